Source: an optimization exercise on an open RTL-to-GDS flow (aim: small area, a short achievable clock period and few clock cycles per item). Production flows keep margins and buffers that such runs may drop. RTL that was checked went through simulation tests only; none was proved equivalent to the original. Runs are listed by start time; runs that overlapped did not see each other's results, and the first one shown may already differ from the original design. The series may have gaps, and a smaller design here may also do less where the tests do not look. For runs 2 to 8, 12 to 22, 24, 26, 27, 29 to 35, 38 to 41, 44, 46 to 50, 52 and 59, only the layout was checked, not whether the RTL still works. Power is estimated from default activity; no workload was simulated.

**flow/config.mk**
```make
export PLATFORM = sky130hd
export DESIGN_NAME = pkt_lkp_top
export DESIGN_NICKNAME = pkt_lkp_top
export VERILOG_FILES = /design/flow/design.v
export SDC_FILE = /design/flow/constraint.sdc
export NUM_CORES = 4
export LEC_CHECK = 0
export CAP_MARGIN = 20
export CORE_MARGIN = 2
export CORE_UTILIZATION = 40
export SLEW_MARGIN = 20
```
**flow/constraint.sdc**
```tcl
create_clock -name core_clock -period 4.0 [get_ports {clk}]
set_input_delay 0.8000 -clock core_clock [delete_from_list [all_inputs] [get_ports {clk}]]
set_output_delay 0.8000 -clock core_clock [all_outputs]
set_load 0.01 [all_outputs]
```
**flow/design.v**
```verilog
`timescale 1ns/1ps
package pkt_lkp_pkg;
    localparam int LKP_INFO_W     = 20;
    localparam int ODR_ID_W       = 3;
    localparam int PAYLOAD_W      = 64;
    localparam int REQ_ID_W       = 10;
    localparam int ROB_DEPTH      = 8;
    localparam int ROB_IDX_W      = 3;
    localparam int LKP_FIFO_DEPTH = 4;
    localparam int LKP_FIFO_IDX_W = 2;
    localparam int PKT_META_W     = 1 + LKP_INFO_W + ODR_ID_W + 1;
    localparam int LKP_REQ_W      = LKP_INFO_W + REQ_ID_W;
    typedef logic [LKP_INFO_W-1:0] lkp_info_t;
    typedef logic [ODR_ID_W-1:0]   odr_id_t;
    typedef logic [PAYLOAD_W-1:0]  payload_t;
    typedef logic [REQ_ID_W-1:0]   req_id_t;
    typedef logic [ROB_IDX_W-1:0]  rob_idx_t;
    typedef struct packed {
        logic      lkp_en;
        lkp_info_t lkp_info;
        odr_id_t   odr_id;
        logic      so;
    } pkt_meta_t;
    typedef struct packed {
        lkp_info_t info;
        req_id_t   req_id;
    } lkp_req_t;
    typedef struct packed {
        lkp_info_t rslt;
        odr_id_t   odr_id;
        logic      so;
        payload_t  payload;
    } out_pkt_t;
endpackage
`timescale 1ns/1ps
module lkp_req_fifo
(
    input  logic     clk,
    input  logic     rst_i,
    input  logic     push_i,
    input  pkt_lkp_pkg::lkp_req_t req_i,
    input  logic     lkp_rdy_i,
    output logic     full_o,
    output logic     lkp_vld_o,
    output pkt_lkp_pkg::lkp_req_t lkp_req_o
);
    logic [pkt_lkp_pkg::LKP_REQ_W-1:0]  mem_q [pkt_lkp_pkg::LKP_FIFO_DEPTH];
    logic [pkt_lkp_pkg::LKP_FIFO_IDX_W:0]   wr_ptr_q;
    logic [pkt_lkp_pkg::LKP_FIFO_IDX_W:0]   rd_ptr_q;
    logic [pkt_lkp_pkg::LKP_FIFO_IDX_W-1:0] wr_idx;
    logic [pkt_lkp_pkg::LKP_FIFO_IDX_W-1:0] rd_idx;
    logic                      empty;
    logic                      pop;
    assign wr_idx = wr_ptr_q[pkt_lkp_pkg::LKP_FIFO_IDX_W-1:0];
    assign rd_idx = rd_ptr_q[pkt_lkp_pkg::LKP_FIFO_IDX_W-1:0];
    assign empty  = (wr_ptr_q == rd_ptr_q);
    assign full_o = (wr_idx == rd_idx) &&
                    (wr_ptr_q[pkt_lkp_pkg::LKP_FIFO_IDX_W] != rd_ptr_q[pkt_lkp_pkg::LKP_FIFO_IDX_W]);
    assign lkp_vld_o = !empty;
    assign lkp_req_o = mem_q[rd_idx];
    assign pop       = lkp_vld_o && lkp_rdy_i;
    always_ff @(posedge clk)
    begin
        if (rst_i)
        begin
            wr_ptr_q <= '0;
            rd_ptr_q <= '0;
        end
        else
        begin
            if (push_i && !full_o)
                wr_ptr_q <= wr_ptr_q + 1'b1;
            if (pop)
                rd_ptr_q <= rd_ptr_q + 1'b1;
        end
    end
    always_ff @(posedge clk)
    begin
        if (push_i && !full_o)
            mem_q[wr_idx] <= req_i;
    end
endmodule
`timescale 1ns/1ps
module payload_ram
(
    input  logic     clk,
    input  logic     wr_i,
    input  pkt_lkp_pkg::rob_idx_t wr_idx_i,
    input  pkt_lkp_pkg::payload_t wr_data_i,
    input  pkt_lkp_pkg::rob_idx_t rd_idx_i,
    output pkt_lkp_pkg::payload_t rd_data_o
);
    pkt_lkp_pkg::payload_t mem_q [pkt_lkp_pkg::ROB_DEPTH];
    always_ff @(posedge clk)
    begin
        if (wr_i)
            mem_q[wr_idx_i] <= wr_data_i;
    end
    always_ff @(posedge clk)
    begin
        rd_data_o <= mem_q[rd_idx_i];
    end
endmodule
`timescale 1ns/1ps
module rob_ctrl
(
    input  logic      clk,
    input  logic      rst_i,
    input  logic      pkt_vld_i,
    input  pkt_lkp_pkg::pkt_meta_t pkt_meta_i,
    input  logic      lkp_fifo_full_i,
    input  logic      rsp_vld_i,
    input  pkt_lkp_pkg::req_id_t   rsp_id_i,
    input  pkt_lkp_pkg::lkp_info_t rsp_rslt_i,
    input  logic      egress_free_i,
    output logic      pkt_rdy_o,
    output logic      lkp_push_o,
    output pkt_lkp_pkg::lkp_req_t  lkp_req_o,
    output logic      ram_wr_o,
    output pkt_lkp_pkg::rob_idx_t  ram_wr_idx_o,
    output pkt_lkp_pkg::rob_idx_t  ram_rd_idx_o,
    output logic      retire_o,
    output pkt_lkp_pkg::lkp_info_t retire_rslt_o,
    output pkt_lkp_pkg::pkt_meta_t retire_meta_o
);
    logic [pkt_lkp_pkg::ROB_IDX_W:0]   head_q;
    logic [pkt_lkp_pkg::ROB_IDX_W:0]   tail_q;
    logic [pkt_lkp_pkg::ROB_DEPTH-1:0] done_q;
    pkt_lkp_pkg::lkp_info_t            rslt_q [pkt_lkp_pkg::ROB_DEPTH];
    logic [pkt_lkp_pkg::PKT_META_W-1:0] meta_q [pkt_lkp_pkg::ROB_DEPTH];
    pkt_lkp_pkg::rob_idx_t head_idx;
    pkt_lkp_pkg::rob_idx_t tail_idx;
    pkt_lkp_pkg::rob_idx_t rsp_idx;
    logic     rob_empty;
    logic     rob_full;
    logic     accept;
    logic     retire_now;
    assign head_idx = head_q[pkt_lkp_pkg::ROB_IDX_W-1:0];
    assign tail_idx = tail_q[pkt_lkp_pkg::ROB_IDX_W-1:0];
    assign rsp_idx  = rsp_id_i[pkt_lkp_pkg::ROB_IDX_W-1:0];
    assign rob_empty = (head_q == tail_q);
    assign rob_full  = (head_idx == tail_idx) && (head_q[pkt_lkp_pkg::ROB_IDX_W] != tail_q[pkt_lkp_pkg::ROB_IDX_W]);
    assign pkt_rdy_o = !rob_full && !lkp_fifo_full_i;
    assign accept    = pkt_vld_i && pkt_rdy_o;
    assign lkp_push_o       = accept && pkt_meta_i.lkp_en;
    assign lkp_req_o = {pkt_meta_i.lkp_info,
                        {(pkt_lkp_pkg::REQ_ID_W-pkt_lkp_pkg::ROB_IDX_W){1'b0}}, tail_idx};
    assign ram_wr_o     = accept;
    assign ram_wr_idx_o = tail_idx;
    assign retire_now   = !rob_empty && done_q[head_idx] && egress_free_i;
    assign ram_rd_idx_o = head_idx;
    always_ff @(posedge clk)
    begin
        if (rst_i)
        begin
            head_q   <= '0;
            tail_q   <= '0;
            done_q   <= '0;
            retire_o <= 1'b0;
        end
        else
        begin
            retire_o <= retire_now;
            if (retire_now)
            begin
                done_q[head_idx] <= 1'b0;
                head_q           <= head_q + 1'b1;
            end
            if (accept)
            begin
                done_q[tail_idx] <= !pkt_meta_i.lkp_en;
                tail_q           <= tail_q + 1'b1;
            end
            if (rsp_vld_i)
                done_q[rsp_idx] <= 1'b1;
        end
    end
    always_ff @(posedge clk)
    begin
        if (accept)
        begin
            meta_q[tail_idx] <= pkt_meta_i;
            rslt_q[tail_idx] <= '0;
        end
        if (rsp_vld_i)
            rslt_q[rsp_idx] <= rsp_rslt_i;
    end
    always_ff @(posedge clk)
    begin
        if (retire_now)
        begin
            retire_rslt_o <= rslt_q[head_idx];
            retire_meta_o <= meta_q[head_idx];
        end
    end
endmodule
`timescale 1ns/1ps
module pkt_egress
(
    input  logic      clk,
    input  logic      rst_i,
    input  logic      retire_i,
    input  pkt_lkp_pkg::lkp_info_t rslt_i,
    input  pkt_lkp_pkg::pkt_meta_t meta_i,
    input  pkt_lkp_pkg::payload_t  payload_i,
    input  logic      d_rdy_i,
    output logic      free_o,
    output logic      d_vld_o,
    output pkt_lkp_pkg::out_pkt_t  d_pkt_o
);
    assign free_o = !retire_i && !d_vld_o;
    always_ff @(posedge clk)
    begin
        if (rst_i)
        begin
            d_vld_o <= 1'b0;
        end
        else
        begin
            if (retire_i)
                d_vld_o <= 1'b1;
            else if (d_vld_o && d_rdy_i)
                d_vld_o <= 1'b0;
        end
    end
    always_ff @(posedge clk)
    begin
        if (retire_i)
        begin
            d_pkt_o <= {rslt_i, meta_i.odr_id, meta_i.so, payload_i};
        end
    end
endmodule
`timescale 1ns/1ps
module pkt_lkp_top
(
    input  logic      clk,
    input  logic      rst_i,
    input  logic      b2c_pkt_vld_i,
    input  logic      b2c_pkt_lkp_en_i,
    input  pkt_lkp_pkg::lkp_info_t b2c_pkt_lkp_info_i,
    input  pkt_lkp_pkg::odr_id_t   b2c_pkt_odr_id_i,
    input  logic      b2c_pkt_so_i,
    input  pkt_lkp_pkg::payload_t  b2c_pkt_payload_i,
    output logic      c2b_pkt_rdy_o,
    output logic      c2a_lkp_vld_o,
    output pkt_lkp_pkg::lkp_info_t c2a_lkp_info_o,
    output pkt_lkp_pkg::req_id_t   c2a_lkp_req_id_o,
    input  logic      a2c_lkp_rdy_i,
    input  logic      a2c_lkp_rsp_vld_i,
    input  pkt_lkp_pkg::req_id_t   a2c_lkp_rsp_id_i,
    input  pkt_lkp_pkg::lkp_info_t a2c_lkp_rslt_i,
    output logic      c2d_pkt_vld_o,
    output pkt_lkp_pkg::lkp_info_t c2d_pkt_lkp_rslt_o,
    output pkt_lkp_pkg::odr_id_t   c2d_pkt_odr_id_o,
    output logic      c2d_pkt_so_o,
    output pkt_lkp_pkg::payload_t  c2d_pkt_payload_o,
    input  logic      d2c_pkt_rdy_i
);
    pkt_lkp_pkg::pkt_meta_t b_meta;
    logic      lkp_push;
    pkt_lkp_pkg::lkp_req_t  lkp_push_req;
    pkt_lkp_pkg::lkp_req_t  lkp_head_req;
    logic      lkp_fifo_full;
    logic      ram_wr;
    pkt_lkp_pkg::rob_idx_t  ram_wr_idx;
    pkt_lkp_pkg::rob_idx_t  ram_rd_idx;
    pkt_lkp_pkg::payload_t  ram_rd_data;
    logic      retire;
    pkt_lkp_pkg::lkp_info_t retire_rslt;
    pkt_lkp_pkg::pkt_meta_t retire_meta;
    logic      egress_free;
    pkt_lkp_pkg::out_pkt_t  d_pkt;
    assign b_meta = {b2c_pkt_lkp_en_i, b2c_pkt_lkp_info_i, b2c_pkt_odr_id_i, b2c_pkt_so_i};
    rob_ctrl u_rob_ctrl (
        .clk             (clk),
        .rst_i           (rst_i),
        .pkt_vld_i       (b2c_pkt_vld_i),
        .pkt_meta_i      (b_meta),
        .lkp_fifo_full_i (lkp_fifo_full),
        .rsp_vld_i       (a2c_lkp_rsp_vld_i),
        .rsp_id_i        (a2c_lkp_rsp_id_i),
        .rsp_rslt_i      (a2c_lkp_rslt_i),
        .egress_free_i   (egress_free),
        .pkt_rdy_o       (c2b_pkt_rdy_o),
        .lkp_push_o      (lkp_push),
        .lkp_req_o       (lkp_push_req),
        .ram_wr_o        (ram_wr),
        .ram_wr_idx_o    (ram_wr_idx),
        .ram_rd_idx_o    (ram_rd_idx),
        .retire_o        (retire),
        .retire_rslt_o   (retire_rslt),
        .retire_meta_o   (retire_meta)
    );
    lkp_req_fifo u_lkp_req_fifo (
        .clk       (clk),
        .rst_i     (rst_i),
        .push_i    (lkp_push),
        .req_i     (lkp_push_req),
        .lkp_rdy_i (a2c_lkp_rdy_i),
        .full_o    (lkp_fifo_full),
        .lkp_vld_o (c2a_lkp_vld_o),
        .lkp_req_o (lkp_head_req)
    );
    assign c2a_lkp_info_o   = lkp_head_req.info;
    assign c2a_lkp_req_id_o = lkp_head_req.req_id;
    payload_ram u_payload_ram (
        .clk       (clk),
        .wr_i      (ram_wr),
        .wr_idx_i  (ram_wr_idx),
        .wr_data_i (b2c_pkt_payload_i),
        .rd_idx_i  (ram_rd_idx),
        .rd_data_o (ram_rd_data)
    );
    pkt_egress u_pkt_egress (
        .clk       (clk),
        .rst_i     (rst_i),
        .retire_i  (retire),
        .rslt_i    (retire_rslt),
        .meta_i    (retire_meta),
        .payload_i (ram_rd_data),
        .d_rdy_i   (d2c_pkt_rdy_i),
        .free_o    (egress_free),
        .d_vld_o   (c2d_pkt_vld_o),
        .d_pkt_o   (d_pkt)
    );
    assign c2d_pkt_lkp_rslt_o = d_pkt.rslt;
    assign c2d_pkt_odr_id_o   = d_pkt.odr_id;
    assign c2d_pkt_so_o       = d_pkt.so;
    assign c2d_pkt_payload_o  = d_pkt.payload;
endmodule
```
**flow/run.sh**
```bash
#!/bin/bash
# synth_recipe.tcl (not shown) runs the flow's synth.tcl, then flattens the netlist and writes it again
# the make line also repeats each setting of config.mk as NAME=value (left out here)
make -C /OpenROAD-flow-scripts/flow DESIGN_CONFIG=/design/flow/config.mk WORK_HOME=/design/flow/orfs CLKGATE_MAP_FILE= SYNTH_SCRIPT=/design/flow/synth_recipe.tcl finish
```
==> results of run 1 <==
## layer usage
| metal | global-route usage | wire length [um] |
|---|---|---|
| met2 | 0.292 | 41100 |
| met5 | 0 | 67 |
| met3 | 0.0301 | 4040 |
| met4 | 0.0465 | 1420 |
| met1 | 0.216 | 33300 |
## cells in the final DEF, fill, tap and decap left out, types with 5 or more instances in the layout
| cell type | n |
|---|---|
| sky130_fd_sc_hd__ha_1 | 16 |
| sky130_fd_sc_hd__nor2_2 | 6 |
| sky130_fd_sc_hd__inv_1 | 14 |
| sky130_fd_sc_hd__and3_1 | 26 |
| sky130_fd_sc_hd__clkbuf_16 | 104 |
| sky130_fd_sc_hd__a21oi_1 | 9 |
| sky130_fd_sc_hd__nor2_1 | 17 |
| sky130_fd_sc_hd__conb_1 | 7 |
| sky130_fd_sc_hd__xor2_1 | 6 |
| sky130_fd_sc_hd__nand2_1 | 284 |
| sky130_fd_sc_hd__buf_4 | 35 |
| sky130_fd_sc_hd__clkinv_1 | 20 |
| sky130_fd_sc_hd__clkdlybuf4s50_1 | 231 |
| sky130_fd_sc_hd__bufinv_16 | 6 |
| sky130_fd_sc_hd__buf_12 | 17 |
| sky130_fd_sc_hd__clkbuf_1 | 28 |
| sky130_fd_sc_hd__nand4_1 | 7 |
| sky130_fd_sc_hd__o22ai_2 | 6 |
| sky130_fd_sc_hd__and2_1 | 140 |
| sky130_fd_sc_hd__xnor2_1 | 10 |
| sky130_fd_sc_hd__clkinvlp_4 | 7 |
| sky130_fd_sc_hd__nor2_4 | 6 |
| sky130_fd_sc_hd__edfxtp_1 | 908 |
| sky130_fd_sc_hd__clkinv_2 | 18 |
| sky130_fd_sc_hd__mux4_2 | 199 |
| sky130_fd_sc_hd__nor3_1 | 5 |
| sky130_fd_sc_hd__nand3b_1 | 5 |
| sky130_fd_sc_hd__dfxtp_1 | 86 |
| sky130_fd_sc_hd__nand3_1 | 7 |
## cell usage after synthesis (15+ instances only)
cell type                  count  area (um2)
sky130_fd_sc_hd__nor2_1       29         109
sky130_fd_sc_hd__inv_1        15        56.3
sky130_fd_sc_hd__clkbuf_1     54         203
sky130_fd_sc_hd__and2_1      140         876
sky130_fd_sc_hd__edfxtp_1    908       27300
sky130_fd_sc_hd__dfxtp_1      90        1800
sky130_fd_sc_hd__ha_1         16         200
sky130_fd_sc_hd__buf_2        19        95.1
sky130_fd_sc_hd__and3_1       26         163
sky130_fd_sc_hd__buf_4        16         120
sky130_fd_sc_hd__mux4_2      199        4480
sky130_fd_sc_hd__nand2_1     284        1070
## power groups by stage
stage | Clock (mW) | Combinational (mW) | Sequential (mW)
after CTS | 9.46 | 1.17 | 11.8
after floorplan | 0 | 0.618 | 12.0
after global routing | 9.86 | 1.24 | 11.8
after detailed placement | 0 | 1.16 | 12.0
final | 9.19 | 1.14 | 11.8
after global placement | 0 | 1.14 | 12.0
## worst max-delay path, cell delays in order, from the launching register on
cell and delay (ns):
sky130_fd_sc_hd__dfxtp_1 0.73, sky130_fd_sc_hd__xnor2_1 0.23, sky130_fd_sc_hd__nand4_2 0.23, sky130_fd_sc_hd__nand2_1 0.31
sky130_fd_sc_hd__inv_1 0.08, sky130_fd_sc_hd__clkdlybuf4s50_1 0.51
## worst paths after layout
kind / slack (ns) / startpoint / to / cells past startpoint
max reg2reg: 1.17 / u_rob_ctrl.head_q[1]$_SDFFE_PP0N_ / u_rob_ctrl.retire_meta_o[3]$_DFFE_PN_ / 5
min reg2reg: 0.40 / u_payload_ram.rd_data_o[58]$_DFF_P_ / u_pkt_egress.d_pkt_o[58]$_DFFE_PP_ / 0
max: 0.46 / u_rob_ctrl.tail_q[1]$_SDFFE_PP0P_ / c2b_pkt_rdy_o / 5
min: 0.40 / u_payload_ram.rd_data_o[58]$_DFF_P_ / u_pkt_egress.d_pkt_o[58]$_DFFE_PP_ / 0
## layout make-up
| type | count | area [um2] |
|---|---|---|
| Sequential cell | 998 | 29100 |
| Multi-Input combinational cell | 815 | 7910 |
| Fill cell | 7620 | 48100 |
| Timing Repair Buffer | 283 | 2920 |
| Clock inverter | 59 | 522 |
| Tap cell | 1254 | 1570 |
| Clock buffer | 136 | 2760 |
| Inverter | 16 | 63.8 |
## flip-flops by register name, summed over array words and instances, names as in the netlist, named ones only
register                  flops
u_rob_ctrl.rslt_q           160
u_lkp_req_fifo.mem_q         92
u_rob_ctrl.retire_meta_o      4
u_rob_ctrl.meta_q            32
u_pkt_egress.d_pkt_o         88
u_lkp_req_fifo.rd_ptr_q       3
u_rob_ctrl.tail_q             4
u_lkp_req_fifo.wr_ptr_q       3
u_payload_ram.mem_q         512
u_rob_ctrl.retire_o           1
u_rob_ctrl.done_q             8
u_pkt_egress.d_vld_o          1
u_payload_ram.rd_data_o      64
u_rob_ctrl.head_q             4
u_rob_ctrl.retire_rslt_o     20
## through the flow
| step | utilization | worst slack, ns |
|---|---|---|
| after floorplan | - | -0.979 |
| after global placement | 0.447 | 0.899 |
| after detailed placement | 0.447 | 0.897 |
| after CTS | 0.482 | 0.412 |
| after global routing | 0.482 | 0.356 |
| final | 0.482 | 0.463 |
## cell families after synthesis
logic type	synth area share
mux	0.123
simple gates	0.0685
flops	0.778
other cells	0.000100
compound gates	0.00734
fa+ha+maj	0.00536
xor+xnor	0.00375
buf+inv	0.0139
==> flow_summary.rst, run 1 <==
.. list-table::
   :header-rows: 1

   * - Metric
     - Value
   * - Flip-flop and latch count after synthesis
     - approximately 1000
   * - Cell variety after synth
     - 52
   * - Worst skew pair latency
     - between 0.6 and 0.7 ns
   * - Hold buffer count at cts
     - 0
   * - WHS
     - between 0.4 and 0.5 ns
   * - Wire length of the first global-routing pass
     - approximately 120000 um
   * - Remaining max-slew budget at the tightest pin
     - 0.329
   * - Core Region
     - approximately 93000 um2
   * - Average wire length per cell after detail routing
     - between 20 and 25 um
   * - Final worst path period need
     - approximately 3.5 ns
   * - Post-layout nets
     - 2358
   * - Worst path required time
     - ~3.2 ns
   * - Number of CTS-inserted buffers
     - 103
   * - Clock transition time at the flip-flop clock pins of the worst setup and hold paths
     - 0.06 ns
   * - RSZ-0062 raised after global routing
     - false
   * - Via count of the first global-routing pass
     - 19188
   * - Post-detailed-route DRC marker count
     - 0
   * - # clock sinks
     - about 1000
   * - Setup violations, final
     - 0
   * - Count of warnings emitted by yosys
     - 4
   * - Area grow syn2layout
     - 20.0%
   * - TritonCTS clock tree
     - built
   * - Total Power Consumption
     - between 20 and 25 mW
   * - Number of placement rows
     - around 110
   * - Worst setup path category
     - register to output port
   * - Fraction of layout instances using a drive strength above 1
     - 0.186
   * - Syn avg cell area
     - just under 20 um2
   * - Total I/O pin count
     - around 250
   * - Total routing usage reported by global routing
     - 0.168
   * - Proportion of power drawn by combinational gates
     - 0.052
   * - Number of enable flip-flop cells after synthesis
     - about 900
   * - Outcome
     - no timing/DRC/antenna violations
   * - Main flop type after synthesis
     - sky130_fd_sc_hd__edfxtp_1
   * - Fraction of power spent switching nets
     - 0.208
   * - Starting density of the core
     - 0.402
   * - Iteration count of the initial detailed-routing pass
     - 4
   * - Post-route setup TNS
     - 0 ns
   * - Setup fix buffers added after clock tree synthesis
     - 0
   * - Number of maximum-capacitance violations
     - 0
   * - Overall die width
     - between 300 and 400 um
   * - Number of endpoints with negative hold slack in the final report
     - 0
   * - Routability congestion estimate
     - 0.756
   * - Leakage power
     - approximately 15 nW
   * - Number of antenna violations at the first check in global routing
     - 5
   * - Total instance count after detailed placement
     - 3366
   * - Via density per instance
     - slightly above 5
   * - Maximum clock insertion buffer count
     - 3
   * - Largest clock skew in the final design
     - about 0.017 ns
   * - Clk root buf
     - sky130_fd_sc_hd__clkbuf_16
   * - Vias
     - between 15000 and 20000
   * - Buffers added on ports
     - 231
   * - Post-route non-filler standard cell count
     - between 3000 and 4000
   * - Transition at the pin with the smallest max-transition slack
     - ~1 ns
   * - Remaining global-route overflow
     - 0
   * - Pins over their slew limit
     - 0
   * - Number of instances in the synthesized netlist
     - between 1500 and 2000
   * - Maximum number of pins on one net before global-route repair
     - around 120
   * - Largest vdd supply drop
     - 0.000324 V
   * - Highest clock rate
     - roughly 280 MHz
   * - Final design area excluding fillers
     - 44800 um2
   * - Internal power of the cells
     - between 15 and 20 mW
   * - Total power divided by cell area
     - roughly 490 nW/um2
   * - Critical path launch point type
     - register
   * - Instance area at placement
     - about 42000 um2
   * - Total of cells resized after clock tree synthesis
     - 0
   * - Antenna Nets Post-Route
     - 0
   * - Die ar.
     - about 96000 um2
   * - Tcrit/Tclk final
     - 0.884
   * - Arr. time, crit path
     - about 2.7 ns
   * - Hold crit path type
     - register to register
   * - WL final
     - between 70000 and 80000 um
   * - H-Tree Depth
     - 3
   * - FFs w/ async S/R, synth
     - 0
   * - Power share of the sequential group
     - 0.533
   * - Number of violations reported at the end of detailed-routing iteration 0
     - 1069
   * - Switching component of the power
     - roughly 4.6 mW
   * - Type of element capturing the critical path
     - output port
   * - Proportion of synthesized chip area in sequential cells
     - 0.778
   * - Half-perimeter wire length after detailed placement
     - between 40000 and 50000 um
   * - Share of power burned in the clock network
     - 0.416
   * - Die H
     - slightly above 300 um
   * - Post-synthesis instance area
     - around 37000 um2
   * - Antenna diode count
     - 0
   * - Maximum fanout encountered on the critical timing path
     - 14
Testbench counts, summed over its fixed seeds: cycles 9,691, items 3,200.
==> run 2: changes to the inputs <==
==> flow/design.v (replaced) <==
`timescale 1ns/1ps
package pkt_lkp_pkg;
    localparam int LKP_INFO_W     = 20;
    localparam int ODR_ID_W       = 3;
    localparam int PAYLOAD_W      = 64;
    localparam int REQ_ID_W       = 10;
    localparam int ROB_DEPTH      = 8;
    localparam int ROB_IDX_W      = 3;
    localparam int LKP_FIFO_DEPTH = 4;
    localparam int LKP_FIFO_IDX_W = 2;
    localparam int PKT_META_W     = 1 + LKP_INFO_W + ODR_ID_W + 1;
    localparam int LKP_REQ_W      = LKP_INFO_W + REQ_ID_W;
    typedef logic [LKP_INFO_W-1:0] lkp_info_t;
    typedef logic [ODR_ID_W-1:0]   odr_id_t;
    typedef logic [PAYLOAD_W-1:0]  payload_t;
    typedef logic [REQ_ID_W-1:0]   req_id_t;
    typedef logic [ROB_IDX_W-1:0]  rob_idx_t;
    typedef struct packed {
        logic      lkp_en;
        lkp_info_t lkp_info;
        odr_id_t   odr_id;
        logic      so;
    } pkt_meta_t;
    typedef struct packed {
        lkp_info_t info;
        req_id_t   req_id;
    } lkp_req_t;
    typedef struct packed {
        lkp_info_t rslt;
        odr_id_t   odr_id;
        logic      so;
        payload_t  payload;
    } out_pkt_t;
endpackage
`timescale 1ns/1ps
module pkt_lkp_top
(
    input  logic      clk,
    input  logic      rst_i,
    input  logic      b2c_pkt_vld_i,
    input  logic      b2c_pkt_lkp_en_i,
    input  pkt_lkp_pkg::lkp_info_t b2c_pkt_lkp_info_i,
    input  pkt_lkp_pkg::odr_id_t   b2c_pkt_odr_id_i,
    input  logic      b2c_pkt_so_i,
    input  pkt_lkp_pkg::payload_t  b2c_pkt_payload_i,
    output logic      c2b_pkt_rdy_o,
    output logic      c2a_lkp_vld_o,
    output pkt_lkp_pkg::lkp_info_t c2a_lkp_info_o,
    output pkt_lkp_pkg::req_id_t   c2a_lkp_req_id_o,
    input  logic      a2c_lkp_rdy_i,
    input  logic      a2c_lkp_rsp_vld_i,
    input  pkt_lkp_pkg::req_id_t   a2c_lkp_rsp_id_i,
    input  pkt_lkp_pkg::lkp_info_t a2c_lkp_rslt_i,
    output logic      c2d_pkt_vld_o,
    output pkt_lkp_pkg::lkp_info_t c2d_pkt_lkp_rslt_o,
    output pkt_lkp_pkg::odr_id_t   c2d_pkt_odr_id_o,
    output logic      c2d_pkt_so_o,
    output pkt_lkp_pkg::payload_t  c2d_pkt_payload_o,
    input  logic      d2c_pkt_rdy_i
);
    localparam int N      = 8;
    localparam int IW     = $clog2(N);
    localparam int RW     = pkt_lkp_pkg::LKP_INFO_W;
    localparam int DW     = pkt_lkp_pkg::ODR_ID_W + 1 + pkt_lkp_pkg::PAYLOAD_W;
    logic [IW-1:0] head_q, tail_q, head_inc, tail_inc;
    logic          full_q, full_d;
    logic          rdy_q;
    logic          accept, retire;
    assign head_inc = (head_q == IW'(N-1)) ? '0 : head_q + 1'b1;
    assign tail_inc = (tail_q == IW'(N-1)) ? '0 : tail_q + 1'b1;
    logic          req_vld_q, req_vld_d;
    logic [RW-1:0] req_info_q;
    logic [IW-1:0] req_tag_q;
    logic          req_push;
    assign c2a_lkp_vld_o    = req_vld_q || (b2c_pkt_vld_i && b2c_pkt_lkp_en_i && rdy_q);
    assign c2a_lkp_info_o   = req_vld_q ? req_info_q : b2c_pkt_lkp_info_i;
    assign c2a_lkp_req_id_o = pkt_lkp_pkg::REQ_ID_W'(req_vld_q ? req_tag_q : tail_q);
    assign c2b_pkt_rdy_o = rdy_q;
    assign accept        = b2c_pkt_vld_i && rdy_q;
    assign req_push      = accept && b2c_pkt_lkp_en_i;
    always_comb
    begin
        req_vld_d = req_vld_q;
        if (req_push)
            req_vld_d = !a2c_lkp_rdy_i;
        else if (a2c_lkp_rdy_i)
            req_vld_d = 1'b0;
    end
    always_ff @(posedge clk)
    begin
        if (rst_i)
            req_vld_q <= 1'b0;
        else
            req_vld_q <= req_vld_d;
    end
    always_ff @(posedge clk)
    begin
        if (req_push)
        begin
            req_info_q <= b2c_pkt_lkp_info_i;
            req_tag_q  <= tail_q;
        end
    end
    logic [DW-1:0] data_q [N];
    logic [RW-1:0] rslt_q [N];
    logic [N-1:0]  lkp_q;
    logic [N-1:0]  done_q;
    logic [IW-1:0] rsp_idx;
    logic          head_done;
    logic          head_rsp;
    logic          out_free;
    assign rsp_idx   = a2c_lkp_rsp_id_i[IW-1:0];
    assign head_done = done_q[head_q];
    assign head_rsp  = a2c_lkp_rsp_vld_i && (rsp_idx == head_q);
    assign out_free  = !c2d_pkt_vld_o || d2c_pkt_rdy_i;
    assign retire    = out_free && (head_done || head_rsp);
    always_ff @(posedge clk)
    begin
        if (accept)
        begin
            data_q[tail_q] <= {b2c_pkt_odr_id_i, b2c_pkt_so_i, b2c_pkt_payload_i};
            lkp_q[tail_q]  <= b2c_pkt_lkp_en_i;
        end
        if (a2c_lkp_rsp_vld_i)
            rslt_q[rsp_idx] <= a2c_lkp_rslt_i;
    end
    always_comb
    begin
        full_d = full_q;
        if (accept && !retire)
            full_d = (tail_inc == head_q);
        else if (retire && !accept)
            full_d = 1'b0;
    end
    always_ff @(posedge clk)
    begin
        if (rst_i)
        begin
            head_q <= '0;
            tail_q <= '0;
            full_q <= 1'b0;
            rdy_q  <= 1'b0;
            done_q <= '0;
        end
        else
        begin
            full_q <= full_d;
            rdy_q  <= !full_d && !req_vld_d;
            if (a2c_lkp_rsp_vld_i)
                done_q[rsp_idx] <= 1'b1;
            if (retire)
            begin
                done_q[head_q] <= 1'b0;
                head_q         <= head_inc;
            end
            if (accept)
            begin
                done_q[tail_q] <= !b2c_pkt_lkp_en_i;
                tail_q         <= tail_inc;
            end
        end
    end
    logic [RW-1:0] out_rslt;
    assign out_rslt = head_done ? (rslt_q[head_q] & {RW{lkp_q[head_q]}}) : a2c_lkp_rslt_i;
    always_ff @(posedge clk)
    begin
        if (rst_i)
            c2d_pkt_vld_o <= 1'b0;
        else if (out_free)
            c2d_pkt_vld_o <= retire;
    end
    always_ff @(posedge clk)
    begin
        if (retire)
        begin
            c2d_pkt_lkp_rslt_o <= out_rslt;
            {c2d_pkt_odr_id_o, c2d_pkt_so_o, c2d_pkt_payload_o} <= data_q[head_q];
        end
    end
endmodule
==> run 2 against run 1 <==
Effect of this change: clock skew rose by 0.020 ns; clock power down 17%; design area is 14% lower; sequential power fell by 15%.
==> flow_summary.rst, run 2 <==
.. list-table::
   :header-rows: 1

   * - Metric
     - Value
   * - Outcome
     - no timing/DRC/antenna violations
   * - Wire length of the first global-routing pass
     - 101000 um
   * - Number of placement rows
     - a little over 100
   * - Starting density of the core
     - 0.405
   * - Worst path required time
     - approximately 3.2 ns
   * - Iteration count of the initial detailed-routing pass
     - 5
   * - Post-detailed-route DRC marker count
     - 0
   * - Largest vdd supply drop
     - about 0.00033 V
   * - Number of antenna violations at the first check in global routing
     - 10
   * - Half-perimeter wire length after detailed placement
     - 35600 um
   * - Number of endpoints with negative hold slack in the final report
     - 0
   * - Buffers added on ports
     - about 230
   * - Setup violations, final
     - 0
   * - Clock transition time at the flip-flop clock pins of the worst setup and hold paths
     - around 0.06 ns
   * - # clock sinks
     - roughly 840
   * - Number of enable flip-flop cells after synthesis
     - approximately 800
   * - Adder-cell share of the synthesized area
     - 0.00506
   * - FFs w/ async S/R, synth
     - 0
   * - Area grow syn2layout
     - 20.4%
   * - Main flop type after synthesis
     - sky130_fd_sc_hd__edfxtp_1
   * - WL final
     - ~68000 um
   * - Remaining global-route overflow
     - 0
   * - Crit-path slowest cell
     - sky130_fd_sc_hd__dfxtp_1
   * - Maximum fanout encountered on the critical timing path
     - 18
   * - Final worst path period need
     - roughly 3.7 ns
   * - Flip-flop and latch count after synthesis
     - 844
   * - Fraction of layout instances using a drive strength above 1
     - 0.247
   * - Remaining max-slew budget at the tightest pin
     - 0.279
   * - Core Region
     - between 70000 and 80000 um2
   * - Critical register-to-register path startpoint
     - tail_q[0]$_SDFFE_PP0P_
   * - Launch point of the critical path
     - tail_q[0]$_SDFFE_PP0P_
   * - Leakage power
     - 11.8 nW
   * - Routability congestion estimate
     - between 0.7 and 0.8
   * - Sequence of cells on the critical path
     - inv_1 > o21ai_0 > clkdlybuf4s50_1
   * - Arr. time, crit path
     - 2.92 ns
   * - Cell variety after synth
     - 48
   * - Die ar.
     - 82600 um2
   * - Top cells by count, synth
     - 823 x sky130_fd_sc_hd__edfxtp_1, 180 x sky130_fd_sc_hd__mux4_2, 94 x sky130_fd_sc_hd__mux2_2
   * - Number of instances in the synthesized netlist
     - around 1400
   * - Number of maximum-capacitance violations
     - 0
   * - Count of buffering cells on the critical path with inverters included
     - 2
   * - Share of the synthesized area in the top cell type
     - 0.769
   * - Synthesized-area fraction occupied by xor and xnor cells
     - 0.00245
   * - Total of cells resized after clock tree synthesis
     - 0
   * - TritonCTS clock tree
     - built
   * - Via count of the first global-routing pass
     - 15964
   * - Critical path launch point type
     - register
   * - Total Power Consumption
     - around 19 mW
   * - Number of CTS-inserted buffers
     - 87
[run 2: area by class of cell]
class	count	area share
Sequential cell	844	0.650
Multi-Input combinational cell	504	0.173
Timing Repair Buffer	266	0.0717
Clock buffer	108	0.0586
Tap cell	1050	0.0340
Clock inverter	45	0.0113
Inverter	10	0.000970
Antenna cell	1	0.0000647
[run 2: power breakdown]
part | internal, mW | total [mW] | leakage [nW] | switching (mW)
logic | 0.689 | 1.34 | 2.91 | 0.650
registers | 9.96 | 10.0 | 7.63 | 0.0838
clock network | 4.31 | 7.61 | 1.31 | 3.31
total | 15.0 | 19.0 | 11.8 | 4.04
[run 2: worst paths after layout]
check / slack (ns) / endpoint
worst min-delay path: 0.56 / lkp_q[1]$_DFFE_PP_
worst max-delay path: 0.28 / c2a_lkp_req_id_o[0]
worst min register to register: 0.56 / lkp_q[1]$_DFFE_PP_
worst max register to register: 1.09 / lkp_q[2]$_DFFE_PP_
[run 2: metal layers]
layer / global-route usage / vias up
met1: 0.222 / 7815
met3: 0.0379 / 99
li1: - / 6535
met4: 0.0464 / 20
met5: 0 / -
met2: 0.270 / 395
[run 2: through the flow]
step	TNS, ns	cells	hold WS, ns	area (um2)	worst slack [ns]
floorplan	-158.30	1439	0.431	32200	-0.598
global placement	0	2674	0.535	36000	0.608
detailed placement	0	2674	0.549	36000	0.574
CTS	0	2827	0.563	38700	0.322
global route	0	2827	0.603	38700	0.241
finish	0	2828	0.562	38700	0.283
[run 2: worst min-delay path: stages (launching register included)]
cell and delay [ns]:
sky130_fd_sc_hd__edfxtp_1 0.34, sky130_fd_sc_hd__nand2_1 0.05, sky130_fd_sc_hd__o21ai_0 0.06
==> run 3: changes to the inputs <==
--- a/flow/design.v
+++ b/flow/design.v
@@ -58,7 +58,7 @@
     output pkt_lkp_pkg::payload_t  c2d_pkt_payload_o,
     input  logic      d2c_pkt_rdy_i
 );
-    localparam int N      = 8;
+    localparam int N      = 4;
     localparam int IW     = $clog2(N);
     localparam int RW     = pkt_lkp_pkg::LKP_INFO_W;
     localparam int DW     = pkt_lkp_pkg::ODR_ID_W + 1 + pkt_lkp_pkg::PAYLOAD_W;
==> run 3 against run 2 <==
Effect of this change: power shrank 37%; flip-flop and latch count shrank 364; clock power decreased by 43%; sequential power fell by 39%; die area shrank 45%; setup slack gained 0.58 ns; final cell count shrank 41%; first-iteration DRC count decreased by 49%; routed wire length fell by 47%; area after synthesis decreased by 45%; global-route usage is 0.62 points lower; largest cell class unchanged.
==> flow_summary.rst, run 3 <==
.. list-table::
   :header-rows: 1

   * - Metric
     - Value
   * - Arr. time, crit path
     - 2.34 ns
   * - Post-route setup TNS
     - 0 ns
   * - Leakage power
     - 7.15 nW
   * - Internal power of the cells
     - approximately 9.2 mW
   * - Total of cells resized after clock tree synthesis
     - 0
   * - TritonCTS clock tree
     - built
   * - Worst setup path category
     - input port to output port
   * - Maximum clock insertion buffer count
     - 3
   * - Post-layout nets
     - 1191
   * - Highest clock rate
     - approximately 320 MHz
   * - Highest metal layer with signal wires
     - met5
   * - Hold buffer count at cts
     - 0
   * - Slack of the worst reg-to-reg path
     - roughly 1.2 ns
   * - Number of placement rows
     - 76
   * - Remaining max-slew budget at the tightest pin
     - 0.284
   * - Most frequent CP cell
     - sky130_fd_sc_hd__clkdlybuf4s50_1
   * - Sequence of cells on the critical path
     - clkdlybuf4s50_1 > and3_1 > nor2_1 > inv_1 > clkdlybuf4s50_1
   * - Via count of the first global-routing pass
     - a little under 9000
   * - Total power divided by cell area
     - roughly 540 nW/um2
   * - Setup fix buffers added after clock tree synthesis
     - 0
   * - Total I/O pin count
     - between 200 and 250
   * - Transition at the pin with the smallest max-transition slack
     - about 1.1 ns
   * - Average wire length per cell after detail routing
     - approximately 21 um
   * - Largest register FFs
     - approximately 270
   * - Number of cell instances on the worst register-to-register path
     - 5
   * - Critical register-to-register path startpoint
     - head_q[0]$_SDFFE_PP0N_
   * - # clock sinks
     - between 400 and 500
   * - Vias
     - ~8300
   * - Share of power burned in the clock network
     - 0.364
   * - Power share of the sequential group
     - 0.509
   * - Die ar.
     - between 40000 and 50000 um2
   * - Type of element capturing the critical path
     - output port
   * - Detailed route wirelength on metal2
     - 17600 um
   * - Maximum number of pins on one net before global-route repair
     - slightly below 60
   * - Flip-flop and latch count after synthesis
     - 480
   * - Fraction of layout instances using a drive strength above 1
     - 0.200
   * - Number of antenna violations at the first check in global routing
     - 3
   * - Maximum fanout encountered on the critical timing path
     - 6
   * - RSZ-0062 raised after global routing
     - false
   * - Count of buffering cells on the critical path with inverters included
     - 3
   * - Pre-CTS setup slack
     - between 0.8 and 0.9 ns
   * - Area grow syn2layout
     - 26.4%
   * - Number of maximum-capacitance violations
     - 0
   * - Met3 routed WL
     - ~2800 um
   * - Overall die width
     - around 210 um
   * - Cell with the most instances after synthesis
     - sky130_fd_sc_hd__edfxtp_1
   * - Outcome
     - no timing/DRC/antenna violations
   * - Top cells by area in the synthesized netlist
     - sky130_fd_sc_hd__edfxtp_1 80%, sky130_fd_sc_hd__mux4_2 12%, sky130_fd_sc_hd__dfxtp_1 1.6%, sky130_fd_sc_hd__mux2_2 1.3%, sky130_fd_sc_hd__nand2_1 1.0%
   * - Hold crit path type
     - register to register
[run 3: worst max path at each step]
stage                                 endpoint  depth (start not counted)              startpoint  slack (ns)
2_1_floorplan           data_q[0][0]$_DFFE_PP_                          4  tail_q[0]$_SDFFE_PP0N_        0.97
3_3_place_gp                     c2a_lkp_vld_o                          5        b2c_pkt_lkp_en_i        0.83
3_5_place_dp   c2d_pkt_payload_o[34]$_DFFE_PN_                          6     a2c_lkp_rsp_id_i[0]        0.82
4_1_cts                      c2a_lkp_info_o[1]                          2    req_vld_q$_SDFF_PP0_        0.60
5_1_grt                          c2a_lkp_vld_o                          5        b2c_pkt_lkp_en_i        0.74
6_report                         c2a_lkp_vld_o                          5        b2c_pkt_lkp_en_i        0.86
[run 3: cell families (layout without fill, tap and decap cells)]
logic type      after synthesis  after routing  synth area share
flops                       480            480             0.812
mux                         112            112             0.129
simple gates                105            105            0.0268
buf+inv                      51            352            0.0135
compound gates               25             25           0.00904
fa+ha+maj                    10             10           0.00712
xor+xnor                      4              4           0.00199
other cells                   1              9          0.000213
[run 3: routing by layer]
metal / vias to the layer above / GRT usage
met4: 6 / 0.0524
met1: 4318 / 0.197
met3: 65 / 0.0533
met5: - / 0
li1: 3762 / -
met2: 194 / 0.263
[run 3: power by group through the flow]
stage               clock, mW  combinational, mW  sequential, mW
floorplan                   0              0.776            6.20
global placement            0               1.55            6.20
detailed placement          0               1.56            6.21
CTS                      4.47               1.57            6.11
global route             4.66               1.65            6.13
finish                   4.35               1.53            6.09
[run 3: area by class of cell]
cell class                 instances  area [um2]
fill                            3486       21000
tap                              585         732
timing repair buffer             249        2500
clock inverter                    38         274
multi-input combinational        264        3120
antenna                            1        2.50
clock buffer                      54        1270
sequential                       480       14300
inverter                          11        43.8
==> run 4: changes to the inputs <==
--- a/flow/config.mk
+++ b/flow/config.mk
@@ -8,4 +8,6 @@
 export CAP_MARGIN = 20
 export CORE_MARGIN = 2
 export CORE_UTILIZATION = 40
+export SETUP_SLACK_MARGIN = 2.0
 export SLEW_MARGIN = 20
+export TNS_END_PERCENT = 100
==> run 4 against run 3 <==
Effect of this change: power rose by 4.4%; area after synthesis stayed put; global-route usage is 1.6 points higher; via count grew 3.8%; routed wire length rose by 12%; clock power up 9.9%; clock skew grew 0.0063 ns; sequential share of layout area is 1.2 points lower; synthesized cell count stayed put; die area stayed put; utilization grew 1.0 points; largest cell class unchanged; largest power group unchanged.
==> flow_summary.rst, run 4 <==
.. list-table::
   :header-rows: 1

   * - Metric
     - Value
   * - Cell taking the most area after synthesis
     - sky130_fd_sc_hd__edfxtp_1
   * - Transition at the pin with the smallest max-transition slack
     - roughly 1.1 ns
   * - Fraction of layout instances using a drive strength above 1
     - 0.348
   * - Final design area excluding fillers
     - 22700 um2
   * - Die H
     - about 210 um
   * - Overall die width
     - 214 um
   * - Number of antenna violations at the first check in global routing
     - 4
   * - Area grow syn2layout
     - 28.9%
   * - Total I/O pin count
     - around 250
   * - Post-layout nets
     - roughly 1200
   * - Final worst path period need
     - approximately 2.4 ns
   * - Pre-CTS setup slack
     - between 0.9 and 1 ns
   * - Number of instances in the synthesized netlist
     - about 800
   * - Hold crit path type
     - input port to register
   * - Iteration count of the initial detailed-routing pass
     - 5
   * - # clock sinks
     - 480
   * - Switching component of the power
     - 2.91 mW
   * - Maximum fanout encountered on the critical timing path
     - 2
   * - Number of violations reported at the end of detailed-routing iteration 0
     - around 620
   * - Synthesized-area fraction occupied by xor and xnor cells
     - 0.00199
   * - Outcome
     - no timing/DRC/antenna violations
   * - Adder-cell share of the synthesized area
     - 0.00712
   * - Remaining max-slew budget at the tightest pin
     - 0.257
   * - Worst path required time
     - about 3.2 ns
   * - Fraction of power spent switching nets
     - 0.233
   * - Leakage power
     - roughly 7.7 nW
   * - Vias
     - approximately 8700
   * - WHS
     - 0.441 ns
   * - Power share of the sequential group
     - 0.482
   * - Cell with the most instances after synthesis
     - sky130_fd_sc_hd__edfxtp_1
   * - Half-perimeter wire length after detailed placement
     - around 21000 um
   * - Combined area of the multi-input logic cells
     - 3340 um2
   * - Clk root buf
     - sky130_fd_sc_hd__clkbuf_16
   * - Count of warnings emitted by yosys
     - 1
   * - Routability congestion estimate
     - about 0.7
   * - Cell variety after synth
     - 36
   * - Number of maximum-capacitance violations
     - 0
   * - Total instance count after detailed placement
     - 1589
   * - Total routing usage reported by global routing
     - 0.175
   * - Largest vdd supply drop
     - roughly 0.00032 V
   * - Maximum clock insertion buffer count
     - 3
   * - Post-route non-filler standard cell count
     - around 1700
   * - Multiplexer fraction of the synthesized cell area
     - 0.129
   * - Instance area at placement
     - 20700 um2
   * - Share of the synthesized area in compound gates (AO/OA/AOI/OAI)
     - 0.00904
   * - WL final
     - between 30000 and 40000 um
   * - Remaining global-route overflow
     - 0
   * - Critical Path Max Stage Delay
     - between 0.4 and 0.5 ns
   * - Top cells by area in the synthesized netlist
     - sky130_fd_sc_hd__edfxtp_1 80%, sky130_fd_sc_hd__mux4_2 12%, sky130_fd_sc_hd__dfxtp_1 1.6%, sky130_fd_sc_hd__mux2_2 1.3%, sky130_fd_sc_hd__nand2_1 1.0%
run 4: power groups by stage:
stage	Sequential [mW]	Combinational [mW]	Clock, mW
after floorplan	6.19	0.791	0
after global placement	6.20	1.55	0
after global routing	6.05	1.84	5.09
after CTS	6.04	1.67	4.90
after detailed placement	6.20	1.56	0
final	6.03	1.70	4.78
run 4: worst paths after layout:
check / startpoint / endpoint / depth (start not counted) / slack, ns
min: b2c_pkt_lkp_info_i[7] / req_info_q[7]$_DFFE_PP_ / 1 / 0.44
min reg2reg: tail_q[1]$_SDFFE_PP0N_ / req_tag_q[1]$_DFFE_PP_ / 0 / 0.49
max reg2reg: head_q[0]$_SDFFE_PP0N_ / rdy_q$_SDFF_PP0_ / 8 / 2.03
max: b2c_pkt_lkp_info_i[11] / c2a_lkp_info_o[11] / 3 / 1.59
run 4: metal layers:
metal	global-route usage	vias to the layer above	share of wire
li1	-	3880	-
met1	0.227	4495	0.42
met2	0.284	241	0.49
met3	0.0568	45	0.080
met4	0.0484	0	0.016
met5	0	-	0
run 4: final cells by class:
cell class / instances / share of cell area
timing repair inverter: 3 / 0.00149
sequential: 480 / 0.631
clock inverter: 30 / 0.0153
antenna: 3 / 0.000331
multi-input combinational: 269 / 0.147
timing repair buffer: 288 / 0.109
tap: 585 / 0.0323
clock buffer: 65 / 0.0600
inverter: 11 / 0.00315
run 4: worst max-delay path, delay by kind of cell:
family                 cells  cell delay (ns)
buffers and inverters      2             0.53
muxes                      1             0.27
run 4: cells by family after synthesis:
logic type      after synthesis
other cells                   1
flops                       480
simple gates                105
compound gates               25
xor+xnor                      4
mux                         112
buf+inv                      51
fa+ha+maj                    10
==> run 5: changes to the inputs <==
--- a/flow/design.v
+++ b/flow/design.v
@@ -58,7 +58,7 @@
     output pkt_lkp_pkg::payload_t  c2d_pkt_payload_o,
     input  logic      d2c_pkt_rdy_i
 );
-    localparam int N      = 4;
+    localparam int N      = 8;
     localparam int IW     = $clog2(N);
     localparam int RW     = pkt_lkp_pkg::LKP_INFO_W;
     localparam int DW     = pkt_lkp_pkg::ODR_ID_W + 1 + pkt_lkp_pkg::PAYLOAD_W;
==> run 5 against run 4 <==
Effect of this change: utilization down 0.53 points; fmax shrank 3.4%; synthesized cell count is 82% higher; sequential share of layout area decreased by 1.8 points; critical path type is now register to output port; area after synthesis up 83%; power rose by 62%; largest cell class unchanged; via count is 82% higher; routed wire length up 94%.
==> flow_summary.rst, run 5 <==
.. list-table::
   :header-rows: 1

   * - Metric
     - Value
   * - Half-perimeter wire length after detailed placement
     - 36100 um
   * - Depth of the worst hold-timing path
     - 2
   * - FFs w/ async S/R, synth
     - 0
   * - Register area
     - about 25000 um2
   * - Top cell family by delay on the critical path
     - buffers and inverters
   * - Maximum fanout encountered on the critical timing path
     - 6
   * - Iteration count of the initial detailed-routing pass
     - 5
   * - Top cells by count, synth
     - 823 x sky130_fd_sc_hd__edfxtp_1, 180 x sky130_fd_sc_hd__mux4_2, 94 x sky130_fd_sc_hd__mux2_2
   * - Largest register FFs
     - between 500 and 600
   * - Main flop type after synthesis
     - sky130_fd_sc_hd__edfxtp_1
   * - Number of CTS-inserted buffers
     - 87
   * - Leakage power
     - 13.1 nW
   * - Count of buffering cells on the critical path with inverters included
     - 3
   * - Top cells by area in the synthesized netlist
     - sky130_fd_sc_hd__edfxtp_1 77%, sky130_fd_sc_hd__mux4_2 13%, sky130_fd_sc_hd__mux2_2 3.3%, sky130_fd_sc_hd__dfxtp_1 1.3%, sky130_fd_sc_hd__mux2i_1 0.72%
   * - Largest vdd supply drop
     - between 0.0003 and 0.0004 V
   * - TritonCTS clock tree
     - built
   * - Combined area of the multi-input logic cells
     - 7300 um2
   * - Most common library cell in the layout ignoring fill and taps
     - sky130_fd_sc_hd__edfxtp_1
   * - Final worst path period need
     - between 2 and 2.5 ns
   * - Routability congestion estimate
     - ~0.76
   * - Post-synthesis instance area
     - around 32000 um2
   * - Vias
     - ~16000
   * - Post-detailed-route DRC marker count
     - 0
   * - Fraction of layout instances using a drive strength above 1
     - 0.397
   * - Antenna Nets Post-Route
     - 0
   * - Transition at the pin with the smallest max-transition slack
     - approximately 0.88 ns
   * - Average wire length per cell after detail routing
     - 26.2 um
   * - Critical Path Max Stage Delay
     - approximately 0.37 ns
   * - Critical path launch point type
     - register
   * - Sequence of cells on the critical path
     - buf_12 > buf_16 > mux2_4 > buf_6
   * - Core Region
     - 79300 um2
   * - Total power divided by cell area
     - just under 500 nW/um2
   * - Cell taking the most area after synthesis
     - sky130_fd_sc_hd__edfxtp_1
   * - Total I/O pin count
     - roughly 250
   * - Critical path depth
     - 4
   * - Total of cells resized after clock tree synthesis
     - 610
   * - Outcome
     - no timing/DRC/antenna violations
   * - Remaining max-slew budget at the tightest pin
     - 0.413
   * - Number of cell instances on the worst register-to-register path
     - 8
   * - Maximum number of pins on one net before global-route repair
     - 73
   * - Tcrit/Tclk final
     - 0.624
   * - Count of warnings emitted by yosys
     - 1
   * - Total Power Consumption
     - ~20 mW
   * - Top library cells by usage in the layout, fill and taps aside
     - 823 x sky130_fd_sc_hd__edfxtp_1, 180 x sky130_fd_sc_hd__mux4_2, 111 x sky130_fd_sc_hd__clkdlybuf4s50_1, 102 x sky130_fd_sc_hd__clkbuf_16, 82 x sky130_fd_sc_hd__buf_2
   * - Number of enable flip-flop cells after synthesis
     - about 800
   * - Die H
     - 287 um
   * - Crit-path slowest cell
     - sky130_fd_sc_hd__dfxtp_4
   * - Total routing usage reported by global routing
     - 0.179
   * - Number of instances in the synthesized netlist
     - between 1000 and 1500
run 5: cell families after synthesis:
logic type	Yosys count	share of synthesized area
fa+ha+maj	13	0.00506
xor+xnor	9	0.00245
mux	298	0.167
simple gates	112	0.0165
other cells	1	0.000117
flops	844	0.782
buf+inv	91	0.0127
compound gates	65	0.0141
run 5: final timing paths:
path                                    from                    endpoint  slack (ns)
setup / recovery        req_vld_q$_SDFF_PP0_           c2a_lkp_info_o[8]        1.50
hold / removal    c2d_pkt_vld_o$_SDFFE_PP0P_  c2d_pkt_vld_o$_SDFFE_PP0P_        0.55
setup reg to reg      head_q[0]$_SDFFE_PP0N_            rdy_q$_SDFF_PP0_        1.80
hold reg to reg   c2d_pkt_vld_o$_SDFFE_PP0P_  c2d_pkt_vld_o$_SDFFE_PP0P_        0.55
run 5: where the power goes:
part	total, mW	internal, mW	switching [mW]
Clock	8.30	4.88	3.42
Sequential	10.0	9.96	0.0719
Combinational	1.87	0.990	0.876
run 5: routing by layer:
layer  routed length, um  vias up  share of wire  GRT usage
li1                    -     6781              -          -
met1               31900     8368           0.41      0.235
met2               38200      477           0.50      0.294
met3                5320      118          0.069     0.0510
met4                1490       22          0.019     0.0445
met5                 145        -         0.0019          0
run 5: metrics by stage:
step / setup WS [ns] / cell area [um2]
2_1_floorplan: 0.860 / 32400
3_3_place_gp: 0.746 / 36100
3_5_place_dp: 0.767 / 36100
4_1_cts: 1.45 / 39800
5_1_grt: 1.43 / 41100
6_report: 1.50 / 41100
run 5: cell type report:
class	instances	area share
multi-input combinational	506	0.178
sequential	844	0.612
clock inverter	55	0.0170
antenna	1	0.0000609
inverter	10	0.00131
timing repair buffer	370	0.105
clock buffer	104	0.0545
tap	1050	0.0320
==> run 6: changes to the inputs <==
--- a/flow/design.v
+++ b/flow/design.v
@@ -58,7 +58,7 @@
     output pkt_lkp_pkg::payload_t  c2d_pkt_payload_o,
     input  logic      d2c_pkt_rdy_i
 );
-    localparam int N      = 8;
+    localparam int N      = 4;
     localparam int IW     = $clog2(N);
     localparam int RW     = pkt_lkp_pkg::LKP_INFO_W;
     localparam int DW     = pkt_lkp_pkg::ODR_ID_W + 1 + pkt_lkp_pkg::PAYLOAD_W;
--- a/flow/config.mk
+++ b/flow/config.mk
@@ -8,6 +8,6 @@
 export CAP_MARGIN = 20
 export CORE_MARGIN = 2
 export CORE_UTILIZATION = 40
-export SETUP_SLACK_MARGIN = 2.0
+export SETUP_SLACK_MARGIN = 2.5
 export SLEW_MARGIN = 20
 export TNS_END_PERCENT = 100
==> run 6 against run 5 <==
Effect of this change: die area shrank 45%; via count shrank 41%; routed wire length shrank 42%; global-route usage grew 1.4 points; clock power shrank 49%; fmax grew 0.44%; combinational power grew about 30%; setup slack gained 0.011 ns; critical path type unchanged; largest cell class unchanged.
==> flow_summary.rst, run 6 <==
.. list-table::
   :header-rows: 1

   * - Metric
     - Value
   * - Number of endpoints with negative hold slack in the final report
     - 0
   * - Wire length of the first global-routing pass
     - about 62000 um
   * - Area grow syn2layout
     - 42.1%
   * - Cell with the most instances after synthesis
     - sky130_fd_sc_hd__edfxtp_1
   * - Share of the synthesized area in compound gates (AO/OA/AOI/OAI)
     - 0.00904
   * - Reg-to-Reg End
     - done_q[2]$_SDFF_PP0_
   * - Total instance count after detailed placement
     - ~1600
   * - Multiplexer fraction of the synthesized cell area
     - 0.129
   * - Top cells by area in the synthesized netlist
     - sky130_fd_sc_hd__edfxtp_1 80%, sky130_fd_sc_hd__mux4_2 12%, sky130_fd_sc_hd__dfxtp_1 1.6%, sky130_fd_sc_hd__mux2_2 1.3%, sky130_fd_sc_hd__nand2_1 1.0%
   * - Sequence of cells on the critical path
     - buf_12 > buf_16 > mux2_4 > buf_6
   * - Antenna Nets Post-Route
     - 0
   * - Remaining global-route overflow
     - 0
   * - Met3 routed WL
     - between 3000 and 4000 um
   * - Crit-path slowest cell
     - sky130_fd_sc_hd__dfxtp_4
   * - Slack of the worst reg-to-reg path
     - a little over 2 ns
   * - Hold crit path type
     - input port to register
   * - Sequential Power
     - around 6 mW
   * - Main flop type after synthesis
     - sky130_fd_sc_hd__edfxtp_1
   * - Reported clock group power
     - 4.25 mW
   * - Worst path required time
     - about 3.2 ns
   * - Highest-utilization routing layer at the global route stage
     - met2
   * - Hold Crit Endpoint
     - req_info_q[6]$_DFFE_PP_
   * - Routed length on met1
     - 18000 um
   * - Count of buffering cells on the critical path with inverters included
     - 3
   * - Power share of the sequential group
     - 0.474
   * - Highest metal layer with signal wires
     - met5
   * - Outcome
     - no timing/DRC/antenna violations
   * - Critical register-to-register path startpoint
     - head_q[0]$_SDFFE_PP0N_
   * - Number of maximum-capacitance violations
     - 0
   * - Die H
     - ~210 um
   * - Number of CTS-inserted buffers
     - 49
   * - Utilization after layout
     - 0.577
   * - Number of cell instances on the worst register-to-register path
     - 7
   * - Worst hold start
     - b2c_pkt_lkp_info_i[6]
   * - Simple-gate area share of the yosys netlist
     - 0.0268
   * - Starting density of the core
     - 0.406
   * - Total I/O pin count
     - between 200 and 250
   * - Post-route non-filler standard cell count
     - about 1800
   * - Share of power burned in the clock network
     - 0.334
   * - Grt met1 use
     - 0.241
   * - Vias
     - between 9000 and 10000
   * - Total routing usage reported by global routing
     - 0.192
   * - Top cells by count, synth
     - 466 x sky130_fd_sc_hd__edfxtp_1, 90 x sky130_fd_sc_hd__mux4_2, 49 x sky130_fd_sc_hd__nand2_1
   * - Total Power Consumption
     - between 10 and 15 mW
   * - Setup violations, final
     - 0
   * - Top library cells by usage in the layout, fill and taps aside
     - 466 x sky130_fd_sc_hd__edfxtp_1, 102 x sky130_fd_sc_hd__clkdlybuf4s50_1, 91 x sky130_fd_sc_hd__mux4_2, 84 x sky130_fd_sc_hd__buf_2, 72 x sky130_fd_sc_hd__buf_6
   * - Synthesized-area fraction occupied by xor and xnor cells
     - 0.00199
   * - Leakage power
     - 8.61 nW
   * - Via density per instance
     - 5.08
-- run 6: cell count changes in the layout (fill, tap and decap cells not counted), moves of 11 or more --
| cell | delta |
|---|---|
| sky130_fd_sc_hd__a31oi_1 | -11 |
| sky130_fd_sc_hd__buf_6 | +16 |
| sky130_fd_sc_hd__bufinv_16 | -12 |
| sky130_fd_sc_hd__clkbuf_16 | -40 |
| sky130_fd_sc_hd__edfxtp_1 | -357 |
| sky130_fd_sc_hd__mux2_2 | -70 |
| sky130_fd_sc_hd__mux2i_1 | -21 |
| sky130_fd_sc_hd__mux4_2 | -89 |
| sky130_fd_sc_hd__nand3_2 | +15 |
-- run 6: what timing repair did --
action,4_1_cts,5_1_grt
resized for setup,667,81
cloned,35,15
setup endpoints to repair,668,568
setup buffers,76,29
pin swaps,11,13
-- run 6: logic make-up after synthesis --
kind of cell / Yosys count
AO/OA/AOI/OAI: 25
multiplexers: 112
XOR/XNOR: 4
flip-flops: 480
buffers and inverters: 51
adder cells (fa/ha/maj): 10
other: 1
AND/OR/NAND/NOR: 105
-- run 6: worst register-to-register path: cells and delay by family (launching register included) --
kind            cells  cell delay, ns
flops               1            0.37
buf+inv             2            0.18
simple gates        1            0.08
compound gates      3            0.71
mux                 1            0.56
-- run 6: final cells by class --
class | instances | area, um2 | share of cell area
flip-flops and latches | 480 | 14300 | 0.573
repair buffers | 390 | 4530 | 0.181
multi-input cells | 270 | 3700 | 0.148
clock buffers | 60 | 1290 | 0.0516
well taps | 585 | 732 | 0.0293
clock inverters | 29 | 189 | 0.00757
repair inverters | 10 | 168 | 0.00671
inverters | 11 | 71.3 | 0.00286
==> run 7: changes to the inputs <==
--- a/flow/design.v
+++ b/flow/design.v
@@ -68,37 +68,64 @@
     logic          accept, retire;
     assign head_inc = (head_q == IW'(N-1)) ? '0 : head_q + 1'b1;
     assign tail_inc = (tail_q == IW'(N-1)) ? '0 : tail_q + 1'b1;
-    logic          req_vld_q, req_vld_d;
-    logic [RW-1:0] req_info_q;
-    logic [IW-1:0] req_tag_q;
     logic          req_push;
-    assign c2a_lkp_vld_o    = req_vld_q || (b2c_pkt_vld_i && b2c_pkt_lkp_en_i && rdy_q);
-    assign c2a_lkp_info_o   = req_vld_q ? req_info_q : b2c_pkt_lkp_info_i;
-    assign c2a_lkp_req_id_o = pkt_lkp_pkg::REQ_ID_W'(req_vld_q ? req_tag_q : tail_q);
+    logic          req_block_d;
     assign c2b_pkt_rdy_o = rdy_q;
     assign accept        = b2c_pkt_vld_i && rdy_q;
     assign req_push      = accept && b2c_pkt_lkp_en_i;
+    logic          m_vld_q, s_vld_q, m_vld_d, s_vld_d;
+    logic [RW-1:0] m_info_q, s_info_q;
+    logic [IW-1:0] m_tag_q, s_tag_q;
+    logic          req_pop;
+    assign c2a_lkp_vld_o    = m_vld_q;
+    assign c2a_lkp_info_o   = m_info_q;
+    assign c2a_lkp_req_id_o = pkt_lkp_pkg::REQ_ID_W'(m_tag_q);
+    assign req_pop          = m_vld_q && a2c_lkp_rdy_i;
     always_comb
     begin
-        req_vld_d = req_vld_q;
-        if (req_push)
-            req_vld_d = !a2c_lkp_rdy_i;
-        else if (a2c_lkp_rdy_i)
-            req_vld_d = 1'b0;
-    end
+        m_vld_d = m_vld_q;
+        s_vld_d = s_vld_q;
+        if (!m_vld_q || req_pop)
+        begin
+            m_vld_d = s_vld_q || req_push;
+            s_vld_d = s_vld_q && req_push;
+        end
+        else if (req_push)
+            s_vld_d = 1'b1;
+    end
+    assign req_block_d = s_vld_d;
     always_ff @(posedge clk)
     begin
         if (rst_i)
-            req_vld_q <= 1'b0;
+        begin
+            m_vld_q <= 1'b0;
+            s_vld_q <= 1'b0;
+        end
         else
-            req_vld_q <= req_vld_d;
-    end
-    always_ff @(posedge clk)
-    begin
-        if (req_push)
-        begin
-            req_info_q <= b2c_pkt_lkp_info_i;
-            req_tag_q  <= tail_q;
+        begin
+            m_vld_q <= m_vld_d;
+            s_vld_q <= s_vld_d;
+        end
+    end
+    always_ff @(posedge clk)
+    begin
+        if (!m_vld_q || req_pop)
+        begin
+            if (s_vld_q)
+            begin
+                m_info_q <= s_info_q;
+                m_tag_q  <= s_tag_q;
+            end
+            else if (req_push)
+            begin
+                m_info_q <= b2c_pkt_lkp_info_i;
+                m_tag_q  <= tail_q;
+            end
+        end
+        if (req_push && (s_vld_q || (m_vld_q && !req_pop)))
+        begin
+            s_info_q <= b2c_pkt_lkp_info_i;
+            s_tag_q  <= tail_q;
         end
     end
     logic [DW-1:0] data_q [N];
@@ -145,7 +172,7 @@
         else
         begin
             full_q <= full_d;
-            rdy_q  <= !full_d && !req_vld_d;
+            rdy_q  <= !full_d && !req_block_d;
             if (a2c_lkp_rsp_vld_i)
                 done_q[rsp_idx] <= 1'b1;
             if (retire)
==> run 7 against run 6 <==
Effect of this change: register-to-register slack lost 0.11 ns; first-iteration DRC count decreased by 1.1%; synthesized cell count increased by 3.4%; utilization increased by 0.49 points; largest power group unchanged; combinational power fell by 5%; final cell count is 3.5% higher; count of clock-buffer cells in the layout rose by 9.
==> flow_summary.rst, run 7 <==
.. list-table::
   :header-rows: 1

   * - Metric
     - Value
   * - Cell variety after synth
     - 33
   * - Antenna Nets Post-Route
     - 0
   * - Routed length on met1
     - approximately 19000 um
   * - Main flop type after synthesis
     - sky130_fd_sc_hd__edfxtp_1
   * - Reported clock group power
     - just over 5 mW
   * - Iteration count of the initial detailed-routing pass
     - 5
   * - Type of element capturing the critical path
     - register
   * - Wire length of the first global-routing pass
     - approximately 67000 um
   * - Syn avg cell area
     - between 20 and 25 um2
   * - Maximum clock insertion buffer count
     - 3
   * - H-Tree Depth
     - 2
   * - # clock sinks
     - 503
   * - Die ar.
     - approximately 47000 um2
   * - Area grow syn2layout
     - 44.2%
   * - Outcome
     - no timing/DRC/antenna violations
   * - Number of endpoints with negative hold slack in the final report
     - 0
   * - Grt met1 use
     - 0.253
   * - Met3 routed WL
     - roughly 3500 um
   * - Arr. time, crit path
     - between 2 and 3 ns
   * - Average wire length per cell after detail routing
     - roughly 25 um
   * - Die H
     - roughly 220 um
   * - Worst path required time
     - 4.48 ns
   * - Adder-cell share of the synthesized area
     - 0.00739
   * - Switching component of the power
     - roughly 3.1 mW
   * - Clk root buf
     - sky130_fd_sc_hd__clkbuf_16
   * - Half-perimeter wire length after detailed placement
     - roughly 22000 um
   * - Pins over their slew limit
     - 0
   * - Final worst path period need
     - 2.08 ns
   * - Met2 GRT Util
     - 0.329
   * - Internal power of the cells
     - 10.5 mW
   * - Post-route setup TNS
     - 0 ns
   * - RSZ-0062 raised after global routing
     - true
   * - Top library cells by usage in the layout, fill and taps aside
     - 488 x sky130_fd_sc_hd__edfxtp_1, 109 x sky130_fd_sc_hd__clkdlybuf4s50_1, 95 x sky130_fd_sc_hd__buf_2, 92 x sky130_fd_sc_hd__mux4_2, 64 x sky130_fd_sc_hd__clkbuf_16
   * - Fraction of power spent switching nets
     - 0.231
   * - Tcrit/Tclk final
     - 0.520
   * - WL final
     - 47300 um
   * - Share of the synthesized area in the top cell type
     - 0.802
   * - Post-route setup slack
     - 1.92 ns
   * - Proportion of synthesized chip area in sequential cells
     - 0.818
   * - Vias
     - 9710
   * - Met3 Resource Use GR
     - 0.0600
   * - Comb pwr
     - roughly 2.3 mW
   * - Via count of the first global-routing pass
     - just over 10000
   * - Multiplexer fraction of the synthesized cell area
     - 0.124
   * - Critical path launch point type
     - register
   * - FFs w/ async S/R, synth
     - 0
   * - Core Region
     - roughly 45000 um2
   * - Number of placement rows
     - between 70 and 80
   * - Post-synthesis instance area
     - approximately 18000 um2
==> run 7: what timing repair did <==
action	CTS	global route
resized for setup	675	67
gates cloned	47	12
setup endpoints to repair	712	528
pin swaps	19	25
setup buffers	92	15
==> run 7: worst max path at each step <==
| stage | startpoint | endpoint | depth (start not counted) |
|---|---|---|---|
| after floorplan | a2c_lkp_rsp_id_i[1] | done_q[0]$_SDFF_PP0_ | 5 |
| after detailed placement | a2c_lkp_rsp_id_i[0] | c2d_pkt_payload_o[4]$_DFFE_PN_ | 5 |
| after global placement | a2c_lkp_rsp_id_i[0] | c2d_pkt_payload_o[5]$_DFFE_PN_ | 5 |
| final | done_q[2]$_SDFF_PP0_ | rdy_q$_SDFF_PP0_ | 6 |
| after global routing | head_q[1]$_SDFFE_PP0N_ | rdy_q$_SDFF_PP0_ | 6 |
| after CTS | head_q[1]$_SDFFE_PP0N_ | rdy_q$_SDFF_PP0_ | 6 |
==> run 7: per-stage QoR <==
| step | power (mW) | cell area, um2 | util |
|---|---|---|---|
| after floorplan | 7.17 | 18700 | - |
| after global placement | 7.84 | 21700 | 0.478 |
| after detailed placement | 7.86 | 21700 | 0.478 |
| after CTS | 13.6 | 25600 | 0.566 |
| after global routing | 14.1 | 26400 | 0.582 |
| final | 13.7 | 26400 | 0.582 |
==> run 7: area by class of cell <==
| class | instances | area (um2) |
|---|---|---|
| fillers | 3334 | 18900 |
| flip-flops and latches | 503 | 15000 |
| repair buffers | 408 | 5050 |
| multi-input cells | 280 | 3710 |
| clock buffers | 69 | 1440 |
| well taps | 600 | 751 |
| clock inverters | 29 | 369 |
| inverters | 9 | 51.3 |
| diodes | 2 | 5.00 |
==> run 8: changes to the inputs <==
--- a/flow/config.mk
+++ b/flow/config.mk
@@ -8,6 +8,6 @@
 export CAP_MARGIN = 20
 export CORE_MARGIN = 2
 export CORE_UTILIZATION = 40
-export SETUP_SLACK_MARGIN = 2.5
+export SETUP_SLACK_MARGIN = 2.0
 export SLEW_MARGIN = 20
 export TNS_END_PERCENT = 100
==> run 8 against run 7 <==
Effect of this change: still clean on timing, DRC and antenna; synthesized cell count is the same; critical path depth stayed put; setup slack better by 0.042 ns; global-route usage fell by 3.3 points; register-to-register slack improved by 0.04 ns; fmax up 2.1%; first-iteration DRC count down 21%; design area decreased by 13%; flip-flop and latch count is the same.
==> flow_summary.rst, run 8 <==
.. list-table::
   :header-rows: 1

   * - Metric
     - Value
   * - Outcome
     - no timing/DRC/antenna violations
   * - Met3 Resource Use GR
     - 0.0554
   * - Highest-utilization routing layer at the global route stage
     - met2
   * - Flip-flop and latch count after synthesis
     - between 500 and 600
   * - Number of placement rows
     - 78
   * - Tap cells
     - 600
   * - Non-clock inverter instance count of the final layout
     - 9
   * - FFs w/ async S/R, synth
     - 0
   * - Total of clock buffers placed in the layout
     - 65
   * - Total power divided by cell area
     - approximately 530 nW/um2
   * - Number of endpoints with negative hold slack in the final report
     - 0
   * - Fraction of standard cell area in multi-input logic
     - 0.147
   * - # clock sinks
     - 503
   * - Post-synthesis instance area
     - roughly 18000 um2
   * - Slack of the worst reg-to-reg path
     - around 2 ns
   * - Number of violations reported at the end of detailed-routing iteration 0
     - 576
   * - Combined area of the multi-input logic cells
     - approximately 3400 um2
   * - Average wire length per cell after detail routing
     - ~23 um
   * - Cell with the most instances after synthesis
     - sky130_fd_sc_hd__edfxtp_1
   * - Reg-to-Reg End
     - rdy_q$_SDFF_PP0_
   * - Pwr top
     - registers
   * - Number of ordinary and repair buffers in the finished layout
     - roughly 280
   * - Proportion of synthesized chip area in sequential cells
     - 0.818
   * - Utilization after layout
     - 0.508
   * - Critical Path Max Stage Delay
     - 0.54 ns
   * - Setup violations, final
     - 0
   * - Worst setup path category
     - register to register
   * - Post-detailed-route DRC marker count
     - 0
   * - Number of enable flip-flop cells after synthesis
     - roughly 500
   * - RSZ-0062 raised after global routing
     - true
   * - Maximum number of pins on one net before global-route repair
     - 55
   * - Reported clock group power
     - around 4.5 mW
   * - Setup fix buffers added after clock tree synthesis
     - 19
   * - Total routing usage reported by global routing
     - 0.165
   * - Worst skew pair latency
     - 0.60 ns
   * - Clk root buf
     - sky130_fd_sc_hd__clkbuf_16
   * - Number of maximum-capacitance violations
     - 0
   * - Clock transition time at the flip-flop clock pins of the worst setup and hold paths
     - approximately 0.06 ns
   * - Multi-input combinational cell count
     - between 200 and 300
   * - Comb pwr
     - 1.41 mW
   * - Fraction of layout instances using a drive strength above 1
     - 0.323
   * - Share of power burned in the clock network
     - 0.367
   * - Crit-path slowest cell
     - sky130_fd_sc_hd__mux4_2
   * - TritonCTS clock tree
     - built
   * - Number of cell instances on the worst register-to-register path
     - 6
   * - Count of buffering cells on the critical path with inverters included
     - 1
   * - Critical register-to-register path startpoint
     - done_q[1]$_SDFF_PP0_
   * - Critical path depth
     - 6
   * - Arr. time, crit path
     - 2.52 ns
[run 8: metrics by stage]
step	std cells	hold slack (ns)	setup slack, ns	power (mW)	cell area, um2
2_1_floorplan	822	0.461	0.890	7.09	18400
3_3_place_gp	1635	0.519	0.989	7.80	21500
3_5_place_dp	1635	0.517	0.963	7.82	21500
4_1_cts	1749	0.511	1.87	12.3	22900
5_1_grt	1764	0.554	1.91	12.6	23000
6_report	1766	0.533	1.96	12.1	23000
[run 8: routing by layer]
layer	wire [um]	vias up
li1	-	3973
met1	16400	4622
met2	19600	263
met3	3100	78
met4	971	10
met5	68	-
[run 8: worst min-delay path by stage]
stage,from,endpoint,slack [ns]
finish,full_q$_SDFF_PP0_,full_q$_SDFF_PP0_,0.53
global route,s_info_q[18]$_DFFE_PP_,m_info_q[18]$_DFFE_PP_,0.55
CTS,c2d_pkt_vld_o$_SDFFE_PP0P_,c2d_pkt_vld_o$_SDFFE_PP0P_,0.51
detailed placement,full_q$_SDFF_PP0_,full_q$_SDFF_PP0_,0.52
global placement,c2d_pkt_vld_o$_SDFFE_PP0P_,c2d_pkt_vld_o$_SDFFE_PP0P_,0.52
floorplan,full_q$_SDFF_PP0_,full_q$_SDFF_PP0_,0.46
[run 8: cells by family (layout without fill, tap and decap cells)]
family,Yosys count,in the layout,share of synthesized area
AND/OR/NAND/NOR,106,112,0.0264
other,1,10,0.000205
XOR/XNOR,4,4,0.00192
adder cells (fa/ha/maj),11,11,0.00739
AO/OA/AOI/OAI,30,30,0.0101
flip-flops,503,503,0.818
buffers and inverters,48,381,0.0116
multiplexers,112,115,0.124
==> run 9: changes to the inputs <==
--- a/flow/design.v
+++ b/flow/design.v
@@ -59,7 +59,7 @@
     input  logic      d2c_pkt_rdy_i
 );
     localparam int N      = 4;
-    localparam int IW     = $clog2(N);
+    localparam int IW     = 2;
     localparam int RW     = pkt_lkp_pkg::LKP_INFO_W;
     localparam int DW     = pkt_lkp_pkg::ODR_ID_W + 1 + pkt_lkp_pkg::PAYLOAD_W;
     logic [IW-1:0] head_q, tail_q, head_inc, tail_inc;
==> run 9 against run 8 <==
Effect of this change: utilization is the same; worst hold slack is the same; still clean; first-iteration DRC count did not move; clock skew stayed put; register-to-register slack hardly changed; critical path depth unchanged; combinational power is essentially flat.
==> flow_summary.rst, run 9 <==
.. list-table::
   :header-rows: 1

   * - Metric
     - Value
   * - Number of instances in the synthesized netlist
     - about 820
   * - Post-route setup TNS
     - 0 ns
   * - Outcome
     - no timing/DRC/antenna violations
   * - Routability congestion estimate
     - roughly 0.71
   * - Overall die width
     - around 220 um
   * - Vias
     - between 8000 and 9000
   * - Setup violations, final
     - 0
   * - Iteration count of the initial detailed-routing pass
     - 4
   * - Critical path launch point type
     - register
   * - Critical path depth
     - 6
   * - # clock sinks
     - about 500
   * - H-Tree Depth
     - 2
   * - Type of element capturing the critical path
     - register
   * - Hold buffer count at cts
     - 0
   * - Number of enable flip-flop cells after synthesis
     - 488
   * - Share of the synthesized area in the top cell type
     - 0.802
   * - Cell variety after synth
     - 33
   * - Starting density of the core
     - 0.404
   * - Number of cell instances on the worst register-to-register path
     - 6
   * - Total I/O pin count
     - between 200 and 250
   * - Pins over their slew limit
     - 0
   * - Proportion of power drawn by combinational gates
     - 0.116
   * - Remaining max-slew budget at the tightest pin
     - 0.316
   * - Fraction of power spent switching nets
     - 0.228
   * - Number of antenna violations at the first check in global routing
     - 7
   * - Top library cells by usage in the layout, fill and taps aside
     - 488 x sky130_fd_sc_hd__edfxtp_1, 113 x sky130_fd_sc_hd__clkdlybuf4s50_1, 111 x sky130_fd_sc_hd__buf_2, 91 x sky130_fd_sc_hd__mux4_2, 53 x sky130_fd_sc_hd__nand2_1
   * - Area grow syn2layout
     - 25.9%
   * - Half-perimeter wire length after detailed placement
     - 22300 um
   * - Capture point of the critical path
     - rdy_q$_SDFF_PP0_
   * - Instance area at placement
     - ~22000 um2
   * - Final worst path period need
     - between 2 and 2.5 ns
   * - Number of endpoints with negative hold slack in the final report
     - 0
   * - Post-synthesis instance area
     - about 18000 um2
   * - Highest clock rate
     - approximately 500 MHz
   * - Total power divided by cell area
     - approximately 530 nW/um2
   * - Final design area excluding fillers
     - about 23000 um2
   * - Buffers added on ports
     - roughly 230
   * - Fraction of layout instances using a drive strength above 1
     - 0.323
   * - Die H
     - 218 um
   * - Number of placement rows
     - slightly below 80
   * - Maximum number of pins on one net before global-route repair
     - 55
   * - Wire length of the first global-routing pass
     - 57700 um
   * - FFs w/ async S/R, synth
     - 0
   * - Number of maximum-capacitance violations
     - 0
   * - Largest register FFs
     - between 200 and 300
   * - FILL cells
     - about 3700
   * - Top cells by count, synth
     - 488 x sky130_fd_sc_hd__edfxtp_1, 90 x sky130_fd_sc_hd__mux4_2, 53 x sky130_fd_sc_hd__nand2_1
   * - Hold Crit Endpoint
     - full_q$_SDFF_PP0_
   * - Worst skew pair latency
     - around 0.6 ns
[run 9: timing repair]
action	4_1_cts	5_1_grt
pin swaps	6	4
setup endpoints to repair	501	235
setup buffers	19	10
cloned	5	5
gates resized for setup	470	18
[run 9: area by class of cell]
| type | count | area, um2 | share of cell area |
|---|---|---|---|
| sequential | 503 | 15000 | 0.651 |
| multi-input combinational | 280 | 3380 | 0.147 |
| timing repair buffer | 282 | 2310 | 0.100 |
| clock buffer | 65 | 1330 | 0.0578 |
| tap | 600 | 751 | 0.0326 |
| clock inverter | 25 | 226 | 0.00984 |
| inverter | 9 | 36.3 | 0.00158 |
| antenna | 2 | 5.00 | 0.000218 |
[run 9: logic make-up after synthesis]
kind of cell,after synthesis,synth area share
AND/OR/NAND/NOR,106,0.0264
XOR/XNOR,4,0.00192
flip-flops,503,0.818
other,1,0.000205
multiplexers,112,0.124
buffers and inverters,48,0.0116
AO/OA/AOI/OAI,30,0.0101
adder cells (fa/ha/maj),11,0.00739
[run 9: tightest hold or removal path: stages (launching register included)]
cell and delay [ns]:
sky130_fd_sc_hd__dfxtp_1 0.30, sky130_fd_sc_hd__nand3b_1 0.11, sky130_fd_sc_hd__a21oi_1 0.07
[run 9: layer usage]
layer | global-route usage | up-vias | share of wire
met2 | 0.266 | 263 | 0.49
li1 | - | 3973 | -
met4 | 0.0576 | 10 | 0.024
met5 | 0 | - | 0.0017
met1 | 0.211 | 4622 | 0.41
met3 | 0.0554 | 78 | 0.077
[run 9: power by group through the flow]
stage	combinational (mW)	clock (mW)	sequential [mW]
after floorplan	0.664	0	6.43
after global placement	1.41	0	6.39
after detailed placement	1.43	0	6.39
after CTS	1.41	4.58	6.26
after global routing	1.53	4.78	6.28
final	1.41	4.45	6.26
Testbench counts for the RTL of run 9, summed over its fixed seeds: cycles 9,384, items 3,200.
==> run 10: changes to the inputs <==
==> flow/flow/run.sh (new file) <==
#!/bin/bash
# Standard layout, with plain buffers on the ports and footprint-free resizing.
set -euo pipefail
bash standard.sh MATCH_CELL_FOOTPRINT=0 "BUFFER_PORTS_ARGS=-buffer_cell sky130_fd_sc_hd__buf_1" finish > make_finish.log 2>&1
==> flow/standard.sh (new file) <==
#!/bin/bash
# synth_recipe.tcl (not shown) runs the flow's synth.tcl, then flattens the netlist and writes it again
# the make line also repeats each setting of config.mk as NAME=value (left out here)
make -C /OpenROAD-flow-scripts/flow DESIGN_CONFIG=/design/flow/config.mk WORK_HOME=/design/flow/orfs CLKGATE_MAP_FILE= SYNTH_SCRIPT=/design/flow/synth_recipe.tcl "${@:-finish}"
removed: flow/run.sh
==> run 10 against run 9 <==
Effect of this change: critical path depth is the same; still clean on timing, DRC and antenna; sequential share of layout area up 2.8 points; count of clock-buffer cells in the layout rose by 7; utilization fell by 2.1 points; global-route usage decreased by 0.18 points; die area unchanged; sequential power hardly changed; register-to-register slack hardly changed; design area is 4.1% lower; power is essentially flat; highest routed layer unchanged; non-clock buffer count shrank 10; final cell count down 0.68%.
==> flow_summary.rst, run 10 <==
.. list-table::
   :header-rows: 1

   * - Metric
     - Value
   * - Number of maximum-capacitance violations
     - 0
   * - Cell variety after synth
     - 33
   * - Share of power burned in the clock network
     - 0.377
   * - Post-detailed-route DRC marker count
     - 0
   * - Largest clock skew in the final design
     - roughly 0.025 ns
   * - Total instance count after detailed placement
     - around 1600
   * - Arr. time, crit path
     - 2.53 ns
   * - Worst setup path category
     - register to register
   * - Hold buffer count at cts
     - 0
   * - Post-route setup TNS
     - 0 ns
   * - Maximum fanout encountered on the critical timing path
     - 6
   * - Maximum number of pins on one net before global-route repair
     - 60
   * - Overall die width
     - 218 um
   * - Worst path required time
     - between 4 and 5 ns
   * - WHS
     - a little over 0.4 ns
   * - Largest register FFs
     - ~270
   * - RSZ-0062 raised after global routing
     - true
   * - Post-layout nets
     - 1250
   * - FILL cells
     - around 3700
   * - FFs w/ async S/R, synth
     - 0
   * - Power share of the sequential group
     - 0.516
   * - Core Region
     - ~45000 um2
   * - Highest-utilization routing layer at the global route stage
     - met2
   * - Hold crit path type
     - input port to register
   * - Die H
     - ~220 um
   * - Type of element capturing the critical path
     - register
   * - Total power divided by cell area
     - approximately 550 nW/um2
   * - H-Tree Depth
     - 2
   * - Top library cells by usage in the layout, fill and taps aside
     - 488 x sky130_fd_sc_hd__edfxtp_1, 209 x sky130_fd_sc_hd__buf_1, 90 x sky130_fd_sc_hd__mux4_2, 54 x sky130_fd_sc_hd__clkbuf_16, 53 x sky130_fd_sc_hd__nand2_1
   * - Iteration count of the initial detailed-routing pass
     - 5
   * - Utilization after layout
     - 0.487
   * - Starting density of the core
     - 0.404
   * - Number of cell instances on the worst register-to-register path
     - 6
   * - Die ar.
     - 47400 um2
   * - Total routing usage reported by global routing
     - 0.164
   * - Final design area excluding fillers
     - 22100 um2
   * - Total Power Consumption
     - approximately 12 mW
   * - Outcome
     - no timing/DRC/antenna violations
   * - Largest vdd supply drop
     - ~0.00037 V
   * - Launch point of the critical path
     - head_q[1]$_SDFFE_PP0N_
   * - Reg-to-Reg End
     - rdy_q$_SDFF_PP0_
   * - Post-route setup slack
     - roughly 2.0 ns
   * - Cell with the most instances after synthesis
     - sky130_fd_sc_hd__edfxtp_1
   * - Critical path launch point type
     - register
   * - TritonCTS clock tree
     - built
   * - Number of antenna violations at the first check in global routing
     - 7
   * - Via density per instance
     - ~5
   * - Pre-CTS setup slack
     - between 1 and 1.5 ns
   * - Total I/O pin count
     - ~250
[run 10: cell counts after synthesis]
No cell type changed its count.
[run 10: repair_timing]
| action | in CTS | in global routing |
|---|---|---|
| resized for setup | 38 | 25 |
| setup endpoints to repair | 315 | 284 |
| setup buffers | 12 | 7 |
| gates cloned | 6 | 2 |
| pin swaps | 3 | 3 |
[run 10: cells by family (layout without fill, tap and decap cells)]
logic type,count (synthesis),after routing
AOI/OAI and AO/OA,30,30
xor gates and xnor gates,4,4
adders and majority gates,11,11
buffers and inverters,48,372
DFF,503,503
muxes,112,113
other,1,10
and+or+nand+nor,106,111
[run 10: final cells by class]
type	count	area [um2]	share of cell area
diodes	2	5.00	0.000227
clock buffers	72	1420	0.0642
clock inverters	19	199	0.00902
inverters	9	33.8	0.00153
multi-input cells	277	3310	0.150
flip-flops and latches	503	15000	0.679
well taps	600	751	0.0340
repair buffers	272	1370	0.0622
[run 10: power groups by stage]
stage | Combinational, mW | Sequential (mW) | Clock (mW)
after floorplan | 0.664 | 6.43 | 0
after global placement | 1.15 | 6.38 | 0
after detailed placement | 1.16 | 6.39 | 0
after CTS | 1.30 | 6.26 | 4.71
after global routing | 1.42 | 6.28 | 4.90
final | 1.30 | 6.26 | 4.57
[run 10: worst max-delay path: stages (launching register included)]
cell	delay (ns)
sky130_fd_sc_hd__dfxtp_4	0.35
sky130_fd_sc_hd__mux4_2	0.54
sky130_fd_sc_hd__a31oi_4	0.21
sky130_fd_sc_hd__nor2_4	0.10
sky130_fd_sc_hd__buf_12	0.16
sky130_fd_sc_hd__or4_4	0.41
sky130_fd_sc_hd__and3_4	0.16
[run 10: metal layers]
layer,up-vias,part of all wire
met5,-,0.0012
met4,6,0.013
met3,44,0.085
met2,268,0.49
met1,4523,0.41
li1,3949,-
==> run 11: changes to the inputs <==
==> flow/run.sh (new file) <==
#!/bin/bash
# synth_recipe.tcl (not shown) runs the flow's synth.tcl, then flattens the netlist and writes it again
# the make line also repeats each setting of config.mk as NAME=value (left out here)
make -C /OpenROAD-flow-scripts/flow DESIGN_CONFIG=/design/flow/config.mk WORK_HOME=/design/flow/orfs CLKGATE_MAP_FILE= SYNTH_SCRIPT=/design/flow/synth_recipe.tcl finish
--- a/flow/config.mk
+++ b/flow/config.mk
@@ -8,6 +8,7 @@
 export CAP_MARGIN = 20
 export CORE_MARGIN = 2
 export CORE_UTILIZATION = 40
+export CTS_BUF_LIST = sky130_fd_sc_hd__clkbuf_8
 export SETUP_SLACK_MARGIN = 2.0
 export SLEW_MARGIN = 20
 export TNS_END_PERCENT = 100
removed: flow/flow/run.sh
removed: flow/standard.sh
==> run 11 against run 10 <==
Effect of this change: via count is 3.0% higher; clock power is 6.8% lower; sequential power hardly changed; non-clock buffer count is 1 higher; critical path depth stayed put; largest power group unchanged; clock skew is 0.0050 ns higher; critical endpoint unchanged; still clean on timing, DRC and antenna; fmax is 0.84% lower; routed wire length is 2.9% higher.
==> flow_summary.rst, run 11 <==
.. list-table::
   :header-rows: 1

   * - Metric
     - Value
   * - Overall die width
     - 218 um
   * - Top library cells by usage in the layout, fill and taps aside
     - 488 x sky130_fd_sc_hd__edfxtp_1, 113 x sky130_fd_sc_hd__clkdlybuf4s50_1, 103 x sky130_fd_sc_hd__buf_2, 92 x sky130_fd_sc_hd__mux4_2, 86 x sky130_fd_sc_hd__clkbuf_8
   * - Iteration count of the initial detailed-routing pass
     - 5
   * - Internal power of the cells
     - about 9 mW
   * - Largest register FFs
     - between 200 and 300
   * - Maximum number of pins on one net before global-route repair
     - 55
   * - Transition at the pin with the smallest max-transition slack
     - between 1 and 1.5 ns
   * - Wire length of the first global-routing pass
     - 59000 um
   * - Post-route setup TNS
     - 0 ns
   * - TritonCTS clock tree
     - built
   * - Arr. time, crit path
     - approximately 2.6 ns
   * - Pre-CTS setup slack
     - around 0.96 ns
   * - Routability congestion estimate
     - slightly above 0.7
   * - Post-route setup slack
     - between 1.5 and 2 ns
   * - Cell variety after synth
     - 33
   * - Die H
     - 218 um
   * - # clock sinks
     - ~500
   * - Hold buffer count at cts
     - 0
   * - Type of element capturing the critical path
     - register
   * - Total instance count after detailed placement
     - about 1600
   * - Setup fix buffers added after clock tree synthesis
     - 18
   * - Pins over their slew limit
     - 0
   * - Remaining max-slew budget at the tightest pin
     - 0.297
   * - Top cell family by delay on the critical path
     - simple AND/OR/NAND/NOR gates
   * - Via density per instance
     - approximately 5.0
   * - Fraction of power spent switching nets
     - 0.244
   * - Core Region
     - ~45000 um2
   * - Count of buffering cells on the critical path with inverters included
     - 1
   * - Total of cells resized after clock tree synthesis
     - 485
   * - Maximum fanout encountered on the critical timing path
     - 6
   * - Depth of the worst hold-timing path
     - 2
   * - Number of violations reported at the end of detailed-routing iteration 0
     - a little under 600
   * - Number of placement rows
     - 78
   * - Post-route non-filler standard cell count
     - 1820
   * - Flip-flop and latch count after synthesis
     - 503
   * - Number of CTS-inserted buffers
     - 84
   * - Power share of the sequential group
     - 0.524
   * - Starting density of the core
     - 0.404
   * - Post-layout nets
     - around 1300
   * - Worst skew pair latency
     - 0.66 ns
   * - Proportion of synthesized chip area in sequential cells
     - 0.818
   * - Outcome
     - no timing/DRC/antenna violations
   * - FILL cells
     - between 3000 and 4000
   * - RSZ-0062 raised after global routing
     - true
   * - Hold crit path type
     - register to register
   * - Share of power burned in the clock network
     - 0.357
   * - Clock transition time at the flip-flop clock pins of the worst setup and hold paths
     - roughly 0.060 ns
   * - Top cells by count, synth
     - 488 x sky130_fd_sc_hd__edfxtp_1, 90 x sky130_fd_sc_hd__mux4_2, 53 x sky130_fd_sc_hd__nand2_1
   * - Count of warnings emitted by yosys
     - 1
[run 11: layout make-up]
class                           count  area (um2)  share of cell area
Clock inverter                     71         432              0.0188
Multi-Input combinational cell    279        3370               0.147
Timing Repair Buffer              273        2300              0.0997
Sequential cell                   503       15000               0.650
Inverter                            9        33.8             0.00147
Antenna cell                        1        2.50            0.000109
Tap cell                          600         751              0.0326
Clock buffer                       84        1160              0.0502
[run 11: path summary, 6_finish.rpt]
path,from,end,slack (ns)
setup / recovery,done_q[3]$_SDFF_PP0_,rdy_q$_SDFF_PP0_,1.94
hold / removal,s_tag_q[0]$_DFFE_PP_,m_tag_q[0]$_DFFE_PP_,0.54
setup reg to reg,done_q[3]$_SDFF_PP0_,rdy_q$_SDFF_PP0_,1.94
hold reg to reg,s_tag_q[0]$_DFFE_PP_,m_tag_q[0]$_DFFE_PP_,0.54
[run 11: per-stage QoR]
stage | util | instance area, um2
after floorplan | - | 18400
after global routing | 0.508 | 23000
after detailed placement | 0.475 | 21500
after CTS | 0.506 | 22900
final | 0.508 | 23000
after global placement | 0.475 | 21500
[run 11: worst min-delay path, cell delays in order, from the launching register on]
cell and delay, ns:
sky130_fd_sc_hd__edfxtp_1 0.32, sky130_fd_sc_hd__nand2_1 0.04, sky130_fd_sc_hd__o21ai_0 0.06
[run 11: cell families after synthesis]
kind of cell | synth area share
flip-flops | 0.818
adder cells (fa/ha/maj) | 0.00739
multiplexers | 0.124
buffers and inverters | 0.0116
AO/OA/AOI/OAI | 0.0101
other | 0.000205
AND/OR/NAND/NOR | 0.0264
XOR/XNOR | 0.00192
[run 11: per-layer routing]
metal	track usage	part of all wire
met5	0	0.0013
met4	0.0510	0.022
met3	0.0709	0.086
met2	0.275	0.49
met1	0.210	0.40
==> run 12: changes to the inputs <==
==> flow/design.v (replaced) <==
`timescale 1ns/1ps
package pkt_lkp_pkg;
    localparam int LKP_INFO_W     = 20;
    localparam int ODR_ID_W       = 3;
    localparam int PAYLOAD_W      = 64;
    localparam int REQ_ID_W       = 10;
    localparam int ROB_DEPTH      = 8;
    localparam int ROB_IDX_W      = 3;
    localparam int LKP_FIFO_DEPTH = 4;
    localparam int LKP_FIFO_IDX_W = 2;
    localparam int PKT_META_W     = 1 + LKP_INFO_W + ODR_ID_W + 1;
    localparam int LKP_REQ_W      = LKP_INFO_W + REQ_ID_W;
    typedef logic [LKP_INFO_W-1:0] lkp_info_t;
    typedef logic [ODR_ID_W-1:0]   odr_id_t;
    typedef logic [PAYLOAD_W-1:0]  payload_t;
    typedef logic [REQ_ID_W-1:0]   req_id_t;
    typedef logic [ROB_IDX_W-1:0]  rob_idx_t;
    typedef struct packed {
        logic      lkp_en;
        lkp_info_t lkp_info;
        odr_id_t   odr_id;
        logic      so;
    } pkt_meta_t;
    typedef struct packed {
        lkp_info_t info;
        req_id_t   req_id;
    } lkp_req_t;
    typedef struct packed {
        lkp_info_t rslt;
        odr_id_t   odr_id;
        logic      so;
        payload_t  payload;
    } out_pkt_t;
endpackage
`timescale 1ns/1ps
module pkt_lkp_top
(
    input  logic      clk,
    input  logic      rst_i,
    input  logic      b2c_pkt_vld_i,
    input  logic      b2c_pkt_lkp_en_i,
    input  pkt_lkp_pkg::lkp_info_t b2c_pkt_lkp_info_i,
    input  pkt_lkp_pkg::odr_id_t   b2c_pkt_odr_id_i,
    input  logic      b2c_pkt_so_i,
    input  pkt_lkp_pkg::payload_t  b2c_pkt_payload_i,
    output logic      c2b_pkt_rdy_o,
    output logic      c2a_lkp_vld_o,
    output pkt_lkp_pkg::lkp_info_t c2a_lkp_info_o,
    output pkt_lkp_pkg::req_id_t   c2a_lkp_req_id_o,
    input  logic      a2c_lkp_rdy_i,
    input  logic      a2c_lkp_rsp_vld_i,
    input  pkt_lkp_pkg::req_id_t   a2c_lkp_rsp_id_i,
    input  pkt_lkp_pkg::lkp_info_t a2c_lkp_rslt_i,
    output logic      c2d_pkt_vld_o,
    output pkt_lkp_pkg::lkp_info_t c2d_pkt_lkp_rslt_o,
    output pkt_lkp_pkg::odr_id_t   c2d_pkt_odr_id_o,
    output logic      c2d_pkt_so_o,
    output pkt_lkp_pkg::payload_t  c2d_pkt_payload_o,
    input  logic      d2c_pkt_rdy_i
);
    localparam int N      = 4;
    localparam int IW     = 2;
    localparam int TW     = IW + 1;
    localparam int RW     = pkt_lkp_pkg::LKP_INFO_W;
    localparam int DW     = pkt_lkp_pkg::ODR_ID_W + 1 + pkt_lkp_pkg::PAYLOAD_W;
    logic [IW-1:0] head_q, tail_q, head_inc, tail_inc;
    logic          head_w_q, tail_w_q;
    logic [TW-1:0] head_tag, tail_tag;
    logic          full_q, full_d;
    logic          rdy_q;
    logic          accept, load;
    logic          slots_busy;
    assign head_inc = (head_q == IW'(N-1)) ? '0 : head_q + 1'b1;
    assign tail_inc = (tail_q == IW'(N-1)) ? '0 : tail_q + 1'b1;
    assign head_tag = {head_w_q, head_q};
    assign tail_tag = {tail_w_q, tail_q};
    assign slots_busy = full_q || (head_q != tail_q);
    logic          req_push;
    logic          req_block_d;
    assign c2b_pkt_rdy_o = rdy_q;
    assign accept        = b2c_pkt_vld_i && rdy_q;
    assign req_push      = accept && b2c_pkt_lkp_en_i;
    logic          req_vld_q, req_vld_d;
    logic [RW-1:0] req_info_q;
    logic [TW-1:0] req_tag_q;
    assign c2a_lkp_vld_o    = req_vld_q || (b2c_pkt_vld_i && b2c_pkt_lkp_en_i && rdy_q);
    assign c2a_lkp_info_o   = req_vld_q ? req_info_q : b2c_pkt_lkp_info_i;
    assign c2a_lkp_req_id_o = pkt_lkp_pkg::REQ_ID_W'(req_vld_q ? req_tag_q : tail_tag);
    always_comb
    begin
        req_vld_d = req_vld_q;
        if (req_push)
            req_vld_d = !a2c_lkp_rdy_i;
        else if (a2c_lkp_rdy_i)
            req_vld_d = 1'b0;
    end
    assign req_block_d = req_vld_d;
    always_ff @(posedge clk)
    begin
        if (rst_i)
            req_vld_q <= 1'b0;
        else
            req_vld_q <= req_vld_d;
    end
    always_ff @(posedge clk)
    begin
        if (req_push)
        begin
            req_info_q <= b2c_pkt_lkp_info_i;
            req_tag_q  <= tail_tag;
        end
    end
    logic [DW-1:0] data_q [N];
    logic [RW-1:0] rslt_q [N];
    logic [N-1:0]  lkp_q;
    logic [N-1:0]  done_q;
    logic [IW-1:0] rsp_idx;
    logic          head_done;
    logic          head_rsp;
    logic          out_rsp;
    logic          slot_rsp;
    logic          out_full_q, out_done_q, out_full_d, out_done_d;
    logic [TW-1:0] out_tag_q;
    logic          out_free;
    logic          vld_d;
    assign rsp_idx   = a2c_lkp_rsp_id_i[IW-1:0];
    assign head_done = done_q[head_q];
    assign head_rsp  = a2c_lkp_rsp_vld_i && (a2c_lkp_rsp_id_i[TW-1:0] == head_tag);
    assign out_rsp   = a2c_lkp_rsp_vld_i && out_full_q && !out_done_q &&
                       (a2c_lkp_rsp_id_i[TW-1:0] == out_tag_q);
    assign slot_rsp  = a2c_lkp_rsp_vld_i && !out_rsp;
    assign out_free  = !out_full_q || (c2d_pkt_vld_o && d2c_pkt_rdy_i);
    assign load      = out_free && slots_busy;
    always_ff @(posedge clk)
    begin
        if (accept)
        begin
            data_q[tail_q] <= {b2c_pkt_odr_id_i, b2c_pkt_so_i, b2c_pkt_payload_i};
            lkp_q[tail_q]  <= b2c_pkt_lkp_en_i;
        end
        if (slot_rsp)
            rslt_q[rsp_idx] <= a2c_lkp_rslt_i;
    end
    always_comb
    begin
        full_d = full_q;
        if (accept && !load)
            full_d = (tail_inc == head_q);
        else if (load && !accept)
            full_d = 1'b0;
    end
    always_ff @(posedge clk)
    begin
        if (rst_i)
        begin
            head_q   <= '0;
            tail_q   <= '0;
            head_w_q <= 1'b0;
            tail_w_q <= 1'b0;
            full_q   <= 1'b0;
            rdy_q    <= 1'b0;
            done_q   <= '0;
        end
        else
        begin
            full_q <= full_d;
            rdy_q  <= !full_d && !req_block_d;
            if (slot_rsp)
                done_q[rsp_idx] <= 1'b1;
            if (load)
            begin
                done_q[head_q] <= 1'b0;
                head_q         <= head_inc;
                if (head_q == IW'(N-1))
                    head_w_q <= !head_w_q;
            end
            if (accept)
            begin
                done_q[tail_q] <= !b2c_pkt_lkp_en_i;
                tail_q         <= tail_inc;
                if (tail_q == IW'(N-1))
                    tail_w_q <= !tail_w_q;
            end
        end
    end
    logic [RW-1:0] out_rslt;
    assign out_rslt = (load && head_done) ? (rslt_q[head_q] & {RW{lkp_q[head_q]}}) : a2c_lkp_rslt_i;
    always_comb
    begin
        out_full_d = out_full_q;
        out_done_d = out_done_q;
        if (load)
        begin
            out_full_d = 1'b1;
            out_done_d = head_done || head_rsp;
        end
        else
        begin
            if (c2d_pkt_vld_o && d2c_pkt_rdy_i)
                out_full_d = 1'b0;
            if (out_rsp)
                out_done_d = 1'b1;
        end
    end
    assign vld_d = out_full_d && out_done_d;
    always_ff @(posedge clk)
    begin
        if (rst_i)
        begin
            out_full_q    <= 1'b0;
            out_done_q    <= 1'b0;
            c2d_pkt_vld_o <= 1'b0;
        end
        else
        begin
            out_full_q    <= out_full_d;
            out_done_q    <= out_done_d;
            c2d_pkt_vld_o <= vld_d;
        end
    end
    always_ff @(posedge clk)
    begin
        if (load)
        begin
            out_tag_q <= head_tag;
            {c2d_pkt_odr_id_o, c2d_pkt_so_o, c2d_pkt_payload_o} <= data_q[head_q];
        end
        if (load || out_rsp)
            c2d_pkt_lkp_rslt_o <= out_rslt;
    end
endmodule
==> flow/flow/run.sh (new file) <==
#!/bin/bash
# Standard layout, with plain buffers on the ports and footprint-free resizing.
set -euo pipefail
bash standard.sh MATCH_CELL_FOOTPRINT=0 "BUFFER_PORTS_ARGS=-buffer_cell sky130_fd_sc_hd__buf_1" finish > make_finish.log 2>&1
==> flow/standard.sh (new file) <==
#!/bin/bash
# synth_recipe.tcl (not shown) runs the flow's synth.tcl, then flattens the netlist and writes it again
# the make line also repeats each setting of config.mk as NAME=value (left out here)
make -C /OpenROAD-flow-scripts/flow DESIGN_CONFIG=/design/flow/config.mk WORK_HOME=/design/flow/orfs CLKGATE_MAP_FILE= SYNTH_SCRIPT=/design/flow/synth_recipe.tcl "${@:-finish}"
--- a/flow/config.mk
+++ b/flow/config.mk
@@ -8,7 +8,6 @@
 export CAP_MARGIN = 20
 export CORE_MARGIN = 2
 export CORE_UTILIZATION = 40
-export CTS_BUF_LIST = sky130_fd_sc_hd__clkbuf_8
 export SETUP_SLACK_MARGIN = 2.0
 export SLEW_MARGIN = 20
 export TNS_END_PERCENT = 100
removed: flow/run.sh
==> run 12 against run 11 <==
Effect of this change: fmax decreased by 13%; count of clock-buffer cells in the layout fell by 16; area after synthesis shrank 1.3%; critical path type is now register to output port.
==> flow_summary.rst, run 12 <==
.. list-table::
   :header-rows: 1

   * - Metric
     - Value
   * - Outcome
     - no timing/DRC/antenna violations
   * - Number of enable flip-flop cells after synthesis
     - 470
   * - Highest-utilization routing layer at the global route stage
     - met2
   * - Met2 GRT Util
     - 0.258
   * - Most common library cell in the layout ignoring fill and taps
     - sky130_fd_sc_hd__edfxtp_1
   * - Hold Crit Endpoint
     - req_vld_q$_SDFF_PP0_
   * - Top cells by count, synth
     - 470 x sky130_fd_sc_hd__edfxtp_1, 90 x sky130_fd_sc_hd__mux4_2, 36 x sky130_fd_sc_hd__nand2_1
   * - Routability congestion estimate
     - 0.742
   * - Share of the synthesized area in compound gates (AO/OA/AOI/OAI)
     - 0.0184
   * - Power share of the sequential group
     - 0.476
   * - Critical Path Max Stage Delay
     - 0.37 ns
   * - Count of warnings emitted by yosys
     - 1
   * - Top cells by area in the synthesized netlist
     - sky130_fd_sc_hd__edfxtp_1 78%, sky130_fd_sc_hd__mux4_2 11%, sky130_fd_sc_hd__dfxtp_1 2.0%, sky130_fd_sc_hd__mux2_2 1.3%, sky130_fd_sc_hd__nand2b_1 0.76%
   * - Sequence of cells on the critical path
     - buf_12 > mux2_2 > buf_1
   * - Internal power of the cells
     - ~10 mW
   * - Average wire length per cell after detail routing
     - roughly 22 um
   * - Post-layout nets
     - about 1300
   * - Tcrit/Tclk final
     - 0.590
   * - Adder-cell share of the synthesized area
     - 0.00694
   * - Highest clock rate
     - 424 MHz
   * - Cell taking the most area after synthesis
     - sky130_fd_sc_hd__edfxtp_1
   * - Main flop type after synthesis
     - sky130_fd_sc_hd__edfxtp_1
   * - WHS
     - ~0.42 ns
   * - Share of power burned in the clock network
     - 0.340
   * - Utilization after layout
     - 0.494
   * - Proportion of power drawn by combinational gates
     - 0.184
   * - Fraction of power spent switching nets
     - 0.262
   * - Flip-flop and latch count after synthesis
     - roughly 490
   * - Clk root buf
     - sky130_fd_sc_hd__clkbuf_16
   * - Iteration count of the initial detailed-routing pass
     - 5
   * - Overall die width
     - roughly 220 um
   * - Transition at the pin with the smallest max-transition slack
     - about 1.0 ns
   * - Remaining max-slew budget at the tightest pin
     - 0.307
   * - Number of violations reported at the end of detailed-routing iteration 0
     - 532
   * - Die ar.
     - approximately 47000 um2
   * - Post-detailed-route DRC marker count
     - 0
   * - Capture point of the critical path
     - c2a_lkp_info_o[14]
   * - Vias
     - slightly below 9000
   * - Met3 Resource Use GR
     - 0.0518
   * - Type of element capturing the critical path
     - output port
   * - Total power divided by cell area
     - 637 nW/um2
   * - TritonCTS clock tree
     - built
   * - Arr. time, crit path
     - 1.56 ns
   * - RSZ-0062 raised after global routing
     - true
   * - Switching component of the power
     - 3.65 mW
   * - Number of CTS-inserted buffers
     - 52
   * - Post-synthesis instance area
     - about 18000 um2
   * - Syn avg cell area
     - 21.8 um2
   * - Starting density of the core
     - 0.406
-- run 12: cell types whose count changed in the layout (fill, tap and decap cells not counted), moves of 18 or more --
| cell | delta |
|---|---|
| sky130_fd_sc_hd__nand2b_1 | +21 |
| sky130_fd_sc_hd__edfxtp_1 | -18 |
| sky130_fd_sc_hd__buf_2 | -102 |
| sky130_fd_sc_hd__clkdlybuf4s50_1 | -113 |
| sky130_fd_sc_hd__clkbuf_16 | +52 |
| sky130_fd_sc_hd__buf_1 | +218 |
| sky130_fd_sc_hd__clkbuf_8 | -83 |
| sky130_fd_sc_hd__o21ai_1 | +20 |
-- run 12: layer usage --
layer | up-vias | wire length [um]
li1 | 3961 | -
met1 | 4501 | 16100
met2 | 242 | 18100
met3 | 64 | 2850
met4 | 4 | 819
met5 | - | 29
-- run 12: cells by family after synthesis --
kind of cell               after synthesis
DFF                                    488
muxes                                  111
and+or+nand+nor                         93
buffers and inverters                   59
AOI/OAI and AO/OA                       52
xor gates and xnor gates                12
adders and majority gates               10
other                                    1
-- run 12: through the flow --
step	worst slack [ns]	std cells	area [um2]
after detailed placement	0.979	1625	19700
final	1.64	1752	21900
after floorplan	1.85	832	18200
after global placement	0.971	1625	19700
after global routing	1.57	1752	21900
after CTS	1.58	1747	21800
-- run 12: timing repair --
action	CTS	global route
gates cloned	8	1
hold buffers	0	0
resized for setup	48	11
setup endpoints to repair	442	169
pin swaps	5	1
setup buffers	20	4
-- run 12: layout make-up --
cell class                      count  area, um2
Clock buffer                       68       1390
Clock inverter                     26        299
Fill cell                        3671      22500
Inverter                           18       97.6
Multi-Input combinational cell    293       3540
Sequential cell                   488      14500
Tap cell                          592        741
Timing Repair Buffer              266       1350
Timing Repair inverter              1       8.76
==> run 13: changes to the inputs <==
--- a/flow/design.v
+++ b/flow/design.v
@@ -80,34 +80,59 @@
     assign c2b_pkt_rdy_o = rdy_q;
     assign accept        = b2c_pkt_vld_i && rdy_q;
     assign req_push      = accept && b2c_pkt_lkp_en_i;
-    logic          req_vld_q, req_vld_d;
-    logic [RW-1:0] req_info_q;
-    logic [TW-1:0] req_tag_q;
-    assign c2a_lkp_vld_o    = req_vld_q || (b2c_pkt_vld_i && b2c_pkt_lkp_en_i && rdy_q);
-    assign c2a_lkp_info_o   = req_vld_q ? req_info_q : b2c_pkt_lkp_info_i;
-    assign c2a_lkp_req_id_o = pkt_lkp_pkg::REQ_ID_W'(req_vld_q ? req_tag_q : tail_tag);
+    logic          m_vld_q, s_vld_q, m_vld_d, s_vld_d;
+    logic [RW-1:0] m_info_q, s_info_q;
+    logic [TW-1:0] m_tag_q, s_tag_q;
+    logic          req_pop;
+    assign c2a_lkp_vld_o    = m_vld_q;
+    assign c2a_lkp_info_o   = m_info_q;
+    assign c2a_lkp_req_id_o = pkt_lkp_pkg::REQ_ID_W'(m_tag_q);
+    assign req_pop          = m_vld_q && a2c_lkp_rdy_i;
     always_comb
     begin
-        req_vld_d = req_vld_q;
-        if (req_push)
-            req_vld_d = !a2c_lkp_rdy_i;
-        else if (a2c_lkp_rdy_i)
-            req_vld_d = 1'b0;
-    end
-    assign req_block_d = req_vld_d;
+        m_vld_d = m_vld_q;
+        s_vld_d = s_vld_q;
+        if (!m_vld_q || req_pop)
+        begin
+            m_vld_d = s_vld_q || req_push;
+            s_vld_d = s_vld_q && req_push;
+        end
+        else if (req_push)
+            s_vld_d = 1'b1;
+    end
+    assign req_block_d = s_vld_d;
     always_ff @(posedge clk)
     begin
         if (rst_i)
-            req_vld_q <= 1'b0;
-        else
-            req_vld_q <= req_vld_d;
-    end
-    always_ff @(posedge clk)
-    begin
-        if (req_push)
-        begin
-            req_info_q <= b2c_pkt_lkp_info_i;
-            req_tag_q  <= tail_tag;
+        begin
+            m_vld_q <= 1'b0;
+            s_vld_q <= 1'b0;
+        end
+        else
+        begin
+            m_vld_q <= m_vld_d;
+            s_vld_q <= s_vld_d;
+        end
+    end
+    always_ff @(posedge clk)
+    begin
+        if (!m_vld_q || req_pop)
+        begin
+            if (s_vld_q)
+            begin
+                m_info_q <= s_info_q;
+                m_tag_q  <= s_tag_q;
+            end
+            else if (req_push)
+            begin
+                m_info_q <= b2c_pkt_lkp_info_i;
+                m_tag_q  <= tail_tag;
+            end
+        end
+        if (req_push && (s_vld_q || (m_vld_q && !req_pop)))
+        begin
+            s_info_q <= b2c_pkt_lkp_info_i;
+            s_tag_q  <= tail_tag;
         end
     end
     logic [DW-1:0] data_q [N];
==> run 13 against run 12 <==
Effect of this change: synthesized cell count grew 3.5%; area after synthesis up 4.1%; setup slack improved by 0.34 ns; worst hold slack got worse by 0.0085 ns; utilization is 0.76 points lower; non-clock buffer count shrank 8; sequential share of layout area grew 1.2 points; register-to-register slack barely moved; combinational power about the same; critical path type is now register to register; largest cell class unchanged; largest power group unchanged.
==> flow_summary.rst, run 13 <==
.. list-table::
   :header-rows: 1

   * - Metric
     - Value
   * - Number of endpoints with negative hold slack in the final report
     - 0
   * - Outcome
     - no timing/DRC/antenna violations
   * - Antenna Nets Post-Route
     - 0
   * - Launch point of the critical path
     - tail_q[0]$_SDFFE_PP0P_
   * - Number of instances in the synthesized netlist
     - 855
   * - Largest vdd supply drop
     - ~0.00040 V
   * - Number of violations reported at the end of detailed-routing iteration 0
     - 855
   * - H-Tree Depth
     - 2
   * - Via density per instance
     - 5.01
   * - Cell taking the most area after synthesis
     - sky130_fd_sc_hd__edfxtp_1
   * - Cell with the most instances after synthesis
     - sky130_fd_sc_hd__edfxtp_1
   * - RSZ-0062 raised after global routing
     - true
   * - Reg-to-Reg End
     - data_q[2][32]$_DFFE_PP_
   * - Pre-CTS setup slack
     - 1.12 ns
   * - Highest clock rate
     - just under 500 MHz
   * - Average wire length per cell after detail routing
     - 21.2 um
   * - Critical path launch point type
     - register
   * - Total instance count after detailed placement
     - 1671
   * - Iteration count of the initial detailed-routing pass
     - 7
   * - Flip-flop and latch count after synthesis
     - 512
   * - Hold buffer count at cts
     - 0
   * - Worst skew pair latency
     - around 0.6 ns
   * - Die ar.
     - approximately 49000 um2
   * - Post-layout nets
     - 1273
   * - Transition at the pin with the smallest max-transition slack
     - slightly below 0.9 ns
   * - Largest clock skew in the final design
     - 0.0203 ns
   * - Critical register-to-register path startpoint
     - tail_q[0]$_SDFFE_PP0P_
   * - Maximum clock insertion buffer count
     - 3
   * - Final design area excluding fillers
     - between 20000 and 25000 um2
   * - Hold crit path type
     - input port to register
   * - Number of CTS-inserted buffers
     - between 50 and 60
   * - Total power divided by cell area
     - around 640 nW/um2
   * - Combinational family with the most area after synthesis
     - multiplexers
   * - Slack of the worst reg-to-reg path
     - slightly below 2 ns
   * - Type of element capturing the critical path
     - register
   * - Half-perimeter wire length after detailed placement
     - roughly 22000 um
   * - Arr. time, crit path
     - approximately 2.3 ns
   * - Count of warnings emitted by yosys
     - 1
   * - Worst path required time
     - 4.28 ns
   * - Final worst path period need
     - a little over 2 ns
   * - Multiplexer fraction of the synthesized cell area
     - 0.121
   * - Main flop type after synthesis
     - sky130_fd_sc_hd__edfxtp_1
   * - Maximum number of pins on one net before global-route repair
     - 61
   * - # clock sinks
     - just over 500
   * - Worst setup path category
     - register to register
   * - Synthesized-area fraction occupied by xor and xnor cells
     - 0.00560
   * - Post-synthesis instance area
     - approximately 19000 um2
   * - Maximum fanout encountered on the critical timing path
     - 37
   * - Clk root buf
     - sky130_fd_sc_hd__clkbuf_16
[run 13: cell types whose count changed in the layout (fill, tap and decap cells not counted), sizes merged, moves of 3 or more]
cell / delta
edfxtp: +23
nand2: +4
buf: -19
and3: -3
nor3: -3
clkinv: +9
clkbuf: +9
[run 13: per-layer routing]
layer / share of wire / wire length, um / vias to the layer above
met4: 0.020 / 759 / 6
li1: - / - / 4058
met2: 0.47 / 18000 / 245
met5: 0.0011 / 43 / -
met1: 0.42 / 16000 / 4586
met3: 0.082 / 3100 / 64
[run 13: what timing repair did]
action                                  in CTS  in global routing
gates cloned                                 4                  1
endpoints found under the setup margin     455                237
pin swaps                                    1                  3
setup buffers                               11                  2
resized for setup                           25                 20
[run 13: cell type report]
type	instances	area share
sequential	512	0.673
multi-input combinational	295	0.157
clock buffer	66	0.0623
timing repair buffer	258	0.0534
tap	607	0.0336
clock inverter	34	0.0163
inverter	17	0.00355
antenna	1	0.000111
[run 13: worst max-delay path, stage by stage, from the launching register on]
cell	delay, ns
sky130_fd_sc_hd__dfxtp_4	0.40
sky130_fd_sc_hd__inv_1	0.21
sky130_fd_sc_hd__ha_1	0.19
sky130_fd_sc_hd__and3_4	0.55
sky130_fd_sc_hd__buf_12	0.32
[run 13: cell families (layout without fill, tap and decap cells)]
| family | Yosys count | after routing |
|---|---|---|
| xor+xnor | 12 | 12 |
| mux | 111 | 111 |
| buf+inv | 59 | 375 |
| other cells | 1 | 8 |
| compound gates | 52 | 53 |
| flops | 512 | 512 |
| fa+ha+maj | 11 | 11 |
| simple gates | 97 | 101 |
[run 13: where the power goes]
| part | switching (mW) | internal (mW) |
|---|---|---|
| clock network | 2.03 | 2.96 |
| registers | 0.217 | 6.69 |
| logic | 1.53 | 1.01 |
| total | 3.78 | 10.7 |
==> run 14: changes to the inputs <==
--- a/flow/design.v
+++ b/flow/design.v
@@ -65,6 +65,7 @@
     localparam int DW     = pkt_lkp_pkg::ODR_ID_W + 1 + pkt_lkp_pkg::PAYLOAD_W;
     logic [IW-1:0] head_q, tail_q, head_inc, tail_inc;
     logic          head_w_q, tail_w_q;
+    logic [N-1:0]  tail_oh_q;
     logic [TW-1:0] head_tag, tail_tag;
     logic          full_q, full_d;
     logic          rdy_q;
@@ -158,10 +159,13 @@
     assign load      = out_free && slots_busy;
     always_ff @(posedge clk)
     begin
-        if (accept)
-        begin
-            data_q[tail_q] <= {b2c_pkt_odr_id_i, b2c_pkt_so_i, b2c_pkt_payload_i};
-            lkp_q[tail_q]  <= b2c_pkt_lkp_en_i;
+        for (int i = 0; i < N; i++)
+        begin
+            if (accept && tail_oh_q[i])
+            begin
+                data_q[i] <= {b2c_pkt_odr_id_i, b2c_pkt_so_i, b2c_pkt_payload_i};
+                lkp_q[i]  <= b2c_pkt_lkp_en_i;
+            end
         end
         if (slot_rsp)
             rslt_q[rsp_idx] <= a2c_lkp_rslt_i;
@@ -180,6 +184,7 @@
         begin
             head_q   <= '0;
             tail_q   <= '0;
+            tail_oh_q <= N'(1);
             head_w_q <= 1'b0;
             tail_w_q <= 1'b0;
             full_q   <= 1'b0;
@@ -203,6 +208,7 @@
             begin
                 done_q[tail_q] <= !b2c_pkt_lkp_en_i;
                 tail_q         <= tail_inc;
+                tail_oh_q      <= {tail_oh_q[N-2:0], tail_oh_q[N-1]};
                 if (tail_q == IW'(N-1))
                     tail_w_q <= !tail_w_q;
             end
--- a/flow/config.mk
+++ b/flow/config.mk
@@ -7,7 +7,8 @@
 export LEC_CHECK = 0
 export CAP_MARGIN = 20
 export CORE_MARGIN = 2
-export CORE_UTILIZATION = 40
+export CORE_UTILIZATION = 60
+export PLACE_DENSITY = 0.75
 export SETUP_SLACK_MARGIN = 2.0
 export SLEW_MARGIN = 20
 export TNS_END_PERCENT = 100
==> run 14 against run 13 <==
Effect of this change: die area is 32% lower; largest cell class unchanged; critical path depth stayed put; clock skew is 0.0027 ns lower; via count grew 12%; largest power group unchanged.
==> flow_summary.rst, run 14 <==
.. list-table::
   :header-rows: 1

   * - Metric
     - Value
   * - Outcome
     - no timing/DRC/antenna violations
   * - Top cells by area in the synthesized netlist
     - sky130_fd_sc_hd__edfxtp_1 78%, sky130_fd_sc_hd__a222oi_1 3.6%, sky130_fd_sc_hd__mux4_2 2.5%, sky130_fd_sc_hd__dfxtp_1 2.4%, sky130_fd_sc_hd__a21oi_1 2.1%
   * - Count of warnings emitted by yosys
     - 2
   * - Clock transition time at the flip-flop clock pins of the worst setup and hold paths
     - 0.06 ns
   * - WHS
     - 0.444 ns
   * - Number of cell instances on the worst register-to-register path
     - 4
   * - Post-synthesis instance area
     - between 15000 and 20000 um2
   * - Starting density of the core
     - 0.614
   * - # clock sinks
     - ~520
   * - Final worst path period need
     - between 2 and 2.5 ns
   * - Top cells by count, synth
     - 493 x sky130_fd_sc_hd__edfxtp_1, 80 x sky130_fd_sc_hd__nor2_1, 79 x sky130_fd_sc_hd__a21oi_1
   * - Transition at the pin with the smallest max-transition slack
     - approximately 1.1 ns
   * - Worst hold start
     - b2c_pkt_lkp_info_i[5]
   * - Reg-to-Reg End
     - data_q[1][35]$_DFFE_PP_
   * - FILL cells
     - 1901
   * - Post-route setup TNS
     - 0 ns
   * - Number of maximum-capacitance violations
     - 0
   * - Critical path launch point type
     - input port
   * - Die H
     - 181 um
   * - Hold crit path type
     - input port to register
   * - Number of instances in the synthesized netlist
     - slightly above 1000
   * - Worst path required time
     - about 4.2 ns
   * - Launch point of the critical path
     - a2c_lkp_rsp_id_i[1]
   * - Share of the synthesized area in the top cell type
     - 0.785
   * - Share of power burned in the clock network
     - 0.301
   * - Tcrit/Tclk final
     - 0.513
   * - Maximum fanout encountered on the critical timing path
     - 20
   * - Total power divided by cell area
     - between 600 and 700 nW/um2
   * - Critical register-to-register path startpoint
     - rdy_q$_SDFF_PP0_
   * - Post-layout nets
     - 1404
   * - Type of element capturing the critical path
     - register
   * - Routability congestion estimate
     - 0.713
   * - WL final
     - approximately 38000 um
   * - Wire length of the first global-routing pass
     - between 50000 and 60000 um
   * - Largest vdd supply drop
     - between 0.0005 and 0.0006 V
   * - Capture point of the critical path
     - rslt_q[1][2]$_DFFE_PP_
   * - Switching component of the power
     - ~4.3 mW
   * - Number of antenna violations at the first check in global routing
     - 3
   * - Slack of the worst reg-to-reg path
     - roughly 2.1 ns
   * - Antenna Nets Post-Route
     - 0
   * - Vias
     - 10053
   * - Worst setup path category
     - input port to register
   * - Largest register FFs
     - approximately 270
   * - Iteration count of the initial detailed-routing pass
     - 7
   * - Number of CTS-inserted buffers
     - 49
   * - Pins over their slew limit
     - 0
   * - Buffers added on ports
     - around 230
   * - RSZ-0062 raised after global routing
     - true
   * - Setup violations, final
     - 0
run 14: kinds of logic (layout without fill, tap and decap cells):
family | count (synthesis) | after routing | synth area share
flops | 516 | 516 | 0.809
compound gates | 193 | 194 | 0.0820
simple gates | 141 | 142 | 0.0309
buf+inv | 99 | 382 | 0.0251
mux | 45 | 45 | 0.0393
xor+xnor | 12 | 12 | 0.00696
fa+ha+maj | 10 | 10 | 0.00663
other cells | 1 | 7 | 0.000199
run 14: worst max-delay path, cell delays in order:
cell	delay [ns]
sky130_fd_sc_hd__clkbuf_2	0.28
sky130_fd_sc_hd__xnor2_4	0.26
sky130_fd_sc_hd__a41oi_2	0.22
sky130_fd_sc_hd__nor2b_4	0.64
run 14: what timing repair did:
action	4_1_cts	5_1_grt
gates resized for setup	19	6
cloned	3	2
pin swaps	2	2
endpoints found under the setup margin	308	176
setup buffers	3	4
run 14: stage by stage:
step	power (mW)	setup slack (ns)	util	cells	instance area, um2
detailed placement	10.3	1.17	0.659	1602	20300
global route	15.6	1.88	0.717	1704	22000
floorplan	9.23	1.47	-	1023	19100
CTS	14.9	1.94	0.714	1698	22000
finish	14.9	1.95	0.717	1704	22000
global placement	10.2	1.17	0.659	1602	20300
run 14: layout make-up:
type	instances	area, um2	share of cell area
clock buffer	63	1330	0.0603
clock inverter	27	258	0.0117
inverter	34	191	0.00868
multi-input combinational	410	3330	0.151
sequential	516	15300	0.693
tap	396	495	0.0225
timing repair buffer	256	1160	0.0527
timing repair inverter	2	10.0	0.000454
run 14: per-layer routing:
metal / track usage / share of wire / vias to the layer above
met5: 0 / 0.0011 / -
met4: 0.0667 / 0.017 / 6
met3: 0.0613 / 0.087 / 56
met2: 0.390 / 0.50 / 421
met1: 0.297 / 0.39 / 4985
li1: - / - / 4585
==> run 15: changes to the inputs <==
--- a/flow/config.mk
+++ b/flow/config.mk
@@ -7,8 +7,7 @@
 export LEC_CHECK = 0
 export CAP_MARGIN = 20
 export CORE_MARGIN = 2
-export CORE_UTILIZATION = 60
-export PLACE_DENSITY = 0.75
+export CORE_UTILIZATION = 40
 export SETUP_SLACK_MARGIN = 2.0
 export SLEW_MARGIN = 20
 export TNS_END_PERCENT = 100
==> run 15 against run 14 <==
Effect of this change: combinational power grew 9.1%; non-clock buffer count is 7 higher; register-to-register slack got worse by 0.05 ns; synthesized cell count unchanged; largest cell class unchanged; die area rose by 49%; count of clock-buffer cells in the layout rose by 4; utilization is 23 points lower; setup slack better by 0.10 ns; first-iteration DRC count decreased by 2.7%; via count grew 0.32%; global-route usage is 6.1 points lower; sequential share of layout area is 1.5 points lower.
==> flow_summary.rst, run 15 <==
.. list-table::
   :header-rows: 1

   * - Metric
     - Value
   * - Number of cell instances on the worst register-to-register path
     - 3
   * - Number of placement rows
     - ~80
   * - Most common library cell in the layout ignoring fill and taps
     - sky130_fd_sc_hd__edfxtp_1
   * - Post-route setup TNS
     - 0 ns
   * - Post-synthesis instance area
     - approximately 19000 um2
   * - Proportion of synthesized chip area in sequential cells
     - 0.809
   * - Critical Path Max Stage Delay
     - 0.50 ns
   * - Core Region
     - about 47000 um2
   * - Area grow syn2layout
     - 19.5%
   * - Starting density of the core
     - 0.405
   * - Flip-flop and latch count after synthesis
     - approximately 520
   * - Worst path required time
     - ~4.3 ns
   * - Clock transition time at the flip-flop clock pins of the worst setup and hold paths
     - 0.06 ns
   * - Crit-path slowest cell
     - sky130_fd_sc_hd__o21ai_4
   * - Total power divided by cell area
     - a little under 700 nW/um2
   * - Via count of the first global-routing pass
     - 10199
   * - Simple-gate area share of the yosys netlist
     - 0.0309
   * - WHS
     - around 0.41 ns
   * - Number of violations reported at the end of detailed-routing iteration 0
     - 929
   * - Outcome
     - no timing/DRC/antenna violations
   * - Remaining global-route overflow
     - 0
   * - Post-route setup slack
     - between 2 and 2.5 ns
   * - Arr. time, crit path
     - between 2 and 2.5 ns
   * - Post-detailed-route DRC marker count
     - 0
   * - Main flop type after synthesis
     - sky130_fd_sc_hd__edfxtp_1
   * - Setup violations, final
     - 0
   * - RSZ-0062 raised after global routing
     - true
   * - Number of CTS-inserted buffers
     - 53
   * - Clk root buf
     - sky130_fd_sc_hd__clkbuf_16
   * - Maximum number of pins on one net before global-route repair
     - 74
   * - Met3 Resource Use GR
     - 0.0527
   * - WL final
     - around 43000 um
   * - Hold crit path type
     - input port to register
   * - Slack of the worst reg-to-reg path
     - 2.05 ns
[run 15: cell counts after synthesis]
No cell type changed its count.
[run 15: cell families after synthesis]
group                    Yosys count
XOR/XNOR                          12
AO/OA/AOI/OAI                    193
other                              1
buffers and inverters             99
AND/OR/NAND/NOR                  141
flip-flops                       516
multiplexers                      45
adder cells (fa/ha/maj)           10
[run 15: stage by stage]
stage               utilization  instances  power, mW
CTS                       0.481       1918       15.3
global placement          0.442       1812       10.4
floorplan                     -       1023       9.23
detailed placement        0.442       1812       10.4
global route              0.484       1929       16.1
finish                    0.485       1930       15.3
[run 15: worst register-to-register path, stage by stage (launching register included)]
cell,delay [ns]
sky130_fd_sc_hd__dfxtp_4,0.49
sky130_fd_sc_hd__mux2_2,0.46
sky130_fd_sc_hd__o21ai_4,0.50
sky130_fd_sc_hd__o31ai_1,0.22
[run 15: report_power, final]
| group | switching (mW) | internal [mW] | total, mW |
|---|---|---|---|
| logic | 2.36 | 1.24 | 3.60 |
| registers | 0.258 | 6.87 | 7.13 |
| clock network | 1.97 | 2.63 | 4.61 |
[run 15: repair_timing]
action	CTS	global route
gates cloned	4	5
setup buffers	10	5
pin swaps	4	2
gates resized for setup	23	19
setup endpoints to repair	316	138
[run 15: layout make-up]
class,count,area (um2),area share
antenna,2,5.00,0.000222
clock buffer,67,1390,0.0616
clock inverter,25,203,0.00899
inverter,34,195,0.00865
multi-input combinational,413,3390,0.150
sequential,516,15300,0.677
tap,607,759,0.0337
timing repair buffer,263,1320,0.0585
timing repair inverter,3,22.5,0.000998
[run 15: layer usage]
layer / vias to the layer above / share of wire
li1: 4616 / -
met1: 5112 / 0.41
met2: 289 / 0.49
met3: 62 / 0.076
met4: 6 / 0.020
met5: - / 0.00095
==> run 16: changes to the inputs <==
--- a/flow/config.mk
+++ b/flow/config.mk
@@ -8,6 +8,6 @@
 export CAP_MARGIN = 20
 export CORE_MARGIN = 2
 export CORE_UTILIZATION = 40
-export SETUP_SLACK_MARGIN = 2.0
+export SETUP_SLACK_MARGIN = 2.3
 export SLEW_MARGIN = 20
 export TNS_END_PERCENT = 100
==> run 16 against run 15 <==
Effect of this change: final cell count increased by 4.4%; design area increased by 8.1%; utilization up 3.9 points; largest power group unchanged; still clean; via count grew 4.6%; count of clock-buffer cells in the layout is 1 lower.
==> flow_summary.rst, run 16 <==
.. list-table::
   :header-rows: 1

   * - Metric
     - Value
   * - Remaining global-route overflow
     - 0
   * - H-Tree Depth
     - 2
   * - Share of the synthesized area in compound gates (AO/OA/AOI/OAI)
     - 0.0820
   * - Sequence of cells on the critical path
     - clkbuf_2
   * - Die ar.
     - a little under 50000 um2
   * - Main flop type after synthesis
     - sky130_fd_sc_hd__edfxtp_1
   * - Post-route setup TNS
     - 0 ns
   * - Type of element capturing the critical path
     - output port
   * - Utilization after layout
     - 0.524
   * - Via density per instance
     - 5.24
   * - Post-route non-filler standard cell count
     - roughly 2000
   * - Multi-input combinational cell count
     - approximately 420
   * - Number of instances in the synthesized netlist
     - about 1000
   * - Critical path launch point type
     - register
   * - Instance area at placement
     - around 20000 um2
   * - Outcome
     - no timing/DRC/antenna violations
   * - Post-detailed-route DRC marker count
     - 0
   * - Half-perimeter wire length after detailed placement
     - roughly 22000 um
   * - Core Region
     - roughly 47000 um2
   * - Fraction of power spent switching nets
     - 0.301
   * - Cell variety after synth
     - 50
   * - Post-layout nets
     - 1496
   * - Number of CTS-inserted buffers
     - 53
   * - Combined area of the multi-input logic cells
     - ~3700 um2
   * - Adder-cell share of the synthesized area
     - 0.00663
   * - Die H
     - 221 um
   * - Total routing usage reported by global routing
     - 0.187
   * - Total of clock buffers placed in the layout
     - between 60 and 70
   * - WL final
     - 47600 um
   * - Final design area excluding fillers
     - between 20000 and 25000 um2
   * - Multiplexer fraction of the synthesized cell area
     - 0.0393
   * - Synthesized-area fraction occupied by xor and xnor cells
     - 0.00696
   * - Number of enable flip-flop cells after synthesis
     - 493
   * - Top cells by count, synth
     - 493 x sky130_fd_sc_hd__edfxtp_1, 80 x sky130_fd_sc_hd__nor2_1, 79 x sky130_fd_sc_hd__a21oi_1
   * - Most common library cell in the layout ignoring fill and taps
     - sky130_fd_sc_hd__edfxtp_1
   * - Tcrit/Tclk final
     - 0.499
   * - Simple-gate area share of the yosys netlist
     - 0.0309
   * - Total Power Consumption
     - approximately 17 mW
   * - Clk root buf
     - sky130_fd_sc_hd__clkbuf_16
   * - Count of warnings emitted by yosys
     - 2
   * - Non-clock inverter instance count of the final layout
     - 38
   * - Cell taking the most area after synthesis
     - sky130_fd_sc_hd__edfxtp_1
   * - Average wire length per cell after detail routing
     - 23.6 um
   * - Overall die width
     - roughly 220 um
   * - Transition at the pin with the smallest max-transition slack
     - around 0.65 ns
   * - Share of the synthesized area in the top cell type
     - 0.785
   * - Maximum clock insertion buffer count
     - 3
   * - Critical Path Max Stage Delay
     - approximately 0.44 ns
   * - Vias
     - between 10000 and 15000
==> run 16: cell counts after synthesis <==
No cell type changed its count.
==> run 16: logic make-up after synthesis <==
logic type | count (synthesis)
DFF | 516
and+or+nand+nor | 141
xor gates and xnor gates | 12
other | 1
AOI/OAI and AO/OA | 193
adders and majority gates | 10
buffers and inverters | 99
muxes | 45
==> run 16: path summary, 6_finish.rpt <==
check                                                     from                                to  slack, ns  cells after the start
worst min-delay path                     b2c_pkt_lkp_info_i[9]             s_info_q[9]$_DFFE_PP_       0.41                      1
worst max-delay path            c2d_pkt_payload_o[4]$_DFFE_PN_              c2d_pkt_payload_o[4]       2.00                      1
worst min register to register       tail_oh_q[3]$_SDFFE_PP0P_         tail_oh_q[3]$_SDFFE_PP0P_       0.47                      2
worst max register to register          head_q[0]$_SDFFE_PP0N_  c2d_pkt_lkp_rslt_o[11]$_DFFE_PP_       2.12                      6
==> run 16: routing by layer <==
metal / vias up / GRT usage / routed length [um]
met5: - / 0 / 69
met4: 10 / 0.0455 / 689
met3: 68 / 0.0509 / 3540
met2: 354 / 0.316 / 23900
met1: 5339 / 0.239 / 19400
li1: 4779 / - / -
==> run 16: repair_timing <==
action / CTS / global route
hold endpoints to repair: 0 / 0
gates cloned: 23 / 10
gates resized for setup: 176 / 84
endpoints found under the setup margin: 541 / 282
setup buffers: 45 / 22
pin swaps: 43 / 71
==> run 16: power by group through the flow <==
stage | sequential (mW) | combinational [mW] | clock [mW]
after floorplan | 7.40 | 1.87 | 0
after global placement | 7.24 | 3.10 | 0
after detailed placement | 7.25 | 3.12 | 0
after CTS | 7.14 | 4.19 | 5.17
after global routing | 7.19 | 4.91 | 5.39
final | 7.13 | 4.58 | 5.06
==> run 17: changes to the inputs <==
--- a/flow/design.v
+++ b/flow/design.v
@@ -69,6 +69,8 @@
     logic [TW-1:0] head_tag, tail_tag;
     logic          full_q, full_d;
     logic          rdy_q;
+    logic          rdy;
+    logic          pred_q;
     logic          accept, load;
     logic          slots_busy;
     assign head_inc = (head_q == IW'(N-1)) ? '0 : head_q + 1'b1;
@@ -78,8 +80,9 @@
     assign slots_busy = full_q || (head_q != tail_q);
     logic          req_push;
     logic          req_block_d;
-    assign c2b_pkt_rdy_o = rdy_q;
-    assign accept        = b2c_pkt_vld_i && rdy_q;
+    assign rdy           = rdy_q || (pred_q && d2c_pkt_rdy_i);
+    assign c2b_pkt_rdy_o = rdy;
+    assign accept        = b2c_pkt_vld_i && rdy;
     assign req_push      = accept && b2c_pkt_lkp_en_i;
     logic          m_vld_q, s_vld_q, m_vld_d, s_vld_d;
     logic [RW-1:0] m_info_q, s_info_q;
@@ -189,12 +192,14 @@
             tail_w_q <= 1'b0;
             full_q   <= 1'b0;
             rdy_q    <= 1'b0;
+            pred_q   <= 1'b0;
             done_q   <= '0;
         end
         else
         begin
             full_q <= full_d;
             rdy_q  <= !full_d && !req_block_d;
+            pred_q <= full_d && vld_d && !req_block_d;
             if (slot_rsp)
                 done_q[rsp_idx] <= 1'b1;
             if (load)
--- a/flow/config.mk
+++ b/flow/config.mk
@@ -8,6 +8,6 @@
 export CAP_MARGIN = 20
 export CORE_MARGIN = 2
 export CORE_UTILIZATION = 40
-export SETUP_SLACK_MARGIN = 2.3
+export SETUP_SLACK_MARGIN = 2.0
 export SLEW_MARGIN = 20
 export TNS_END_PERCENT = 100
==> run 17 against run 16 <==
Effect of this change: sequential power is 3.6% lower; flip-flop and latch count is 1 higher; clock skew is 0.0044 ns lower; global-route usage is 1.5 points lower; combinational power is 36% lower; clock power is 1% lower; sequential share of layout area is 3.2 points higher; utilization is 3.4 points lower; power is 12% lower; non-clock buffer count is 54 lower; fmax is 3.5% lower; setup slack worse by 0.072 ns.
==> flow_summary.rst, run 17 <==
.. list-table::
   :header-rows: 1

   * - Metric
     - Value
   * - Setup fix buffers added after clock tree synthesis
     - 13
   * - Overall die width
     - between 200 and 250 um
   * - Critical register-to-register path startpoint
     - tail_q[1]$_SDFFE_PP0N_
   * - Via count of the first global-routing pass
     - around 10000
   * - WHS
     - 0.405 ns
   * - FFs w/ async S/R, synth
     - 0
   * - Setup violations, final
     - 0
   * - Hold buffer count at cts
     - 0
   * - Grt met1 use
     - 0.217
   * - Number of antenna violations at the first check in global routing
     - 5
   * - Met3 Resource Use GR
     - 0.0600
   * - Wire length of the first global-routing pass
     - approximately 64000 um
   * - Die H
     - ~220 um
   * - Antenna Nets Post-Route
     - 0
   * - Worst path required time
     - 3.20 ns
   * - Launch point of the critical path
     - d2c_pkt_rdy_i
   * - Syn avg cell area
     - roughly 19 um2
   * - Total power divided by cell area
     - ~640 nW/um2
   * - Top cells by count, synth
     - 493 x sky130_fd_sc_hd__edfxtp_1, 100 x sky130_fd_sc_hd__inv_1, 69 x sky130_fd_sc_hd__mux2i_1
   * - Transition at the pin with the smallest max-transition slack
     - between 1 and 1.5 ns
   * - Total of cells resized after clock tree synthesis
     - slightly above 40
   * - Hold Crit Endpoint
     - s_info_q[5]$_DFFE_PP_
   * - Number of enable flip-flop cells after synthesis
     - just under 500
   * - Cell taking the most area after synthesis
     - sky130_fd_sc_hd__edfxtp_1
   * - Maximum fanout encountered on the critical timing path
     - 3
   * - Largest register FFs
     - approximately 270
   * - Slack of the worst reg-to-reg path
     - between 2 and 2.5 ns
   * - Number of cell instances on the worst register-to-register path
     - 5
   * - Depth of the worst hold-timing path
     - 1
   * - TritonCTS clock tree
     - built
   * - Largest clock skew in the final design
     - approximately 0.014 ns
   * - Arr. time, crit path
     - between 1 and 1.5 ns
   * - Post-route non-filler standard cell count
     - a little under 2000
   * - Top library cells by usage in the layout, fill and taps aside
     - 493 x sky130_fd_sc_hd__edfxtp_1, 207 x sky130_fd_sc_hd__buf_1, 95 x sky130_fd_sc_hd__inv_1, 69 x sky130_fd_sc_hd__mux2i_1, 68 x sky130_fd_sc_hd__a222oi_1
   * - Proportion of synthesized chip area in sequential cells
     - 0.800
   * - Sequence of cells on the critical path
     - buf_4 > a21oi_4 > inv_4 > buf_6
   * - Total instance count after detailed placement
     - between 1500 and 2000
   * - Area grow syn2layout
     - 21.6%
   * - Total routing usage reported by global routing
     - 0.172
   * - Remaining global-route overflow
     - 0
   * - Fraction of layout instances using a drive strength above 1
     - 0.180
   * - WL final
     - 43700 um
   * - Critical path launch point type
     - input port
   * - Routability congestion estimate
     - about 0.75
   * - Outcome
     - no timing/DRC/antenna violations
   * - Total I/O pin count
     - around 250
   * - Highest clock rate
     - 483 MHz
   * - Half-perimeter wire length after detailed placement
     - approximately 22000 um
   * - Final design area excluding fillers
     - 23200 um2
## run 17: cell count changes after synthesis, sizes merged, moves of 3 or more
cell and change:
mux2i +67, nor4 +4, nand3 -3, nor2 -68, inv +68, o21ai -4
and3 +3, nand4 +3, o221ai -3, a21oi -70, buf -7
## run 17: layer usage
layer / share of wire / wire [um] / up-vias
met5: 0.0011 / 46 / -
met4: 0.021 / 898 / 8
met3: 0.081 / 3550 / 77
met2: 0.48 / 21100 / 299
met1: 0.41 / 18100 / 5191
li1: - / - / 4618
## run 17: per-stage QoR
stage	total power [mW]	worst slack, ns
floorplan	8.58	1.42
global placement	9.54	1.12
detailed placement	9.58	1.11
CTS	14.9	1.93
global route	15.5	1.91
finish	14.8	1.93
## run 17: kinds of logic after synthesis
family,synth area share
AO/OA/AOI/OAI,0.0579
XOR/XNOR,0.00675
adder cells (fa/ha/maj),0.00714
buffers and inverters,0.0336
flip-flops,0.800
multiplexers,0.0745
other,0.000196
AND/OR/NAND/NOR,0.0196
## run 17: area by class of cell
type / instances / area (um2)
fill: 4026 / 24200
sequential: 517 / 15300
multi-input combinational: 348 / 3430
timing repair buffer: 282 / 1490
clock buffer: 71 / 1450
tap: 615 / 769
inverter: 102 / 430
clock inverter: 30 / 333
timing repair inverter: 2 / 18.8
antenna: 1 / 2.50
## run 17: where the power goes
| group | switching [mW] | leakage [nW] | internal (mW) | total [mW] |
|---|---|---|---|---|
| registers | 0.209 | 4.72 | 6.66 | 6.87 |
| logic | 1.83 | 2.54 | 1.12 | 2.95 |
| clock network | 2.08 | 0.850 | 2.94 | 5.01 |
| total | 4.11 | 8.10 | 10.7 | 14.8 |
## run 17: critical path: cells and delay by family
kind	cells	cell delay, ns
buf+inv	3	0.29
compound gates	1	0.17
==> run 18: changes to the inputs <==
--- a/flow/design.v
+++ b/flow/design.v
@@ -69,8 +69,6 @@
     logic [TW-1:0] head_tag, tail_tag;
     logic          full_q, full_d;
     logic          rdy_q;
-    logic          rdy;
-    logic          pred_q;
     logic          accept, load;
     logic          slots_busy;
     assign head_inc = (head_q == IW'(N-1)) ? '0 : head_q + 1'b1;
@@ -80,9 +78,8 @@
     assign slots_busy = full_q || (head_q != tail_q);
     logic          req_push;
     logic          req_block_d;
-    assign rdy           = rdy_q || (pred_q && d2c_pkt_rdy_i);
-    assign c2b_pkt_rdy_o = rdy;
-    assign accept        = b2c_pkt_vld_i && rdy;
+    assign c2b_pkt_rdy_o = rdy_q;
+    assign accept        = b2c_pkt_vld_i && rdy_q;
     assign req_push      = accept && b2c_pkt_lkp_en_i;
     logic          m_vld_q, s_vld_q, m_vld_d, s_vld_d;
     logic [RW-1:0] m_info_q, s_info_q;
@@ -192,14 +189,12 @@
             tail_w_q <= 1'b0;
             full_q   <= 1'b0;
             rdy_q    <= 1'b0;
-            pred_q   <= 1'b0;
             done_q   <= '0;
         end
         else
         begin
             full_q <= full_d;
             rdy_q  <= !full_d && !req_block_d;
-            pred_q <= full_d && vld_d && !req_block_d;
             if (slot_rsp)
                 done_q[rsp_idx] <= 1'b1;
             if (load)
--- a/flow/config.mk
+++ b/flow/config.mk
@@ -8,6 +8,8 @@
 export CAP_MARGIN = 20
 export CORE_MARGIN = 2
 export CORE_UTILIZATION = 40
+export CTS_CLUSTER_DIAMETER = 100
+export CTS_CLUSTER_SIZE = 30
 export SETUP_SLACK_MARGIN = 2.0
 export SLEW_MARGIN = 20
 export TNS_END_PERCENT = 100
==> run 18 against run 17 <==
Effect of this change: still clean; clock power is 47% lower; design area fell by 7.2%; fmax rose by 0.71%; setup slack gained 0.015 ns; combinational power grew 19%.
==> flow_summary.rst, run 18 <==
.. list-table::
   :header-rows: 1

   * - Metric
     - Value
   * - Largest clock skew in the final design
     - approximately 0.023 ns
   * - Share of power burned in the clock network
     - 0.200
   * - Number of instances in the synthesized netlist
     - a little over 1000
   * - Cell with the most instances after synthesis
     - sky130_fd_sc_hd__edfxtp_1
   * - Maximum clock insertion buffer count
     - 3
   * - Comb pwr
     - 3.51 mW
   * - Total of cells resized after clock tree synthesis
     - 16
   * - H-Tree Depth
     - 1
   * - Pwr top
     - registers
   * - Highest clock rate
     - 487 MHz
   * - Via density per instance
     - between 5 and 6
   * - Post-route non-filler standard cell count
     - about 1900
   * - RSZ-0062 raised after global routing
     - true
   * - Most common library cell in the layout ignoring fill and taps
     - sky130_fd_sc_hd__edfxtp_1
   * - Crit-path slowest cell
     - sky130_fd_sc_hd__nor2b_2
   * - Worst hold start
     - b2c_pkt_lkp_info_i[10]
   * - Wire length of the first global-routing pass
     - between 60000 and 70000 um
   * - FFs w/ async S/R, synth
     - 0
   * - Flip-flop and latch count after synthesis
     - 516
   * - Cell variety after synth
     - 50
   * - Via count of the first global-routing pass
     - just under 10000
   * - Share of the synthesized area in the top cell type
     - 0.785
   * - Total routing usage reported by global routing
     - 0.164
   * - TritonCTS clock tree
     - built
   * - Number of endpoints with negative hold slack in the final report
     - 0
   * - Hold crit path type
     - input port to register
   * - Iteration count of the initial detailed-routing pass
     - 7
   * - Arr. time, crit path
     - approximately 2.3 ns
   * - Largest register FFs
     - between 200 and 300
   * - Number of CTS-inserted buffers
     - 21
   * - Die H
     - 221 um
   * - Largest vdd supply drop
     - around 0.00040 V
   * - Fraction of power spent switching nets
     - 0.308
   * - Top cells by area in the synthesized netlist
     - sky130_fd_sc_hd__edfxtp_1 78%, sky130_fd_sc_hd__a222oi_1 3.6%, sky130_fd_sc_hd__mux4_2 2.5%, sky130_fd_sc_hd__dfxtp_1 2.4%, sky130_fd_sc_hd__a21oi_1 2.1%
   * - Remaining global-route overflow
     - 0
   * - Buffers added on ports
     - between 200 and 250
   * - Number of placement rows
     - 79
   * - Sequence of cells on the critical path
     - clkbuf_2 > xnor2_4 > a41oi_2 > nor2b_2
   * - Half-perimeter wire length after detailed placement
     - ~22000 um
   * - Number of violations reported at the end of detailed-routing iteration 0
     - roughly 800
   * - Outcome
     - no timing/DRC/antenna violations
   * - Maximum number of pins on one net before global-route repair
     - 74
   * - Routability congestion estimate
     - ~0.75
   * - Top library cells by usage in the layout, fill and taps aside
     - 493 x sky130_fd_sc_hd__edfxtp_1, 221 x sky130_fd_sc_hd__buf_1, 79 x sky130_fd_sc_hd__a21oi_1, 78 x sky130_fd_sc_hd__nor2_1, 68 x sky130_fd_sc_hd__a222oi_1
   * - Cell taking the most area after synthesis
     - sky130_fd_sc_hd__edfxtp_1
   * - Met2 GRT Util
     - 0.281
   * - Fraction of layout instances using a drive strength above 1
     - 0.134
   * - Area grow syn2layout
     - 14.2%
   * - Setup violations, final
     - 0
-- run 18: cell count changes after synthesis, moves of 19 or more --
cell                      previous run  this run
sky130_fd_sc_hd__a21oi_1             9        79
sky130_fd_sc_hd__nor2_1             12        80
sky130_fd_sc_hd__inv_1             100        33
sky130_fd_sc_hd__mux2i_1            69         2
sky130_fd_sc_hd__o31ai_1            20         1
sky130_fd_sc_hd__o31ai_2             0        19
-- run 18: worst max-delay path, delay by kind of cell --
family / cells / cell delay [ns]
compound gates: 1 / 0.30
xor+xnor: 1 / 0.26
buf+inv: 1 / 0.30
simple gates: 1 / 0.59
-- run 18: path summary, 6_finish.rpt --
kind	to	cells after the start
max reg2reg	c2d_pkt_lkp_rslt_o[18]$_DFFE_PP_	3
min	s_info_q[10]$_DFFE_PP_	1
max	rslt_q[1][12]$_DFFE_PP_	4
min reg2reg	tail_oh_q[3]$_SDFFE_PP0P_	2
-- run 18: cells by family after synthesis --
kind of cell    share of synthesized area
buf+inv                            0.0251
xor+xnor                          0.00696
fa+ha+maj                         0.00663
compound gates                     0.0820
simple gates                       0.0309
flops                               0.809
other cells                      0.000199
mux                                0.0393
-- run 18: final cells by class --
cell class | count | area (um2) | area share
Antenna cell | 1 | 2.50 | 0.000116
Sequential cell | 516 | 15300 | 0.709
Inverter | 34 | 195 | 0.00906
Clock buffer | 28 | 573 | 0.0266
Tap cell | 607 | 759 | 0.0352
Multi-Input combinational cell | 412 | 3370 | 0.156
Timing Repair inverter | 2 | 13.8 | 0.000639
Clock inverter | 2 | 46.3 | 0.00215
Timing Repair Buffer | 261 | 1310 | 0.0609
==> run 19: changes to the inputs <==
--- a/flow/config.mk
+++ b/flow/config.mk
@@ -8,8 +8,8 @@
 export CAP_MARGIN = 20
 export CORE_MARGIN = 2
 export CORE_UTILIZATION = 40
-export CTS_CLUSTER_DIAMETER = 100
-export CTS_CLUSTER_SIZE = 30
+export CTS_CLUSTER_DIAMETER = 80
+export CTS_CLUSTER_SIZE = 22
 export SETUP_SLACK_MARGIN = 2.0
 export SLEW_MARGIN = 20
 export TNS_END_PERCENT = 100
==> run 19 against run 18 <==
Effect of this change: worst hold slack worse by 0.028 ns; highest routed layer unchanged; still clean; via count increased by 0.21%; synthesized cell count is the same.
==> flow_summary.rst, run 19 <==
.. list-table::
   :header-rows: 1

   * - Metric
     - Value
   * - Outcome
     - no timing/DRC/antenna violations
   * - Tap cells
     - between 600 and 700
   * - Total instance count after detailed placement
     - between 1500 and 2000
   * - Maximum fanout encountered on the critical timing path
     - 13
   * - Via count of the first global-routing pass
     - 9854
   * - Total I/O pin count
     - between 200 and 250
   * - Synthesized-area fraction occupied by xor and xnor cells
     - 0.00696
   * - Cell variety after synth
     - 50
   * - Fraction of area in registers
     - 0.701
   * - Average wire length per cell after detail routing
     - 22.0 um
   * - Fraction of standard cell area in multi-input logic
     - 0.155
   * - Share of power burned in the clock network
     - 0.228
   * - Highest clock rate
     - roughly 500 MHz
   * - Post-detailed-route DRC marker count
     - 0
   * - Count of warnings emitted by yosys
     - 2
   * - Via density per instance
     - between 5 and 6
   * - Number of maximum-capacitance violations
     - 0
   * - Flip-flop and latch count after synthesis
     - between 500 and 600
   * - Total Power Consumption
     - approximately 14 mW
   * - Total of clock buffers placed in the layout
     - 38
   * - Post-route non-filler standard cell count
     - 1881
   * - Multi-input combinational cell count
     - between 400 and 500
   * - Sequence of cells on the critical path
     - clkbuf_2 > xnor2_4 > a41oi_2 > and2_2
   * - Top library cells by usage in the layout, fill and taps aside
     - 493 x sky130_fd_sc_hd__edfxtp_1, 210 x sky130_fd_sc_hd__buf_1, 79 x sky130_fd_sc_hd__a21oi_1, 78 x sky130_fd_sc_hd__nor2_1, 68 x sky130_fd_sc_hd__a222oi_1
   * - Setup violations, final
     - 0
   * - WL final
     - a little over 40000 um
   * - Final worst path period need
     - 1.97 ns
   * - FFs w/ async S/R, synth
     - 0
   * - Maximum clock insertion buffer count
     - 3
   * - Number of sequential cells in the layout
     - a little over 500
   * - Antenna Nets Post-Route
     - 0
   * - Post-synthesis instance area
     - about 19000 um2
   * - Die ar.
     - 48900 um2
   * - Multiplexer fraction of the synthesized cell area
     - 0.0393
   * - Largest register FFs
     - around 270
   * - Critical path launch point type
     - input port
   * - TritonCTS clock tree
     - built
   * - Number of violations reported at the end of detailed-routing iteration 0
     - between 900 and 1000
   * - WHS
     - ~0.41 ns
   * - Utilization after layout
     - 0.468
   * - Register area
     - between 15000 and 20000 um2
   * - Top cells by count, synth
     - 493 x sky130_fd_sc_hd__edfxtp_1, 80 x sky130_fd_sc_hd__nor2_1, 79 x sky130_fd_sc_hd__a21oi_1
   * - Remaining max-slew budget at the tightest pin
     - 0.534
   * - Main flop type after synthesis
     - sky130_fd_sc_hd__edfxtp_1
   * - Proportion of power drawn by combinational gates
     - 0.254
   * - Hold buffer count at cts
     - 0
   * - Largest clock skew in the final design
     - between 0.01 and 0.015 ns
   * - Pins over their slew limit
     - 0
   * - Cell taking the most area after synthesis
     - sky130_fd_sc_hd__edfxtp_1
run 19: cells by family after synthesis:
group | count (synthesis)
compound gates | 193
xor+xnor | 12
fa+ha+maj | 10
buf+inv | 99
flops | 516
mux | 45
other cells | 1
simple gates | 141
run 19: repair_timing:
action / 4_1_cts / 5_1_grt
pin swaps: 4 / 1
endpoints found under the setup margin: 318 / 101
setup buffers: 10 / 7
gates resized for setup: 26 / 19
gates cloned: 4 / 3
run 19: power groups by stage:
stage / registers [mW] / clock network, mW / logic, mW
final: 7.11 / 3.12 / 3.48
after global placement: 7.23 / 0 / 3.14
after CTS: 7.13 / 3.23 / 3.38
after global routing: 7.17 / 3.42 / 3.84
after floorplan: 7.40 / 0 / 1.83
after detailed placement: 7.24 / 0 / 3.16
run 19: worst paths after layout:
check / endpoint / from / cells after the start / slack [ns]
hold reg to reg: tail_oh_q[3]$_SDFFE_PP0P_ / tail_oh_q[3]$_SDFFE_PP0P_ / 2 / 0.47
setup / recovery: rslt_q[2][13]$_DFFE_PP_ / a2c_lkp_rsp_id_i[1] / 4 / 2.03
setup reg to reg: c2d_pkt_payload_o[1]$_DFFE_PN_ / tail_q[0]$_SDFFE_PP0P_ / 5 / 2.09
hold / removal: s_info_q[10]$_DFFE_PP_ / b2c_pkt_lkp_info_i[10] / 1 / 0.41
run 19: layer usage:
metal | vias to the layer above | GRT usage | part of all wire
met4 | 6 | 0.0299 | 0.011
li1 | 4524 | - | -
met3 | 37 | 0.0489 | 0.076
met2 | 257 | 0.274 | 0.49
met5 | - | 0 | 0.00099
met1 | 4965 | 0.212 | 0.42
==> run 20: changes to the inputs <==
--- a/flow/design.v
+++ b/flow/design.v
@@ -69,6 +69,7 @@
     logic [TW-1:0] head_tag, tail_tag;
     logic          full_q, full_d;
     logic          rdy_q;
+    logic          rdy;
     logic          accept, load;
     logic          slots_busy;
     assign head_inc = (head_q == IW'(N-1)) ? '0 : head_q + 1'b1;
@@ -78,8 +79,9 @@
     assign slots_busy = full_q || (head_q != tail_q);
     logic          req_push;
     logic          req_block_d;
-    assign c2b_pkt_rdy_o = rdy_q;
-    assign accept        = b2c_pkt_vld_i && rdy_q;
+    assign rdy           = rdy_q;
+    assign c2b_pkt_rdy_o = rdy;
+    assign accept        = b2c_pkt_vld_i && rdy;
     assign req_push      = accept && b2c_pkt_lkp_en_i;
     logic          m_vld_q, s_vld_q, m_vld_d, s_vld_d;
     logic [RW-1:0] m_info_q, s_info_q;
@@ -117,6 +119,12 @@
     end
     always_ff @(posedge clk)
     begin
+        if (rst_i)
+        begin
+            m_info_q <= '0;
+            m_tag_q  <= '0;
+        end
+        else
         if (!m_vld_q || req_pop)
         begin
             if (s_vld_q)
@@ -144,7 +152,6 @@
     logic          head_done;
     logic          head_rsp;
     logic          out_rsp;
-    logic          slot_rsp;
     logic          out_full_q, out_done_q, out_full_d, out_done_d;
     logic [TW-1:0] out_tag_q;
     logic          out_free;
@@ -154,7 +161,12 @@
     assign head_rsp  = a2c_lkp_rsp_vld_i && (a2c_lkp_rsp_id_i[TW-1:0] == head_tag);
     assign out_rsp   = a2c_lkp_rsp_vld_i && out_full_q && !out_done_q &&
                        (a2c_lkp_rsp_id_i[TW-1:0] == out_tag_q);
-    assign slot_rsp  = a2c_lkp_rsp_vld_i && !out_rsp;
+    logic [N-1:0]  gen_q;
+    logic [N-1:0]  slot_wr;
+    always_comb
+        for (int i = 0; i < N; i++)
+            slot_wr[i] = a2c_lkp_rsp_vld_i && (rsp_idx == IW'(i)) &&
+                         (a2c_lkp_rsp_id_i[IW] == gen_q[i]);
     assign out_free  = !out_full_q || (c2d_pkt_vld_o && d2c_pkt_rdy_i);
     assign load      = out_free && slots_busy;
     always_ff @(posedge clk)
@@ -165,10 +177,11 @@
             begin
                 data_q[i] <= {b2c_pkt_odr_id_i, b2c_pkt_so_i, b2c_pkt_payload_i};
                 lkp_q[i]  <= b2c_pkt_lkp_en_i;
-            end
-        end
-        if (slot_rsp)
-            rslt_q[rsp_idx] <= a2c_lkp_rslt_i;
+                gen_q[i]  <= tail_w_q;
+            end
+            if (slot_wr[i])
+                rslt_q[i] <= a2c_lkp_rslt_i;
+        end
     end
     always_comb
     begin
@@ -195,8 +208,7 @@
         begin
             full_q <= full_d;
             rdy_q  <= !full_d && !req_block_d;
-            if (slot_rsp)
-                done_q[rsp_idx] <= 1'b1;
+            done_q <= done_q | slot_wr;
             if (load)
             begin
                 done_q[head_q] <= 1'b0;
@@ -252,11 +264,21 @@
     always_ff @(posedge clk)
     begin
         if (load)
-        begin
             out_tag_q <= head_tag;
-            {c2d_pkt_odr_id_o, c2d_pkt_so_o, c2d_pkt_payload_o} <= data_q[head_q];
-        end
-        if (load || out_rsp)
-            c2d_pkt_lkp_rslt_o <= out_rslt;
+    end
+    always_ff @(posedge clk)
+    begin
+        if (rst_i)
+        begin
+            {c2d_pkt_odr_id_o, c2d_pkt_so_o, c2d_pkt_payload_o} <= '0;
+            c2d_pkt_lkp_rslt_o <= '0;
+        end
+        else
+        begin
+            if (load)
+                {c2d_pkt_odr_id_o, c2d_pkt_so_o, c2d_pkt_payload_o} <= data_q[head_q];
+            if (load || out_rsp)
+                c2d_pkt_lkp_rslt_o <= out_rslt;
+        end
     end
 endmodule
==> run 20 against run 19 <==
Effect of this change: critical path depth rose by 2; routed wire length rose by 16%; die area rose by 0.95%; setup slack improved by 0.019 ns.
==> flow_summary.rst, run 20 <==
.. list-table::
   :header-rows: 1

   * - Metric
     - Value
   * - Outcome
     - no timing/DRC/antenna violations
   * - Largest register FFs
     - 272
   * - Remaining max-slew budget at the tightest pin
     - 0.312
   * - Proportion of power drawn by combinational gates
     - 0.302
   * - Number of cell instances on the worst register-to-register path
     - 6
   * - Vias
     - approximately 12000
   * - Routed length on met1
     - ~21000 um
   * - Number of placement rows
     - 79
   * - Top library cells by usage in the layout, fill and taps aside
     - 386 x sky130_fd_sc_hd__edfxtp_1, 218 x sky130_fd_sc_hd__buf_1, 194 x sky130_fd_sc_hd__nand2_1, 126 x sky130_fd_sc_hd__dfxtp_1, 88 x sky130_fd_sc_hd__a222oi_1
   * - Number of violations reported at the end of detailed-routing iteration 0
     - 1022
   * - Number of instances in the synthesized netlist
     - between 1000 and 1500
   * - Comb pwr
     - roughly 4.3 mW
   * - Critical register-to-register path startpoint
     - tail_q[1]$_SDFFE_PP0N_
   * - Launch point of the critical path
     - tail_q[1]$_SDFFE_PP0N_
   * - Crit-path slowest cell
     - sky130_fd_sc_hd__dfxtp_2
   * - Most common library cell in the layout ignoring fill and taps
     - sky130_fd_sc_hd__edfxtp_1
   * - Worst setup path category
     - register to register
   * - Syn avg cell area
     - 14.8 um2
   * - Die H
     - around 220 um
   * - Data-path buffer share of cell area in the final layout
     - 0.0727
   * - Largest vdd supply drop
     - approximately 0.00053 V
   * - Fraction of power spent switching nets
     - 0.337
   * - Clk root buf
     - sky130_fd_sc_hd__clkbuf_16
   * - Reg-to-Reg End
     - c2d_pkt_lkp_rslt_o[0]$_SDFFE_PP0P_
   * - Fraction of layout instances using a drive strength above 1
     - 0.114
   * - Post-synthesis instance area
     - between 15000 and 20000 um2
   * - Largest cell class
     - sequential cells
   * - Area grow syn2layout
     - 17.0%
   * - Sequence of cells on the critical path
     - xor2_4 > o31ai_4 > bufinv_8 > or2_1 > buf_6 > a311oi_2
   * - Instance area at placement
     - ~21000 um2
   * - Grt met1 use
     - 0.253
   * - Routability congestion estimate
     - 0.730
   * - Final worst path period need
     - a little under 2 ns
   * - Switching component of the power
     - roughly 4.8 mW
   * - Highest-utilization routing layer at the global route stage
     - met2
   * - Overall die width
     - between 200 and 250 um
   * - Capture point of the critical path
     - c2d_pkt_lkp_rslt_o[0]$_SDFFE_PP0P_
   * - Core Region
     - approximately 47000 um2
   * - Number of ordinary and repair buffers in the finished layout
     - 285
   * - Power share of the sequential group
     - 0.463
   * - Count of buffering cells on the critical path with inverters included
     - 2
   * - Total of clock buffers placed in the layout
     - 47
   * - Flip-flop and latch count after synthesis
     - 518
   * - Highest clock rate
     - slightly above 500 MHz
   * - Top cells by area in the synthesized netlist
     - sky130_fd_sc_hd__edfxtp_1 61%, sky130_fd_sc_hd__dfxtp_1 14%, sky130_fd_sc_hd__a222oi_1 4.6%, sky130_fd_sc_hd__nand2_1 3.9%, sky130_fd_sc_hd__o211ai_1 2.7%
   * - Average wire length per cell after detail routing
     - 22.5 um
   * - Type of element capturing the critical path
     - register
   * - Number of endpoints with negative hold slack in the final report
     - 0
   * - Remaining global-route overflow
     - 0
==> run 20: worst min path at each step <==
stage / startpoint / to / slack, ns / cells after the start
after floorplan: tail_oh_q[3]$_SDFFE_PP0N_ / tail_oh_q[3]$_SDFFE_PP0N_ / 0.44 / 2
after global placement: c2d_pkt_payload_o[45]$_SDFFE_PP0N_ / c2d_pkt_payload_o[45]$_SDFFE_PP0N_ / 0.44 / 2
after detailed placement: c2d_pkt_payload_o[8]$_SDFFE_PP0N_ / c2d_pkt_payload_o[8]$_SDFFE_PP0N_ / 0.44 / 2
after CTS: b2c_pkt_lkp_info_i[17] / s_info_q[17]$_DFFE_PP_ / 0.38 / 1
after global routing: b2c_pkt_lkp_info_i[7] / s_info_q[7]$_DFFE_PP_ / 0.39 / 1
final: b2c_pkt_lkp_info_i[9] / s_info_q[9]$_DFFE_PP_ / 0.42 / 1
==> run 20: cell families after synthesis <==
| group | share of synthesized area |
|---|---|
| muxes | 0.0144 |
| xor gates and xnor gates | 0.00683 |
| buffers and inverters | 0.0283 |
| AOI/OAI and AO/OA | 0.137 |
| other | 0.000197 |
| DFF | 0.747 |
| adders and majority gates | 0.00788 |
| and+or+nand+nor | 0.0585 |
==> run 20: per-stage QoR <==
stage	utilization	setup slack (ns)	total power, mW	std cells	hold WS [ns]
4_1_cts	0.472	2.00	14.2	2122	0.382
5_1_grt	0.477	1.95	14.9	2134	0.391
6_report	0.477	2.05	14.2	2135	0.416
3_3_place_gp	0.444	1.19	10.4	2050	0.438
2_1_floorplan	-	1.46	9.16	1292	0.437
3_5_place_dp	0.444	1.17	10.5	2050	0.444
==> run 21: changes to the inputs <==
--- a/flow/config.mk
+++ b/flow/config.mk
@@ -10,6 +10,6 @@
 export CORE_UTILIZATION = 40
 export CTS_CLUSTER_DIAMETER = 80
 export CTS_CLUSTER_SIZE = 22
-export SETUP_SLACK_MARGIN = 2.0
+export SETUP_SLACK_MARGIN = 2.3
 export SLEW_MARGIN = 20
 export TNS_END_PERCENT = 100
==> run 21 against run 20 <==
Effect of this change: synthesized cell count unchanged; power increased by 10%; fmax increased by 3.7%; first-iteration DRC count increased by 7.8%; routed wire length increased by 12%; clock skew increased by 0.0050 ns; design area increased by 8.5%; global-route usage increased by 2.0 points; die area unchanged; utilization increased by 4.1 points; final cell count increased by 2.9%; sequential power increased by 2%; critical path type is now register to output port; largest cell class unchanged; highest routed layer unchanged.
==> flow_summary.rst, run 21 <==
.. list-table::
   :header-rows: 1

   * - Metric
     - Value
   * - Post-detailed-route DRC marker count
     - 0
   * - Number of cell instances on the worst register-to-register path
     - 5
   * - Outcome
     - no timing/DRC/antenna violations
   * - Worst path required time
     - roughly 3.2 ns
   * - Hold crit path type
     - input port to register
   * - Flip-flop and latch count after synthesis
     - 518
   * - Type of element capturing the critical path
     - output port
   * - Pwr top
     - registers
   * - Number of endpoints with negative hold slack in the final report
     - 0
   * - Worst skew pair latency
     - ~0.60 ns
   * - Via density per instance
     - 5.63
   * - Setup fix buffers added after clock tree synthesis
     - 52
   * - Total routing usage reported by global routing
     - 0.209
   * - Antenna Nets Post-Route
     - 0
   * - Post-route setup TNS
     - 0 ns
   * - Worst setup path category
     - register to output port
   * - Sequential Power
     - 6.73 mW
   * - Cell variety after synth
     - 47
   * - Most common library cell in the layout ignoring fill and taps
     - sky130_fd_sc_hd__edfxtp_1
   * - Setup violations, final
     - 0
   * - Power share of the sequential group
     - 0.431
   * - Routability congestion estimate
     - approximately 0.74
   * - Largest register FFs
     - around 270
   * - Top cell family by delay on the critical path
     - flip-flops
   * - Met2 GRT Util
     - 0.362
   * - Buffers added on ports
     - ~230
   * - Internal power of the cells
     - around 10 mW
   * - Share of the synthesized area in the top cell type
     - 0.608
   * - Proportion of power drawn by combinational gates
     - 0.368
   * - Hold buffer count at cts
     - 0
   * - Total of cells resized after clock tree synthesis
     - 550
   * - Synthesized-area fraction occupied by xor and xnor cells
     - 0.00683
   * - Proportion of synthesized chip area in sequential cells
     - 0.747
   * - Number of antenna violations at the first check in global routing
     - 5
   * - Maximum clock insertion buffer count
     - 3
   * - Maximum number of pins on one net before global-route repair
     - 47
   * - Clk root buf
     - sky130_fd_sc_hd__clkbuf_16
   * - H-Tree Depth
     - 1
   * - Post-layout nets
     - between 1500 and 2000
   * - Final worst path period need
     - 1.88 ns
   * - Number of enable flip-flop cells after synthesis
     - 386
   * - Adder-cell share of the synthesized area
     - 0.00788
   * - Number of instances in the synthesized netlist
     - ~1300
   * - Number of CTS-inserted buffers
     - 29
   * - Clock transition time at the flip-flop clock pins of the worst setup and hold paths
     - 0.09 ns
   * - Top cells by area in the synthesized netlist
     - sky130_fd_sc_hd__edfxtp_1 61%, sky130_fd_sc_hd__dfxtp_1 14%, sky130_fd_sc_hd__a222oi_1 4.6%, sky130_fd_sc_hd__nand2_1 3.9%, sky130_fd_sc_hd__o211ai_1 2.7%
   * - Via count of the first global-routing pass
     - between 10000 and 15000
   * - RSZ-0062 raised after global routing
     - true
   * - Critical Path Max Stage Delay
     - about 0.37 ns
==> run 21: layout make-up <==
type / instances / area (um2)
sequential: 518 / 14400
timing repair inverter: 3 / 26.3
tap: 607 / 759
antenna: 1 / 2.50
inverter: 13 / 113
clock inverter: 7 / 78.8
clock buffer: 47 / 803
fill: 3895 / 22600
multi-input combinational: 656 / 4700
timing repair buffer: 344 / 3300
==> run 21: worst max-delay path by stage <==
stage | from | to | slack [ns] | cells after the start
3_3_place_gp | a2c_lkp_rsp_id_i[2] | rslt_q[2][11]$_DFFE_PP_ | 1.31 | 4
2_1_floorplan | b2c_pkt_vld_i | data_q[0][0]$_DFFE_PP_ | 1.46 | 4
4_1_cts | c2d_pkt_payload_o[22]$_SDFFE_PP0N_ | c2d_pkt_payload_o[22] | 2.10 | 1
6_report | c2d_pkt_vld_o$_SDFF_PP0_ | c2d_pkt_vld_o | 2.12 | 1
3_5_place_dp | a2c_lkp_rsp_id_i[2] | rslt_q[1][11]$_DFFE_PP_ | 1.28 | 4
5_1_grt | head_q[0]$_SDFFE_PP0N_ | c2d_pkt_payload_o[20]$_SDFFE_PP0N_ | 2.07 | 8
==> run 21: layer usage <==
metal | vias to the layer above | share of wire | wire, um
met5 | - | 0.0013 | 69
met3 | 76 | 0.066 | 3550
met2 | 377 | 0.50 | 27000
met4 | 10 | 0.024 | 1280
li1 | 5622 | - | -
met1 | 6277 | 0.41 | 22100
==> run 21: logic make-up after synthesis <==
family | Yosys count
xor gates and xnor gates | 14
DFF | 518
AOI/OAI and AO/OA | 319
buffers and inverters | 124
adders and majority gates | 12
and+or+nand+nor | 273
muxes | 25
other | 1
==> run 22: changes to the inputs <==
--- a/flow/config.mk
+++ b/flow/config.mk
@@ -12,4 +12,4 @@
 export CTS_CLUSTER_SIZE = 22
 export SETUP_SLACK_MARGIN = 2.3
 export SLEW_MARGIN = 20
-export TNS_END_PERCENT = 100
+export TNS_END_PERCENT = 5
==> run 22 against run 21 <==
Effect of this change: register-to-register slack lost 0.02 ns; synthesized cell count is the same; routed wire length shrank 0.55%; setup slack lost 0.029 ns; final cell count shrank 0.64%; via count is essentially flat; global-route usage grew 0.15 points; utilization shrank 2.1 points.
==> flow_summary.rst, run 22 <==
.. list-table::
   :header-rows: 1

   * - Metric
     - Value
   * - Transition at the pin with the smallest max-transition slack
     - between 0.9 and 1 ns
   * - Outcome
     - no timing/DRC/antenna violations
   * - Routed length on met1
     - roughly 23000 um
   * - FILL cells
     - ~4000
   * - Vias
     - about 12000
   * - Total power divided by cell area
     - about 660 nW/um2
   * - Count of warnings emitted by yosys
     - 3
   * - Worst skew pair latency
     - slightly below 0.6 ns
   * - Half-perimeter wire length after detailed placement
     - roughly 25000 um
   * - Leakage power
     - 7.41 nW
   * - Post-route setup TNS
     - 0 ns
   * - Fraction of layout instances using a drive strength above 1
     - 0.205
   * - Setup violations, final
     - 0
   * - Starting density of the core
     - 0.407
   * - Share of the synthesized area in the top cell type
     - 0.608
   * - Post-layout nets
     - 1691
   * - Maximum clock insertion buffer count
     - 3
   * - Count of buffering cells on the critical path with inverters included
     - 1
   * - Cell variety after synth
     - 47
   * - Post-route setup slack
     - between 2 and 2.5 ns
   * - Pre-CTS setup slack
     - roughly 1.2 ns
   * - RSZ-0062 raised after global routing
     - true
   * - Largest clock skew in the final design
     - 0.0226 ns
   * - Worst setup path category
     - register to output port
   * - Tcrit/Tclk final
     - 0.477
   * - Remaining global-route overflow
     - 0
   * - Number of antenna violations at the first check in global routing
     - 1
   * - FFs w/ async S/R, synth
     - 0
   * - Total routing usage reported by global routing
     - 0.211
   * - Main flop type after synthesis
     - sky130_fd_sc_hd__edfxtp_1
   * - Top cells by area in the synthesized netlist
     - sky130_fd_sc_hd__edfxtp_1 61%, sky130_fd_sc_hd__dfxtp_1 14%, sky130_fd_sc_hd__a222oi_1 4.6%, sky130_fd_sc_hd__nand2_1 3.9%, sky130_fd_sc_hd__o211ai_1 2.7%
   * - Core Region
     - 46800 um2
   * - Met2 GRT Util
     - 0.366
   * - Highest-utilization routing layer at the global route stage
     - met2
   * - Wire length of the first global-routing pass
     - between 70000 and 80000 um
   * - Utilization after layout
     - 0.496
   * - Die ar.
     - approximately 49000 um2
   * - Met3 Resource Use GR
     - 0.0329
   * - Number of enable flip-flop cells after synthesis
     - about 390
   * - Worst path required time
     - 3.20 ns
   * - WHS
     - about 0.42 ns
   * - Post-synthesis instance area
     - approximately 19000 um2
   * - Clk root buf
     - sky130_fd_sc_hd__clkbuf_16
   * - Total Power Consumption
     - between 15 and 20 mW
   * - Number of maximum-capacitance violations
     - 0
   * - Cell with the most instances after synthesis
     - sky130_fd_sc_hd__edfxtp_1
   * - Routability congestion estimate
     - roughly 0.74
   * - Buffers added on ports
     - between 200 and 250
   * - Final worst path period need
     - ~1.9 ns
[run 22: cell families (layout without fill, tap and decap cells)]
logic type	count (synthesis)	after routing	synth area share
DFF	518	518	0.747
adders and majority gates	12	12	0.00788
and+or+nand+nor	273	273	0.0585
muxes	25	25	0.0144
buffers and inverters	124	403	0.0283
AOI/OAI and AO/OA	319	322	0.137
xor gates and xnor gates	14	14	0.00683
other	1	8	0.000197
[run 22: timing repair]
| item | 4_1_cts | 5_1_grt |
|---|---|---|
| pin swaps | 33 | 11 |
| setup buffers | 43 | 6 |
| gates resized for setup | 178 | 65 |
| gates cloned | 28 | 1 |
| endpoints found under the hold margin | 0 | 0 |
| setup endpoints to repair | 548 | 488 |
[run 22: final timing paths]
kind	cells past startpoint	slack (ns)	end
worst max-delay path	1	2.09	c2d_pkt_odr_id_o[0]
worst min-delay path	1	0.42	s_info_q[1]$_DFFE_PP_
worst max register to register	7	2.12	c2d_pkt_lkp_rslt_o[1]$_SDFFE_PP0P_
worst min register to register	2	0.46	c2d_pkt_payload_o[45]$_SDFFE_PP0N_
[run 22: layout make-up]
type                       count  area (um2)  area share
timing repair buffer         335        2470       0.107
timing repair inverter         4        27.5     0.00119
multi-input combinational    653        4660       0.201
inverter                      13         100     0.00432
tap                          607         759      0.0328
clock buffer                  45         786      0.0339
clock inverter                 6        86.3     0.00372
antenna                        1        2.50    0.000108
sequential                   518       14300       0.616
[run 22: report_power, final]
part	total [mW]	switching (mW)	internal [mW]
registers	6.61	0.300	6.31
logic	5.45	3.26	2.18
clock network	3.15	1.70	1.45
total	15.2	5.27	9.94
[run 22: per-stage QoR]
step,area [um2],cells
after floorplan,19200,1292
after global placement,20700,2052
after detailed placement,20700,2052
after CTS,23000,2174
after global routing,23200,2181
final,23200,2182
==> run 23: changes to the inputs <==
--- a/flow/design.v
+++ b/flow/design.v
@@ -66,6 +66,7 @@
     logic [IW-1:0] head_q, tail_q, head_inc, tail_inc;
     logic          head_w_q, tail_w_q;
     logic [N-1:0]  tail_oh_q;
+    logic [N-1:0]  head_oh_q;
     logic [TW-1:0] head_tag, tail_tag;
     logic          full_q, full_d;
     logic          rdy_q;
@@ -157,7 +158,19 @@
     logic          out_free;
     logic          vld_d;
     assign rsp_idx   = a2c_lkp_rsp_id_i[IW-1:0];
-    assign head_done = done_q[head_q];
+    logic [DW-1:0] head_data;
+    logic [RW-1:0] head_rslt;
+    always_comb
+    begin
+        head_data = '0;
+        head_rslt = '0;
+        for (int i = 0; i < N; i++)
+        begin
+            head_data = head_data | (data_q[i] & {DW{head_oh_q[i]}});
+            head_rslt = head_rslt | (rslt_q[i] & {RW{head_oh_q[i] & lkp_q[i]}});
+        end
+    end
+    assign head_done = |(done_q & head_oh_q);
     assign head_rsp  = a2c_lkp_rsp_vld_i && (a2c_lkp_rsp_id_i[TW-1:0] == head_tag);
     assign out_rsp   = a2c_lkp_rsp_vld_i && out_full_q && !out_done_q &&
                        (a2c_lkp_rsp_id_i[TW-1:0] == out_tag_q);
@@ -196,6 +209,7 @@
         if (rst_i)
         begin
             head_q   <= '0;
+            head_oh_q <= N'(1);
             tail_q   <= '0;
             tail_oh_q <= N'(1);
             head_w_q <= 1'b0;
@@ -213,6 +227,7 @@
             begin
                 done_q[head_q] <= 1'b0;
                 head_q         <= head_inc;
+                head_oh_q      <= {head_oh_q[N-2:0], head_oh_q[N-1]};
                 if (head_q == IW'(N-1))
                     head_w_q <= !head_w_q;
             end
@@ -227,7 +242,7 @@
         end
     end
     logic [RW-1:0] out_rslt;
-    assign out_rslt = (load && head_done) ? (rslt_q[head_q] & {RW{lkp_q[head_q]}}) : a2c_lkp_rslt_i;
+    assign out_rslt = (load && head_done) ? head_rslt : a2c_lkp_rslt_i;
     always_comb
     begin
         out_full_d = out_full_q;
@@ -276,7 +291,7 @@
         else
         begin
             if (load)
-                {c2d_pkt_odr_id_o, c2d_pkt_so_o, c2d_pkt_payload_o} <= data_q[head_q];
+                {c2d_pkt_odr_id_o, c2d_pkt_so_o, c2d_pkt_payload_o} <= head_data;
             if (load || out_rsp)
                 c2d_pkt_lkp_rslt_o <= out_rslt;
         end
--- a/flow/config.mk
+++ b/flow/config.mk
@@ -5,11 +5,12 @@
 export SDC_FILE = /design/flow/constraint.sdc
 export NUM_CORES = 4
 export LEC_CHECK = 0
+export ABC_AREA = 1
 export CAP_MARGIN = 20
 export CORE_MARGIN = 2
 export CORE_UTILIZATION = 40
 export CTS_CLUSTER_DIAMETER = 80
 export CTS_CLUSTER_SIZE = 22
-export SETUP_SLACK_MARGIN = 2.3
+export SETUP_SLACK_MARGIN = 2.0
 export SLEW_MARGIN = 20
-export TNS_END_PERCENT = 5
+export TNS_END_PERCENT = 100
==> run 23 against run 22 <==
Effect of this change: die area up 2.8%; sequential share of layout area up 2.5 points; still clean; utilization down 3.6 points.
==> flow_summary.rst, run 23 <==
.. list-table::
   :header-rows: 1

   * - Metric
     - Value
   * - Most common library cell in the layout ignoring fill and taps
     - sky130_fd_sc_hd__edfxtp_1
   * - Multi-input combinational cell count
     - approximately 950
   * - TritonCTS clock tree
     - built
   * - Top library cells by usage in the layout, fill and taps aside
     - 386 x sky130_fd_sc_hd__edfxtp_1, 370 x sky130_fd_sc_hd__nand2_1, 214 x sky130_fd_sc_hd__buf_1, 207 x sky130_fd_sc_hd__nand3_1, 151 x sky130_fd_sc_hd__a21oi_1
   * - Post-route non-filler standard cell count
     - between 2000 and 3000
   * - Number of ordinary and repair buffers in the finished layout
     - 265
   * - Via count of the first global-routing pass
     - roughly 13000
   * - Number of enable flip-flop cells after synthesis
     - slightly below 400
   * - Maximum clock insertion buffer count
     - 3
   * - Area grow syn2layout
     - 14.1%
   * - Power share of the sequential group
     - 0.477
   * - Count of warnings emitted by yosys
     - 3
   * - Outcome
     - no timing/DRC/antenna violations
   * - Total I/O pin count
     - ~250
   * - Largest cell class
     - sequential cells
   * - Via density per instance
     - between 5 and 6
   * - Final worst path period need
     - between 1.5 and 2 ns
   * - Clk root buf
     - sky130_fd_sc_hd__clkbuf_16
   * - Die ar.
     - slightly above 50000 um2
   * - Depth of the worst hold-timing path
     - 1
   * - Transition at the pin with the smallest max-transition slack
     - between 1 and 1.5 ns
   * - Cell variety after synth
     - 29
   * - Type of element capturing the critical path
     - output port
   * - Cell with the most instances after synthesis
     - sky130_fd_sc_hd__edfxtp_1
   * - Top cells by count, synth
     - 386 x sky130_fd_sc_hd__edfxtp_1, 376 x sky130_fd_sc_hd__nand2_1, 207 x sky130_fd_sc_hd__nand3_1
   * - Total routing usage reported by global routing
     - 0.188
   * - Reported clock group power
     - between 3 and 4 mW
   * - Flip-flop and latch count after synthesis
     - 522
   * - Slack of the worst reg-to-reg path
     - about 2.2 ns
   * - Cell taking the most area after synthesis
     - sky130_fd_sc_hd__edfxtp_1
   * - Internal power of the cells
     - roughly 9.4 mW
   * - Routability congestion estimate
     - between 0.7 and 0.8
   * - Fraction of power spent switching nets
     - 0.355
   * - Worst path required time
     - 3.20 ns
   * - RSZ-0062 raised after global routing
     - false
   * - Post-route setup TNS
     - 0 ns
   * - Number of violations reported at the end of detailed-routing iteration 0
     - between 1000 and 1500
   * - Main flop type after synthesis
     - sky130_fd_sc_hd__edfxtp_1
   * - Number of instances in the synthesized netlist
     - roughly 1700
   * - Number of cell instances on the worst register-to-register path
     - 5
   * - Syn avg cell area
     - ~12 um2
   * - Reg-to-Reg End
     - data_q[1][30]$_DFFE_PP_
   * - Starting density of the core
     - 0.403
   * - Number of endpoints with negative hold slack in the final report
     - 0
   * - Total Power Consumption
     - 14.6 mW
   * - Overall die width
     - 225 um
   * - Share of power burned in the clock network
     - 0.231
   * - Data-path buffer share of cell area in the final layout
     - 0.0595
   * - Largest register FFs
     - roughly 270
==> run 23: cell types whose count changed after synthesis, sizes merged, moves of 20 or more <==
cell     before  now
a21oi        82  153
o21ai         2   98
a222oi       88    0
o211ai       68    0
a31oi         3   24
a211oi       24    1
nand4         0   46
nand2       197  377
a311oi       20    0
mux2i        23    0
inv          12   98
nor3         27    0
o2111ai      20    0
nand3         3  208
==> run 23: worst max-delay path by stage <==
| stage | to | slack, ns | cells past startpoint | start |
|---|---|---|---|---|
| after detailed placement | m_info_q[7]$_SDFFE_PP0P_ | 0.89 | 9 | b2c_pkt_vld_i |
| after global placement | m_info_q[19]$_SDFFE_PP0P_ | 0.96 | 9 | b2c_pkt_vld_i |
| after floorplan | data_q[0][0]$_DFFE_PP_ | 1.53 | 5 | b2c_pkt_vld_i |
| after CTS | m_info_q[7]$_SDFFE_PP0P_ | 1.96 | 6 | s_vld_q$_SDFF_PP0_ |
| after global routing | c2d_pkt_payload_o[55] | 2.00 | 1 | c2d_pkt_payload_o[55]$_SDFFE_PP0N_ |
| final | c2d_pkt_lkp_rslt_o[17] | 2.06 | 1 | c2d_pkt_lkp_rslt_o[17]$_SDFFE_PP0P_ |
==> run 23: layer usage <==
metal	GRT usage	routed length, um	vias up
met5	0	0	-
met4	0.0419	791	0
li1	-	-	6260
met2	0.318	23500	408
met3	0.0355	3420	60
met1	0.252	21600	6415
==> run 23: kinds of logic after synthesis <==
family / count (synthesis) / share of synthesized area
AOI/OAI and AO/OA: 276 / 0.0723
xor gates and xnor gates: 3 / 0.00134
other: 1 / 0.000191
DFF: 522 / 0.730
adders and majority gates: 9 / 0.00575
buffers and inverters: 209 / 0.0444
and+or+nand+nor: 654 / 0.146
Testbench counts for the RTL of run 23, summed over its fixed seeds: cycles 8,406, items 3,200.
==> run 24: changes to the inputs <==
--- a/flow/design.v
+++ b/flow/design.v
@@ -71,6 +71,7 @@
     logic          full_q, full_d;
     logic          rdy_q;
     logic          rdy;
+    logic          pred_q;
     logic          accept, load;
     logic          slots_busy;
     assign head_inc = (head_q == IW'(N-1)) ? '0 : head_q + 1'b1;
@@ -80,69 +81,45 @@
     assign slots_busy = full_q || (head_q != tail_q);
     logic          req_push;
     logic          req_block_d;
-    assign rdy           = rdy_q;
+    assign rdy           = rdy_q || (pred_q && d2c_pkt_rdy_i);
     assign c2b_pkt_rdy_o = rdy;
     assign accept        = b2c_pkt_vld_i && rdy;
     assign req_push      = accept && b2c_pkt_lkp_en_i;
-    logic          m_vld_q, s_vld_q, m_vld_d, s_vld_d;
-    logic [RW-1:0] m_info_q, s_info_q;
-    logic [TW-1:0] m_tag_q, s_tag_q;
-    logic          req_pop;
-    assign c2a_lkp_vld_o    = m_vld_q;
-    assign c2a_lkp_info_o   = m_info_q;
-    assign c2a_lkp_req_id_o = pkt_lkp_pkg::REQ_ID_W'(m_tag_q);
-    assign req_pop          = m_vld_q && a2c_lkp_rdy_i;
-    always_comb
-    begin
-        m_vld_d = m_vld_q;
-        s_vld_d = s_vld_q;
-        if (!m_vld_q || req_pop)
-        begin
-            m_vld_d = s_vld_q || req_push;
-            s_vld_d = s_vld_q && req_push;
-        end
-        else if (req_push)
-            s_vld_d = 1'b1;
-    end
-    assign req_block_d = s_vld_d;
-    always_ff @(posedge clk)
-    begin
-        if (rst_i)
-        begin
-            m_vld_q <= 1'b0;
-            s_vld_q <= 1'b0;
-        end
-        else
-        begin
-            m_vld_q <= m_vld_d;
-            s_vld_q <= s_vld_d;
-        end
-    end
-    always_ff @(posedge clk)
-    begin
-        if (rst_i)
-        begin
-            m_info_q <= '0;
-            m_tag_q  <= '0;
-        end
-        else
-        if (!m_vld_q || req_pop)
-        begin
-            if (s_vld_q)
-            begin
-                m_info_q <= s_info_q;
-                m_tag_q  <= s_tag_q;
-            end
-            else if (req_push)
-            begin
-                m_info_q <= b2c_pkt_lkp_info_i;
-                m_tag_q  <= tail_tag;
-            end
-        end
-        if (req_push && (s_vld_q || (m_vld_q && !req_pop)))
-        begin
-            s_info_q <= b2c_pkt_lkp_info_i;
-            s_tag_q  <= tail_tag;
+    logic          req_vld_q, req_vld_d;
+    logic [RW-1:0] req_info_q;
+    logic [TW-1:0] req_tag_q;
+    logic          req_direct;
+    assign req_direct       = b2c_pkt_vld_i && b2c_pkt_lkp_en_i && rdy;
+    assign c2a_lkp_vld_o    = req_vld_q || req_direct;
+    assign c2a_lkp_info_o   = req_info_q | (b2c_pkt_lkp_info_i & {RW{!req_vld_q}});
+    assign c2a_lkp_req_id_o = pkt_lkp_pkg::REQ_ID_W'(req_tag_q | (tail_tag & {TW{!req_vld_q}}));
+    always_comb
+    begin
+        req_vld_d = req_vld_q;
+        if (req_push)
+            req_vld_d = !(req_direct && a2c_lkp_rdy_i);
+        else if (a2c_lkp_rdy_i)
+            req_vld_d = 1'b0;
+    end
+    assign req_block_d = req_vld_d;
+    always_ff @(posedge clk)
+    begin
+        if (rst_i)
+            req_vld_q <= 1'b0;
+        else
+            req_vld_q <= req_vld_d;
+    end
+    always_ff @(posedge clk)
+    begin
+        if (rst_i || !req_vld_d)
+        begin
+            req_info_q <= '0;
+            req_tag_q  <= '0;
+        end
+        else if (!req_vld_q)
+        begin
+            req_info_q <= b2c_pkt_lkp_info_i;
+            req_tag_q  <= tail_tag;
         end
     end
     logic [DW-1:0] data_q [N];
@@ -216,12 +193,14 @@
             tail_w_q <= 1'b0;
             full_q   <= 1'b0;
             rdy_q    <= 1'b0;
+            pred_q   <= 1'b0;
             done_q   <= '0;
         end
         else
         begin
             full_q <= full_d;
             rdy_q  <= !full_d && !req_block_d;
+            pred_q <= full_d && vld_d && !req_block_d;
             done_q <= done_q | slot_wr;
             if (load)
             begin
--- a/flow/config.mk
+++ b/flow/config.mk
@@ -5,7 +5,6 @@
 export SDC_FILE = /design/flow/constraint.sdc
 export NUM_CORES = 4
 export LEC_CHECK = 0
-export ABC_AREA = 1
 export CAP_MARGIN = 20
 export CORE_MARGIN = 2
 export CORE_UTILIZATION = 40
==> run 24 against run 23 <==
Effect of this change: still clean on timing, DRC and antenna; power is 14% lower; design area is 5.0% lower; sequential power is 8.8% lower; area after synthesis is 6.4% lower; routed wire length is 6.2% lower; critical path depth is 3 higher; die area is 6.2% lower; flip-flop and latch count is 23 lower; critical path type unchanged; largest cell class unchanged.
==> flow_summary.rst, run 24 <==
.. list-table::
   :header-rows: 1

   * - Metric
     - Value
   * - Post-synthesis instance area
     - 18400 um2
   * - Number of violations reported at the end of detailed-routing iteration 0
     - between 700 and 800
   * - Register area
     - between 10000 and 15000 um2
   * - Starting density of the core
     - 0.404
   * - Critical Path Max Stage Delay
     - about 0.42 ns
   * - Clk root buf
     - sky130_fd_sc_hd__clkbuf_16
   * - Sequence of cells on the critical path
     - clkinvlp_4 > buf_6 > a21o_1 > clkbuf_2
   * - Top cells by count, synth
     - 363 x sky130_fd_sc_hd__edfxtp_1, 136 x sky130_fd_sc_hd__a22oi_1, 136 x sky130_fd_sc_hd__dfxtp_1
   * - Critical path launch point type
     - register
   * - Die ar.
     - between 40000 and 50000 um2
   * - Number of endpoints with negative hold slack in the final report
     - 0
   * - Buffers added on ports
     - 231
   * - Via count of the first global-routing pass
     - approximately 11000
   * - Critical path depth
     - 4
   * - Post-route setup slack
     - ~1.6 ns
   * - Main flop type after synthesis
     - sky130_fd_sc_hd__edfxtp_1
   * - Cell taking the most area after synthesis
     - sky130_fd_sc_hd__edfxtp_1
   * - Maximum fanout encountered on the critical timing path
     - 12
   * - Clock transition time at the flip-flop clock pins of the worst setup and hold paths
     - approximately 0.09 ns
   * - Pwr top
     - registers
   * - Die H
     - ~220 um
   * - Final design area excluding fillers
     - ~21000 um2
   * - # clock sinks
     - 499
   * - Top cells by area in the synthesized netlist
     - sky130_fd_sc_hd__edfxtp_1 59%, sky130_fd_sc_hd__dfxtp_1 15%, sky130_fd_sc_hd__a22oi_1 5.6%, sky130_fd_sc_hd__a311oi_1 3.0%, sky130_fd_sc_hd__nand2_1 1.7%
   * - Post-route non-filler standard cell count
     - ~2100
   * - Number of maximum-capacitance violations
     - 0
   * - Type of element capturing the critical path
     - output port
   * - Post-layout nets
     - ~1600
   * - Number of instances in the synthesized netlist
     - between 1000 and 1500
   * - Largest clock skew in the final design
     - 0.0193 ns
   * - Hold Crit Endpoint
     - req_info_q[1]$_SDFFE_PP0N_
   * - Wire length of the first global-routing pass
     - ~67000 um
   * - Arr. time, crit path
     - about 1.6 ns
   * - Slack of the worst reg-to-reg path
     - about 2.1 ns
   * - Comb pwr
     - ~3.1 mW
   * - Reg-to-Reg End
     - c2d_pkt_lkp_rslt_o[0]$_SDFFE_PP0P_
   * - Count of warnings emitted by yosys
     - 3
   * - Via density per instance
     - roughly 5.5
   * - Hold buffer count at cts
     - 0
   * - Number of antenna violations at the first check in global routing
     - 2
   * - Critical register-to-register path startpoint
     - tail_q[0]$_SDFFE_PP0N_
   * - Final worst path period need
     - approximately 2.4 ns
   * - Depth of the worst hold-timing path
     - 3
   * - Worst path required time
     - ~3.2 ns
   * - Routability congestion estimate
     - 0.733
   * - Antenna Nets Post-Route
     - 0
   * - Area grow syn2layout
     - 15.8%
   * - Outcome
     - no timing/DRC/antenna violations
   * - Switching component of the power
     - slightly below 4 mW
[run 24: cell types whose count changed after synthesis, moves of 55 or more]
cell,delta
sky130_fd_sc_hd__a22oi_1,+136
sky130_fd_sc_hd__nor2_1,+55
sky130_fd_sc_hd__nand2_1,-295
sky130_fd_sc_hd__inv_1,-56
sky130_fd_sc_hd__nand3_1,-160
sky130_fd_sc_hd__a21oi_1,-96
sky130_fd_sc_hd__a311oi_1,+62
sky130_fd_sc_hd__o21ai_0,-84
[run 24: through the flow]
stage | hold slack (ns) | util
finish | 0.458 | 0.468
global route | 0.430 | 0.468
detailed placement | 0.451 | 0.439
global placement | 0.445 | 0.439
floorplan | 0.432 | -
CTS | 0.427 | 0.465
[run 24: per-layer routing]
layer  track usage  vias to the layer above  share of wire
met4        0.0401                        4          0.014
met1         0.235                     5817           0.43
met3        0.0418                       53          0.071
li1              -                     5310              -
met2         0.318                      329           0.49
met5             0                        -        0.00058
[run 24: final cells by class]
class	instances	area share
Clock buffer	45	0.0370
Tap cell	600	0.0353
Clock inverter	6	0.00406
Timing Repair Buffer	274	0.0680
Timing Repair inverter	3	0.00112
Inverter	37	0.00848
Multi-Input combinational cell	630	0.204
Sequential cell	499	0.642
[run 24: logic make-up (layout without fill, tap and decap cells)]
family          Yosys count  after routing  share of synthesized area
compound gates          328            328                      0.139
other cells               1              7                   0.000204
xor+xnor                 15             15                    0.00798
flops                   499            499                      0.742
simple gates            270            271                     0.0683
fa+ha+maj                 9              9                    0.00614
buf+inv                 143            365                     0.0358
[run 24: timing repair]
item / CTS / global route
gates resized for setup: 48 / 31
pin swaps: 2 / 2
setup buffers: 13 / 2
gates cloned: 1 / 5
endpoints found under the setup margin: 318 / 147
==> run 25: changes to the inputs <==
==> flow/design.v: back to that of run 23 <==
==> run 25 against run 24 <==
Effect of this change: area after synthesis increased by 4.6%; critical path depth shrank 3; global-route usage up 0.21 points; register-to-register slack about the same; via count hardly changed; design area rose by 2.9%; routed wire length rose by 0.75%; final cell count grew 1.2%; worst hold slack lost 0.0024 ns; combinational power is 11% lower; critical path type unchanged; critical endpoint is now c2d_pkt_payload_o[39]; largest cell class unchanged; largest power group unchanged.
==> flow_summary.rst, run 25 <==
.. list-table::
   :header-rows: 1

   * - Metric
     - Value
   * - Critical Path Max Stage Delay
     - approximately 0.35 ns
   * - Routability congestion estimate
     - 0.725
   * - Count of warnings emitted by yosys
     - 3
   * - Overall die width
     - 223 um
   * - Buffers added on ports
     - between 200 and 250
   * - Hold crit path type
     - input port to register
   * - Depth of the worst hold-timing path
     - 1
   * - Flip-flop and latch count after synthesis
     - between 500 and 600
   * - Total of cells resized after clock tree synthesis
     - 23
   * - Top cells by area in the synthesized netlist
     - sky130_fd_sc_hd__edfxtp_1 60%, sky130_fd_sc_hd__dfxtp_1 14%, sky130_fd_sc_hd__a22oi_1 5.4%, sky130_fd_sc_hd__a311oi_1 3.1%, sky130_fd_sc_hd__nand3_1 2.1%
   * - Data-path buffer share of cell area in the final layout
     - 0.0550
   * - Outcome
     - no timing/DRC/antenna violations
   * - Maximum number of pins on one net before global-route repair
     - 69
   * - Reported clock group power
     - ~3.6 mW
   * - Tap cells
     - a little over 600
   * - Switching component of the power
     - about 4.0 mW
   * - Register area
     - between 10000 and 15000 um2
   * - Total power divided by cell area
     - between 500 and 600 nW/um2
   * - Final worst path period need
     - 1.94 ns
   * - Critical path launch point type
     - register
   * - Critical path depth
     - 1
   * - Setup violations, final
     - 0
   * - Share of the synthesized area in the top cell type
     - 0.604
   * - Worst path required time
     - approximately 3.2 ns
   * - Top cell family by delay on the critical path
     - flip-flops
   * - Maximum fanout encountered on the critical timing path
     - 2
   * - Fraction of area in clock buffers and inverters
     - 0.0499
   * - Number of sequential cells in the layout
     - between 500 and 600
   * - Average wire length per cell after detail routing
     - about 22 um
   * - Final design area excluding fillers
     - around 22000 um2
   * - Core Region
     - 47500 um2
   * - Number of antenna violations at the first check in global routing
     - 6
   * - H-Tree Depth
     - 2
   * - Wire length of the first global-routing pass
     - 70400 um
   * - Number of cell instances on the worst register-to-register path
     - 4
   * - Internal power of the cells
     - 9.01 mW
   * - Top library cells by usage in the layout, fill and taps aside
     - 386 x sky130_fd_sc_hd__edfxtp_1, 217 x sky130_fd_sc_hd__buf_1, 138 x sky130_fd_sc_hd__a22oi_1, 126 x sky130_fd_sc_hd__dfxtp_1, 98 x sky130_fd_sc_hd__nor2_1
   * - Via density per instance
     - approximately 5.4
   * - Fraction of power spent switching nets
     - 0.308
   * - Total instance count after detailed placement
     - just over 2000
   * - Largest cell class
     - sequential cells
   * - Type of element capturing the critical path
     - output port
   * - Half-perimeter wire length after detailed placement
     - approximately 25000 um
   * - Total routing usage reported by global routing
     - 0.186
   * - Transition at the pin with the smallest max-transition slack
     - approximately 0.97 ns
   * - Pwr top
     - registers
   * - Tcrit/Tclk final
     - 0.486
   * - Area grow syn2layout
     - 14.0%
   * - Count of buffering cells on the critical path with inverters included
     - 1
-- run 25: cell count changes after synthesis, moves of 19 or more --
cell,before,now
sky130_fd_sc_hd__mux2i_1,0,23
sky130_fd_sc_hd__nand2_1,81,33
sky130_fd_sc_hd__a211oi_1,0,23
sky130_fd_sc_hd__nand2b_1,19,0
sky130_fd_sc_hd__nor2_1,76,99
sky130_fd_sc_hd__a21oi_1,56,30
sky130_fd_sc_hd__edfxtp_1,363,386
sky130_fd_sc_hd__nor3_1,4,24
sky130_fd_sc_hd__nand3_1,47,82
-- run 25: layer usage --
metal,up-vias,global-route usage,share of wire
li1,5398,-,-
met4,12,0.0414,0.017
met3,70,0.0537,0.066
met2,296,0.313,0.49
met5,-,0,0.0016
met1,5738,0.238,0.43
-- run 25: final timing paths --
path,startpoint,to,slack [ns]
max,c2d_pkt_payload_o[39]$_SDFFE_PP0N_,c2d_pkt_payload_o[39],2.06
min,b2c_pkt_lkp_info_i[13],s_info_q[13]$_DFFE_PP_,0.46
max reg2reg,head_oh_q[2]$_SDFFE_PP0N_,c2d_pkt_lkp_rslt_o[7]$_SDFFE_PP0P_,2.08
min reg2reg,tail_oh_q[3]$_SDFFE_PP0N_,tail_oh_q[3]$_SDFFE_PP0N_,0.46
-- run 25: logic make-up (layout without fill, tap and decap cells) --
family / after synthesis / after routing / synth area share
other: 1 / 7 / 0.000195
and+or+nand+nor: 276 / 276 / 0.0669
muxes: 23 / 23 / 0.0120
adders and majority gates: 9 / 9 / 0.00587
xor gates and xnor gates: 16 / 16 / 0.00730
DFF: 522 / 522 / 0.746
AOI/OAI and AO/OA: 299 / 299 / 0.126
buffers and inverters: 143 / 352 / 0.0364
Testbench counts for the RTL of run 25, summed over its fixed seeds: cycles 8,406, items 3,200.
==> run 26: changes to the inputs <==
--- a/flow/design.v
+++ b/flow/design.v
@@ -71,6 +71,7 @@
     logic          full_q, full_d;
     logic          rdy_q;
     logic          rdy;
+    logic          pred_q;
     logic          accept, load;
     logic          slots_busy;
     assign head_inc = (head_q == IW'(N-1)) ? '0 : head_q + 1'b1;
@@ -80,69 +81,52 @@
     assign slots_busy = full_q || (head_q != tail_q);
     logic          req_push;
     logic          req_block_d;
-    assign rdy           = rdy_q;
+    assign rdy           = rdy_q || (pred_q && d2c_pkt_rdy_i);
     assign c2b_pkt_rdy_o = rdy;
     assign accept        = b2c_pkt_vld_i && rdy;
     assign req_push      = accept && b2c_pkt_lkp_en_i;
-    logic          m_vld_q, s_vld_q, m_vld_d, s_vld_d;
-    logic [RW-1:0] m_info_q, s_info_q;
-    logic [TW-1:0] m_tag_q, s_tag_q;
-    logic          req_pop;
-    assign c2a_lkp_vld_o    = m_vld_q;
-    assign c2a_lkp_info_o   = m_info_q;
-    assign c2a_lkp_req_id_o = pkt_lkp_pkg::REQ_ID_W'(m_tag_q);
-    assign req_pop          = m_vld_q && a2c_lkp_rdy_i;
-    always_comb
-    begin
-        m_vld_d = m_vld_q;
-        s_vld_d = s_vld_q;
-        if (!m_vld_q || req_pop)
-        begin
-            m_vld_d = s_vld_q || req_push;
-            s_vld_d = s_vld_q && req_push;
-        end
-        else if (req_push)
-            s_vld_d = 1'b1;
-    end
-    assign req_block_d = s_vld_d;
-    always_ff @(posedge clk)
-    begin
-        if (rst_i)
-        begin
-            m_vld_q <= 1'b0;
-            s_vld_q <= 1'b0;
-        end
-        else
-        begin
-            m_vld_q <= m_vld_d;
-            s_vld_q <= s_vld_d;
-        end
-    end
-    always_ff @(posedge clk)
-    begin
-        if (rst_i)
-        begin
-            m_info_q <= '0;
-            m_tag_q  <= '0;
-        end
-        else
-        if (!m_vld_q || req_pop)
-        begin
-            if (s_vld_q)
-            begin
-                m_info_q <= s_info_q;
-                m_tag_q  <= s_tag_q;
-            end
-            else if (req_push)
-            begin
-                m_info_q <= b2c_pkt_lkp_info_i;
-                m_tag_q  <= tail_tag;
-            end
-        end
-        if (req_push && (s_vld_q || (m_vld_q && !req_pop)))
-        begin
-            s_info_q <= b2c_pkt_lkp_info_i;
-            s_tag_q  <= tail_tag;
+    logic          req_vld_q, req_vld_d;
+    logic          req_idle_q;
+    logic [RW-1:0] req_info_q;
+    logic [TW-1:0] req_tag_q;
+    logic          req_direct;
+    assign req_direct       = b2c_pkt_vld_i && b2c_pkt_lkp_en_i && rdy;
+    assign c2a_lkp_vld_o    = req_vld_q || req_direct;
+    assign c2a_lkp_info_o   = req_info_q | (b2c_pkt_lkp_info_i & {RW{req_idle_q}});
+    assign c2a_lkp_req_id_o = pkt_lkp_pkg::REQ_ID_W'(req_tag_q | (tail_tag & {TW{req_idle_q}}));
+    always_comb
+    begin
+        req_vld_d = req_vld_q;
+        if (req_push)
+            req_vld_d = !(req_direct && a2c_lkp_rdy_i);
+        else if (a2c_lkp_rdy_i)
+            req_vld_d = 1'b0;
+    end
+    assign req_block_d = req_vld_d;
+    always_ff @(posedge clk)
+    begin
+        if (rst_i)
+        begin
+            req_vld_q  <= 1'b0;
+            req_idle_q <= 1'b1;
+        end
+        else
+        begin
+            req_vld_q  <= req_vld_d;
+            req_idle_q <= !req_vld_d;
+        end
+    end
+    always_ff @(posedge clk)
+    begin
+        if (rst_i || !req_vld_d)
+        begin
+            req_info_q <= '0;
+            req_tag_q  <= '0;
+        end
+        else if (!req_vld_q)
+        begin
+            req_info_q <= b2c_pkt_lkp_info_i;
+            req_tag_q  <= tail_tag;
         end
     end
     logic [DW-1:0] data_q [N];
@@ -216,12 +200,14 @@
             tail_w_q <= 1'b0;
             full_q   <= 1'b0;
             rdy_q    <= 1'b0;
+            pred_q   <= 1'b0;
             done_q   <= '0;
         end
         else
         begin
             full_q <= full_d;
             rdy_q  <= !full_d && !req_block_d;
+            pred_q <= full_d && vld_d && !req_block_d;
             done_q <= done_q | slot_wr;
             if (load)
             begin
==> run 26 against run 25 <==
Effect of this change: area after synthesis down 2.2%; still clean on timing, DRC and antenna; utilization up 0.86 points; combinational power up about 20%; clock power down 11%; clock skew up 0.0063 ns; flip-flop and latch count down 22; fmax down 14%; critical path depth up 4; register-to-register slack better by 0.08 ns.
==> flow_summary.rst, run 26 <==
.. list-table::
   :header-rows: 1

   * - Metric
     - Value
   * - Outcome
     - no timing/DRC/antenna violations
   * - Highest clock rate
     - ~440 MHz
   * - Cell with the most instances after synthesis
     - sky130_fd_sc_hd__edfxtp_1
   * - Highest metal layer with signal wires
     - met5
   * - RSZ-0062 raised after global routing
     - true
   * - Maximum number of pins on one net before global-route repair
     - 66
   * - Routability congestion estimate
     - 0.731
   * - Met3 routed WL
     - between 3000 and 4000 um
   * - Worst path required time
     - between 3 and 4 ns
   * - Combinational family with the most area after synthesis
     - compound AO/OA/AOI/OAI gates
   * - Fraction of layout instances using a drive strength above 1
     - 0.159
   * - Worst setup path category
     - input port to output port
   * - Number of endpoints with negative hold slack in the final report
     - 0
   * - Top cells by count, synth
     - 363 x sky130_fd_sc_hd__edfxtp_1, 138 x sky130_fd_sc_hd__a22oi_1, 137 x sky130_fd_sc_hd__dfxtp_1
   * - Clk root buf
     - sky130_fd_sc_hd__clkbuf_16
   * - FFs w/ async S/R, synth
     - 0
   * - Post-layout nets
     - 1606
   * - Die ar.
     - 48700 um2
   * - Routed length on met1
     - ~19000 um
   * - Leakage power
     - ~6.9 nW
   * - Adder-cell share of the synthesized area
     - 0.00600
   * - Overall die width
     - 221 um
   * - Count of warnings emitted by yosys
     - 3
   * - Cell taking the most area after synthesis
     - sky130_fd_sc_hd__edfxtp_1
   * - Via count of the first global-routing pass
     - 11437
   * - Highest-utilization routing layer at the global route stage
     - met2
   * - Buffers added on ports
     - around 230
   * - Starting density of the core
     - 0.404
   * - WL final
     - approximately 46000 um
   * - Tcrit/Tclk final
     - 0.563
   * - Critical Path Max Stage Delay
     - between 0.2 and 0.25 ns
   * - Top cells by area in the synthesized netlist
     - sky130_fd_sc_hd__edfxtp_1 58%, sky130_fd_sc_hd__dfxtp_1 15%, sky130_fd_sc_hd__a22oi_1 5.5%, sky130_fd_sc_hd__a311oi_2 5.3%, sky130_fd_sc_hd__nand3_1 2.3%
   * - Total power divided by cell area
     - 592 nW/um2
   * - Worst hold start
     - b2c_pkt_odr_id_i[2]
   * - Setup violations, final
     - 0
   * - Average wire length per cell after detail routing
     - 22.0 um
   * - Number of CTS-inserted buffers
     - 29
   * - Multiplexer fraction of the synthesized cell area
     - 0.0123
   * - Cell variety after synth
     - 42
   * - Number of cell instances on the worst register-to-register path
     - 3
   * - Total Power Consumption
     - around 13 mW
   * - Largest vdd supply drop
     - a little under 0.0005 V
   * - Launch point of the critical path
     - d2c_pkt_rdy_i
   * - Number of antenna violations at the first check in global routing
     - 4
   * - Remaining global-route overflow
     - 0
   * - Via density per instance
     - ~5.5
   * - Type of element capturing the critical path
     - output port
   * - Depth of the worst hold-timing path
     - 1
   * - Die H
     - between 200 and 250 um
==> run 26: cell types whose count changed in the layout (fill, tap and decap cells not counted), sizes merged, moves of 5 or more <==
cell	delta
a211oi	-23
a21o	+26
buf	+9
clkbuf	+8
clkinv	-5
edfxtp	-23
nand2	-7
nor2	-6
==> run 26: stage by stage <==
step	hold WS, ns	setup WS (ns)	area, um2
after floorplan	0.432	1.17	18900
after global placement	0.443	1.13	20300
after detailed placement	0.448	1.05	20300
after CTS	0.416	1.74	21700
after global routing	0.429	1.71	21800
final	0.449	1.75	21800
==> run 26: cell families after synthesis <==
family | after synthesis
other cells | 1
flops | 500
xor+xnor | 15
mux | 23
buf+inv | 144
fa+ha+maj | 9
simple gates | 267
compound gates | 306
==> run 26: what timing repair did <==
item / 4_1_cts / 5_1_grt
pin swaps: 25 / 3
setup buffers: 15 / 1
gates resized for setup: 93 / 35
setup endpoints to repair: 245 / 117
cloned: 4 / 0
==> run 26: critical path, delay by kind of cell <==
family                 cells  cell delay [ns]
AOI/OAI and AO/OA          2             0.38
buffers and inverters      3             0.27
==> run 26: power by group <==
part,switching (mW),internal [mW],total (mW)
logic,2.14,1.21,3.35
clock network,1.70,1.51,3.21
registers,0.340,6.00,6.34
total,4.18,8.72,12.9
==> run 26: layout make-up <==
type                            instances  area [um2]
Sequential cell                       500       13700
Clock buffer                           44         813
Tap cell                              607         759
Fill cell                            4151       24700
Clock inverter                          9         114
Multi-Input combinational cell        628        4680
Inverter                               35         159
Antenna cell                            1        2.50
Timing Repair Buffer                  277        1570
Timing Repair inverter                  1        8.76
==> run 27: changes to the inputs <==
--- a/flow/design.v
+++ b/flow/design.v
@@ -71,7 +71,6 @@
     logic          full_q, full_d;
     logic          rdy_q;
     logic          rdy;
-    logic          pred_q;
     logic          accept, load;
     logic          slots_busy;
     assign head_inc = (head_q == IW'(N-1)) ? '0 : head_q + 1'b1;
@@ -81,7 +80,7 @@
     assign slots_busy = full_q || (head_q != tail_q);
     logic          req_push;
     logic          req_block_d;
-    assign rdy           = rdy_q || (pred_q && d2c_pkt_rdy_i);
+    assign rdy           = rdy_q;
     assign c2b_pkt_rdy_o = rdy;
     assign accept        = b2c_pkt_vld_i && rdy;
     assign req_push      = accept && b2c_pkt_lkp_en_i;
@@ -200,14 +199,12 @@
             tail_w_q <= 1'b0;
             full_q   <= 1'b0;
             rdy_q    <= 1'b0;
-            pred_q   <= 1'b0;
             done_q   <= '0;
         end
         else
         begin
             full_q <= full_d;
             rdy_q  <= !full_d && !req_block_d;
-            pred_q <= full_d && vld_d && !req_block_d;
             done_q <= done_q | slot_wr;
             if (load)
             begin
==> run 27 against run 26 <==
Effect of this change: routed wire length rose by 1.2%; flip-flop and latch count decreased by 1; final cell count shrank 0.43%; design area down 2.1%; power shrank 3.8%; fmax rose by 1.2%; still clean; worst hold slack worse by 0.0066 ns; synthesized cell count shrank 0.40%; combinational power shrank 8.7%; via count shrank 0.31%; non-clock buffer count is 1 higher; first-iteration DRC count increased by 6.5%; largest cell class unchanged.
==> flow_summary.rst, run 27 <==
.. list-table::
   :header-rows: 1

   * - Metric
     - Value
   * - Total Power Consumption
     - 12.4 mW
   * - Final design area excluding fillers
     - approximately 21000 um2
   * - WHS
     - around 0.44 ns
   * - Met3 Resource Use GR
     - 0.0502
   * - Fraction of power spent switching nets
     - 0.318
   * - Die ar.
     - about 48000 um2
   * - Routability congestion estimate
     - about 0.75
   * - Worst skew pair latency
     - 0.61 ns
   * - Count of warnings emitted by yosys
     - 3
   * - Maximum number of pins on one net before global-route repair
     - 62
   * - Syn avg cell area
     - between 10 and 15 um2
   * - Vias
     - 11567
   * - Outcome
     - no timing/DRC/antenna violations
   * - Overall die width
     - about 220 um
   * - Core Region
     - roughly 45000 um2
   * - Remaining max-slew budget at the tightest pin
     - 0.375
   * - # clock sinks
     - between 400 and 500
   * - Top library cells by usage in the layout, fill and taps aside
     - 363 x sky130_fd_sc_hd__edfxtp_1, 182 x sky130_fd_sc_hd__buf_1, 138 x sky130_fd_sc_hd__a22oi_1, 126 x sky130_fd_sc_hd__dfxtp_1, 96 x sky130_fd_sc_hd__nor2_1
   * - Number of violations reported at the end of detailed-routing iteration 0
     - 955
   * - Switching component of the power
     - 3.94 mW
   * - Transition at the pin with the smallest max-transition slack
     - between 0.9 and 1 ns
   * - Highest clock rate
     - roughly 450 MHz
   * - Area grow syn2layout
     - 15.6%
   * - Sequential Power
     - roughly 6.3 mW
   * - Instance area at placement
     - between 15000 and 20000 um2
   * - Proportion of synthesized chip area in sequential cells
     - 0.738
   * - RSZ-0062 raised after global routing
     - true
   * - Worst path required time
     - roughly 3.2 ns
   * - Routed length on met1
     - just under 20000 um
   * - Post-detailed-route DRC marker count
     - 0
   * - Die H
     - 219 um
   * - H-Tree Depth
     - 1
   * - Cell taking the most area after synthesis
     - sky130_fd_sc_hd__edfxtp_1
   * - Detailed route wirelength on metal2
     - 22800 um
   * - Pre-CTS setup slack
     - between 1 and 1.5 ns
   * - Maximum fanout encountered on the critical timing path
     - 11
   * - Grt met1 use
     - 0.241
   * - Number of placement rows
     - slightly below 80
   * - Critical path launch point type
     - register
   * - Via count of the first global-routing pass
     - 11481
   * - Met3 routed WL
     - roughly 3600 um
   * - Total instance count after detailed placement
     - slightly above 2000
   * - Worst setup path category
     - register to output port
   * - Flip-flop and latch count after synthesis
     - between 400 and 500
   * - Via density per instance
     - around 5.5
   * - Most common library cell in the layout ignoring fill and taps
     - sky130_fd_sc_hd__edfxtp_1
   * - FILL cells
     - around 4000
   * - Clk root buf
     - sky130_fd_sc_hd__clkbuf_16
   * - Reported clock group power
     - just over 3 mW
## run 27: critical path: stages (launching register included)
cell and delay [ns]:
sky130_fd_sc_hd__dfxtp_4 0.37, sky130_fd_sc_hd__buf_8 0.14, sky130_fd_sc_hd__a21o_1 0.18, sky130_fd_sc_hd__clkbuf_2 0.13
## run 27: area by class of cell
type,count,area [um2],share of cell area
tap,600,751,0.0352
timing repair buffer,278,1560,0.0733
clock inverter,8,96.3,0.00452
multi-input combinational,625,4300,0.202
clock buffer,44,761,0.0357
antenna,1,2.50,0.000117
inverter,35,169,0.00792
timing repair inverter,3,26.3,0.00123
sequential,499,13700,0.640
## run 27: repair_timing
action | 4_1_cts | 5_1_grt
pin swaps | 6 | 2
setup buffers | 14 | 8
resized for setup | 62 | 35
gates cloned | 4 | 2
endpoints found under the setup margin | 237 | 223
## run 27: kinds of logic after synthesis
family,share of synthesized area
buffers and inverters,0.0375
flip-flops,0.738
XOR/XNOR,0.00759
other,0.000203
multiplexers,0.0125
adder cells (fa/ha/maj),0.00610
AND/OR/NAND/NOR,0.0686
AO/OA/AOI/OAI,0.129
## run 27: worst paths after layout
kind | start | to | slack [ns] | depth (start not counted)
worst max-delay path | req_idle_q$_SDFF_PP1_ | c2a_lkp_info_o[11] | 1.78 | 3
worst min register to register | c2d_pkt_lkp_rslt_o[2]$_SDFFE_PP0P_ | c2d_pkt_lkp_rslt_o[2]$_SDFFE_PP0P_ | 0.46 | 2
worst max register to register | head_oh_q[1]$_SDFFE_PP0N_ | c2d_pkt_lkp_rslt_o[2]$_SDFFE_PP0P_ | 2.11 | 4
worst min-delay path | b2c_pkt_odr_id_i[1] | data_q[3][66]$_DFFE_PP_ | 0.44 | 1
==> run 28: changes to the inputs <==
==> flow/design.v: back to that of run 23 <==
--- a/flow/config.mk
+++ b/flow/config.mk
@@ -8,8 +8,8 @@
 export CAP_MARGIN = 20
 export CORE_MARGIN = 2
 export CORE_UTILIZATION = 40
-export CTS_CLUSTER_DIAMETER = 80
-export CTS_CLUSTER_SIZE = 22
+export CTS_CLUSTER_DIAMETER = 100
+export CTS_CLUSTER_SIZE = 30
 export SETUP_SLACK_MARGIN = 2.0
 export SLEW_MARGIN = 20
 export TNS_END_PERCENT = 100
==> run 28 against run 27 <==
Effect of this change: combinational power shrank 9.2%; clock skew shrank 0.015 ns; worst hold slack lost 0.010 ns; critical path type unchanged; sequential share of layout area grew 2.7 points; power shrank 1.3%; routed wire length shrank 1.2%.
==> flow_summary.rst, run 28 <==
.. list-table::
   :header-rows: 1

   * - Metric
     - Value
   * - Remaining global-route overflow
     - 0
   * - Reg-to-Reg End
     - c2d_pkt_payload_o[24]$_SDFFE_PP0N_
   * - Capture point of the critical path
     - c2a_lkp_info_o[8]
   * - Post-route setup TNS
     - 0 ns
   * - WL final
     - approximately 46000 um
   * - Routed length on met1
     - roughly 20000 um
   * - Hold buffer count at cts
     - 0
   * - Total instance count after detailed placement
     - a little over 2000
   * - Switching component of the power
     - 3.81 mW
   * - Buffers added on ports
     - between 200 and 250
   * - Internal power of the cells
     - 8.43 mW
   * - Top cells by area in the synthesized netlist
     - sky130_fd_sc_hd__edfxtp_1 60%, sky130_fd_sc_hd__dfxtp_1 14%, sky130_fd_sc_hd__a22oi_1 5.4%, sky130_fd_sc_hd__a311oi_1 3.1%, sky130_fd_sc_hd__nand3_1 2.1%
   * - Worst setup path category
     - register to output port
   * - Antenna diode count
     - 0
   * - Number of maximum-capacitance violations
     - 0
   * - Area grow syn2layout
     - 12.0%
   * - Top cells by count, synth
     - 386 x sky130_fd_sc_hd__edfxtp_1, 138 x sky130_fd_sc_hd__a22oi_1, 136 x sky130_fd_sc_hd__dfxtp_1
   * - Clock transition time at the flip-flop clock pins of the worst setup and hold paths
     - between 0.1 and 0.15 ns
   * - Tcrit/Tclk final
     - 0.487
   * - Syn avg cell area
     - approximately 15 um2
   * - Maximum fanout encountered on the critical timing path
     - 2
   * - Via density per instance
     - 5.48
   * - Worst skew pair latency
     - roughly 0.58 ns
   * - Die ar.
     - approximately 50000 um2
   * - Total I/O pin count
     - between 200 and 250
   * - Power share of the sequential group
     - 0.540
   * - Share of power burned in the clock network
     - 0.232
   * - Top cell family by delay on the critical path
     - flip-flops
   * - Count of warnings emitted by yosys
     - 3
   * - Hold crit path type
     - input port to register
   * - Wire length of the first global-routing pass
     - 69500 um
   * - Iteration count of the initial detailed-routing pass
     - 5
   * - Flip-flop and latch count after synthesis
     - 522
   * - Number of cell instances on the worst register-to-register path
     - 3
   * - Setup violations, final
     - 0
   * - Slack of the worst reg-to-reg path
     - around 2.1 ns
   * - Cell taking the most area after synthesis
     - sky130_fd_sc_hd__edfxtp_1
   * - Highest metal layer with signal wires
     - met5
   * - Remaining max-slew budget at the tightest pin
     - 0.368
   * - Vias
     - 11488
   * - Cell with the most instances after synthesis
     - sky130_fd_sc_hd__edfxtp_1
   * - Final worst path period need
     - 1.95 ns
   * - Highest clock rate
     - between 500 and 600 MHz
   * - Outcome
     - no timing/DRC/antenna violations
   * - Sequence of cells on the critical path
     - buf_1
   * - FFs w/ async S/R, synth
     - 0
   * - Critical Path Max Stage Delay
     - 0.36 ns
   * - Worst path required time
     - approximately 3.2 ns
   * - Depth of the worst hold-timing path
     - 1
[run 28: cells by family after synthesis]
logic type	after synthesis	share of synthesized area
AND/OR/NAND/NOR	276	0.0669
AO/OA/AOI/OAI	299	0.126
adder cells (fa/ha/maj)	9	0.00587
other	1	0.000195
multiplexers	23	0.0120
buffers and inverters	143	0.0364
XOR/XNOR	16	0.00730
flip-flops	522	0.746
[run 28: repair_timing]
action                                  CTS  global route
gates cloned                              1             0
gates resized for setup                  27            18
setup buffers                             3             0
pin swaps                                 1             0
endpoints found under the setup margin  108            78
[run 28: power groups by stage]
stage | clock network, mW | registers, mW | logic, mW
floorplan | 0 | 6.71 | 1.89
detailed placement | 0 | 6.74 | 2.72
global route | 3.11 | 6.68 | 3.09
global placement | 0 | 6.73 | 2.67
finish | 2.84 | 6.62 | 2.78
CTS | 2.93 | 6.62 | 2.82
[run 28: layer usage]
metal  vias to the layer above  track usage
li1                       5353            -
met1                      5758        0.239
met2                       313        0.311
met3                        52       0.0458
met4                        12       0.0268
met5                         -            0
[run 28: area by class of cell]
class | count | area, um2
clock buffers | 34 | 631
clock inverters | 5 | 75.1
fillers | 4274 | 26100
inverters | 33 | 148
multi-input cells | 630 | 4320
flip-flops and latches | 522 | 14300
well taps | 615 | 769
repair buffers | 257 | 1210
repair inverters | 1 | 8.76
[run 28: stage by stage]
stage	total power [mW]	cell area, um2
finish	12.2	21500
floorplan	8.60	19300
detailed placement	9.46	20700
global route	12.9	21500
global placement	9.41	20700
CTS	12.4	21500
Testbench counts for the RTL of run 28, summed over its fixed seeds: cycles 8,406, items 3,200.
==> run 29: changes to the inputs <==
--- a/flow/design.v
+++ b/flow/design.v
@@ -120,12 +120,6 @@
     end
     always_ff @(posedge clk)
     begin
-        if (rst_i)
-        begin
-            m_info_q <= '0;
-            m_tag_q  <= '0;
-        end
-        else
         if (!m_vld_q || req_pop)
         begin
             if (s_vld_q)
@@ -215,7 +209,7 @@
             head_w_q <= 1'b0;
             tail_w_q <= 1'b0;
             full_q   <= 1'b0;
-            rdy_q    <= 1'b0;
+            rdy_q    <= 1'b1;
             done_q   <= '0;
         end
         else
@@ -283,17 +277,9 @@
     end
     always_ff @(posedge clk)
     begin
-        if (rst_i)
-        begin
-            {c2d_pkt_odr_id_o, c2d_pkt_so_o, c2d_pkt_payload_o} <= '0;
-            c2d_pkt_lkp_rslt_o <= '0;
-        end
-        else
-        begin
-            if (load)
-                {c2d_pkt_odr_id_o, c2d_pkt_so_o, c2d_pkt_payload_o} <= head_data;
-            if (load || out_rsp)
-                c2d_pkt_lkp_rslt_o <= out_rslt;
-        end
+        if (load)
+            {c2d_pkt_odr_id_o, c2d_pkt_so_o, c2d_pkt_payload_o} <= head_data;
+        if (load || out_rsp)
+            c2d_pkt_lkp_rslt_o <= out_rslt;
     end
 endmodule
==> run 29 against run 28 <==
Effect of this change: power is 6.4% higher; via count is 15% lower; sequential power is 14% higher; still clean; design area is 0.95% lower; utilization is 0.62 points higher.
==> flow_summary.rst, run 29 <==
.. list-table::
   :header-rows: 1

   * - Metric
     - Value
   * - Pre-CTS setup slack
     - 1.10 ns
   * - Critical Path Max Stage Delay
     - 0.46 ns
   * - Buffers added on ports
     - roughly 230
   * - Worst skew pair latency
     - between 0.5 and 0.6 ns
   * - Number of CTS-inserted buffers
     - 21
   * - TritonCTS clock tree
     - built
   * - FILL cells
     - between 4000 and 5000
   * - Average wire length per cell after detail routing
     - approximately 22 um
   * - Syn avg cell area
     - 18.3 um2
   * - # clock sinks
     - 522
   * - Number of antenna violations at the first check in global routing
     - 8
   * - Count of warnings emitted by yosys
     - 3
   * - Number of violations reported at the end of detailed-routing iteration 0
     - just over 800
   * - Pwr top
     - registers
   * - Reported clock group power
     - 2.58 mW
   * - Met2 GRT Util
     - 0.263
   * - Post-route setup TNS
     - 0 ns
   * - Worst setup path category
     - register to output port
   * - Number of cell instances on the worst register-to-register path
     - 5
   * - Post-route non-filler standard cell count
     - between 1500 and 2000
   * - Power share of the sequential group
     - 0.577
   * - Top cell family by delay on the critical path
     - flip-flops
   * - Proportion of power drawn by combinational gates
     - 0.225
   * - Arr. time, crit path
     - between 1 and 1.5 ns
   * - Iteration count of the initial detailed-routing pass
     - 4
   * - Most common library cell in the layout ignoring fill and taps
     - sky130_fd_sc_hd__edfxtp_1
   * - Number of placement rows
     - between 70 and 80
   * - Combinational family with the most area after synthesis
     - compound AO/OA/AOI/OAI gates
   * - Transition at the pin with the smallest max-transition slack
     - between 1 and 1.5 ns
   * - Overall die width
     - around 220 um
   * - Outcome
     - no timing/DRC/antenna violations
   * - Simple-gate area share of the yosys netlist
     - 0.0340
   * - Hold buffer count at cts
     - 0
   * - Vias
     - ~10000
   * - Number of enable flip-flop cells after synthesis
     - between 400 and 500
   * - Antenna Nets Post-Route
     - 0
   * - Type of element capturing the critical path
     - output port
   * - H-Tree Depth
     - 1
   * - Comb pwr
     - a little under 3 mW
   * - Maximum fanout encountered on the critical timing path
     - 1
   * - Internal power of the cells
     - roughly 9.1 mW
   * - Worst path required time
     - around 3.2 ns
   * - Remaining global-route overflow
     - 0
   * - Flip-flop and latch count after synthesis
     - between 500 and 600
   * - Largest register FFs
     - between 200 and 300
   * - Instance area at placement
     - around 20000 um2
   * - Top library cells by usage in the layout, fill and taps aside
     - 497 x sky130_fd_sc_hd__edfxtp_1, 211 x sky130_fd_sc_hd__buf_1, 178 x sky130_fd_sc_hd__a22oi_1, 105 x sky130_fd_sc_hd__nand2_1
   * - Tcrit/Tclk final
     - 0.497
   * - Number of maximum-capacitance violations
     - 0
[run 29: cell types whose count changed after synthesis, moves of 20 or more]
cell                       delta
sky130_fd_sc_hd__nand4_1     -21
sky130_fd_sc_hd__mux2_2      +21
sky130_fd_sc_hd__nor2_1      -85
sky130_fd_sc_hd__nand2_1     +76
sky130_fd_sc_hd__a311oi_1    -68
sky130_fd_sc_hd__dfxtp_1    -111
sky130_fd_sc_hd__edfxtp_1   +111
sky130_fd_sc_hd__a22oi_1     +40
sky130_fd_sc_hd__mux2_4      +20
sky130_fd_sc_hd__clkbuf_1    -20
sky130_fd_sc_hd__nand3_1     -80
sky130_fd_sc_hd__a211oi_1    -23
[run 29: worst register-to-register path, cell delays in order, from the launching register on]
cell,delay [ns]
sky130_fd_sc_hd__dfxtp_4,0.41
sky130_fd_sc_hd__xor2_2,0.21
sky130_fd_sc_hd__o31ai_4,0.27
sky130_fd_sc_hd__buf_12,0.22
sky130_fd_sc_hd__nand2b_2,0.28
sky130_fd_sc_hd__mux2_4,0.32
[run 29: cell type report]
| class | count | area [um2] | area share |
|---|---|---|---|
| antenna | 3 | 7.51 | 0.000353 |
| clock buffer | 27 | 548 | 0.0257 |
| clock inverter | 4 | 35.0 | 0.00165 |
| inverter | 15 | 71.3 | 0.00335 |
| multi-input combinational | 442 | 3280 | 0.154 |
| sequential | 522 | 15500 | 0.726 |
| tap | 607 | 759 | 0.0357 |
| timing repair buffer | 252 | 1130 | 0.0533 |
[run 29: logic make-up (layout without fill, tap and decap cells)]
family	Yosys count	count (layout)
simple gates	150	153
buf+inv	76	298
other cells	1	10
mux	45	45
flops	522	522
xor+xnor	15	15
compound gates	213	213
fa+ha+maj	9	9
==> run 30: changes to the inputs <==
--- a/flow/design.v
+++ b/flow/design.v
@@ -58,7 +58,7 @@
     output pkt_lkp_pkg::payload_t  c2d_pkt_payload_o,
     input  logic      d2c_pkt_rdy_i
 );
-    localparam int N      = 4;
+    localparam int N      = 3;
     localparam int IW     = 2;
     localparam int TW     = IW + 1;
     localparam int RW     = pkt_lkp_pkg::LKP_INFO_W;
==> run 30 against run 29 <==
Effect of this change: clock skew barely moved; count of clock-buffer cells in the layout is 2 higher; flip-flop and latch count down 93; non-clock buffer count down 2; global-route usage decreased by 0.90 points; sequential power shrank 17%; still clean on timing, DRC and antenna; synthesized cell count is 19% lower.
==> flow_summary.rst, run 30 <==
.. list-table::
   :header-rows: 1

   * - Metric
     - Value
   * - H-Tree Depth
     - 1
   * - Proportion of synthesized chip area in sequential cells
     - 0.830
   * - Maximum fanout encountered on the critical timing path
     - 1
   * - Remaining global-route overflow
     - 0
   * - Via count of the first global-routing pass
     - 7978
   * - Clock transition time at the flip-flop clock pins of the worst setup and hold paths
     - 0.12 ns
   * - Maximum number of pins on one net before global-route repair
     - 71
   * - Type of element capturing the critical path
     - output port
   * - Top cells by area in the synthesized netlist
     - sky130_fd_sc_hd__edfxtp_1 80%, sky130_fd_sc_hd__a222oi_1 4.5%, sky130_fd_sc_hd__dfxtp_1 2.9%, sky130_fd_sc_hd__inv_1 1.9%, sky130_fd_sc_hd__mux2_2 1.6%
   * - RSZ-0062 raised after global routing
     - false
   * - Setup violations, final
     - 0
   * - Worst skew pair latency
     - 0.53 ns
   * - Final worst path period need
     - 1.94 ns
   * - Outcome
     - no timing/DRC/antenna violations
   * - Flip-flop and latch count after synthesis
     - ~430
   * - Total I/O pin count
     - 246
   * - WL final
     - 31200 um
   * - Pins over their slew limit
     - 0
   * - Share of the synthesized area in the top cell type
     - 0.801
   * - Post-layout nets
     - 1188
   * - Remaining max-slew budget at the tightest pin
     - 0.369
   * - Count of warnings emitted by yosys
     - 3
   * - Arr. time, crit path
     - between 1 and 1.5 ns
   * - Critical path launch point type
     - register
   * - Critical Path Max Stage Delay
     - between 0.3 and 0.4 ns
   * - Post-synthesis instance area
     - between 15000 and 20000 um2
   * - Total routing usage reported by global routing
     - 0.153
   * - Worst setup path category
     - register to output port
   * - Worst path required time
     - between 3 and 4 ns
   * - Leakage power
     - 5.64 nW
   * - Top cells by count, synth
     - 407 x sky130_fd_sc_hd__edfxtp_1, 77 x sky130_fd_sc_hd__inv_1, 69 x sky130_fd_sc_hd__a222oi_1
   * - Maximum clock insertion buffer count
     - 3
   * - Multiplexer fraction of the synthesized cell area
     - 0.0182
   * - Post-route setup TNS
     - 0 ns
   * - Starting density of the core
     - 0.406
   * - Number of antenna violations at the first check in global routing
     - 1
   * - Adder-cell share of the synthesized area
     - 0.00328
   * - Average wire length per cell after detail routing
     - around 20 um
   * - Antenna diode count
     - 0
   * - Top cell family by delay on the critical path
     - flip-flops
   * - Number of CTS-inserted buffers
     - 18
   * - Top library cells by usage in the layout, fill and taps aside
     - 407 x sky130_fd_sc_hd__edfxtp_1, 227 x sky130_fd_sc_hd__buf_1, 74 x sky130_fd_sc_hd__inv_1, 69 x sky130_fd_sc_hd__a222oi_1, 37 x sky130_fd_sc_hd__nand2_1
   * - Crit-path slowest cell
     - sky130_fd_sc_hd__edfxtp_1
   * - Core Region
     - about 38000 um2
   * - Half-perimeter wire length after detailed placement
     - approximately 18000 um
   * - Total instance count after detailed placement
     - around 1500
   * - Pre-CTS setup slack
     - between 1 and 1.5 ns
   * - Final design area excluding fillers
     - approximately 17000 um2
   * - Simple-gate area share of the yosys netlist
     - 0.0256
==> run 30: changes by cell type after synthesis, sizes merged, moves of 16 or more <==
cell    before  now
a22oi      178    0
edfxtp     497  407
nand2      109   39
a222oi       0   69
inv         15   77
a31oi        0   20
a32oi        0   20
mux2        41   22
nor2        14   30
==> run 30: routing by layer <==
metal / part of all wire / GRT usage
met1: 0.43 / 0.203
met2: 0.47 / 0.255
met3: 0.087 / 0.0435
met4: 0.012 / 0.0249
met5: 0.00051 / 0
==> run 30: path summary, 6_finish.rpt <==
kind	start	endpoint	slack (ns)	depth (start not counted)
worst max register to register	head_oh_q[1]$_SDFFE_PP0N_	c2d_pkt_lkp_rslt_o[16]$_DFFE_PP_	2.12	5
worst max-delay path	c2d_pkt_payload_o[16]$_DFFE_PN_	c2d_pkt_payload_o[16]	2.06	1
worst min-delay path	b2c_pkt_lkp_info_i[10]	s_info_q[10]$_DFFE_PP_	0.46	1
worst min register to register	tail_oh_q[2]$_SDFFE_PP0N_	tail_oh_q[2]$_SDFFE_PP0N_	0.47	2
==> run 30: timing repair <==
action	in CTS	in global routing
setup buffers	4	0
hold buffers	0	0
gates cloned	1	0
gates resized for setup	4	6
hold endpoints to repair	0	0
pin swaps	2	1
setup endpoints to repair	119	81
==> run 30: area by class of cell <==
type	instances	area (um2)
Fill cell	3250	20100
Multi-Input combinational cell	282	2230
Tap cell	511	639
Timing Repair Buffer	250	1060
Timing Repair inverter	1	7.51
Inverter	77	300
Clock buffer	29	513
Sequential cell	429	12700
Clock inverter	3	50.0
==> run 30: power breakdown <==
part           internal [mW]  leakage, nW  switching [mW]
sequential              5.91         3.96           0.321
combinational          0.737         1.41            1.56
clock                  0.975        0.270            1.30
total                   7.62         5.64            3.18
==> run 31: changes to the inputs <==
--- a/flow/design.v
+++ b/flow/design.v
@@ -58,8 +58,8 @@
     output pkt_lkp_pkg::payload_t  c2d_pkt_payload_o,
     input  logic      d2c_pkt_rdy_i
 );
-    localparam int N      = 3;
-    localparam int IW     = 2;
+    localparam int N      = 5;
+    localparam int IW     = 3;
     localparam int TW     = IW + 1;
     localparam int RW     = pkt_lkp_pkg::LKP_INFO_W;
     localparam int DW     = pkt_lkp_pkg::ODR_ID_W + 1 + pkt_lkp_pkg::PAYLOAD_W;
==> run 31 against run 30 <==
Effect of this change: combinational power grew about 40%; count of clock-buffer cells in the layout shrank 3; synthesized cell count grew 43%; setup slack lost 0.15 ns; sequential power grew 38%; clock power grew 39%; routed wire length grew 59%.
==> flow_summary.rst, run 31 <==
.. list-table::
   :header-rows: 1

   * - Metric
     - Value
   * - H-Tree Depth
     - 1
   * - Number of enable flip-flop cells after synthesis
     - 590
   * - Worst setup path category
     - register to output port
   * - Transition at the pin with the smallest max-transition slack
     - between 0.8 and 0.9 ns
   * - Leakage power
     - around 8 nW
   * - FFs w/ async S/R, synth
     - 0
   * - Share of the synthesized area in the top cell type
     - 0.800
   * - Total routing usage reported by global routing
     - 0.171
   * - Launch point of the critical path
     - c2d_pkt_payload_o[62]$_DFFE_PN_
   * - Top cells by count, synth
     - 590 x sky130_fd_sc_hd__edfxtp_1, 99 x sky130_fd_sc_hd__nand2_1, 89 x sky130_fd_sc_hd__a222oi_1, 89 x sky130_fd_sc_hd__a22oi_1, 62 x sky130_fd_sc_hd__clkbuf_1
   * - Number of endpoints with negative hold slack in the final report
     - 0
   * - Antenna Nets Post-Route
     - 0
   * - Clk root buf
     - sky130_fd_sc_hd__clkbuf_16
   * - Overall die width
     - roughly 240 um
   * - Power share of the sequential group
     - 0.573
   * - Slack of the worst reg-to-reg path
     - 2.07 ns
   * - Hold buffer count at cts
     - 0
   * - Count of buffering cells on the critical path with inverters included
     - 1
   * - Post-detailed-route DRC marker count
     - 0
   * - Worst path required time
     - approximately 3.2 ns
   * - Buffers added on ports
     - approximately 230
   * - Syn avg cell area
     - around 19 um2
   * - Arr. time, crit path
     - 1.30 ns
   * - Total Power Consumption
     - roughly 15 mW
   * - Internal power of the cells
     - about 11 mW
   * - Worst skew pair latency
     - 0.62 ns
   * - Clock transition time at the flip-flop clock pins of the worst setup and hold paths
     - roughly 0.11 ns
   * - Maximum clock insertion buffer count
     - 3
   * - Fraction of power spent switching nets
     - 0.300
   * - Antenna diode count
     - 0
   * - Cell with the most instances after synthesis
     - sky130_fd_sc_hd__edfxtp_1
   * - Post-route setup slack
     - between 1.5 and 2 ns
   * - Main flop type after synthesis
     - sky130_fd_sc_hd__edfxtp_1
   * - Reg-to-Reg End
     - s_info_q[14]$_DFFE_PP_
   * - Flip-flop and latch count after synthesis
     - 620
   * - Fraction of layout instances using a drive strength above 1
     - 0.136
   * - Grt met1 use
     - 0.227
   * - Hold Crit Endpoint
     - s_info_q[19]$_DFFE_PP_
   * - Top cell family by delay on the critical path
     - flip-flops
   * - Number of cell instances on the worst register-to-register path
     - 3
   * - Hold crit path type
     - input port to register
   * - Outcome
     - no timing/DRC/antenna violations
   * - Remaining max-slew budget at the tightest pin
     - 0.444
   * - Top library cells by usage in the layout, fill and taps aside
     - 590 x sky130_fd_sc_hd__edfxtp_1, 191 x sky130_fd_sc_hd__buf_1, 94 x sky130_fd_sc_hd__nand2_1, 89 x sky130_fd_sc_hd__a22oi_1, 89 x sky130_fd_sc_hd__a222oi_1
   * - Average wire length per cell after detail routing
     - 23.2 um
   * - Vias
     - 11762
   * - Most common library cell in the layout ignoring fill and taps
     - sky130_fd_sc_hd__edfxtp_1
   * - Number of CTS-inserted buffers
     - 26
   * - TritonCTS clock tree
     - built
-- run 31: timing repair --
| item | CTS | global route |
|---|---|---|
| pin swaps | 1 | 1 |
| gates cloned | 0 | 1 |
| setup buffers | 4 | 11 |
| gates resized for setup | 66 | 43 |
| endpoints found under the setup margin | 231 | 175 |
| hold endpoints to repair | 0 | 0 |
-- run 31: power groups by stage --
stage / Combinational, mW / Sequential (mW) / Clock (mW)
2_1_floorplan: 1.66 / 8.81 / 0
3_3_place_gp: 3.07 / 8.74 / 0
3_5_place_dp: 3.08 / 8.75 / 0
4_1_cts: 3.20 / 8.62 / 3.29
5_1_grt: 3.55 / 8.69 / 3.48
6_report: 3.22 / 8.61 / 3.18
-- run 31: cell type report --
type / instances / area, um2 / share of cell area
Clock buffer: 26 / 651 / 0.0258
Timing Repair Buffer: 280 / 1430 / 0.0568
Tap cell: 704 / 881 / 0.0350
Inverter: 16 / 105 / 0.00417
Clock inverter: 9 / 105 / 0.00417
Sequential cell: 620 / 18400 / 0.729
Multi-Input combinational cell: 487 / 3650 / 0.145
-- run 31: kinds of logic after synthesis --
| group | synth area share |
|---|---|
| AOI/OAI and AO/OA | 0.0958 |
| other | 0.000169 |
| xor gates and xnor gates | 0.00791 |
| muxes | 0.0121 |
| buffers and inverters | 0.0194 |
| DFF | 0.827 |
| and+or+nand+nor | 0.0315 |
| adders and majority gates | 0.00621 |
-- run 31: per-layer routing --
layer	part of all wire	up-vias
li1	-	5329
met1	0.42	6040
met2	0.49	329
met3	0.077	50
met4	0.015	14
met5	0.0020	-
==> run 32: changes to the inputs <==
--- a/flow/design.v
+++ b/flow/design.v
@@ -58,8 +58,8 @@
     output pkt_lkp_pkg::payload_t  c2d_pkt_payload_o,
     input  logic      d2c_pkt_rdy_i
 );
-    localparam int N      = 5;
-    localparam int IW     = 3;
+    localparam int N      = 3;
+    localparam int IW     = 2;
     localparam int TW     = IW + 1;
     localparam int RW     = pkt_lkp_pkg::LKP_INFO_W;
     localparam int DW     = pkt_lkp_pkg::ODR_ID_W + 1 + pkt_lkp_pkg::PAYLOAD_W;
@@ -80,13 +80,14 @@
     assign slots_busy = full_q || (head_q != tail_q);
     logic          req_push;
     logic          req_block_d;
-    assign rdy           = rdy_q;
+    logic          m_free_q;
+    assign rdy           = rdy_q && (m_free_q || a2c_lkp_rdy_i);
     assign c2b_pkt_rdy_o = rdy;
     assign accept        = b2c_pkt_vld_i && rdy;
     assign req_push      = accept && b2c_pkt_lkp_en_i;
-    logic          m_vld_q, s_vld_q, m_vld_d, s_vld_d;
-    logic [RW-1:0] m_info_q, s_info_q;
-    logic [TW-1:0] m_tag_q, s_tag_q;
+    logic          m_vld_q, m_vld_d;
+    logic [RW-1:0] m_info_q;
+    logic [TW-1:0] m_tag_q;
     logic          req_pop;
     assign c2a_lkp_vld_o    = m_vld_q;
     assign c2a_lkp_info_o   = m_info_q;
@@ -95,48 +96,31 @@
     always_comb
     begin
         m_vld_d = m_vld_q;
-        s_vld_d = s_vld_q;
-        if (!m_vld_q || req_pop)
-        begin
-            m_vld_d = s_vld_q || req_push;
-            s_vld_d = s_vld_q && req_push;
-        end
-        else if (req_push)
-            s_vld_d = 1'b1;
-    end
-    assign req_block_d = s_vld_d;
+        if (req_push)
+            m_vld_d = 1'b1;
+        else if (req_pop)
+            m_vld_d = 1'b0;
+    end
+    assign req_block_d = 1'b0;
     always_ff @(posedge clk)
     begin
         if (rst_i)
         begin
-            m_vld_q <= 1'b0;
-            s_vld_q <= 1'b0;
-        end
-        else
-        begin
-            m_vld_q <= m_vld_d;
-            s_vld_q <= s_vld_d;
-        end
-    end
-    always_ff @(posedge clk)
-    begin
-        if (!m_vld_q || req_pop)
-        begin
-            if (s_vld_q)
-            begin
-                m_info_q <= s_info_q;
-                m_tag_q  <= s_tag_q;
-            end
-            else if (req_push)
-            begin
-                m_info_q <= b2c_pkt_lkp_info_i;
-                m_tag_q  <= tail_tag;
-            end
-        end
-        if (req_push && (s_vld_q || (m_vld_q && !req_pop)))
-        begin
-            s_info_q <= b2c_pkt_lkp_info_i;
-            s_tag_q  <= tail_tag;
+            m_vld_q  <= 1'b0;
+            m_free_q <= 1'b1;
+        end
+        else
+        begin
+            m_vld_q  <= m_vld_d;
+            m_free_q <= !m_vld_d;
+        end
+    end
+    always_ff @(posedge clk)
+    begin
+        if (req_push)
+        begin
+            m_info_q <= b2c_pkt_lkp_info_i;
+            m_tag_q  <= tail_tag;
         end
     end
     logic [DW-1:0] data_q [N];
==> run 32 against run 31 <==
Effect of this change: still clean; sequential share of layout area shrank 0.11 points; fmax increased by 5.9%; utilization up 0.63 points; largest cell class unchanged; highest routed layer is now met4; count of clock-buffer cells in the layout fell by 5; setup slack improved by 0.12 ns; power decreased by 32%; clock power fell by 36%; register-to-register slack improved by 0.10 ns; flip-flop and latch count down 214.
==> flow_summary.rst, run 32 <==
.. list-table::
   :header-rows: 1

   * - Metric
     - Value
   * - Outcome
     - no timing/DRC/antenna violations
   * - Number of endpoints with negative hold slack in the final report
     - 0
   * - Cell with the most instances after synthesis
     - sky130_fd_sc_hd__edfxtp_1
   * - Critical path launch point type
     - input port
   * - Number of maximum-capacitance violations
     - 0
   * - Total power divided by cell area
     - around 620 nW/um2
   * - Pins over their slew limit
     - 0
   * - Pwr top
     - registers
   * - Starting density of the core
     - 0.404
   * - Number of CTS-inserted buffers
     - 17
   * - # clock sinks
     - just over 400
   * - Largest clock skew in the final design
     - approximately 0.022 ns
   * - Clk root buf
     - sky130_fd_sc_hd__clkbuf_16
   * - Post-route setup slack
     - ~2 ns
   * - Buffers added on ports
     - roughly 230
   * - Total instance count after detailed placement
     - 1439
   * - Tcrit/Tclk final
     - 0.494
   * - Core Region
     - around 35000 um2
   * - Number of antenna violations at the first check in global routing
     - 0
   * - Main flop type after synthesis
     - sky130_fd_sc_hd__edfxtp_1
   * - Worst skew pair latency
     - approximately 0.53 ns
   * - Top cell family by delay on the critical path
     - buffers and inverters
   * - Flip-flop and latch count after synthesis
     - about 400
   * - Maximum clock insertion buffer count
     - 3
   * - Via count of the first global-routing pass
     - 7474
   * - Area grow syn2layout
     - 15.2%
   * - RSZ-0062 raised after global routing
     - true
   * - Clock transition time at the flip-flop clock pins of the worst setup and hold paths
     - about 0.1 ns
   * - Pre-CTS setup slack
     - roughly 1.2 ns
   * - Number of instances in the synthesized netlist
     - 776
   * - Post-route setup TNS
     - 0 ns
   * - Internal power of the cells
     - a little over 7 mW
   * - Die ar.
     - roughly 37000 um2
   * - Most common library cell in the layout ignoring fill and taps
     - sky130_fd_sc_hd__edfxtp_1
   * - Share of the synthesized area in the top cell type
     - 0.807
   * - Die H
     - between 150 and 200 um
   * - Proportion of power drawn by combinational gates
     - 0.226
   * - Antenna diode count
     - 0
   * - Routability congestion estimate
     - between 0.7 and 0.8
   * - Total Power Consumption
     - slightly above 10 mW
   * - Half-perimeter wire length after detailed placement
     - roughly 17000 um
   * - Crit-path slowest cell
     - sky130_fd_sc_hd__o21a_1
   * - Transition at the pin with the smallest max-transition slack
     - ~0.9 ns
   * - Proportion of synthesized chip area in sequential cells
     - 0.838
   * - Cell taking the most area after synthesis
     - sky130_fd_sc_hd__edfxtp_1
   * - WL final
     - between 20000 and 30000 um
   * - Leakage power
     - approximately 5.3 nW
   * - Worst setup path category
     - input port to output port
   * - Total routing usage reported by global routing
     - 0.155
==> run 32: what timing repair did <==
| action | in CTS | in global routing |
|---|---|---|
| endpoints found under the hold margin | 0 | 0 |
| endpoints found under the setup margin | 203 | 175 |
| pin swaps | 1 | 1 |
| cloned | 2 | 0 |
| setup buffers | 2 | 7 |
| resized for setup | 7 | 14 |
==> run 32: cell families (layout without fill, tap and decap cells) <==
kind of cell,count (synthesis),in the layout,synth area share
buffers and inverters,129,359,0.0372
multiplexers,5,5,0.00359
adder cells (fa/ha/maj),4,4,0.00350
XOR/XNOR,15,15,0.00920
other,1,7,0.000262
flip-flops,406,406,0.838
AO/OA/AOI/OAI,134,134,0.0826
AND/OR/NAND/NOR,82,83,0.0257
==> run 32: worst paths after layout <==
kind,start,cells past startpoint,endpoint,slack (ns)
hold / removal,b2c_pkt_lkp_info_i[18],1,m_info_q[18]$_DFFE_PP_,0.45
hold reg to reg,tail_oh_q[1]$_SDFFE_PP0N_,2,tail_oh_q[1]$_SDFFE_PP0N_,0.50
setup reg to reg,head_oh_q[0]$_SDFFE_PP1N_,5,c2d_pkt_lkp_rslt_o[13]$_DFFE_PP_,2.17
setup / recovery,a2c_lkp_rdy_i,3,c2b_pkt_rdy_o,2.02
==> run 32: metal layers <==
| metal | GRT usage | wire, um |
|---|---|---|
| met5 | 0 | 0 |
| met4 | 0.0262 | 433 |
| met3 | 0.0447 | 2370 |
| met2 | 0.265 | 14500 |
| met1 | 0.200 | 12500 |
==> run 32: cell type report <==
cell class,count,area [um2],area share
inverters,79,312,0.0189
repair buffers,255,1170,0.0710
clock buffers,21,450,0.0274
repair inverters,1,7.51,0.000456
well taps,461,577,0.0350
clock inverters,3,23.8,0.00144
flip-flops and latches,406,12000,0.728
multi-input cells,248,1940,0.118
==> run 33: changes to the inputs <==
--- a/flow/design.v
+++ b/flow/design.v
@@ -58,8 +58,8 @@
     output pkt_lkp_pkg::payload_t  c2d_pkt_payload_o,
     input  logic      d2c_pkt_rdy_i
 );
-    localparam int N      = 3;
-    localparam int IW     = 2;
+    localparam int N      = 1;
+    localparam int IW     = 1;
     localparam int TW     = IW + 1;
     localparam int RW     = pkt_lkp_pkg::LKP_INFO_W;
     localparam int DW     = pkt_lkp_pkg::ODR_ID_W + 1 + pkt_lkp_pkg::PAYLOAD_W;
@@ -205,7 +205,7 @@
             begin
                 done_q[head_q] <= 1'b0;
                 head_q         <= head_inc;
-                head_oh_q      <= {head_oh_q[N-2:0], head_oh_q[N-1]};
+                head_oh_q      <= head_oh_q;
                 if (head_q == IW'(N-1))
                     head_w_q <= !head_w_q;
             end
@@ -213,7 +213,7 @@
             begin
                 done_q[tail_q] <= !b2c_pkt_lkp_en_i;
                 tail_q         <= tail_inc;
-                tail_oh_q      <= {tail_oh_q[N-2:0], tail_oh_q[N-1]};
+                tail_oh_q      <= tail_oh_q;
                 if (tail_q == IW'(N-1))
                     tail_w_q <= !tail_w_q;
             end
==> run 33 against run 32 <==
Effect of this change: still clean on timing, DRC and antenna; global-route usage decreased by 2.5 points; clock power fell by 46%; power fell by 62%; routed wire length is 58% lower; synthesized cell count fell by 59%; count of clock-buffer cells in the layout decreased by 8; first-iteration DRC count shrank 65%; sequential share of layout area up 1.2 points; utilization grew 2.5 points; die area shrank 51%; critical path type unchanged.
==> flow_summary.rst, run 33 <==
.. list-table::
   :header-rows: 1

   * - Metric
     - Value
   * - Leakage power
     - between 2 and 3 nW
   * - Critical Path Max Stage Delay
     - roughly 0.16 ns
   * - RSZ-0062 raised after global routing
     - true
   * - Routability congestion estimate
     - 0.732
   * - Flip-flop and latch count after synthesis
     - 210
   * - Instance area at placement
     - between 8000 and 9000 um2
   * - Critical path launch point type
     - input port
   * - # clock sinks
     - 210
   * - Reg-to-Reg End
     - c2d_pkt_payload_o[12]$_DFFE_PN_
   * - Setup violations, final
     - 0
   * - Remaining global-route overflow
     - 0
   * - Worst setup path category
     - input port to output port
   * - Number of antenna violations at the first check in global routing
     - 0
   * - Sequence of cells on the critical path
     - buf_6 > o21a_1 > buf_2
   * - H-Tree Depth
     - 1
   * - Number of maximum-capacitance violations
     - 0
   * - Main flop type after synthesis
     - sky130_fd_sc_hd__edfxtp_1
   * - Half-perimeter wire length after detailed placement
     - around 9000 um
   * - Wire length of the first global-routing pass
     - between 15000 and 20000 um
   * - Number of endpoints with negative hold slack in the final report
     - 0
   * - Post-layout nets
     - 687
   * - Arr. time, crit path
     - between 1 and 1.5 ns
   * - Via density per instance
     - about 4.5
   * - Top cells by area in the synthesized netlist
     - sky130_fd_sc_hd__edfxtp_1 87%, sky130_fd_sc_hd__dfxtp_1 2.9%, sky130_fd_sc_hd__mux2i_1 2.9%, sky130_fd_sc_hd__inv_1 1.3%, sky130_fd_sc_hd__nand2_1 1.2%
   * - TritonCTS clock tree
     - built
   * - Buffers added on ports
     - approximately 230
   * - Post-route setup TNS
     - 0 ns
   * - Largest register FFs
     - 68
   * - Share of the synthesized area in the top cell type
     - 0.865
   * - Maximum fanout encountered on the critical timing path
     - 2
   * - Area grow syn2layout
     - 20.8%
   * - Remaining max-slew budget at the tightest pin
     - 0.508
   * - Crit-path slowest cell
     - sky130_fd_sc_hd__o21a_1
   * - Cell taking the most area after synthesis
     - sky130_fd_sc_hd__edfxtp_1
   * - Worst skew pair latency
     - roughly 0.46 ns
   * - Top library cells by usage in the layout, fill and taps aside
     - 226 x sky130_fd_sc_hd__buf_1, 200 x sky130_fd_sc_hd__edfxtp_1, 23 x sky130_fd_sc_hd__inv_1, 21 x sky130_fd_sc_hd__nand2_1, 20 x sky130_fd_sc_hd__mux2i_1
   * - Maximum clock insertion buffer count
     - 3
   * - Clock transition time at the flip-flop clock pins of the worst setup and hold paths
     - roughly 0.1 ns
   * - Type of element capturing the critical path
     - output port
   * - Total power divided by cell area
     - about 470 nW/um2
   * - Most common library cell in the layout ignoring fill and taps
     - sky130_fd_sc_hd__buf_1
   * - Number of enable flip-flop cells after synthesis
     - 200
   * - Number of violations reported at the end of detailed-routing iteration 0
     - 190
   * - Proportion of synthesized chip area in sequential cells
     - 0.894
   * - Cell with the most instances after synthesis
     - sky130_fd_sc_hd__edfxtp_1
   * - Outcome
     - no timing/DRC/antenna violations
   * - Tcrit/Tclk final
     - 0.496
   * - Largest clock skew in the final design
     - 0.0178 ns
   * - Top cells by count, synth
     - 200 x sky130_fd_sc_hd__edfxtp_1, 24 x sky130_fd_sc_hd__inv_1, 22 x sky130_fd_sc_hd__nand2_1
[run 33: cell types whose count changed in the layout (fill, tap and decap cells not counted), moves of 7 or more]
cell                       delta
sky130_fd_sc_hd__edfxtp_1   -184
sky130_fd_sc_hd__a222oi_1    -69
sky130_fd_sc_hd__inv_1       -52
sky130_fd_sc_hd__nor2_1      -26
sky130_fd_sc_hd__a31oi_1     -20
sky130_fd_sc_hd__a32oi_1     -19
sky130_fd_sc_hd__mux2i_1     +16
sky130_fd_sc_hd__nand2_1     -12
sky130_fd_sc_hd__xor2_1      -10
sky130_fd_sc_hd__buf_4        -7
[run 33: cell families after synthesis]
kind of cell | count (synthesis) | share of synthesized area
compound gates | 18 | 0.0243
buf+inv | 39 | 0.0281
xor+xnor | 4 | 0.00505
flops | 210 | 0.894
mux | 20 | 0.0288
other cells | 1 | 0.000540
simple gates | 30 | 0.0191
[run 33: report_power, final]
part / switching (mW) / leakage (nW) / internal [mW]
sequential: 0.0394 / 1.96 / 2.56
combinational: 0.166 / 0.783 / 0.0829
clock: 0.595 / 0.138 / 0.502
total: 0.801 / 2.88 / 3.14
[run 33: routing by layer]
metal  up-vias  track usage  share of wire
met4         0       0.0498          0.025
met2       157        0.227           0.51
met1      1689        0.158           0.39
met5         -            0              0
met3        22       0.0307          0.079
li1       1662            -              -
[run 33: cell type report]
cell class,count,area (um2)
Fill cell,1482,8730
Sequential cell,210,6210
Timing Repair Buffer,234,922
Multi-Input combinational cell,81,593
Clock buffer,13,283
Tap cell,225,282
Inverter,25,97.6
Antenna cell,1,2.50
[run 33: what timing repair did]
item,CTS,global route
resized for setup,0,4
hold buffers,0,0
setup endpoints to repair,78,22
setup buffers,2,2
pin swaps,0,2
==> run 34: changes to the inputs <==
--- a/flow/design.v
+++ b/flow/design.v
@@ -71,6 +71,7 @@
     logic          full_q, full_d;
     logic          rdy_q;
     logic          rdy;
+    logic          pred_q;
     logic          accept, load;
     logic          slots_busy;
     assign head_inc = (head_q == IW'(N-1)) ? '0 : head_q + 1'b1;
@@ -80,47 +81,52 @@
     assign slots_busy = full_q || (head_q != tail_q);
     logic          req_push;
     logic          req_block_d;
-    logic          m_free_q;
-    assign rdy           = rdy_q && (m_free_q || a2c_lkp_rdy_i);
+    assign rdy           = rdy_q || (pred_q && d2c_pkt_rdy_i);
     assign c2b_pkt_rdy_o = rdy;
     assign accept        = b2c_pkt_vld_i && rdy;
     assign req_push      = accept && b2c_pkt_lkp_en_i;
-    logic          m_vld_q, m_vld_d;
-    logic [RW-1:0] m_info_q;
-    logic [TW-1:0] m_tag_q;
-    logic          req_pop;
-    assign c2a_lkp_vld_o    = m_vld_q;
-    assign c2a_lkp_info_o   = m_info_q;
-    assign c2a_lkp_req_id_o = pkt_lkp_pkg::REQ_ID_W'(m_tag_q);
-    assign req_pop          = m_vld_q && a2c_lkp_rdy_i;
-    always_comb
-    begin
-        m_vld_d = m_vld_q;
+    logic          req_vld_q, req_vld_d;
+    logic          req_idle_q;
+    logic [RW-1:0] req_info_q;
+    logic [TW-1:0] req_tag_q;
+    logic          req_direct;
+    assign req_direct       = b2c_pkt_vld_i && b2c_pkt_lkp_en_i && rdy;
+    assign c2a_lkp_vld_o    = req_vld_q || req_direct;
+    assign c2a_lkp_info_o   = req_info_q | (b2c_pkt_lkp_info_i & {RW{req_idle_q}});
+    assign c2a_lkp_req_id_o = pkt_lkp_pkg::REQ_ID_W'(req_tag_q | (tail_tag & {TW{req_idle_q}}));
+    always_comb
+    begin
+        req_vld_d = req_vld_q;
         if (req_push)
-            m_vld_d = 1'b1;
-        else if (req_pop)
-            m_vld_d = 1'b0;
-    end
-    assign req_block_d = 1'b0;
+            req_vld_d = !(req_direct && a2c_lkp_rdy_i);
+        else if (a2c_lkp_rdy_i)
+            req_vld_d = 1'b0;
+    end
+    assign req_block_d = req_vld_d;
     always_ff @(posedge clk)
     begin
         if (rst_i)
         begin
-            m_vld_q  <= 1'b0;
-            m_free_q <= 1'b1;
-        end
-        else
-        begin
-            m_vld_q  <= m_vld_d;
-            m_free_q <= !m_vld_d;
-        end
-    end
-    always_ff @(posedge clk)
-    begin
-        if (req_push)
-        begin
-            m_info_q <= b2c_pkt_lkp_info_i;
-            m_tag_q  <= tail_tag;
+            req_vld_q  <= 1'b0;
+            req_idle_q <= 1'b1;
+        end
+        else
+        begin
+            req_vld_q  <= req_vld_d;
+            req_idle_q <= !req_vld_d;
+        end
+    end
+    always_ff @(posedge clk)
+    begin
+        if (rst_i || !req_vld_d)
+        begin
+            req_info_q <= '0;
+            req_tag_q  <= '0;
+        end
+        else if (!req_vld_q)
+        begin
+            req_info_q <= b2c_pkt_lkp_info_i;
+            req_tag_q  <= tail_tag;
         end
     end
     logic [DW-1:0] data_q [N];
@@ -194,12 +200,14 @@
             tail_w_q <= 1'b0;
             full_q   <= 1'b0;
             rdy_q    <= 1'b1;
+            pred_q   <= 1'b0;
             done_q   <= '0;
         end
         else
         begin
             full_q <= full_d;
             rdy_q  <= !full_d && !req_block_d;
+            pred_q <= full_d && vld_d && !req_block_d;
             done_q <= done_q | slot_wr;
             if (load)
             begin
==> run 34 against run 33 <==
Effect of this change: clock power rose by 7%; setup slack got worse by 0.26 ns; first-iteration DRC count fell by 12%; combinational power rose by 26%; utilization rose by 1.6 points; sequential share of layout area fell by 5.7 points; worst hold slack improved by 0.0024 ns; critical endpoint is now c2a_lkp_vld_o; largest power group unchanged.
==> flow_summary.rst, run 34 <==
.. list-table::
   :header-rows: 1

   * - Metric
     - Value
   * - Tcrit/Tclk final
     - 0.562
   * - Vias
     - about 4000
   * - Clock transition time at the flip-flop clock pins of the worst setup and hold paths
     - 0.10 ns
   * - Number of instances in the synthesized netlist
     - just under 400
   * - TritonCTS clock tree
     - built
   * - Met3 Resource Use GR
     - 0.0369
   * - Reg-to-Reg End
     - c2d_pkt_payload_o[23]$_DFFE_PN_
   * - Share of the synthesized area in compound gates (AO/OA/AOI/OAI)
     - 0.0530
   * - Syn avg cell area
     - around 18 um2
   * - Count of warnings emitted by yosys
     - 3
   * - Worst setup path category
     - input port to output port
   * - Combined area of the multi-input logic cells
     - roughly 1000 um2
   * - Worst skew pair latency
     - roughly 0.46 ns
   * - Top library cells by usage in the layout, fill and taps aside
     - 205 x sky130_fd_sc_hd__buf_1, 179 x sky130_fd_sc_hd__edfxtp_1, 31 x sky130_fd_sc_hd__dfxtp_1, 26 x sky130_fd_sc_hd__nor2_1, 23 x sky130_fd_sc_hd__inv_1
   * - Highest-utilization routing layer at the global route stage
     - met2
   * - FFs w/ async S/R, synth
     - 0
   * - WHS
     - 0.428 ns
   * - Proportion of synthesized chip area in sequential cells
     - 0.839
   * - Die H
     - around 140 um
   * - Maximum clock insertion buffer count
     - 3
   * - Antenna diode count
     - 0
   * - Pre-CTS setup slack
     - about 1.1 ns
   * - Type of element capturing the critical path
     - output port
   * - Cell with the most instances after synthesis
     - sky130_fd_sc_hd__edfxtp_1
   * - Critical Path Max Stage Delay
     - approximately 0.22 ns
   * - Arr. time, crit path
     - 1.45 ns
   * - Utilization after layout
     - 0.506
   * - Remaining max-slew budget at the tightest pin
     - 0.537
   * - Number of maximum-capacitance violations
     - 0
   * - Post-route setup slack
     - 1.75 ns
   * - Count of buffering cells on the critical path with inverters included
     - 3
   * - Routed length on met1
     - just under 6000 um
   * - Hold crit path type
     - register to register
   * - Highest clock rate
     - between 400 and 500 MHz
   * - Detailed route wirelength on metal2
     - around 6700 um
   * - Number of enable flip-flop cells after synthesis
     - about 180
   * - Outcome
     - no timing/DRC/antenna violations
   * - Launch point of the critical path
     - d2c_pkt_rdy_i
   * - Number of CTS-inserted buffers
     - 11
   * - Starting density of the core
     - 0.412
   * - Simple-gate area share of the yosys netlist
     - 0.0384
   * - Via count of the first global-routing pass
     - between 3000 and 4000
   * - Number of cell instances on the worst register-to-register path
     - 4
   * - Number of antenna violations at the first check in global routing
     - 0
   * - Routability congestion estimate
     - ~0.74
   * - Met2 GRT Util
     - 0.241
   * - Total of cells resized after clock tree synthesis
     - 39
   * - Maximum number of pins on one net before global-route repair
     - 51
   * - Final worst path period need
     - around 2.2 ns
run 34: cell types whose count changed after synthesis, moves of 3 or more:
cell                       delta
sky130_fd_sc_hd__a21o_1      +18
sky130_fd_sc_hd__buf_2        +6
sky130_fd_sc_hd__clkbuf_1     +3
sky130_fd_sc_hd__dfxtp_1     +22
sky130_fd_sc_hd__edfxtp_1    -21
sky130_fd_sc_hd__nand2_1     -20
sky130_fd_sc_hd__nand3_1     +21
sky130_fd_sc_hd__nor2_1      +24
sky130_fd_sc_hd__o21ai_0     +20
run 34: how the worst min path moves through the flow:
stage / start / endpoint / slack [ns] / depth (start not counted)
2_1_floorplan: data_q[0][65]$_DFFE_PN_ / c2d_pkt_odr_id_o[0]$_DFFE_PN_ / 0.40 / 0
3_3_place_gp: data_q[0][59]$_DFFE_PN_ / c2d_pkt_payload_o[59]$_DFFE_PN_ / 0.40 / 0
3_5_place_dp: data_q[0][66]$_DFFE_PN_ / c2d_pkt_odr_id_o[1]$_DFFE_PN_ / 0.40 / 0
4_1_cts: data_q[0][49]$_DFFE_PN_ / c2d_pkt_payload_o[49]$_DFFE_PN_ / 0.43 / 0
5_1_grt: data_q[0][21]$_DFFE_PN_ / c2d_pkt_payload_o[21]$_DFFE_PN_ / 0.44 / 0
6_report: data_q[0][41]$_DFFE_PN_ / c2d_pkt_payload_o[41]$_DFFE_PN_ / 0.43 / 0
run 34: cell type report:
cell class	instances	share of cell area
clock inverters	2	0.00383
inverters	26	0.0119
repair inverters	2	0.00170
clock buffers	15	0.0329
repair buffers	243	0.120
well taps	225	0.0320
multi-input cells	144	0.114
flip-flops and latches	211	0.683
run 34: where the power goes:
group	internal, mW	switching, mW
clock	0.529	0.649
combinational	0.119	0.194
sequential	2.53	0.0425
total	3.18	0.885
==> run 35: changes to the inputs <==
--- a/flow/design.v
+++ b/flow/design.v
@@ -71,7 +71,6 @@
     logic          full_q, full_d;
     logic          rdy_q;
     logic          rdy;
-    logic          pred_q;
     logic          accept, load;
     logic          slots_busy;
     assign head_inc = (head_q == IW'(N-1)) ? '0 : head_q + 1'b1;
@@ -81,7 +80,7 @@
     assign slots_busy = full_q || (head_q != tail_q);
     logic          req_push;
     logic          req_block_d;
-    assign rdy           = rdy_q || (pred_q && d2c_pkt_rdy_i);
+    assign rdy           = rdy_q;
     assign c2b_pkt_rdy_o = rdy;
     assign accept        = b2c_pkt_vld_i && rdy;
     assign req_push      = accept && b2c_pkt_lkp_en_i;
@@ -200,14 +199,12 @@
             tail_w_q <= 1'b0;
             full_q   <= 1'b0;
             rdy_q    <= 1'b1;
-            pred_q   <= 1'b0;
             done_q   <= '0;
         end
         else
         begin
             full_q <= full_d;
             rdy_q  <= !full_d && !req_block_d;
-            pred_q <= full_d && vld_d && !req_block_d;
             done_q <= done_q | slot_wr;
             if (load)
             begin
==> run 35 against run 34 <==
Effect of this change: via count fell by 0.30%; routed wire length is 2.9% lower; flip-flop and latch count fell by 1; design area down 0.40%; fmax grew 8.2%; first-iteration DRC count up 63%; area after synthesis grew 2.3%; register-to-register slack got worse by 0.12 ns; combinational power shrank 4%; clock power down 3%; largest cell class unchanged.
==> flow_summary.rst, run 35 <==
.. list-table::
   :header-rows: 1

   * - Metric
     - Value
   * - Met3 Resource Use GR
     - 0.0348
   * - RSZ-0062 raised after global routing
     - true
   * - Worst setup path category
     - register to output port
   * - Combinational family with the most area after synthesis
     - multiplexers
   * - Via count of the first global-routing pass
     - 3976
   * - Cell with the most instances after synthesis
     - sky130_fd_sc_hd__edfxtp_1
   * - Number of violations reported at the end of detailed-routing iteration 0
     - between 200 and 300
   * - Transition at the pin with the smallest max-transition slack
     - 1.01 ns
   * - Number of placement rows
     - between 40 and 50
   * - TritonCTS clock tree
     - built
   * - Multiplexer fraction of the synthesized cell area
     - 0.0559
   * - Most common library cell in the layout ignoring fill and taps
     - sky130_fd_sc_hd__buf_1
   * - Synthesized-area fraction occupied by xor and xnor cells
     - 0.00478
   * - Total I/O pin count
     - 246
   * - Die ar.
     - roughly 19000 um2
   * - Reg-to-Reg End
     - rslt_q[0][6]$_DFFE_PP_
   * - Number of antenna violations at the first check in global routing
     - 0
   * - H-Tree Depth
     - 1
   * - Via density per instance
     - about 4.6
   * - Number of CTS-inserted buffers
     - 10
   * - Outcome
     - no timing/DRC/antenna violations
   * - Worst skew pair latency
     - ~0.47 ns
   * - Critical register-to-register path startpoint
     - gen_q$_DFFE_PP_
   * - Post-route setup slack
     - roughly 1.9 ns
   * - Share of the synthesized area in compound gates (AO/OA/AOI/OAI)
     - 0.0370
   * - Post-synthesis instance area
     - 7340 um2
   * - Remaining global-route overflow
     - 0
   * - Die H
     - 139 um
   * - Maximum number of pins on one net before global-route repair
     - 75
   * - Antenna Nets Post-Route
     - 0
   * - Worst hold start
     - data_q[0][19]$_DFFE_PP_
   * - Worst path required time
     - about 3.2 ns
   * - Final design area excluding fillers
     - 8770 um2
   * - Adder-cell share of the synthesized area
     - 0
   * - Instance area at placement
     - 8370 um2
   * - Tcrit/Tclk final
     - 0.519
   * - Cell variety after synth
     - 31
   * - Largest clock skew in the final design
     - 0.0227 ns
   * - Clk root buf
     - sky130_fd_sc_hd__clkbuf_16
   * - Buffers added on ports
     - 228
   * - Number of endpoints with negative hold slack in the final report
     - 0
   * - Routability congestion estimate
     - between 0.7 and 0.8
   * - # clock sinks
     - 210
   * - Top cells by area in the synthesized netlist
     - sky130_fd_sc_hd__edfxtp_1 73%, sky130_fd_sc_hd__dfxtp_1 8.5%, sky130_fd_sc_hd__mux2i_1 5.6%, sky130_fd_sc_hd__nor2_4 2.8%, sky130_fd_sc_hd__a21o_1 2.1%
   * - Remaining max-slew budget at the tightest pin
     - 0.328
   * - Post-route setup TNS
     - 0 ns
   * - Simple-gate area share of the yosys netlist
     - 0.0484
   * - Leakage power
     - approximately 3.1 nW
   * - Sequence of cells on the critical path
     - buf_8 > a21o_1 > clkbuf_2
[run 35: worst max-delay path by stage]
stage / slack [ns] / start / end / depth (start not counted)
final: 1.92 / req_idle_q$_SDFF_PP1_ / c2a_lkp_info_o[6] / 3
after global routing: 1.87 / req_idle_q$_SDFF_PP1_ / c2a_lkp_info_o[19] / 3
after CTS: 1.91 / req_idle_q$_SDFF_PP1_ / c2a_lkp_info_o[6] / 3
after detailed placement: 1.57 / rst_i / req_info_q[0]$_SDFFE_PP0N_ / 3
after global placement: 1.65 / rst_i / rdy_q$_SDFF_PP1_ / 3
after floorplan: 2.03 / d2c_pkt_rdy_i / c2d_pkt_odr_id_o[0]$_DFFE_PP_ / 3
[run 35: layout make-up]
class	count	share of cell area
Clock buffer	16	0.0335
Inverter	24	0.0108
Timing Repair Buffer	233	0.109
Multi-Input combinational cell	145	0.130
Tap cell	229	0.0327
Sequential cell	210	0.684
[run 35: per-stage QoR]
stage           util  hold slack (ns)  std cells
2_1_floorplan      -            0.400        402
3_3_place_gp   0.466            0.400        838
3_5_place_dp   0.466            0.405        838
4_1_cts        0.488            0.430        857
5_1_grt        0.488            0.439        857
6_report       0.488            0.426        857
[run 35: worst max-delay path, delay by kind of cell (launching register included)]
family          cells  cell delay (ns)
compound gates      1             0.18
buf+inv             2             0.26
flops               1             0.37
[run 35: power breakdown]
| group | switching (mW) | leakage (nW) | internal [mW] | total, mW |
|---|---|---|---|---|
| logic | 0.194 | 1.07 | 0.107 | 0.301 |
| registers | 0.0397 | 1.93 | 2.52 | 2.56 |
| clock network | 0.628 | 0.141 | 0.515 | 1.14 |
[run 35: timing repair]
action / CTS / global route
gates resized for setup: 37 / 6
endpoints found under the setup margin: 22 / 66
pin swaps: 2 / 1
setup buffers: 3 / 0
==> run 36: changes to the inputs <==
==> flow/design.v (replaced) <==
`timescale 1ns/1ps
package pkt_lkp_pkg;
    localparam int LKP_INFO_W     = 20;
    localparam int ODR_ID_W       = 3;
    localparam int PAYLOAD_W      = 64;
    localparam int REQ_ID_W       = 10;
    localparam int ROB_DEPTH      = 8;
    localparam int ROB_IDX_W      = 3;
    localparam int LKP_FIFO_DEPTH = 4;
    localparam int LKP_FIFO_IDX_W = 2;
    localparam int PKT_META_W     = 1 + LKP_INFO_W + ODR_ID_W + 1;
    localparam int LKP_REQ_W      = LKP_INFO_W + REQ_ID_W;
    typedef logic [LKP_INFO_W-1:0] lkp_info_t;
    typedef logic [ODR_ID_W-1:0]   odr_id_t;
    typedef logic [PAYLOAD_W-1:0]  payload_t;
    typedef logic [REQ_ID_W-1:0]   req_id_t;
    typedef logic [ROB_IDX_W-1:0]  rob_idx_t;
    typedef struct packed {
        logic      lkp_en;
        lkp_info_t lkp_info;
        odr_id_t   odr_id;
        logic      so;
    } pkt_meta_t;
    typedef struct packed {
        lkp_info_t info;
        req_id_t   req_id;
    } lkp_req_t;
    typedef struct packed {
        lkp_info_t rslt;
        odr_id_t   odr_id;
        logic      so;
        payload_t  payload;
    } out_pkt_t;
endpackage
`timescale 1ns/1ps
module pkt_lkp_top
(
    input  logic      clk,
    input  logic      rst_i,
    input  logic      b2c_pkt_vld_i,
    input  logic      b2c_pkt_lkp_en_i,
    input  pkt_lkp_pkg::lkp_info_t b2c_pkt_lkp_info_i,
    input  pkt_lkp_pkg::odr_id_t   b2c_pkt_odr_id_i,
    input  logic      b2c_pkt_so_i,
    input  pkt_lkp_pkg::payload_t  b2c_pkt_payload_i,
    output logic      c2b_pkt_rdy_o,
    output logic      c2a_lkp_vld_o,
    output pkt_lkp_pkg::lkp_info_t c2a_lkp_info_o,
    output pkt_lkp_pkg::req_id_t   c2a_lkp_req_id_o,
    input  logic      a2c_lkp_rdy_i,
    input  logic      a2c_lkp_rsp_vld_i,
    input  pkt_lkp_pkg::req_id_t   a2c_lkp_rsp_id_i,
    input  pkt_lkp_pkg::lkp_info_t a2c_lkp_rslt_i,
    output logic      c2d_pkt_vld_o,
    output pkt_lkp_pkg::lkp_info_t c2d_pkt_lkp_rslt_o,
    output pkt_lkp_pkg::odr_id_t   c2d_pkt_odr_id_o,
    output logic      c2d_pkt_so_o,
    output pkt_lkp_pkg::payload_t  c2d_pkt_payload_o,
    input  logic      d2c_pkt_rdy_i
);
    localparam int RW = pkt_lkp_pkg::LKP_INFO_W;
    logic full_q, done_q, full_d, done_d;
    logic req_q, req_d;
    logic idle_q;
    logic leave;
    logic accept;
    assign leave         = c2d_pkt_vld_o && d2c_pkt_rdy_i;
    assign c2b_pkt_rdy_o = !full_q || leave;
    assign accept        = b2c_pkt_vld_i && c2b_pkt_rdy_o;
    assign c2a_lkp_vld_o    = req_q || (accept && b2c_pkt_lkp_en_i);
    assign c2a_lkp_info_o   = (c2d_pkt_lkp_rslt_o & {RW{req_q}}) | (b2c_pkt_lkp_info_i & {RW{idle_q}});
    assign c2a_lkp_req_id_o = '0;
    always_comb
    begin
        req_d = req_q;
        if (accept && b2c_pkt_lkp_en_i)
            req_d = !a2c_lkp_rdy_i;
        else if (a2c_lkp_rdy_i)
            req_d = 1'b0;
    end
    always_comb
    begin
        full_d = full_q;
        done_d = done_q;
        if (accept)
        begin
            full_d = 1'b1;
            done_d = !b2c_pkt_lkp_en_i;
        end
        else
        begin
            if (leave)
                full_d = 1'b0;
            if (a2c_lkp_rsp_vld_i)
                done_d = 1'b1;
        end
    end
    always_ff @(posedge clk)
    begin
        if (rst_i)
        begin
            full_q        <= 1'b0;
            done_q        <= 1'b0;
            c2d_pkt_vld_o <= 1'b0;
            req_q         <= 1'b0;
            idle_q        <= 1'b1;
        end
        else
        begin
            full_q        <= full_d;
            done_q        <= done_d;
            c2d_pkt_vld_o <= full_d && done_d;
            req_q         <= req_d;
            idle_q        <= !req_d;
        end
    end
    always_ff @(posedge clk)
    begin
        if (accept)
        begin
            {c2d_pkt_odr_id_o, c2d_pkt_so_o, c2d_pkt_payload_o} <=
                {b2c_pkt_odr_id_i, b2c_pkt_so_i, b2c_pkt_payload_i};
            c2d_pkt_lkp_rslt_o <= b2c_pkt_lkp_info_i & {RW{b2c_pkt_lkp_en_i}};
        end
        else if (a2c_lkp_rsp_vld_i)
            c2d_pkt_lkp_rslt_o <= a2c_lkp_rslt_i;
    end
endmodule
==> run 36 against run 35 <==
Effect of this change: still clean; register-to-register slack lost 0.09 ns; combinational power shrank 12%; sequential share of layout area shrank 11 points; utilization grew 9.3 points; largest cell class unchanged; highest routed layer unchanged.
==> flow_summary.rst, run 36 <==
.. list-table::
   :header-rows: 1

   * - Metric
     - Value
   * - Remaining max-slew budget at the tightest pin
     - 0.611
   * - Met3 Resource Use GR
     - 0.0571
   * - Post-detailed-route DRC marker count
     - 0
   * - Worst path required time
     - ~3.2 ns
   * - Met2 GRT Util
     - 0.333
   * - Post-route setup slack
     - roughly 1.6 ns
   * - Power share of the sequential group
     - 0.557
   * - Leakage power
     - roughly 1.7 nW
   * - Number of violations reported at the end of detailed-routing iteration 0
     - about 110
   * - Most frequent CP cell
     - sky130_fd_sc_hd__buf_6
   * - Combined area of the multi-input logic cells
     - slightly above 600 um2
   * - Die H
     - a little under 100 um
   * - Fraction of layout instances using a drive strength above 1
     - 0.148
   * - Maximum fanout encountered on the critical timing path
     - 2
   * - H-Tree Depth
     - 3
   * - Outcome
     - no timing/DRC/antenna violations
   * - WL final
     - between 9000 and 10000 um
   * - Post-synthesis instance area
     - between 3000 and 4000 um2
   * - Share of power burned in the clock network
     - 0.317
   * - Routability congestion estimate
     - around 0.76
   * - Die ar.
     - around 9400 um2
   * - Transition at the pin with the smallest max-transition slack
     - 0.584 ns
   * - Setup violations, final
     - 0
   * - Total instance count after detailed placement
     - ~530
   * - Buffers added on ports
     - 225
   * - Number of enable flip-flop cells after synthesis
     - between 80 and 90
   * - RSZ-0062 raised after global routing
     - true
   * - Top cells by count, synth
     - 88 x sky130_fd_sc_hd__edfxtp_1, 22 x sky130_fd_sc_hd__o21ai_0, 20 x sky130_fd_sc_hd__a22o_1, 20 x sky130_fd_sc_hd__nand2_1, 20 x sky130_fd_sc_hd__o21ai_1
   * - Via count of the first global-routing pass
     - 2703
   * - Fraction of standard cell area in multi-input logic
     - 0.126
   * - Critical path launch point type
     - input port
   * - Worst setup path category
     - input port to output port
   * - Crit-path slowest cell
     - sky130_fd_sc_hd__or2_4
   * - Non-clock inverter instance count of the final layout
     - 3
   * - Proportion of power drawn by combinational gates
     - 0.126
   * - FILL cells
     - ~730
   * - Main flop type after synthesis
     - sky130_fd_sc_hd__edfxtp_1
   * - FFs w/ async S/R, synth
     - 0
   * - Met3 routed WL
     - 867 um
   * - Number of instances in the synthesized netlist
     - approximately 210
   * - Highest metal layer with signal wires
     - met4
   * - Largest vdd supply drop
     - around 0.0002 V
   * - Top cell family by delay on the critical path
     - simple AND/OR/NAND/NOR gates
   * - Proportion of synthesized chip area in sequential cells
     - 0.797
   * - Count of buffering cells on the critical path with inverters included
     - 3
   * - Antenna Nets Post-Route
     - 0
   * - Grt met1 use
     - 0.225
   * - Total Power Consumption
     - ~2.1 mW
   * - Pre-CTS setup slack
     - roughly 1.1 ns
## run 36: changes by cell type in the layout (fill, tap and decap cells not counted), moves of 21 or more
| cell | before | now |
|---|---|---|
| sky130_fd_sc_hd__edfxtp_1 | 179 | 88 |
| sky130_fd_sc_hd__o21ai_0 | 0 | 22 |
| sky130_fd_sc_hd__a21o_1 | 21 | 0 |
| sky130_fd_sc_hd__dfxtp_1 | 29 | 3 |
| sky130_fd_sc_hd__inv_1 | 21 | 0 |
| sky130_fd_sc_hd__mux2i_1 | 41 | 0 |
## run 36: final timing paths
path,depth (start not counted),from,to
min reg2reg,2,done_q$_SDFF_PP0_,done_q$_SDFF_PP0_
max,6,d2c_pkt_rdy_i,c2a_lkp_vld_o
max reg2reg,6,c2d_pkt_vld_o$_SDFF_PP0_,c2d_pkt_payload_o[34]$_DFFE_PP_
min,2,done_q$_SDFF_PP0_,done_q$_SDFF_PP0_
## run 36: kinds of logic (layout without fill, tap and decap cells)
| kind of cell | after synthesis | in the layout | share of synthesized area |
|---|---|---|---|
| compound gates | 67 | 68 | 0.126 |
| simple gates | 27 | 27 | 0.0346 |
| flops | 93 | 93 | 0.797 |
| buf+inv | 25 | 254 | 0.0407 |
| other cells | 1 | 10 | 0.00109 |
## run 36: power by group through the flow
stage                     clock network [mW]  logic (mW)  registers [mW]
final                                  0.668       0.265            1.17
after CTS                              0.690       0.255            1.17
after floorplan                            0      0.0967            1.22
after detailed placement                   0       0.236            1.20
after global routing                   0.720       0.290            1.18
after global placement                     0       0.233            1.19
## run 36: timing repair
item	in CTS	in global routing
setup buffers	6	3
gates resized for setup	43	21
gates cloned	1	1
setup endpoints to repair	110	42
pin swaps	2	5
hold endpoints to repair	0	0
Testbench counts for the RTL of run 36, summed over its fixed seeds: cycles 23,435, items 3,200.
==> run 37: changes to the inputs <==
--- a/flow/config.mk
+++ b/flow/config.mk
@@ -5,6 +5,7 @@
 export SDC_FILE = /design/flow/constraint.sdc
 export NUM_CORES = 4
 export LEC_CHECK = 0
+export ABC_CLOCK_PERIOD_IN_PS = 1500
 export CAP_MARGIN = 20
 export CORE_MARGIN = 2
 export CORE_UTILIZATION = 40
==> run 37 against run 36 <==
Effect of this change: die area unchanged; synthesized cell count did not move; combinational power is essentially flat; critical path depth stayed put; critical endpoint unchanged; design area unchanged; largest power group unchanged; clock skew is the same.
==> flow_summary.rst, run 37 <==
.. list-table::
   :header-rows: 1

   * - Metric
     - Value
   * - Outcome
     - no timing/DRC/antenna violations
   * - TritonCTS clock tree
     - built
   * - Via count of the first global-routing pass
     - between 2000 and 3000
   * - Hold buffer count at cts
     - 0
   * - Fraction of power spent switching nets
     - 0.239
   * - Number of enable flip-flop cells after synthesis
     - 88
   * - Pre-CTS setup slack
     - between 1 and 1.5 ns
   * - Hold crit path type
     - register to register
   * - Grt met1 use
     - 0.225
   * - Remaining global-route overflow
     - 0
   * - Starting density of the core
     - 0.417
   * - Highest metal layer with signal wires
     - met4
   * - Vias
     - around 2700
   * - Final worst path period need
     - between 2 and 2.5 ns
   * - Maximum number of pins on one net before global-route repair
     - a little under 70
   * - Largest register FFs
     - 64
   * - Average wire length per cell after detail routing
     - 17.1 um
   * - Worst skew pair latency
     - around 0.35 ns
   * - Share of the synthesized area in compound gates (AO/OA/AOI/OAI)
     - 0.126
   * - Antenna diode count
     - 0
   * - Core Region
     - about 8300 um2
   * - Synthesized-area fraction occupied by xor and xnor cells
     - 0
   * - Tcrit/Tclk final
     - 0.598
   * - Number of violations reported at the end of detailed-routing iteration 0
     - approximately 110
   * - FILL cells
     - between 700 and 800
   * - Arr. time, crit path
     - about 1.6 ns
   * - Number of endpoints with negative hold slack in the final report
     - 0
   * - FFs w/ async S/R, synth
     - 0
   * - Power share of the sequential group
     - 0.557
   * - Type of element capturing the critical path
     - output port
   * - Fraction of layout instances using a drive strength above 1
     - 0.148
   * - WHS
     - ~0.53 ns
   * - Largest vdd supply drop
     - between 0.0002 and 0.00025 V
   * - Die ar.
     - 9360 um2
   * - Worst path required time
     - 3.20 ns
   * - Flip-flop and latch count after synthesis
     - just over 90
   * - Number of antenna violations at the first check in global routing
     - 0
   * - Remaining max-slew budget at the tightest pin
     - 0.611
   * - Pwr top
     - registers
   * - Sequential Power
     - between 1 and 1.5 mW
   * - Half-perimeter wire length after detailed placement
     - 6490 um
   * - Cell variety after synth
     - 21
   * - Met3 routed WL
     - 867 um
   * - Post-synthesis instance area
     - about 3400 um2
   * - Buffers added on ports
     - about 230
   * - Number of placement rows
     - 33
   * - Switching component of the power
     - 0.502 mW
   * - Cell with the most instances after synthesis
     - sky130_fd_sc_hd__edfxtp_1
   * - Routed length on met1
     - around 3500 um
-- run 37: cell counts after synthesis --
Identical to the previous run, type by type.
-- run 37: critical path: stages --
cell	delay, ns
sky130_fd_sc_hd__buf_6	0.10
sky130_fd_sc_hd__a21boi_4	0.15
sky130_fd_sc_hd__inv_2	0.05
sky130_fd_sc_hd__and3_4	0.14
sky130_fd_sc_hd__or2_4	0.22
sky130_fd_sc_hd__buf_6	0.12
-- run 37: cells by family after synthesis --
family	Yosys count
flip-flops	93
AO/OA/AOI/OAI	67
AND/OR/NAND/NOR	27
buffers and inverters	25
other	1
-- run 37: final timing paths --
kind	to	slack (ns)	start	depth (start not counted)
max	c2a_lkp_vld_o	1.61	d2c_pkt_rdy_i	6
min	done_q$_SDFF_PP0_	0.53	done_q$_SDFF_PP0_	2
max reg2reg	c2d_pkt_payload_o[34]$_DFFE_PP_	2.14	c2d_pkt_vld_o$_SDFF_PP0_	6
min reg2reg	done_q$_SDFF_PP0_	0.53	done_q$_SDFF_PP0_	2
-- run 37: per-stage QoR --
step                      utilization  area, um2
final                           0.581       4800
after global placement          0.525       4340
after CTS                       0.568       4690
after global routing            0.581       4800
after floorplan                     -       3480
after detailed placement        0.525       4340
-- run 37: layout make-up --
type	instances	area, um2	area share
Sequential cell	93	2750	0.573
Timing Repair Buffer	236	1080	0.226
Multi-Input combinational cell	105	607	0.126
Tap cell	105	131	0.0274
Clock buffer	10	128	0.0266
Clock inverter	5	85.1	0.0177
Inverter	3	16.3	0.00339
-- run 37: what timing repair did --
action                     CTS  global route
setup buffers                6             3
setup endpoints to repair  110            42
cloned                       1             1
resized for setup           43            21
pin swaps                    2             5
==> run 38: changes to the inputs <==
--- a/flow/design.v
+++ b/flow/design.v
@@ -60,14 +60,17 @@
 );
     localparam int RW = pkt_lkp_pkg::LKP_INFO_W;
     logic full_q, done_q, full_d, done_d;
+    logic empty_q;
     logic req_q, req_d;
     logic idle_q;
     logic leave;
     logic accept;
     assign leave         = c2d_pkt_vld_o && d2c_pkt_rdy_i;
-    assign c2b_pkt_rdy_o = !full_q || leave;
+    assign c2b_pkt_rdy_o = empty_q || leave;
     assign accept        = b2c_pkt_vld_i && c2b_pkt_rdy_o;
-    assign c2a_lkp_vld_o    = req_q || (accept && b2c_pkt_lkp_en_i);
+    assign c2a_lkp_vld_o    = req_q ||
+                              (b2c_pkt_vld_i && b2c_pkt_lkp_en_i && empty_q) ||
+                              (b2c_pkt_vld_i && b2c_pkt_lkp_en_i && c2d_pkt_vld_o && d2c_pkt_rdy_i);
     assign c2a_lkp_info_o   = (c2d_pkt_lkp_rslt_o & {RW{req_q}}) | (b2c_pkt_lkp_info_i & {RW{idle_q}});
     assign c2a_lkp_req_id_o = '0;
     always_comb
@@ -100,6 +103,7 @@
         if (rst_i)
         begin
             full_q        <= 1'b0;
+            empty_q       <= 1'b1;
             done_q        <= 1'b0;
             c2d_pkt_vld_o <= 1'b0;
             req_q         <= 1'b0;
@@ -108,6 +112,7 @@
         else
         begin
             full_q        <= full_d;
+            empty_q       <= !full_d;
             done_q        <= done_d;
             c2d_pkt_vld_o <= full_d && done_d;
             req_q         <= req_d;
--- a/flow/config.mk
+++ b/flow/config.mk
@@ -5,7 +5,6 @@
 export SDC_FILE = /design/flow/constraint.sdc
 export NUM_CORES = 4
 export LEC_CHECK = 0
-export ABC_CLOCK_PERIOD_IN_PS = 1500
 export CAP_MARGIN = 20
 export CORE_MARGIN = 2
 export CORE_UTILIZATION = 40
==> run 38 against run 37 <==
Effect of this change: still clean on timing, DRC and antenna; first-iteration DRC count shrank 41%; non-clock buffer count grew 7; power grew 0.25%; setup slack gained 0.13 ns; synthesized cell count shrank 0.47%; register-to-register slack is essentially flat; worst hold slack gained 0.029 ns; final cell count grew 2.3%; fmax grew 5.6%; critical endpoint unchanged.
==> flow_summary.rst, run 38 <==
.. list-table::
   :header-rows: 1

   * - Metric
     - Value
   * - Type of element capturing the critical path
     - output port
   * - Critical Path Max Stage Delay
     - 0.16 ns
   * - Post-layout nets
     - 582
   * - Via count of the first global-routing pass
     - 2372
   * - Top cells by area in the synthesized netlist
     - sky130_fd_sc_hd__edfxtp_1 75%, sky130_fd_sc_hd__mux2i_1 5.7%, sky130_fd_sc_hd__a22o_1 5.0%, sky130_fd_sc_hd__dfxtp_1 3.4%, sky130_fd_sc_hd__inv_1 2.2%
   * - Largest clock skew in the final design
     - roughly 0.0082 ns
   * - Utilization after layout
     - 0.578
   * - Starting density of the core
     - 0.409
   * - Outcome
     - no timing/DRC/antenna violations
   * - Pre-CTS setup slack
     - roughly 1.3 ns
   * - Internal power of the cells
     - between 1.5 and 2 mW
   * - FILL cells
     - 748
   * - Via density per instance
     - between 4 and 5
   * - Vias
     - 2600
   * - Cell taking the most area after synthesis
     - sky130_fd_sc_hd__edfxtp_1
   * - Post-route non-filler standard cell count
     - 570
   * - Largest register FFs
     - 64
   * - Adder-cell share of the synthesized area
     - 0
   * - Detailed route wirelength on metal2
     - 4660 um
   * - Most common library cell in the layout ignoring fill and taps
     - sky130_fd_sc_hd__buf_1
   * - Worst setup path category
     - input port to output port
   * - Area grow syn2layout
     - 41.3%
   * - Sequential Power
     - ~1.2 mW
   * - FFs w/ async S/R, synth
     - 0
   * - Average wire length per cell after detail routing
     - between 15 and 20 um
   * - Die ar.
     - just under 10000 um2
   * - RSZ-0062 raised after global routing
     - true
   * - Pwr top
     - registers
   * - Iteration count of the initial detailed-routing pass
     - 4
   * - Count of buffering cells on the critical path with inverters included
     - 4
   * - Critical path launch point type
     - input port
   * - Largest vdd supply drop
     - just under 0.0002 V
   * - Sequence of cells on the critical path
     - buf_8 > buf_6 > and2_4 > a21oi_4 > inv_2 > buf_6
   * - Number of antenna violations at the first check in global routing
     - 0
   * - Proportion of synthesized chip area in sequential cells
     - 0.782
   * - Number of violations reported at the end of detailed-routing iteration 0
     - 66
   * - Number of CTS-inserted buffers
     - 9
   * - Total I/O pin count
     - between 200 and 250
   * - Number of endpoints with negative hold slack in the final report
     - 0
   * - Wire length of the first global-routing pass
     - ~13000 um
   * - Syn avg cell area
     - around 17 um2
   * - Number of placement rows
     - 34
   * - Total Power Consumption
     - 2.11 mW
   * - Pins over their slew limit
     - 0
   * - Share of power burned in the clock network
     - 0.295
   * - Highest clock rate
     - 442 MHz
   * - Multiplexer fraction of the synthesized cell area
     - 0.0567
   * - Number of instances in the synthesized netlist
     - roughly 210
   * - Leakage power
     - 1.92 nW
-- run 38: changes by cell type after synthesis, sizes merged, moves of 2 or more --
cell | before | now
o21ai | 42 | 0
mux2i | 0 | 20
inv | 3 | 22
clkbuf | 9 | 6
nand3b | 0 | 2
-- run 38: kinds of logic after synthesis --
logic type | after synthesis
AO/OA/AOI/OAI | 26
other | 1
multiplexers | 20
flip-flops | 94
buffers and inverters | 40
AND/OR/NAND/NOR | 31
-- run 38: worst paths after layout --
kind | start | endpoint | slack, ns | cells after the start
max reg2reg | c2d_pkt_vld_o$_SDFF_PP0_ | c2d_pkt_payload_o[39]$_DFFE_PP_ | 2.14 | 5
max | b2c_pkt_lkp_en_i | c2a_lkp_vld_o | 1.74 | 6
min | done_q$_SDFF_PP0_ | done_q$_SDFF_PP0_ | 0.56 | 2
min reg2reg | done_q$_SDFF_PP0_ | done_q$_SDFF_PP0_ | 0.56 | 2
-- run 38: final cells by class --
| class | count | area [um2] | share of cell area |
|---|---|---|---|
| inverter | 22 | 87.6 | 0.0175 |
| clock inverter | 6 | 68.8 | 0.0138 |
| sequential | 94 | 2770 | 0.555 |
| timing repair buffer | 243 | 1180 | 0.237 |
| tap | 108 | 135 | 0.0271 |
| clock buffer | 10 | 128 | 0.0256 |
| multi-input combinational | 87 | 618 | 0.124 |
-- run 38: timing repair --
item,4_1_cts,5_1_grt
setup buffers,8,5
gates cloned,1,1
pin swaps,1,18
gates resized for setup,36,56
hold buffers,0,0
endpoints found under the setup margin,110,41
-- run 38: worst min-delay path, cell delays in order (launching register included) --
cell and delay (ns):
sky130_fd_sc_hd__dfxtp_1 0.31, sky130_fd_sc_hd__nor2_1 0.11, sky130_fd_sc_hd__a221oi_1 0.08
==> run 39: changes to the inputs <==
--- a/flow/config.mk
+++ b/flow/config.mk
@@ -10,6 +10,6 @@
 export CORE_UTILIZATION = 40
 export CTS_CLUSTER_DIAMETER = 100
 export CTS_CLUSTER_SIZE = 30
-export SETUP_SLACK_MARGIN = 2.0
+export SETUP_SLACK_MARGIN = 1.8
 export SLEW_MARGIN = 20
 export TNS_END_PERCENT = 100
==> run 39 against run 38 <==
Effect of this change: critical path depth is the same; critical endpoint unchanged; routed wire length fell by 6.4%; largest cell class unchanged; clock skew rose by 0.0047 ns; critical path type unchanged; count of clock-buffer cells in the layout unchanged; largest power group unchanged.
==> flow_summary.rst, run 39 <==
.. list-table::
   :header-rows: 1

   * - Metric
     - Value
   * - Leakage power
     - approximately 1.7 nW
   * - FILL cells
     - roughly 780
   * - H-Tree Depth
     - 3
   * - Top cell family by delay on the critical path
     - buffers and inverters
   * - Remaining max-slew budget at the tightest pin
     - 0.314
   * - Number of CTS-inserted buffers
     - 9
   * - Number of antenna violations at the first check in global routing
     - 0
   * - RSZ-0062 raised after global routing
     - true
   * - Hold buffer count at cts
     - 0
   * - Register area
     - ~2800 um2
   * - Core Region
     - between 8000 and 9000 um2
   * - Post-route non-filler standard cell count
     - between 500 and 600
   * - Largest vdd supply drop
     - roughly 0.00017 V
   * - Outcome
     - no timing/DRC/antenna violations
   * - FFs w/ async S/R, synth
     - 0
   * - Count of warnings emitted by yosys
     - 1
   * - Iteration count of the initial detailed-routing pass
     - 4
   * - Tcrit/Tclk final
     - 0.565
   * - Transition at the pin with the smallest max-transition slack
     - between 1 and 1.5 ns
   * - Utilization after layout
     - 0.547
   * - Setup violations, final
     - 0
   * - Post-route setup TNS
     - 0 ns
   * - Die H
     - ~100 um
   * - Vias
     - 2527
   * - Remaining global-route overflow
     - 0
   * - Total power divided by cell area
     - about 440 nW/um2
   * - Via count of the first global-routing pass
     - about 2400
   * - Via density per instance
     - ~4.5
   * - Worst setup path category
     - input port to output port
   * - Largest clock skew in the final design
     - around 0.013 ns
   * - Crit-path slowest cell
     - sky130_fd_sc_hd__and2_4
   * - Antenna diode count
     - 0
   * - Post-layout nets
     - between 500 and 600
   * - Number of instances in the synthesized netlist
     - between 200 and 250
   * - Top cells by count, synth
     - 88 x sky130_fd_sc_hd__edfxtp_1, 21 x sky130_fd_sc_hd__inv_1, 21 x sky130_fd_sc_hd__nand2_1
   * - Highest clock rate
     - 442 MHz
   * - Final design area excluding fillers
     - around 4700 um2
   * - Worst skew pair latency
     - approximately 0.35 ns
   * - Worst path required time
     - 3.20 ns
   * - Main flop type after synthesis
     - sky130_fd_sc_hd__edfxtp_1
   * - Clock transition time at the flip-flop clock pins of the worst setup and hold paths
     - 0.08 ns
   * - Wire length of the first global-routing pass
     - roughly 13000 um
   * - Final worst path period need
     - around 2.3 ns
   * - WHS
     - 0.550 ns
   * - Maximum fanout encountered on the critical timing path
     - 2
   * - Starting density of the core
     - 0.409
   * - Post-detailed-route DRC marker count
     - 0
   * - Number of endpoints with negative hold slack in the final report
     - 0
   * - Area grow syn2layout
     - 33.6%
## run 39: cell count changes in the layout (fill, tap and decap cells not counted), sizes merged
cell and change:
clkinv -1, clkbuf -5, buf -6
## run 39: path summary, 6_finish.rpt
path | startpoint | endpoint | cells after the start
setup / recovery | b2c_pkt_lkp_en_i | c2a_lkp_vld_o | 6
hold / removal | done_q$_SDFF_PP0_ | done_q$_SDFF_PP0_ | 2
setup reg to reg | c2d_pkt_vld_o$_SDFF_PP0_ | c2d_pkt_lkp_rslt_o[0]$_DFFE_PP_ | 4
hold reg to reg | done_q$_SDFF_PP0_ | done_q$_SDFF_PP0_ | 2
## run 39: routing by layer
layer  track usage  routed length (um)  part of all wire  vias up
met5             0                   0                 0        -
met4        0.0630                 147             0.017        0
met3        0.0508                 814             0.094       14
met2         0.296                4330              0.50      139
met1         0.209                3410              0.39     1154
li1              -                   -                 -     1220
## run 39: repair_timing
action                     in CTS  in global routing
setup endpoints to repair      21                  2
setup buffers                   5                  0
gates cloned                    1                  0
gates resized for setup        13                  7
pin swaps                       2                  2
## run 39: cell type report
cell class	count	area share
Clock inverter	5	0.0125
Clock buffer	10	0.0270
Multi-Input combinational cell	87	0.130
Sequential cell	94	0.587
Inverter	22	0.0185
Timing Repair Buffer	232	0.196
Tap cell	108	0.0286
## run 39: power breakdown
part / total, mW / switching [mW] / internal [mW]
sequential: 1.20 / 0.0309 / 1.16
clock: 0.604 / 0.315 / 0.289
combinational: 0.262 / 0.160 / 0.102
## run 39: logic make-up (layout without fill, tap and decap cells)
kind of cell,count (synthesis),count (layout),synth area share
muxes,20,20,0.0567
buffers and inverters,40,269,0.0574
AOI/OAI and AO/OA,26,26,0.0627
and+or+nand+nor,31,31,0.0404
other,1,10,0.00106
DFF,94,94,0.782
==> run 40: changes to the inputs <==
--- a/flow/config.mk
+++ b/flow/config.mk
@@ -10,6 +10,6 @@
 export CORE_UTILIZATION = 40
 export CTS_CLUSTER_DIAMETER = 100
 export CTS_CLUSTER_SIZE = 30
-export SETUP_SLACK_MARGIN = 1.8
+export SETUP_SLACK_MARGIN = 1.5
 export SLEW_MARGIN = 20
 export TNS_END_PERCENT = 100
==> run 40 against run 39 <==
Effect of this change: design area fell by 1.9%; final cell count fell by 1.1%; still clean; fmax fell by 7.3%; flip-flop and latch count did not move; worst hold slack got worse by 0.0021 ns; clock skew fell by 0.0020 ns; combinational power fell by 5%; highest routed layer unchanged; largest cell class unchanged; sequential share of layout area rose by 1.0 points.
==> flow_summary.rst, run 40 <==
.. list-table::
   :header-rows: 1

   * - Metric
     - Value
   * - Core Region
     - between 8000 and 9000 um2
   * - Number of maximum-capacitance violations
     - 0
   * - Data-path buffer share of cell area in the final layout
     - 0.184
   * - Post-route non-filler standard cell count
     - about 550
   * - H-Tree Depth
     - 3
   * - Total of clock buffers placed in the layout
     - 10
   * - Instance area at placement
     - roughly 4400 um2
   * - Setup violations, final
     - 0
   * - Syn avg cell area
     - about 17 um2
   * - Top library cells by usage in the layout, fill and taps aside
     - 225 x sky130_fd_sc_hd__buf_1, 88 x sky130_fd_sc_hd__edfxtp_1, 21 x sky130_fd_sc_hd__inv_1, 21 x sky130_fd_sc_hd__nand2_1
   * - Top cells by area in the synthesized netlist
     - sky130_fd_sc_hd__edfxtp_1 75%, sky130_fd_sc_hd__mux2i_1 5.7%, sky130_fd_sc_hd__a22o_1 5.0%, sky130_fd_sc_hd__dfxtp_1 3.4%, sky130_fd_sc_hd__inv_1 2.2%
   * - Maximum fanout encountered on the critical timing path
     - 22
   * - Total I/O pin count
     - 246
   * - Via count of the first global-routing pass
     - around 2400
   * - Cell variety after synth
     - 23
   * - Maximum number of pins on one net before global-route repair
     - 89
   * - Post-detailed-route DRC marker count
     - 0
   * - Largest cell class
     - sequential cells
   * - Hold buffer count at cts
     - 0
   * - TritonCTS clock tree
     - built
   * - Fraction of standard cell area in multi-input logic
     - 0.131
   * - Clock transition time at the flip-flop clock pins of the worst setup and hold paths
     - approximately 0.08 ns
   * - Simple-gate area share of the yosys netlist
     - 0.0404
   * - Fraction of layout instances using a drive strength above 1
     - 0.0473
   * - Average wire length per cell after detail routing
     - 15.4 um
   * - Hold crit path type
     - register to register
   * - Final design area excluding fillers
     - 4630 um2
   * - Combined area of the multi-input logic cells
     - approximately 600 um2
   * - Number of antenna violations at the first check in global routing
     - 0
   * - Starting density of the core
     - 0.409
   * - Worst skew pair latency
     - about 0.34 ns
   * - Outcome
     - no timing/DRC/antenna violations
   * - # clock sinks
     - 94
   * - Count of warnings emitted by yosys
     - 1
   * - Largest register FFs
     - 64
   * - Worst setup path category
     - input port to output port
   * - Highest clock rate
     - between 400 and 500 MHz
   * - Number of CTS-inserted buffers
     - 9
   * - Final worst path period need
     - 2.44 ns
   * - Setup fix buffers added after clock tree synthesis
     - 0
   * - Area grow syn2layout
     - 31.1%
   * - Overall die width
     - ~98 um
   * - Number of placement rows
     - 34
   * - Main flop type after synthesis
     - sky130_fd_sc_hd__edfxtp_1
   * - Post-route setup TNS
     - 0 ns
   * - Non-clock inverter instance count of the final layout
     - 22
   * - Arr. time, crit path
     - between 1.5 and 2 ns
   * - RSZ-0062 raised after global routing
     - true
   * - Largest clock skew in the final design
     - about 0.011 ns
## run 40: critical path, cell delays in order
cell and delay [ns]:
sky130_fd_sc_hd__buf_1 0.07, sky130_fd_sc_hd__buf_4 0.21, sky130_fd_sc_hd__and2_1 0.21, sky130_fd_sc_hd__a21oi_2 0.18, sky130_fd_sc_hd__inv_1 0.05, sky130_fd_sc_hd__buf_1 0.13
## run 40: cells by family (layout without fill, tap and decap cells)
group / after synthesis / after routing
AO/OA/AOI/OAI: 26 / 26
buffers and inverters: 40 / 263
flip-flops: 94 / 94
multiplexers: 20 / 20
other: 1 / 10
AND/OR/NAND/NOR: 31 / 31
## run 40: report_power, final
part	internal (mW)	leakage [nW]	switching [mW]
combinational	0.0917	0.674	0.157
sequential	1.17	0.909	0.0309
clock	0.288	0.0908	0.313
total	1.55	1.67	0.501
## run 40: path summary, 6_finish.rpt
check | from | endpoint | slack [ns] | depth (start not counted)
max | b2c_pkt_lkp_en_i | c2a_lkp_vld_o | 1.56 | 6
min | done_q$_SDFF_PP0_ | done_q$_SDFF_PP0_ | 0.55 | 2
max reg2reg | c2d_pkt_vld_o$_SDFF_PP0_ | c2d_pkt_lkp_rslt_o[0]$_DFFE_PP_ | 2.24 | 3
min reg2reg | done_q$_SDFF_PP0_ | done_q$_SDFF_PP0_ | 0.55 | 2
## run 40: layer usage
| layer | up-vias | share of wire | wire length [um] | GRT usage |
|---|---|---|---|---|
| met4 | 0 | 0.017 | 144 | 0.0630 |
| met2 | 147 | 0.49 | 4170 | 0.285 |
| met1 | 1124 | 0.39 | 3300 | 0.205 |
| li1 | 1209 | - | - | - |
| met3 | 14 | 0.10 | 886 | 0.0508 |
| met5 | - | 0 | 0 | 0 |
==> run 41: changes to the inputs <==
--- a/flow/config.mk
+++ b/flow/config.mk
@@ -10,6 +10,4 @@
 export CORE_UTILIZATION = 40
 export CTS_CLUSTER_DIAMETER = 100
 export CTS_CLUSTER_SIZE = 30
-export SETUP_SLACK_MARGIN = 1.5
 export SLEW_MARGIN = 20
-export TNS_END_PERCENT = 100
==> run 41 against run 40 <==
Effect of this change: via count grew 0.28%; register-to-register slack about the same; sequential power about the same; synthesized cell count unchanged; sequential share of layout area about the same; non-clock buffer count is the same; global-route usage is the same; clock power barely moved; first-iteration DRC count down 9.8%; flip-flop and latch count did not move; setup slack got worse by 0.050 ns; power rose by 0.13%; critical path type unchanged; highest routed layer unchanged.
==> flow_summary.rst, run 41 <==
.. list-table::
   :header-rows: 1

   * - Metric
     - Value
   * - Final worst path period need
     - 2.49 ns
   * - Syn avg cell area
     - approximately 17 um2
   * - Instance area at placement
     - 4440 um2
   * - Combined area of the multi-input logic cells
     - 602 um2
   * - Utilization after layout
     - 0.536
   * - Sequence of cells on the critical path
     - buf_1 > buf_4 > and2_1 > a21oi_1 > inv_1 > buf_1
   * - Setup violations, final
     - 0
   * - Clk root buf
     - sky130_fd_sc_hd__clkbuf_8
   * - Critical path launch point type
     - input port
   * - Switching component of the power
     - between 0.5 and 0.6 mW
   * - Largest register FFs
     - between 60 and 70
   * - Number of antenna violations at the first check in global routing
     - 0
   * - Final design area excluding fillers
     - between 4000 and 5000 um2
   * - Crit-path slowest cell
     - sky130_fd_sc_hd__a21oi_1
   * - Routability congestion estimate
     - 0.732
   * - Worst path required time
     - between 3 and 4 ns
   * - Number of placement rows
     - 34
   * - H-Tree Depth
     - 3
   * - Hold buffer count at cts
     - 0
   * - Maximum fanout encountered on the critical timing path
     - 22
   * - Outcome
     - no timing/DRC/antenna violations
   * - Number of violations reported at the end of detailed-routing iteration 0
     - between 50 and 60
   * - Pre-CTS setup slack
     - between 1 and 1.5 ns
   * - Largest vdd supply drop
     - about 0.00016 V
   * - Critical register-to-register path startpoint
     - c2d_pkt_vld_o$_SDFF_PP0_
   * - Total of cells resized after clock tree synthesis
     - 0
   * - FFs w/ async S/R, synth
     - 0
   * - Hold Crit Endpoint
     - done_q$_SDFF_PP0_
   * - Hold crit path type
     - register to register
   * - Share of the synthesized area in the top cell type
     - 0.748
   * - Post-detailed-route DRC marker count
     - 0
   * - Clock transition time at the flip-flop clock pins of the worst setup and hold paths
     - 0.09 ns
   * - Remaining global-route overflow
     - 0
   * - Type of element capturing the critical path
     - output port
   * - Depth of the worst hold-timing path
     - 2
   * - Reported clock group power
     - 0.605 mW
   * - TritonCTS clock tree
     - built
   * - Reg-to-Reg End
     - c2d_pkt_lkp_rslt_o[0]$_DFFE_PP_
   * - Total Power Consumption
     - around 2.0 mW
   * - Average wire length per cell after detail routing
     - roughly 15 um
   * - Starting density of the core
     - 0.409
   * - Post-layout nets
     - 565
   * - Cell taking the most area after synthesis
     - sky130_fd_sc_hd__edfxtp_1
   * - # clock sinks
     - 94
   * - Antenna Nets Post-Route
     - 0
   * - Proportion of power drawn by combinational gates
     - 0.121
   * - Top cells by count, synth
     - 88 x sky130_fd_sc_hd__edfxtp_1, 21 x sky130_fd_sc_hd__inv_1, 21 x sky130_fd_sc_hd__nand2_1
   * - Sequential Power
     - roughly 1.2 mW
   * - Transition at the pin with the smallest max-transition slack
     - 1.04 ns
==> run 41: layout make-up <==
type                    instances  share of cell area
flip-flops and latches         94               0.597
inverters                      22              0.0189
clock buffers                  10              0.0276
repair buffers                226               0.184
well taps                     108              0.0292
multi-input cells              87               0.130
clock inverters                 5              0.0127
==> run 41: critical path, delay by kind of cell <==
family                 cells  cell delay [ns]
AOI/OAI and AO/OA          1             0.23
buffers and inverters      4             0.46
and+or+nand+nor            1             0.19
==> run 41: worst max-delay path by stage <==
stage	slack, ns	endpoint	from
3_3_place_gp	1.50	c2a_lkp_vld_o	b2c_pkt_lkp_en_i
6_report	1.51	c2a_lkp_vld_o	b2c_pkt_lkp_en_i
5_1_grt	1.41	c2a_lkp_vld_o	b2c_pkt_lkp_en_i
4_1_cts	1.50	c2a_lkp_vld_o	b2c_pkt_lkp_en_i
3_5_place_dp	1.43	c2d_pkt_lkp_rslt_o[2]$_DFFE_PP_	d2c_pkt_rdy_i
2_1_floorplan	1.90	c2a_lkp_vld_o	d2c_pkt_rdy_i
==> run 41: metrics by stage <==
step	hold WS, ns	cells
after detailed placement	0.544	537
after floorplan	0.491	221
after CTS	0.555	552
after global placement	0.543	537
final	0.550	552
after global routing	0.590	552
==> run 41: cell families (layout without fill, tap and decap cells) <==
family	after synthesis	after routing	synth area share
mux	20	20	0.0567
buf+inv	40	263	0.0574
compound gates	26	26	0.0627
other cells	1	10	0.00106
simple gates	31	31	0.0404
flops	94	94	0.782
==> run 41: metal layers <==
layer	global-route usage	wire (um)	up-vias
li1	-	-	1209
met1	0.205	3330	1134
met2	0.285	4180	144
met3	0.0508	845	14
met4	0.0630	142	0
met5	0	0	-
==> run 42: changes to the inputs <==
--- a/flow/design.v
+++ b/flow/design.v
@@ -62,22 +62,19 @@
     logic full_q, done_q, full_d, done_d;
     logic empty_q;
     logic req_q, req_d;
-    logic idle_q;
     logic leave;
     logic accept;
     assign leave         = c2d_pkt_vld_o && d2c_pkt_rdy_i;
     assign c2b_pkt_rdy_o = empty_q || leave;
     assign accept        = b2c_pkt_vld_i && c2b_pkt_rdy_o;
-    assign c2a_lkp_vld_o    = req_q ||
-                              (b2c_pkt_vld_i && b2c_pkt_lkp_en_i && empty_q) ||
-                              (b2c_pkt_vld_i && b2c_pkt_lkp_en_i && c2d_pkt_vld_o && d2c_pkt_rdy_i);
-    assign c2a_lkp_info_o   = (c2d_pkt_lkp_rslt_o & {RW{req_q}}) | (b2c_pkt_lkp_info_i & {RW{idle_q}});
+    assign c2a_lkp_vld_o    = req_q;
+    assign c2a_lkp_info_o   = c2d_pkt_lkp_rslt_o;
     assign c2a_lkp_req_id_o = '0;
     always_comb
     begin
         req_d = req_q;
         if (accept && b2c_pkt_lkp_en_i)
-            req_d = !a2c_lkp_rdy_i;
+            req_d = 1'b1;
         else if (a2c_lkp_rdy_i)
             req_d = 1'b0;
     end
@@ -107,7 +104,6 @@
             done_q        <= 1'b0;
             c2d_pkt_vld_o <= 1'b0;
             req_q         <= 1'b0;
-            idle_q        <= 1'b1;
         end
         else
         begin
@@ -116,7 +112,6 @@
             done_q        <= done_d;
             c2d_pkt_vld_o <= full_d && done_d;
             req_q         <= req_d;
-            idle_q        <= !req_d;
         end
     end
     always_ff @(posedge clk)
--- a/flow/config.mk
+++ b/flow/config.mk
@@ -10,4 +10,6 @@
 export CORE_UTILIZATION = 40
 export CTS_CLUSTER_DIAMETER = 100
 export CTS_CLUSTER_SIZE = 30
+export SETUP_SLACK_MARGIN = 1.8
 export SLEW_MARGIN = 20
+export TNS_END_PERCENT = 100
==> run 42 against run 41 <==
Effect of this change: still clean on timing, DRC and antenna; sequential share of layout area grew 2.5 points; setup slack gained 0.45 ns; combinational power shrank 6%; design area shrank 4.7%; clock skew shrank 0.0052 ns; sequential power is essentially flat; routed wire length shrank 11%; non-clock buffer count grew 1; synthesized cell count shrank 3.8%; fmax grew 22%; critical endpoint is now c2b_pkt_rdy_o; largest cell class unchanged.
==> flow_summary.rst, run 42 <==
.. list-table::
   :header-rows: 1

   * - Metric
     - Value
   * - Antenna Nets Post-Route
     - 0
   * - Crit-path slowest cell
     - sky130_fd_sc_hd__buf_1
   * - Buffers added on ports
     - 225
   * - FILL cells
     - approximately 750
   * - # clock sinks
     - 93
   * - Largest clock skew in the final design
     - just under 0.007 ns
   * - Maximum fanout encountered on the critical timing path
     - 4
   * - Routability congestion estimate
     - about 0.76
   * - Largest register FFs
     - between 60 and 70
   * - Utilization after layout
     - 0.531
   * - Total Power Consumption
     - ~2 mW
   * - Instance area at placement
     - approximately 4200 um2
   * - Via density per instance
     - 4.31
   * - Highest clock rate
     - between 400 and 500 MHz
   * - Cell with the most instances after synthesis
     - sky130_fd_sc_hd__edfxtp_1
   * - Total routing usage reported by global routing
     - 0.156
   * - Leakage power
     - about 1.6 nW
   * - Iteration count of the initial detailed-routing pass
     - 4
   * - Syn avg cell area
     - between 15 and 20 um2
   * - Critical Path Max Stage Delay
     - roughly 0.18 ns
   * - Post-layout nets
     - ~540
   * - Clock transition time at the flip-flop clock pins of the worst setup and hold paths
     - around 0.090 ns
   * - Worst skew pair latency
     - between 0.3 and 0.4 ns
   * - Number of endpoints with negative hold slack in the final report
     - 0
   * - Total instance count after detailed placement
     - 510
   * - Number of violations reported at the end of detailed-routing iteration 0
     - approximately 100
   * - Total I/O pin count
     - 246
   * - WL final
     - approximately 7500 um
   * - Pre-CTS setup slack
     - roughly 1.6 ns
   * - Most frequent CP cell
     - sky130_fd_sc_hd__buf_1
   * - Via count of the first global-routing pass
     - between 2000 and 2500
   * - Proportion of synthesized chip area in sequential cells
     - 0.793
   * - Number of instances in the synthesized netlist
     - about 200
   * - Number of placement rows
     - 33
   * - Post-synthesis instance area
     - approximately 3500 um2
   * - Total power divided by cell area
     - ~460 nW/um2
   * - Average wire length per cell after detail routing
     - ~14 um
   * - Total of cells resized after clock tree synthesis
     - 0
   * - Main flop type after synthesis
     - sky130_fd_sc_hd__edfxtp_1
   * - Outcome
     - no timing/DRC/antenna violations
   * - Die H
     - approximately 97 um
   * - Setup violations, final
     - 0
   * - Remaining max-slew budget at the tightest pin
     - 0.356
   * - WHS
     - approximately 0.5 ns
   * - Starting density of the core
     - 0.417
   * - FFs w/ async S/R, synth
     - 0
   * - Largest vdd supply drop
     - 0.000201 V
   * - Share of the synthesized area in the top cell type
     - 0.764
   * - Top cells by count, synth
     - 88 x sky130_fd_sc_hd__edfxtp_1, 30 x sky130_fd_sc_hd__buf_4, 21 x sky130_fd_sc_hd__inv_1, 21 x sky130_fd_sc_hd__nand2_1, 20 x sky130_fd_sc_hd__mux2i_1
-- run 42: where the power goes --
| group | internal, mW | switching [mW] |
|---|---|---|
| Sequential | 1.15 | 0.0257 |
| Combinational | 0.0823 | 0.150 |
| Clock | 0.289 | 0.319 |
-- run 42: final timing paths --
check / from / to / slack [ns] / cells past startpoint
worst max-delay path: d2c_pkt_rdy_i / c2b_pkt_rdy_o / 1.96 / 3
worst min register to register: req_q$_SDFFE_PP0P_ / req_q$_SDFFE_PP0P_ / 0.49 / 2
worst min-delay path: req_q$_SDFFE_PP0P_ / req_q$_SDFFE_PP0P_ / 0.49 / 2
worst max register to register: c2d_pkt_vld_o$_SDFF_PP0_ / c2d_pkt_lkp_rslt_o[12]$_DFFE_PP_ / 2.18 / 3
-- run 42: critical path, delay by kind of cell --
family                 cells  cell delay [ns]
AO/OA/AOI/OAI              1             0.17
buffers and inverters      2             0.27
-- run 42: per-layer routing --
metal | global-route usage | up-vias | wire length [um]
li1 | - | 1096 | -
met1 | 0.193 | 995 | 2910
met2 | 0.253 | 161 | 3680
met3 | 0.0491 | 14 | 797
met4 | 0.0672 | 0 | 155
met5 | 0 | - | 0
-- run 42: layout make-up --
class	instances	area, um2	area share
clock buffer	10	128	0.0290
sequential	93	2740	0.622
timing repair buffer	227	860	0.195
inverter	21	78.8	0.0179
tap	105	131	0.0298
clock inverter	6	62.6	0.0142
multi-input combinational	64	405	0.0920
-- run 42: cell families (layout without fill, tap and decap cells) --
kind of cell	after synthesis	in the layout	synth area share
AO/OA/AOI/OAI	8	8	0.0159
other	1	10	0.00108
AND/OR/NAND/NOR	26	26	0.0326
buffers and inverters	56	264	0.0998
flip-flops	93	93	0.793
multiplexers	20	20	0.0579
Testbench counts for the RTL of run 42, summed over its fixed seeds: cycles 25,812, items 3,200.
==> run 43: changes to the inputs <==
--- a/flow/config.mk
+++ b/flow/config.mk
@@ -10,6 +10,6 @@
 export CORE_UTILIZATION = 40
 export CTS_CLUSTER_DIAMETER = 100
 export CTS_CLUSTER_SIZE = 30
-export SETUP_SLACK_MARGIN = 1.8
+export SETUP_SLACK_MARGIN = 2.0
 export SLEW_MARGIN = 20
 export TNS_END_PERCENT = 100
==> run 43 against run 42 <==
Effect of this change: combinational power increased by 3%; highest routed layer unchanged; register-to-register slack improved by 0.18 ns; routed wire length increased by 6.0%; critical path depth did not move; synthesized cell count is the same; utilization is 0.44 points higher; first-iteration DRC count is 42% lower; via count is 3.3% higher; non-clock buffer count increased by 1; final cell count increased by 0.38%.
==> flow_summary.rst, run 43 <==
.. list-table::
   :header-rows: 1

   * - Metric
     - Value
   * - Outcome
     - no timing/DRC/antenna violations
   * - Setup violations, final
     - 0
   * - TritonCTS clock tree
     - built
   * - Largest vdd supply drop
     - 0.000153 V
   * - Main flop type after synthesis
     - sky130_fd_sc_hd__edfxtp_1
   * - # clock sinks
     - between 90 and 100
   * - Critical register-to-register path startpoint
     - c2d_pkt_vld_o$_SDFF_PP0_
   * - Number of maximum-capacitance violations
     - 0
   * - RSZ-0062 raised after global routing
     - true
   * - Wire length of the first global-routing pass
     - between 10000 and 15000 um
   * - Most common library cell in the layout ignoring fill and taps
     - sky130_fd_sc_hd__buf_1
   * - Cell with the most instances after synthesis
     - sky130_fd_sc_hd__edfxtp_1
   * - WL final
     - 8000 um
   * - H-Tree Depth
     - 3
   * - Average wire length per cell after detail routing
     - between 15 and 20 um
   * - Share of power burned in the clock network
     - 0.312
   * - Tcrit/Tclk final
     - 0.500
   * - Number of enable flip-flop cells after synthesis
     - 88
   * - Reported clock group power
     - 0.644 mW
   * - Worst setup path category
     - input port to output port
   * - Pwr top
     - registers
   * - Maximum fanout encountered on the critical timing path
     - 3
   * - Sequential Power
     - approximately 1.2 mW
   * - Largest clock skew in the final design
     - ~0.015 ns
   * - Top library cells by usage in the layout, fill and taps aside
     - 224 x sky130_fd_sc_hd__buf_1, 88 x sky130_fd_sc_hd__edfxtp_1, 21 x sky130_fd_sc_hd__inv_1, 21 x sky130_fd_sc_hd__nand2_1, 20 x sky130_fd_sc_hd__mux2i_1
   * - Hold crit path type
     - register to register
   * - Internal power of the cells
     - ~1.5 mW
   * - Post-synthesis instance area
     - between 3000 and 4000 um2
   * - Post-layout nets
     - about 540
   * - Worst path required time
     - approximately 3.2 ns
   * - Vias
     - around 2300
   * - Count of warnings emitted by yosys
     - 1
   * - Cell taking the most area after synthesis
     - sky130_fd_sc_hd__edfxtp_1
   * - WHS
     - roughly 0.49 ns
   * - Share of the synthesized area in compound gates (AO/OA/AOI/OAI)
     - 0.0159
   * - Total Power Consumption
     - ~2.1 mW
   * - Number of violations reported at the end of detailed-routing iteration 0
     - 60
   * - Clock transition time at the flip-flop clock pins of the worst setup and hold paths
     - 0.09 ns
   * - Overall die width
     - slightly below 100 um
   * - Iteration count of the initial detailed-routing pass
     - 4
   * - Total I/O pin count
     - around 250
   * - Number of endpoints with negative hold slack in the final report
     - 0
   * - Post-detailed-route DRC marker count
     - 0
   * - Worst skew pair latency
     - approximately 0.36 ns
   * - Arr. time, crit path
     - roughly 1.2 ns
   * - Antenna Nets Post-Route
     - 0
   * - Hold buffer count at cts
     - 0
   * - Multiplexer fraction of the synthesized cell area
     - 0.0579
   * - Power share of the sequential group
     - 0.571
-- run 43: cells by family after synthesis --
family                 Yosys count
DFF                             93
buffers and inverters           56
and+or+nand+nor                 26
muxes                           20
AOI/OAI and AO/OA                8
other                            1
-- run 43: critical path, stage by stage --
cell and delay [ns]:
sky130_fd_sc_hd__buf_1 0.08, sky130_fd_sc_hd__a21o_1 0.18, sky130_fd_sc_hd__clkbuf_2 0.14
-- run 43: repair_timing --
action                                  CTS  global route
pin swaps                                 0             1
resized for setup                         2             0
cloned                                    1             0
endpoints found under the setup margin   48             2
setup buffers                             1             0
hold endpoints to repair                  0             0
-- run 43: layout make-up --
| type | instances | area [um2] |
|---|---|---|
| fillers | 760 | 3850 |
| flip-flops and latches | 93 | 2740 |
| repair buffers | 228 | 872 |
| multi-input cells | 65 | 415 |
| well taps | 105 | 131 |
| clock buffers | 9 | 124 |
| clock inverters | 7 | 80.1 |
| inverters | 21 | 78.8 |
-- run 43: path summary, 6_finish.rpt --
kind / endpoint / slack, ns / cells past startpoint
max: c2b_pkt_rdy_o / 2.00 / 3
max reg2reg: c2d_pkt_lkp_rslt_o[15]$_DFFE_PP_ / 2.36 / 4
min: req_q$_SDFFE_PP0P_ / 0.49 / 2
min reg2reg: req_q$_SDFFE_PP0P_ / 0.49 / 2
-- run 43: per-stage QoR --
stage                util  cell area [um2]  worst slack [ns]
floorplan               -             3500              2.06
global placement    0.509             4220              1.42
detailed placement  0.509             4220              1.36
CTS                 0.536             4440              1.99
global route        0.536             4440              1.97
finish              0.536             4440              2.00
-- run 43: layer usage --
layer,part of all wire,global-route usage
met1,0.41,0.205
met2,0.47,0.282
met3,0.10,0.0513
met4,0.016,0.0661
met5,0,0
==> run 44: changes to the inputs <==
--- a/flow/design.v
+++ b/flow/design.v
@@ -114,15 +114,16 @@
             req_q         <= req_d;
         end
     end
+    logic          take_lkp;
+    logic [RW-1:0] rslt_d;
+    assign take_lkp = accept && b2c_pkt_lkp_en_i;
+    assign rslt_d   = (b2c_pkt_lkp_info_i & {RW{take_lkp}}) | (a2c_lkp_rslt_i & {RW{!accept}});
     always_ff @(posedge clk)
     begin
         if (accept)
-        begin
             {c2d_pkt_odr_id_o, c2d_pkt_so_o, c2d_pkt_payload_o} <=
                 {b2c_pkt_odr_id_i, b2c_pkt_so_i, b2c_pkt_payload_i};
-            c2d_pkt_lkp_rslt_o <= b2c_pkt_lkp_info_i & {RW{b2c_pkt_lkp_en_i}};
-        end
-        else if (a2c_lkp_rsp_vld_i)
-            c2d_pkt_lkp_rslt_o <= a2c_lkp_rslt_i;
+        if (accept || a2c_lkp_rsp_vld_i)
+            c2d_pkt_lkp_rslt_o <= rslt_d;
     end
 endmodule
==> run 44 against run 43 <==
Effect of this change: still clean on timing, DRC and antenna; worst hold slack worse by 0.0044 ns; count of clock-buffer cells in the layout is 2 higher; final cell count is 0.19% lower; largest power group unchanged.
==> flow_summary.rst, run 44 <==
.. list-table::
   :header-rows: 1

   * - Metric
     - Value
   * - Maximum clock insertion buffer count
     - 2
   * - RSZ-0062 raised after global routing
     - true
   * - FILL cells
     - 780
   * - Met2 GRT Util
     - 0.272
   * - Iteration count of the initial detailed-routing pass
     - 4
   * - Number of sequential cells in the layout
     - 93
   * - Proportion of power drawn by combinational gates
     - 0.119
   * - Via density per instance
     - approximately 4.4
   * - Main flop type after synthesis
     - sky130_fd_sc_hd__edfxtp_1
   * - Highest clock rate
     - just under 500 MHz
   * - Final design area excluding fillers
     - about 4400 um2
   * - Proportion of synthesized chip area in sequential cells
     - 0.793
   * - Most common library cell in the layout ignoring fill and taps
     - sky130_fd_sc_hd__buf_1
   * - Total power divided by cell area
     - 453 nW/um2
   * - Flip-flop and latch count after synthesis
     - between 90 and 100
   * - Wire length of the first global-routing pass
     - 11600 um
   * - Largest register FFs
     - 64
   * - Area grow syn2layout
     - 27.7%
   * - Arr. time, crit path
     - around 1.3 ns
   * - Number of CTS-inserted buffers
     - 9
   * - Top cell family by delay on the critical path
     - buffers and inverters
   * - Total routing usage reported by global routing
     - 0.164
   * - Type of element capturing the critical path
     - output port
   * - Share of the synthesized area in the top cell type
     - 0.764
   * - Total instance count after detailed placement
     - 509
   * - Number of instances in the synthesized netlist
     - 204
   * - Outcome
     - no timing/DRC/antenna violations
   * - Detailed route wirelength on metal2
     - slightly below 4000 um
   * - Maximum fanout encountered on the critical timing path
     - 5
   * - Adder-cell share of the synthesized area
     - 0
   * - Fraction of area in clock buffers and inverters
     - 0.0416
   * - Routed length on met1
     - approximately 3100 um
   * - Hold crit path type
     - register to register
   * - Total I/O pin count
     - between 200 and 250
   * - Die ar.
     - around 9400 um2
   * - Remaining max-slew budget at the tightest pin
     - 0.341
   * - Top cells by count, synth
     - 88 x sky130_fd_sc_hd__edfxtp_1, 30 x sky130_fd_sc_hd__buf_4, 21 x sky130_fd_sc_hd__inv_1, 21 x sky130_fd_sc_hd__nand2_1, 20 x sky130_fd_sc_hd__mux2i_1
   * - Maximum number of pins on one net before global-route repair
     - 38
   * - Starting density of the core
     - 0.417
   * - Instance area at placement
     - between 4000 and 5000 um2
   * - Clock transition time at the flip-flop clock pins of the worst setup and hold paths
     - around 0.10 ns
   * - FFs w/ async S/R, synth
     - 0
   * - Share of power burned in the clock network
     - 0.290
   * - Top library cells by usage in the layout, fill and taps aside
     - 224 x sky130_fd_sc_hd__buf_1, 88 x sky130_fd_sc_hd__edfxtp_1, 21 x sky130_fd_sc_hd__inv_1, 21 x sky130_fd_sc_hd__nand2_1, 20 x sky130_fd_sc_hd__mux2i_1
   * - Critical Path Max Stage Delay
     - around 0.21 ns
   * - Fraction of area in registers
     - 0.621
   * - Vias
     - between 2000 and 2500
   * - Combined area of the multi-input logic cells
     - 415 um2
   * - Multiplexer fraction of the synthesized cell area
     - 0.0579
-- run 44: logic make-up after synthesis --
logic type             Yosys count
flip-flops                      93
AND/OR/NAND/NOR                 26
multiplexers                    20
other                            1
AO/OA/AOI/OAI                    8
buffers and inverters           56
-- run 44: tightest hold or removal path: stages, from the launching register on --
cell and delay [ns]:
sky130_fd_sc_hd__dfxtp_1 0.32, sky130_fd_sc_hd__nand2b_1 0.07, sky130_fd_sc_hd__a21oi_1 0.06
-- run 44: path summary, 6_finish.rpt --
check,start,end,slack [ns],depth (start not counted)
max reg2reg,c2d_pkt_vld_o$_SDFF_PP0_,c2d_pkt_payload_o[34]$_DFFE_PP_,2.22,3
min,req_q$_SDFFE_PP0P_,req_q$_SDFFE_PP0P_,0.49,2
min reg2reg,req_q$_SDFFE_PP0P_,req_q$_SDFFE_PP0P_,0.49,2
max,d2c_pkt_rdy_i,c2b_pkt_rdy_o,1.94,3
-- run 44: power groups by stage --
stage | registers, mW | logic [mW] | clock network (mW)
2_1_floorplan | 1.24 | 0.122 | 0
3_3_place_gp | 1.20 | 0.237 | 0
3_5_place_dp | 1.20 | 0.239 | 0
4_1_cts | 1.18 | 0.244 | 0.604
5_1_grt | 1.19 | 0.262 | 0.642
6_report | 1.18 | 0.239 | 0.580
-- run 44: repair_timing --
action                                  CTS  global route
setup buffers                             1             0
resized for setup                         2             1
endpoints found under the setup margin   58            58
gates cloned                              1             0
pin swaps                                 1             1
==> run 45: changes to the inputs <==
--- a/flow/design.v
+++ b/flow/design.v
@@ -114,16 +114,15 @@
             req_q         <= req_d;
         end
     end
-    logic          take_lkp;
-    logic [RW-1:0] rslt_d;
-    assign take_lkp = accept && b2c_pkt_lkp_en_i;
-    assign rslt_d   = (b2c_pkt_lkp_info_i & {RW{take_lkp}}) | (a2c_lkp_rslt_i & {RW{!accept}});
     always_ff @(posedge clk)
     begin
         if (accept)
+        begin
             {c2d_pkt_odr_id_o, c2d_pkt_so_o, c2d_pkt_payload_o} <=
                 {b2c_pkt_odr_id_i, b2c_pkt_so_i, b2c_pkt_payload_i};
-        if (accept || a2c_lkp_rsp_vld_i)
-            c2d_pkt_lkp_rslt_o <= rslt_d;
+            c2d_pkt_lkp_rslt_o <= b2c_pkt_lkp_info_i & {RW{b2c_pkt_lkp_en_i}};
+        end
+        else if (a2c_lkp_rsp_vld_i)
+            c2d_pkt_lkp_rslt_o <= a2c_lkp_rslt_i;
     end
 endmodule
--- a/flow/config.mk
+++ b/flow/config.mk
@@ -10,6 +10,6 @@
 export CORE_UTILIZATION = 40
 export CTS_CLUSTER_DIAMETER = 100
 export CTS_CLUSTER_SIZE = 30
-export SETUP_SLACK_MARGIN = 2.0
+export SETUP_SLACK_MARGIN = 2.1
 export SLEW_MARGIN = 20
 export TNS_END_PERCENT = 100
==> run 45 against run 44 <==
Effect of this change: design area is 1.5% higher; largest cell class unchanged; register-to-register slack better by 0.14 ns; flip-flop and latch count stayed put; fmax is 3.2% higher; count of clock-buffer cells in the layout is 2 lower; area after synthesis stayed put; die area stayed put; still clean on timing, DRC and antenna.
==> flow_summary.rst, run 45 <==
.. list-table::
   :header-rows: 1

   * - Metric
     - Value
   * - Outcome
     - no timing/DRC/antenna violations
   * - Total power divided by cell area
     - roughly 470 nW/um2
   * - Number of cell instances on the worst register-to-register path
     - 5
   * - Number of CTS-inserted buffers
     - 9
   * - Total I/O pin count
     - between 200 and 250
   * - Post-route non-filler standard cell count
     - 531
   * - Die ar.
     - between 9000 and 10000 um2
   * - Maximum clock insertion buffer count
     - 2
   * - Fraction of layout instances using a drive strength above 1
     - 0.0587
   * - Critical path launch point type
     - input port
   * - Proportion of synthesized chip area in sequential cells
     - 0.793
   * - Worst setup path category
     - input port to output port
   * - Largest vdd supply drop
     - roughly 0.00023 V
   * - Cell taking the most area after synthesis
     - sky130_fd_sc_hd__edfxtp_1
   * - Arr. time, crit path
     - roughly 1.2 ns
   * - Number of violations reported at the end of detailed-routing iteration 0
     - between 50 and 60
   * - Detailed route wirelength on metal2
     - 4030 um
   * - Via density per instance
     - 4.41
   * - Depth of the worst hold-timing path
     - 2
   * - Grt met1 use
     - 0.208
   * - H-Tree Depth
     - 3
   * - Type of element capturing the critical path
     - output port
   * - Total instance count after detailed placement
     - 510
   * - Top cells by area in the synthesized netlist
     - sky130_fd_sc_hd__edfxtp_1 76%, sky130_fd_sc_hd__buf_4 6.5%, sky130_fd_sc_hd__mux2i_1 5.8%, sky130_fd_sc_hd__dfxtp_1 2.9%, sky130_fd_sc_hd__inv_1 2.3%
   * - Routability congestion estimate
     - roughly 0.76
   * - Worst skew pair latency
     - between 0.3 and 0.4 ns
   * - Met3 Resource Use GR
     - 0.0426
   * - Slack of the worst reg-to-reg path
     - 2.36 ns
   * - Leakage power
     - ~1.6 nW
   * - Reg-to-Reg End
     - done_q$_SDFF_PP0_
   * - Post-detailed-route DRC marker count
     - 0
   * - Routed length on met1
     - ~3300 um
   * - Top cells by count, synth
     - 88 x sky130_fd_sc_hd__edfxtp_1, 30 x sky130_fd_sc_hd__buf_4, 21 x sky130_fd_sc_hd__inv_1, 21 x sky130_fd_sc_hd__nand2_1, 20 x sky130_fd_sc_hd__mux2i_1
   * - Main flop type after synthesis
     - sky130_fd_sc_hd__edfxtp_1
   * - Cell with the most instances after synthesis
     - sky130_fd_sc_hd__edfxtp_1
   * - Starting density of the core
     - 0.417
   * - Worst hold start
     - req_q$_SDFFE_PP0P_
   * - Critical register-to-register path startpoint
     - c2d_pkt_vld_o$_SDFF_PP0_
   * - Count of warnings emitted by yosys
     - 1
   * - Number of instances in the synthesized netlist
     - roughly 200
   * - Syn avg cell area
     - ~17 um2
   * - WL final
     - 8180 um
   * - Die H
     - 97 um
   * - Tcrit/Tclk final
     - 0.498
   * - Instance area at placement
     - between 4000 and 5000 um2
   * - Top library cells by usage in the layout, fill and taps aside
     - 224 x sky130_fd_sc_hd__buf_1, 88 x sky130_fd_sc_hd__edfxtp_1, 21 x sky130_fd_sc_hd__inv_1, 21 x sky130_fd_sc_hd__nand2_1, 20 x sky130_fd_sc_hd__mux2i_1
   * - Highest metal layer with signal wires
     - met4
   * - Wire length of the first global-routing pass
     - around 12000 um
   * - Via count of the first global-routing pass
     - 2200
-- run 45: cell type report --
type                       instances  area [um2]
inverter                          21        78.8
timing repair buffer             229         883
fill                             749        3810
tap                              105         131
clock inverter                     7        95.1
sequential                        93        2740
multi-input combinational         67         429
clock buffer                       9         124
-- run 45: timing repair --
| action | CTS | global route |
|---|---|---|
| setup endpoints to repair | 67 | 48 |
| gates cloned | 2 | 1 |
| setup buffers | 2 | 0 |
| gates resized for setup | 3 | 0 |
| pin swaps | 1 | 0 |
-- run 45: power by group --
group          switching, mW  leakage (nW)  internal (mW)
sequential            0.0270         0.900           1.15
combinational          0.155         0.618         0.0881
clock                  0.329         0.112          0.355
total                  0.510          1.63           1.60
-- run 45: logic make-up (layout without fill, tap and decap cells) --
group                  count (synthesis)  in the layout  share of synthesized area
flip-flops                            93             93                      0.793
buffers and inverters                 56            266                     0.0998
AND/OR/NAND/NOR                       26             29                     0.0326
multiplexers                          20             20                     0.0579
AO/OA/AOI/OAI                          8              8                     0.0159
other                                  1             10                    0.00108
-- run 45: worst max path at each step --
stage	end	slack [ns]	cells after the start
final	c2b_pkt_rdy_o	2.01	3
after global routing	c2b_pkt_rdy_o	1.98	3
after CTS	c2b_pkt_rdy_o	2.00	3
after detailed placement	c2d_pkt_lkp_rslt_o[2]$_DFFE_PP_	1.45	5
after global placement	c2d_pkt_lkp_rslt_o[8]$_DFFE_PP_	1.52	5
after floorplan	c2d_pkt_lkp_rslt_o[12]$_DFFE_PP_	2.07	5
-- run 45: worst max-delay path, cell delays in order --
cell	delay, ns
sky130_fd_sc_hd__buf_1	0.09
sky130_fd_sc_hd__a21o_1	0.17
sky130_fd_sc_hd__clkbuf_2	0.13
Testbench counts for the RTL of run 45, summed over its fixed seeds: cycles 25,812, items 3,200.
==> run 46: changes to the inputs <==
--- a/flow/design.v
+++ b/flow/design.v
@@ -69,7 +69,7 @@
     assign accept        = b2c_pkt_vld_i && c2b_pkt_rdy_o;
     assign c2a_lkp_vld_o    = req_q;
     assign c2a_lkp_info_o   = c2d_pkt_lkp_rslt_o;
-    assign c2a_lkp_req_id_o = '0;
+    assign c2a_lkp_req_id_o = {pkt_lkp_pkg::REQ_ID_W{req_q}};
     always_comb
     begin
         req_d = req_q;
--- a/flow/config.mk
+++ b/flow/config.mk
@@ -8,8 +8,8 @@
 export CAP_MARGIN = 20
 export CORE_MARGIN = 2
 export CORE_UTILIZATION = 40
-export CTS_CLUSTER_DIAMETER = 100
-export CTS_CLUSTER_SIZE = 30
-export SETUP_SLACK_MARGIN = 2.1
+export CTS_CLUSTER_DIAMETER = 150
+export CTS_CLUSTER_SIZE = 50
+export SETUP_SLACK_MARGIN = 2.0
 export SLEW_MARGIN = 20
 export TNS_END_PERCENT = 100
==> run 46 against run 45 <==
Effect of this change: utilization shrank 0.090 points; via count shrank 0.90%; critical path type unchanged; sequential share of layout area grew 0.10 points; first-iteration DRC count grew 39%; design area shrank 0.17%; final cell count shrank 0.38%; highest routed layer unchanged; largest cell class unchanged; routed wire length shrank 5.7%; register-to-register slack lost 0.11 ns; still clean; global-route usage shrank 0.91 points.
==> flow_summary.rst, run 46 <==
.. list-table::
   :header-rows: 1

   * - Metric
     - Value
   * - Outcome
     - no timing/DRC/antenna violations
   * - Critical register-to-register path startpoint
     - c2d_pkt_vld_o$_SDFF_PP0_
   * - Highest-utilization routing layer at the global route stage
     - met2
   * - Combinational family with the most area after synthesis
     - buffers and inverters
   * - Arr. time, crit path
     - ~1.2 ns
   * - Pins over their slew limit
     - 0
   * - Antenna Nets Post-Route
     - 0
   * - Internal power of the cells
     - 1.60 mW
   * - Utilization after layout
     - 0.539
   * - Simple-gate area share of the yosys netlist
     - 0.0326
   * - Overall die width
     - just under 100 um
   * - Via count of the first global-routing pass
     - 2188
   * - Top cells by area in the synthesized netlist
     - sky130_fd_sc_hd__edfxtp_1 76%, sky130_fd_sc_hd__buf_4 6.5%, sky130_fd_sc_hd__mux2i_1 5.8%, sky130_fd_sc_hd__dfxtp_1 2.9%, sky130_fd_sc_hd__inv_1 2.3%
   * - Fraction of power spent switching nets
     - 0.242
   * - Clock transition time at the flip-flop clock pins of the worst setup and hold paths
     - around 0.090 ns
   * - FFs w/ async S/R, synth
     - 0
   * - Largest register FFs
     - 64
   * - WHS
     - between 0.5 and 0.6 ns
   * - Total I/O pin count
     - roughly 250
   * - Multiplexer fraction of the synthesized cell area
     - 0.0579
   * - Count of warnings emitted by yosys
     - 1
   * - Clk root buf
     - sky130_fd_sc_hd__clkbuf_8
   * - Met3 routed WL
     - approximately 900 um
   * - WL final
     - ~7700 um
   * - Slack of the worst reg-to-reg path
     - roughly 2.3 ns
   * - Capture point of the critical path
     - c2b_pkt_rdy_o
   * - Antenna diode count
     - 0
   * - Most common library cell in the layout ignoring fill and taps
     - sky130_fd_sc_hd__buf_1
   * - Synthesized-area fraction occupied by xor and xnor cells
     - 0
   * - Fraction of layout instances using a drive strength above 1
     - 0.0566
   * - Number of CTS-inserted buffers
     - 9
   * - Total power divided by cell area
     - roughly 470 nW/um2
   * - Post-route setup TNS
     - 0 ns
   * - Number of instances in the synthesized netlist
     - a little over 200
   * - Worst skew pair latency
     - 0.35 ns
   * - Tcrit/Tclk final
     - 0.501
   * - Number of violations reported at the end of detailed-routing iteration 0
     - 78
   * - Syn avg cell area
     - 17.0 um2
   * - Number of placement rows
     - 33
   * - Average wire length per cell after detail routing
     - between 10 and 15 um
   * - TritonCTS clock tree
     - built
   * - Hold crit path type
     - register to register
   * - Share of the synthesized area in the top cell type
     - 0.765
   * - Number of maximum-capacitance violations
     - 0
   * - Maximum fanout encountered on the critical timing path
     - 3
   * - Flip-flop and latch count after synthesis
     - slightly above 90
   * - # clock sinks
     - 93
   * - Area grow syn2layout
     - 29.5%
   * - Remaining max-slew budget at the tightest pin
     - 0.375
[run 46: cell count changes after synthesis, sizes merged]
cell and delta:
conb -1
[run 46: area by class of cell]
class | count | area [um2]
well taps | 105 | 131
fillers | 733 | 3820
inverters | 21 | 78.8
clock inverters | 6 | 93.8
flip-flops and latches | 93 | 2740
clock buffers | 10 | 128
repair buffers | 239 | 925
multi-input cells | 55 | 378
[run 46: power by group through the flow]
stage | Combinational [mW] | Sequential, mW | Clock (mW)
6_report | 0.243 | 1.18 | 0.688
3_3_place_gp | 0.238 | 1.20 | 0
2_1_floorplan | 0.121 | 1.24 | 0
3_5_place_dp | 0.241 | 1.20 | 0
5_1_grt | 0.266 | 1.19 | 0.742
4_1_cts | 0.242 | 1.18 | 0.700
[run 46: critical path, stage by stage]
cell	delay (ns)
sky130_fd_sc_hd__buf_6	0.09
sky130_fd_sc_hd__a21o_1	0.17
sky130_fd_sc_hd__buf_2	0.14
[run 46: stage by stage]
step	std cells	worst slack, ns	total power [mW]	area [um2]
final	529	2.00	2.11	4480
after global routing	529	1.99	2.20	4480
after global placement	510	1.48	1.44	4220
after detailed placement	510	1.39	1.44	4220
after CTS	526	1.92	2.13	4450
after floorplan	203	2.06	1.36	3470
[run 46: how the worst min path moves through the flow]
stage	from	slack [ns]	cells past startpoint	to
global placement	done_q$_SDFF_PP0_	0.51	1	done_q$_SDFF_PP0_
detailed placement	done_q$_SDFF_PP0_	0.50	1	done_q$_SDFF_PP0_
finish	done_q$_SDFF_PP0_	0.53	1	done_q$_SDFF_PP0_
global route	done_q$_SDFF_PP0_	0.54	1	done_q$_SDFF_PP0_
CTS	done_q$_SDFF_PP0_	0.53	1	done_q$_SDFF_PP0_
floorplan	done_q$_SDFF_PP0_	0.48	1	done_q$_SDFF_PP0_
==> run 47: changes to the inputs <==
--- a/flow/design.v
+++ b/flow/design.v
@@ -67,14 +67,17 @@
     assign leave         = c2d_pkt_vld_o && d2c_pkt_rdy_i;
     assign c2b_pkt_rdy_o = empty_q || leave;
     assign accept        = b2c_pkt_vld_i && c2b_pkt_rdy_o;
-    assign c2a_lkp_vld_o    = req_q;
-    assign c2a_lkp_info_o   = c2d_pkt_lkp_rslt_o;
-    assign c2a_lkp_req_id_o = {pkt_lkp_pkg::REQ_ID_W{req_q}};
+    logic wait_lkp_q;
+    logic direct;
+    assign direct           = wait_lkp_q && c2b_pkt_rdy_o;
+    assign c2a_lkp_vld_o    = req_q || direct;
+    assign c2a_lkp_info_o   = (c2d_pkt_lkp_rslt_o & {RW{req_q}}) | (b2c_pkt_lkp_info_i & {RW{!req_q}});
+    assign c2a_lkp_req_id_o = '0;
     always_comb
     begin
         req_d = req_q;
         if (accept && b2c_pkt_lkp_en_i)
-            req_d = 1'b1;
+            req_d = !(direct && a2c_lkp_rdy_i);
         else if (a2c_lkp_rdy_i)
             req_d = 1'b0;
     end
@@ -104,6 +107,7 @@
             done_q        <= 1'b0;
             c2d_pkt_vld_o <= 1'b0;
             req_q         <= 1'b0;
+            wait_lkp_q    <= 1'b0;
         end
         else
         begin
@@ -112,6 +116,7 @@
             done_q        <= done_d;
             c2d_pkt_vld_o <= full_d && done_d;
             req_q         <= req_d;
+            wait_lkp_q    <= b2c_pkt_vld_i && b2c_pkt_lkp_en_i && !accept;
         end
     end
     always_ff @(posedge clk)
--- a/flow/config.mk
+++ b/flow/config.mk
@@ -8,8 +8,8 @@
 export CAP_MARGIN = 20
 export CORE_MARGIN = 2
 export CORE_UTILIZATION = 40
-export CTS_CLUSTER_DIAMETER = 150
-export CTS_CLUSTER_SIZE = 50
+export CTS_CLUSTER_DIAMETER = 100
+export CTS_CLUSTER_SIZE = 30
 export SETUP_SLACK_MARGIN = 2.0
 export SLEW_MARGIN = 20
 export TNS_END_PERCENT = 100
==> run 47 against run 46 <==
Effect of this change: setup slack worse by 0.20 ns; utilization up 2.5 points; power is 1.7% lower; clock skew is 0.0061 ns higher; combinational power grew 24%; routed wire length is 18% higher; global-route usage grew 2.7 points; synthesized cell count rose by 5.9%; flip-flop and latch count rose by 1; register-to-register slack worse by 0.18 ns; die area rose by 2.0%; sequential power barely moved; largest cell class unchanged.
==> flow_summary.rst, run 47 <==
.. list-table::
   :header-rows: 1

   * - Metric
     - Value
   * - Launch point of the critical path
     - d2c_pkt_rdy_i
   * - Top cells by count, synth
     - 88 x sky130_fd_sc_hd__edfxtp_1, 30 x sky130_fd_sc_hd__o21ai_0, 23 x sky130_fd_sc_hd__nand2_1
   * - H-Tree Depth
     - 3
   * - Post-synthesis instance area
     - between 3000 and 4000 um2
   * - Final worst path period need
     - 2.20 ns
   * - Antenna diode count
     - 0
   * - Post-route setup TNS
     - 0 ns
   * - Worst path required time
     - approximately 3.2 ns
   * - Count of buffering cells on the critical path with inverters included
     - 3
   * - Half-perimeter wire length after detailed placement
     - between 6000 and 7000 um
   * - Slack of the worst reg-to-reg path
     - ~2.1 ns
   * - Reg-to-Reg End
     - c2d_pkt_payload_o[3]$_DFFE_PP_
   * - Sequence of cells on the critical path
     - buf_8 > a21oi_4 > inv_2 > a21o_1 > buf_2
   * - Hold buffer count at cts
     - 0
   * - WL final
     - 9140 um
   * - TritonCTS clock tree
     - built
   * - Number of cell instances on the worst register-to-register path
     - 6
   * - Largest register FFs
     - between 60 and 70
   * - Reported clock group power
     - about 0.58 mW
   * - Critical register-to-register path startpoint
     - c2d_pkt_vld_o$_SDFF_PP0_
   * - Hold crit path type
     - register to register
   * - Number of violations reported at the end of detailed-routing iteration 0
     - 79
   * - Clk root buf
     - sky130_fd_sc_hd__clkbuf_8
   * - Iteration count of the initial detailed-routing pass
     - 4
   * - Cell with the most instances after synthesis
     - sky130_fd_sc_hd__edfxtp_1
   * - Largest vdd supply drop
     - 0.000151 V
   * - Highest clock rate
     - 455 MHz
   * - Outcome
     - no timing/DRC/antenna violations
   * - Internal power of the cells
     - about 1.5 mW
   * - Cell taking the most area after synthesis
     - sky130_fd_sc_hd__edfxtp_1
   * - Proportion of power drawn by combinational gates
     - 0.145
   * - Die H
     - slightly below 100 um
   * - Syn avg cell area
     - 16.4 um2
   * - Clock transition time at the flip-flop clock pins of the worst setup and hold paths
     - around 0.090 ns
   * - Maximum fanout encountered on the critical timing path
     - 3
   * - Worst setup path category
     - input port to output port
   * - Average wire length per cell after detail routing
     - 16.3 um
   * - Number of CTS-inserted buffers
     - 9
   * - Utilization after layout
     - 0.564
   * - Share of power burned in the clock network
     - 0.278
   * - Worst skew pair latency
     - about 0.36 ns
   * - Top cells by area in the synthesized netlist
     - sky130_fd_sc_hd__edfxtp_1 75%, sky130_fd_sc_hd__mux2_2 6.4%, sky130_fd_sc_hd__o21ai_0 4.3%, sky130_fd_sc_hd__dfxtp_1 3.4%, sky130_fd_sc_hd__nand2_1 2.4%
   * - Type of element capturing the critical path
     - output port
   * - Vias
     - roughly 2700
   * - Overall die width
     - slightly below 100 um
   * - Arr. time, crit path
     - 1.40 ns
   * - Critical path depth
     - 5
   * - Sequential Power
     - approximately 1.2 mW
   * - Total power divided by cell area
     - between 400 and 500 nW/um2
## run 47: cell type report
cell class              count  area [um2]
multi-input cells         108         722
repair buffers            233        1050
inverters                   3        16.3
well taps                 108         135
clock buffers              10         128
flip-flops and latches     94        2770
clock inverters             6        55.1
fillers                   780        3760
## run 47: per-layer routing
metal  global-route usage  vias up  wire length (um)
met3               0.0659       10               918
li1                     -     1253                 -
met4               0.0684        0               125
met5                    0        -                 0
met2                0.310      164              4460
met1                0.224     1233              3640
## run 47: logic make-up after synthesis
kind of cell	share of synthesized area
flops	0.783
other cells	0.00106
simple gates	0.0369
mux	0.0639
compound gates	0.0784
buf+inv	0.0365
## run 47: worst min-delay path: stages (launching register included)
cell                      delay, ns
sky130_fd_sc_hd__dfxtp_1       0.31
sky130_fd_sc_hd__nand2_1       0.11
sky130_fd_sc_hd__o41ai_2       0.08
## run 47: through the flow
| stage | power [mW] | instance area [um2] | hold WS (ns) | worst slack (ns) |
|---|---|---|---|---|
| 2_1_floorplan | 1.36 | 3560 | 0.473 | 1.97 |
| 3_3_place_gp | 1.47 | 4430 | 0.515 | 1.20 |
| 3_5_place_dp | 1.48 | 4430 | 0.528 | 1.19 |
| 4_1_cts | 2.09 | 4850 | 0.539 | 1.75 |
| 5_1_grt | 2.17 | 4870 | 0.569 | 1.76 |
| 6_report | 2.08 | 4870 | 0.533 | 1.80 |
## run 47: repair_timing
item                                    4_1_cts  5_1_grt
resized for setup                            56        5
pin swaps                                     2        2
endpoints found under the hold margin         0        0
setup buffers                                 6        1
gates cloned                                  2        0
endpoints found under the setup margin      112       22
==> run 48: changes to the inputs <==
--- a/flow/config.mk
+++ b/flow/config.mk
@@ -5,6 +5,7 @@
 export SDC_FILE = /design/flow/constraint.sdc
 export NUM_CORES = 4
 export LEC_CHECK = 0
+export ABC_AREA = 1
 export CAP_MARGIN = 20
 export CORE_MARGIN = 2
 export CORE_UTILIZATION = 40
==> run 48 against run 47 <==
Effect of this change: power up 12%; area after synthesis up 0.89%; global-route usage down 1.4 points; critical path type unchanged; largest power group unchanged.
==> flow_summary.rst, run 48 <==
.. list-table::
   :header-rows: 1

   * - Metric
     - Value
   * - Die H
     - 98.3 um
   * - Area grow syn2layout
     - 42.9%
   * - Largest vdd supply drop
     - ~0.00022 V
   * - Critical Path Max Stage Delay
     - 0.15 ns
   * - Reported clock group power
     - slightly above 0.8 mW
   * - Most frequent CP cell
     - sky130_fd_sc_hd__nand2_8
   * - Pins over their slew limit
     - 0
   * - Total power divided by cell area
     - 457 nW/um2
   * - Worst path required time
     - 3.20 ns
   * - Routability congestion estimate
     - 0.737
   * - Post-route setup TNS
     - 0 ns
   * - Share of power burned in the clock network
     - 0.350
   * - Tcrit/Tclk final
     - 0.522
   * - Worst hold start
     - full_q$_SDFF_PP0_
   * - Hold crit path type
     - register to register
   * - Most common library cell in the layout ignoring fill and taps
     - sky130_fd_sc_hd__buf_1
   * - Average wire length per cell after detail routing
     - ~15 um
   * - H-Tree Depth
     - 3
   * - Highest clock rate
     - ~480 MHz
   * - Starting density of the core
     - 0.410
   * - Largest register FFs
     - between 60 and 70
   * - Number of CTS-inserted buffers
     - 9
   * - Number of antenna violations at the first check in global routing
     - 0
   * - Buffers added on ports
     - 225
   * - Sequential Power
     - ~1.2 mW
   * - Total routing usage reported by global routing
     - 0.172
   * - Power share of the sequential group
     - 0.516
   * - Iteration count of the initial detailed-routing pass
     - 4
   * - Combinational family with the most area after synthesis
     - compound AO/OA/AOI/OAI gates
   * - Fraction of layout instances using a drive strength above 1
     - 0.229
   * - RSZ-0062 raised after global routing
     - true
   * - FILL cells
     - 760
   * - Remaining global-route overflow
     - 0
   * - # clock sinks
     - 94
   * - Overall die width
     - roughly 98 um
   * - Worst skew pair latency
     - 0.35 ns
   * - Setup violations, final
     - 0
   * - Launch point of the critical path
     - d2c_pkt_rdy_i
   * - Antenna diode count
     - 0
   * - Pwr top
     - registers
   * - Half-perimeter wire length after detailed placement
     - roughly 6500 um
   * - Combined area of the multi-input logic cells
     - roughly 700 um2
   * - Register area
     - 2770 um2
   * - Number of enable flip-flop cells after synthesis
     - 88
   * - Outcome
     - no timing/DRC/antenna violations
   * - Top cell family by delay on the critical path
     - buffers and inverters
   * - Post-detailed-route DRC marker count
     - 0
   * - Proportion of synthesized chip area in sequential cells
     - 0.776
   * - Simple-gate area share of the yosys netlist
     - 0.0731
-- run 48: layout make-up --
class,count,share of cell area
flip-flops and latches,94,0.544
repair buffers,244,0.215
multi-input cells,111,0.141
clock inverters,6,0.0276
well taps,108,0.0266
clock buffers,10,0.0251
inverters,27,0.0207
repair inverters,1,0.000984
-- run 48: final timing paths --
kind	endpoint	depth (start not counted)
hold reg to reg	empty_q$_SDFF_PP1_	3
setup / recovery	c2a_lkp_vld_o	5
hold / removal	empty_q$_SDFF_PP1_	3
setup reg to reg	c2d_pkt_lkp_rslt_o[1]$_DFFE_PP_	6
-- run 48: cell families (layout without fill, tap and decap cells) --
| kind of cell | after synthesis | count (layout) |
|---|---|---|
| flops | 94 | 94 |
| simple gates | 59 | 59 |
| buf+inv | 45 | 288 |
| compound gates | 42 | 42 |
| other cells | 1 | 10 |
-- run 48: worst reg2reg max path, delay by kind of cell (launching register included) --
kind	cells	cell delay, ns
and+or+nand+nor	4	0.74
DFF	1	0.37
buffers and inverters	2	0.37
-- run 48: what timing repair did --
item	in CTS	in global routing
endpoints found under the setup margin	93	53
pin swaps	3	4
cloned	1	1
setup buffers	6	9
resized for setup	61	52
-- run 48: routing by layer --
metal  wire length, um  part of all wire  global-route usage
met2              4640              0.52               0.295
met1              3460              0.39               0.207
met5                 0                 0                   0
met3               737             0.083              0.0558
met4                80            0.0090              0.0506
-- run 48: metrics by stage --
stage          instances  utilization  area, um2  power (mW)
3_5_place_dp         568        0.518       4500        1.49
6_report             601        0.586       5090        2.32
2_1_floorplan        250            -       3630        1.37
5_1_grt              601        0.586       5090        2.42
4_1_cts              591        0.561       4870        2.31
3_3_place_gp         568        0.518       4500        1.48
==> run 49: changes to the inputs <==
--- a/flow/design.v
+++ b/flow/design.v
@@ -65,19 +65,16 @@
     logic leave;
     logic accept;
     assign leave         = c2d_pkt_vld_o && d2c_pkt_rdy_i;
-    assign c2b_pkt_rdy_o = empty_q || leave;
+    assign c2b_pkt_rdy_o = empty_q;
     assign accept        = b2c_pkt_vld_i && c2b_pkt_rdy_o;
-    logic wait_lkp_q;
-    logic direct;
-    assign direct           = wait_lkp_q && c2b_pkt_rdy_o;
-    assign c2a_lkp_vld_o    = req_q || direct;
-    assign c2a_lkp_info_o   = (c2d_pkt_lkp_rslt_o & {RW{req_q}}) | (b2c_pkt_lkp_info_i & {RW{!req_q}});
+    assign c2a_lkp_vld_o    = req_q;
+    assign c2a_lkp_info_o   = c2d_pkt_lkp_rslt_o;
     assign c2a_lkp_req_id_o = '0;
     always_comb
     begin
         req_d = req_q;
         if (accept && b2c_pkt_lkp_en_i)
-            req_d = !(direct && a2c_lkp_rdy_i);
+            req_d = 1'b1;
         else if (a2c_lkp_rdy_i)
             req_d = 1'b0;
     end
@@ -107,7 +104,6 @@
             done_q        <= 1'b0;
             c2d_pkt_vld_o <= 1'b0;
             req_q         <= 1'b0;
-            wait_lkp_q    <= 1'b0;
         end
         else
         begin
@@ -116,7 +112,6 @@
             done_q        <= done_d;
             c2d_pkt_vld_o <= full_d && done_d;
             req_q         <= req_d;
-            wait_lkp_q    <= b2c_pkt_vld_i && b2c_pkt_lkp_en_i && !accept;
         end
     end
     always_ff @(posedge clk)
--- a/flow/config.mk
+++ b/flow/config.mk
@@ -5,12 +5,11 @@
 export SDC_FILE = /design/flow/constraint.sdc
 export NUM_CORES = 4
 export LEC_CHECK = 0
-export ABC_AREA = 1
 export CAP_MARGIN = 20
 export CORE_MARGIN = 2
 export CORE_UTILIZATION = 40
 export CTS_CLUSTER_DIAMETER = 100
 export CTS_CLUSTER_SIZE = 30
-export SETUP_SLACK_MARGIN = 2.0
+export SETUP_SLACK_MARGIN = 2.4
 export SLEW_MARGIN = 20
 export TNS_END_PERCENT = 100
==> run 49 against run 48 <==
Effect of this change: sequential share of layout area rose by 4.4 points; via count fell by 11%; power fell by 5.7%; clock skew rose by 0.0041 ns; utilization fell by 1.7 points; design area fell by 8.1%; final cell count fell by 12%; global-route usage fell by 0.079 points; first-iteration DRC count rose by 21%; largest power group unchanged.
==> flow_summary.rst, run 49 <==
.. list-table::
   :header-rows: 1

   * - Metric
     - Value
   * - Outcome
     - no timing/DRC/antenna violations
   * - Largest vdd supply drop
     - a little over 0.0002 V
   * - Maximum fanout encountered on the critical timing path
     - 2
   * - Post-detailed-route DRC marker count
     - 0
   * - Clock transition time at the flip-flop clock pins of the worst setup and hold paths
     - approximately 0.09 ns
   * - Most common library cell in the layout ignoring fill and taps
     - sky130_fd_sc_hd__buf_1
   * - Slack of the worst reg-to-reg path
     - around 2.7 ns
   * - Number of CTS-inserted buffers
     - 9
   * - Clk root buf
     - sky130_fd_sc_hd__clkbuf_8
   * - Power share of the sequential group
     - 0.539
   * - Cell variety after synth
     - 20
   * - Number of maximum-capacitance violations
     - 0
   * - Antenna diode count
     - 0
   * - Number of endpoints with negative hold slack in the final report
     - 0
   * - Vias
     - around 2400
   * - H-Tree Depth
     - 3
   * - Capture point of the critical path
     - c2d_pkt_lkp_rslt_o[17]
   * - Critical path depth
     - 1
   * - Worst setup path category
     - register to output port
   * - Worst path required time
     - 3.20 ns
   * - Share of the synthesized area in the top cell type
     - 0.776
   * - Highest clock rate
     - 558 MHz
   * - Core Region
     - ~8000 um2
   * - Total routing usage reported by global routing
     - 0.171
   * - Maximum number of pins on one net before global-route repair
     - 47
   * - Top cells by count, synth
     - 88 x sky130_fd_sc_hd__edfxtp_1, 32 x sky130_fd_sc_hd__buf_4, 20 x sky130_fd_sc_hd__inv_1, 20 x sky130_fd_sc_hd__nand4_1, 20 x sky130_fd_sc_hd__o21ai_1
   * - Comb pwr
     - around 0.27 mW
   * - Hold crit path type
     - register to register
   * - Sequence of cells on the critical path
     - clkbuf_2
   * - Buffers added on ports
     - 225
   * - Setup violations, final
     - 0
   * - Cell with the most instances after synthesis
     - sky130_fd_sc_hd__edfxtp_1
   * - Number of antenna violations at the first check in global routing
     - 0
   * - Half-perimeter wire length after detailed placement
     - about 6100 um
   * - Total power divided by cell area
     - roughly 470 nW/um2
   * - Area grow syn2layout
     - 37.4%
   * - Top library cells by usage in the layout, fill and taps aside
     - 125 x sky130_fd_sc_hd__buf_1, 96 x sky130_fd_sc_hd__clkbuf_2, 88 x sky130_fd_sc_hd__edfxtp_1
   * - Hold buffer count at cts
     - 0
   * - WHS
     - 0.487 ns
   * - Routability congestion estimate
     - roughly 0.75
   * - Number of instances in the synthesized netlist
     - 205
   * - Number of violations reported at the end of detailed-routing iteration 0
     - between 100 and 150
   * - Pwr top
     - registers
   * - Worst skew pair latency
     - about 0.37 ns
   * - Antenna Nets Post-Route
     - 0
   * - Iteration count of the initial detailed-routing pass
     - 4
   * - Main flop type after synthesis
     - sky130_fd_sc_hd__edfxtp_1
   * - Crit-path slowest cell
     - sky130_fd_sc_hd__edfxtp_1
   * - Die ar.
     - between 9000 and 10000 um2
-- run 49: layout make-up --
cell class                      count  area [um2]  share of cell area
Sequential cell                    93        2750               0.588
Timing Repair Buffer              234        1110               0.238
Multi-Input combinational cell     62         360              0.0771
Tap cell                          105         131              0.0281
Clock buffer                        9         124              0.0265
Clock inverter                      7         116              0.0249
Inverter                           21        80.1              0.0171
-- run 49: layer usage --
metal	up-vias	global-route usage	routed length, um
met5	-	0	0
met4	0	0.0643	96
met3	9	0.0626	830
met2	144	0.282	4330
met1	1122	0.204	3340
li1	1151	-	-
-- run 49: cell families after synthesis --
family                 synth area share
other                           0.00110
buffers and inverters             0.102
DFF                               0.806
and+or+nand+nor                  0.0471
AOI/OAI and AO/OA                0.0441
-- run 49: per-stage QoR --
stage / power, mW / cells / area, um2 / setup slack, ns
after global placement: 1.43 / 509 / 4180 / 1.79
after detailed placement: 1.44 / 509 / 4180 / 1.74
after global routing: 2.29 / 531 / 4670 / 2.15
final: 2.19 / 531 / 4670 / 2.21
after floorplan: 1.35 / 214 / 3460 / 2.41
after CTS: 2.19 / 526 / 4540 / 2.17
-- run 49: worst min-delay path by stage --
stage | cells past startpoint | from | endpoint | slack, ns
detailed placement | 2 | req_q$_SDFFE_PP0P_ | req_q$_SDFFE_PP0P_ | 0.48
global placement | 2 | req_q$_SDFFE_PP0P_ | req_q$_SDFFE_PP0P_ | 0.46
finish | 2 | req_q$_SDFFE_PP0P_ | req_q$_SDFFE_PP0P_ | 0.49
global route | 2 | req_q$_SDFFE_PP0P_ | req_q$_SDFFE_PP0P_ | 0.52
CTS | 2 | req_q$_SDFFE_PP0P_ | req_q$_SDFFE_PP0P_ | 0.50
floorplan | 2 | done_q$_SDFF_PP0_ | done_q$_SDFF_PP0_ | 0.48
==> run 50: changes to the inputs <==
--- a/flow/config.mk
+++ b/flow/config.mk
@@ -10,6 +10,6 @@
 export CORE_UTILIZATION = 40
 export CTS_CLUSTER_DIAMETER = 100
 export CTS_CLUSTER_SIZE = 30
-export SETUP_SLACK_MARGIN = 2.4
+export SETUP_SLACK_MARGIN = 2.2
 export SLEW_MARGIN = 20
 export TNS_END_PERCENT = 100
==> run 50 against run 49 <==
Effect of this change: count of clock-buffer cells in the layout stayed put; sequential share of layout area is 2.2 points higher; critical endpoint is now c2a_lkp_info_o[10]; still clean on timing, DRC and antenna; final cell count did not move; utilization is 2.1 points lower; non-clock buffer count fell by 1; critical path depth unchanged; worst hold slack better by 0.033 ns; sequential power about the same; global-route usage fell by 0.47 points; first-iteration DRC count shrank 41%; clock power fell by 13%.
==> flow_summary.rst, run 50 <==
.. list-table::
   :header-rows: 1

   * - Metric
     - Value
   * - Slack of the worst reg-to-reg path
     - between 2 and 3 ns
   * - Met3 routed WL
     - ~720 um
   * - Total instance count after detailed placement
     - 509
   * - Proportion of power drawn by combinational gates
     - 0.122
   * - WHS
     - approximately 0.52 ns
   * - Depth of the worst hold-timing path
     - 2
   * - Worst setup path category
     - register to output port
   * - Post-synthesis instance area
     - 3400 um2
   * - Combinational family with the most area after synthesis
     - buffers and inverters
   * - Number of CTS-inserted buffers
     - 9
   * - Worst path required time
     - about 3.2 ns
   * - Share of power burned in the clock network
     - 0.309
   * - Number of endpoints with negative hold slack in the final report
     - 0
   * - Share of the synthesized area in the top cell type
     - 0.776
   * - Proportion of synthesized chip area in sequential cells
     - 0.806
   * - Post-route setup slack
     - 2.23 ns
   * - Half-perimeter wire length after detailed placement
     - 6150 um
   * - Number of violations reported at the end of detailed-routing iteration 0
     - 60
   * - Worst skew pair latency
     - between 0.3 and 0.4 ns
   * - Adder-cell share of the synthesized area
     - 0
   * - Met3 Resource Use GR
     - 0.0493
   * - Routed length on met1
     - about 3200 um
   * - Detailed route wirelength on metal2
     - about 4400 um
   * - Overall die width
     - roughly 96 um
   * - Transition at the pin with the smallest max-transition slack
     - 0.906 ns
   * - Post-detailed-route DRC marker count
     - 0
   * - Cell variety after synth
     - 20
   * - Number of instances in the synthesized netlist
     - 205
   * - Pins over their slew limit
     - 0
   * - Highest metal layer with signal wires
     - met4
   * - Register area
     - around 2700 um2
   * - Top library cells by usage in the layout, fill and taps aside
     - 221 x sky130_fd_sc_hd__buf_1, 88 x sky130_fd_sc_hd__edfxtp_1, 20 x sky130_fd_sc_hd__inv_1, 20 x sky130_fd_sc_hd__nand4_1, 20 x sky130_fd_sc_hd__o21ai_1
   * - Synthesized-area fraction occupied by xor and xnor cells
     - 0
   * - Total I/O pin count
     - 246
   * - Reg-to-Reg End
     - c2d_pkt_lkp_rslt_o[7]$_DFFE_PP_
   * - Outcome
     - no timing/DRC/antenna violations
   * - Worst hold start
     - req_q$_SDFFE_PP0P_
   * - Setup fix buffers added after clock tree synthesis
     - 1
   * - RSZ-0062 raised after global routing
     - true
   * - Pre-CTS setup slack
     - around 1.2 ns
   * - Hold crit path type
     - register to register
   * - Arr. time, crit path
     - 0.97 ns
   * - Critical Path Max Stage Delay
     - ~0.47 ns
   * - Instance area at placement
     - between 4000 and 5000 um2
   * - Total Power Consumption
     - ~2.1 mW
   * - Buffers added on ports
     - ~230
   * - Flip-flop and latch count after synthesis
     - between 90 and 100
   * - Die H
     - 96.2 um
   * - Simple-gate area share of the yosys netlist
     - 0.0471
## run 50: power groups by stage
stage | Combinational [mW] | Sequential [mW] | Clock (mW)
2_1_floorplan | 0.111 | 1.23 | 0
3_5_place_dp | 0.232 | 1.20 | 0
5_1_grt | 0.279 | 1.19 | 0.702
3_3_place_gp | 0.229 | 1.20 | 0
4_1_cts | 0.244 | 1.18 | 0.659
6_report | 0.253 | 1.18 | 0.642
## run 50: area by class of cell
class | instances | share of cell area
Clock buffer | 9 | 0.0275
Tap cell | 105 | 0.0292
Timing Repair Buffer | 233 | 0.215
Timing Repair inverter | 1 | 0.00195
Multi-Input combinational cell | 62 | 0.0789
Clock inverter | 7 | 0.0175
Inverter | 21 | 0.0203
Sequential cell | 93 | 0.610
## run 50: tightest hold or removal path, stage by stage, from the launching register on
cell and delay (ns):
sky130_fd_sc_hd__dfxtp_1 0.33, sky130_fd_sc_hd__nand2b_1 0.08, sky130_fd_sc_hd__a21oi_1 0.07
## run 50: how the worst max path moves through the flow
stage | startpoint | end | slack (ns)
final | c2d_pkt_lkp_rslt_o[10]$_DFFE_PP_ | c2a_lkp_info_o[10] | 2.23
after global routing | c2d_pkt_lkp_rslt_o[10]$_DFFE_PP_ | c2a_lkp_info_o[10] | 2.18
after CTS | b2c_pkt_vld_i | c2d_pkt_lkp_rslt_o[7]$_DFFE_PP_ | 1.97
after detailed placement | b2c_pkt_vld_i | c2d_pkt_lkp_rslt_o[0]$_DFFE_PP_ | 1.18
after global placement | b2c_pkt_vld_i | c2d_pkt_lkp_rslt_o[8]$_DFFE_PP_ | 1.24
after floorplan | b2c_pkt_vld_i | c2d_pkt_lkp_rslt_o[0]$_DFFE_PP_ | 2.23
==> run 51: changes to the inputs <==
--- a/flow/design.v
+++ b/flow/design.v
@@ -65,7 +65,7 @@
     logic leave;
     logic accept;
     assign leave         = c2d_pkt_vld_o && d2c_pkt_rdy_i;
-    assign c2b_pkt_rdy_o = empty_q;
+    assign c2b_pkt_rdy_o = empty_q || leave;
     assign accept        = b2c_pkt_vld_i && c2b_pkt_rdy_o;
     assign c2a_lkp_vld_o    = req_q;
     assign c2a_lkp_info_o   = c2d_pkt_lkp_rslt_o;
--- a/flow/config.mk
+++ b/flow/config.mk
@@ -5,11 +5,12 @@
 export SDC_FILE = /design/flow/constraint.sdc
 export NUM_CORES = 4
 export LEC_CHECK = 0
+export ABC_AREA = 1
 export CAP_MARGIN = 20
 export CORE_MARGIN = 2
 export CORE_UTILIZATION = 40
 export CTS_CLUSTER_DIAMETER = 100
 export CTS_CLUSTER_SIZE = 30
-export SETUP_SLACK_MARGIN = 2.2
+export SETUP_SLACK_MARGIN = 2.0
 export SLEW_MARGIN = 20
 export TNS_END_PERCENT = 100
==> run 51 against run 50 <==
Effect of this change: still clean on timing, DRC and antenna; utilization is 3.1 points lower; fmax down 11%; worst hold slack got worse by 0.044 ns; sequential share of layout area up 0.76 points; design area is 1.4% lower; via count is 3.8% lower; critical endpoint is now c2b_pkt_rdy_o; largest cell class unchanged.
==> flow_summary.rst, run 51 <==
.. list-table::
   :header-rows: 1

   * - Metric
     - Value
   * - Outcome
     - no timing/DRC/antenna violations
   * - Iteration count of the initial detailed-routing pass
     - 4
   * - Utilization after layout
     - 0.517
   * - RSZ-0062 raised after global routing
     - false
   * - Depth of the worst hold-timing path
     - 2
   * - Fraction of layout instances using a drive strength above 1
     - 0.114
   * - Largest vdd supply drop
     - between 0.00015 and 0.0002 V
   * - Most common library cell in the layout ignoring fill and taps
     - sky130_fd_sc_hd__buf_1
   * - WL final
     - a little under 8000 um
   * - Total power divided by cell area
     - between 400 and 500 nW/um2
   * - Syn avg cell area
     - 16.3 um2
   * - Worst hold start
     - req_q$_SDFFE_PP0P_
   * - Count of warnings emitted by yosys
     - 1
   * - Number of antenna violations at the first check in global routing
     - 0
   * - Pins over their slew limit
     - 0
   * - Top library cells by usage in the layout, fill and taps aside
     - 223 x sky130_fd_sc_hd__buf_1, 88 x sky130_fd_sc_hd__edfxtp_1, 46 x sky130_fd_sc_hd__nand2_1, 20 x sky130_fd_sc_hd__o21ai_2, 10 x sky130_fd_sc_hd__conb_1
   * - Largest clock skew in the final design
     - around 0.0057 ns
   * - Core Region
     - about 8600 um2
   * - Post-detailed-route DRC marker count
     - 0
   * - Area grow syn2layout
     - 27.6%
   * - Cell with the most instances after synthesis
     - sky130_fd_sc_hd__edfxtp_1
   * - Worst path required time
     - around 3.2 ns
   * - Launch point of the critical path
     - d2c_pkt_rdy_i
   * - Remaining max-slew budget at the tightest pin
     - 0.410
   * - Flip-flop and latch count after synthesis
     - slightly above 90
   * - Setup violations, final
     - 0
   * - Number of CTS-inserted buffers
     - 9
   * - Type of element capturing the critical path
     - output port
   * - Main flop type after synthesis
     - sky130_fd_sc_hd__edfxtp_1
   * - Number of violations reported at the end of detailed-routing iteration 0
     - 55
   * - Critical register-to-register path startpoint
     - c2d_pkt_vld_o$_SDFF_PP0_
   * - Transition at the pin with the smallest max-transition slack
     - just under 0.9 ns
   * - FFs w/ async S/R, synth
     - 0
   * - FILL cells
     - 767
   * - Number of instances in the synthesized netlist
     - 214
   * - Setup fix buffers added after clock tree synthesis
     - 0
   * - Number of maximum-capacitance violations
     - 0
   * - # clock sinks
     - 93
   * - Clk root buf
     - sky130_fd_sc_hd__clkbuf_8
   * - Buffers added on ports
     - between 200 and 250
   * - Average wire length per cell after detail routing
     - ~14 um
   * - Via count of the first global-routing pass
     - between 2000 and 2500
   * - Maximum fanout encountered on the critical timing path
     - 3
   * - Number of endpoints with negative hold slack in the final report
     - 0
   * - Remaining global-route overflow
     - 0
   * - WHS
     - about 0.48 ns
   * - Wire length of the first global-routing pass
     - ~11000 um
   * - Largest register FFs
     - 64
   * - Tcrit/Tclk final
     - 0.497
-- run 51: kinds of logic (layout without fill, tap and decap cells) --
kind of cell	after synthesis	count (layout)	share of synthesized area
other	1	10	0.00108
AO/OA/AOI/OAI	22	22	0.0554
AND/OR/NAND/NOR	55	55	0.0676
flip-flops	93	93	0.788
buffers and inverters	43	249	0.0881
-- run 51: layout make-up --
class / instances / area share
sequential: 93 / 0.618
timing repair buffer: 226 / 0.195
multi-input combinational: 87 / 0.110
tap: 108 / 0.0304
clock buffer: 9 / 0.0279
clock inverter: 7 / 0.0132
inverter: 7 / 0.00592
-- run 51: worst max-delay path, stage by stage --
cell and delay [ns]:
sky130_fd_sc_hd__buf_4 0.13, sky130_fd_sc_hd__nand2_8 0.07, sky130_fd_sc_hd__nand2_4 0.06, sky130_fd_sc_hd__buf_6 0.12
-- run 51: layer usage --
metal	part of all wire	track usage	up-vias
met4	0.014	0.0598	0
met1	0.39	0.189	1050
met3	0.096	0.0460	11
met5	0	0	-
met2	0.50	0.270	141
li1	-	-	1125
-- run 51: power breakdown --
part,switching (mW),internal (mW)
registers,0.0282,1.16
logic,0.168,0.0842
clock network,0.340,0.236
total,0.537,1.48
-- run 51: repair_timing --
item | in CTS | in global routing
setup endpoints to repair | 1 | 56
hold buffers | 0 | 0
gates resized for setup | 4 | 3
gates cloned | 0 | 0
-- run 51: through the flow --
stage	cell area, um2	cells	setup slack, ns	power (mW)
finish	4440	537	2.01	2.01
global placement	4240	521	1.69	1.45
detailed placement	4240	521	1.66	1.46
CTS	4430	537	2.01	2.04
floorplan	3540	223	1.10	1.38
global route	4440	537	2.00	2.10
Testbench counts for the RTL of run 51, summed over its fixed seeds: cycles 25,812, items 3,200.
==> run 52: changes to the inputs <==
--- a/flow/design.v
+++ b/flow/design.v
@@ -59,8 +59,7 @@
     input  logic      d2c_pkt_rdy_i
 );
     localparam int RW = pkt_lkp_pkg::LKP_INFO_W;
-    logic full_q, done_q, full_d, done_d;
-    logic empty_q;
+    logic empty_q, full_d, done_d;
     logic req_q, req_d;
     logic leave;
     logic accept;
@@ -80,8 +79,8 @@
     end
     always_comb
     begin
-        full_d = full_q;
-        done_d = done_q;
+        full_d = !empty_q;
+        done_d = c2d_pkt_vld_o;
         if (accept)
         begin
             full_d = 1'b1;
@@ -99,17 +98,13 @@
     begin
         if (rst_i)
         begin
-            full_q        <= 1'b0;
             empty_q       <= 1'b1;
-            done_q        <= 1'b0;
             c2d_pkt_vld_o <= 1'b0;
             req_q         <= 1'b0;
         end
         else
         begin
-            full_q        <= full_d;
             empty_q       <= !full_d;
-            done_q        <= done_d;
             c2d_pkt_vld_o <= full_d && done_d;
             req_q         <= req_d;
         end
==> run 52 against run 51 <==
Effect of this change: still clean; fmax up 0.88%; synthesized cell count down 3.7%; worst hold slack about the same; die area down 2.1%; critical path depth unchanged; via count down 1.5%; combinational power down 5%; non-clock buffer count up 2; count of clock-buffer cells in the layout up 1; first-iteration DRC count up 25%; clock power up 3%; sequential share of layout area down 0.52 points; critical endpoint unchanged; largest power group unchanged; highest routed layer unchanged.
==> flow_summary.rst, run 52 <==
.. list-table::
   :header-rows: 1

   * - Metric
     - Value
   * - Final worst path period need
     - a little under 2 ns
   * - Wire length of the first global-routing pass
     - slightly above 10000 um
   * - Count of buffering cells on the critical path with inverters included
     - 2
   * - Proportion of synthesized chip area in sequential cells
     - 0.794
   * - FILL cells
     - 740
   * - Setup violations, final
     - 0
   * - Critical Path Max Stage Delay
     - between 0.1 and 0.15 ns
   * - Via count of the first global-routing pass
     - between 2000 and 2500
   * - RSZ-0062 raised after global routing
     - true
   * - Top library cells by usage in the layout, fill and taps aside
     - 223 x sky130_fd_sc_hd__buf_1, 88 x sky130_fd_sc_hd__edfxtp_1, 43 x sky130_fd_sc_hd__nand2_1, 20 x sky130_fd_sc_hd__o21ai_2, 10 x sky130_fd_sc_hd__conb_1
   * - TritonCTS clock tree
     - built
   * - Worst path required time
     - 3.20 ns
   * - Total instance count after detailed placement
     - ~500
   * - Number of maximum-capacitance violations
     - 0
   * - Hold crit path type
     - register to register
   * - Hold buffer count at cts
     - 0
   * - Maximum clock insertion buffer count
     - 2
   * - Top cells by count, synth
     - 88 x sky130_fd_sc_hd__edfxtp_1, 43 x sky130_fd_sc_hd__nand2_1, 30 x sky130_fd_sc_hd__buf_4
   * - Pre-CTS setup slack
     - 1.38 ns
   * - Cell taking the most area after synthesis
     - sky130_fd_sc_hd__edfxtp_1
   * - Buffers added on ports
     - between 200 and 250
   * - Die H
     - between 90 and 100 um
   * - Count of warnings emitted by yosys
     - 1
   * - Number of CTS-inserted buffers
     - 9
   * - Largest register FFs
     - 64
   * - Die ar.
     - 9270 um2
   * - Number of instances in the synthesized netlist
     - just over 200
   * - Worst skew pair latency
     - ~0.35 ns
   * - Tcrit/Tclk final
     - 0.493
   * - Flip-flop and latch count after synthesis
     - 91
   * - Routability congestion estimate
     - approximately 0.65
   * - Post-detailed-route DRC marker count
     - 0
   * - Top cells by area in the synthesized netlist
     - sky130_fd_sc_hd__edfxtp_1 78%, sky130_fd_sc_hd__buf_4 6.6%, sky130_fd_sc_hd__o21ai_2 5.1%, sky130_fd_sc_hd__nand2_1 4.7%, sky130_fd_sc_hd__dfxtp_1 1.8%
   * - Clock transition time at the flip-flop clock pins of the worst setup and hold paths
     - approximately 0.09 ns
   * - Total Power Consumption
     - about 2 mW
   * - Number of endpoints with negative hold slack in the final report
     - 0
   * - Fraction of layout instances using a drive strength above 1
     - 0.111
   * - Utilization after layout
     - 0.537
   * - Outcome
     - no timing/DRC/antenna violations
   * - Combinational family with the most area after synthesis
     - buffers and inverters
   * - Via density per instance
     - between 4 and 5
   * - Multiplexer fraction of the synthesized cell area
     - 0
   * - Remaining global-route overflow
     - 0
   * - Maximum number of pins on one net before global-route repair
     - 71
   * - Antenna diode count
     - 0
   * - H-Tree Depth
     - 3
   * - Maximum fanout encountered on the critical timing path
     - 5
   * - Number of violations reported at the end of detailed-routing iteration 0
     - 69
   * - Post-synthesis instance area
     - around 3400 um2
[run 52: final timing paths]
| kind | start | endpoint | slack, ns | cells after the start |
|---|---|---|---|---|
| setup reg to reg | c2d_pkt_vld_o$_SDFF_PP0_ | c2d_pkt_lkp_rslt_o[9]$_DFFE_PP_ | 2.24 | 6 |
| hold reg to reg | req_q$_SDFFE_PP0P_ | req_q$_SDFFE_PP0P_ | 0.48 | 2 |
| setup / recovery | d2c_pkt_rdy_i | c2b_pkt_rdy_o | 2.03 | 4 |
| hold / removal | req_q$_SDFFE_PP0P_ | req_q$_SDFFE_PP0P_ | 0.48 | 2 |
[run 52: cell type report]
class / count / area, um2 / share of cell area
Sequential cell: 91 / 2700 / 0.612
Tap cell: 105 / 131 / 0.0298
Clock buffer: 10 / 128 / 0.0289
Timing Repair Buffer: 228 / 888 / 0.201
Inverter: 5 / 45.0 / 0.0102
Clock inverter: 6 / 57.6 / 0.0130
Multi-Input combinational cell: 84 / 460 / 0.104
[run 52: report_power, final]
part	internal (mW)	switching (mW)	total (mW)	leakage [nW]
registers	1.13	0.0232	1.15	0.882
logic	0.0831	0.158	0.241	0.552
clock network	0.242	0.354	0.595	0.0953
[run 52: timing repair]
| item | in CTS | in global routing |
|---|---|---|
| gates cloned | 0 | 1 |
| hold endpoints to repair | 0 | 0 |
| resized for setup | 7 | 1 |
| endpoints found under the setup margin | 21 | 21 |
| pin swaps | 0 | 3 |
| setup buffers | 0 | 3 |
[run 52: per-layer routing]
layer	vias up	GRT usage	part of all wire
li1	1108	-	-
met1	1031	0.175	0.36
met2	146	0.253	0.49
met3	7	0.0595	0.13
met4	0	0.0643	0.0099
met5	-	0	0
==> run 53: changes to the inputs <==
--- a/flow/design.v
+++ b/flow/design.v
@@ -109,15 +109,17 @@
             req_q         <= req_d;
         end
     end
+    logic          take_lkp;
+    logic [RW-1:0] rslt_d;
+    assign take_lkp = accept && b2c_pkt_lkp_en_i;
+    assign rslt_d   = (b2c_pkt_lkp_info_i & {RW{take_lkp}}) |
+                      (a2c_lkp_rslt_i & {RW{a2c_lkp_rsp_vld_i}});
     always_ff @(posedge clk)
     begin
         if (accept)
-        begin
             {c2d_pkt_odr_id_o, c2d_pkt_so_o, c2d_pkt_payload_o} <=
                 {b2c_pkt_odr_id_i, b2c_pkt_so_i, b2c_pkt_payload_i};
-            c2d_pkt_lkp_rslt_o <= b2c_pkt_lkp_info_i & {RW{b2c_pkt_lkp_en_i}};
-        end
-        else if (a2c_lkp_rsp_vld_i)
-            c2d_pkt_lkp_rslt_o <= a2c_lkp_rslt_i;
+        if (accept || a2c_lkp_rsp_vld_i)
+            c2d_pkt_lkp_rslt_o <= rslt_d;
     end
 endmodule
==> run 53 against run 52 <==
Effect of this change: power is 1.8% lower; sequential share of layout area hardly changed; register-to-register slack improved by 0.16 ns; final cell count grew 0.19%; sequential power is essentially flat; still clean; count of clock-buffer cells in the layout is the same; flip-flop and latch count unchanged.
==> flow_summary.rst, run 53 <==
.. list-table::
   :header-rows: 1

   * - Metric
     - Value
   * - Outcome
     - no timing/DRC/antenna violations
   * - Cell variety after synth
     - 17
   * - Vias
     - between 2000 and 2500
   * - Data-path buffer share of cell area in the final layout
     - 0.201
   * - Fraction of area in registers
     - 0.612
   * - Combined area of the multi-input logic cells
     - roughly 410 um2
   * - Depth of the worst hold-timing path
     - 2
   * - Worst path required time
     - 3.20 ns
   * - Share of the synthesized area in the top cell type
     - 0.780
   * - Met3 Resource Use GR
     - 0.0470
   * - Total routing usage reported by global routing
     - 0.145
   * - Buffers added on ports
     - roughly 230
   * - Critical path launch point type
     - input port
   * - Iteration count of the initial detailed-routing pass
     - 4
   * - FFs w/ async S/R, synth
     - 0
   * - Total I/O pin count
     - approximately 250
   * - Die H
     - ~96 um
   * - Antenna diode count
     - 0
   * - Remaining global-route overflow
     - 0
   * - Proportion of synthesized chip area in sequential cells
     - 0.798
   * - Top cells by count, synth
     - 88 x sky130_fd_sc_hd__edfxtp_1, 30 x sky130_fd_sc_hd__buf_4, 25 x sky130_fd_sc_hd__inv_1, 25 x sky130_fd_sc_hd__nand2_1, 19 x sky130_fd_sc_hd__o21ai_2
   * - Syn avg cell area
     - roughly 17 um2
   * - Hold Crit Endpoint
     - req_q$_SDFFE_PP0P_
   * - Non-clock inverter instance count of the final layout
     - 26
   * - Met2 GRT Util
     - 0.240
   * - Area grow syn2layout
     - 30.4%
   * - Slack of the worst reg-to-reg path
     - ~2.4 ns
   * - Tcrit/Tclk final
     - 0.494
   * - Multi-input combinational cell count
     - between 60 and 70
   * - H-Tree Depth
     - 3
   * - Main flop type after synthesis
     - sky130_fd_sc_hd__edfxtp_1
   * - Post-route setup TNS
     - 0 ns
   * - Critical register-to-register path startpoint
     - c2d_pkt_vld_o$_SDFF_PP0_
   * - Antenna Nets Post-Route
     - 0
   * - Utilization after layout
     - 0.537
   * - # clock sinks
     - just over 90
   * - Die ar.
     - 9220 um2
   * - Total power divided by cell area
     - 441 nW/um2
   * - Leakage power
     - 1.58 nW
   * - Number of cell instances on the worst register-to-register path
     - 5
   * - Via density per instance
     - 4.22
   * - Fraction of area in clock buffers and inverters
     - 0.0419
   * - Number of antenna violations at the first check in global routing
     - 0
   * - Largest cell class
     - sequential cells
   * - Maximum number of pins on one net before global-route repair
     - 30
   * - Wire length of the first global-routing pass
     - between 9000 and 10000 um
   * - RSZ-0062 raised after global routing
     - false
   * - Fraction of standard cell area in multi-input logic
     - 0.0924
   * - Flip-flop and latch count after synthesis
     - 91
## run 53: cell types whose count changed after synthesis
cell / change
sky130_fd_sc_hd__inv_1: +21
sky130_fd_sc_hd__nand2_1: -18
sky130_fd_sc_hd__buf_2: -2
sky130_fd_sc_hd__buf_6: -2
sky130_fd_sc_hd__clkbuf_1: +2
sky130_fd_sc_hd__nand2_4: -2
sky130_fd_sc_hd__a21oi_1: -1
sky130_fd_sc_hd__a21oi_4: +1
sky130_fd_sc_hd__inv_2: -1
sky130_fd_sc_hd__nand3_1: -1
sky130_fd_sc_hd__nand3_4: +1
sky130_fd_sc_hd__o21ai_0: +1
sky130_fd_sc_hd__o21ai_2: -1
## run 53: report_power, final
| part | switching, mW | internal [mW] | leakage [nW] |
|---|---|---|---|
| clock | 0.338 | 0.242 | 0.0953 |
| sequential | 0.0225 | 1.12 | 0.885 |
| combinational | 0.146 | 0.0777 | 0.597 |
## run 53: repair_timing
item                                   4_1_cts  5_1_grt
setup buffers                                0        1
pin swaps                                    0        1
cloned                                       0        1
setup endpoints to repair                    1       21
resized for setup                            6        0
endpoints found under the hold margin        0        0
## run 53: cell families (layout without fill, tap and decap cells)
group	count (synthesis)	after routing
flops	91	91
buf+inv	59	271
simple gates	32	32
compound gates	21	21
other cells	1	10
## run 53: critical path, stage by stage
cell and delay (ns):
sky130_fd_sc_hd__buf_4 0.13, sky130_fd_sc_hd__nand2_8 0.07, sky130_fd_sc_hd__nand2_8 0.05, sky130_fd_sc_hd__buf_6 0.12
## run 53: metrics by stage
stage               power (mW)  hold WS (ns)
finish                    1.95         0.525
global route              2.04         0.571
CTS                       1.97         0.529
detailed placement        1.39         0.506
global placement          1.39         0.504
floorplan                 1.31         0.530
Testbench counts for the RTL of run 53, summed over its fixed seeds: cycles 25,812, items 3,200.
==> run 54: changes to the inputs <==
--- a/flow/config.mk
+++ b/flow/config.mk
@@ -5,7 +5,6 @@
 export SDC_FILE = /design/flow/constraint.sdc
 export NUM_CORES = 4
 export LEC_CHECK = 0
-export ABC_AREA = 1
 export CAP_MARGIN = 20
 export CORE_MARGIN = 2
 export CORE_UTILIZATION = 40
==> run 54 against run 53 <==
Effect of this change: critical endpoint unchanged; global-route usage grew 0.80 points; first-iteration DRC count grew 48%; register-to-register slack lost 0.24 ns; utilization is 0.61 points higher; sequential power hardly changed; critical path depth is the same; largest power group unchanged; non-clock buffer count shrank 1.
==> flow_summary.rst, run 54 <==
.. list-table::
   :header-rows: 1

   * - Metric
     - Value
   * - Worst path required time
     - 3.20 ns
   * - Pins over their slew limit
     - 0
   * - Maximum number of pins on one net before global-route repair
     - 49
   * - Via density per instance
     - ~4.3
   * - Number of placement rows
     - 32
   * - Largest clock skew in the final design
     - between 0.015 and 0.02 ns
   * - Fraction of layout instances using a drive strength above 1
     - 0.0714
   * - Post-route non-filler standard cell count
     - between 400 and 500
   * - Top library cells by usage in the layout, fill and taps aside
     - 222 x sky130_fd_sc_hd__buf_1, 88 x sky130_fd_sc_hd__edfxtp_1, 20 x sky130_fd_sc_hd__a22o_1, 10 x sky130_fd_sc_hd__conb_1, 9 x sky130_fd_sc_hd__clkbuf_8
   * - Remaining global-route overflow
     - 0
   * - Comb pwr
     - between 0.2 and 0.25 mW
   * - Syn avg cell area
     - between 20 and 25 um2
   * - Flip-flop and latch count after synthesis
     - 91
   * - Crit-path slowest cell
     - sky130_fd_sc_hd__a21oi_4
   * - Top cells by area in the synthesized netlist
     - sky130_fd_sc_hd__edfxtp_1 82%, sky130_fd_sc_hd__buf_4 7.0%, sky130_fd_sc_hd__a22o_1 5.4%, sky130_fd_sc_hd__dfxtp_1 1.9%, sky130_fd_sc_hd__buf_6 0.70%
   * - Vias
     - between 2000 and 2500
   * - Number of enable flip-flop cells after synthesis
     - 88
   * - Maximum fanout encountered on the critical timing path
     - 4
   * - Count of warnings emitted by yosys
     - 1
   * - Largest vdd supply drop
     - between 0.0002 and 0.00025 V
   * - Final worst path period need
     - 2.02 ns
   * - Total Power Consumption
     - 1.97 mW
   * - Simple-gate area share of the yosys netlist
     - 0.0144
   * - Remaining max-slew budget at the tightest pin
     - 0.597
   * - Main flop type after synthesis
     - sky130_fd_sc_hd__edfxtp_1
   * - Multiplexer fraction of the synthesized cell area
     - 0
   * - Fraction of power spent switching nets
     - 0.242
   * - Outcome
     - no timing/DRC/antenna violations
   * - Buffers added on ports
     - roughly 230
   * - Total instance count after detailed placement
     - 462
   * - Transition at the pin with the smallest max-transition slack
     - 0.604 ns
   * - Pwr top
     - registers
   * - H-Tree Depth
     - 3
   * - Die ar.
     - about 9000 um2
   * - Critical Path Max Stage Delay
     - roughly 0.13 ns
   * - Share of power burned in the clock network
     - 0.313
   * - Antenna Nets Post-Route
     - 0
   * - Top cells by count, synth
     - 88 x sky130_fd_sc_hd__edfxtp_1, 30 x sky130_fd_sc_hd__buf_4, 20 x sky130_fd_sc_hd__a22o_1
   * - Number of maximum-capacitance violations
     - 0
   * - Wire length of the first global-routing pass
     - 9910 um
   * - Count of buffering cells on the critical path with inverters included
     - 3
   * - Total routing usage reported by global routing
     - 0.153
   * - Type of element capturing the critical path
     - output port
   * - Area grow syn2layout
     - 31.0%
   * - Critical register-to-register path startpoint
     - c2d_pkt_vld_o$_SDFF_PP0_
   * - Number of endpoints with negative hold slack in the final report
     - 0
   * - # clock sinks
     - 91
   * - Synthesized-area fraction occupied by xor and xnor cells
     - 0
   * - Worst setup path category
     - input port to output port
-- run 54: cell types whose count changed in the layout (fill, tap and decap cells not counted), sizes merged, moves of 2 or more --
cell	before	now
a21oi	1	3
a22o	0	20
buf	229	227
inv	28	3
nand2	26	0
o21ai	20	0
-- run 54: cell type report --
class | count | area share
clock buffer | 10 | 0.0302
clock inverter | 6 | 0.0169
inverter | 1 | 0.000889
multi-input combinational | 42 | 0.0723
sequential | 91 | 0.640
tap | 102 | 0.0302
timing repair buffer | 228 | 0.209
-- run 54: cells by family after synthesis --
logic type	after synthesis
flip-flops	91
buffers and inverters	35
AO/OA/AOI/OAI	25
AND/OR/NAND/NOR	7
other	1
-- run 54: path summary, 6_finish.rpt --
check | cells past startpoint | slack, ns | end
setup / recovery | 4 | 1.98 | c2b_pkt_rdy_o
setup reg to reg | 4 | 2.16 | c2d_pkt_lkp_rslt_o[12]$_DFFE_PP_
hold reg to reg | 2 | 0.49 | req_q$_SDFFE_PP0P_
hold / removal | 2 | 0.49 | req_q$_SDFFE_PP0P_
-- run 54: timing repair --
item                       CTS  global route
pin swaps                    1             1
hold buffers                 0             0
gates resized for setup      5             2
setup buffers                2             0
setup endpoints to repair   43            44
-- run 54: per-layer routing --
layer | up-vias | track usage | share of wire
met3 | 7 | 0.0522 | 0.10
met5 | - | 0 | 0
met4 | 0 | 0.0616 | 0.012
met1 | 932 | 0.173 | 0.39
li1 | 1000 | - | -
met2 | 142 | 0.264 | 0.50
-- run 54: metrics by stage --
stage               utilization  setup WS, ns  cell area, um2
floorplan                     -          1.78            3270
global route              0.543          1.95            4220
detailed placement        0.514          1.56            3990
finish                    0.543          1.98            4220
CTS                       0.543          1.97            4220
global placement          0.514          1.61            3990
==> run 55: changes to the inputs <==
--- a/flow/config.mk
+++ b/flow/config.mk
@@ -7,7 +7,7 @@
 export LEC_CHECK = 0
 export CAP_MARGIN = 20
 export CORE_MARGIN = 2
-export CORE_UTILIZATION = 40
+export CORE_UTILIZATION = 55
 export CTS_CLUSTER_DIAMETER = 100
 export CTS_CLUSTER_SIZE = 30
 export SETUP_SLACK_MARGIN = 2.0
==> run 55 against run 54 <==
Effect of this change: register-to-register slack better by 0.07 ns; critical path type unchanged; sequential share of layout area is 0.69 points higher; sequential power hardly changed; combinational power barely moved; flip-flop and latch count unchanged; utilization increased by 21 points; fmax increased by 0.93%; clock skew decreased by 0.0048 ns; still clean; worst hold slack worse by 0.0086 ns; critical endpoint unchanged.
==> flow_summary.rst, run 55 <==
.. list-table::
   :header-rows: 1

   * - Metric
     - Value
   * - Met3 routed WL
     - ~790 um
   * - Total instance count after detailed placement
     - about 430
   * - Die H
     - 80.5 um
   * - Share of the synthesized area in the top cell type
     - 0.820
   * - Combined area of the multi-input logic cells
     - around 300 um2
   * - Clk root buf
     - sky130_fd_sc_hd__clkbuf_8
   * - Core Region
     - 5570 um2
   * - Hold buffer count at cts
     - 0
   * - Post-route setup TNS
     - 0 ns
   * - Cell taking the most area after synthesis
     - sky130_fd_sc_hd__edfxtp_1
   * - RSZ-0062 raised after global routing
     - true
   * - Depth of the worst hold-timing path
     - 2
   * - Highest-utilization routing layer at the global route stage
     - met2
   * - Proportion of synthesized chip area in sequential cells
     - 0.839
   * - Pre-CTS setup slack
     - 1.60 ns
   * - Wire length of the first global-routing pass
     - between 9000 and 10000 um
   * - Critical register-to-register path startpoint
     - c2d_pkt_vld_o$_SDFF_PP0_
   * - Number of placement rows
     - 27
   * - Routability congestion estimate
     - roughly 0.77
   * - Number of endpoints with negative hold slack in the final report
     - 0
   * - Post-synthesis instance area
     - ~3200 um2
   * - Largest register FFs
     - 64
   * - Number of antenna violations at the first check in global routing
     - 0
   * - Number of CTS-inserted buffers
     - 9
   * - Slack of the worst reg-to-reg path
     - roughly 2.2 ns
   * - Average wire length per cell after detail routing
     - 15.7 um
   * - Setup violations, final
     - 0
   * - Cell variety after synth
     - 18
   * - Starting density of the core
     - 0.578
   * - Count of warnings emitted by yosys
     - 1
   * - # clock sinks
     - between 90 and 100
   * - Leakage power
     - between 1 and 1.5 nW
   * - Largest vdd supply drop
     - approximately 0.00025 V
   * - Half-perimeter wire length after detailed placement
     - ~5600 um
   * - Register area
     - 2700 um2
   * - Maximum clock insertion buffer count
     - 2
   * - Clock transition time at the flip-flop clock pins of the worst setup and hold paths
     - 0.08 ns
   * - TritonCTS clock tree
     - built
   * - Routed length on met1
     - 2420 um
   * - Fraction of layout instances using a drive strength above 1
     - 0.0711
   * - Number of instances in the synthesized netlist
     - approximately 160
   * - Total Power Consumption
     - roughly 1.9 mW
   * - Top cells by area in the synthesized netlist
     - sky130_fd_sc_hd__edfxtp_1 82%, sky130_fd_sc_hd__buf_4 7.0%, sky130_fd_sc_hd__a22o_1 5.4%, sky130_fd_sc_hd__dfxtp_1 1.9%, sky130_fd_sc_hd__buf_6 0.70%
   * - Outcome
     - no timing/DRC/antenna violations
   * - WHS
     - roughly 0.48 ns
   * - Pins over their slew limit
     - 0
   * - Cell with the most instances after synthesis
     - sky130_fd_sc_hd__edfxtp_1
   * - Top cells by count, synth
     - 88 x sky130_fd_sc_hd__edfxtp_1, 30 x sky130_fd_sc_hd__buf_4, 20 x sky130_fd_sc_hd__a22o_1
   * - FFs w/ async S/R, synth
     - 0
run 55: cell counts after synthesis:
No cell type changed its count.
run 55: logic make-up after synthesis:
family                 share of synthesized area
flip-flops                                 0.839
buffers and inverters                     0.0804
AO/OA/AOI/OAI                             0.0652
AND/OR/NAND/NOR                           0.0144
other                                    0.00116
run 55: layout make-up:
type                            instances  share of cell area
Timing Repair Buffer                  230               0.217
Inverter                                1            0.000899
Multi-Input combinational cell         42              0.0731
Clock inverter                          7              0.0105
Sequential cell                        91               0.647
Clock buffer                            9              0.0297
Tap cell                               72              0.0216
run 55: worst max-delay path by stage:
stage | from | endpoint | slack (ns) | cells after the start
after floorplan | d2c_pkt_rdy_i | c2d_pkt_lkp_rslt_o[0]$_DFFE_PP_ | 1.78 | 4
after global placement | d2c_pkt_rdy_i | c2d_pkt_payload_o[54]$_DFFE_PP_ | 1.63 | 5
after detailed placement | d2c_pkt_rdy_i | c2d_pkt_payload_o[54]$_DFFE_PP_ | 1.60 | 5
after CTS | d2c_pkt_rdy_i | c2b_pkt_rdy_o | 1.97 | 4
after global routing | a2c_lkp_rsp_vld_i | c2d_pkt_vld_o$_SDFF_PP0_ | 1.93 | 4
final | d2c_pkt_rdy_i | c2b_pkt_rdy_o | 2.00 | 4
run 55: what timing repair did:
action | in CTS | in global routing
gates cloned | 0 | 0
endpoints found under the setup margin | 43 | 44
resized for setup | 5 | 2
pin swaps | 1 | 1
setup buffers | 3 | 1
run 55: where the power goes:
part	total (mW)	internal [mW]	switching (mW)	leakage, nW
clock network	0.523	0.222	0.301	0.0767
logic	0.210	0.0792	0.131	0.440
registers	1.15	1.12	0.0232	0.884
run 55: critical path: cells and delay by family:
kind	cells	cell delay, ns
compound gates	1	0.12
buf+inv	3	0.28
==> run 56: changes to the inputs <==
--- a/flow/config.mk
+++ b/flow/config.mk
@@ -7,9 +7,9 @@
 export LEC_CHECK = 0
 export CAP_MARGIN = 20
 export CORE_MARGIN = 2
-export CORE_UTILIZATION = 55
-export CTS_CLUSTER_DIAMETER = 100
-export CTS_CLUSTER_SIZE = 30
+export CORE_UTILIZATION = 40
+export CTS_CLUSTER_DIAMETER = 60
+export CTS_CLUSTER_SIZE = 45
 export SETUP_SLACK_MARGIN = 2.0
 export SLEW_MARGIN = 20
 export TNS_END_PERCENT = 100
==> run 56 against run 55 <==
Effect of this change: routed wire length increased by 2.7%; combinational power about the same; via count is 0.81% lower; non-clock buffer count decreased by 2; utilization fell by 21 points; setup slack got worse by 0.019 ns; clock skew grew 0.0048 ns; critical path depth unchanged; worst hold slack gained 0.0086 ns; sequential share of layout area down 0.69 points; design area up 1.1%; final cell count up 6.2%; critical path type unchanged.
==> flow_summary.rst, run 56 <==
.. list-table::
   :header-rows: 1

   * - Metric
     - Value
   * - Setup violations, final
     - 0
   * - FILL cells
     - a little over 700
   * - Share of the synthesized area in the top cell type
     - 0.820
   * - Routability congestion estimate
     - 0.691
   * - Starting density of the core
     - 0.415
   * - Critical Path Max Stage Delay
     - between 0.1 and 0.15 ns
   * - Via density per instance
     - 4.34
   * - Routed length on met1
     - 2820 um
   * - Count of buffering cells on the critical path with inverters included
     - 3
   * - Post-route non-filler standard cell count
     - 480
   * - Cell variety after synth
     - 18
   * - Maximum fanout encountered on the critical timing path
     - 4
   * - Number of maximum-capacitance violations
     - 0
   * - Top library cells by usage in the layout, fill and taps aside
     - 222 x sky130_fd_sc_hd__buf_1, 88 x sky130_fd_sc_hd__edfxtp_1, 20 x sky130_fd_sc_hd__a22o_1, 10 x sky130_fd_sc_hd__conb_1, 9 x sky130_fd_sc_hd__clkbuf_8
   * - Remaining global-route overflow
     - 0
   * - Clock transition time at the flip-flop clock pins of the worst setup and hold paths
     - about 0.08 ns
   * - Post-route setup TNS
     - 0 ns
   * - Largest vdd supply drop
     - roughly 0.00023 V
   * - Main flop type after synthesis
     - sky130_fd_sc_hd__edfxtp_1
   * - Syn avg cell area
     - about 20 um2
   * - Post-synthesis instance area
     - ~3200 um2
   * - Worst path required time
     - 3.20 ns
   * - Fraction of layout instances using a drive strength above 1
     - 0.0714
   * - Post-layout nets
     - around 500
   * - Top cells by area in the synthesized netlist
     - sky130_fd_sc_hd__edfxtp_1 82%, sky130_fd_sc_hd__buf_4 7.0%, sky130_fd_sc_hd__a22o_1 5.4%, sky130_fd_sc_hd__dfxtp_1 1.9%, sky130_fd_sc_hd__buf_6 0.70%
   * - Via count of the first global-routing pass
     - around 2000
   * - Number of instances in the synthesized netlist
     - 159
   * - Antenna Nets Post-Route
     - 0
   * - Instance area at placement
     - ~4000 um2
   * - Wire length of the first global-routing pass
     - 9910 um
   * - Outcome
     - no timing/DRC/antenna violations
   * - Buffers added on ports
     - roughly 230
   * - Detailed route wirelength on metal2
     - roughly 3600 um
   * - Type of element capturing the critical path
     - output port
   * - Leakage power
     - 1.41 nW
   * - Total routing usage reported by global routing
     - 0.153
   * - Register area
     - 2700 um2
   * - Met2 GRT Util
     - 0.264
   * - Post-route setup slack
     - roughly 2 ns
   * - Highest clock rate
     - ~500 MHz
   * - Top cells by count, synth
     - 88 x sky130_fd_sc_hd__edfxtp_1, 30 x sky130_fd_sc_hd__buf_4, 20 x sky130_fd_sc_hd__a22o_1
   * - Most common library cell in the layout ignoring fill and taps
     - sky130_fd_sc_hd__buf_1
   * - Number of antenna violations at the first check in global routing
     - 0
   * - Cell with the most instances after synthesis
     - sky130_fd_sc_hd__edfxtp_1
   * - Final design area excluding fillers
     - about 4200 um2
   * - Total I/O pin count
     - about 250
   * - Number of CTS-inserted buffers
     - 9
   * - Pins over their slew limit
     - 0
   * - Grt met1 use
     - 0.173
## run 56: cell count changes in the layout (fill, tap and decap cells not counted), sizes merged
cell           delta
bufinv            +1
inv               +1
buf               -2
clkinv            -2
clkdlybuf4s15     -1
clkinvlp          -1
clkbuf            +2
## run 56: where the power goes
group | internal (mW) | leakage, nW | switching [mW]
combinational | 0.0765 | 0.429 | 0.132
sequential | 1.12 | 0.884 | 0.0224
clock | 0.295 | 0.0935 | 0.321
## run 56: final timing paths
path | start | end | slack, ns | cells past startpoint
setup reg to reg | c2d_pkt_vld_o$_SDFF_PP0_ | c2d_pkt_lkp_rslt_o[12]$_DFFE_PP_ | 2.16 | 4
hold reg to reg | req_q$_SDFFE_PP0P_ | req_q$_SDFFE_PP0P_ | 0.49 | 2
setup / recovery | d2c_pkt_rdy_i | c2b_pkt_rdy_o | 1.98 | 4
hold / removal | req_q$_SDFFE_PP0P_ | req_q$_SDFFE_PP0P_ | 0.49 | 2
## run 56: what timing repair did
item,CTS,global route
hold buffers,0,0
setup endpoints to repair,43,44
setup buffers,2,0
pin swaps,1,1
gates resized for setup,5,2
## run 56: kinds of logic after synthesis
group / Yosys count / synth area share
buffers and inverters: 35 / 0.0804
AO/OA/AOI/OAI: 25 / 0.0652
AND/OR/NAND/NOR: 7 / 0.0144
other: 1 / 0.00116
flip-flops: 91 / 0.839
## run 56: layout make-up
class / count / area share
inverter: 1 / 0.000889
timing repair buffer: 228 / 0.209
sequential: 91 / 0.640
clock inverter: 6 / 0.0169
multi-input combinational: 42 / 0.0723
tap: 102 / 0.0302
clock buffer: 10 / 0.0302
==> run 57: changes to the inputs <==
--- a/flow/config.mk
+++ b/flow/config.mk
@@ -7,9 +7,9 @@
 export LEC_CHECK = 0
 export CAP_MARGIN = 20
 export CORE_MARGIN = 2
-export CORE_UTILIZATION = 40
-export CTS_CLUSTER_DIAMETER = 60
-export CTS_CLUSTER_SIZE = 45
-export SETUP_SLACK_MARGIN = 2.0
+export CORE_UTILIZATION = 55
+export CTS_CLUSTER_DIAMETER = 100
+export CTS_CLUSTER_SIZE = 30
+export SETUP_SLACK_MARGIN = 2.2
 export SLEW_MARGIN = 20
 export TNS_END_PERCENT = 100
==> run 57 against run 56 <==
Effect of this change: final cell count fell by 5.4%; critical path depth did not move; setup slack improved by 0.018 ns.
==> flow_summary.rst, run 57 <==
.. list-table::
   :header-rows: 1

   * - Metric
     - Value
   * - Leakage power
     - between 1 and 1.5 nW
   * - RSZ-0062 raised after global routing
     - true
   * - TritonCTS clock tree
     - built
   * - Maximum clock insertion buffer count
     - 2
   * - Arr. time, crit path
     - 1.20 ns
   * - Overall die width
     - between 80 and 90 um
   * - Largest vdd supply drop
     - ~0.00025 V
   * - Number of endpoints with negative hold slack in the final report
     - 0
   * - Reg-to-Reg End
     - c2d_pkt_lkp_rslt_o[1]$_DFFE_PP_
   * - Final design area excluding fillers
     - ~4200 um2
   * - Worst path required time
     - 3.20 ns
   * - Sequence of cells on the critical path
     - buf_6 > a21oi_4 > inv_2 > buf_6
   * - WHS
     - between 0.4 and 0.5 ns
   * - Crit-path slowest cell
     - sky130_fd_sc_hd__a21oi_4
   * - Number of enable flip-flop cells after synthesis
     - 88
   * - Flip-flop and latch count after synthesis
     - 91
   * - Number of placement rows
     - 27
   * - Capture point of the critical path
     - c2b_pkt_rdy_o
   * - Worst skew pair latency
     - around 0.34 ns
   * - Highest clock rate
     - between 500 and 600 MHz
   * - Hold crit path type
     - register to register
   * - Cell taking the most area after synthesis
     - sky130_fd_sc_hd__edfxtp_1
   * - Total I/O pin count
     - between 200 and 250
   * - Most frequent CP cell
     - sky130_fd_sc_hd__buf_6
   * - Cell with the most instances after synthesis
     - sky130_fd_sc_hd__edfxtp_1
   * - Vias
     - approximately 2100
   * - Top library cells by usage in the layout, fill and taps aside
     - 222 x sky130_fd_sc_hd__buf_1, 88 x sky130_fd_sc_hd__edfxtp_1, 20 x sky130_fd_sc_hd__a22o_1, 10 x sky130_fd_sc_hd__conb_1, 9 x sky130_fd_sc_hd__clkbuf_8
   * - Iteration count of the initial detailed-routing pass
     - 4
   * - Setup violations, final
     - 0
   * - Count of warnings emitted by yosys
     - 1
   * - Total power divided by cell area
     - between 400 and 500 nW/um2
   * - Number of maximum-capacitance violations
     - 0
   * - Tcrit/Tclk final
     - 0.500
   * - Antenna diode count
     - 0
   * - Number of violations reported at the end of detailed-routing iteration 0
     - 113
   * - Half-perimeter wire length after detailed placement
     - 5580 um
   * - Post-detailed-route DRC marker count
     - 0
   * - Number of antenna violations at the first check in global routing
     - 0
   * - Launch point of the critical path
     - d2c_pkt_rdy_i
   * - H-Tree Depth
     - 3
   * - Number of cell instances on the worst register-to-register path
     - 7
   * - Final worst path period need
     - between 1.5 and 2 ns
   * - Type of element capturing the critical path
     - output port
   * - Top cells by count, synth
     - 88 x sky130_fd_sc_hd__edfxtp_1, 30 x sky130_fd_sc_hd__buf_4, 20 x sky130_fd_sc_hd__a22o_1
   * - WL final
     - about 7300 um
   * - Maximum number of pins on one net before global-route repair
     - between 40 and 50
   * - Starting density of the core
     - 0.578
   * - Pins over their slew limit
     - 0
   * - Outcome
     - no timing/DRC/antenna violations
[run 57: cell counts after synthesis]
Identical to the previous run, type by type.
[run 57: metal layers]
| layer | wire length (um) | track usage |
|---|---|---|
| met4 | 233 | 0.119 |
| met3 | 787 | 0.0584 |
| met1 | 2570 | 0.245 |
| met5 | 0 | 0 |
| met2 | 3710 | 0.363 |
[run 57: cells by family after synthesis]
group,synth area share
AO/OA/AOI/OAI,0.0652
buffers and inverters,0.0804
flip-flops,0.839
other,0.00116
AND/OR/NAND/NOR,0.0144
[run 57: worst max-delay path: cells and delay by family]
family,cells,cell delay [ns]
buf+inv,3,0.27
compound gates,1,0.12
[run 57: timing repair]
item / CTS / global route
cloned: 0 / 2
gates resized for setup: 8 / 1
pin swaps: 1 / 2
endpoints found under the setup margin: 64 / 63
setup buffers: 3 / 1
[run 57: where the power goes]
part / switching (mW) / internal, mW / leakage, nW
Combinational: 0.133 / 0.0810 / 0.447
Sequential: 0.0233 / 1.12 / 0.884
Clock: 0.301 / 0.222 / 0.0767
Total: 0.457 / 1.43 / 1.41
[run 57: stage by stage]
| stage | setup slack (ns) | instances |
|---|---|---|
| after floorplan | 1.78 | 168 |
| after global placement | 1.63 | 432 |
| after detailed placement | 1.60 | 432 |
| after CTS | 1.97 | 451 |
| after global routing | 1.97 | 454 |
| final | 2.00 | 454 |
[run 57: area by class of cell]
type,instances,area [um2],area share
clock inverters,7,43.8,0.0104
flip-flops and latches,91,2700,0.645
multi-input cells,44,322,0.0767
well taps,72,90.1,0.0215
clock buffers,9,124,0.0296
inverters,1,3.75,0.000896
repair buffers,230,906,0.216
==> run 58: changes to the inputs <==
--- a/flow/config.mk
+++ b/flow/config.mk
@@ -7,9 +7,9 @@
 export LEC_CHECK = 0
 export CAP_MARGIN = 20
 export CORE_MARGIN = 2
-export CORE_UTILIZATION = 55
+export CORE_UTILIZATION = 70
 export CTS_CLUSTER_DIAMETER = 100
 export CTS_CLUSTER_SIZE = 30
-export SETUP_SLACK_MARGIN = 2.2
+export SETUP_SLACK_MARGIN = 2.0
 export SLEW_MARGIN = 20
 export TNS_END_PERCENT = 100
==> run 58 against run 57 <==
Effect of this change: die area decreased by 20%; sequential power about the same; non-clock buffer count increased by 1; design area decreased by 0.48%; fmax decreased by 1.9%; utilization increased by 20 points; highest routed layer unchanged; critical endpoint unchanged; global-route usage increased by 23 points; worst hold slack improved by 0.060 ns; routed wire length increased by 73%; clock power increased by 16%; register-to-register slack got worse by 0.23 ns.
==> flow_summary.rst, run 58 <==
.. list-table::
   :header-rows: 1

   * - Metric
     - Value
   * - TritonCTS clock tree
     - built
   * - Proportion of synthesized chip area in sequential cells
     - 0.839
   * - Hold crit path type
     - register to register
   * - Switching component of the power
     - around 0.53 mW
   * - Highest-utilization routing layer at the global route stage
     - met2
   * - Number of CTS-inserted buffers
     - 9
   * - H-Tree Depth
     - 3
   * - Number of placement rows
     - 24
   * - Antenna diode count
     - 0
   * - Clk root buf
     - sky130_fd_sc_hd__clkbuf_8
   * - Number of antenna violations at the first check in global routing
     - 0
   * - WHS
     - between 0.5 and 0.6 ns
   * - Clock transition time at the flip-flop clock pins of the worst setup and hold paths
     - around 0.090 ns
   * - Maximum clock insertion buffer count
     - 2
   * - Outcome
     - no timing/DRC/antenna violations
   * - Highest clock rate
     - between 400 and 500 MHz
   * - Fraction of layout instances using a drive strength above 1
     - 0.0733
   * - Total routing usage reported by global routing
     - 0.439
   * - Pins over their slew limit
     - 0
   * - Count of warnings emitted by yosys
     - 1
   * - Buffers added on ports
     - 225
   * - Pre-CTS setup slack
     - 1.42 ns
   * - Top cells by count, synth
     - 88 x sky130_fd_sc_hd__edfxtp_1, 30 x sky130_fd_sc_hd__buf_4, 20 x sky130_fd_sc_hd__a22o_1
   * - Number of enable flip-flop cells after synthesis
     - 88
   * - Die ar.
     - roughly 5200 um2
   * - Largest vdd supply drop
     - around 0.00032 V
   * - FILL cells
     - 114
   * - Cell with the most instances after synthesis
     - sky130_fd_sc_hd__edfxtp_1
   * - Internal power of the cells
     - around 1.5 mW
   * - Arr. time, crit path
     - 1.24 ns
   * - Maximum fanout encountered on the critical timing path
     - 3
   * - Type of element capturing the critical path
     - output port
   * - Remaining max-slew budget at the tightest pin
     - 0.440
   * - Total Power Consumption
     - about 2 mW
   * - Die H
     - slightly above 70 um
   * - Area grow syn2layout
     - 29.5%
   * - Number of endpoints with negative hold slack in the final report
     - 0
   * - Cell taking the most area after synthesis
     - sky130_fd_sc_hd__edfxtp_1
   * - Number of instances in the synthesized netlist
     - 159
   * - Vias
     - approximately 2800
   * - Final design area excluding fillers
     - around 4200 um2
   * - Setup violations, final
     - 0
   * - Met3 Resource Use GR
     - 0.159
   * - Largest clock skew in the final design
     - roughly 0.012 ns
   * - Grt met1 use
     - 0.466
   * - Antenna Nets Post-Route
     - 0
   * - Total power divided by cell area
     - 483 nW/um2
   * - Average wire length per cell after detail routing
     - 29.1 um
   * - RSZ-0062 raised after global routing
     - true
-- run 58: cell counts after synthesis --
No cell type changed its count.
-- run 58: cells by family after synthesis --
family / Yosys count / synth area share
AO/OA/AOI/OAI: 25 / 0.0652
buffers and inverters: 35 / 0.0804
flip-flops: 91 / 0.839
other: 1 / 0.00116
AND/OR/NAND/NOR: 7 / 0.0144
-- run 58: layout make-up --
class	instances	area (um2)	area share
repair buffers	231	906	0.217
flip-flops and latches	91	2700	0.648
inverters	1	3.75	0.000900
clock inverters	4	42.5	0.0102
well taps	52	65.1	0.0156
clock buffers	11	131	0.0315
multi-input cells	44	320	0.0768
-- run 58: worst max-delay path: stages --
cell	delay, ns
sky130_fd_sc_hd__buf_6	0.10
sky130_fd_sc_hd__a21oi_4	0.13
sky130_fd_sc_hd__inv_2	0.08
sky130_fd_sc_hd__buf_6	0.13
-- run 58: final timing paths --
kind	start	slack, ns	cells after the start	endpoint
worst min register to register	req_q$_SDFFE_PP0P_	0.54	2	req_q$_SDFFE_PP0P_
worst max register to register	c2d_pkt_vld_o$_SDFF_PP0_	2.08	5	c2d_pkt_payload_o[58]$_DFFE_PP_
worst min-delay path	req_q$_SDFFE_PP0P_	0.54	2	req_q$_SDFFE_PP0P_
worst max-delay path	d2c_pkt_rdy_i	1.96	4	c2b_pkt_rdy_o
-- run 58: timing repair --
action / 4_1_cts / 5_1_grt
pin swaps: 1 / 2
cloned: 1 / 1
endpoints found under the hold margin: 0 / 0
setup buffers: 4 / 2
setup endpoints to repair: 21 / 22
resized for setup: 6 / 2
-- run 58: layer usage --
layer	wire [um]	share of wire	vias to the layer above
met5	0	0	-
met4	1100	0.087	0
met1	3400	0.27	1227
li1	-	-	1012
met2	6260	0.50	433
met3	1850	0.15	126
==> run 59: changes to the inputs <==
--- a/flow/design.v
+++ b/flow/design.v
@@ -116,10 +116,10 @@
                       (a2c_lkp_rslt_i & {RW{a2c_lkp_rsp_vld_i}});
     always_ff @(posedge clk)
     begin
-        if (accept)
+        if (c2b_pkt_rdy_o)
             {c2d_pkt_odr_id_o, c2d_pkt_so_o, c2d_pkt_payload_o} <=
                 {b2c_pkt_odr_id_i, b2c_pkt_so_i, b2c_pkt_payload_i};
-        if (accept || a2c_lkp_rsp_vld_i)
+        if (c2b_pkt_rdy_o || a2c_lkp_rsp_vld_i)
             c2d_pkt_lkp_rslt_o <= rslt_d;
     end
 endmodule
--- a/flow/config.mk
+++ b/flow/config.mk
@@ -7,7 +7,7 @@
 export LEC_CHECK = 0
 export CAP_MARGIN = 20
 export CORE_MARGIN = 2
-export CORE_UTILIZATION = 70
+export CORE_UTILIZATION = 55
 export CTS_CLUSTER_DIAMETER = 100
 export CTS_CLUSTER_SIZE = 30
 export SETUP_SLACK_MARGIN = 2.0
==> run 59 against run 58 <==
Effect of this change: still clean on timing, DRC and antenna; global-route usage down 20 points; worst hold slack better by 0.056 ns; via count shrank 20%; non-clock buffer count decreased by 1; clock skew down 0.0055 ns; routed wire length is 37% lower; area after synthesis is 0.85% higher; critical path type unchanged.
==> flow_summary.rst, run 59 <==
.. list-table::
   :header-rows: 1

   * - Metric
     - Value
   * - Outcome
     - no timing/DRC/antenna violations
   * - Remaining max-slew budget at the tightest pin
     - 0.457
   * - Critical register-to-register path startpoint
     - c2d_pkt_vld_o$_SDFF_PP0_
   * - Total power divided by cell area
     - between 400 and 500 nW/um2
   * - RSZ-0062 raised after global routing
     - true
   * - Hold buffer count at cts
     - 0
   * - Count of buffering cells on the critical path with inverters included
     - 3
   * - Pins over their slew limit
     - 0
   * - Clk root buf
     - sky130_fd_sc_hd__clkbuf_8
   * - Cell taking the most area after synthesis
     - sky130_fd_sc_hd__edfxtp_1
   * - Hold crit path type
     - register to register
   * - # clock sinks
     - 91
   * - Largest register FFs
     - 64
   * - Met3 Resource Use GR
     - 0.0789
   * - Overall die width
     - ~80 um
   * - Cell variety after synth
     - 19
   * - Via count of the first global-routing pass
     - between 2000 and 2500
   * - Met3 routed WL
     - slightly below 900 um
   * - Number of antenna violations at the first check in global routing
     - 0
   * - Buffers added on ports
     - around 230
   * - TritonCTS clock tree
     - built
   * - Critical path launch point type
     - input port
   * - Grt met1 use
     - 0.265
   * - Remaining global-route overflow
     - 0
   * - Combined area of the multi-input logic cells
     - between 300 and 400 um2
   * - Utilization after layout
     - 0.754
   * - Met2 GRT Util
     - 0.410
   * - Maximum fanout encountered on the critical timing path
     - 2
   * - FFs w/ async S/R, synth
     - 0
   * - Flip-flop and latch count after synthesis
     - 91
   * - Area grow syn2layout
     - 30.2%
   * - Via density per instance
     - 4.99
   * - Crit-path slowest cell
     - sky130_fd_sc_hd__a21oi_4
   * - Largest clock skew in the final design
     - approximately 0.0066 ns
   * - Total routing usage reported by global routing
     - 0.239
   * - Worst path required time
     - ~3.2 ns
   * - Worst hold start
     - req_q$_SDFFE_PP0P_
   * - Cell with the most instances after synthesis
     - sky130_fd_sc_hd__edfxtp_1
   * - Tcrit/Tclk final
     - 0.513
   * - WL final
     - 7970 um
   * - Fraction of layout instances using a drive strength above 1
     - 0.0635
   * - Main flop type after synthesis
     - sky130_fd_sc_hd__edfxtp_1
   * - Top cell family by delay on the critical path
     - buffers and inverters
   * - Most common library cell in the layout ignoring fill and taps
     - sky130_fd_sc_hd__buf_1
   * - Antenna diode count
     - 0
   * - Average wire length per cell after detail routing
     - ~18 um
   * - Largest vdd supply drop
     - approximately 0.0004 V
   * - Clock transition time at the flip-flop clock pins of the worst setup and hold paths
     - roughly 0.08 ns
   * - H-Tree Depth
     - 3
[run 59: final cells by class]
| cell class | count | area share |
|---|---|---|
| clock buffers | 11 | 0.0311 |
| well taps | 72 | 0.0213 |
| multi-input cells | 40 | 0.0754 |
| repair buffers | 230 | 0.214 |
| inverters | 1 | 0.00118 |
| clock inverters | 5 | 0.0183 |
| flip-flops and latches | 91 | 0.639 |
[run 59: what timing repair did]
action,in CTS,in global routing
cloned,0,0
endpoints found under the setup margin,33,33
pin swaps,1,1
resized for setup,8,1
setup buffers,2,0
[run 59: through the flow]
stage | hold slack (ns) | instance area (um2) | worst slack, ns | total power [mW] | std cells
final | 0.598 | 4230 | 1.95 | 2.04 | 450
after global routing | 0.602 | 4230 | 1.92 | 2.11 | 450
after CTS | 0.596 | 4230 | 1.92 | 2.05 | 450
after detailed placement | 0.564 | 3980 | 1.52 | 1.42 | 432
after global placement | 0.568 | 3980 | 1.56 | 1.41 | 432
after floorplan | 0.527 | 3300 | 1.96 | 1.33 | 168
[run 59: cells by family (layout without fill, tap and decap cells)]
group           Yosys count  after routing  synth area share
flops                    91             91             0.832
compound gates           24             24            0.0728
other cells               1             10           0.00115
simple gates              6              6            0.0116
buf+inv                  37            247            0.0828
[run 59: path summary, 6_finish.rpt]
kind | cells past startpoint | slack, ns | to
worst min register to register | 2 | 0.60 | req_q$_SDFFE_PP0P_
worst min-delay path | 2 | 0.60 | req_q$_SDFFE_PP0P_
worst max-delay path | 4 | 1.95 | c2b_pkt_rdy_o
worst max register to register | 6 | 2.21 | c2d_pkt_lkp_rslt_o[18]$_DFFE_PP_
[run 59: power by group]
part / switching (mW) / internal (mW)
clock network: 0.292 / 0.351
logic: 0.151 / 0.0832
registers: 0.0299 / 1.14
==> run 60: changes to the inputs <==
--- a/flow/design.v
+++ b/flow/design.v
@@ -59,20 +59,21 @@
     input  logic      d2c_pkt_rdy_i
 );
     localparam int RW = pkt_lkp_pkg::LKP_INFO_W;
-    logic empty_q, full_d, done_d;
-    logic req_q, req_d;
-    logic leave;
-    logic accept;
-    assign leave         = c2d_pkt_vld_o && d2c_pkt_rdy_i;
-    assign c2b_pkt_rdy_o = empty_q || leave;
-    assign accept        = b2c_pkt_vld_i && c2b_pkt_rdy_o;
+    logic          empty_q;
+    logic          req_q;
+    logic          full_d, done_d, req_d;
+    logic          accept, take_lkp;
+    logic [RW-1:0] rslt_d;
+    assign c2b_pkt_rdy_o = empty_q;
+    assign accept        = b2c_pkt_vld_i && empty_q;
+    assign take_lkp      = accept && b2c_pkt_lkp_en_i;
     assign c2a_lkp_vld_o    = req_q;
     assign c2a_lkp_info_o   = c2d_pkt_lkp_rslt_o;
     assign c2a_lkp_req_id_o = '0;
     always_comb
     begin
         req_d = req_q;
-        if (accept && b2c_pkt_lkp_en_i)
+        if (take_lkp)
             req_d = 1'b1;
         else if (a2c_lkp_rdy_i)
             req_d = 1'b0;
@@ -88,7 +89,7 @@
         end
         else
         begin
-            if (leave)
+            if (c2d_pkt_vld_o && d2c_pkt_rdy_i)
                 full_d = 1'b0;
             if (a2c_lkp_rsp_vld_i)
                 done_d = 1'b1;
@@ -109,17 +110,22 @@
             req_q         <= req_d;
         end
     end
-    logic          take_lkp;
-    logic [RW-1:0] rslt_d;
-    assign take_lkp = accept && b2c_pkt_lkp_en_i;
-    assign rslt_d   = (b2c_pkt_lkp_info_i & {RW{take_lkp}}) |
-                      (a2c_lkp_rslt_i & {RW{a2c_lkp_rsp_vld_i}});
+    assign rslt_d = (b2c_pkt_lkp_info_i & {RW{take_lkp}}) |
+                    (a2c_lkp_rslt_i & {RW{a2c_lkp_rsp_vld_i}});
     always_ff @(posedge clk)
     begin
-        if (c2b_pkt_rdy_o)
-            {c2d_pkt_odr_id_o, c2d_pkt_so_o, c2d_pkt_payload_o} <=
-                {b2c_pkt_odr_id_i, b2c_pkt_so_i, b2c_pkt_payload_i};
-        if (c2b_pkt_rdy_o || a2c_lkp_rsp_vld_i)
-            c2d_pkt_lkp_rslt_o <= rslt_d;
+        if (rst_i)
+        begin
+            {c2d_pkt_odr_id_o, c2d_pkt_so_o, c2d_pkt_payload_o} <= '0;
+            c2d_pkt_lkp_rslt_o <= '0;
+        end
+        else
+        begin
+            if (empty_q)
+                {c2d_pkt_odr_id_o, c2d_pkt_so_o, c2d_pkt_payload_o} <=
+                    {b2c_pkt_odr_id_i, b2c_pkt_so_i, b2c_pkt_payload_i};
+            if (empty_q || a2c_lkp_rsp_vld_i)
+                c2d_pkt_lkp_rslt_o <= rslt_d;
+        end
     end
 endmodule
--- a/flow/config.mk
+++ b/flow/config.mk
@@ -10,6 +10,6 @@
 export CORE_UTILIZATION = 55
 export CTS_CLUSTER_DIAMETER = 100
 export CTS_CLUSTER_SIZE = 30
-export SETUP_SLACK_MARGIN = 2.0
+export SETUP_SLACK_MARGIN = 2.4
 export SLEW_MARGIN = 20
 export TNS_END_PERCENT = 100
==> run 60 against run 59 <==
Effect of this change: largest cell class unchanged; clock power down 19%; design area up 30%; sequential power down 12%.
==> flow_summary.rst, run 60 <==
.. list-table::
   :header-rows: 1

   * - Metric
     - Value
   * - # clock sinks
     - 91
   * - Clock transition time at the flip-flop clock pins of the worst setup and hold paths
     - about 0.08 ns
   * - Outcome
     - no timing/DRC/antenna violations
   * - Crit-path slowest cell
     - sky130_fd_sc_hd__a22oi_1
   * - Number of placement rows
     - 29
   * - Worst setup path category
     - input port to register
   * - Largest register FFs
     - between 60 and 70
   * - Cell with the most instances after synthesis
     - sky130_fd_sc_hd__dfxtp_1
   * - Share of the synthesized area in the top cell type
     - 0.522
   * - Switching component of the power
     - about 0.55 mW
   * - Instance area at placement
     - between 4000 and 5000 um2
   * - Remaining global-route overflow
     - 0
   * - Antenna Nets Post-Route
     - 0
   * - Share of the synthesized area in compound gates (AO/OA/AOI/OAI)
     - 0.0470
   * - Number of CTS-inserted buffers
     - 9
   * - Iteration count of the initial detailed-routing pass
     - 4
   * - Comb pwr
     - approximately 0.44 mW
   * - Cell taking the most area after synthesis
     - sky130_fd_sc_hd__dfxtp_1
   * - Wire length of the first global-routing pass
     - approximately 16000 um
   * - Reg-to-Reg End
     - empty_q$_SDFF_PP1_
   * - Number of instances in the synthesized netlist
     - between 300 and 400
   * - H-Tree Depth
     - 3
   * - Hold Crit Endpoint
     - req_q$_SDFFE_PP0P_
   * - TritonCTS clock tree
     - built
   * - Simple-gate area share of the yosys netlist
     - 0.134
   * - Pins over their slew limit
     - 0
   * - Critical Path Max Stage Delay
     - a little over 0.3 ns
   * - Top cells by area in the synthesized netlist
     - sky130_fd_sc_hd__dfxtp_1 52%, sky130_fd_sc_hd__mux2i_1 20%, sky130_fd_sc_hd__buf_4 7.7%, sky130_fd_sc_hd__nor2_1 7.4%, sky130_fd_sc_hd__nand2_1 4.5%
   * - Number of enable flip-flop cells after synthesis
     - 0
   * - Post-layout nets
     - ~690
   * - Maximum clock insertion buffer count
     - 2
   * - Fraction of power spent switching nets
     - 0.276
   * - Slack of the worst reg-to-reg path
     - about 2.5 ns
   * - Routability congestion estimate
     - 0.825
   * - Launch point of the critical path
     - rst_i
   * - RSZ-0062 raised after global routing
     - true
   * - Worst skew pair latency
     - between 0.3 and 0.4 ns
   * - Die ar.
     - 7000 um2
   * - Hold crit path type
     - register to register
   * - Tcrit/Tclk final
     - 0.435
   * - Remaining max-slew budget at the tightest pin
     - 0.646
   * - Total power divided by cell area
     - 362 nW/um2
   * - Average wire length per cell after detail routing
     - between 15 and 20 um
   * - Arr. time, crit path
     - approximately 2.0 ns
   * - Internal power of the cells
     - between 1 and 1.5 mW
   * - Total I/O pin count
     - 246
   * - Proportion of power drawn by combinational gates
     - 0.220
   * - Number of violations reported at the end of detailed-routing iteration 0
     - between 100 and 150
   * - Combinational family with the most area after synthesis
     - multiplexers
run 60: changes by cell type after synthesis, sizes merged, moves of 2 or more:
| cell | previous run | this run |
|---|---|---|
| clkbuf | 2 | 9 |
| nor2b | 0 | 2 |
| mux2i | 0 | 68 |
| edfxtp | 88 | 0 |
| dfxtp | 3 | 91 |
| a22oi | 0 | 20 |
| buf | 34 | 43 |
| a32o | 20 | 0 |
| nand2 | 1 | 42 |
| nor2 | 0 | 69 |
run 60: critical path, delay by kind of cell:
family	cells	cell delay (ns)
simple gates	2	0.21
buf+inv	3	0.62
compound gates	1	0.31
run 60: cell type report:
cell class | instances | area [um2] | share of cell area
sequential | 91 | 1960 | 0.357
timing repair buffer | 246 | 1900 | 0.345
tap | 77 | 96.3 | 0.0175
clock buffer | 10 | 128 | 0.0232
multi-input combinational | 221 | 1400 | 0.254
clock inverter | 4 | 20.0 | 0.00364
run 60: layer usage:
| metal | vias up | GRT usage | wire length, um |
|---|---|---|---|
| met2 | 179 | 0.526 | 6250 |
| met5 | - | 0 | 0 |
| met4 | 0 | 0.104 | 311 |
| li1 | 1568 | - | - |
| met1 | 1597 | 0.310 | 4040 |
| met3 | 30 | 0.0781 | 871 |
run 60: kinds of logic (layout without fill, tap and decap cells):
logic type | Yosys count | after routing
AO/OA/AOI/OAI | 22 | 22
buffers and inverters | 52 | 260
flip-flops | 91 | 91
multiplexers | 68 | 68
other | 1 | 10
AND/OR/NAND/NOR | 119 | 121
run 60: timing repair:
action                     in CTS  in global routing
gates resized for setup       420                 26
setup buffers                   5                 11
pin swaps                       0                  1
setup endpoints to repair     177                130
cloned                          1                  3
Testbench counts for the RTL of run 60, summed over its fixed seeds: cycles 29,004, items 3,200.
==> run 61: changes to the inputs <==
--- a/flow/config.mk
+++ b/flow/config.mk
@@ -10,6 +10,6 @@
 export CORE_UTILIZATION = 55
 export CTS_CLUSTER_DIAMETER = 100
 export CTS_CLUSTER_SIZE = 30
-export SETUP_SLACK_MARGIN = 2.4
+export SETUP_SLACK_MARGIN = 2.2
 export SLEW_MARGIN = 20
 export TNS_END_PERCENT = 100
==> run 61 against run 60 <==
Effect of this change: still clean; non-clock buffer count shrank 16; setup slack improved by 0.035 ns; first-iteration DRC count rose by 8.7%; clock skew is 0.00059 ns lower; clock power decreased by 2%; combinational power decreased by 34%; synthesized cell count is the same; final cell count decreased by 2.8%; flip-flop and latch count unchanged; routed wire length is 27% lower; critical path type is now register to output port.
==> flow_summary.rst, run 61 <==
.. list-table::
   :header-rows: 1

   * - Metric
     - Value
   * - Outcome
     - no timing/DRC/antenna violations
   * - Crit-path slowest cell
     - sky130_fd_sc_hd__dfxtp_1
   * - Transition at the pin with the smallest max-transition slack
     - around 0.78 ns
   * - Via count of the first global-routing pass
     - about 2700
   * - # clock sinks
     - 91
   * - Critical Path Max Stage Delay
     - approximately 0.37 ns
   * - Type of element capturing the critical path
     - output port
   * - Hold buffer count at cts
     - 0
   * - Maximum fanout encountered on the critical timing path
     - 3
   * - Capture point of the critical path
     - c2d_pkt_lkp_rslt_o[8]
   * - Share of the synthesized area in the top cell type
     - 0.522
   * - Syn avg cell area
     - between 9 and 10 um2
   * - Main flop type after synthesis
     - sky130_fd_sc_hd__dfxtp_1
   * - Maximum number of pins on one net before global-route repair
     - 74
   * - Post-layout nets
     - roughly 680
   * - Cell with the most instances after synthesis
     - sky130_fd_sc_hd__dfxtp_1
   * - Highest clock rate
     - ~590 MHz
   * - Setup violations, final
     - 0
   * - Area grow syn2layout
     - 24.4%
   * - Maximum clock insertion buffer count
     - 2
   * - Met2 GRT Util
     - 0.397
   * - Largest clock skew in the final design
     - about 0.0044 ns
   * - Remaining global-route overflow
     - 0
   * - Routability congestion estimate
     - just over 0.8
   * - Setup fix buffers added after clock tree synthesis
     - 2
   * - Total of cells resized after clock tree synthesis
     - 4
   * - Sequence of cells on the critical path
     - buf_1
   * - Leakage power
     - around 2 nW
   * - H-Tree Depth
     - 3
   * - Critical path launch point type
     - register
   * - WL final
     - approximately 8300 um
   * - Reg-to-Reg End
     - empty_q$_SDFF_PP1_
   * - Critical register-to-register path startpoint
     - empty_q$_SDFF_PP1_
   * - Post-detailed-route DRC marker count
     - 0
   * - Clock transition time at the flip-flop clock pins of the worst setup and hold paths
     - around 0.08 ns
   * - Wire length of the first global-routing pass
     - approximately 13000 um
   * - Starting density of the core
     - 0.559
   * - Buffers added on ports
     - 225
   * - Highest-utilization routing layer at the global route stage
     - met2
   * - Worst skew pair latency
     - ~0.34 ns
   * - Number of cell instances on the worst register-to-register path
     - 3
   * - Number of CTS-inserted buffers
     - 9
   * - Vias
     - between 3000 and 4000
   * - Count of warnings emitted by yosys
     - 1
   * - Final design area excluding fillers
     - 4340 um2
   * - Flip-flop and latch count after synthesis
     - 91
   * - Pins over their slew limit
     - 0
   * - RSZ-0062 raised after global routing
     - false
   * - Top cells by area in the synthesized netlist
     - sky130_fd_sc_hd__dfxtp_1 52%, sky130_fd_sc_hd__mux2i_1 20%, sky130_fd_sc_hd__buf_4 7.7%, sky130_fd_sc_hd__nor2_1 7.4%, sky130_fd_sc_hd__nand2_1 4.5%
run 61: cell counts after synthesis:
Identical to the previous run, type by type.
run 61: stage by stage:
step | power [mW] | instances | setup WS, ns | hold WS [ns]
after detailed placement | 1.31 | 615 | 1.56 | 0.476
after floorplan | 1.22 | 362 | 2.48 | 0.493
after global routing | 1.90 | 631 | 2.23 | 0.523
final | 1.80 | 631 | 2.30 | 0.480
after global placement | 1.31 | 615 | 1.60 | 0.459
after CTS | 1.82 | 631 | 2.23 | 0.487
run 61: tightest hold or removal path, delay by kind of cell (launching register included):
kind               cells  cell delay (ns)
and+or+nand+nor        1             0.06
DFF                    1             0.32
AOI/OAI and AO/OA      1             0.06
run 61: cell families after synthesis:
| kind of cell | after synthesis | share of synthesized area |
|---|---|---|
| flip-flops | 91 | 0.522 |
| other | 1 | 0.00107 |
| buffers and inverters | 52 | 0.101 |
| AND/OR/NAND/NOR | 119 | 0.134 |
| multiplexers | 68 | 0.195 |
| AO/OA/AOI/OAI | 22 | 0.0470 |
run 61: cell type report:
cell class	instances	area, um2
fillers	537	1900
well taps	77	96.3
flip-flops and latches	91	1830
repair buffers	230	898
clock buffers	10	128
multi-input cells	219	1370
clock inverters	4	20.0
run 61: power breakdown:
part           internal, mW  total [mW]  switching, mW  leakage [nW]
combinational         0.124       0.290          0.167          1.17
clock                 0.215       0.508          0.293        0.0815
sequential            0.970        1.01         0.0364         0.754
total                  1.31        1.80          0.496          2.01
run 61: routing by layer:
metal | part of all wire | vias to the layer above
met2 | 0.50 | 122
met3 | 0.079 | 10
met4 | 0.014 | 0
li1 | - | 1522
met1 | 0.40 | 1357
met5 | 0 | -
==> run 62: changes to the inputs <==
--- a/flow/config.mk
+++ b/flow/config.mk
@@ -10,6 +10,6 @@
 export CORE_UTILIZATION = 55
 export CTS_CLUSTER_DIAMETER = 100
 export CTS_CLUSTER_SIZE = 30
-export SETUP_SLACK_MARGIN = 2.2
+export SETUP_SLACK_MARGIN = 2.3
 export SLEW_MARGIN = 20
 export TNS_END_PERCENT = 100
==> run 62 against run 61 <==
Effect of this change: non-clock buffer count is 4 higher; die area stayed put; power is 1.1% higher; critical path depth stayed put; global-route usage is 0.52 points higher; area after synthesis stayed put; combinational power is 6% higher; worst hold slack better by 0.0018 ns; critical endpoint is now c2d_pkt_payload_o[52].
==> flow_summary.rst, run 62 <==
.. list-table::
   :header-rows: 1

   * - Metric
     - Value
   * - Maximum fanout encountered on the critical timing path
     - 2
   * - Worst hold start
     - req_q$_SDFFE_PP0P_
   * - Top library cells by usage in the layout, fill and taps aside
     - 186 x sky130_fd_sc_hd__buf_1, 82 x sky130_fd_sc_hd__dfxtp_1, 69 x sky130_fd_sc_hd__nor2_1, 68 x sky130_fd_sc_hd__mux2i_1, 42 x sky130_fd_sc_hd__nand2_1
   * - Depth of the worst hold-timing path
     - 2
   * - Syn avg cell area
     - 9.89 um2
   * - Remaining global-route overflow
     - 0
   * - Iteration count of the initial detailed-routing pass
     - 5
   * - Share of the synthesized area in the top cell type
     - 0.522
   * - Launch point of the critical path
     - c2d_pkt_payload_o[52]$_SDFFE_PP0P_
   * - Met3 routed WL
     - between 700 and 800 um
   * - Number of endpoints with negative hold slack in the final report
     - 0
   * - Count of warnings emitted by yosys
     - 1
   * - Type of element capturing the critical path
     - output port
   * - Highest metal layer with signal wires
     - met4
   * - Outcome
     - no timing/DRC/antenna violations
   * - TritonCTS clock tree
     - built
   * - Largest vdd supply drop
     - roughly 0.00028 V
   * - Largest register FFs
     - 64
   * - Routed length on met1
     - between 3000 and 4000 um
   * - Detailed route wirelength on metal2
     - ~4400 um
   * - Largest clock skew in the final design
     - roughly 0.0055 ns
   * - Total power divided by cell area
     - roughly 400 nW/um2
   * - Overall die width
     - between 80 and 90 um
   * - Number of cell instances on the worst register-to-register path
     - 4
   * - Cell taking the most area after synthesis
     - sky130_fd_sc_hd__dfxtp_1
   * - # clock sinks
     - 91
   * - Wire length of the first global-routing pass
     - 13300 um
   * - Worst path required time
     - about 3.2 ns
   * - RSZ-0062 raised after global routing
     - true
   * - Clk root buf
     - sky130_fd_sc_hd__clkbuf_8
   * - Post-synthesis instance area
     - ~3500 um2
   * - Via count of the first global-routing pass
     - 2784
   * - Half-perimeter wire length after detailed placement
     - between 6000 and 7000 um
   * - Flip-flop and latch count after synthesis
     - 91
   * - Number of maximum-capacitance violations
     - 0
   * - Top cells by area in the synthesized netlist
     - sky130_fd_sc_hd__dfxtp_1 52%, sky130_fd_sc_hd__mux2i_1 20%, sky130_fd_sc_hd__buf_4 7.7%, sky130_fd_sc_hd__nor2_1 7.4%, sky130_fd_sc_hd__nand2_1 4.5%
   * - WL final
     - between 8000 and 9000 um
   * - Critical Path Max Stage Delay
     - between 0.3 and 0.4 ns
   * - Number of enable flip-flop cells after synthesis
     - 0
   * - Post-route non-filler standard cell count
     - between 600 and 700
   * - Sequence of cells on the critical path
     - buf_1
   * - Proportion of synthesized chip area in sequential cells
     - 0.522
   * - Buffers added on ports
     - ~230
   * - Via density per instance
     - between 4 and 5
   * - Antenna diode count
     - 0
   * - Total Power Consumption
     - 1.83 mW
   * - Number of instances in the synthesized netlist
     - approximately 350
   * - Hold crit path type
     - register to register
   * - Antenna Nets Post-Route
     - 0
run 62: cell counts after synthesis:
No cell type changed its count.
run 62: timing repair:
action,CTS,global route
resized for setup,16,39
cloned,1,1
endpoints found under the setup margin,76,62
setup buffers,3,3
run 62: cell type report:
class / instances / area (um2)
repair buffers: 234 / 985
well taps: 77 / 96.3
multi-input cells: 221 / 1390
clock buffers: 10 / 128
flip-flops and latches: 91 / 1840
clock inverters: 4 / 20.0
fillers: 529 / 1780
run 62: where the power goes:
| group | internal (mW) | switching (mW) |
|---|---|---|
| clock | 0.215 | 0.296 |
| sequential | 0.971 | 0.0358 |
| combinational | 0.135 | 0.172 |
run 62: routing by layer:
metal,global-route usage,up-vias
met5,0,-
met4,0.0968,0
met3,0.0712,10
met2,0.408,127
met1,0.282,1390
li1,-,1541
run 62: metrics by stage:
step	instance area [um2]	hold slack (ns)
5_1_grt	4460	0.523
4_1_cts	4370	0.487
2_1_floorplan	3520	0.493
3_3_place_gp	4150	0.459
6_report	4460	0.482
3_5_place_dp	4150	0.476
run 62: cell families (layout without fill, tap and decap cells):
group / after synthesis / after routing / synth area share
AOI/OAI and AO/OA: 22 / 22 / 0.0470
other: 1 / 10 / 0.00107
buffers and inverters: 52 / 248 / 0.101
muxes: 68 / 68 / 0.195
DFF: 91 / 91 / 0.522
and+or+nand+nor: 119 / 121 / 0.134
==> run 63: changes to the inputs <==
--- a/flow/config.mk
+++ b/flow/config.mk
@@ -8,8 +8,8 @@
 export CAP_MARGIN = 20
 export CORE_MARGIN = 2
 export CORE_UTILIZATION = 55
-export CTS_CLUSTER_DIAMETER = 100
-export CTS_CLUSTER_SIZE = 30
-export SETUP_SLACK_MARGIN = 2.3
+export CTS_CLUSTER_DIAMETER = 500
+export CTS_CLUSTER_SIZE = 100
+export SETUP_SLACK_MARGIN = 2.2
 export SLEW_MARGIN = 20
 export TNS_END_PERCENT = 100
==> run 63 against run 62 <==
Effect of this change: power shrank 1.1%; critical path type unchanged; setup slack worse by 0.033 ns; largest power group unchanged; clock power about the same; largest cell class unchanged; worst hold slack worse by 0.0018 ns; still clean; via count is 1.9% lower; critical path depth unchanged.
==> flow_summary.rst, run 63 <==
.. list-table::
   :header-rows: 1

   * - Metric
     - Value
   * - Outcome
     - no timing/DRC/antenna violations
   * - Met3 routed WL
     - between 600 and 700 um
   * - Maximum clock insertion buffer count
     - 2
   * - Proportion of synthesized chip area in sequential cells
     - 0.522
   * - Routed length on met1
     - 3350 um
   * - Half-perimeter wire length after detailed placement
     - 6080 um
   * - Number of instances in the synthesized netlist
     - 353
   * - Hold Crit Endpoint
     - req_q$_SDFFE_PP0P_
   * - Overall die width
     - between 80 and 90 um
   * - Cell with the most instances after synthesis
     - sky130_fd_sc_hd__dfxtp_1
   * - Iteration count of the initial detailed-routing pass
     - 5
   * - H-Tree Depth
     - 3
   * - Instance area at placement
     - roughly 4200 um2
   * - Maximum number of pins on one net before global-route repair
     - 74
   * - Clk root buf
     - sky130_fd_sc_hd__clkbuf_8
   * - Total Power Consumption
     - around 1.8 mW
   * - WL final
     - between 8000 and 9000 um
   * - Largest clock skew in the final design
     - between 0.004 and 0.005 ns
   * - Top cells by count, synth
     - 91 x sky130_fd_sc_hd__dfxtp_1, 69 x sky130_fd_sc_hd__nor2_1, 68 x sky130_fd_sc_hd__mux2i_1
   * - Leakage power
     - approximately 2.0 nW
   * - Largest register FFs
     - 64
   * - Type of element capturing the critical path
     - output port
   * - Utilization after layout
     - 0.695
   * - Area grow syn2layout
     - 24.4%
   * - Buffers added on ports
     - ~230
   * - Highest metal layer with signal wires
     - met4
   * - Total routing usage reported by global routing
     - 0.234
   * - Number of maximum-capacitance violations
     - 0
   * - Detailed route wirelength on metal2
     - between 4000 and 5000 um
   * - Number of cell instances on the worst register-to-register path
     - 3
   * - Count of buffering cells on the critical path with inverters included
     - 1
   * - Post-detailed-route DRC marker count
     - 0
   * - Tcrit/Tclk final
     - 0.426
   * - Hold crit path type
     - register to register
   * - Via density per instance
     - 4.77
   * - Grt met1 use
     - 0.277
   * - Average wire length per cell after detail routing
     - approximately 13 um
   * - Vias
     - ~3000
   * - Flip-flop and latch count after synthesis
     - approximately 90
   * - Die ar.
     - 7000 um2
   * - Hold buffer count at cts
     - 0
   * - Transition at the pin with the smallest max-transition slack
     - 0.778 ns
   * - Antenna diode count
     - 0
   * - Depth of the worst hold-timing path
     - 2
   * - Wire length of the first global-routing pass
     - 13100 um
   * - Total power divided by cell area
     - 416 nW/um2
   * - Highest-utilization routing layer at the global route stage
     - met2
   * - Top cells by area in the synthesized netlist
     - sky130_fd_sc_hd__dfxtp_1 52%, sky130_fd_sc_hd__mux2i_1 20%, sky130_fd_sc_hd__buf_4 7.7%, sky130_fd_sc_hd__nor2_1 7.4%, sky130_fd_sc_hd__nand2_1 4.5%
   * - FFs w/ async S/R, synth
     - 0
-- run 63: worst max path at each step --
stage | depth (start not counted) | endpoint | slack [ns] | from
2_1_floorplan | 5 | c2d_pkt_lkp_rslt_o[0]$_SDFFE_PP0P_ | 2.48 | rst_i
3_3_place_gp | 6 | c2d_pkt_lkp_rslt_o[17]$_SDFFE_PP0P_ | 1.60 | rst_i
3_5_place_dp | 6 | c2d_pkt_lkp_rslt_o[11]$_SDFFE_PP0P_ | 1.56 | rst_i
4_1_cts | 5 | c2d_pkt_lkp_rslt_o[18]$_SDFFE_PP0P_ | 2.23 | rst_i
5_1_grt | 6 | c2d_pkt_lkp_rslt_o[19]$_SDFFE_PP0P_ | 2.23 | rst_i
6_report | 1 | c2d_pkt_lkp_rslt_o[8] | 2.30 | c2d_pkt_lkp_rslt_o[8]$_SDFFE_PP0P_
-- run 63: area by class of cell --
cell class | instances | area (um2)
clock buffers | 10 | 128
clock inverters | 4 | 20.0
fillers | 537 | 1900
multi-input cells | 219 | 1370
flip-flops and latches | 91 | 1830
well taps | 77 | 96.3
repair buffers | 230 | 898
-- run 63: cells by family after synthesis --
logic type / count (synthesis) / synth area share
buf+inv: 52 / 0.101
compound gates: 22 / 0.0470
simple gates: 119 / 0.134
other cells: 1 / 0.00107
flops: 91 / 0.522
mux: 68 / 0.195
-- run 63: power breakdown --
group / total (mW) / leakage [nW] / switching [mW] / internal (mW)
combinational: 0.290 / 1.17 / 0.167 / 0.124
sequential: 1.01 / 0.754 / 0.0364 / 0.970
clock: 0.508 / 0.0815 / 0.293 / 0.215
-- run 63: repair_timing --
action / CTS / global route
setup buffers: 2 / 0
endpoints found under the setup margin: 67 / 20
gates resized for setup: 4 / 3
==> run 64: changes to the inputs <==
==> flow/flow/run.sh (replaced) <==
#!/bin/bash
# Standard layout, with plain buffers on the ports, footprint-free resizing
# and a clock tree of large clusters.
set -euo pipefail
bash standard.sh MATCH_CELL_FOOTPRINT=0 "BUFFER_PORTS_ARGS=-buffer_cell sky130_fd_sc_hd__buf_1" \
  "CTS_ARGS=-sink_clustering_enable -repair_clock_nets -sink_clustering_size 100 -sink_clustering_max_diameter 500 -buf_list sky130_fd_sc_hd__clkbuf_16 -root_buf sky130_fd_sc_hd__clkbuf_16" \
  finish > make_finish.log 2>&1
--- a/flow/config.mk
+++ b/flow/config.mk
@@ -8,8 +8,8 @@
 export CAP_MARGIN = 20
 export CORE_MARGIN = 2
 export CORE_UTILIZATION = 55
-export CTS_CLUSTER_DIAMETER = 500
-export CTS_CLUSTER_SIZE = 100
+export CTS_CLUSTER_DIAMETER = 100
+export CTS_CLUSTER_SIZE = 30
 export SETUP_SLACK_MARGIN = 2.2
 export SLEW_MARGIN = 20
 export TNS_END_PERCENT = 100
==> run 64 against run 63 <==
Effect of this change: fmax up 0.79%; first-iteration DRC count down 29%; flip-flop and latch count unchanged; via count up 0.23%; count of clock-buffer cells in the layout down 1; highest routed layer unchanged; final cell count up 0.16%; sequential power about the same; largest cell class unchanged; setup slack better by 0.013 ns.
==> flow_summary.rst, run 64 <==
.. list-table::
   :header-rows: 1

   * - Metric
     - Value
   * - Outcome
     - no timing/DRC/antenna violations
   * - Leakage power
     - 2.06 nW
   * - Pre-CTS setup slack
     - around 1.6 ns
   * - Number of placement rows
     - 29
   * - Critical Path Max Stage Delay
     - between 0.4 and 0.5 ns
   * - Cell taking the most area after synthesis
     - sky130_fd_sc_hd__dfxtp_1
   * - Post-route setup TNS
     - 0 ns
   * - Clock transition time at the flip-flop clock pins of the worst setup and hold paths
     - roughly 0.060 ns
   * - Post-route setup slack
     - around 2.3 ns
   * - Die ar.
     - 7000 um2
   * - Pins over their slew limit
     - 0
   * - Maximum number of pins on one net before global-route repair
     - 74
   * - Vias
     - between 3000 and 4000
   * - Largest clock skew in the final design
     - 0.00800 ns
   * - Main flop type after synthesis
     - sky130_fd_sc_hd__dfxtp_1
   * - WL final
     - around 8500 um
   * - Starting density of the core
     - 0.559
   * - Cell with the most instances after synthesis
     - sky130_fd_sc_hd__dfxtp_1
   * - Detailed route wirelength on metal2
     - around 4400 um
   * - TritonCTS clock tree
     - built
   * - Number of CTS-inserted buffers
     - 9
   * - Crit-path slowest cell
     - sky130_fd_sc_hd__dfxtp_4
   * - Die H
     - about 84 um
   * - Total I/O pin count
     - about 250
   * - Buffers added on ports
     - about 230
   * - Number of antenna violations at the first check in global routing
     - 0
   * - Type of element capturing the critical path
     - output port
   * - # clock sinks
     - 91
   * - Remaining max-slew budget at the tightest pin
     - 0.498
   * - Met3 routed WL
     - between 600 and 700 um
   * - Number of enable flip-flop cells after synthesis
     - 0
   * - Area grow syn2layout
     - 27.6%
   * - Post-layout nets
     - between 600 and 700
   * - Number of maximum-capacitance violations
     - 0
   * - Setup fix buffers added after clock tree synthesis
     - 2
   * - Critical path launch point type
     - register
   * - Total routing usage reported by global routing
     - 0.231
   * - Hold crit path type
     - register to register
   * - Worst path required time
     - 3.20 ns
   * - Maximum clock insertion buffer count
     - 2
   * - Cell variety after synth
     - 19
   * - Worst skew pair latency
     - about 0.33 ns
   * - Critical register-to-register path startpoint
     - empty_q$_SDFF_PP1_
   * - Antenna diode count
     - 0
   * - Iteration count of the initial detailed-routing pass
     - 4
   * - Share of the synthesized area in the top cell type
     - 0.522
   * - Worst hold start
     - req_q$_SDFFE_PP0P_
   * - Number of instances in the synthesized netlist
     - approximately 350
   * - Count of warnings emitted by yosys
     - 1
==> run 64: cell counts after synthesis <==
No cell type changed its count.
==> run 64: kinds of logic (layout without fill, tap and decap cells) <==
logic type	after synthesis	count (layout)	share of synthesized area
mux	68	68	0.195
compound gates	22	22	0.0470
flops	91	91	0.522
simple gates	119	120	0.134
buf+inv	52	244	0.101
other cells	1	10	0.00107
==> run 64: final timing paths <==
kind         slack [ns]            endpoint  cells past startpoint
max                2.31       c2b_pkt_rdy_o                      1
min reg2reg        0.48  req_q$_SDFFE_PP0P_                      2
min                0.48  req_q$_SDFFE_PP0P_                      2
max reg2reg        2.37  empty_q$_SDFF_PP1_                      3
==> run 64: per-stage QoR <==
step                       util  std cells  cell area (um2)  power, mW  hold WS (ns)
final                     0.714        632             4450       2.02         0.477
after global placement    0.664        615             4150       1.31         0.459
after floorplan               -        362             3520       1.22         0.493
after global routing      0.714        632             4450       2.12         0.521
after CTS                 0.710        631             4430       2.04         0.484
after detailed placement  0.665        615             4150       1.31         0.476
==> run 64: metal layers <==
metal  vias to the layer above  GRT usage
met4                         0     0.0660
li1                       1530          -
met1                      1354      0.276
met3                         9     0.0722
met2                       125      0.400
met5                         -          0
==> run 64: final cells by class <==
type / count / area, um2
clock inverter: 5 / 23.8
sequential: 91 / 1830
multi-input combinational: 220 / 1380
clock buffer: 9 / 225
fill: 515 / 1790
tap: 77 / 96.3
timing repair buffer: 230 / 898
==> run 64: power breakdown <==
group | total (mW) | internal (mW) | switching [mW]
clock network | 0.724 | 0.407 | 0.317
registers | 1.01 | 0.971 | 0.0366
logic | 0.292 | 0.124 | 0.168
==> run 65: changes to the inputs <==
==> flow/flow/run.sh (replaced) <==
#!/bin/bash
# Standard layout, with plain buffers on the ports, footprint-free resizing
# and a clock tree without sink clustering.
set -euo pipefail
bash standard.sh MATCH_CELL_FOOTPRINT=0 "BUFFER_PORTS_ARGS=-buffer_cell sky130_fd_sc_hd__buf_1" \
  "CTS_ARGS=-repair_clock_nets -buf_list sky130_fd_sc_hd__clkbuf_16 -root_buf sky130_fd_sc_hd__clkbuf_16 -distance_between_buffers 500" \
  finish > make_finish.log 2>&1
==> run 65 against run 64 <==
Effect of this change: final cell count unchanged; global-route usage unchanged; utilization unchanged; area after synthesis unchanged; clock power about the same; design area unchanged; largest cell class unchanged; highest routed layer unchanged.
==> flow_summary.rst, run 65 <==
.. list-table::
   :header-rows: 1

   * - Metric
     - Value
   * - FFs w/ async S/R, synth
     - 0
   * - Top cell family by delay on the critical path
     - flip-flops
   * - Fraction of area in clock buffers and inverters
     - 0.0559
   * - Cell with the most instances after synthesis
     - sky130_fd_sc_hd__dfxtp_1
   * - Multi-input combinational cell count
     - between 200 and 250
   * - Flip-flop and latch count after synthesis
     - 91
   * - Reported clock group power
     - ~0.72 mW
   * - Power share of the sequential group
     - 0.498
   * - Instance area at placement
     - slightly above 4000 um2
   * - Total routing usage reported by global routing
     - 0.231
   * - # clock sinks
     - a little over 90
   * - Crit-path slowest cell
     - sky130_fd_sc_hd__dfxtp_4
   * - Number of instances in the synthesized netlist
     - between 300 and 400
   * - Wire length of the first global-routing pass
     - ~13000 um
   * - Outcome
     - no timing/DRC/antenna violations
   * - Top library cells by usage in the layout, fill and taps aside
     - 224 x sky130_fd_sc_hd__buf_1, 90 x sky130_fd_sc_hd__dfxtp_1, 69 x sky130_fd_sc_hd__nor2_1, 68 x sky130_fd_sc_hd__mux2i_1, 42 x sky130_fd_sc_hd__nand2_1
   * - Pwr top
     - registers
   * - Type of element capturing the critical path
     - output port
   * - Post-synthesis instance area
     - around 3500 um2
   * - Largest register FFs
     - 64
   * - Count of buffering cells on the critical path with inverters included
     - 1
   * - Top cells by area in the synthesized netlist
     - sky130_fd_sc_hd__dfxtp_1 52%, sky130_fd_sc_hd__mux2i_1 20%, sky130_fd_sc_hd__buf_4 7.7%, sky130_fd_sc_hd__nor2_1 7.4%, sky130_fd_sc_hd__nand2_1 4.5%
   * - TritonCTS clock tree
     - built
   * - Half-perimeter wire length after detailed placement
     - between 6000 and 7000 um
   * - Total I/O pin count
     - between 200 and 250
   * - Pins over their slew limit
     - 0
   * - Worst skew pair latency
     - around 0.33 ns
   * - Hold Crit Endpoint
     - req_q$_SDFFE_PP0P_
   * - RSZ-0062 raised after global routing
     - false
   * - Sequence of cells on the critical path
     - buf_1
   * - Iteration count of the initial detailed-routing pass
     - 4
   * - Largest clock skew in the final design
     - between 0.007 and 0.008 ns
   * - Remaining global-route overflow
     - 0
   * - Post-route non-filler standard cell count
     - around 630
   * - Critical path launch point type
     - register
   * - Core Region
     - 6240 um2
   * - Proportion of power drawn by combinational gates
     - 0.144
   * - Tcrit/Tclk final
     - 0.422
   * - Largest vdd supply drop
     - about 0.00031 V
   * - Launch point of the critical path
     - empty_q$_SDFF_PP1_
   * - Largest cell class
     - sequential cells
   * - Non-clock inverter instance count of the final layout
     - 0
   * - Final worst path period need
     - ~1.7 ns
   * - Clock transition time at the flip-flop clock pins of the worst setup and hold paths
     - approximately 0.060 ns
   * - Total of clock buffers placed in the layout
     - 9
   * - Via count of the first global-routing pass
     - between 2000 and 3000
   * - Number of sequential cells in the layout
     - 91
   * - Total power divided by cell area
     - around 450 nW/um2
   * - Area grow syn2layout
     - 27.6%
run 65: cell counts in the layout (fill, tap and decap cells not counted):
No cell type changed its count.
run 65: cell families (layout without fill, tap and decap cells):
| group | Yosys count | count (layout) | share of synthesized area |
|---|---|---|---|
| AOI/OAI and AO/OA | 22 | 22 | 0.0470 |
| buffers and inverters | 52 | 244 | 0.101 |
| muxes | 68 | 68 | 0.195 |
| and+or+nand+nor | 119 | 120 | 0.134 |
| DFF | 91 | 91 | 0.522 |
| other | 1 | 10 | 0.00107 |
run 65: routing by layer:
| layer | routed length, um | GRT usage | up-vias |
|---|---|---|---|
| li1 | - | - | 1530 |
| met1 | 3390 | 0.276 | 1354 |
| met2 | 4380 | 0.400 | 125 |
| met3 | 660 | 0.0722 | 9 |
| met4 | 69 | 0.0660 | 0 |
| met5 | 0 | 0 | - |
run 65: timing repair:
| action | 4_1_cts | 5_1_grt |
|---|---|---|
| resized for setup | 4 | 3 |
| cloned | 0 | 1 |
| setup buffers | 2 | 0 |
| endpoints found under the setup margin | 67 | 20 |
| hold buffers | 0 | 0 |
run 65: how the worst max path moves through the flow:
stage	end	cells past startpoint
3_3_place_gp	c2d_pkt_lkp_rslt_o[17]$_SDFFE_PP0P_	6
4_1_cts	c2d_pkt_lkp_rslt_o[18]$_SDFFE_PP0P_	5
3_5_place_dp	c2d_pkt_lkp_rslt_o[11]$_SDFFE_PP0P_	6
2_1_floorplan	c2d_pkt_lkp_rslt_o[0]$_SDFFE_PP0P_	5
6_report	c2b_pkt_rdy_o	1
5_1_grt	c2d_pkt_lkp_rslt_o[19]$_SDFFE_PP0P_	6
==> run 66: changes to the inputs <==
==> flow/flow/run.sh (replaced) <==
#!/bin/bash
# Standard layout, with plain buffers on the ports and footprint-free resizing.
set -euo pipefail
bash standard.sh MATCH_CELL_FOOTPRINT=0 "BUFFER_PORTS_ARGS=-buffer_cell sky130_fd_sc_hd__buf_1" finish > make_finish.log 2>&1
--- a/flow/config.mk
+++ b/flow/config.mk
@@ -7,7 +7,7 @@
 export LEC_CHECK = 0
 export CAP_MARGIN = 20
 export CORE_MARGIN = 2
-export CORE_UTILIZATION = 55
+export CORE_UTILIZATION = 70
 export CTS_CLUSTER_DIAMETER = 100
 export CTS_CLUSTER_SIZE = 30
 export SETUP_SLACK_MARGIN = 2.2
==> run 66 against run 65 <==
Effect of this change: count of clock-buffer cells in the layout is 2 higher; power is 3.7% lower; sequential share of layout area is 0.57 points higher; clock power is 14% lower; critical path type unchanged; largest cell class unchanged.
==> flow_summary.rst, run 66 <==
.. list-table::
   :header-rows: 1

   * - Metric
     - Value
   * - Outcome
     - no timing/DRC/antenna violations
   * - Area grow syn2layout
     - 25.9%
   * - Multiplexer fraction of the synthesized cell area
     - 0.195
   * - Transition at the pin with the smallest max-transition slack
     - 0.756 ns
   * - Vias
     - roughly 3400
   * - Antenna diode count
     - 0
   * - Syn avg cell area
     - 9.89 um2
   * - Share of the synthesized area in compound gates (AO/OA/AOI/OAI)
     - 0.0470
   * - Total I/O pin count
     - about 250
   * - Post-detailed-route DRC marker count
     - 0
   * - Arr. time, crit path
     - between 0.9 and 1 ns
   * - Slack of the worst reg-to-reg path
     - around 2.3 ns
   * - Overall die width
     - about 75 um
   * - Total routing usage reported by global routing
     - 0.372
   * - Tcrit/Tclk final
     - 0.434
   * - Power share of the sequential group
     - 0.519
   * - Via count of the first global-routing pass
     - about 3200
   * - Simple-gate area share of the yosys netlist
     - 0.134
   * - Fraction of layout instances using a drive strength above 1
     - 0.0482
   * - Most common library cell in the layout ignoring fill and taps
     - sky130_fd_sc_hd__buf_1
   * - Share of power burned in the clock network
     - 0.320
   * - Proportion of synthesized chip area in sequential cells
     - 0.522
   * - Maximum fanout encountered on the critical timing path
     - 3
   * - Reg-to-Reg End
     - empty_q$_SDFF_PP1_
   * - Main flop type after synthesis
     - sky130_fd_sc_hd__dfxtp_1
   * - Number of maximum-capacitance violations
     - 0
   * - Cell taking the most area after synthesis
     - sky130_fd_sc_hd__dfxtp_1
   * - Sequence of cells on the critical path
     - buf_1
   * - Critical register-to-register path startpoint
     - empty_q$_SDFF_PP1_
   * - Hold buffer count at cts
     - 0
   * - Instance area at placement
     - just over 4000 um2
   * - Starting density of the core
     - 0.734
   * - Capture point of the critical path
     - c2a_lkp_info_o[7]
   * - H-Tree Depth
     - 3
   * - Worst path required time
     - 3.20 ns
   * - Number of CTS-inserted buffers
     - 9
   * - Highest metal layer with signal wires
     - met4
   * - Top library cells by usage in the layout, fill and taps aside
     - 224 x sky130_fd_sc_hd__buf_1, 90 x sky130_fd_sc_hd__dfxtp_1, 69 x sky130_fd_sc_hd__nor2_1, 68 x sky130_fd_sc_hd__mux2i_1, 42 x sky130_fd_sc_hd__nand2_1
   * - Clk root buf
     - sky130_fd_sc_hd__clkbuf_8
   * - Critical path depth
     - 1
   * - Switching component of the power
     - 0.548 mW
   * - Post-route setup slack
     - 2.26 ns
   * - Top cells by area in the synthesized netlist
     - sky130_fd_sc_hd__dfxtp_1 52%, sky130_fd_sc_hd__mux2i_1 20%, sky130_fd_sc_hd__buf_4 7.7%, sky130_fd_sc_hd__nor2_1 7.4%, sky130_fd_sc_hd__nand2_1 4.5%
   * - Setup fix buffers added after clock tree synthesis
     - 5
   * - Number of antenna violations at the first check in global routing
     - 0
   * - Wire length of the first global-routing pass
     - ~15000 um
   * - # clock sinks
     - 91
   * - Type of element capturing the critical path
     - output port
   * - Synthesized-area fraction occupied by xor and xnor cells
     - 0
## run 66: cell counts after synthesis
No cell type changed its count.
## run 66: kinds of logic (layout without fill, tap and decap cells)
| kind of cell | Yosys count | after routing |
|---|---|---|
| mux | 68 | 68 |
| buf+inv | 52 | 250 |
| other cells | 1 | 10 |
| simple gates | 119 | 119 |
| flops | 91 | 91 |
| compound gates | 22 | 22 |
## run 66: worst min path at each step
stage	start	cells after the start	end
floorplan	req_q$_SDFFE_PP0P_	2	req_q$_SDFFE_PP0P_
global placement	req_q$_SDFFE_PP0P_	2	req_q$_SDFFE_PP0P_
detailed placement	req_q$_SDFFE_PP0P_	2	req_q$_SDFFE_PP0P_
CTS	req_q$_SDFFE_PP0P_	2	req_q$_SDFFE_PP0P_
global route	c2d_pkt_payload_o[40]$_SDFFE_PP0P_	2	c2d_pkt_payload_o[40]$_SDFFE_PP0P_
finish	c2d_pkt_payload_o[56]$_SDFFE_PP0P_	2	c2d_pkt_payload_o[56]$_SDFFE_PP0P_
## run 66: power by group through the flow
stage	Clock [mW]	Sequential [mW]	Combinational, mW
finish	0.624	1.01	0.314
floorplan	0	1.05	0.169
global route	0.649	1.02	0.339
global placement	0	1.03	0.270
CTS	0.621	1.01	0.309
detailed placement	0	1.04	0.283
## run 66: layer usage
layer,vias up,track usage
met5,-,0
met4,0,0.216
met3,46,0.100
met2,218,0.668
met1,1566,0.389
li1,1530,-
## run 66: final cells by class
cell class,instances,area [um2],share of cell area
sequential,91,1830,0.416
multi-input combinational,219,1360,0.309
tap,67,83.8,0.0191
clock buffer,11,141,0.0322
timing repair buffer,234,933,0.213
clock inverter,5,52.6,0.0120
==> run 67: changes to the inputs <==
--- a/flow/config.mk
+++ b/flow/config.mk
@@ -7,7 +7,7 @@
 export LEC_CHECK = 0
 export CAP_MARGIN = 20
 export CORE_MARGIN = 2
-export CORE_UTILIZATION = 70
+export CORE_UTILIZATION = 40
 export CTS_CLUSTER_DIAMETER = 100
 export CTS_CLUSTER_SIZE = 30
 export SETUP_SLACK_MARGIN = 2.2
==> run 67 against run 66 <==
Effect of this change: highest routed layer unchanged; via count down 6.9%; design area up 1.7%; clock skew up 0.0063 ns; global-route usage down 19 points; sequential power about the same; flip-flop and latch count unchanged; non-clock buffer count unchanged; register-to-register slack better by 0.15 ns; critical path depth unchanged; clock power down 11%.
==> flow_summary.rst, run 67 <==
.. list-table::
   :header-rows: 1

   * - Metric
     - Value
   * - Total power divided by cell area
     - 418 nW/um2
   * - Slack of the worst reg-to-reg path
     - 2.44 ns
   * - Reported clock group power
     - 0.558 mW
   * - Top library cells by usage in the layout, fill and taps aside
     - 224 x sky130_fd_sc_hd__buf_1, 90 x sky130_fd_sc_hd__dfxtp_1, 69 x sky130_fd_sc_hd__nor2_1, 68 x sky130_fd_sc_hd__mux2i_1, 42 x sky130_fd_sc_hd__nand2_1
   * - Total I/O pin count
     - between 200 and 250
   * - Crit-path slowest cell
     - sky130_fd_sc_hd__dfxtp_1
   * - Final worst path period need
     - approximately 1.7 ns
   * - Top cell family by delay on the critical path
     - flip-flops
   * - Reg-to-Reg End
     - c2d_pkt_vld_o$_SDFF_PP0_
   * - Launch point of the critical path
     - c2d_pkt_lkp_rslt_o[19]$_SDFFE_PP0P_
   * - Area grow syn2layout
     - 28.0%
   * - Most common library cell in the layout ignoring fill and taps
     - sky130_fd_sc_hd__buf_1
   * - Share of power burned in the clock network
     - 0.299
   * - Outcome
     - no timing/DRC/antenna violations
   * - Core Region
     - 8590 um2
   * - Number of CTS-inserted buffers
     - 9
   * - Overall die width
     - 97.4 um
   * - Switching component of the power
     - between 0.5 and 0.6 mW
   * - Post-route setup TNS
     - 0 ns
   * - Transition at the pin with the smallest max-transition slack
     - 0.642 ns
   * - Post-detailed-route DRC marker count
     - 0
   * - Antenna Nets Post-Route
     - 0
   * - Arr. time, crit path
     - 0.90 ns
   * - Fraction of power spent switching nets
     - 0.287
   * - Cell with the most instances after synthesis
     - sky130_fd_sc_hd__dfxtp_1
   * - Count of warnings emitted by yosys
     - 1
   * - Maximum number of pins on one net before global-route repair
     - 40
   * - Number of antenna violations at the first check in global routing
     - 0
   * - Largest clock skew in the final design
     - 0.0108 ns
   * - Top cells by area in the synthesized netlist
     - sky130_fd_sc_hd__dfxtp_1 52%, sky130_fd_sc_hd__mux2i_1 20%, sky130_fd_sc_hd__buf_4 7.7%, sky130_fd_sc_hd__nor2_1 7.4%, sky130_fd_sc_hd__nand2_1 4.5%
   * - Critical register-to-register path startpoint
     - empty_q$_SDFF_PP1_
   * - Hold buffer count at cts
     - 0
   * - Remaining global-route overflow
     - 0
   * - Final design area excluding fillers
     - 4470 um2
   * - Pins over their slew limit
     - 0
   * - Vias
     - between 3000 and 4000
   * - Depth of the worst hold-timing path
     - 2
   * - Post-route setup slack
     - 2.30 ns
   * - Syn avg cell area
     - 9.89 um2
   * - Met2 GRT Util
     - 0.332
   * - WL final
     - slightly below 9000 um
   * - Proportion of synthesized chip area in sequential cells
     - 0.522
   * - Via density per instance
     - ~4.7
   * - Die ar.
     - 9490 um2
   * - Met3 Resource Use GR
     - 0.0576
   * - Post-layout nets
     - roughly 680
   * - RSZ-0062 raised after global routing
     - false
   * - FFs w/ async S/R, synth
     - 0
   * - Largest vdd supply drop
     - 0.000251 V
[run 67: cell types whose count changed in the layout (fill, tap and decap cells not counted), sizes merged]
cell / before / now
inv: 0 / 3
bufinv: 1 / 0
and4b: 1 / 2
clkbuf: 12 / 10
nor3: 1 / 2
clkinvlp: 1 / 0
clkinv: 3 / 4
[run 67: how the worst max path moves through the flow]
stage                                                endpoint  slack, ns  cells after the start
after detailed placement   c2d_pkt_lkp_rslt_o[1]$_SDFFE_PP0P_       1.57                      4
after global routing                        c2a_lkp_info_o[9]       2.23                      1
final                                      c2a_lkp_info_o[19]       2.30                      1
after global placement    c2d_pkt_lkp_rslt_o[14]$_SDFFE_PP0P_       1.28                      4
after floorplan            c2d_pkt_lkp_rslt_o[0]$_SDFFE_PP0P_       2.48                      5
after CTS                  c2d_pkt_payload_o[22]$_SDFFE_PP0P_       2.23                      3
[run 67: cell families (layout without fill, tap and decap cells)]
| group | count (synthesis) | in the layout | synth area share |
|---|---|---|---|
| muxes | 68 | 68 | 0.195 |
| buffers and inverters | 52 | 250 | 0.101 |
| AOI/OAI and AO/OA | 22 | 22 | 0.0470 |
| and+or+nand+nor | 119 | 121 | 0.134 |
| other | 1 | 10 | 0.00107 |
| DFF | 91 | 91 | 0.522 |
[run 67: metal layers]
| metal | vias up | share of wire |
|---|---|---|
| met1 | 1441 | 0.40 |
| met4 | 0 | 0.0076 |
| met5 | - | 0 |
| met3 | 6 | 0.078 |
| li1 | 1548 | - |
| met2 | 133 | 0.52 |
[run 67: layout make-up]
class	count	area, um2
tap	108	135
clock inverter	7	50.0
fill	851	4130
timing repair buffer	234	940
multi-input combinational	221	1390
sequential	91	1830
clock buffer	9	124

## static timing again, ports no longer ideal
No port has a modelled driver above. Below, the same layouts with a new extraction and two added sets of constraints.
Step 1 (the two cells are an assumption about what drives the block):
set clk [get_ports {clk}]
set_driving_cell -lib_cell sky130_fd_sc_hd__clkbuf_16 $clk
set_driving_cell -lib_cell sky130_fd_sc_hd__buf_2 [delete_from_list [all_inputs] $clk]
Step 2 moves the port delays by t, midway between the first and last clock arrival at a register: inputs arrive t later, outputs are due t later. That takes back most of the time a late clock gives input paths.
Slacks: ideal / step 1 / step 2; pairs: ideal / step 1.
run | t (ns) | setup slack, ns | clock arrival spread, ns | slew at the worst register clock pin (ns)
run 1 | 0.714 | 0.463 / 0.398 / 0.847 | 0.022 / 0.021 | 0.07 / 0.07
run 2 | 0.695 | 0.283 / 0.222 / 0.529 | 0.038 / 0.038 | 0.06 / 0.06
run 3 | 0.631 | 0.859 / 0.795 / 0.795 | 0.025 / 0.024 | 0.06 / 0.06
run 4 | 0.635 | 1.591 / 1.554 / 1.435 | 0.030 / 0.030 | 0.06 / 0.06
run 5 | 0.688 | 1.505 / 1.446 / 1.290 | 0.047 / 0.048 | 0.07 / 0.07
run 6 | 0.639 | 1.516 / 1.465 / 1.529 | 0.035 / 0.036 | 0.06 / 0.06
run 7 | 0.641 | 1.921 / 1.921 / 1.328 | 0.027 / 0.027 | 0.06 / 0.06
run 8 | 0.643 | 1.963 / 1.916 / 1.397 | 0.022 / 0.022 | 0.06 / 0.06
run 9 | 0.643 | 1.963 / 1.916 / 1.397 | 0.022 / 0.022 | 0.06 / 0.06
run 10 | 0.644 | 1.954 / 1.954 / 1.446 | 0.029 / 0.030 | 0.06 / 0.06
run 11 | 0.703 | 1.936 / 1.907 / 1.289 | 0.047 / 0.047 | 0.07 / 0.07
run 12 | 0.625 | 1.639 / 1.590 / 1.373 | 0.017 / 0.017 | 0.06 / 0.06
run 13 | 0.641 | 1.984 / 1.970 / 1.431 | 0.025 / 0.024 | 0.06 / 0.06
run 14 | 0.595 | 1.947 / 1.954 / 1.359 | 0.022 / 0.022 | 0.07 / 0.07
run 15 | 0.636 | 2.050 / 1.999 / 1.418 | 0.018 / 0.018 | 0.06 / 0.06
run 16 | 0.649 | 2.003 / 1.952 / 1.677 | 0.021 / 0.021 | 0.06 / 0.06
run 17 | 0.643 | 1.931 / 1.893 / 1.432 | 0.017 / 0.017 | 0.07 / 0.07
run 18 | 0.601 | 1.946 / 1.939 / 1.338 | 0.025 / 0.025 | 0.12 / 0.12
run 19 | 0.631 | 2.033 / 2.003 / 1.395 | 0.015 / 0.015 | 0.09 / 0.09
run 20 | 0.641 | 2.052 / 1.998 / 1.441 | 0.021 / 0.021 | 0.09 / 0.09
run 21 | 0.639 | 2.122 / 2.066 / 1.647 | 0.029 / 0.029 | 0.09 / 0.09
run 22 | 0.631 | 2.094 / 2.041 / 1.529 | 0.023 / 0.023 | 0.10 / 0.10
run 23 | 0.641 | 2.061 / 2.009 / 1.461 | 0.023 / 0.023 | 0.09 / 0.09
run 24 | 0.629 | 1.620 / 1.564 / 1.486 | 0.019 / 0.020 | 0.09 / 0.09
run 25 | 0.601 | 2.055 / 2.001 / 1.527 | 0.027 / 0.027 | 0.09 / 0.09
run 26 | 0.641 | 1.749 / 1.703 / 1.549 | 0.031 / 0.031 | 0.10 / 0.10
run 27 | 0.639 | 1.776 / 1.724 / 1.481 | 0.040 / 0.040 | 0.10 / 0.10
run 28 | 0.615 | 2.051 / 2.000 / 1.508 | 0.025 / 0.025 | 0.12 / 0.12
run 29 | 0.615 | 2.014 / 1.960 / 1.472 | 0.020 / 0.019 | 0.12 / 0.12
run 30 | 0.572 | 2.055 / 2.006 / 1.598 | 0.018 / 0.019 | 0.12 / 0.12
run 31 | 0.654 | 1.904 / 1.849 / 1.403 | 0.038 / 0.038 | 0.12 / 0.12
run 32 | 0.567 | 2.022 / 1.991 / 1.607 | 0.027 / 0.027 | 0.11 / 0.11
run 33 | 0.486 | 2.016 / 1.983 / 1.651 | 0.020 / 0.019 | 0.11 / 0.11
run 34 | 0.483 | 1.752 / 1.701 / 1.701 | 0.038 / 0.039 | 0.11 / 0.11
run 35 | 0.498 | 1.922 / 1.880 / 1.595 | 0.024 / 0.024 | 0.11 / 0.11
run 36 | 0.369 | 1.609 / 1.576 / 1.576 | 0.013 / 0.014 | 0.09 / 0.09
run 37 | 0.369 | 1.609 / 1.576 / 1.576 | 0.013 / 0.014 | 0.09 / 0.09
run 38 | 0.377 | 1.736 / 1.698 / 1.655 | 0.012 / 0.012 | 0.09 / 0.09
run 39 | 0.369 | 1.738 / 1.705 / 1.598 | 0.013 / 0.013 | 0.09 / 0.09
run 40 | 0.368 | 1.561 / 1.538 / 1.538 | 0.013 / 0.013 | 0.09 / 0.09
run 41 | 0.369 | 1.510 / 1.487 / 1.487 | 0.014 / 0.013 | 0.09 / 0.09
run 42 | 0.372 | 1.960 / 1.927 / 1.629 | 0.008 / 0.008 | 0.09 / 0.09
run 43 | 0.377 | 2.000 / 1.972 / 1.720 | 0.015 / 0.016 | 0.10 / 0.10
run 44 | 0.377 | 1.944 / 1.913 / 1.659 | 0.013 / 0.012 | 0.10 / 0.10
run 45 | 0.372 | 2.009 / 1.980 / 1.796 | 0.010 / 0.010 | 0.09 / 0.09
run 46 | 0.374 | 1.998 / 1.966 / 1.731 | 0.010 / 0.010 | 0.09 / 0.09
run 47 | 0.380 | 1.802 / 1.758 / 1.620 | 0.014 / 0.014 | 0.10 / 0.10
run 48 | 0.371 | 1.911 / 1.869 / 1.722 | 0.010 / 0.010 | 0.09 / 0.09
run 49 | 0.391 | 2.207 / 2.177 / 2.075 | 0.017 / 0.017 | 0.11 / 0.11
run 50 | 0.377 | 2.232 / 2.200 / 1.883 | 0.023 / 0.023 | 0.11 / 0.11
run 51 | 0.371 | 2.012 / 1.984 / 1.880 | 0.010 / 0.010 | 0.10 / 0.10
run 52 | 0.380 | 2.029 / 1.981 / 1.681 | 0.009 / 0.009 | 0.10 / 0.10
run 53 | 0.376 | 2.026 / 2.004 / 1.906 | 0.015 / 0.015 | 0.10 / 0.10
run 54 | 0.373 | 1.982 / 1.933 / 1.644 | 0.017 / 0.018 | 0.10 / 0.10
run 55 | 0.363 | 2.001 / 1.951 / 1.721 | 0.014 / 0.014 | 0.09 / 0.09
run 56 | 0.373 | 1.982 / 1.933 / 1.644 | 0.017 / 0.018 | 0.10 / 0.10
run 57 | 0.363 | 2.001 / 1.950 / 1.762 | 0.012 / 0.013 | 0.09 / 0.09
run 58 | 0.370 | 1.962 / 1.919 / 1.641 | 0.013 / 0.013 | 0.09 / 0.09
run 59 | 0.369 | 1.950 / 1.918 / 1.680 | 0.008 / 0.008 | 0.08 / 0.08
run 60 | 0.365 | 2.261 / 2.244 / 1.878 | 0.007 / 0.007 | 0.09 / 0.09
run 61 | 0.364 | 2.297 / 2.266 / 1.994 | 0.008 / 0.008 | 0.08 / 0.08
run 62 | 0.365 | 2.330 / 2.299 / 2.011 | 0.010 / 0.010 | 0.09 / 0.09
run 63 | 0.364 | 2.297 / 2.266 / 1.994 | 0.008 / 0.008 | 0.08 / 0.08
run 64 | 0.353 | 2.310 / 2.279 / 1.975 | 0.008 / 0.009 | 0.06 / 0.06
run 65 | 0.353 | 2.310 / 2.279 / 1.975 | 0.008 / 0.009 | 0.06 / 0.06
run 66 | 0.377 | 2.263 / 2.234 / 1.904 | 0.009 / 0.009 | 0.09 / 0.09
run 67 | 0.369 | 2.303 / 2.273 / 2.052 | 0.010 / 0.011 | 0.09 / 0.09
After both steps setup and hold are still met in every run listed. For run 11, which loses most, drivers alone change the setup slack by -0.029 ns; drivers and shift together by -0.647 ns.
